What follows belongs to an exercise in optimizing a design on an open flow for small area, a short achievable clock period and few clock cycles per item; a production flow would make more cautious choices. At most, simulation tests tie the RTL to the original design; equivalence was not proved. Order is by start time. A run may have started before the one above it ended, and the first run may already hold edits. Not every run is shown, and edits may drop behaviour that the tests do not exercise. Only the layout flow was run in runs 12 to 14, 34, 38, 41, 42, 44 to 52, 57, 58 and 64; the RTL was not checked for function there. Power figures rest on the tool's default switching activity, not on a simulated workload.

$ cat flow/run.sh
#!/bin/bash
# synth_recipe.tcl (not shown) runs the flow's synth.tcl, then flattens the netlist and writes it again
# the make line also repeats each setting of config.mk as NAME=value (left out here)
make -C /OpenROAD-flow-scripts/flow DESIGN_CONFIG=/design/flow/config.mk WORK_HOME=/design/flow/orfs CLKGATE_MAP_FILE= SYNTH_SCRIPT=/design/flow/synth_recipe.tcl finish
$ cat flow/config.mk
export PLATFORM = sky130hd
export DESIGN_NAME = kmeans_top
export DESIGN_NICKNAME = kmeans_top
export VERILOG_FILES = /design/flow/design.v
export SDC_FILE = /design/flow/constraint.sdc
export NUM_CORES = 4
export LEC_CHECK = 0
export CAP_MARGIN = 20
export CORE_MARGIN = 2
export CORE_UTILIZATION = 40
export SLEW_MARGIN = 20
$ cat flow/constraint.sdc
create_clock -name core_clock -period 5.5 [get_ports {clk}]
set_input_delay 1.1000 -clock core_clock [delete_from_list [all_inputs] [get_ports {clk}]]
set_output_delay 1.1000 -clock core_clock [all_outputs]
set_load 0.01 [all_outputs]
$ cat flow/design.v
`timescale 1ns/1ps
module nearest_centroid (
    input  logic                clk,
    input  logic                reset,
    input  logic                sample_valid,
    input  logic signed [16-1:0] sample,
    input  logic signed [16-1:0] c0,
    input  logic signed [16-1:0] c1,
    output logic                decision_valid,
    output logic                decision
);
    localparam int DIFF_W = 16 + 1;
    logic signed [DIFF_W-1:0] diff0;
    logic signed [DIFF_W-1:0] diff1;
    logic        [DIFF_W-1:0] dist0;
    logic        [DIFF_W-1:0] dist1;
    assign diff0 = {sample[16-1], sample} - {c0[16-1], c0};
    assign diff1 = {sample[16-1], sample} - {c1[16-1], c1};
    assign dist0 = diff0[DIFF_W-1] ? -diff0 : diff0;
    assign dist1 = diff1[DIFF_W-1] ? -diff1 : diff1;
    always_ff @(posedge clk)
    begin
        if (reset)
            decision_valid <= 1'b0;
        else
            decision_valid <= sample_valid;
    end
    always_ff @(posedge clk)
    begin
        if (sample_valid)
            decision <= (dist1 < dist0);
    end
endmodule
`timescale 1ns/1ps
module cluster_accum (
    input  logic                clk,
    input  logic                reset,
    input  logic                accum_clear,
    input  logic                decision_valid,
    input  logic                decision,
    input  logic signed [16-1:0] sample,
    output logic signed [32-1:0]    stats_sum0,
    output logic signed [32-1:0]    stats_sum1,
    output logic [16-1:0]  stats_count0,
    output logic [16-1:0]  stats_count1,
    output logic [16-1:0]  stats_neg0,
    output logic [16-1:0]  stats_neg1
);
    logic strong_neg;
    logic signed [32-1:0] sample_ext;
    assign strong_neg = (sample < (-10));
    assign sample_ext = sample;
    always_ff @(posedge clk)
    begin
        if (reset || accum_clear)
        begin
            stats_sum0   <= '0;
            stats_sum1   <= '0;
            stats_count0 <= '0;
            stats_count1 <= '0;
            stats_neg0   <= '0;
            stats_neg1   <= '0;
        end
        else if (decision_valid)
        begin
            if (decision)
            begin
                stats_sum1   <= stats_sum1 + sample_ext;
                stats_count1 <= stats_count1 + 1'b1;
                if (strong_neg)
                    stats_neg1 <= stats_neg1 + 1'b1;
            end
            else
            begin
                stats_sum0   <= stats_sum0 + sample_ext;
                stats_count0 <= stats_count0 + 1'b1;
                if (strong_neg)
                    stats_neg0 <= stats_neg0 + 1'b1;
            end
        end
    end
endmodule
`timescale 1ns/1ps
module centroid_divider (
    input  logic                clk,
    input  logic                reset,
    input  logic                div_start,
    input  logic signed [16-1:0] c0,
    input  logic signed [16-1:0] c1,
    input  logic signed [32-1:0]    stats_sum0,
    input  logic signed [32-1:0]    stats_sum1,
    input  logic [16-1:0]  stats_count0,
    input  logic [16-1:0]  stats_count1,
    output logic                div_done,
    output logic signed [16-1:0] new_c0,
    output logic signed [16-1:0] new_c1
);
    localparam int SUM_W  = 32;
    localparam int DEN_W  = 16;
    localparam int REM_W  = DEN_W + 1;
    localparam int STEP_W = $clog2(SUM_W);
    logic [REM_W-1:0]  rem0;
    logic [REM_W-1:0]  rem1;
    logic [SUM_W-1:0]  quo0;
    logic [SUM_W-1:0]  quo1;
    logic [16-1:0]            den0;
    logic [16-1:0]            den1;
    logic              neg0;
    logic              neg1;
    logic              busy;
    logic [STEP_W-1:0] step;
    function automatic logic [REM_W+SUM_W-1:0] div_step(
        input logic [REM_W-1:0] rem,
        input logic [SUM_W-1:0] quo,
        input logic [16-1:0]           den
    );
        logic [REM_W-1:0] rem_sh;
        logic [SUM_W-1:0] quo_sh;
        logic [REM_W:0]   trial;
        rem_sh = {rem[REM_W-2:0], quo[SUM_W-1]};
        quo_sh = {quo[SUM_W-2:0], 1'b0};
        trial  = {1'b0, rem_sh} - {2'b00, den};
        if (!trial[REM_W])
        begin
            rem_sh    = trial[REM_W-1:0];
            quo_sh[0] = 1'b1;
        end
        div_step = {rem_sh, quo_sh};
    endfunction
    function automatic logic signed [16-1:0] apply_sign(
        input logic [SUM_W-1:0] mag,
        input logic             negative
    );
        logic signed [16-1:0] q;
        q = mag[16-1:0];
        apply_sign = negative ? -q : q;
    endfunction
    always_ff @(posedge clk)
    begin
        if (reset)
        begin
            busy     <= 1'b0;
            step     <= '0;
            div_done <= 1'b0;
        end
        else
        begin
            div_done <= 1'b0;
            if (div_start)
            begin
                busy <= 1'b1;
                step <= '0;
            end
            else if (busy)
            begin
                step <= step + 1'b1;
                if (step == SUM_W - 1)
                begin
                    busy     <= 1'b0;
                    div_done <= 1'b1;
                end
            end
        end
    end
    always_ff @(posedge clk)
    begin
        if (div_start)
        begin
            rem0 <= '0;
            rem1 <= '0;
            quo0 <= stats_sum0[SUM_W-1] ? -stats_sum0 : stats_sum0;
            quo1 <= stats_sum1[SUM_W-1] ? -stats_sum1 : stats_sum1;
            neg0 <= stats_sum0[SUM_W-1];
            neg1 <= stats_sum1[SUM_W-1];
            den0 <= stats_count0;
            den1 <= stats_count1;
        end
        else if (busy)
        begin
            {rem0, quo0} <= div_step(rem0, quo0, den0);
            {rem1, quo1} <= div_step(rem1, quo1, den1);
        end
    end
    assign new_c0 = (den0 == '0) ? c0 : apply_sign(quo0, neg0);
    assign new_c1 = (den1 == '0) ? c1 : apply_sign(quo1, neg1);
endmodule
`timescale 1ns/1ps
module kmeans_ctrl #(
    parameter int num_pixels = 100,
    parameter int iterations = 3
) (
    input  logic                clk,
    input  logic                reset,
    input  logic                start,
    input  logic signed [16-1:0] a_data,
    input  logic                cluster_id_rdata,
    input  logic                rgb_dark,
    input  logic                decision_valid,
    input  logic                decision,
    input  logic                div_done,
    input  logic signed [16-1:0] new_c0,
    input  logic signed [16-1:0] new_c1,
    output logic [16-1:0]   pixel_addr,
    output logic                sample_valid,
    output logic signed [16-1:0] sample,
    output logic signed [16-1:0] c0,
    output logic signed [16-1:0] c1,
    output logic                accum_clear,
    output logic                div_start,
    input  logic [16-1:0]  stats_neg0,
    input  logic [16-1:0]  stats_neg1,
    output logic                cluster_id_we,
    output logic                cluster_id_wdata,
    output logic                lab_clear,
    output logic                done_kmeans,
    output logic                done_cluster
);
    typedef enum logic [3:0] {
        S_IDLE,
        S_KM_ADDR,
        S_KM_DATA,
        S_KM_WAIT,
        S_KM_WRITE,
        S_DIV,
        S_SELECT,
        S_RL_ADDR,
        S_RL_DATA,
        S_RL_WRITE
    } state_t;
    state_t state;
    logic [16-1:0] iter;
    logic   selected;
    logic   last_pixel;
    logic   last_iter;
    assign last_pixel = (pixel_addr == num_pixels - 1);
    assign last_iter  = (iter == iterations - 1);
    always_ff @(posedge clk)
    begin
        if (reset)
        begin
            state         <= S_IDLE;
            pixel_addr    <= '0;
            iter          <= '0;
            sample_valid  <= 1'b0;
            accum_clear   <= 1'b0;
            div_start     <= 1'b0;
            cluster_id_we <= 1'b0;
            lab_clear     <= 1'b0;
            done_kmeans   <= 1'b0;
            done_cluster  <= 1'b0;
        end
        else
        begin
            sample_valid  <= 1'b0;
            accum_clear   <= 1'b0;
            div_start     <= 1'b0;
            cluster_id_we <= 1'b0;
            lab_clear     <= 1'b0;
            case (state)
                S_IDLE:
                    if (start)
                    begin
                        pixel_addr   <= '0;
                        iter         <= '0;
                        c0           <= 0;
                        c1           <= 5;
                        accum_clear  <= 1'b1;
                        done_kmeans  <= 1'b0;
                        done_cluster <= 1'b0;
                        state        <= S_KM_ADDR;
                    end
                S_KM_ADDR:
                    state <= S_KM_DATA;
                S_KM_DATA:
                begin
                    sample       <= a_data;
                    sample_valid <= 1'b1;
                    state        <= S_KM_WAIT;
                end
                S_KM_WAIT:
                    if (decision_valid)
                    begin
                        cluster_id_we    <= 1'b1;
                        cluster_id_wdata <= decision;
                        state            <= S_KM_WRITE;
                    end
                S_KM_WRITE:
                    if (last_pixel)
                    begin
                        pixel_addr <= '0;
                        div_start  <= 1'b1;
                        state      <= S_DIV;
                    end
                    else
                    begin
                        pixel_addr <= pixel_addr + 1'b1;
                        state      <= S_KM_ADDR;
                    end
                S_DIV:
                    if (div_done)
                    begin
                        c0 <= new_c0;
                        c1 <= new_c1;
                        if (last_iter)
                        begin
                            done_kmeans <= 1'b1;
                            state       <= S_SELECT;
                        end
                        else
                        begin
                            iter        <= iter + 1'b1;
                            accum_clear <= 1'b1;
                            state       <= S_KM_ADDR;
                        end
                    end
                S_SELECT:
                begin
                    selected <= (stats_neg1 > stats_neg0);
                    state    <= S_RL_ADDR;
                end
                S_RL_ADDR:
                    state <= S_RL_DATA;
                S_RL_DATA:
                begin
                    cluster_id_we <= 1'b1;
                    if (cluster_id_rdata != selected)
                    begin
                        cluster_id_wdata <= 1'b0;
                        lab_clear        <= 1'b1;
                    end
                    else
                    begin
                        cluster_id_wdata <= 1'b1;
                        lab_clear        <= rgb_dark;
                    end
                    state <= S_RL_WRITE;
                end
                S_RL_WRITE:
                    if (last_pixel)
                    begin
                        done_cluster <= 1'b1;
                        state        <= S_IDLE;
                    end
                    else
                    begin
                        pixel_addr <= pixel_addr + 1'b1;
                        state      <= S_RL_ADDR;
                    end
                default:
                    state <= S_IDLE;
            endcase
        end
    end
endmodule
`timescale 1ns/1ps
module kmeans_top #(
    parameter int num_pixels = 100,
    parameter int iterations = 3
) (
    input  logic                clk,
    input  logic                reset,
    input  logic                start,
    output logic [16-1:0]   pixel_addr,
    input  logic signed [16-1:0] a_data,
    input  logic                cluster_id_rdata,
    input  logic                rgb_dark,
    output logic                cluster_id_we,
    output logic                cluster_id_wdata,
    output logic                lab_clear,
    output logic                done_kmeans,
    output logic                done_cluster
);
    logic    sample_valid;
    logic    decision_valid;
    logic    decision;
    logic    accum_clear;
    logic    div_start;
    logic    div_done;
    logic signed [16-1:0] sample;
    logic signed [16-1:0] c0;
    logic signed [16-1:0] c1;
    logic signed [16-1:0] new_c0;
    logic signed [16-1:0] new_c1;
    logic signed [32-1:0]   stats_sum0;
    logic signed [32-1:0]   stats_sum1;
    logic [16-1:0] stats_count0;
    logic [16-1:0] stats_count1;
    logic [16-1:0] stats_neg0;
    logic [16-1:0] stats_neg1;
    kmeans_ctrl #(
        .num_pixels (num_pixels),
        .iterations (iterations)
    ) i_ctrl (
        .clk              (clk),
        .reset            (reset),
        .start            (start),
        .a_data           (a_data),
        .cluster_id_rdata (cluster_id_rdata),
        .rgb_dark         (rgb_dark),
        .decision_valid   (decision_valid),
        .decision         (decision),
        .div_done         (div_done),
        .new_c0           (new_c0),
        .new_c1           (new_c1),
        .pixel_addr       (pixel_addr),
        .sample_valid     (sample_valid),
        .sample           (sample),
        .c0               (c0),
        .c1               (c1),
        .accum_clear      (accum_clear),
        .div_start        (div_start),
        .stats_neg0       (stats_neg0),
        .stats_neg1       (stats_neg1),
        .cluster_id_we    (cluster_id_we),
        .cluster_id_wdata (cluster_id_wdata),
        .lab_clear        (lab_clear),
        .done_kmeans      (done_kmeans),
        .done_cluster     (done_cluster)
    );
    nearest_centroid i_nearest (
        .clk            (clk),
        .reset          (reset),
        .sample_valid   (sample_valid),
        .sample         (sample),
        .c0             (c0),
        .c1             (c1),
        .decision_valid (decision_valid),
        .decision       (decision)
    );
    cluster_accum i_accum (
        .clk            (clk),
        .reset          (reset),
        .accum_clear    (accum_clear),
        .decision_valid (decision_valid),
        .decision       (decision),
        .sample         (sample),
        .stats_sum0     (stats_sum0),
        .stats_sum1     (stats_sum1),
        .stats_count0   (stats_count0),
        .stats_count1   (stats_count1),
        .stats_neg0     (stats_neg0),
        .stats_neg1     (stats_neg1)
    );
    centroid_divider i_divider (
        .clk       (clk),
        .reset     (reset),
        .div_start (div_start),
        .c0        (c0),
        .c1        (c1),
        .stats_sum0   (stats_sum0),
        .stats_sum1   (stats_sum1),
        .stats_count0 (stats_count0),
        .stats_count1 (stats_count1),
        .div_done  (div_done),
        .new_c0    (new_c0),
        .new_c1    (new_c1)
    );
endmodule
==> flow_summary_export.csv, run 1 <==
group,metric,value,unit
clocking,post_cts_buffers,0,
logic_synthesis,synth_compound_area_share,17.5,%
clocking,cts_buffers,43,
setup_path,slowest_stage,"o21ai_0",
global_routing,grt_pass1_wl,92200,µm
place,port_buffers,41,
power,p_leak,10.1,nW
floorplanning,rows,88,
floorplanning,dieArea,60300,µm²
drt,dr.pass1.iters,5,
logic_synthesis,yosys.area_share.simple,20.5,%
logic_synthesis,ys_ff_latch,360,
power,powerDensity,304,nW/µm²
timing,max_freq,208,MHz
logic_synthesis,synthMuxAreaShare,0.911,%
logic_synthesis,ys_warn_count,4,
drt,routed.top_layer,"met4",
drt,remaining_drc_errors,0,
setup_path,crit_family,"compound AO/OA/AOI/OAI gates",
place,placed_cells,3474,
setup_path,endpoint_kind,"flip-flop",
finish,utilization,45.0,%
clocking,cts_tree,"done",
job,maxCapViolCount,0,
finish,multi_input_area,13700,µm²
finish,syn_to_final_growth,11.2,%
finish,num_antenna_cells,0,
global_routing,grt_start_max_net_pins,75,
logic_synthesis,yosysTopAreaCell,"edfxtp_1",
run_status,status,"finished clean",
drt,met1_length,25800,µm
drt,routed_wl,56000,µm
drt,drt_iter0_drc,1247,
setup_path,critical_path.startpoint_type,"flip-flop",
setup_path,critPathRequiredTime,5.95,ns
floorplanning,num_io_pins,42,
timing,relSlewSlack,24.4,%
timing,rsz0062_at_grt,"false",
floorplanning,fp.dieW,246,µm
logic_synthesis,avgSynthCellArea,8.53,µm²
floorplanning,dieHeight,246,µm
drt,vias_per_cell,5.45,
logic_synthesis,syn_inst,2736,
logic_synthesis,synth_top_area_share,19.2,%
hold_path,hold_path_class,"flip-flop to flip-flop",
drt,final_antenna_net_count,0,
global_routing,grt_pass1_vias,18400,
logic_synthesis,synth_flop_cell,"dfxtp_1",
timing,tightest_slew,1.13,ns
clocking,clk_latency,0.59,ns
finish,nFillCells,5596,
logic_synthesis,yosysUniqueCellTypes,77,
timing,hold_ws,0.461,ns
logic_synthesis,synthArstFlopShare,0,%
place,hpwl,40500,µm
setup_path,crit_chain,"inv_1 > fa_1 > nor2b_1 > o311ai_1 > o21ai_0 > o31ai_1 > a21boi_0 > o21ai_0 > a31oi_2 > nor2_1 > xor2_1 > ha_1 > a21o_1 > a21o_1 > a21o_1 > a21o_1 > a211oi_1 > o21bai_1 > a21oi_1",
setup_path,cpPeakStageDelay,0.47,ns
logic_synthesis,yosys-top-cells-area,"edfxtp_1 (19%), dfxtp_1 (18%), ha_1 (9.3%)",
power,finalPower,7.89,mW
global_routing,overflow,0,
drt,route.met3.wl,2770,µm
setup_path,crit_top_cell,"a21o_1",
power,max-vdd-ir-drop,0.000200,V
clocking,cts_buffer_depth,3,
drt,route.vias.total,19300,
floorplanning,start_util,40.4,%
timing,fin_skew,0.0237,ns
setup_path,critPathArrivalTime,5.25,ns
logic_synthesis,synth_xor_xnor_area_share,10.1,%
timing,setup_viol,0,
timing,finalSetupTns,0,ns
logic_synthesis,synth_edf_count,149,
setup_path,path_class,"flip-flop to flip-flop",
finish,seqCellArea,8700,µm²
clocking,cts.clk_slew.worst_paths,0.07,ns
timing,hold_viol_final,0,
timing,maxSlewViolCount,0,
finish,fin_nets,2954,
finish,drive_above_1_share,4.63,%
setup_path,crit_buf_inv,1,
global_routing,grt_usage,18.4,%
logic_synthesis,syn_area,23300,µm²
drt,wl_per_cell,15.8,µm
clocking,cts_sinks,360,
floorplanning,coreArea,57700,µm²
timing,fin_crit,4.81,ns
setup_path,crit_fanout,9,
timing,fin_crit_sh,87.4,%
global_routing,antenna_found_initial,0,
place,gp_congestion,0.900,
logic_synthesis,yosys.area_share.adder,9.79,%
finish,layoutNonFillerInstCount,3553,
logic_synthesis,seq_area_frac_synth,37.3,%
clocking,cts_max_level,2,
logic_synthesis,synth_comb_area_leader,"simple AND/OR/NAND/NOR gates",
clocking,cts_hold_buf,0,
drt,wl_met2,26100,µm
clocking,clock-root-buffer,"clkbuf_16",
## sequential cells by signal, summed over array words and instances, names as in the netlist, 5 cells and up
name,cells
i_accum.stats_count0,16
i_accum.stats_count1,16
i_accum.stats_neg0,16
i_accum.stats_neg1,16
i_accum.stats_sum0,32
i_accum.stats_sum1,32
i_ctrl.c0,16
i_ctrl.c1,16
i_ctrl.iter,16
i_ctrl.pixel_addr,16
i_ctrl.sample,16
i_divider.den0,16
i_divider.den1,16
i_divider.quo0,32
i_divider.quo1,32
i_divider.rem0,16
i_divider.rem1,16
i_divider.step,5
## timing repair
action	in CTS	in global routing
endpoints found under the hold margin	0	0
gates resized for setup	0	2
endpoints found under the setup margin	0	1
## worst paths after layout
path / startpoint / to / slack [ns] / cells after the start
worst max-delay path: i_ctrl.sample[1] / i_nearest.decision / 0.69 / 19
worst min-delay path: i_accum.stats_count1[15] / i_divider.den1[15] / 0.46 / 0
worst max register to register: i_ctrl.sample[1] / i_nearest.decision / 0.69 / 19
worst min register to register: i_accum.stats_count1[15] / i_divider.den1[15] / 0.46 / 0
## synth_stat cells (11+ instances only)
cell type    n
o41ai_1     16
o31ai_1     39
o21ai_0    129
a21o_1      37
nand4_1     32
and2_1      11
nor3_1      62
inv_1      144
or2_2       13
xnor2_1     94
o21a_1      19
clkbuf_1    80
nor2_1     361
o21bai_1    11
nand2b_1    37
nand2_1    231
nand3_1     81
edfxtp_1   149
nor2b_1     35
a31oi_1     29
and3_1      26
dfxtp_1    211
ha_1       173
a211oi_1    44
xor2_1     176
nor4_1      32
mux2i_1     19
or3_1       30
a21oi_1    259
## power by group
group | internal, mW | switching, mW
combinational | 0.808 | 1.17
sequential | 2.89 | 0.139
clock | 1.70 | 1.18
total | 5.40 | 2.49
## metal layers
| layer | GRT usage, % | up-vias |
|---|---|---|
| li1 | - | 9850 |
| met1 | 24.2 | 9011 |
| met2 | 31.4 | 405 |
| met3 | 2.63 | 83 |
| met4 | 5.31 | 0 |
| met5 | 0 | - |
## cell usage in the layout, fill, tap and decap left out, drive strengths merged, types with 35 or more instances in the layout
master,synthesis,final
clkbuf,82,59
dfxtp,211,211
inv,144,145
a211oi,44,44
edfxtp,149,149
nand3,81,81
a21o,37,37
nand2,231,231
nor2,361,361
clkdlybuf4s50,0,41
o31ai,39,39
o21ai,129,129
nor2b,35,35
a21oi,259,259
nor3,62,62
ha,173,173
xnor2,94,94
xor2,176,176
nand2b,37,37
## cell families (layout without fill, tap and decap cells)
logic type,count (synthesis),count (layout)
adder cells (fa/ha/maj),179,179
AO/OA/AOI/OAI,664,664
AND/OR/NAND/NOR,1008,1008
buffers and inverters,234,286
XOR/XNOR,270,270
flip-flops,360,360
multiplexers,21,21
## final cells by class
class	count	area share [%]
multi-input combinational	2142	53.0
inverter	144	2.08
clock inverter	20	0.960
timing repair buffer	63	2.22
tap	765	3.69
sequential	360	33.5
clock buffer	59	4.53
## through the flow
stage / cell area, µm² / setup WS [ns]
3_3_place_gp: 24500 / 0.523
6_report: 25900 / 0.691
3_5_place_dp: 24500 / 0.464
2_1_floorplan: 23300 / 1.08
5_1_grt: 25900 / 0.175
4_1_cts: 25900 / 0.408
Testbench counts, summed over its fixed seeds: cycles 91,400, jobs 48.
==> inputs of run 2 (changes only) <==
==> flow/design.v (replaced) <==
`timescale 1ns/1ps
module kmeans_top #(
    parameter int num_pixels = 100,
    parameter int iterations = 3
) (
    input  logic                clk,
    input  logic                reset,
    input  logic                start,
    output logic [16-1:0]   pixel_addr,
    input  logic signed [16-1:0] a_data,
    input  logic                cluster_id_rdata,
    input  logic                rgb_dark,
    output logic                cluster_id_we,
    output logic                cluster_id_wdata,
    output logic                lab_clear,
    output logic                done_kmeans,
    output logic                done_cluster
);
    localparam int SW = 16;    
    localparam int AW = 7;               
    localparam int QW = 16;              
    localparam int RW = 7;               
    localparam int TW = RW + QW;         
    localparam logic [1:0] M_IDLE = 2'd0;
    localparam logic [1:0] M_RD   = 2'd1;    
    localparam logic [1:0] M_DV   = 2'd2;    
    localparam logic [1:0] M_IL   = 2'd3;    
    localparam logic [AW-1:0] LAST   = AW'(num_pixels - 1);
    localparam logic [AW-1:0] DV_JMP = AW'(128 - QW - 2);
    logic [1:0]    mode;
    logic          pass2;
    logic [AW-1:0] addr;
    logic          ph;       
    logic          ilf;      
    logic          dv, dvf;  
    logic          lv, lvf;  
    logic          fin1, fin2;
    logic signed [SW-1:0] a_q;
    logic          id_q, dark_q;
    logic signed [TW-1:0] sum0, sum1;
    logic [AW-1:0] n0, n1;
    logic signed [7:0] nd;    
    logic          s0, s1;
    logic          k0, k1;
    logic signed [SW-1:0] h;
    logic          we_q, wd_q, lc_q, dk_q, dc_q;
    assign pixel_addr       = {{(16-AW){1'b0}}, addr};
    assign cluster_id_we    = we_q;
    assign cluster_id_wdata = wd_q;
    assign lab_clear        = lc_q;
    assign done_kmeans      = dk_q;
    assign done_cluster     = dc_q;
    logic label, sneg, sel;
    assign label = (a_q > h);
    assign sneg  = (a_q < (-10));
    assign sel   = ~nd[7] & (|nd);
    logic clr, divstep, dfirst;
    assign clr     = (mode == M_IDLE && start) || fin2;
    assign divstep = (mode == M_DV) && (&addr[AW-1:4]);
    assign dfirst  = divstep && (addr[3:0] == 4'd0);
    function automatic logic [TW:0] dstep(
        input logic [TW-1:0] s,
        input logic          first,
        input logic          sgn_q,
        input logic [AW-1:0] den
    );
        logic          sg;
        logic [RW-1:0] r;
        logic [RW:0]   r2;
        logic [RW+1:0] t;
        sg = first ? s[TW-1] : sgn_q;
        r  = s[TW-1:QW] ^ {RW{first & sg}};
        r2 = {r, s[QW-1] ^ sg};
        t  = {1'b0, r2} - {2'b00, den};
        if (!t[RW+1])
            dstep = {sg, t[RW-1:0], s[QW-2:0], 1'b1};
        else
            dstep = {sg, r2[RW-1:0], s[QW-2:0], 1'b0};
    endfunction
    logic [TW:0] ds0, ds1;
    assign ds0 = dstep(sum0, dfirst, s0, n0);
    assign ds1 = dstep(sum1, dfirst, s1, n1);
    logic signed [SW:0] x0, x1, m;
    assign x0 = (n0 == '0) ? 17'sd0
                           : {s0, sum0[QW-1:0] ^ {QW{s0}}};
    assign x1 = (n1 == '0) ? 17'sd5
                           : {s1, sum1[QW-1:0] ^ {QW{s1}}};
    assign m  = x0 + x1 + {{SW{1'b0}}, k0} + {{SW{1'b0}}, k1};
    always_ff @(posedge clk)
    begin
        a_q    <= a_data;
        id_q   <= cluster_id_rdata;
        dark_q <= rgb_dark;
    end
    always_ff @(posedge clk)
    begin
        if (clr)
        begin
            sum0 <= '0;
            sum1 <= '0;
            n0   <= '0;
            n1   <= '0;
            nd   <= '0;
        end
        else if (divstep)
        begin
            {s0, sum0} <= ds0;
            {s1, sum1} <= ds1;
        end
        else if (lv && !lvf)
        begin
            if (label)
            begin
                sum1 <= sum1 + {{(TW-SW){a_q[SW-1]}}, a_q};
                n1   <= n1 + 1'b1;
                if (sneg)
                    nd <= nd + 1'b1;
            end
            else
            begin
                sum0 <= sum0 + {{(TW-SW){a_q[SW-1]}}, a_q};
                n0   <= n0 + 1'b1;
                if (sneg)
                    nd <= nd - 1'b1;
            end
        end
        if (fin1)
        begin
            k0 <= s0 && (n0 != '0) && (sum0[TW-1:QW] + 1'b1 != n0);
            k1 <= s1 && (n1 != '0) && (sum1[TW-1:QW] + 1'b1 != n1);
        end
        if (mode == M_IDLE && start)
            h <= SW'((0 + 5) >>> 1);
        else if (fin2)
            h <= m[SW:1];
    end
    always_ff @(posedge clk)
    begin
        if (reset)
        begin
            mode  <= M_IDLE;
            pass2 <= 1'b0;
            addr  <= '0;
            ph    <= 1'b0;
            ilf   <= 1'b0;
            dv    <= 1'b0;
            dvf   <= 1'b0;
            lv    <= 1'b0;
            lvf   <= 1'b0;
            fin1  <= 1'b0;
            fin2  <= 1'b0;
            we_q  <= 1'b0;
            wd_q  <= 1'b0;
            lc_q  <= 1'b0;
            dk_q  <= 1'b0;
            dc_q  <= 1'b0;
        end
        else
        begin
            lv   <= dv;
            lvf  <= dvf;
            dv   <= 1'b0;
            dvf  <= 1'b0;
            fin1 <= 1'b0;
            fin2 <= fin1;
            we_q <= 1'b0;
            lc_q <= 1'b0;
            case (mode)
                M_IDLE:
                    if (start)
                    begin
                        dv    <= 1'b1;
                        addr  <= addr + 1'b1;
                        mode  <= M_RD;
                        pass2 <= 1'b0;
                        dk_q  <= 1'b0;
                        dc_q  <= 1'b0;
                    end
                M_RD:
                begin
                    dv <= 1'b1;
                    if (addr == LAST)
                    begin
                        addr <= DV_JMP;
                        mode <= M_DV;
                    end
                    else
                        addr <= addr + 1'b1;
                end
                M_DV:
                begin
                    addr <= addr + 1'b1;
                    if (&addr)
                    begin
                        fin1  <= 1'b1;
                        pass2 <= 1'b1;
                        ph    <= 1'b0;
                        ilf   <= 1'b0;
                        mode  <= pass2 ? M_IL : M_RD;
                    end
                end
                default:  
                begin
                    ph <= ~ph;
                    if (!ph)
                    begin
                        dv   <= (addr <= LAST);
                        dvf  <= ilf;
                        addr <= (addr == '0) ? LAST : addr - 1'b1;
                        if (lv)
                        begin
                            we_q <= 1'b1;
                            if (lvf)
                            begin
                                wd_q <= ~(id_q ^ sel);
                                lc_q <= (id_q ^ sel) | dark_q;
                                dk_q <= 1'b1;
                            end
                            else
                                wd_q <= label;
                        end
                    end
                    else
                    begin
                        if (addr == LAST)
                        begin
                            if (dk_q)
                            begin
                                addr <= '0;
                                dc_q <= 1'b1;
                                mode <= M_IDLE;
                            end
                            else
                                addr <= AW'(1);
                        end
                        else if (!ilf && addr == LAST - 1'b1)
                        begin
                            addr <= '0;
                            ilf  <= 1'b1;
                        end
                        else
                            addr <= addr + 2'd2;
                    end
                end
            endcase
        end
    end
endmodule
==> flow_summary_export.csv, run 2 <==
group,metric,value,unit
timing,hold_ws,0.441,ns
timing,relSlewSlack,27.1,%
drt,wl_per_cell,17.5,µm
logic_synthesis,seq_area_frac_synth,23.9,%
timing,finalSetupTns,0,ns
clocking,cts_max_level,4,
job,maxCapViolCount,0,
finish,syn_to_final_growth,10.8,%
timing,setup_viol,0,
finish,drive_above_1_share,5.66,%
clocking,cts_buffers,17,
power,share_comb_of_total_power,46.7,%
place,port_buffers,32,
timing,rsz0062_at_grt,"false",
logic_synthesis,synth_edf_count,4,
place,gp_congestion,0.906,
timing,fin_crit,4.42,ns
clocking,cts_resized,0,
power,finalPower,4.64,mW
setup_path,crit_family,"simple AND/OR/NAND/NOR gates",
timing,hold_viol_final,0,
drt,dr.pass1.iters,5,
finish,layoutNonFillerInstCount,1737,
clocking,cts_hold_buf,0,
power,p_clk_share,25.3,%
power,seq_power_share,28.0,%
setup_path,cpPeakStageDelay,0.57,ns
global_routing,grt_start_max_net_pins,49,
hold_path,min_to,"lvf",
setup_path,crit_chain,"inv_1 > ha_1 > nor3b_2 > nand3_2 > a21boi_1 > xor2_1 > ha_1 > fa_1 > nor2b_1 > o31a_1 > o31a_1 > nor2b_1 > mux2_2 > nand2_1 > o21ai_1 > a21oi_1",
finish,utilization,45.1,%
place,placed_cells,1705,
power,pg_seq,1.30,mW
setup_path,critPathRequiredTime,5.86,ns
clocking,cts_buffer_depth,2,
drt,routed_wl,30400,µm
clocking,cts.clk_slew.worst_paths,0.06,ns
setup_path,endpoint_kind,"flip-flop",
place,placed_cell_area,11600,µm²
logic_synthesis,syn_area,11000,µm²
floorplanning,start_util,40.7,%
floorplanning,fp.dieW,170,µm
timing,layout_setup_ws,1.08,ns
drt,route.vias.total,9841,
floorplanning,dieHeight,170,µm
hold_path,min_from,"dvf",
run_status,status,"finished clean",
clocking,cts_tree,"done",
drt,drt_iter0_drc,693,
hold_path,hold_path_class,"flip-flop to flip-flop",
logic_synthesis,yosysMostFrequentCell,"nor2_1",
finish,fin_area,12200,µm²
finish,num_antenna_cells,0,
timing,tightest_slew,1.09,ns
setup_path,path_depth,16,
setup_path,path_class,"flip-flop to flip-flop",
timing,fin_skew,0.0113,ns
global_routing,grt_pass1_vias,9498,
setup_path,r2r_slack,1.08,ns
logic_synthesis,ys_warn_count,1,
finish,seqCellArea,2620,µm²
finish,largestRegisters,"sum0: 23 flops, sum1: 23 flops",
global_routing,grt_usage,21.6,%
logic_synthesis,ys_top_cells_by_count,"nor2_1 (151), ha_1 (127), dfxtp_1 (125)",
logic_synthesis,avgSynthCellArea,7.98,µm²
place,hpwl,22800,µm
logic_synthesis,yosysUniqueCellTypes,83,
clocking,clk_latency,0.44,ns
timing,maxSlewViolCount,0,
setup_path,r2r.worst_path.cells,16,
logic_synthesis,syn_inst,1376,
==> run 2: cell count changes after synthesis, sizes merged, moves of 54 or more <==
cell,delta
a21oi,-150
dfxtp,-86
edfxtp,-145
inv,-89
nand2,-128
nor2,-208
o21ai,-54
xor2,-142
==> run 2: layer usage <==
layer | wire length (µm) | track usage (%) | vias to the layer above
li1 | - | - | 4964
met1 | 14600 | 29.3 | 4621
met2 | 13800 | 35.1 | 204
met3 | 1190 | 3.10 | 52
met4 | 818 | 7.62 | 0
met5 | 0 | 0 | -
==> run 2: worst reg2reg max path: cells and delay by family, from the launching register on <==
family / cells / cell delay [ns]
buffers and inverters: 1 / 0.18
adders and majority gates: 3 / 0.67
and+or+nand+nor: 5 / 1.53
AOI/OAI and AO/OA: 5 / 0.98
muxes: 1 / 0.42
xor gates and xnor gates: 1 / 0.19
DFF: 1 / 0.38
==> run 2: how the worst max path moves through the flow <==
stage | endpoint | startpoint | slack (ns)
after floorplan | sum1[17] | mode[0] | 1.88
after global placement | sum1[17] | addr[1] | 1.23
after detailed placement | sum1[17] | addr[1] | 1.16
after CTS | sum1[17] | addr[1] | 1.13
after global routing | sum1[17] | addr[1] | 0.81
final | sum1[17] | addr[1] | 1.08
==> run 2: cell families after synthesis <==
family	after synthesis	synth area share, %
and+or+nand+nor	446	19.5
AOI/OAI and AO/OA	378	22.5
xor gates and xnor gates	137	10.9
adders and majority gates	134	15.7
DFF	129	23.9
buffers and inverters	121	4.58
muxes	30	2.78
other	1	0.0342
==> run 2: area by class of cell <==
cell class / instances / share of cell area (%)
clock buffers: 17 / 3.50
well taps: 341 / 3.51
inverters: 56 / 1.73
repair buffers: 45 / 3.44
flip-flops and latches: 129 / 21.6
clock inverters: 15 / 1.39
multi-input cells: 1134 / 64.9
Testbench counts for the RTL of run 2, summed over its fixed seeds: cycles 30,632, jobs 48.
==> inputs of run 3 (changes only) <==
--- a/flow/design.v
+++ b/flow/design.v
@@ -27,6 +27,8 @@
     localparam logic [1:0] M_IL   = 2'd3;    
     localparam logic [AW-1:0] LAST   = AW'(num_pixels - 1);
     localparam logic [AW-1:0] DV_JMP = AW'(128 - QW - 2);
+    localparam logic [QW-1:0] C0U = QW'(0 + 32768);
+    localparam logic [QW-1:0] C1U = QW'(5 + 32768);
     logic [1:0]    mode;
     logic          pass2;
     logic [AW-1:0] addr;
@@ -34,15 +36,13 @@
     logic          ilf;      
     logic          dv, dvf;  
     logic          lv, lvf;  
-    logic          fin1, fin2;
-    logic signed [SW-1:0] a_q;
-    logic          id_q, dark_q;
-    logic signed [TW-1:0] sum0, sum1;
+    logic [SW-1:0] u_q;
+    logic          lab_q, sn_q, id_q, dark_q;
+    logic [TW-1:0] acc0, acc1;
     logic [AW-1:0] n0, n1;
-    logic signed [7:0] nd;    
-    logic          s0, s1;
-    logic          k0, k1;
-    logic signed [SW-1:0] h;
+    logic [7:0]    nd;       
+    logic [QW:0]   v;
+    logic          fin_q;    
     logic          we_q, wd_q, lc_q, dk_q, dc_q;
     assign pixel_addr       = {{(16-AW){1'b0}}, addr};
     assign cluster_id_we    = we_q;
@@ -50,89 +50,114 @@
     assign lab_clear        = lc_q;
     assign done_kmeans      = dk_q;
     assign done_cluster     = dc_q;
-    logic label, sneg, sel;
-    assign label = (a_q > h);
-    assign sneg  = (a_q < (-10));
-    assign sel   = ~nd[7] & (|nd);
-    logic clr, divstep, dfirst;
-    assign clr     = (mode == M_IDLE && start) || fin2;
+    logic [SW-1:0] u_in;
+    logic          sel;
+    assign u_in = {~a_data[SW-1], a_data[SW-2:0]};
+    assign sel  = ~nd[7] & (|nd);
+    logic go, divstep, vclr;
+    assign go      = (mode == M_IDLE) && start;
     assign divstep = (mode == M_DV) && (&addr[AW-1:4]);
-    assign dfirst  = divstep && (addr[3:0] == 4'd0);
-    function automatic logic [TW:0] dstep(
+    assign vclr    = (mode == M_DV) && (addr[3:0] == 4'd0);
+    function automatic logic [TW-1:0] dstep(
         input logic [TW-1:0] s,
-        input logic          first,
-        input logic          sgn_q,
         input logic [AW-1:0] den
     );
-        logic          sg;
-        logic [RW-1:0] r;
         logic [RW:0]   r2;
         logic [RW+1:0] t;
-        sg = first ? s[TW-1] : sgn_q;
-        r  = s[TW-1:QW] ^ {RW{first & sg}};
-        r2 = {r, s[QW-1] ^ sg};
+        r2 = s[TW-1:QW-1];
         t  = {1'b0, r2} - {2'b00, den};
         if (!t[RW+1])
-            dstep = {sg, t[RW-1:0], s[QW-2:0], 1'b1};
+            dstep = {t[RW-1:0], s[QW-2:0], 1'b1};
         else
-            dstep = {sg, r2[RW-1:0], s[QW-2:0], 1'b0};
+            dstep = {r2[RW-1:0], s[QW-2:0], 1'b0};
     endfunction
-    logic [TW:0] ds0, ds1;
-    assign ds0 = dstep(sum0, dfirst, s0, n0);
-    assign ds1 = dstep(sum1, dfirst, s1, n1);
-    logic signed [SW:0] x0, x1, m;
-    assign x0 = (n0 == '0) ? 17'sd0
-                           : {s0, sum0[QW-1:0] ^ {QW{s0}}};
-    assign x1 = (n1 == '0) ? 17'sd5
-                           : {s1, sum1[QW-1:0] ^ {QW{s1}}};
-    assign m  = x0 + x1 + {{SW{1'b0}}, k0} + {{SW{1'b0}}, k1};
+    logic [TW-1:0] ds0, ds1;
+    assign ds0 = dstep(acc0, n0);
+    assign ds1 = dstep(acc1, n1);
+    logic [3:0] bi;
+    logic       b0, b1, bq0, bq1;
+    assign bi = ~addr[3:0];
+    assign b0 = (n0 == '0) ? C0U[bi] : ds0[0];
+    assign b1 = (n1 == '0) ? C1U[bi] : ds1[0];
+    logic k0, k1;
+    assign k0 = (n0 != '0) && !ds0[QW-1] && (|ds0[TW-1:QW]);
+    assign k1 = (n1 != '0) && !ds1[QW-1] && (|ds1[TW-1:QW]);
+    logic kq0, kq1;
+    logic kk0, kk1, xs1, xc1, xs2, xc2, xc3, x0, x1, x2;
+    assign kk0 = kq0 & fin_q;
+    assign kk1 = kq1 & fin_q;
+    assign xs1 = bq0 ^ bq1;
+    assign xc1 = bq0 & bq1;
+    assign xs2 = kk0 ^ kk1;
+    assign xc2 = kk0 & kk1;
+    assign xc3 = xs1 & xs2;
+    assign x0  = xs1 ^ xs2;
+    assign x1  = xc1 ^ xc2 ^ xc3;
+    assign x2  = (xc1 & xc2) | (xc1 & xc3) | (xc2 & xc3);
+    logic [QW-1:0] vt, vinc, vpre;
+    logic          vc1;
+    assign vt = v[QW-1:0];
+    assign vc1 = (vt[0] & x1) | x2;
+    assign vpre[0] = 1'b0;
+    assign vpre[1] = vc1;
+    for (genvar i = 2; i < QW; i++)
+    begin : g_vpre
+        assign vpre[i] = vc1 & (&vt[i-1:1]);
+    end
+    assign vinc = {vt[QW-1:1] ^ vpre[QW-1:1], vt[0] ^ x1};
     always_ff @(posedge clk)
     begin
-        a_q    <= a_data;
+        u_q    <= u_in;
+        lab_q  <= (u_in > v[QW:1]);
+        sn_q   <= (a_data < (-10));
         id_q   <= cluster_id_rdata;
         dark_q <= rgb_dark;
     end
     always_ff @(posedge clk)
     begin
-        if (clr)
-        begin
-            sum0 <= '0;
-            sum1 <= '0;
+        if (go || fin_q)
+        begin
+            acc0 <= '0;
+            acc1 <= '0;
             n0   <= '0;
             n1   <= '0;
             nd   <= '0;
         end
         else if (divstep)
         begin
-            {s0, sum0} <= ds0;
-            {s1, sum1} <= ds1;
+            acc0 <= ds0;
+            acc1 <= ds1;
         end
         else if (lv && !lvf)
         begin
-            if (label)
+            if (lab_q)
             begin
-                sum1 <= sum1 + {{(TW-SW){a_q[SW-1]}}, a_q};
+                acc1 <= acc1 + u_q;
                 n1   <= n1 + 1'b1;
-                if (sneg)
+                if (sn_q)
                     nd <= nd + 1'b1;
             end
             else
             begin
-                sum0 <= sum0 + {{(TW-SW){a_q[SW-1]}}, a_q};
+                acc0 <= acc0 + u_q;
                 n0   <= n0 + 1'b1;
-                if (sneg)
+                if (sn_q)
                     nd <= nd - 1'b1;
             end
         end
-        if (fin1)
-        begin
-            k0 <= s0 && (n0 != '0) && (sum0[TW-1:QW] + 1'b1 != n0);
-            k1 <= s1 && (n1 != '0) && (sum1[TW-1:QW] + 1'b1 != n1);
-        end
-        if (mode == M_IDLE && start)
-            h <= SW'((0 + 5) >>> 1);
-        else if (fin2)
-            h <= m[SW:1];
+        if (divstep)
+        begin
+            bq0 <= b0;
+            bq1 <= b1;
+            kq0 <= k0;
+            kq1 <= k1;
+        end
+        if (go)
+            v <= {1'b0, C0U} + {1'b0, C1U};
+        else if (vclr)
+            v <= '0;
+        else if (divstep || fin_q)
+            v <= {vinc, x0};
     end
     always_ff @(posedge clk)
     begin
@@ -147,8 +172,7 @@
             dvf   <= 1'b0;
             lv    <= 1'b0;
             lvf   <= 1'b0;
-            fin1  <= 1'b0;
-            fin2  <= 1'b0;
+            fin_q <= 1'b0;
             we_q  <= 1'b0;
             wd_q  <= 1'b0;
             lc_q  <= 1'b0;
@@ -157,14 +181,13 @@
         end
         else
         begin
-            lv   <= dv;
-            lvf  <= dvf;
-            dv   <= 1'b0;
-            dvf  <= 1'b0;
-            fin1 <= 1'b0;
-            fin2 <= fin1;
-            we_q <= 1'b0;
-            lc_q <= 1'b0;
+            lv    <= dv;
+            lvf   <= dvf;
+            dv    <= 1'b0;
+            dvf   <= 1'b0;
+            fin_q <= 1'b0;
+            we_q  <= 1'b0;
+            lc_q  <= 1'b0;
             case (mode)
                 M_IDLE:
                     if (start)
@@ -192,7 +215,7 @@
                     addr <= addr + 1'b1;
                     if (&addr)
                     begin
-                        fin1  <= 1'b1;
+                        fin_q <= 1'b1;
                         pass2 <= 1'b1;
                         ph    <= 1'b0;
                         ilf   <= 1'b0;
@@ -217,7 +240,7 @@
                                 dk_q <= 1'b1;
                             end
                             else
-                                wd_q <= label;
+                                wd_q <= lab_q;
                         end
                     end
                     else
--- a/flow/config.mk
+++ b/flow/config.mk
@@ -5,6 +5,7 @@
 export SDC_FILE = /design/flow/constraint.sdc
 export NUM_CORES = 4
 export LEC_CHECK = 0
+export ABC_AREA = 1
 export CAP_MARGIN = 20
 export CORE_MARGIN = 2
 export CORE_UTILIZATION = 40
==> flow_summary_export.csv, run 3 <==
group,metric,value,unit
run_status,status,"finished clean",
finish,syn_to_final_growth,12.1,%
setup_path,crit_top_cell,"buf_4",
logic_synthesis,synth_top_area_share,25.5,%
global_routing,overflow,0,
place,placed_cells,1899,
setup_path,crit_chain,"clkdlybuf4s50_1 > nand2_1 > inv_1 > nor2_2 > buf_4 > clkinv_1 > buf_4 > nor3b_1",
floorplanning,fp.dieW,162,µm
drt,route.vias.total,9931,
timing,setup_viol,0,
logic_synthesis,yosysTopAreaCell,"dfxtp_1",
drt,remaining_drc_errors,0,
clocking,cts_sinks,131,
timing,finalSetupTns,0,ns
logic_synthesis,yosys-top-cells-area,"dfxtp_1 (25%), nand2_1 (17%), ha_1 (11%)",
power,finalPower,4.54,mW
power,p_leak,5.31,nW
timing,fin_crit,3.09,ns
clocking,cts_buffers,17,
setup_path,path_class,"primary input to flip-flop",
setup_path,crit_family,"buffers and inverters",
timing,layout_setup_ws,2.41,ns
place,dp_slack,1.94,ns
clocking,cts.clk_slew.worst_paths,0.06,ns
place,gp_congestion,0.947,
global_routing,grt_pass1_vias,9564,
setup_path,critPathRequiredTime,5.84,ns
logic_synthesis,avgSynthCellArea,6.35,µm²
drt,vias_per_cell,5.15,
finish,fin_area,11200,µm²
finish,drive_above_1_share,3.92,%
setup_path,endpoint_kind,"flip-flop",
logic_synthesis,yosysMostFrequentCell,"nand2_1",
drt,final_antenna_net_count,0,
setup_path,slowest_stage,"clkinv_1",
finish,nFillCells,2562,
finish,utilization,45.9,%
drt,wl_per_cell,14.0,µm
setup_path,crit_buf_inv,5,
logic_synthesis,ys_top_cells_by_count,"nand2_1 (457), inv_1 (205), a21oi_1 (135)",
setup_path,cpPeakStageDelay,0.56,ns
finish,final_cell_mix,"nand2_1 (457), inv_1 (205), a21oi_1 (135)",
timing,maxSlewViolCount,0,
timing,tightest_slew,0.889,ns
global_routing,grt_pass1_wl,46200,µm
finish,fin_nets,1709,
logic_synthesis,yosysUniqueCellTypes,48,
floorplanning,coreArea,24400,µm²
logic_synthesis,seq_area_frac_synth,26.7,%
setup_path,crit_fanout,26,
clocking,cts_resized,0,
floorplanning,start_util,40.9,%
logic_synthesis,synth_flop_cell,"dfxtp_1",
power,max-vdd-ir-drop,0.000317,V
drt,dr.pass1.iters,5,
timing,hold_viol_final,0,
logic_synthesis,syn_area,9980,µm²
setup_path,critical_path.startpoint_type,"primary input",
clocking,cts_max_level,4,
clocking,clk_latency,0.43,ns
clocking,cts_hold_buf,0,
clocking,cts_tree,"done",
logic_synthesis,ys_ff_latch,131,
hold_path,hold_path_class,"flip-flop to flip-flop",
floorplanning,dieHeight,162,µm
clocking,cts_buffer_depth,2,
floorplanning,rows,57,
place,port_buffers,32,
clocking,post_cts_buffers,0,
logic_synthesis,syn_inst,1571,
timing,max_freq,324,MHz
place,placed_cell_area,10600,µm²
finish,layoutNonFillerInstCount,1930,
floorplanning,dieArea,26200,µm²
clocking,clock-root-buffer,"clkbuf_16",
setup_path,critPathArrivalTime,3.43,ns
job,maxCapViolCount,0,
finish,num_antenna_cells,0,
logic_synthesis,synth_edf_count,4,
logic_synthesis,synthArstFlopShare,0,%
power,powerDensity,405,nW/µm²
global_routing,antenna_found_initial,0,
global_routing,grt_usage,21.5,%
timing,hold_ws,0.406,ns
drt,routed_wl,27100,µm
drt,drt_iter0_drc,507,
place,hpwl,20700,µm
timing,relSlewSlack,40.4,%
finish,largestRegisters,"acc0: 23 flops, acc1: 23 flops, v: 17 flops",
finish,final_common_cell,"nand2_1",
timing,rsz0062_at_grt,"false",
global_routing,grt_start_max_net_pins,57,
floorplanning,num_io_pins,42,
logic_synthesis,ys_warn_count,1,
timing,fin_crit_sh,56.2,%
timing,fin_skew,0.0112,ns
==> run 3: cell type report <==
| type | instances | area [µm²] | share of cell area, % |
|---|---|---|---|
| clock buffer | 21 | 492 | 4.39 |
| clock inverter | 10 | 145 | 1.30 |
| inverter | 214 | 803 | 7.18 |
| multi-input combinational | 1195 | 6340 | 56.6 |
| sequential | 131 | 2660 | 23.8 |
| tap | 324 | 405 | 3.62 |
| timing repair buffer | 35 | 343 | 3.06 |
==> run 3: worst paths after layout <==
check	from	endpoint	slack, ns	depth (start not counted)
worst max-delay path	start	n0[4]	2.41	8
worst min-delay path	dv	lv	0.41	2
worst max register to register	mode[0]	v[2]	2.64	8
worst min register to register	dv	lv	0.41	2
==> run 3: report_power, final <==
part           leakage (nW)  switching [mW]  internal (mW)
clock                 0.307           0.450          0.777
sequential             1.07           0.174           1.10
combinational          3.93            1.32          0.712
==> run 3: worst register-to-register path: stages, from the launching register on <==
cell and delay [ns]:
dfxtp_1 0.40, inv_1 0.11, ha_1 0.26, nand2_1 0.18, nor2_8 0.04, buf_4 0.32, nor2_2 0.64, inv_1 0.43
o311ai_0 0.38
==> run 3: routing by layer <==
metal	global-route usage, %	part of all wire [%]	routed length, µm	vias up
li1	-	-	-	5173
met1	28.8	48	13100	4499
met2	36.0	45	12300	217
met3	2.81	4.3	1160	42
met4	6.60	1.8	487	0
met5	0	0	0	-
==> run 3: logic make-up after synthesis <==
| logic type | after synthesis | synth area share [%] |
|---|---|---|
| AOI/OAI and AO/OA | 281 | 15.1 |
| xor gates and xnor gates | 25 | 2.19 |
| adders and majority gates | 94 | 12.2 |
| buffers and inverters | 253 | 10.1 |
| DFF | 131 | 26.7 |
| other | 1 | 0.0376 |
| and+or+nand+nor | 786 | 33.6 |
Testbench counts for the RTL of run 3, summed over its fixed seeds: cycles 30,632, jobs 48.
==> inputs of run 4 (changes only) <==
--- a/flow/config.mk
+++ b/flow/config.mk
@@ -5,7 +5,6 @@
 export SDC_FILE = /design/flow/constraint.sdc
 export NUM_CORES = 4
 export LEC_CHECK = 0
-export ABC_AREA = 1
 export CAP_MARGIN = 20
 export CORE_MARGIN = 2
 export CORE_UTILIZATION = 40
==> flow_summary_export.csv, run 4 <==
group,metric,value,unit
floorplanning,rows,56,
clocking,clock-root-buffer,"clkbuf_16",
logic_synthesis,avgSynthCellArea,8.01,µm²
job,maxCapViolCount,0,
hold_path,holdPathStages,1,
setup_path,cpPeakStageDelay,0.51,ns
floorplanning,dieArea,24700,µm²
drt,route.met3.wl,759,µm
hold_path,min_from,"dvf",
floorplanning,start_util,40.4,%
timing,fin_skew,0.00817,ns
clocking,cts_hold_buf,0,
setup_path,r2r_slack,2.24,ns
finish,utilization,45.2,%
setup_path,path_class,"flip-flop to flip-flop",
timing,finalSetupTns,0,ns
global_routing,antenna_found_initial,0,
timing,relSlewSlack,39.9,%
timing,layout_setup_ws,2.24,ns
setup_path,crit_buf_inv,0,
clocking,cts_tree,"done",
setup_path,reg2reg_from,"fin_q",
global_routing,grtUsageMet1,27.4,%
global_routing,grt_usage,20.0,%
finish,final_common_cell,"dfxtp_1",
timing,tightest_slew,0.900,ns
place,port_buffers,32,
global_routing,grt_start_max_net_pins,60,
drt,drt_iter0_drc,453,
drt,met1_length,11700,µm
place,gp_congestion,0.834,
logic_synthesis,yosysUniqueCellTypes,73,
clocking,cts_resized,0,
timing,rsz0062_at_grt,"false",
drt,route.vias.total,8354,
logic_synthesis,yosysTopAreaCell,"dfxtp_1",
global_routing,overflow,0,
global_routing,grt_use_met3,2.64,%
setup_path,endpoint_kind,"flip-flop",
clocking,cts_max_level,4,
power,max-vdd-ir-drop,0.000376,V
timing,fin_crit_sh,59.2,%
setup_path,crit_chain,"and2_1 > ha_1 > ha_1 > fa_1 > ha_1 > o2111a_2 > nand4_2 > nor4_4 > nand4_2 > nor3_2 > xnor2_1 > o311ai_1",
setup_path,slowest_stage,"fa_1",
hold_path,hold_path_class,"flip-flop to flip-flop",
timing,fin_crit,3.26,ns
drt,remaining_drc_errors,0,
floorplanning,coreArea,23300,µm²
drt,routed.top_layer,"met4",
run_status,status,"finished clean",
finish,nFillCells,2368,
place,placed_cells,1475,
drt,routed_wl,23700,µm
logic_synthesis,synthArstFlopShare,0,%
drt,wl_per_cell,15.8,µm
global_routing,grt_pass1_vias,7863,
power,powerDensity,424,nW/µm²
place,hpwl,17200,µm
timing,max_freq,307,MHz
logic_synthesis,synth_edf_count,4,
floorplanning,num_io_pins,42,
finish,syn_to_final_growth,12.0,%
logic_synthesis,syn_inst,1173,
clocking,clk_latency,0.43,ns
drt,wl_met2,10800,µm
logic_synthesis,ys_ff_latch,131,
setup_path,critPathRequiredTime,5.79,ns
logic_synthesis,yosys-top-cells-area,"dfxtp_1 (27%), ha_1 (12%), a21oi_1 (5.9%)",
finish,num_antenna_cells,0,
drt,final_antenna_net_count,0,
finish,fin_nets,1290,
==> run 4: cell count changes after synthesis, sizes merged, moves of 12 or more <==
| cell | delta |
|---|---|
| a21o | +16 |
| nor2b | +23 |
| clkbuf | +31 |
| a21oi | -23 |
| nor2 | -20 |
| mux2i | +12 |
| o21ai | -21 |
| a211oi | +38 |
| o21a | +19 |
| nand3 | -84 |
| xnor2 | +37 |
| nand2 | -381 |
| inv | -147 |
==> run 4: area by class of cell <==
type	count	area (µm²)	share of cell area (%)
clock buffers	23	509	4.84
clock inverters	9	91.3	0.868
inverters	65	244	2.32
multi-input cells	924	6270	59.6
flip-flops and latches	131	2660	25.3
well taps	319	399	3.79
repair buffers	36	350	3.33
==> run 4: worst max path at each step <==
stage	start	slack, ns	endpoint
finish	fin_q	2.24	v[16]
CTS	fin_q	2.23	v[16]
floorplan	fin_q	2.62	v[16]
detailed placement	start	2.11	acc0[14]
global placement	start	2.14	acc0[14]
global route	fin_q	2.05	v[16]
==> run 4: stage by stage <==
| step | cell area [µm²] | total power [mW] | hold slack (ns) |
|---|---|---|---|
| 2_1_floorplan | 9430 | 2.84 | 0.414 |
| 3_3_place_gp | 9920 | 3.30 | 0.415 |
| 3_5_place_dp | 9920 | 3.31 | 0.423 |
| 4_1_cts | 10500 | 4.49 | 0.441 |
| 5_1_grt | 10500 | 4.82 | 0.473 |
| 6_report | 10500 | 4.46 | 0.437 |
==> run 4: cell families after synthesis <==
logic type	share of synthesized area [%]
other	0.0399
muxes	2.00
xor gates and xnor gates	6.06
DFF	28.3
buffers and inverters	5.43
adders and majority gates	13.0
AOI/OAI and AO/OA	25.0
and+or+nand+nor	20.2
==> run 4: power breakdown <==
group          leakage (nW)  total, mW  switching, mW  internal (mW)
registers              1.07       1.30          0.194           1.11
logic                  2.79       2.01           1.17          0.838
clock network         0.292       1.15          0.447          0.700
total                  4.16       4.46           1.82           2.65
==> inputs of run 5 (changes only) <==
--- a/flow/design.v
+++ b/flow/design.v
@@ -43,6 +43,7 @@
     logic [7:0]    nd;       
     logic [QW:0]   v;
     logic          fin_q;    
+    logic          divstep;  
     logic          we_q, wd_q, lc_q, dk_q, dc_q;
     assign pixel_addr       = {{(16-AW){1'b0}}, addr};
     assign cluster_id_we    = we_q;
@@ -54,10 +55,9 @@
     logic          sel;
     assign u_in = {~a_data[SW-1], a_data[SW-2:0]};
     assign sel  = ~nd[7] & (|nd);
-    logic go, divstep, vclr;
-    assign go      = (mode == M_IDLE) && start;
-    assign divstep = (mode == M_DV) && (&addr[AW-1:4]);
-    assign vclr    = (mode == M_DV) && (addr[3:0] == 4'd0);
+    logic idle, vclr;
+    assign idle    = (mode == M_IDLE);
+    assign vclr    = divstep && (addr[3:0] == 4'd0);
     function automatic logic [TW-1:0] dstep(
         input logic [TW-1:0] s,
         input logic [AW-1:0] den
@@ -105,6 +105,8 @@
         assign vpre[i] = vc1 & (&vt[i-1:1]);
     end
     assign vinc = {vt[QW-1:1] ^ vpre[QW-1:1], vt[0] ^ x1};
+    logic [TW-1:0] acc_sum;
+    assign acc_sum = (lab_q ? acc1 : acc0) + TW'(u_q);
     always_ff @(posedge clk)
     begin
         u_q    <= u_in;
@@ -115,7 +117,7 @@
     end
     always_ff @(posedge clk)
     begin
-        if (go || fin_q)
+        if (idle || fin_q)
         begin
             acc0 <= '0;
             acc1 <= '0;
@@ -132,14 +134,14 @@
         begin
             if (lab_q)
             begin
-                acc1 <= acc1 + u_q;
+                acc1 <= acc_sum;
                 n1   <= n1 + 1'b1;
                 if (sn_q)
                     nd <= nd + 1'b1;
             end
             else
             begin
-                acc0 <= acc0 + u_q;
+                acc0 <= acc_sum;
                 n0   <= n0 + 1'b1;
                 if (sn_q)
                     nd <= nd - 1'b1;
@@ -152,7 +154,7 @@
             kq0 <= k0;
             kq1 <= k1;
         end
-        if (go)
+        if (idle)
             v <= {1'b0, C0U} + {1'b0, C1U};
         else if (vclr)
             v <= '0;
@@ -173,6 +175,7 @@
             lv    <= 1'b0;
             lvf   <= 1'b0;
             fin_q <= 1'b0;
+            divstep <= 1'b0;
             we_q  <= 1'b0;
             wd_q  <= 1'b0;
             lc_q  <= 1'b0;
@@ -186,6 +189,7 @@
             dv    <= 1'b0;
             dvf   <= 1'b0;
             fin_q <= 1'b0;
+            divstep <= 1'b0;
             we_q  <= 1'b0;
             lc_q  <= 1'b0;
             case (mode)
@@ -212,7 +216,8 @@
                 end
                 M_DV:
                 begin
-                    addr <= addr + 1'b1;
+                    addr    <= addr + 1'b1;
+                    divstep <= (addr >= DV_JMP + 1'b1) && !(&addr);
                     if (&addr)
                     begin
                         fin_q <= 1'b1;
--- a/flow/config.mk
+++ b/flow/config.mk
@@ -5,6 +5,7 @@
 export SDC_FILE = /design/flow/constraint.sdc
 export NUM_CORES = 4
 export LEC_CHECK = 0
+export ABC_AREA = 1
 export CAP_MARGIN = 20
 export CORE_MARGIN = 2
 export CORE_UTILIZATION = 40
==> flow_summary_export.csv, run 5 <==
group,metric,value,unit
floorplanning,fp.dieW,153,µm
logic_synthesis,synth_top_area_share,28.8,%
finish,largest_class,"multi-input combinational cells",
timing,fin_skew,0.0128,ns
logic_synthesis,yosysMostFrequentCell,"nand2_1",
logic_synthesis,ys_top_cells_by_count,"nand2_1 (276), inv_1 (168), a21oi_1 (150)",
logic_synthesis,avgSynthCellArea,6.77,µm²
drt,route.vias.total,8512,
floorplanning,start_util,40.8,%
drt,final_antenna_net_count,0,
clocking,clk_latency,0.43,ns
power,p_leak,4.57,nW
timing,fin_crit_sh,56.2,%
global_routing,antenna_found_initial,1,
finish,nFlopsAndLatches,132,
timing,finalSetupTns,0,ns
global_routing,overflow,0,
finish,final-clk-cell-share,5.80,%
clocking,cts_sinks,132,
finish,drive_above_1_share,5.80,%
setup_path,path_class,"flip-flop to flip-flop",
job,maxCapViolCount,0,
timing,rsz0062_at_grt,"false",
floorplanning,coreArea,21800,µm²
logic_synthesis,synth_flop_cell,"dfxtp_1",
place,port_buffers,32,
finish,multi_input_gates,964,
finish,multi_input_area,5340,µm²
drt,vias_per_cell,5.24,
finish,final_common_cell,"nand2_1",
floorplanning,n_tap_cell,280,
setup_path,critical_path.startpoint_type,"flip-flop",
clocking,post_cts_buffers,0,
finish,nFillCells,2258,
setup_path,timing.critical_path.from,"lab_q",
drt,wl_per_cell,14.8,µm
drt,remaining_drc_errors,0,
logic_synthesis,yosysTopAreaCell,"dfxtp_1",
logic_synthesis,synth_edf_count,4,
drt,drt_iter0_drc,583,
global_routing,grt_start_max_net_pins,59,
timing,hold_viol_final,0,
place,hpwl,18100,µm
drt,routed_wl,24100,µm
power,max-vdd-ir-drop,0.000265,V
clocking,cts.clk_slew.worst_paths,0.06,ns
floorplanning,rows,54,
finish,nonClkBufAreaFrac,3.66,%
clocking,cts_resized,0,
setup_path,endpoint_kind,"flip-flop",
finish,inverters,179,
setup_path,crit_fanout,34,
logic_synthesis,ys_ff_latch,132,
finish,largestRegisters,"acc0: 23 flops, acc1: 23 flops, v: 17 flops",
floorplanning,num_io_pins,42,
finish,multi_input_area_share,53.4,%
setup_path,critPathArrivalTime,3.45,ns
logic_synthesis,syn_area,8900,µm²
timing,hold_ws,0.401,ns
finish,buffers_excl_clock,38,
timing,maxSlewViolCount,0,
logic_synthesis,syn_inst,1316,
floorplanning,dieArea,23500,µm²
power,powerDensity,375,nW/µm²
timing,setup_viol,0,
hold_path,min_from,"dv",
timing,tightest_slew,0.798,ns
logic_synthesis,yosysUniqueCellTypes,52,
place,gp_congestion,0.894,
finish,seqCellArea,2680,µm²
run_status,status,"finished clean",
hold_path,hold_path_class,"flip-flop to flip-flop",
logic_synthesis,ys_warn_count,1,
logic_synthesis,synthArstFlopShare,0,%
timing,layout_setup_ws,2.41,ns
clocking,cts_tree,"done",
clocking,cts_buffers,17,
floorplanning,dieHeight,153,µm
finish,num_antenna_cells,0,
setup_path,reg2reg_from,"lab_q",
drt,dr.pass1.iters,5,
clocking,cts_hold_buf,0,
global_routing,grt_pass1_wl,40300,µm
global_routing,grt_usage,21.0,%
logic_synthesis,seq_area_frac_synth,30.1,%
timing,relSlewSlack,46.7,%
finish,syn_to_final_growth,12.2,%
finish,fin_nets,1431,
logic_synthesis,yosys-top-cells-area,"dfxtp_1 (29%), nand2_1 (12%), ha_1 (10%)",
clocking,cts_buffer_depth,2,
clocking,cts_max_level,4,
finish,clockBufferCount,18,
clocking,clock-root-buffer,"clkbuf_16",
timing,fin_crit,3.09,ns
place,dp_slack,2.49,ns
global_routing,grt_pass1_vias,8118,
finish,final_cell_mix,"nand2_1 (276), inv_1 (168), a21oi_1 (150)",
finish,sh_seq_area,26.9,%
timing,max_freq,323,MHz
setup_path,critPathRequiredTime,5.86,ns
==> run 5: report_power, final <==
part	leakage [nW]	switching, mW	total, mW	internal (mW)
Clock	0.277	0.485	1.13	0.647
Combinational	3.21	0.978	1.46	0.482
Sequential	1.08	0.0993	1.15	1.05
==> run 5: per-layer routing <==
metal / GRT usage, % / routed length, µm
met5: 0 / 0
met4: 7.28 / 547
met3: 2.55 / 872
met2: 35.9 / 11300
met1: 27.3 / 11300
==> run 5: worst paths after layout <==
path | to | slack [ns] | depth (start not counted)
max reg2reg | acc0[20] | 2.41 | 16
max | acc0[20] | 2.41 | 16
min | lv | 0.40 | 2
min reg2reg | lv | 0.40 | 2
==> run 5: cell families after synthesis <==
logic type      synth area share [%]
compound gates                  19.5
xor+xnor                        2.46
fa+ha+maj                       11.4
buf+inv                         10.4
flops                           30.1
other cells                   0.0421
simple gates                    26.1
==> run 5: through the flow <==
step | util, % | instance area [µm²] | total power [mW] | instances
3_5_place_dp | 43.1 | 9410 | 2.61 | 1593
2_1_floorplan | - | 8930 | 2.22 | 1324
5_1_grt | 45.8 | 9990 | 4.02 | 1625
6_report | 45.8 | 9990 | 3.74 | 1625
3_3_place_gp | 43.1 | 9410 | 2.61 | 1593
4_1_cts | 45.8 | 9990 | 3.76 | 1625
==> run 5: worst max-delay path: stages, from the launching register on <==
cell     delay, ns
dfxtp_1       0.29
buf_4         0.24
inv_2         0.50
or2_2         0.21
o21ai_0       0.13
fa_1          0.46
inv_1         0.13
nand3_1       0.09
nand3_1       0.15
nand2_1       0.07
nand2_1       0.12
nand2_1       0.12
nand2_1       0.13
nand2_1       0.06
nand2_1       0.05
nand3_1       0.09
a21oi_1       0.16
Testbench counts for the RTL of run 5, summed over its fixed seeds: cycles 30,632, jobs 48.
==> inputs of run 6 (changes only) <==
--- a/flow/config.mk
+++ b/flow/config.mk
@@ -9,4 +9,5 @@
 export CAP_MARGIN = 20
 export CORE_MARGIN = 2
 export CORE_UTILIZATION = 40
+export SETUP_SLACK_MARGIN = 4.0
 export SLEW_MARGIN = 20
==> flow_summary_export.csv, run 6 <==
group,metric,value,unit
finish,final_common_cell,"nand2_1",
timing,relSlewSlack,64.5,%
timing,rsz0062_at_grt,"true",
finish,multi_input_area_share,52.6,%
clocking,cts_tree,"done",
logic_synthesis,ys_warn_count,1,
floorplanning,n_tap_cell,280,
logic_synthesis,synth_flop_cell,"dfxtp_1",
logic_synthesis,yosys-top-cells-area,"dfxtp_1 (29%), nand2_1 (12%), ha_1 (10%)",
finish,layoutNonFillerInstCount,1795,
floorplanning,coreArea,21800,µm²
place,port_buffers,32,
drt,remaining_drc_errors,0,
logic_synthesis,seq_area_frac_synth,30.1,%
logic_synthesis,synthArstFlopShare,0,%
power,finalPower,5.22,mW
finish,largestRegisters,"acc0: 23 flops, acc1: 23 flops, v: 17 flops",
global_routing,grt_pass1_vias,9354,
timing,layout_setup_ws,2.95,ns
logic_synthesis,ys_top_cells_by_count,"nand2_1 (276), inv_1 (168), a21oi_1 (150)",
finish,nonClkBufAreaFrac,14.4,%
hold_path,hold_path_class,"flip-flop to flip-flop",
global_routing,grt_usage,25.3,%
drt,routed_wl,32200,µm
clocking,clock-root-buffer,"clkbuf_16",
logic_synthesis,syn_inst,1316,
timing,fin_crit,2.55,ns
timing,maxSlewViolCount,0,
floorplanning,dieHeight,153,µm
finish,nFillCells,1793,
timing,tightest_slew,0.532,ns
logic_synthesis,synth_top_area_share,28.8,%
logic_synthesis,ys_ff_latch,132,
floorplanning,num_io_pins,42,
setup_path,endpoint_kind,"flip-flop",
global_routing,grt_pass1_wl,47600,µm
clocking,cts_hold_buf,0,
finish,clockBufferCount,21,
finish,fin_area,13600,µm²
timing,hold_ws,0.393,ns
logic_synthesis,yosysMostFrequentCell,"nand2_1",
power,p_leak,5.97,nW
finish,largest_class,"multi-input combinational cells",
floorplanning,fp.dieW,153,µm
floorplanning,rows,54,
global_routing,antenna_found_initial,2,
run_status,status,"finished clean",
clocking,cts_max_level,4,
finish,num_antenna_cells,0,
finish,syn_to_final_growth,53.1,%
place,gp_congestion,0.918,
job,maxCapViolCount,0,
finish,inverters,185,
timing,setup_viol,0,
place,hpwl,17600,µm
finish,final_cell_mix,"nand2_1 (223), inv_1 (137), dfxtp_1 (105)",
timing,fin_crit_sh,46.4,%
timing,hold_viol_final,0,
place,placed_cells,1591,
logic_synthesis,yosysUniqueCellTypes,52,
clocking,cts_buffer_depth,2,
clocking,cts.clk_slew.worst_paths,0.06,ns
drt,drt_iter0_drc,581,
global_routing,overflow,0,
drt,wl_per_cell,17.9,µm
finish,utilization,62.5,%
floorplanning,start_util,40.8,%
drt,vias_per_cell,5.55,
timing,max_freq,392,MHz
finish,nFlopsAndLatches,132,
finish,sh_seq_area,20.1,%
logic_synthesis,syn_area,8900,µm²
finish,seqCellArea,2740,µm²
finish,multi_input_gates,967,
setup_path,critPathRequiredTime,5.82,ns
drt,final_antenna_net_count,0,
logic_synthesis,synth_edf_count,4,
setup_path,critPathArrivalTime,2.87,ns
setup_path,crit_fanout,4,
timing,fin_skew,0.0166,ns
logic_synthesis,avgSynthCellArea,6.77,µm²
finish,multi_input_area,7170,µm²
power,powerDensity,383,nW/µm²
logic_synthesis,yosysTopAreaCell,"dfxtp_1",
global_routing,grt_start_max_net_pins,30,
finish,final-clk-cell-share,4.18,%
drt,dr.pass1.iters,5,
power,max-vdd-ir-drop,0.000313,V
setup_path,critical_path.startpoint_type,"flip-flop",
finish,fin_nets,1602,
timing,finalSetupTns,0,ns
place,placed_cell_area,9810,µm²
place,dp_slack,2.36,ns
clocking,cts_sinks,132,
clocking,cts_buffers,17,
setup_path,path_class,"flip-flop to flip-flop",
finish,buffers_excl_clock,200,
floorplanning,dieArea,23500,µm²
clocking,clk_latency,0.45,ns
finish,drive_above_1_share,41.2,%
drt,route.vias.total,9970,
[run 6: kinds of logic (layout without fill, tap and decap cells)]
family	Yosys count	in the layout	share of synthesized area, %
and+or+nand+nor	523	526	26.1
AOI/OAI and AO/OA	329	329	19.5
buffers and inverters	228	416	10.4
DFF	132	132	30.1
adders and majority gates	78	78	11.4
xor gates and xnor gates	25	25	2.46
other	1	9	0.0421
[run 6: layer usage]
metal	track usage, %	part of all wire, %
met1	30.7	40
met3	5.25	6.4
met2	43.2	49
met4	11.1	5.0
met5	0	0
[run 6: critical path: stages (launching register included)]
cell	delay, ns
edfxtp_1	0.43
nand2_1	0.08
inv_1	0.04
ha_1	0.28
ha_2	0.17
fa_1	0.45
ha_2	0.20
nor2_4	0.19
inv_2	0.10
ha_4	0.17
a21oi_2	0.12
o21ai_1	0.07
o21ai_1	0.07
nor2_1	0.05
[run 6: path summary, 6_finish.rpt]
check	from	end	slack, ns	depth (start not counted)
hold reg to reg	dv	lv	0.39	2
setup / recovery	kq0	v[3]	2.95	13
setup reg to reg	kq0	v[3]	2.95	13
hold / removal	dv	lv	0.39	2
[run 6: report_power, final]
part | leakage [nW] | internal [mW] | switching (mW)
Combinational | 4.61 | 1.29 | 1.64
Sequential | 1.09 | 1.07 | 0.0984
Clock | 0.271 | 0.660 | 0.466
Total | 5.97 | 3.01 | 2.21
[run 6: repair_timing]
action / 4_1_cts / 5_1_grt
endpoints found under the setup margin: 126 / 121
setup buffers: 108 / 52
pin swaps: 107 / 123
resized for setup: 365 / 237
cloned: 12 / 1
==> inputs of run 7 (changes only) <==
--- a/flow/config.mk
+++ b/flow/config.mk
@@ -9,5 +9,5 @@
 export CAP_MARGIN = 20
 export CORE_MARGIN = 2
 export CORE_UTILIZATION = 40
-export SETUP_SLACK_MARGIN = 4.0
+export SETUP_SLACK_MARGIN = 3.2
 export SLEW_MARGIN = 20
==> flow_summary_export.csv, run 7 <==
group,metric,value,unit
logic_synthesis,ys_ff_latch,132,
logic_synthesis,syn_inst,1316,
finish,largestRegisters,"acc0: 23 flops, acc1: 23 flops, v: 17 flops",
setup_path,slowest_stage,"fa_1",
drt,dr.pass1.iters,5,
timing,fin_crit,2.54,ns
drt,route.vias.total,9026,
finish,num_antenna_cells,0,
clocking,cts_hold_buf,0,
timing,finalSetupTns,0,ns
finish,drive_above_1_share,22.0,%
global_routing,grt_usage,21.6,%
setup_path,cpPeakStageDelay,0.50,ns
floorplanning,fp.dieW,153,µm
clocking,cts_buffers,17,
drt,wl_per_cell,15.9,µm
place,hpwl,18300,µm
hold_path,holdPathStages,2,
finish,final_common_cell,"nand2_1",
global_routing,antenna_found_initial,0,
setup_path,path_class,"flip-flop to flip-flop",
floorplanning,dieArea,23500,µm²
hold_path,hold_path_class,"flip-flop to flip-flop",
finish,utilization,52.4,%
clocking,cts_buffer_depth,2,
drt,final_antenna_net_count,0,
place,dp_slack,2.36,ns
clocking,cts.clk_slew.worst_paths,0.06,ns
timing,fin_skew,0.0107,ns
clocking,cts_max_level,4,
logic_synthesis,ys_warn_count,1,
clocking,clk_latency,0.44,ns
hold_path,min_from,"dvf",
setup_path,critical_path.startpoint_type,"flip-flop",
setup_path,reg2reg_from,"kq1",
setup_path,crit_top_cell,"ha_2",
power,p_leak,5.20,nW
timing,setup_viol,0,
setup_path,r2r.worst_path.cells,12,
timing,rsz0062_at_grt,"true",
logic_synthesis,yosys-top-cells-area,"dfxtp_1 (29%), nand2_1 (12%), ha_1 (10%)",
clocking,clock-root-buffer,"clkbuf_16",
power,powerDensity,367,nW/µm²
finish,fin_area,11400,µm²
finish,fin_nets,1488,
drt,remaining_drc_errors,0,
logic_synthesis,yosysUniqueCellTypes,52,
finish,syn_to_final_growth,28.5,%
timing,fin_crit_sh,46.2,%
logic_synthesis,synth_edf_count,4,
global_routing,grt_pass1_vias,8292,
logic_synthesis,avgSynthCellArea,6.77,µm²
timing,max_freq,394,MHz
floorplanning,coreArea,21800,µm²
power,max-vdd-ir-drop,0.000293,V
logic_synthesis,seq_area_frac_synth,30.1,%
setup_path,timing.critical_path.from,"kq1",
clocking,cts_tree,"done",
global_routing,overflow,0,
logic_synthesis,yosysTopAreaCell,"dfxtp_1",
place,port_buffers,32,
logic_synthesis,synth_flop_cell,"dfxtp_1",
hold_path,min_to,"lvf",
run_status,status,"finished clean",
clocking,cts_sinks,132,
setup_path,endpoint_kind,"flip-flop",
drt,routed_wl,26700,µm
drt,vias_per_cell,5.37,
job,maxCapViolCount,0,
logic_synthesis,syn_area,8900,µm²
setup_path,critPathRequiredTime,5.85,ns
[run 7: cell counts after synthesis]
Identical to the previous run, type by type.
[run 7: repair_timing]
action,CTS,global route
gates cloned,3,1
resized for setup,82,185
setup endpoints to repair,92,71
setup buffers,17,37
pin swaps,17,76
[run 7: routing by layer]
metal | global-route usage, % | routed length, µm | share of wire, % | vias up
met5 | 0 | 0 | 0 | -
met4 | 7.76 | 750 | 2.8 | 0
met3 | 4.25 | 1420 | 5.3 | 54
met2 | 36.3 | 13100 | 49 | 265
met1 | 27.5 | 11500 | 43 | 4198
li1 | - | - | - | 4509
[run 7: area by class of cell]
cell class,instances,area [µm²]
inverters,179,702
clock buffers,19,443
multi-input cells,967,6200
clock inverters,13,196
well taps,280,350
repair buffers,91,820
repair inverters,1,8.76
fillers,2144,10400
flip-flops and latches,132,2720
[run 7: critical path, delay by kind of cell (launching register included)]
family | cells | cell delay, ns
and+or+nand+nor | 3 | 0.32
DFF | 1 | 0.39
buffers and inverters | 2 | 0.14
AOI/OAI and AO/OA | 3 | 0.49
adders and majority gates | 4 | 1.14
[run 7: stage by stage]
step | total power [mW] | std cells | hold WS (ns)
6_report | 4.19 | 1682 | 0.405
3_5_place_dp | 2.62 | 1592 | 0.398
2_1_floorplan | 2.22 | 1324 | 0.388
5_1_grt | 4.47 | 1682 | 0.421
4_1_cts | 3.99 | 1644 | 0.403
3_3_place_gp | 2.61 | 1592 | 0.390
[run 7: cells by family after synthesis]
kind of cell    after synthesis  synth area share [%]
fa+ha+maj                    78                  11.4
other cells                   1                0.0421
compound gates              329                  19.5
flops                       132                  30.1
buf+inv                     228                  10.4
xor+xnor                     25                  2.46
simple gates                523                  26.1
[run 7: power by group]
group	switching [mW]	internal (mW)	total (mW)
sequential	0.107	1.06	1.17
clock	0.471	0.779	1.25
combinational	1.14	0.639	1.78
==> inputs of run 8 (changes only) <==
--- a/flow/config.mk
+++ b/flow/config.mk
@@ -9,5 +9,5 @@
 export CAP_MARGIN = 20
 export CORE_MARGIN = 2
 export CORE_UTILIZATION = 40
-export SETUP_SLACK_MARGIN = 3.2
+export SETUP_SLACK_MARGIN = 2.5
 export SLEW_MARGIN = 20
==> flow_summary_export.csv, run 8 <==
group,metric,value,unit
run_status,status,"finished clean",
timing,finalSetupTns,0,ns
timing,layout_setup_ws,2.76,ns
hold_path,holdPathStages,2,
logic_synthesis,syn_area,8900,µm²
finish,drive_above_1_share,5.95,%
drt,final_antenna_net_count,0,
logic_synthesis,yosys-top-cells-area,"dfxtp_1 (29%), nand2_1 (12%), ha_1 (10%)",
hold_path,hold_path_class,"flip-flop to flip-flop",
timing,fin_crit,2.74,ns
logic_synthesis,synthArstFlopShare,0,%
setup_path,endpoint_kind,"flip-flop",
drt,vias_per_cell,5.25,
timing,fin_crit_sh,49.8,%
clocking,cts_buffers,17,
timing,max_freq,365,MHz
finish,syn_to_final_growth,12.4,%
power,p_leak,4.58,nW
place,port_buffers,32,
logic_synthesis,seq_area_frac_synth,30.1,%
power,seq_power_share,30.7,%
power,max-vdd-ir-drop,0.000266,V
drt,remaining_drc_errors,0,
logic_synthesis,yosys.area_share.simple,26.1,%
drt,wl_per_cell,14.9,µm
floorplanning,dieHeight,153,µm
logic_synthesis,yosys.area_share.adder,11.4,%
global_routing,antenna_found_initial,1,
power,powerDensity,375,nW/µm²
place,hpwl,18100,µm
finish,final_common_cell,"nand2_1",
floorplanning,fp.dieW,153,µm
finish,fin_area,10000,µm²
global_routing,overflow,0,
floorplanning,start_util,40.8,%
setup_path,crit_fanout,4,
finish,num_antenna_cells,0,
setup_path,reg2reg_from,"fin_q",
finish,utilization,45.9,%
floorplanning,coreArea,21800,µm²
setup_path,critPathArrivalTime,3.04,ns
finish,layoutNonFillerInstCount,1625,
drt,route.vias.total,8530,
power,share_comb_of_total_power,39.1,%
timing,hold_viol_final,0,
logic_synthesis,yosysMostFrequentCell,"nand2_1",
clocking,cts_max_level,4,
hold_path,min_to,"lv",
floorplanning,dieArea,23500,µm²
power,p_clk,1.13,mW
setup_path,r2r.worst_path.cells,13,
logic_synthesis,ys_top_cells_by_count,"nand2_1 (276), inv_1 (168), a21oi_1 (150)",
clocking,post_cts_buffers,0,
drt,drt_iter0_drc,558,
setup_path,critPathRequiredTime,5.80,ns
setup_path,path_class,"flip-flop to flip-flop",
place,placed_cells,1593,
finish,final_cell_mix,"nand2_1 (275), inv_1 (168), a21oi_1 (150)",
timing,hold_ws,0.400,ns
setup_path,rr_endpoint,"v[3]",
timing,maxSlewViolCount,0,
logic_synthesis,synth_flop_cell,"dfxtp_1",
hold_path,min_from,"dv",
floorplanning,num_io_pins,42,
global_routing,grt_pass1_vias,8118,
place,placed_cell_area,9410,µm²
global_routing,grt_start_max_net_pins,59,
logic_synthesis,ys_warn_count,1,
timing,rsz0062_at_grt,"false",
clocking,cts_hold_buf,0,
finish,fin_nets,1431,
run 8: cell types whose count changed in the layout (fill, tap and decap cells not counted), moves of 17 or more:
cell,previous run,this run
a21oi_2,22,2
nand3_2,21,4
a21oi_1,128,150
nand2_2,37,5
ha_1,47,73
nor2_1,68,86
nand3_1,53,74
nand2_1,238,275
buf_4,49,5
clkdlybuf4s50_1,15,32
ha_4,20,0
o21ai_0,119,144
run 8: how the worst max path moves through the flow:
stage	from	end	slack, ns	cells past startpoint
2_1_floorplan	lab_q	acc0[20]	2.98	19
3_3_place_gp	lab_q	acc1[20]	2.57	16
3_5_place_dp	lab_q	acc1[20]	2.49	16
4_1_cts	fin_q	v[3]	2.60	13
5_1_grt	lab_q	acc0[20]	2.53	17
6_report	fin_q	v[3]	2.76	13
run 8: kinds of logic (layout without fill, tap and decap cells):
| kind of cell | count (synthesis) | count (layout) |
|---|---|---|
| adders and majority gates | 78 | 78 |
| AOI/OAI and AO/OA | 329 | 329 |
| other | 1 | 9 |
| DFF | 132 | 132 |
| and+or+nand+nor | 523 | 523 |
| xor gates and xnor gates | 25 | 25 |
| buffers and inverters | 228 | 249 |
run 8: cell type report:
| type | count | area [µm²] |
|---|---|---|
| clock inverters | 14 | 140 |
| clock buffers | 18 | 439 |
| multi-input cells | 964 | 5340 |
| well taps | 280 | 350 |
| fillers | 2254 | 11800 |
| inverters | 179 | 679 |
| flip-flops and latches | 132 | 2680 |
| repair buffers | 38 | 373 |
run 8: layer usage:
layer	share of wire [%]	global-route usage, %	routed length, µm	vias up
met5	0	0	0	-
met4	1.9	7.28	454	0
met3	3.5	2.55	855	29
met2	47	35.9	11400	170
met1	47	27.3	11400	3943
li1	-	-	-	4388
==> inputs of run 9 (changes only) <==
--- a/flow/design.v
+++ b/flow/design.v
@@ -26,7 +26,7 @@
     localparam logic [1:0] M_DV   = 2'd2;    
     localparam logic [1:0] M_IL   = 2'd3;    
     localparam logic [AW-1:0] LAST   = AW'(num_pixels - 1);
-    localparam logic [AW-1:0] DV_JMP = AW'(128 - QW - 2);
+    localparam logic [AW-1:0] DV_JMP = AW'(128 - QW - 3);
     localparam logic [QW-1:0] C0U = QW'(0 + 32768);
     localparam logic [QW-1:0] C1U = QW'(5 + 32768);
     logic [1:0]    mode;
@@ -37,11 +37,12 @@
     logic          dv, dvf;  
     logic          lv, lvf;  
     logic [SW-1:0] u_q;
-    logic          lab_q, sn_q, id_q, dark_q;
+    logic          lab_q, labn_q, sn_q, id_q, dark_q;
     logic [TW-1:0] acc0, acc1;
     logic [AW-1:0] n0, n1;
     logic [7:0]    nd;       
-    logic [QW:0]   v;
+    logic [QW+1:0] v;
+    logic          fin1_q;   
     logic          fin_q;    
     logic          divstep;  
     logic          we_q, wd_q, lc_q, dk_q, dc_q;
@@ -57,7 +58,7 @@
     assign sel  = ~nd[7] & (|nd);
     logic idle, vclr;
     assign idle    = (mode == M_IDLE);
-    assign vclr    = divstep && (addr[3:0] == 4'd0);
+    assign vclr    = divstep && (&addr[3:0]);
     function automatic logic [TW-1:0] dstep(
         input logic [TW-1:0] s,
         input logic [AW-1:0] den
@@ -74,43 +75,38 @@
     logic [TW-1:0] ds0, ds1;
     assign ds0 = dstep(acc0, n0);
     assign ds1 = dstep(acc1, n1);
-    logic [3:0] bi;
+    function automatic logic [QW-1:0] due_bits(input logic [QW-1:0] c);
+        for (int i = 0; i < QW; i++)
+            due_bits[i] = c[(QW + 14 - i) % QW];
+    endfunction
+    localparam logic [QW-1:0] C0D = due_bits(C0U);
+    localparam logic [QW-1:0] C1D = due_bits(C1U);
     logic       b0, b1, bq0, bq1;
-    assign bi = ~addr[3:0];
-    assign b0 = (n0 == '0) ? C0U[bi] : ds0[0];
-    assign b1 = (n1 == '0) ? C1U[bi] : ds1[0];
-    logic k0, k1;
-    assign k0 = (n0 != '0) && !ds0[QW-1] && (|ds0[TW-1:QW]);
-    assign k1 = (n1 != '0) && !ds1[QW-1] && (|ds1[TW-1:QW]);
+    assign b0 = (n0 == '0) ? C0D[addr[3:0]] : ds0[0];
+    assign b1 = (n1 == '0) ? C1D[addr[3:0]] : ds1[0];
     logic kq0, kq1;
-    logic kk0, kk1, xs1, xc1, xs2, xc2, xc3, x0, x1, x2;
-    assign kk0 = kq0 & fin_q;
-    assign kk1 = kq1 & fin_q;
-    assign xs1 = bq0 ^ bq1;
-    assign xc1 = bq0 & bq1;
-    assign xs2 = kk0 ^ kk1;
-    assign xc2 = kk0 & kk1;
-    assign xc3 = xs1 & xs2;
-    assign x0  = xs1 ^ xs2;
-    assign x1  = xc1 ^ xc2 ^ xc3;
-    assign x2  = (xc1 & xc2) | (xc1 & xc3) | (xc2 & xc3);
-    logic [QW-1:0] vt, vinc, vpre;
-    logic          vc1;
-    assign vt = v[QW-1:0];
+    logic x0, x1, x2;
+    assign x0 = !fin_q & (bq0 ^ bq1);
+    assign x1 = fin_q ? (kq0 ^ kq1) : (bq0 & bq1);
+    assign x2 = fin_q & kq0 & kq1;
+    logic [QW:0] vt, vinc, vpre;
+    logic        vc1;
+    assign vt = v[QW:0];
     assign vc1 = (vt[0] & x1) | x2;
     assign vpre[0] = 1'b0;
     assign vpre[1] = vc1;
-    for (genvar i = 2; i < QW; i++)
+    for (genvar i = 2; i <= QW; i++)
     begin : g_vpre
         assign vpre[i] = vc1 & (&vt[i-1:1]);
     end
-    assign vinc = {vt[QW-1:1] ^ vpre[QW-1:1], vt[0] ^ x1};
+    assign vinc = {vt[QW:1] ^ vpre[QW:1], vt[0] ^ x1};
     logic [TW-1:0] acc_sum;
     assign acc_sum = (lab_q ? acc1 : acc0) + TW'(u_q);
     always_ff @(posedge clk)
     begin
         u_q    <= u_in;
-        lab_q  <= (u_in > v[QW:1]);
+        lab_q  <= (u_in > v[QW+1:2]);
+        labn_q <= !(u_in > v[QW+1:2]);
         sn_q   <= (a_data < (-10));
         id_q   <= cluster_id_rdata;
         dark_q <= rgb_dark;
@@ -133,32 +129,37 @@
         else if (lv && !lvf)
         begin
             if (lab_q)
+                acc1 <= acc_sum;
+            else
+                acc0 <= acc_sum;
+            if (labn_q)
             begin
-                acc1 <= acc_sum;
-                n1   <= n1 + 1'b1;
+                n0 <= n0 + 1'b1;
+                if (sn_q)
+                    nd <= nd - 1'b1;
+            end
+            else
+            begin
+                n1 <= n1 + 1'b1;
                 if (sn_q)
                     nd <= nd + 1'b1;
             end
-            else
-            begin
-                acc0 <= acc_sum;
-                n0   <= n0 + 1'b1;
-                if (sn_q)
-                    nd <= nd - 1'b1;
-            end
         end
         if (divstep)
         begin
             bq0 <= b0;
             bq1 <= b1;
-            kq0 <= k0;
-            kq1 <= k1;
+        end
+        if (fin1_q)
+        begin
+            kq0 <= (n0 != '0) && !acc0[QW-1] && (|acc0[TW-1:QW]);
+            kq1 <= (n1 != '0) && !acc1[QW-1] && (|acc1[TW-1:QW]);
         end
         if (idle)
-            v <= {1'b0, C0U} + {1'b0, C1U};
+            v <= {({1'b0, C0U} + {1'b0, C1U}), 1'b0};
         else if (vclr)
             v <= '0;
-        else if (divstep || fin_q)
+        else if (divstep || fin1_q || fin_q)
             v <= {vinc, x0};
     end
     always_ff @(posedge clk)
@@ -174,6 +175,7 @@
             dvf   <= 1'b0;
             lv    <= 1'b0;
             lvf   <= 1'b0;
+            fin1_q <= 1'b0;
             fin_q <= 1'b0;
             divstep <= 1'b0;
             we_q  <= 1'b0;
@@ -188,7 +190,8 @@
             lvf   <= dvf;
             dv    <= 1'b0;
             dvf   <= 1'b0;
-            fin_q <= 1'b0;
+            fin1_q <= 1'b0;
+            fin_q <= fin1_q;
             divstep <= 1'b0;
             we_q  <= 1'b0;
             lc_q  <= 1'b0;
@@ -217,10 +220,10 @@
                 M_DV:
                 begin
                     addr    <= addr + 1'b1;
-                    divstep <= (addr >= DV_JMP + 1'b1) && !(&addr);
+                    divstep <= (addr >= DV_JMP + 1'b1) && (addr <= 7'd125);
+                    fin1_q  <= (addr == 7'd126);
                     if (&addr)
                     begin
-                        fin_q <= 1'b1;
                         pass2 <= 1'b1;
                         ph    <= 1'b0;
                         ilf   <= 1'b0;
@@ -245,7 +248,7 @@
                                 dk_q <= 1'b1;
                             end
                             else
-                                wd_q <= lab_q;
+                                wd_q <= !labn_q;
                         end
                     end
                     else
==> flow_summary_export.csv, run 9 <==
group,metric,value,unit
run_status,status,"finished clean",
power,seq_power_share,32.7,%
drt,wl_per_cell,14.3,µm
timing,relSlewSlack,31.8,%
logic_synthesis,synth_comb_area_leader,"simple AND/OR/NAND/NOR gates",
logic_synthesis,ys_top_cells_by_count,"nand2_1 (294), inv_1 (229), dfxtp_1 (131)",
clocking,post_cts_buffers,0,
logic_synthesis,synth_edf_count,4,
timing,finalSetupTns,0,ns
logic_synthesis,seq_area_frac_synth,29.5,%
finish,layoutNonFillerInstCount,1693,
setup_path,reg2reg_from,"lab_q",
global_routing,use_met2,34.2,%
finish,num_antenna_cells,0,
place,hpwl,18000,µm
setup_path,critPathArrivalTime,1.70,ns
setup_path,endpoint_kind,"output port",
drt,remaining_drc_errors,0,
logic_synthesis,avgSynthCellArea,6.75,µm²
clocking,cts_max_level,4,
hold_path,holdPathStages,2,
finish,nFillCells,2382,
timing,max_freq,357,MHz
setup_path,crit_fanout,13,
power,p_sw,1.48,mW
clocking,cts_buffers,17,
floorplanning,dieArea,24500,µm²
global_routing,grt_pass1_wl,40300,µm
global_routing,antenna_found_initial,0,
global_routing,overflow,0,
floorplanning,rows,55,
setup_path,r2r_slack,2.83,ns
timing,rsz0062_at_grt,"false",
logic_synthesis,yosys-top-cells-area,"dfxtp_1 (28%), nand2_1 (12%), ha_1 (10%)",
finish,seqCellArea,2750,µm²
clocking,cts_buffer_depth,2,
logic_synthesis,ys_ff_latch,135,
power,p_leak,4.59,nW
place,gp_congestion,0.918,
logic_synthesis,synth_flop_cell,"dfxtp_1",
logic_synthesis,synth_xor_xnor_area_share,3.02,%
job,maxCapViolCount,0,
hold_path,min_to,"lvf",
clocking,cts_hold_buf,0,
power,sw_frac_of_total,40.9,%
timing,setup_viol,0,
hold_path,hold_path_class,"flip-flop to flip-flop",
logic_synthesis,synthArstFlopShare,0,%
setup_path,path_depth,1,
setup_path,critPathRequiredTime,4.40,ns
finish,final_common_cell,"nand2_1",
timing,layout_setup_ws,2.70,ns
drt,wl_met2,11100,µm
timing,fin_skew,0.0104,ns
drt,met1_length,12000,µm
clocking,clock-root-buffer,"clkbuf_16",
global_routing,gr-max-usage-layer,"met2",
power,p_clk_share,30.5,%
place,port_buffers,32,
logic_synthesis,yosys.area_share.simple,27.2,%
clocking,cts_resized,1,
setup_path,r2r.worst_path.cells,15,
timing,fin_crit_sh,50.9,%
global_routing,grt_start_max_net_pins,56,
floorplanning,coreArea,22700,µm²
global_routing,grt_usage,20.5,%
finish,multi_input_area,5450,µm²
logic_synthesis,syn_area,9290,µm²
place,dp_slack,2.20,ns
finish,largestRegisters,"acc0: 23 flops, acc1: 23 flops, v: 18 flops",
setup_path,crit_chain,"clkdlybuf4s50_1",
run 9: cell count changes in the layout (fill, tap and decap cells not counted), moves of 5 or more:
cell and change:
inv_1 +61, o21ai_0 -55, a21oi_1 -31, nand3_1 +20
o22ai_1 +20, nand2_1 +19, a31oi_1 +16, xor2_1 +13
nor3_1 -7, xnor2_1 -6, inv_6 -5
run 9: area by class of cell:
cell class | count | area share (%)
Clock buffer | 19 | 4.18
Sequential cell | 135 | 26.5
Multi-Input combinational cell | 967 | 52.6
Timing Repair Buffer | 36 | 3.39
Clock inverter | 13 | 1.17
Tap cell | 285 | 3.45
Inverter | 238 | 8.63
run 9: power groups by stage:
| stage | Sequential [mW] | Combinational [mW] | Clock, mW |
|---|---|---|---|
| 2_1_floorplan | 1.15 | 1.00 | 0 |
| 3_3_place_gp | 1.20 | 1.32 | 0 |
| 3_5_place_dp | 1.20 | 1.32 | 0 |
| 4_1_cts | 1.18 | 1.33 | 1.13 |
| 5_1_grt | 1.19 | 1.50 | 1.16 |
| 6_report | 1.18 | 1.33 | 1.10 |
run 9: stage by stage:
step	area (µm²)	hold WS (ns)	total power [mW]	utilization, %
global placement	9790	0.391	2.52	43.1
detailed placement	9790	0.395	2.52	43.1
global route	10300	0.430	3.86	45.6
finish	10300	0.405	3.61	45.6
floorplan	9320	0.388	2.16	-
CTS	10300	0.405	3.64	45.6
run 9: cell families (layout without fill, tap and decap cells):
kind of cell,after synthesis,count (layout)
adders and majority gates,78,78
DFF,135,135
other,1,9
xor gates and xnor gates,32,32
buffers and inverters,282,306
AOI/OAI and AO/OA,287,287
and+or+nand+nor,561,561
run 9: tightest hold or removal path: cells and delay by family (launching register included):
| kind | cells | cell delay, ns |
|---|---|---|
| simple gates | 1 | 0.03 |
| flops | 1 | 0.30 |
| buf+inv | 1 | 0.04 |
Testbench counts for the RTL of run 9, summed over its fixed seeds: cycles 30,728, jobs 48.
==> inputs of run 10 (changes only) <==
--- a/flow/config.mk
+++ b/flow/config.mk
@@ -9,5 +9,5 @@
 export CAP_MARGIN = 20
 export CORE_MARGIN = 2
 export CORE_UTILIZATION = 40
-export SETUP_SLACK_MARGIN = 2.5
+export SETUP_SLACK_MARGIN = 3.0
 export SLEW_MARGIN = 20
==> flow_summary_export.csv, run 10 <==
group,metric,value,unit
logic_synthesis,synth_flop_cell,"dfxtp_1",
clocking,cts_hold_buf,0,
global_routing,antenna_found_initial,0,
global_routing,grt_pass1_vias,8635,
logic_synthesis,ys_ff_latch,135,
drt,remaining_drc_errors,0,
timing,fin_crit,2.43,ns
setup_path,endpoint_kind,"output port",
timing,rsz0062_at_grt,"true",
power,p_leak,4.75,nW
logic_synthesis,synthMuxAreaShare,0,%
finish,layoutNonFillerInstCount,1704,
logic_synthesis,synth_top_area_share,28.2,%
clocking,cts_max_level,4,
setup_path,path_class,"flip-flop to output port",
finish,fin_area,10600,µm²
floorplanning,num_io_pins,42,
setup_path,critPathRequiredTime,4.40,ns
global_routing,grt_usage,21.2,%
logic_synthesis,synthArstFlopShare,0,%
floorplanning,dieHeight,156,µm
drt,vias_per_cell,5.18,
finish,num_antenna_cells,0,
timing,hold_viol_final,0,
power,max-vdd-ir-drop,0.000235,V
setup_path,timing.critical_path.from,"wd_q",
run_status,status,"finished clean",
logic_synthesis,yosys.area_share.simple,27.2,%
finish,syn_to_final_growth,14.0,%
setup_path,critPathArrivalTime,1.33,ns
clocking,cts.clk_slew.worst_paths,0.07,ns
drt,drt_iter0_drc,456,
clocking,clk_latency,0.43,ns
global_routing,overflow,0,
finish,final_common_cell,"nand2_1",
logic_synthesis,synth_compound_area_share,17.2,%
drt,final_antenna_net_count,0,
global_routing,grt_pass1_wl,41800,µm
logic_synthesis,yosysMostFrequentCell,"nand2_1",
logic_synthesis,ys_warn_count,1,
clocking,cts_buffer_depth,2,
logic_synthesis,syn_inst,1376,
drt,routed.top_layer,"met4",
setup_path,slowest_stage,"clkdlybuf4s50_1",
hold_path,min_from,"dvf",
floorplanning,dieArea,24500,µm²
floorplanning,rows,55,
drt,dr.pass1.iters,5,
timing,setup_viol,0,
finish,final_cell_mix,"nand2_1 (287), inv_1 (228), dfxtp_1 (121)",
logic_synthesis,ys_top_cells_by_count,"nand2_1 (294), inv_1 (229), dfxtp_1 (131)",
job,maxCapViolCount,0,
drt,wl_per_cell,14.7,µm
place,placed_cells,1660,
setup_path,crit_fanout,2,
drt,met1_length,11800,µm
global_routing,grt_start_max_net_pins,56,
setup_path,crit_family,"buffers and inverters",
drt,route.met3.wl,993,µm
setup_path,cpPeakStageDelay,0.54,ns
drt,route.vias.total,8826,
timing,max_freq,411,MHz
logic_synthesis,synth_xor_xnor_area_share,3.02,%
setup_path,crit_chain,"clkdlybuf4s50_1",
finish,fin_nets,1505,
clocking,clock-root-buffer,"clkbuf_16",
floorplanning,coreArea,22700,µm²
timing,maxSlewViolCount,0,
logic_synthesis,synth_comb_area_leader,"simple AND/OR/NAND/NOR gates",
logic_synthesis,synth_edf_count,4,
place,gp_congestion,0.902,
-- run 10: cell count changes in the layout (fill, tap and decap cells not counted), sizes merged --
| cell | previous run | this run |
|---|---|---|
| clkbuf | 19 | 20 |
| bufinv | 1 | 0 |
| clkinvlp | 2 | 4 |
| buf | 4 | 14 |
| clkinv | 9 | 4 |
| dlymetal6s2s | 0 | 3 |
| dlygate4sd2 | 0 | 5 |
| clkdlybuf4s50 | 32 | 24 |
| inv | 239 | 243 |
-- run 10: metrics by stage --
stage	utilization (%)	power, mW	setup slack [ns]	hold slack (ns)
after floorplan	-	2.16	3.02	0.388
after global placement	43.1	2.52	2.51	0.397
after detailed placement	43.1	2.53	2.48	0.400
after CTS	45.8	3.67	3.01	0.413
after global routing	46.7	3.94	2.96	0.430
final	46.7	3.69	3.07	0.414
-- run 10: worst min-delay path, cell delays in order (launching register included) --
cell and delay (ns):
dfxtp_1 0.30, inv_1 0.04, nor2_1 0.03
-- run 10: power by group --
group | internal, mW | switching (mW)
clock network | 0.629 | 0.501
registers | 1.07 | 0.113
logic | 0.454 | 0.917
-- run 10: final cells by class --
type                            count  area, µm²
Inverter                          238        903
Timing Repair inverter              1       5.00
Timing Repair Buffer               46        447
Tap cell                          285        357
Fill cell                        2363      12100
Multi-Input combinational cell    967       5540
Clock inverter                     12        105
Clock buffer                       20        467
Sequential cell                   135       2770
-- run 10: final timing paths --
kind	slack, ns	end	cells past startpoint
setup reg to reg	3.14	acc1[19]	13
hold reg to reg	0.41	lvf	2
setup / recovery	3.07	cluster_id_wdata	1
hold / removal	0.41	lvf	2
-- run 10: routing by layer --
layer	GRT usage [%]	vias up
li1	-	4563
met1	27.4	4036
met5	0	-
met3	3.63	40
met2	36.0	187
met4	6.73	0
-- run 10: timing repair --
item	4_1_cts	5_1_grt
cloned	0	1
endpoints found under the setup margin	51	35
setup buffers	2	9
pin swaps	0	12
resized for setup	22	34
==> inputs of run 11 (changes only) <==
--- a/flow/config.mk
+++ b/flow/config.mk
@@ -9,5 +9,5 @@
 export CAP_MARGIN = 20
 export CORE_MARGIN = 2
 export CORE_UTILIZATION = 40
-export SETUP_SLACK_MARGIN = 3.0
+export SETUP_SLACK_MARGIN = 3.5
 export SLEW_MARGIN = 20
==> flow_summary_export.csv, run 11 <==
group,metric,value,unit
clocking,post_cts_buffers,41,
logic_synthesis,ys_warn_count,1,
logic_synthesis,yosys.area_share.adder,10.8,%
clocking,cts_buffers,17,
setup_path,critPathRequiredTime,5.87,ns
timing,hold_viol_final,0,
global_routing,grt_start_max_net_pins,56,
drt,remaining_drc_errors,0,
drt,final_antenna_net_count,0,
floorplanning,rows,55,
logic_synthesis,synth_top_area_share,28.2,%
floorplanning,coreArea,22700,µm²
timing,setup_viol,0,
logic_synthesis,avgSynthCellArea,6.75,µm²
setup_path,crit_fanout,5,
timing,hold_ws,0.407,ns
logic_synthesis,yosysUniqueCellTypes,53,
floorplanning,fp.dieW,156,µm
power,finalPower,4.14,mW
clocking,cts_sinks,135,
drt,routed_wl,28000,µm
global_routing,antenna_found_initial,0,
setup_path,reg2reg_from,"lab_q",
place,placed_cell_area,9910,µm²
clocking,clk_latency,0.43,ns
place,dp_slack,2.70,ns
finish,drive_above_1_share,29.8,%
setup_path,rr_endpoint,"acc0[20]",
logic_synthesis,yosysMostFrequentCell,"nand2_1",
hold_path,min_from,"dvf",
timing,tightest_slew,0.531,ns
place,hpwl,18000,µm
finish,final_common_cell,"nand2_1",
finish,num_antenna_cells,0,
finish,layoutNonFillerInstCount,1765,
logic_synthesis,synthMuxAreaShare,0,%
timing,fin_skew,0.0157,ns
timing,maxSlewViolCount,0,
global_routing,grt_usage,21.7,%
logic_synthesis,synthArstFlopShare,0,%
global_routing,gr-max-usage-layer,"met2",
timing,fin_crit,2.25,ns
setup_path,r2r_slack,3.25,ns
drt,vias_per_cell,5.30,
global_routing,grt_use_met3,3.93,%
job,maxCapViolCount,0,
logic_synthesis,syn_area,9290,µm²
timing,finalSetupTns,0,ns
timing,max_freq,444,MHz
setup_path,r2r.worst_path.cells,15,
setup_path,critPathArrivalTime,2.62,ns
clocking,cts_tree,"done",
logic_synthesis,yosysTopAreaCell,"dfxtp_1",
clocking,cts_max_level,4,
setup_path,endpoint_kind,"flip-flop",
global_routing,grt_pass1_wl,42600,µm
setup_path,critical_path.startpoint_type,"flip-flop",
timing,fin_crit_sh,41.0,%
drt,wl_per_cell,15.8,µm
global_routing,use_met2,37.0,%
run_status,status,"finished clean",
clocking,cts_hold_buf,0,
logic_synthesis,synth_compound_area_share,17.2,%
logic_synthesis,syn_inst,1376,
floorplanning,dieArea,24500,µm²
logic_synthesis,seq_area_frac_synth,29.5,%
logic_synthesis,yosys-top-cells-area,"dfxtp_1 (28%), nand2_1 (12%), ha_1 (10%)",
logic_synthesis,ys_ff_latch,135,
clocking,cts_buffer_depth,2,
clocking,clock-root-buffer,"clkbuf_16",
drt,route.vias.total,9354,
[run 11: report_power, final]
part	total, mW	switching (mW)	leakage, nW	internal [mW]
Sequential	1.15	0.0811	1.11	1.07
Clock	1.18	0.495	0.292	0.680
Combinational	1.81	1.12	3.94	0.692
Total	4.14	1.70	5.34	2.44
[run 11: cell families after synthesis]
logic type	Yosys count
AOI/OAI and AO/OA	287
DFF	135
buffers and inverters	282
other	1
xor gates and xnor gates	32
adders and majority gates	78
and+or+nand+nor	561
[run 11: routing by layer]
| metal | up-vias | share of wire (%) |
|---|---|---|
| met2 | 235 | 48 |
| met4 | 0 | 2.4 |
| met5 | - | 0 |
| met1 | 4387 | 45 |
| li1 | 4679 | - |
| met3 | 53 | 4.0 |
[run 11: final cells by class]
type | instances | area, µm²
Timing Repair inverter | 1 | 7.51
Clock buffer | 18 | 429
Fill cell | 2067 | 10300
Tap cell | 285 | 357
Clock inverter | 14 | 161
Timing Repair Buffer | 107 | 1030
Inverter | 238 | 938
Sequential cell | 135 | 2790
Multi-Input combinational cell | 967 | 6690
[run 11: how the worst max path moves through the flow]
stage,start,end,slack (ns)
4_1_cts,lab_q,acc1[18],3.28
3_5_place_dp,lab_q,acc1[13],2.70
3_3_place_gp,lab_q,acc0[13],2.76
5_1_grt,lab_q,acc1[16],3.15
2_1_floorplan,lab_q,acc1[16],3.25
6_report,lab_q,acc0[20],3.25
[run 11: critical path, cell delays in order, from the launching register on]
cell       delay, ns
dfxtp_4         0.38
buf_8           0.16
clkbuf_16       0.16
nand2_4         0.07
o21ai_4         0.06
ha_4            0.33
nand2_4         0.08
o21ai_2         0.19
nand2_2         0.11
nand2_4         0.10
nand2_4         0.07
nand2_4         0.09
nand2_1         0.05
nand2_1         0.08
nand3_2         0.12
a21oi_2         0.15
==> inputs of run 12 (changes only) <==
--- a/flow/design.v
+++ b/flow/design.v
@@ -42,6 +42,7 @@
     logic [AW-1:0] n0, n1;
     logic [7:0]    nd;       
     logic [QW+1:0] v;
+    logic          f0, f1;   
     logic          fin1_q;   
     logic          fin_q;    
     logic          divstep;  
@@ -82,8 +83,8 @@
     localparam logic [QW-1:0] C0D = due_bits(C0U);
     localparam logic [QW-1:0] C1D = due_bits(C1U);
     logic       b0, b1, bq0, bq1;
-    assign b0 = (n0 == '0) ? C0D[addr[3:0]] : ds0[0];
-    assign b1 = (n1 == '0) ? C1D[addr[3:0]] : ds1[0];
+    assign b0 = f0 ? C0D[addr[3:0]] : ds0[0];
+    assign b1 = f1 ? C1D[addr[3:0]] : ds1[0];
     logic kq0, kq1;
     logic x0, x1, x2;
     assign x0 = !fin_q & (bq0 ^ bq1);
@@ -101,7 +102,7 @@
     end
     assign vinc = {vt[QW:1] ^ vpre[QW:1], vt[0] ^ x1};
     logic [TW-1:0] acc_sum;
-    assign acc_sum = (lab_q ? acc1 : acc0) + TW'(u_q);
+    assign acc_sum = (lab_q ? (acc1 & {TW{!f1}}) : (acc0 & {TW{!f0}})) + TW'(u_q);
     always_ff @(posedge clk)
     begin
         u_q    <= u_in;
@@ -115,11 +116,9 @@
     begin
         if (idle || fin_q)
         begin
-            acc0 <= '0;
-            acc1 <= '0;
-            n0   <= '0;
-            n1   <= '0;
-            nd   <= '0;
+            f0 <= 1'b1;
+            f1 <= 1'b1;
+            nd <= '0;
         end
         else if (divstep)
         begin
@@ -129,18 +128,24 @@
         else if (lv && !lvf)
         begin
             if (lab_q)
+            begin
                 acc1 <= acc_sum;
+                f1   <= 1'b0;
+            end
             else
+            begin
                 acc0 <= acc_sum;
+                f0   <= 1'b0;
+            end
             if (labn_q)
             begin
-                n0 <= n0 + 1'b1;
+                n0 <= (n0 & {AW{!f0}}) + 1'b1;
                 if (sn_q)
                     nd <= nd - 1'b1;
             end
             else
             begin
-                n1 <= n1 + 1'b1;
+                n1 <= (n1 & {AW{!f1}}) + 1'b1;
                 if (sn_q)
                     nd <= nd + 1'b1;
             end
@@ -152,8 +157,8 @@
         end
         if (fin1_q)
         begin
-            kq0 <= (n0 != '0) && !acc0[QW-1] && (|acc0[TW-1:QW]);
-            kq1 <= (n1 != '0) && !acc1[QW-1] && (|acc1[TW-1:QW]);
+            kq0 <= !f0 && !acc0[QW-1] && (|acc0[TW-1:QW]);
+            kq1 <= !f1 && !acc1[QW-1] && (|acc1[TW-1:QW]);
         end
         if (idle)
             v <= {({1'b0, C0U} + {1'b0, C1U}), 1'b0};
--- a/flow/config.mk
+++ b/flow/config.mk
@@ -9,5 +9,5 @@
 export CAP_MARGIN = 20
 export CORE_MARGIN = 2
 export CORE_UTILIZATION = 40
-export SETUP_SLACK_MARGIN = 3.5
+export SETUP_SLACK_MARGIN = 3.0
 export SLEW_MARGIN = 20
==> flow_summary_export.csv, run 12 <==
group,metric,value,unit
run_status,status,"finished clean",
logic_synthesis,yosysMostFrequentCell,"nand2_1",
timing,max_freq,413,MHz
finish,fin_nets,1354,
drt,final_antenna_net_count,0,
job,maxCapViolCount,0,
logic_synthesis,synthArstFlopShare,0,%
setup_path,slowest_stage,"fa_2",
floorplanning,dieHeight,155,µm
setup_path,r2r_slack,3.08,ns
setup_path,crit_top_cell,"nand2_1",
timing,hold_viol_final,0,
timing,tightest_slew,1.04,ns
power,sw_frac_of_total,36.4,%
timing,relSlewSlack,30.9,%
power,p_leak,4.87,nW
power,p_comb,952,µW
clocking,cts_tree,"done",
drt,wl_per_cell,15.1,µm
timing,fin_skew,0.0143,ns
logic_synthesis,synth_edf_count,64,
setup_path,crit_buf_inv,1,
place,placed_cell_area,9650,µm²
power,seq_power_share,37.6,%
drt,remaining_drc_errors,0,
logic_synthesis,syn_inst,1202,
power,p_sw,1.20,mW
drt,drt_iter0_drc,513,
drt,routed_wl,23500,µm
finish,final_cell_mix,"nand2_1 (227), inv_1 (185), nor2_1 (96)",
timing,rsz0062_at_grt,"true",
setup_path,critPathRequiredTime,5.67,ns
timing,maxSlewViolCount,0,
setup_path,timing.critical_path.to,"acc0[20]",
clocking,cts_sinks,137,
finish,largestRegisters,"acc0: 23 flops, acc1: 23 flops, v: 18 flops",
timing,fin_crit_sh,44.0,%
logic_synthesis,yosysTopAreaCell,"edfxtp_1",
setup_path,critical_path.startpoint_type,"flip-flop",
setup_path,endpoint_kind,"flip-flop",
timing,setup_viol,0,
timing,fin_crit,2.42,ns
logic_synthesis,ys_ff_latch,137,
logic_synthesis,synth_top_area_share,21.2,%
drt,vias_per_cell,5.19,
setup_path,crit_family,"simple AND/OR/NAND/NOR gates",
floorplanning,num_io_pins,42,
power,share_comb_of_total_power,28.9,%
global_routing,grt_start_max_net_pins,58,
finish,syn_to_final_growth,18.9,%
floorplanning,rows,55,
setup_path,rr_endpoint,"acc0[20]",
logic_synthesis,avgSynthCellArea,7.56,µm²
floorplanning,coreArea,22400,µm²
logic_synthesis,seq_area_frac_synth,37.2,%
finish,utilization,48.1,%
power,finalPower,3.30,mW
clocking,clock-root-buffer,"clkbuf_16",
global_routing,grt_pass1_vias,7547,
power,pg_seq,1.24,mW
clocking,cts_hold_buf,0,
power,p_clk,1.11,mW
clocking,cts_buffer_depth,2,
setup_path,crit_fanout,10,
power,max-vdd-ir-drop,0.000214,V
clocking,cts.clk_slew.worst_paths,0.06,ns
place,gp_congestion,0.933,
global_routing,grt_usage,19.6,%
setup_path,path_class,"flip-flop to flip-flop",
logic_synthesis,syn_area,9090,µm²
place,dp_slack,2.46,ns
## run 12: changes by cell type after synthesis, moves of 30 or more
cell / previous run / this run
inv_1: 229 / 185
dfxtp_1: 131 / 73
nand2_1: 294 / 242
a21oi_1: 119 / 85
edfxtp_1: 4 / 64
nand3_1: 94 / 64
## run 12: worst min-delay path, cell delays in order (launching register included)
cell and delay, ns:
dfxtp_1 0.30, inv_1 0.04, nor2_1 0.03
## run 12: timing repair
item                       CTS  global route
setup endpoints to repair  106            57
gates resized for setup     37            73
gates cloned                 1             2
setup buffers                4            16
pin swaps                    2            23
## run 12: cell type report
cell class | instances | area [µm²]
inverter | 195 | 748
fill | 2188 | 11600
clock buffer | 18 | 450
sequential | 137 | 3420
clock inverter | 14 | 111
multi-input combinational | 849 | 5180
timing repair inverter | 2 | 15.0
timing repair buffer | 55 | 524
tap | 285 | 357
## run 12: worst min path at each step
| stage | startpoint | cells after the start | end | slack [ns] |
|---|---|---|---|---|
| global route | dv | 2 | lv | 0.42 |
| detailed placement | dv | 2 | lv | 0.39 |
| CTS | dv | 2 | lv | 0.40 |
| finish | dv | 2 | lv | 0.40 |
| global placement | dv | 2 | lv | 0.39 |
| floorplan | dv | 2 | lv | 0.39 |
## run 12: per-layer routing
layer,vias to the layer above,routed length [µm],GRT usage (%)
li1,4112,-,-
met1,3746,11100,26.6
met2,175,10900,31.7
met3,40,1050,3.67
met4,2,476,6.31
met5,-,13,0
## run 12: cells by family after synthesis
logic type	synth area share [%]
buffers and inverters	10.0
other	0.0413
adder cells (fa/ha/maj)	10.8
flip-flops	37.2
XOR/XNOR	2.99
AO/OA/AOI/OAI	15.6
AND/OR/NAND/NOR	23.4
## run 12: metrics by stage
stage / hold WS (ns) / cells
global placement: 0.389 / 1500
global route: 0.421 / 1555
CTS: 0.403 / 1537
finish: 0.402 / 1555
floorplan: 0.388 / 1210
detailed placement: 0.394 / 1500
==> inputs of run 13 (changes only) <==
--- a/flow/config.mk
+++ b/flow/config.mk
@@ -9,5 +9,5 @@
 export CAP_MARGIN = 20
 export CORE_MARGIN = 2
 export CORE_UTILIZATION = 40
-export SETUP_SLACK_MARGIN = 3.0
+export SETUP_SLACK_MARGIN = 3.2
 export SLEW_MARGIN = 20
==> flow_summary_export.csv, run 13 <==
group,metric,value,unit
finish,num_antenna_cells,0,
global_routing,grt_start_max_net_pins,58,
clocking,cts_max_level,4,
drt,route.met3.wl,1020,µm
logic_synthesis,synth_flop_cell,"dfxtp_1",
timing,fin_crit_sh,42.9,%
floorplanning,coreArea,22400,µm²
setup_path,crit_family,"simple AND/OR/NAND/NOR gates",
drt,met1_length,11300,µm
logic_synthesis,yosysTopAreaCell,"edfxtp_1",
setup_path,crit_buf_inv,4,
setup_path,critical_path.startpoint_type,"flip-flop",
timing,maxSlewViolCount,0,
logic_synthesis,avgSynthCellArea,7.56,µm²
place,hpwl,16800,µm
logic_synthesis,yosys-top-cells-area,"edfxtp_1 (21%), dfxtp_1 (16%), nand2_1 (10%)",
drt,routed_wl,24500,µm
timing,finalSetupTns,0,ns
logic_synthesis,synth_edf_count,64,
timing,fin_skew,0.0144,ns
clocking,cts_sinks,137,
drt,wl_met2,11900,µm
timing,max_freq,424,MHz
setup_path,cpPeakStageDelay,0.39,ns
global_routing,overflow,0,
hold_path,min_from,"dv",
logic_synthesis,synth_top_area_share,21.2,%
finish,largestRegisters,"acc0: 23 flops, acc1: 23 flops, v: 18 flops",
power,p_clk_share,35.1,%
finish,fin_nets,1369,
power,sw_frac_of_total,34.8,%
power,p_leak,5.07,nW
power,share_comb_of_total_power,29.1,%
finish,final_common_cell,"nand2_1",
power,power.internal,2.25,mW
logic_synthesis,yosysUniqueCellTypes,51,
clocking,clock-root-buffer,"clkbuf_16",
drt,wl_per_cell,15.6,µm
global_routing,grt_pass1_wl,40000,µm
timing,tightest_slew,0.650,ns
logic_synthesis,syn_inst,1202,
setup_path,r2r.worst_path.cells,15,
floorplanning,dieHeight,155,µm
global_routing,grt_usage,21.0,%
global_routing,grt_use_met3,4.43,%
power,p_clk,1.21,mW
logic_synthesis,yosysMostFrequentCell,"nand2_1",
global_routing,grtUsageMet1,26.4,%
logic_synthesis,ys_ff_latch,137,
run_status,status,"finished clean",
drt,drt_iter0_drc,540,
logic_synthesis,syn_area,9090,µm²
clocking,cts_tree,"done",
global_routing,gr-max-usage-layer,"met2",
power,power_leader,"sequential cells",
drt,remaining_drc_errors,0,
timing,hold_viol_final,0,
setup_path,endpoint_kind,"flip-flop",
place,port_buffers,32,
power,max-vdd-ir-drop,0.000225,V
job,maxCapViolCount,0,
power,pg_seq,1.24,mW
finish,final_cell_mix,"nand2_1 (213), inv_1 (183), nor2_1 (87)",
timing,relSlewSlack,56.7,%
power,finalPower,3.45,mW
global_routing,antenna_found_initial,1,
hold_path,hold_path_class,"flip-flop to flip-flop",
logic_synthesis,ys_warn_count,1,
global_routing,grt_pass1_vias,8150,
timing,fin_crit,2.36,ns
floorplanning,start_util,40.5,%
## run 13: layout make-up
type	instances	share of cell area [%]
clock inverters	9	0.831
repair buffers	71	5.67
multi-input cells	850	48.7
clock buffers	23	4.72
flip-flops and latches	137	30.2
inverters	195	6.66
well taps	285	3.16
## run 13: worst max path at each step
stage	start	end
after global routing	lab_q	acc0[22]
final	lab_q	acc0[22]
after floorplan	mode[0]	acc0[0]
after CTS	lab_q	acc0[21]
after detailed placement	lab_q	acc0[14]
after global placement	lab_q	acc1[14]
## run 13: tightest hold or removal path, delay by kind of cell (launching register included)
kind | cells | cell delay [ns]
AND/OR/NAND/NOR | 1 | 0.03
buffers and inverters | 1 | 0.04
flip-flops | 1 | 0.30
## run 13: timing repair
item / 4_1_cts / 5_1_grt
pin swaps: 51 / 27
setup endpoints to repair: 116 / 114
resized for setup: 136 / 58
cloned: 2 / 0
setup buffers: 32 / 4
## run 13: stage by stage
| step | hold WS, ns | util [%] | instance area [µm²] | setup WS [ns] | std cells |
|---|---|---|---|---|---|
| 2_1_floorplan | 0.388 | - | 9150 | 3.13 | 1210 |
| 3_3_place_gp | 0.391 | 43.0 | 9660 | 2.66 | 1500 |
| 3_5_place_dp | 0.395 | 43.0 | 9660 | 2.61 | 1500 |
| 4_1_cts | 0.406 | 49.1 | 11000 | 3.15 | 1566 |
| 5_1_grt | 0.445 | 50.4 | 11300 | 2.99 | 1570 |
| 6_report | 0.404 | 50.4 | 11300 | 3.14 | 1570 |
## run 13: cell families (layout without fill, tap and decap cells)
family                   Yosys count  in the layout  synth area share [%]
AND/OR/NAND/NOR                  482            484                  23.4
AO/OA/AOI/OAI                    250            250                  15.6
buffers and inverters            225            298                  10.0
flip-flops                       137            137                  37.2
adder cells (fa/ha/maj)           76             76                  10.8
XOR/XNOR                          31             31                  2.99
other                              1              9                0.0413
==> inputs of run 14 (changes only) <==
--- a/flow/config.mk
+++ b/flow/config.mk
@@ -9,5 +9,5 @@
 export CAP_MARGIN = 20
 export CORE_MARGIN = 2
 export CORE_UTILIZATION = 40
-export SETUP_SLACK_MARGIN = 3.2
+export SETUP_SLACK_MARGIN = 2.8
 export SLEW_MARGIN = 20
==> flow_summary_export.csv, run 14 <==
group,metric,value,unit
run_status,status,"finished clean",
timing,tightest_slew,1.00,ns
floorplanning,fp.dieW,155,µm
place,dp_slack,2.42,ns
floorplanning,rows,55,
hold_path,hold_path_class,"flip-flop to flip-flop",
global_routing,grt_start_max_net_pins,58,
logic_synthesis,ys_top_cells_by_count,"nand2_1 (242), inv_1 (185), nor2_1 (101)",
place,hpwl,16900,µm
clocking,cts_buffers,17,
drt,remaining_drc_errors,0,
setup_path,crit_chain,"clkdlybuf4s50_1",
setup_path,crit_buf_inv,1,
drt,route.vias.total,7942,
global_routing,grt_pass1_vias,7622,
setup_path,endpoint_kind,"output port",
floorplanning,start_util,40.5,%
setup_path,critPathRequiredTime,4.40,ns
finish,num_antenna_cells,0,
logic_synthesis,ys_warn_count,1,
power,max-vdd-ir-drop,0.000208,V
timing,setup_viol,0,
clocking,clock-root-buffer,"clkbuf_16",
timing,relSlewSlack,32.7,%
drt,routed_wl,22700,µm
setup_path,crit_fanout,12,
timing,rsz0062_at_grt,"true",
logic_synthesis,avgSynthCellArea,7.56,µm²
clocking,cts_tree,"done",
timing,maxSlewViolCount,0,
setup_path,path_depth,1,
floorplanning,dieArea,23900,µm²
logic_synthesis,yosysUniqueCellTypes,51,
place,placed_cell_area,9650,µm²
drt,wl_per_cell,14.8,µm
finish,fin_nets,1336,
clocking,cts.clk_slew.worst_paths,0.06,ns
setup_path,critPathArrivalTime,1.49,ns
setup_path,rr_endpoint,"acc1[18]",
drt,final_antenna_net_count,0,
setup_path,r2r.worst_path.cells,9,
finish,fin_area,10400,µm²
place,port_buffers,32,
finish,syn_to_final_growth,14.1,%
clocking,cts_max_level,4,
finish,drive_above_1_share,7.51,%
logic_synthesis,syn_area,9090,µm²
logic_synthesis,yosys-top-cells-area,"edfxtp_1 (21%), dfxtp_1 (16%), nand2_1 (10%)",
clocking,cts_sinks,137,
logic_synthesis,ys_ff_latch,137,
setup_path,r2r_slack,2.94,ns
logic_synthesis,yosysTopAreaCell,"edfxtp_1",
global_routing,overflow,0,
logic_synthesis,synth_edf_count,64,
setup_path,critical_path.startpoint_type,"flip-flop",
logic_synthesis,synth_flop_cell,"dfxtp_1",
timing,layout_setup_ws,2.91,ns
power,p_leak,4.68,nW
floorplanning,dieHeight,155,µm
timing,fin_skew,0.0150,ns
global_routing,grt_usage,19.6,%
finish,largestRegisters,"acc0: 23 flops, acc1: 23 flops, v: 18 flops",
drt,drt_iter0_drc,523,
setup_path,cpPeakStageDelay,0.59,ns
setup_path,crit_family,"buffers and inverters",
logic_synthesis,yosysMostFrequentCell,"nand2_1",
setup_path,path_class,"flip-flop to output port",
setup_path,slowest_stage,"clkdlybuf4s50_1",
finish,nFillCells,2259,
drt,vias_per_cell,5.17,
timing,finalSetupTns,0,ns
global_routing,antenna_found_initial,0,
timing,fin_crit,2.59,ns
logic_synthesis,syn_inst,1202,
finish,final_common_cell,"nand2_1",
setup_path,timing.critical_path.to,"pixel_addr[4]",
clocking,cts_buffer_depth,2,
job,maxCapViolCount,0,
logic_synthesis,seq_area_frac_synth,37.2,%
timing,hold_ws,0.407,ns
power,powerDensity,320,nW/µm²
global_routing,grt_pass1_wl,37400,µm
timing,hold_viol_final,0,
timing,fin_crit_sh,47.1,%
logic_synthesis,synthArstFlopShare,0,%
finish,final_cell_mix,"nand2_1 (242), inv_1 (185), nor2_1 (99)",
place,gp_congestion,0.935,
logic_synthesis,synth_top_area_share,21.2,%
floorplanning,coreArea,22400,µm²
floorplanning,num_io_pins,42,
timing,max_freq,386,MHz
setup_path,reg2reg_from,"acc1[15]",
setup_path,timing.critical_path.from,"addr[4]",
clocking,clk_latency,0.44,ns
drt,dr.pass1.iters,5,
-- run 14: metrics by stage --
step	instances	power, mW	utilization, %
6_report	1537	3.31	46.2
5_1_grt	1537	3.52	46.2
4_1_cts	1533	3.33	45.8
3_5_place_dp	1500	2.14	43.0
3_3_place_gp	1500	2.14	43.0
2_1_floorplan	1210	1.88	-
-- run 14: repair_timing --
action,in CTS,in global routing
gates resized for setup,14,13
endpoints found under the setup margin,63,55
pin swaps,1,1
hold buffers,0,0
cloned,0,1
setup buffers,1,3
hold endpoints to repair,0,0
-- run 14: cells by family after synthesis --
kind of cell    share of synthesized area (%)
simple gates                             23.4
compound gates                           15.6
buf+inv                                  10.0
flops                                    37.2
fa+ha+maj                                10.8
xor+xnor                                 2.99
other cells                            0.0413
-- run 14: power by group --
part | switching [mW] | internal (mW) | leakage [nW]
logic | 0.597 | 0.314 | 3.21
clock network | 0.466 | 0.698 | 0.290
registers | 0.0903 | 1.15 | 1.18
total | 1.15 | 2.16 | 4.68
-- run 14: routing by layer --
metal	global-route usage (%)	share of wire, %	up-vias
met2	32.3	46	177
met4	6.22	1.9	0
li1	-	-	4076
met5	0	0	-
met3	3.78	3.9	32
met1	25.9	48	3657
-- run 14: area by class of cell --
| class | instances | area (µm²) | share of cell area, % |
|---|---|---|---|
| Tap cell | 285 | 357 | 3.44 |
| Timing Repair Buffer | 39 | 385 | 3.72 |
| Sequential cell | 137 | 3400 | 32.8 |
| Inverter | 195 | 743 | 7.17 |
| Multi-Input combinational cell | 849 | 4890 | 47.2 |
| Clock inverter | 13 | 139 | 1.34 |
| Clock buffer | 19 | 454 | 4.38 |
-- run 14: how the worst min path moves through the flow --
stage | startpoint | end | cells after the start
after floorplan | dv | lv | 2
after global placement | dv | lv | 2
after detailed placement | dv | lv | 2
after CTS | dv | lv | 2
after global routing | dv | lv | 2
final | dv | lv | 2
==> inputs of run 15 (changes only) <==
--- a/flow/design.v
+++ b/flow/design.v
@@ -42,7 +42,6 @@
     logic [AW-1:0] n0, n1;
     logic [7:0]    nd;       
     logic [QW+1:0] v;
-    logic          f0, f1;   
     logic          fin1_q;   
     logic          fin_q;    
     logic          divstep;  
@@ -83,8 +82,8 @@
     localparam logic [QW-1:0] C0D = due_bits(C0U);
     localparam logic [QW-1:0] C1D = due_bits(C1U);
     logic       b0, b1, bq0, bq1;
-    assign b0 = f0 ? C0D[addr[3:0]] : ds0[0];
-    assign b1 = f1 ? C1D[addr[3:0]] : ds1[0];
+    assign b0 = (n0 == '0) ? C0D[addr[3:0]] : ds0[0];
+    assign b1 = (n1 == '0) ? C1D[addr[3:0]] : ds1[0];
     logic kq0, kq1;
     logic x0, x1, x2;
     assign x0 = !fin_q & (bq0 ^ bq1);
@@ -102,7 +101,7 @@
     end
     assign vinc = {vt[QW:1] ^ vpre[QW:1], vt[0] ^ x1};
     logic [TW-1:0] acc_sum;
-    assign acc_sum = (lab_q ? (acc1 & {TW{!f1}}) : (acc0 & {TW{!f0}})) + TW'(u_q);
+    assign acc_sum = (lab_q ? acc1 : acc0) + TW'(u_q);
     always_ff @(posedge clk)
     begin
         u_q    <= u_in;
@@ -116,9 +115,11 @@
     begin
         if (idle || fin_q)
         begin
-            f0 <= 1'b1;
-            f1 <= 1'b1;
-            nd <= '0;
+            acc0 <= '0;
+            acc1 <= '0;
+            n0   <= '0;
+            n1   <= '0;
+            nd   <= '0;
         end
         else if (divstep)
         begin
@@ -128,24 +129,18 @@
         else if (lv && !lvf)
         begin
             if (lab_q)
-            begin
                 acc1 <= acc_sum;
-                f1   <= 1'b0;
-            end
             else
-            begin
                 acc0 <= acc_sum;
-                f0   <= 1'b0;
-            end
             if (labn_q)
             begin
-                n0 <= (n0 & {AW{!f0}}) + 1'b1;
+                n0 <= n0 + 1'b1;
                 if (sn_q)
                     nd <= nd - 1'b1;
             end
             else
             begin
-                n1 <= (n1 & {AW{!f1}}) + 1'b1;
+                n1 <= n1 + 1'b1;
                 if (sn_q)
                     nd <= nd + 1'b1;
             end
@@ -157,8 +152,8 @@
         end
         if (fin1_q)
         begin
-            kq0 <= !f0 && !acc0[QW-1] && (|acc0[TW-1:QW]);
-            kq1 <= !f1 && !acc1[QW-1] && (|acc1[TW-1:QW]);
+            kq0 <= (n0 != '0) && !acc0[QW-1] && (|acc0[TW-1:QW]);
+            kq1 <= (n1 != '0) && !acc1[QW-1] && (|acc1[TW-1:QW]);
         end
         if (idle)
             v <= {({1'b0, C0U} + {1'b0, C1U}), 1'b0};
==> flow_summary_export.csv, run 15 <==
group,metric,value,unit
clocking,cts_buffers,17,
global_routing,grt_use_met3,2.58,%
logic_synthesis,synth_comb_area_leader,"simple AND/OR/NAND/NOR gates",
finish,fin_nets,1496,
setup_path,r2r.worst_path.cells,11,
timing,hold_viol_final,0,
timing,fin_crit_sh,47.4,%
power,powerDensity,348,nW/µm²
drt,met1_length,12000,µm
power,p_leak,4.60,nW
drt,dr.pass1.iters,5,
clocking,cts_tree,"done",
drt,final_antenna_net_count,0,
setup_path,path_class,"flip-flop to output port",
floorplanning,rows,55,
floorplanning,dieHeight,156,µm
drt,remaining_drc_errors,0,
logic_synthesis,seq_area_frac_synth,29.5,%
logic_synthesis,synth_xor_xnor_area_share,3.02,%
timing,maxSlewViolCount,0,
setup_path,endpoint_kind,"output port",
clocking,cts_hold_buf,0,
place,hpwl,18100,µm
finish,syn_to_final_growth,11.7,%
logic_synthesis,yosys.area_share.simple,27.2,%
place,port_buffers,32,
logic_synthesis,ys_warn_count,1,
logic_synthesis,yosysUniqueCellTypes,53,
floorplanning,dieArea,24500,µm²
finish,seqCellArea,2750,µm²
global_routing,grt_pass1_vias,8193,
global_routing,antenna_found_initial,0,
logic_synthesis,yosysTopAreaCell,"dfxtp_1",
finish,fin_area,10400,µm²
timing,fin_crit,2.61,ns
drt,route.vias.total,8668,
floorplanning,start_util,40.9,%
job,maxCapViolCount,0,
logic_synthesis,synthArstFlopShare,0,%
drt,vias_per_cell,5.11,
logic_synthesis,synth_top_area_share,28.2,%
setup_path,crit_fanout,13,
setup_path,critical_path.startpoint_type,"flip-flop",
hold_path,holdPathStages,2,
finish,final_cell_mix,"nand2_1 (294), inv_1 (229), dfxtp_1 (125)",
timing,relSlewSlack,51.0,%
setup_path,crit_family,"buffers and inverters",
finish,largestRegisters,"acc0: 23 flops, acc1: 23 flops, v: 18 flops",
logic_synthesis,syn_inst,1376,
drt,route.met3.wl,764,µm
timing,finalSetupTns,0,ns
hold_path,hold_path_class,"flip-flop to flip-flop",
setup_path,crit_buf_inv,1,
floorplanning,num_io_pins,42,
finish,multi_input_area,5450,µm²
logic_synthesis,syn_area,9290,µm²
finish,num_antenna_cells,0,
floorplanning,coreArea,22700,µm²
power,max-vdd-ir-drop,0.000269,V
setup_path,critPathRequiredTime,4.40,ns
finish,drive_above_1_share,6.88,%
global_routing,use_met2,34.5,%
logic_synthesis,ys_ff_latch,135,
timing,rsz0062_at_grt,"false",
logic_synthesis,yosys.area_share.adder,10.8,%
drt,routed_wl,24300,µm
global_routing,grt_usage,20.6,%
setup_path,critPathArrivalTime,1.51,ns
run_status,status,"finished clean",
logic_synthesis,synth_compound_area_share,17.2,%
floorplanning,fp.dieW,156,µm
run 15: cell types whose count changed after synthesis, moves of 6 or more:
cell	previous run	this run
buf_2	6	14
nand3_1	64	94
inv_1	185	229
nand2_1	242	294
dfxtp_1	73	131
nor4_1	3	9
nor2_1	101	85
edfxtp_1	64	4
a31oi_1	5	22
a21oi_1	85	119
o211ai_1	17	5
run 15: metrics by stage:
step                instances  setup WS, ns  power (mW)  util, %
floorplan                1384          2.86        2.16        -
global placement         1661          2.44        2.52     43.1
detailed placement       1661          2.35        2.52     43.1
CTS                      1693          2.77        3.63     45.6
global route             1695          2.81        3.87     45.7
finish                   1695          2.89        3.62     45.7
run 15: final timing paths:
check | slack, ns | startpoint | endpoint
worst min-delay path | 0.40 | dv | lv
worst max-delay path | 2.89 | addr[0] | pixel_addr[0]
worst min register to register | 0.40 | dv | lv
worst max register to register | 3.01 | acc1[15] | acc1[18]
run 15: what timing repair did:
item / in CTS / in global routing
setup buffers: 0 / 2
pin swaps: 0 / 0
resized for setup: 4 / 7
endpoints found under the setup margin: 43 / 38
hold endpoints to repair: 0 / 0
run 15: cell type report:
cell class | count | area share, %
clock inverters | 14 | 1.22
multi-input cells | 967 | 52.5
flip-flops and latches | 135 | 26.5
well taps | 285 | 3.43
clock buffers | 18 | 4.13
repair buffers | 38 | 3.59
inverters | 238 | 8.63
run 15: power breakdown:
part	internal (mW)	switching, mW
clock network	0.626	0.476
logic	0.446	0.893
registers	1.07	0.112
total	2.14	1.48
run 15: worst register-to-register path, delay by kind of cell, from the launching register on:
family          cells  cell delay (ns)
flops               1             0.35
compound gates      3             0.54
fa+ha+maj           2             0.65
buf+inv             2             0.13
simple gates        4             0.72
Testbench counts for the RTL of run 15, summed over its fixed seeds: cycles 30,728, jobs 48.
==> inputs of run 16 (changes only) <==
--- a/flow/config.mk
+++ b/flow/config.mk
@@ -9,5 +9,5 @@
 export CAP_MARGIN = 20
 export CORE_MARGIN = 2
 export CORE_UTILIZATION = 40
-export SETUP_SLACK_MARGIN = 2.8
+export SETUP_SLACK_MARGIN = 3.2
 export SLEW_MARGIN = 20
==> flow_summary_export.csv, run 16 <==
group,metric,value,unit
clocking,cts_tree,"done",
drt,final_antenna_net_count,0,
finish,final_common_cell,"nand2_1",
global_routing,grt_usage,20.9,%
power,max-vdd-ir-drop,0.000260,V
setup_path,critPathRequiredTime,5.87,ns
logic_synthesis,avgSynthCellArea,6.75,µm²
clocking,cts_max_level,4,
power,p_comb,1.48,mW
power,seq_power_share,32.0,%
floorplanning,num_io_pins,42,
logic_synthesis,synth_xor_xnor_area_share,3.02,%
run_status,status,"finished clean",
logic_synthesis,syn_inst,1376,
logic_synthesis,synth_comb_area_leader,"simple AND/OR/NAND/NOR gates",
finish,final_cell_mix,"nand2_1 (251), inv_1 (215), dfxtp_1 (121)",
power,p_sw,1.53,mW
setup_path,critPathArrivalTime,2.65,ns
global_routing,antenna_found_initial,0,
clocking,cts_buffers,17,
logic_synthesis,yosys.area_share.simple,27.2,%
place,gp_congestion,0.893,
power,finalPower,3.71,mW
logic_synthesis,yosys-top-cells-area,"dfxtp_1 (28%), nand2_1 (12%), ha_1 (10%)",
logic_synthesis,yosysTopAreaCell,"dfxtp_1",
timing,fin_skew,0.00891,ns
setup_path,crit_top_cell,"nand2_1",
timing,tightest_slew,0.750,ns
job,maxCapViolCount,0,
logic_synthesis,yosys.area_share.adder,10.8,%
drt,dr.pass1.iters,5,
setup_path,endpoint_kind,"flip-flop",
logic_synthesis,synth_top_area_share,28.2,%
finish,drive_above_1_share,18.6,%
timing,setup_viol,0,
logic_synthesis,synthMuxAreaShare,0,%
power,p_clk_share,28.2,%
finish,utilization,49.9,%
global_routing,grt_pass1_vias,8390,
logic_synthesis,seq_area_frac_synth,29.5,%
logic_synthesis,synthArstFlopShare,0,%
timing,finalSetupTns,0,ns
timing,fin_crit,2.28,ns
power,powerDensity,327,nW/µm²
logic_synthesis,synth_flop_cell,"dfxtp_1",
finish,num_antenna_cells,0,
setup_path,crit_chain,"buf_12 > buf_6 > o21ai_1 > ha_1 > nand2_1 > inv_1 > a21oi_2 > nor2_4 > nor2_4 > nand2_4 > nand2_1 > nand3_2 > nand3_2 > nand2_1 > inv_1",
drt,remaining_drc_errors,0,
finish,largestRegisters,"acc0: 23 flops, acc1: 23 flops, v: 18 flops",
power,share_comb_of_total_power,39.8,%
setup_path,critical_path.startpoint_type,"flip-flop",
floorplanning,rows,55,
logic_synthesis,ys_warn_count,1,
power,power_leader,"combinational cells",
clocking,clk_latency,0.42,ns
logic_synthesis,yosysUniqueCellTypes,53,
power,sw_frac_of_total,41.3,%
place,placed_cell_area,9790,µm²
timing,maxSlewViolCount,0,
logic_synthesis,yosysMostFrequentCell,"nand2_1",
clocking,clock-root-buffer,"clkbuf_16",
drt,wl_per_cell,15.1,µm
hold_path,hold_path_class,"flip-flop to flip-flop",
timing,fin_crit_sh,41.5,%
power,power.internal,2.18,mW
logic_synthesis,syn_area,9290,µm²
place,hpwl,18000,µm
timing,max_freq,438,MHz
timing,layout_setup_ws,3.22,ns
place,dp_slack,2.47,ns
setup_path,path_class,"flip-flop to flip-flop",
[run 16: cell counts after synthesis]
No cell type changed its count.
[run 16: metal layers]
metal  vias to the layer above  track usage, %  wire (µm)
li1                       4612               -          -
met1                      4155            28.2      12000
met2                       220            34.9      12400
met3                        51            2.49       1170
met4                         0            6.29        602
met5                         -               0          0
[run 16: cell families (layout without fill, tap and decap cells)]
| logic type | after synthesis | count (layout) |
|---|---|---|
| AO/OA/AOI/OAI | 287 | 287 |
| XOR/XNOR | 32 | 32 |
| adder cells (fa/ha/maj) | 78 | 78 |
| buffers and inverters | 282 | 341 |
| flip-flops | 135 | 135 |
| other | 1 | 9 |
| AND/OR/NAND/NOR | 561 | 561 |
[run 16: layout make-up]
type	count	area [µm²]
repair inverters	1	7.51
fillers	2209	11400
flip-flops and latches	135	2770
well taps	285	357
clock inverters	12	76.3
repair buffers	70	704
multi-input cells	967	6040
clock buffers	20	457
inverters	238	921
[run 16: repair_timing]
action,CTS,global route
endpoints found under the hold margin,0,0
pin swaps,10,74
setup buffers,13,20
endpoints found under the setup margin,82,54
gates resized for setup,52,166
cloned,0,3
[run 16: worst paths after layout]
| check | slack [ns] | from | depth (start not counted) | end |
|---|---|---|---|---|
| max reg2reg | 3.22 | lab_q | 15 | acc1[16] |
| min reg2reg | 0.41 | dv | 2 | lv |
| min | 0.41 | dv | 2 | lv |
| max | 3.22 | lab_q | 15 | acc1[16] |
[run 16: through the flow]
step | std cells | hold WS, ns
2_1_floorplan | 1384 | 0.388
3_3_place_gp | 1660 | 0.397
3_5_place_dp | 1660 | 0.402
4_1_cts | 1705 | 0.416
5_1_grt | 1728 | 0.433
6_report | 1728 | 0.414
==> inputs of run 17 (changes only) <==
--- a/flow/config.mk
+++ b/flow/config.mk
@@ -9,5 +9,7 @@
 export CAP_MARGIN = 20
 export CORE_MARGIN = 2
 export CORE_UTILIZATION = 40
-export SETUP_SLACK_MARGIN = 3.2
+export CTS_BUF_LIST = sky130_fd_sc_hd__clkbuf_8
+export CTS_CLUSTER_SIZE = 30
+export SETUP_SLACK_MARGIN = 3.0
 export SLEW_MARGIN = 20
==> flow_summary_export.csv, run 17 <==
group,metric,value,unit
logic_synthesis,synth_flop_cell,"dfxtp_1",
timing,rsz0062_at_grt,"true",
timing,setup_viol,0,
clocking,cts_hold_buf,0,
setup_path,crit_family,"buffers and inverters",
global_routing,grt_usage,21.0,%
global_routing,gr-max-usage-layer,"met2",
finish,final_common_cell,"nand2_1",
global_routing,grt_start_max_net_pins,56,
setup_path,endpoint_kind,"output port",
drt,routed_wl,25200,µm
clocking,cts_tree,"done",
floorplanning,start_util,40.9,%
logic_synthesis,yosysMostFrequentCell,"nand2_1",
power,finalPower,3.38,mW
global_routing,grt_pass1_wl,41600,µm
place,dp_slack,2.48,ns
clocking,cts_buffers,17,
logic_synthesis,ys_top_cells_by_count,"nand2_1 (294), inv_1 (229), dfxtp_1 (131)",
power,p_leak,4.67,nW
finish,num_antenna_cells,0,
drt,dr.pass1.iters,5,
timing,hold_viol_final,0,
timing,hold_ws,0.414,ns
clocking,clock-root-buffer,"clkbuf_8",
setup_path,cpPeakStageDelay,0.52,ns
global_routing,grt_pass1_vias,8569,
timing,finalSetupTns,0,ns
timing,layout_setup_ws,3.10,ns
floorplanning,dieArea,24500,µm²
logic_synthesis,synthArstFlopShare,0,%
global_routing,grtUsageMet1,27.3,%
drt,route.vias.total,8815,
logic_synthesis,ys_warn_count,1,
setup_path,critPathArrivalTime,1.30,ns
finish,final_cell_mix,"nand2_1 (282), inv_1 (227), dfxtp_1 (121)",
global_routing,antenna_found_initial,0,
hold_path,min_to,"lv",
drt,routed.top_layer,"met4",
drt,wl_met2,11900,µm
setup_path,crit_buf_inv,1,
setup_path,r2r_slack,3.16,ns
floorplanning,fp.dieW,156,µm
finish,drive_above_1_share,10.6,%
logic_synthesis,seq_area_frac_synth,29.5,%
logic_synthesis,yosys-top-cells-area,"dfxtp_1 (28%), nand2_1 (12%), ha_1 (10%)",
logic_synthesis,yosysUniqueCellTypes,53,
timing,tightest_slew,0.887,ns
floorplanning,num_io_pins,42,
global_routing,use_met2,36.1,%
setup_path,critPathRequiredTime,4.40,ns
timing,relSlewSlack,40.9,%
floorplanning,dieHeight,156,µm
drt,route.met3.wl,963,µm
place,placed_cells,1660,
run_status,status,"finished clean",
setup_path,path_class,"flip-flop to output port",
finish,seqCellArea,2770,µm²
timing,max_freq,417,MHz
setup_path,crit_fanout,1,
timing,fin_crit,2.40,ns
place,hpwl,18000,µm
logic_synthesis,syn_area,9290,µm²
drt,drt_iter0_drc,469,
finish,largestRegisters,"acc0: 23 flops, acc1: 23 flops, v: 18 flops",
global_routing,overflow,0,
logic_synthesis,ys_ff_latch,135,
setup_path,r2r.worst_path.cells,16,
hold_path,min_from,"dv",
drt,vias_per_cell,5.17,
logic_synthesis,synth_top_area_share,28.2,%
## run 17: cell counts after synthesis
Identical to the previous run, type by type.
## run 17: timing repair
action,4_1_cts,5_1_grt
resized for setup,25,53
endpoints found under the hold margin,0,0
pin swaps,0,18
setup buffers,5,5
endpoints found under the setup margin,52,34
gates cloned,0,2
## run 17: cells by family (layout without fill, tap and decap cells)
kind of cell | after synthesis | after routing | share of synthesized area, %
AO/OA/AOI/OAI | 287 | 287 | 17.2
flip-flops | 135 | 135 | 29.5
XOR/XNOR | 32 | 32 | 3.02
buffers and inverters | 282 | 317 | 12.2
adder cells (fa/ha/maj) | 78 | 78 | 10.8
AND/OR/NAND/NOR | 561 | 561 | 27.2
other | 1 | 9 | 0.0403
## run 17: report_power, final
group / internal (mW) / switching, mW
clock: 0.364 / 0.453
combinational: 0.455 / 0.926
sequential: 1.07 / 0.113
total: 1.89 / 1.49
## run 17: worst max path at each step
stage / slack, ns / from / endpoint / cells past startpoint
2_1_floorplan: 3.02 / lab_q / acc1[16] / 18
3_3_place_gp: 2.51 / lab_q / acc0[13] / 14
3_5_place_dp: 2.48 / lab_q / acc1[13] / 14
4_1_cts: 3.02 / dc_q / done_cluster / 1
5_1_grt: 2.96 / lab_q / acc0[18] / 16
6_report: 3.10 / lc_q / lab_clear / 1
## run 17: layout make-up
type / count / share of cell area [%]
multi-input combinational: 967 / 53.6
timing repair inverter: 1 / 0.0477
timing repair buffer: 46 / 4.30
clock buffer: 20 / 2.63
inverter: 238 / 8.59
clock inverter: 12 / 1.00
sequential: 135 / 26.4
tap: 285 / 3.40
## run 17: stage by stage
step	utilization, %	area, µm²
after global placement	43.1	9780
final	46.2	10500
after floorplan	-	9330
after global routing	46.2	10500
after detailed placement	43.1	9780
after CTS	45.0	10200
==> inputs of run 18 (changes only) <==
--- a/flow/config.mk
+++ b/flow/config.mk
@@ -8,8 +8,6 @@
 export ABC_AREA = 1
 export CAP_MARGIN = 20
 export CORE_MARGIN = 2
-export CORE_UTILIZATION = 40
-export CTS_BUF_LIST = sky130_fd_sc_hd__clkbuf_8
-export CTS_CLUSTER_SIZE = 30
+export CORE_UTILIZATION = 60
 export SETUP_SLACK_MARGIN = 3.0
 export SLEW_MARGIN = 20
==> flow_summary_export.csv, run 18 <==
group,metric,value,unit
clocking,clock-root-buffer,"clkbuf_16",
floorplanning,fp.dieW,128,µm
power,share_comb_of_total_power,37.7,%
finish,num_antenna_cells,0,
setup_path,path_class,"flip-flop to output port",
finish,utilization,69.7,%
power,sw_frac_of_total,41.9,%
finish,fin_nets,1506,
clocking,cts_max_level,4,
place,placed_cell_area,9660,µm²
floorplanning,start_util,61.4,%
floorplanning,num_io_pins,42,
timing,layout_setup_ws,3.05,ns
logic_synthesis,avgSynthCellArea,6.75,µm²
drt,vias_per_cell,5.63,
power,powerDensity,349,nW/µm²
global_routing,grtUsageMet1,39.6,%
job,maxCapViolCount,0,
logic_synthesis,synth_edf_count,4,
timing,fin_crit_sh,44.5,%
logic_synthesis,synth_top_area_share,28.2,%
floorplanning,coreArea,15100,µm²
finish,final_common_cell,"nand2_1",
clocking,cts.clk_slew.worst_paths,0.06,ns
clocking,clk_latency,0.43,ns
logic_synthesis,yosysTopAreaCell,"dfxtp_1",
setup_path,critPathArrivalTime,1.35,ns
setup_path,crit_family,"buffers and inverters",
power,p_leak,4.79,nW
power,finalPower,3.68,mW
logic_synthesis,ys_ff_latch,135,
setup_path,critPathRequiredTime,4.40,ns
global_routing,overflow,0,
power,power.internal,2.14,mW
finish,final_cell_mix,"nand2_1 (285), inv_1 (228), dfxtp_1 (120)",
finish,nFillCells,1331,
timing,max_freq,409,MHz
setup_path,crit_buf_inv,1,
clocking,cts_sinks,135,
setup_path,endpoint_kind,"output port",
logic_synthesis,ys_top_cells_by_count,"nand2_1 (294), inv_1 (229), dfxtp_1 (131)",
logic_synthesis,synth_flop_cell,"dfxtp_1",
drt,remaining_drc_errors,0,
drt,routed_wl,24200,µm
place,placed_cells,1563,
run_status,status,"finished clean",
timing,tightest_slew,1.05,ns
global_routing,antenna_found_initial,0,
finish,fin_area,10600,µm²
place,port_buffers,32,
floorplanning,rows,45,
logic_synthesis,syn_inst,1376,
setup_path,crit_fanout,4,
logic_synthesis,ys_warn_count,1,
clocking,cts_buffer_depth,2,
global_routing,use_met2,50.4,%
timing,relSlewSlack,30.0,%
drt,dr.pass1.iters,5,
timing,fin_crit,2.45,ns
finish,layoutNonFillerInstCount,1608,
timing,setup_viol,0,
logic_synthesis,yosysMostFrequentCell,"nand2_1",
logic_synthesis,synthArstFlopShare,0,%
floorplanning,dieArea,16500,µm²
timing,hold_viol_final,0,
global_routing,grt_use_met3,5.07,%
logic_synthesis,seq_area_frac_synth,29.5,%
logic_synthesis,yosys-top-cells-area,"dfxtp_1 (28%), nand2_1 (12%), ha_1 (10%)",
timing,finalSetupTns,0,ns
power,p_sw,1.54,mW
global_routing,grt_pass1_vias,8230,
power,p_clk_share,30.3,%
global_routing,gr-max-usage-layer,"met2",
global_routing,grt_usage,30.0,%
timing,hold_ws,0.407,ns
timing,maxSlewViolCount,0,
clocking,cts_tree,"done",
logic_synthesis,yosysUniqueCellTypes,53,
drt,final_antenna_net_count,0,
finish,drive_above_1_share,10.6,%
setup_path,cpPeakStageDelay,0.55,ns
finish,largestRegisters,"acc0: 23 flops, acc1: 23 flops, v: 18 flops",
clocking,cts_buffers,17,
place,hpwl,17400,µm
timing,fin_skew,0.00849,ns
setup_path,critical_path.startpoint_type,"flip-flop",
timing,rsz0062_at_grt,"true",
hold_path,hold_path_class,"flip-flop to flip-flop",
drt,drt_iter0_drc,628,
global_routing,grt_start_max_net_pins,56,
finish,syn_to_final_growth,13.5,%
place,dp_slack,2.51,ns
setup_path,slowest_stage,"clkdlybuf4s50_1",
floorplanning,dieHeight,128,µm
setup_path,crit_chain,"clkdlybuf4s50_1",
power,seq_power_share,32.0,%
global_routing,grt_pass1_wl,39800,µm
logic_synthesis,syn_area,9290,µm²
drt,wl_per_cell,15.0,µm
place,gp_congestion,0.933,
power,max-vdd-ir-drop,0.000315,V
drt,route.vias.total,9048,
run 18: cells by family after synthesis:
logic type	Yosys count	share of synthesized area (%)
fa+ha+maj	78	10.8
compound gates	287	17.2
xor+xnor	32	3.02
flops	135	29.5
simple gates	561	27.2
other cells	1	0.0403
buf+inv	282	12.2
run 18: path summary, 6_finish.rpt:
| path | startpoint | slack, ns | cells after the start | endpoint |
|---|---|---|---|---|
| max reg2reg | lab_q | 3.13 | 16 | acc1[18] |
| max | dk_q | 3.05 | 1 | done_kmeans |
| min reg2reg | dv | 0.41 | 2 | lv |
| min | dv | 0.41 | 2 | lv |
run 18: repair_timing:
action                     CTS  global route
setup buffers                3            10
pin swaps                    0            18
hold buffers                 0             0
hold endpoints to repair     0             0
resized for setup           16            50
setup endpoints to repair   50            37
run 18: metal layers:
| metal | vias up | share of wire [%] |
|---|---|---|
| met3 | 46 | 5.4 |
| met4 | 0 | 1.9 |
| met2 | 281 | 48 |
| li1 | 4564 | - |
| met5 | - | 0 |
| met1 | 4157 | 45 |
run 18: power by group through the flow:
stage	clock network, mW	registers, mW	logic [mW]
3_3_place_gp	0	1.20	1.29
4_1_cts	1.13	1.17	1.34
6_report	1.12	1.18	1.39
2_1_floorplan	0	1.15	1.00
5_1_grt	1.18	1.19	1.56
3_5_place_dp	0	1.20	1.30
run 18: layout make-up:
| type | count | area, µm² | share of cell area (%) |
|---|---|---|---|
| inverter | 238 | 900 | 8.53 |
| timing repair buffer | 48 | 472 | 4.47 |
| clock buffer | 17 | 425 | 4.03 |
| tap | 188 | 235 | 2.23 |
| multi-input combinational | 967 | 5600 | 53.1 |
| sequential | 135 | 2770 | 26.3 |
| clock inverter | 15 | 148 | 1.40 |
==> inputs of run 19 (changes only) <==
--- a/flow/config.mk
+++ b/flow/config.mk
@@ -8,6 +8,9 @@
 export ABC_AREA = 1
 export CAP_MARGIN = 20
 export CORE_MARGIN = 2
-export CORE_UTILIZATION = 60
+export CORE_UTILIZATION = 40
+export CTS_BUF_LIST = sky130_fd_sc_hd__clkbuf_4 sky130_fd_sc_hd__clkbuf_8
+export CTS_CLUSTER_DIAMETER = 100
+export CTS_CLUSTER_SIZE = 20
 export SETUP_SLACK_MARGIN = 3.0
 export SLEW_MARGIN = 20
==> flow_summary_export.csv, run 19 <==
group,metric,value,unit
run_status,status,"finished clean",
finish,multi_input_gates,967,
logic_synthesis,ys_top_cells_by_count,"nand2_1 (294), inv_1 (229), dfxtp_1 (131)",
finish,buffers_excl_clock,46,
setup_path,endpoint_kind,"output port",
drt,remaining_drc_errors,0,
floorplanning,num_io_pins,42,
timing,fin_crit,2.40,ns
power,powerDensity,323,nW/µm²
clocking,cts_sinks,135,
finish,largest_class,"multi-input combinational cells",
setup_path,cpPeakStageDelay,0.52,ns
floorplanning,rows,55,
timing,hold_ws,0.414,ns
power,p_leak,4.67,nW
hold_path,hold_path_class,"flip-flop to flip-flop",
setup_path,slowest_stage,"clkdlybuf4s50_1",
timing,relSlewSlack,40.9,%
setup_path,crit_family,"buffers and inverters",
drt,wl_per_cell,14.8,µm
setup_path,path_class,"flip-flop to output port",
global_routing,grt_usage,21.0,%
finish,num_antenna_cells,0,
logic_synthesis,synthArstFlopShare,0,%
finish,largestRegisters,"acc0: 23 flops, acc1: 23 flops, v: 18 flops",
setup_path,r2r_slack,3.16,ns
floorplanning,coreArea,22700,µm²
finish,nFillCells,2374,
timing,max_freq,417,MHz
global_routing,antenna_found_initial,0,
logic_synthesis,seq_area_frac_synth,29.5,%
finish,inverters,239,
finish,fin_nets,1505,
logic_synthesis,yosysUniqueCellTypes,53,
finish,final_cell_mix,"nand2_1 (282), inv_1 (227), dfxtp_1 (121)",
clocking,cts_tree,"done",
setup_path,crit_buf_inv,1,
setup_path,crit_chain,"clkdlybuf4s50_1",
drt,drt_iter0_drc,469,
clocking,cts_max_level,4,
clocking,cts_buffer_depth,2,
timing,layout_setup_ws,3.10,ns
logic_synthesis,yosysTopAreaCell,"dfxtp_1",
setup_path,critical_path.startpoint_type,"flip-flop",
drt,vias_per_cell,5.17,
floorplanning,fp.dieW,156,µm
clocking,cts.clk_slew.worst_paths,0.09,ns
job,maxCapViolCount,0,
drt,final_antenna_net_count,0,
finish,nonClkBufAreaFrac,4.30,%
finish,seqCellArea,2770,µm²
finish,sh_seq_area,26.4,%
logic_synthesis,syn_inst,1376,
timing,setup_viol,0,
finish,syn_to_final_growth,12.8,%
finish,multi_input_area_share,53.6,%
logic_synthesis,ys_warn_count,1,
logic_synthesis,yosysMostFrequentCell,"nand2_1",
place,dp_slack,2.48,ns
finish,multi_input_area,5620,µm²
setup_path,critPathRequiredTime,4.40,ns
timing,hold_viol_final,0,
setup_path,crit_fanout,1,
logic_synthesis,syn_area,9290,µm²
timing,finalSetupTns,0,ns
logic_synthesis,synth_flop_cell,"dfxtp_1",
drt,route.vias.total,8815,
timing,fin_skew,0.0150,ns
clocking,clk_latency,0.46,ns
timing,rsz0062_at_grt,"true",
logic_synthesis,synth_top_area_share,28.2,%
finish,drive_above_1_share,10.6,%
floorplanning,start_util,40.9,%
drt,routed_wl,25200,µm
global_routing,overflow,0,
global_routing,grt_start_max_net_pins,56,
finish,final_common_cell,"nand2_1",
place,port_buffers,32,
global_routing,grt_pass1_vias,8569,
logic_synthesis,yosys-top-cells-area,"dfxtp_1 (28%), nand2_1 (12%), ha_1 (10%)",
power,max-vdd-ir-drop,0.000227,V
timing,tightest_slew,0.887,ns
global_routing,grt_pass1_wl,41600,µm
finish,final-clk-cell-share,3.63,%
drt,dr.pass1.iters,5,
power,finalPower,3.38,mW
timing,fin_crit_sh,43.6,%
logic_synthesis,ys_ff_latch,135,
floorplanning,dieHeight,156,µm
timing,maxSlewViolCount,0,
finish,clockBufferCount,20,
place,gp_congestion,0.902,
floorplanning,n_tap_cell,285,
setup_path,critPathArrivalTime,1.30,ns
logic_synthesis,synth_edf_count,4,
clocking,clock-root-buffer,"clkbuf_8",
logic_synthesis,avgSynthCellArea,6.75,µm²
finish,nFlopsAndLatches,135,
clocking,cts_buffers,17,
floorplanning,dieArea,24500,µm²
place,hpwl,18000,µm
-- run 19: cell counts after synthesis --
No cell type changed its count.
-- run 19: routing by layer --
metal / GRT usage [%] / routed length, µm / vias to the layer above
met5: 0 / 0 / -
met4: 6.03 / 303 / 0
met3: 3.27 / 963 / 29
met2: 36.1 / 11900 / 179
met1: 27.3 / 12000 / 4058
li1: - / - / 4549
-- run 19: path summary, 6_finish.rpt --
path / start / endpoint / cells past startpoint
max: lc_q / lab_clear / 1
min: dv / lv / 2
max reg2reg: lab_q / acc1[19] / 16
min reg2reg: dv / lv / 2
-- run 19: report_power, final --
group	total [mW]	leakage, nW	internal, mW	switching (mW)
combinational	1.38	3.38	0.455	0.926
sequential	1.18	1.11	1.07	0.113
clock	0.817	0.192	0.364	0.453
-- run 19: per-stage QoR --
stage | utilization, % | std cells | area (µm²)
global placement | 43.1 | 1660 | 9780
CTS | 45.0 | 1697 | 10200
global route | 46.2 | 1704 | 10500
floorplan | - | 1384 | 9330
detailed placement | 43.1 | 1660 | 9780
finish | 46.2 | 1704 | 10500
-- run 19: logic make-up after synthesis --
| group | count (synthesis) | synth area share (%) |
|---|---|---|
| AO/OA/AOI/OAI | 287 | 17.2 |
| other | 1 | 0.0403 |
| AND/OR/NAND/NOR | 561 | 27.2 |
| XOR/XNOR | 32 | 3.02 |
| adder cells (fa/ha/maj) | 78 | 10.8 |
| buffers and inverters | 282 | 12.2 |
| flip-flops | 135 | 29.5 |
-- run 19: repair_timing --
action | in CTS | in global routing
resized for setup | 25 | 53
setup endpoints to repair | 52 | 34
pin swaps | 0 | 18
setup buffers | 5 | 5
gates cloned | 0 | 2
hold buffers | 0 | 0
==> inputs of run 20 (changes only) <==
--- a/flow/config.mk
+++ b/flow/config.mk
@@ -9,8 +9,6 @@
 export CAP_MARGIN = 20
 export CORE_MARGIN = 2
 export CORE_UTILIZATION = 40
-export CTS_BUF_LIST = sky130_fd_sc_hd__clkbuf_4 sky130_fd_sc_hd__clkbuf_8
-export CTS_CLUSTER_DIAMETER = 100
-export CTS_CLUSTER_SIZE = 20
+export GPL_TIMING_DRIVEN = 1
 export SETUP_SLACK_MARGIN = 3.0
 export SLEW_MARGIN = 20
==> flow_summary_export.csv, run 20 <==
group,metric,value,unit
logic_synthesis,yosysUniqueCellTypes,53,
timing,relSlewSlack,42.8,%
logic_synthesis,ys_top_cells_by_count,"nand2_1 (294), inv_1 (229), dfxtp_1 (131)",
drt,dr.pass1.iters,5,
setup_path,critPathRequiredTime,4.40,ns
clocking,cts_max_level,4,
global_routing,grt_use_met3,3.63,%
clocking,cts_buffer_depth,2,
floorplanning,dieHeight,156,µm
clocking,clk_latency,0.43,ns
global_routing,grt_usage,21.2,%
global_routing,grtUsageMet1,27.4,%
finish,num_antenna_cells,0,
power,p_leak,4.75,nW
setup_path,path_class,"flip-flop to output port",
global_routing,gr-max-usage-layer,"met2",
run_status,status,"finished clean",
setup_path,endpoint_kind,"output port",
finish,fin_nets,1505,
logic_synthesis,synth_top_area_share,28.2,%
floorplanning,dieArea,24500,µm²
drt,wl_per_cell,14.7,µm
finish,syn_to_final_growth,14.0,%
setup_path,critPathArrivalTime,1.33,ns
setup_path,timing.critical_path.from,"wd_q",
logic_synthesis,ys_warn_count,1,
timing,finalSetupTns,0,ns
place,hpwl,18000,µm
power,power.internal,2.16,mW
logic_synthesis,seq_area_frac_synth,29.5,%
hold_path,min_from,"dvf",
floorplanning,fp.dieW,156,µm
global_routing,antenna_found_initial,0,
drt,routed.top_layer,"met4",
hold_path,hold_path_class,"flip-flop to flip-flop",
finish,fin_area,10600,µm²
drt,routed_wl,25000,µm
drt,route.met3.wl,993,µm
timing,max_freq,411,MHz
logic_synthesis,yosysTopAreaCell,"dfxtp_1",
finish,nFillCells,2363,
logic_synthesis,yosys-top-cells-area,"dfxtp_1 (28%), nand2_1 (12%), ha_1 (10%)",
power,finalPower,3.69,mW
clocking,clock-root-buffer,"clkbuf_16",
power,p_clk_share,30.6,%
setup_path,crit_family,"buffers and inverters",
power,seq_power_share,32.2,%
drt,wl_met2,11800,µm
finish,multi_input_area,5540,µm²
timing,hold_viol_final,0,
finish,drive_above_1_share,9.23,%
timing,rsz0062_at_grt,"true",
place,gp_congestion,0.902,
timing,tightest_slew,0.859,ns
finish,final_common_cell,"nand2_1",
place,dp_slack,2.48,ns
global_routing,grt_start_max_net_pins,56,
setup_path,slowest_stage,"clkdlybuf4s50_1",
place,placed_cell_area,9780,µm²
clocking,cts.clk_slew.worst_paths,0.07,ns
timing,setup_viol,0,
floorplanning,rows,55,
floorplanning,coreArea,22700,µm²
logic_synthesis,syn_area,9290,µm²
power,max-vdd-ir-drop,0.000235,V
drt,final_antenna_net_count,0,
drt,met1_length,11800,µm
floorplanning,num_io_pins,42,
setup_path,crit_chain,"clkdlybuf4s50_1",
logic_synthesis,avgSynthCellArea,6.75,µm²
job,maxCapViolCount,0,
==> run 20: changes by cell type in the layout (fill, tap and decap cells not counted), moves of 5 or more <==
cell	delta
clkbuf_8	-17
clkbuf_16	+16
nand3_1	+7
nand3_2	-7
nand2_1	+5
nand2_2	-5
==> run 20: repair_timing <==
| action | 4_1_cts | 5_1_grt |
|---|---|---|
| gates resized for setup | 22 | 34 |
| setup buffers | 2 | 9 |
| cloned | 0 | 1 |
| pin swaps | 0 | 12 |
| setup endpoints to repair | 51 | 35 |
| hold buffers | 0 | 0 |
==> run 20: power groups by stage <==
stage / clock network (mW) / registers (mW) / logic (mW)
floorplan: 0 / 1.15 / 1.00
global placement: 0 / 1.20 / 1.32
detailed placement: 0 / 1.20 / 1.32
CTS: 1.15 / 1.19 / 1.34
global route: 1.19 / 1.20 / 1.55
finish: 1.13 / 1.19 / 1.37
==> run 20: worst paths after layout <==
path,end,slack (ns),depth (start not counted)
setup reg to reg,acc1[19],3.14,13
hold reg to reg,lvf,0.41,2
setup / recovery,cluster_id_wdata,3.07,1
hold / removal,lvf,0.41,2
==> run 20: stage by stage <==
step,utilization (%),hold slack [ns],std cells
finish,46.7,0.414,1704
global route,46.7,0.430,1704
CTS,45.8,0.413,1694
detailed placement,43.1,0.400,1660
global placement,43.1,0.397,1660
floorplan,-,0.388,1384
==> run 20: logic make-up (layout without fill, tap and decap cells) <==
kind of cell,Yosys count,in the layout,synth area share (%)
adders and majority gates,78,78,10.8
other,1,9,0.0403
buffers and inverters,282,317,12.2
AOI/OAI and AO/OA,287,287,17.2
and+or+nand+nor,561,561,27.2
DFF,135,135,29.5
xor gates and xnor gates,32,32,3.02
==> run 20: layout make-up <==
class,count,share of cell area (%)
sequential,135,26.1
clock inverter,12,0.992
tap,285,3.37
timing repair buffer,46,4.22
timing repair inverter,1,0.0472
clock buffer,20,4.41
inverter,238,8.53
multi-input combinational,967,52.3
==> inputs of run 21 (changes only) <==
--- a/flow/config.mk
+++ b/flow/config.mk
@@ -5,10 +5,10 @@
 export SDC_FILE = /design/flow/constraint.sdc
 export NUM_CORES = 4
 export LEC_CHECK = 0
-export ABC_AREA = 1
+export ABC_AREA = 0
 export CAP_MARGIN = 20
 export CORE_MARGIN = 2
 export CORE_UTILIZATION = 40
-export GPL_TIMING_DRIVEN = 1
+export CTS_BUF_LIST = sky130_fd_sc_hd__clkbuf_8
 export SETUP_SLACK_MARGIN = 3.0
 export SLEW_MARGIN = 20
==> flow_summary_export.csv, run 21 <==
group,metric,value,unit
run_status,status,"finished clean",
clocking,cts_max_level,4,
drt,dr.pass1.iters,5,
logic_synthesis,yosysMostFrequentCell,"dfxtp_1",
finish,utilization,49.3,%
finish,largestRegisters,"acc0: 23 flops, acc1: 23 flops, v: 18 flops",
logic_synthesis,syn_inst,1068,
timing,fin_crit,2.88,ns
clocking,cts_hold_buf,0,
setup_path,crit_fanout,7,
setup_path,endpoint_kind,"flip-flop",
timing,layout_setup_ws,2.62,ns
finish,final_cell_mix,"nor2_1 (127), dfxtp_1 (115), nand2_1 (72), a21oi_1 (72), inv_1 (60)",
clocking,cts_sinks,135,
global_routing,grt_start_max_net_pins,74,
timing,finalSetupTns,0,ns
floorplanning,coreArea,21800,µm²
logic_synthesis,synth_top_area_share,29.6,%
timing,relSlewSlack,37.8,%
place,hpwl,15400,µm
hold_path,hold_path_class,"flip-flop to flip-flop",
clocking,cts_tree,"done",
finish,nFillCells,2099,
finish,fin_area,10700,µm²
logic_synthesis,ys_ff_latch,135,
drt,wl_per_cell,16.1,µm
drt,vias_per_cell,5.42,
power,p_leak,4.11,nW
global_routing,grt_use_met3,2.79,%
global_routing,overflow,0,
setup_path,slowest_stage,"dfxtp_4",
global_routing,grt_usage,19.0,%
timing,hold_ws,0.434,ns
logic_synthesis,syn_area,8850,µm²
timing,tightest_slew,0.929,ns
finish,drive_above_1_share,19.5,%
drt,drt_iter0_drc,449,
setup_path,critPathArrivalTime,3.19,ns
logic_synthesis,seq_area_frac_synth,31.0,%
setup_path,critPathRequiredTime,5.80,ns
place,placed_cell_area,9470,µm²
global_routing,grt_pass1_vias,7200,
floorplanning,start_util,40.7,%
logic_synthesis,ys_warn_count,1,
floorplanning,num_io_pins,42,
global_routing,use_met2,31.4,%
logic_synthesis,ys_top_cells_by_count,"dfxtp_1 (131), nor2_1 (130), a21oi_1 (80)",
drt,route.met3.wl,806,µm
setup_path,path_class,"flip-flop to flip-flop",
clocking,clock-root-buffer,"clkbuf_8",
clocking,clk_latency,0.46,ns
setup_path,crit_chain,"mux2_2 > ha_4 > nand2_1 > o211ai_1 > o2111ai_4 > a211oi_4 > o21ai_4 > buf_4 > buf_6 > a2111oi_4 > a2111oi_2",
logic_synthesis,yosys-top-cells-area,"dfxtp_1 (30%), ha_1 (10%), nor2_1 (5.5%)",
timing,setup_viol,0,
logic_synthesis,yosysTopAreaCell,"dfxtp_1",
setup_path,crit_buf_inv,2,
floorplanning,dieArea,23300,µm²
drt,route.vias.total,7706,
drt,wl_met2,10900,µm
power,powerDensity,283,nW/µm²
logic_synthesis,synth_edf_count,4,
timing,rsz0062_at_grt,"true",
setup_path,r2r.worst_path.cells,11,
floorplanning,fp.dieW,153,µm
global_routing,antenna_found_initial,0,
global_routing,grt_pass1_wl,36800,µm
floorplanning,dieHeight,153,µm
job,maxCapViolCount,0,
logic_synthesis,avgSynthCellArea,8.29,µm²
power,finalPower,3.03,mW
finish,layoutNonFillerInstCount,1422,
## run 21: changes by cell type after synthesis, sizes merged, moves of 22 or more
cell | before | now
nor2 | 97 | 130
nand2 | 306 | 75
clkbuf | 15 | 37
a21oi | 120 | 83
o21ai | 98 | 57
xnor2 | 4 | 50
a211oi | 4 | 40
inv | 235 | 62
nand3 | 97 | 20
## run 21: where the power goes
group	leakage [nW]	switching [mW]	internal, mW
clock network	0.196	0.449	0.368
logic	2.81	0.654	0.432
registers	1.11	0.0797	1.05
total	4.11	1.18	1.85
## run 21: logic make-up (layout without fill, tap and decap cells)
| logic type | count (synthesis) | after routing | share of synthesized area [%] |
|---|---|---|---|
| AOI/OAI and AO/OA | 289 | 289 | 22.7 |
| DFF | 135 | 135 | 31.0 |
| muxes | 36 | 36 | 4.38 |
| xor gates and xnor gates | 63 | 63 | 6.23 |
| and+or+nand+nor | 346 | 346 | 18.7 |
| buffers and inverters | 120 | 186 | 5.57 |
| adders and majority gates | 78 | 78 | 11.4 |
| other | 1 | 9 | 0.0424 |
## run 21: path summary, 6_finish.rpt
kind | endpoint | start | slack [ns]
worst max register to register | acc1[21] | lab_q | 2.62
worst min register to register | lc_q | dark_q | 0.43
worst min-delay path | lc_q | dark_q | 0.43
worst max-delay path | acc1[21] | lab_q | 2.62
## run 21: what timing repair did
action / 4_1_cts / 5_1_grt
endpoints found under the hold margin: 0 / 0
setup buffers: 29 / 24
gates resized for setup: 71 / 64
pin swaps: 44 / 45
endpoints found under the setup margin: 59 / 51
## run 21: layout make-up
type | count | area [µm²] | share of cell area (%)
inverter | 62 | 233 | 2.17
multi-input combinational | 821 | 6150 | 57.4
sequential | 135 | 2790 | 26.0
tap | 280 | 350 | 3.27
clock inverter | 15 | 143 | 1.33
timing repair buffer | 92 | 826 | 7.70
clock buffer | 17 | 234 | 2.18
==> inputs of run 22 (changes only) <==
--- a/flow/design.v
+++ b/flow/design.v
@@ -100,8 +100,9 @@
         assign vpre[i] = vc1 & (&vt[i-1:1]);
     end
     assign vinc = {vt[QW:1] ^ vpre[QW:1], vt[0] ^ x1};
-    logic [TW-1:0] acc_sum;
-    assign acc_sum = (lab_q ? acc1 : acc0) + TW'(u_q);
+    logic [TW-1:0] acc_sum0, acc_sum1;
+    assign acc_sum0 = acc0 + TW'(u_q);
+    assign acc_sum1 = acc1 + TW'(u_q);
     always_ff @(posedge clk)
     begin
         u_q    <= u_in;
@@ -129,9 +130,9 @@
         else if (lv && !lvf)
         begin
             if (lab_q)
-                acc1 <= acc_sum;
+                acc1 <= acc_sum1;
             else
-                acc0 <= acc_sum;
+                acc0 <= acc_sum0;
             if (labn_q)
             begin
                 n0 <= n0 + 1'b1;
--- a/flow/config.mk
+++ b/flow/config.mk
@@ -5,7 +5,7 @@
 export SDC_FILE = /design/flow/constraint.sdc
 export NUM_CORES = 4
 export LEC_CHECK = 0
-export ABC_AREA = 0
+export ABC_AREA = 1
 export CAP_MARGIN = 20
 export CORE_MARGIN = 2
 export CORE_UTILIZATION = 40
==> flow_summary_export.csv, run 22 <==
group,metric,value,unit
logic_synthesis,syn_area,10100,µm²
setup_path,r2r.worst_path.cells,9,
hold_path,hold_path_class,"flip-flop to flip-flop",
hold_path,min_to,"lvf",
logic_synthesis,ys_warn_count,1,
global_routing,grt_usage,20.5,%
finish,final_common_cell,"nand2_1",
clocking,post_cts_buffers,0,
hold_path,min_from,"dvf",
finish,utilization,44.3,%
clocking,cts_buffer_depth,2,
clocking,cts_buffers,17,
hold_path,holdPathStages,2,
timing,fin_crit_sh,44.3,%
setup_path,slowest_stage,"clkdlybuf4s50_1",
drt,route.vias.total,9457,
global_routing,overflow,0,
setup_path,reg2reg_from,"labn_q",
setup_path,critical_path.startpoint_type,"flip-flop",
timing,relSlewSlack,51.2,%
timing,maxSlewViolCount,0,
power,p_sw,1.29,mW
finish,syn_to_final_growth,9.73,%
floorplanning,rows,58,
job,maxCapViolCount,0,
timing,fin_skew,0.0155,ns
timing,hold_viol_final,0,
global_routing,grt_pass1_vias,9035,
run_status,status,"finished clean",
finish,largestRegisters,"acc0: 23 flops, acc1: 23 flops, v: 18 flops",
drt,routed_wl,25800,µm
finish,fin_nets,1654,
clocking,cts.clk_slew.worst_paths,0.08,ns
place,gp_congestion,0.880,
logic_synthesis,yosysTopAreaCell,"dfxtp_1",
clocking,cts_hold_buf,0,
clocking,clk_latency,0.46,ns
setup_path,crit_chain,"clkdlybuf4s50_1",
global_routing,antenna_found_initial,0,
drt,final_antenna_net_count,0,
floorplanning,dieHeight,163,µm
drt,remaining_drc_errors,0,
clocking,cts_tree,"done",
setup_path,endpoint_kind,"output port",
logic_synthesis,synth_edf_count,4,
logic_synthesis,avgSynthCellArea,6.62,µm²
setup_path,rr_endpoint,"nd[6]",
clocking,clock-root-buffer,"clkbuf_8",
drt,vias_per_cell,5.03,
power,share_comb_of_total_power,36.2,%
logic_synthesis,yosysMostFrequentCell,"nand2_1",
power,power.internal,1.89,mW
setup_path,timing.critical_path.to,"cluster_id_we",
drt,drt_iter0_drc,443,
finish,final_cell_mix,"nand2_1 (350), inv_1 (229), nor2_1 (129)",
floorplanning,start_util,40.4,%
finish,num_antenna_cells,0,
floorplanning,dieArea,26400,µm²
timing,tightest_slew,0.726,ns
logic_synthesis,yosys-top-cells-area,"dfxtp_1 (26%), nand2_1 (13%), ha_1 (11%)",
timing,max_freq,411,MHz
setup_path,timing.critical_path.from,"we_q",
clocking,cts_max_level,4,
drt,dr.pass1.iters,5,
setup_path,cpPeakStageDelay,0.54,ns
timing,setup_viol,0,
setup_path,crit_fanout,1,
place,hpwl,19800,µm
drt,route.met3.wl,1010,µm
logic_synthesis,syn_inst,1519,
place,port_buffers,32,
[run 22: cell types whose count changed after synthesis, sizes merged, moves of 34 or more]
cell    before  now
xnor2       50    5
inv         62  236
a21oi       83  117
nand2       75  358
a211oi      40    5
nand3       20  110
[run 22: kinds of logic after synthesis]
kind of cell,after synthesis,synth area share [%]
flip-flops,135,27.3
buffers and inverters,283,11.4
other,1,0.0373
XOR/XNOR,43,3.75
AND/OR/NAND/NOR,691,30.5
adder cells (fa/ha/maj),94,12.1
AO/OA/AOI/OAI,272,15.0
[run 22: layout make-up]
type	count	area, µm²	share of cell area, %
Inverter	239	902	8.18
Sequential cell	135	2770	25.1
Multi-Input combinational cell	1109	6200	56.3
Timing Repair inverter	1	5.00	0.0454
Timing Repair Buffer	36	347	3.14
Clock inverter	11	126	1.15
Clock buffer	19	262	2.37
Tap cell	330	413	3.74
[run 22: stage by stage]
stage	cells	power (mW)	setup slack [ns]	cell area, µm²
finish	1880	3.18	3.06	11000
global placement	1849	2.36	2.76	10600
CTS	1879	3.20	2.92	11000
floorplan	1527	2.05	3.40	10100
global route	1880	3.43	2.87	11000
detailed placement	1849	2.35	2.70	10600
[run 22: power by group through the flow]
stage | clock network, mW | logic, mW | registers, mW
finish | 0.830 | 1.15 | 1.20
CTS | 0.861 | 1.14 | 1.20
global placement | 0 | 1.15 | 1.21
detailed placement | 0 | 1.15 | 1.21
global route | 0.897 | 1.32 | 1.21
floorplan | 0 | 0.895 | 1.15
[run 22: routing by layer]
| layer | vias to the layer above | GRT usage [%] |
|---|---|---|
| met2 | 186 | 33.8 |
| met3 | 31 | 2.75 |
| li1 | 5002 | - |
| met1 | 4238 | 27.9 |
| met4 | 0 | 5.83 |
| met5 | - | 0 |
[run 22: what timing repair did]
item	CTS	global route
resized for setup	23	7
cloned	0	1
setup endpoints to repair	9	29
Testbench counts for the RTL of run 22, summed over its fixed seeds: cycles 30,728, jobs 48.
==> inputs of run 23 (changes only) <==
--- a/flow/design.v
+++ b/flow/design.v
@@ -100,9 +100,8 @@
         assign vpre[i] = vc1 & (&vt[i-1:1]);
     end
     assign vinc = {vt[QW:1] ^ vpre[QW:1], vt[0] ^ x1};
-    logic [TW-1:0] acc_sum0, acc_sum1;
-    assign acc_sum0 = acc0 + TW'(u_q);
-    assign acc_sum1 = acc1 + TW'(u_q);
+    logic [TW-1:0] acc_sum;
+    assign acc_sum = (lab_q ? acc1 : acc0) + TW'(u_q);
     always_ff @(posedge clk)
     begin
         u_q    <= u_in;
@@ -130,9 +129,9 @@
         else if (lv && !lvf)
         begin
             if (lab_q)
-                acc1 <= acc_sum1;
+                acc1 <= acc_sum;
             else
-                acc0 <= acc_sum0;
+                acc0 <= acc_sum;
             if (labn_q)
             begin
                 n0 <= n0 + 1'b1;
--- a/flow/config.mk
+++ b/flow/config.mk
@@ -6,9 +6,9 @@
 export NUM_CORES = 4
 export LEC_CHECK = 0
 export ABC_AREA = 1
-export CAP_MARGIN = 20
+export CAP_MARGIN = 5
 export CORE_MARGIN = 2
 export CORE_UTILIZATION = 40
 export CTS_BUF_LIST = sky130_fd_sc_hd__clkbuf_8
 export SETUP_SLACK_MARGIN = 3.0
-export SLEW_MARGIN = 20
+export SLEW_MARGIN = 5
==> flow_summary_export.csv, run 23 <==
group,metric,value,unit
drt,met1_length,12000,µm
finish,utilization,46.2,%
timing,hold_ws,0.414,ns
logic_synthesis,ys_ff_latch,135,
global_routing,gr-max-usage-layer,"met2",
clocking,cts_sinks,135,
logic_synthesis,ys_warn_count,1,
setup_path,crit_fanout,1,
drt,vias_per_cell,5.17,
finish,layoutNonFillerInstCount,1704,
logic_synthesis,syn_inst,1376,
logic_synthesis,yosysUniqueCellTypes,53,
global_routing,grtUsageMet1,27.3,%
logic_synthesis,yosysTopAreaCell,"dfxtp_1",
floorplanning,dieArea,24500,µm²
timing,fin_skew,0.0150,ns
logic_synthesis,synth_flop_cell,"dfxtp_1",
power,p_clk_share,24.2,%
power,share_comb_of_total_power,40.8,%
power,p_leak,4.67,nW
timing,setup_viol,0,
drt,routed.top_layer,"met4",
clocking,cts_buffers,17,
logic_synthesis,synth_edf_count,4,
floorplanning,fp.dieW,156,µm
clocking,clk_latency,0.46,ns
global_routing,overflow,0,
drt,wl_per_cell,14.8,µm
logic_synthesis,ys_top_cells_by_count,"nand2_1 (294), inv_1 (229), dfxtp_1 (131)",
clocking,cts_tree,"done",
timing,tightest_slew,0.887,ns
logic_synthesis,synthArstFlopShare,0,%
power,sw_frac_of_total,44.1,%
logic_synthesis,yosys-top-cells-area,"dfxtp_1 (28%), nand2_1 (12%), ha_1 (10%)",
logic_synthesis,seq_area_frac_synth,29.5,%
finish,final_cell_mix,"nand2_1 (282), inv_1 (227), dfxtp_1 (121)",
setup_path,crit_chain,"clkdlybuf4s50_1",
power,max-vdd-ir-drop,0.000227,V
clocking,clock-root-buffer,"clkbuf_8",
place,placed_cells,1660,
power,finalPower,3.38,mW
timing,hold_viol_final,0,
finish,num_antenna_cells,0,
setup_path,critical_path.startpoint_type,"flip-flop",
floorplanning,start_util,40.9,%
logic_synthesis,avgSynthCellArea,6.75,µm²
drt,wl_met2,11900,µm
drt,final_antenna_net_count,0,
timing,fin_crit_sh,43.6,%
clocking,cts_hold_buf,0,
setup_path,path_class,"flip-flop to output port",
timing,maxSlewViolCount,0,
hold_path,hold_path_class,"flip-flop to flip-flop",
place,gp_congestion,0.902,
setup_path,critPathArrivalTime,1.30,ns
power,seq_power_share,35.0,%
setup_path,crit_buf_inv,1,
clocking,cts_buffer_depth,2,
timing,finalSetupTns,0,ns
drt,route.vias.total,8815,
setup_path,critPathRequiredTime,4.40,ns
hold_path,holdPathStages,2,
drt,remaining_drc_errors,0,
place,port_buffers,32,
floorplanning,coreArea,22700,µm²
drt,drt_iter0_drc,469,
finish,largestRegisters,"acc0: 23 flops, acc1: 23 flops, v: 18 flops",
power,powerDensity,323,nW/µm²
place,hpwl,18000,µm
setup_path,path_depth,1,
setup_path,r2r.worst_path.cells,16,
drt,route.met3.wl,963,µm
global_routing,grt_start_max_net_pins,56,
setup_path,slowest_stage,"clkdlybuf4s50_1",
finish,final_common_cell,"nand2_1",
finish,syn_to_final_growth,12.8,%
floorplanning,rows,55,
finish,drive_above_1_share,10.6,%
global_routing,grt_usage,21.0,%
setup_path,endpoint_kind,"output port",
global_routing,antenna_found_initial,0,
power,p_sw,1.49,mW
setup_path,crit_family,"buffers and inverters",
drt,routed_wl,25200,µm
timing,relSlewSlack,40.9,%
clocking,cts.clk_slew.worst_paths,0.09,ns
clocking,cts_max_level,4,
logic_synthesis,synth_top_area_share,28.2,%
global_routing,grt_pass1_vias,8569,
logic_synthesis,syn_area,9290,µm²
global_routing,grt_pass1_wl,41600,µm
timing,max_freq,417,MHz
run_status,status,"finished clean",
global_routing,use_met2,36.1,%
setup_path,cpPeakStageDelay,0.52,ns
floorplanning,num_io_pins,42,
global_routing,grt_use_met3,3.27,%
timing,rsz0062_at_grt,"true",
timing,fin_crit,2.40,ns
finish,nFillCells,2374,
power,power.internal,1.89,mW
logic_synthesis,yosysMostFrequentCell,"nand2_1",
run 23: timing repair:
| item | CTS | global route |
|---|---|---|
| setup buffers | 5 | 5 |
| resized for setup | 25 | 53 |
| cloned | 0 | 2 |
| setup endpoints to repair | 52 | 34 |
| pin swaps | 0 | 18 |
run 23: cells by family (layout without fill, tap and decap cells):
logic type	count (synthesis)	after routing	share of synthesized area (%)
flip-flops	135	135	29.5
AND/OR/NAND/NOR	561	561	27.2
XOR/XNOR	32	32	3.02
AO/OA/AOI/OAI	287	287	17.2
adder cells (fa/ha/maj)	78	78	10.8
buffers and inverters	282	317	12.2
other	1	9	0.0403
run 23: cell type report:
cell class                 count  area (µm²)  share of cell area (%)
sequential                   135        2770                    26.4
inverter                     238         901                    8.59
timing repair inverter         1        5.00                  0.0477
tap                          285         357                    3.40
clock buffer                  20         275                    2.63
timing repair buffer          46         450                    4.30
clock inverter                12         105                    1.00
multi-input combinational    967        5620                    53.6
run 23: power groups by stage:
stage | clock network (mW) | logic (mW) | registers (mW)
6_report | 0.817 | 1.38 | 1.18
3_3_place_gp | 0 | 1.32 | 1.20
3_5_place_dp | 0 | 1.32 | 1.20
5_1_grt | 0.879 | 1.56 | 1.20
2_1_floorplan | 0 | 1.00 | 1.15
4_1_cts | 0.839 | 1.34 | 1.18
run 23: through the flow:
stage               area (µm²)  worst slack [ns]
finish                   10500              3.10
detailed placement        9780              2.48
CTS                      10200              3.02
global placement          9780              2.51
global route             10500              2.96
floorplan                 9330              3.02
run 23: final timing paths:
path / slack (ns) / from / endpoint
worst max-delay path: 3.10 / lc_q / lab_clear
worst min-delay path: 0.41 / dv / lv
worst max register to register: 3.16 / lab_q / acc1[19]
worst min register to register: 0.41 / dv / lv
Testbench counts for the RTL of run 23, summed over its fixed seeds: cycles 30,728, jobs 48.
==> inputs of run 24 (changes only) <==
--- a/flow/config.mk
+++ b/flow/config.mk
@@ -6,9 +6,9 @@
 export NUM_CORES = 4
 export LEC_CHECK = 0
 export ABC_AREA = 1
-export CAP_MARGIN = 5
+export CAP_MARGIN = 20
 export CORE_MARGIN = 2
 export CORE_UTILIZATION = 40
 export CTS_BUF_LIST = sky130_fd_sc_hd__clkbuf_8
-export SETUP_SLACK_MARGIN = 3.0
-export SLEW_MARGIN = 5
+export SETUP_SLACK_MARGIN = 3.1
+export SLEW_MARGIN = 20
==> flow_summary_export.csv, run 24 <==
group,metric,value,unit
logic_synthesis,ys_top_cells_by_count,"nand2_1 (294), inv_1 (229), dfxtp_1 (131)",
logic_synthesis,syn_inst,1376,
timing,hold_viol_final,0,
clocking,cts_buffers,17,
global_routing,grt_start_max_net_pins,56,
global_routing,grt_usage,20.8,%
drt,route.vias.total,8805,
logic_synthesis,synth_comb_area_leader,"simple AND/OR/NAND/NOR gates",
place,gp_congestion,0.905,
drt,routed.top_layer,"met4",
setup_path,path_class,"flip-flop to flip-flop",
floorplanning,start_util,40.9,%
place,hpwl,18100,µm
drt,dr.pass1.iters,5,
clocking,clock-root-buffer,"clkbuf_8",
timing,finalSetupTns,0,ns
global_routing,antenna_found_initial,0,
power,max-vdd-ir-drop,0.000204,V
job,maxCapViolCount,0,
logic_synthesis,yosys-top-cells-area,"dfxtp_1 (28%), nand2_1 (12%), ha_1 (10%)",
logic_synthesis,yosysMostFrequentCell,"nand2_1",
setup_path,cpPeakStageDelay,0.39,ns
logic_synthesis,synth_top_area_share,28.2,%
global_routing,use_met2,34.7,%
drt,final_antenna_net_count,0,
drt,vias_per_cell,5.15,
finish,drive_above_1_share,12.6,%
drt,wl_per_cell,14.7,µm
logic_synthesis,yosysTopAreaCell,"dfxtp_1",
timing,setup_viol,0,
timing,maxSlewViolCount,0,
power,p_leak,4.78,nW
floorplanning,dieArea,24500,µm²
logic_synthesis,synthMuxAreaShare,0,%
timing,relSlewSlack,52.3,%
finish,final_common_cell,"nand2_1",
logic_synthesis,synth_edf_count,4,
finish,fin_nets,1510,
setup_path,crit_chain,"buf_6 > buf_16 > nand2_1 > o21ai_0 > ha_1 > nand2_1 > nor2_1 > inv_1 > nor3_2 > nand2_2 > nand2_2 > nand2_2 > nand3_2 > nand3_1 > nand2_1 > inv_1",
finish,nFillCells,2269,
setup_path,critPathRequiredTime,5.85,ns
drt,drt_iter0_drc,534,
timing,fin_crit,2.32,ns
finish,syn_to_final_growth,15.3,%
global_routing,grtUsageMet1,27.9,%
run_status,status,"finished clean",
floorplanning,dieHeight,156,µm
setup_path,endpoint_kind,"flip-flop",
setup_path,crit_family,"simple AND/OR/NAND/NOR gates",
clocking,cts_hold_buf,0,
clocking,cts_resized,30,
clocking,cts_sinks,135,
logic_synthesis,syn_area,9290,µm²
timing,max_freq,431,MHz
floorplanning,coreArea,22700,µm²
logic_synthesis,yosysUniqueCellTypes,53,
setup_path,critPathArrivalTime,2.67,ns
logic_synthesis,synth_compound_area_share,17.2,%
power,powerDensity,335,nW/µm²
logic_synthesis,seq_area_frac_synth,29.5,%
logic_synthesis,synth_flop_cell,"dfxtp_1",
clocking,cts.clk_slew.worst_paths,0.08,ns
global_routing,overflow,0,
drt,wl_met2,11900,µm
timing,fin_skew,0.0108,ns
clocking,cts_buffer_depth,2,
hold_path,hold_path_class,"flip-flop to flip-flop",
timing,fin_crit_sh,42.1,%
timing,rsz0062_at_grt,"true",
floorplanning,num_io_pins,42,
logic_synthesis,avgSynthCellArea,6.75,µm²
[run 24: changes by cell type in the layout (fill, tap and decap cells not counted), sizes merged]
cell	delta
bufinv	+5
buf	+6
clkdlybuf4s50	-3
inv	-3
clkbuf	-1
dlygate4sd2	+3
clkinvlp	-1
clkinv	-1
[run 24: worst min-delay path: stages, from the launching register on]
cell,delay [ns]
dfxtp_1,0.30
inv_1,0.04
nor2_1,0.03
[run 24: final cells by class]
class | count | area [µm²] | share of cell area [%]
Clock buffer | 19 | 262 | 2.44
Clock inverter | 13 | 218 | 2.03
Inverter | 238 | 907 | 8.47
Multi-Input combinational cell | 967 | 5700 | 53.2
Sequential cell | 135 | 2770 | 25.9
Tap cell | 285 | 357 | 3.33
Timing Repair Buffer | 52 | 503 | 4.69
[run 24: through the flow]
stage	hold slack [ns]	setup WS, ns	cells	util [%]	area, µm²
6_report	0.404	3.18	1709	47.2	10700
2_1_floorplan	0.388	3.14	1384	-	9340
5_1_grt	0.435	3.05	1709	47.2	10700
3_5_place_dp	0.395	2.48	1660	43.1	9790
4_1_cts	0.405	3.12	1698	45.6	10400
3_3_place_gp	0.401	2.55	1660	43.1	9790
[run 24: final timing paths]
check             start  cells past startpoint  slack [ns]       end
setup / recovery  lab_q                     16        3.18  acc1[18]
hold / removal       dv                      2        0.40        lv
setup reg to reg  lab_q                     16        3.18  acc1[18]
hold reg to reg      dv                      2        0.40        lv
[run 24: logic make-up after synthesis]
| family | after synthesis |
|---|---|
| compound gates | 287 |
| xor+xnor | 32 |
| fa+ha+maj | 78 |
| buf+inv | 282 |
| flops | 135 |
| other cells | 1 |
| simple gates | 561 |
[run 24: power breakdown]
| part | switching (mW) | leakage, nW | internal, mW |
|---|---|---|---|
| Sequential | 0.105 | 1.11 | 1.07 |
| Clock | 0.429 | 0.238 | 0.572 |
| Combinational | 0.940 | 3.44 | 0.469 |
==> inputs of run 25 (changes only) <==
--- a/flow/design.v
+++ b/flow/design.v
@@ -100,8 +100,9 @@
         assign vpre[i] = vc1 & (&vt[i-1:1]);
     end
     assign vinc = {vt[QW:1] ^ vpre[QW:1], vt[0] ^ x1};
-    logic [TW-1:0] acc_sum;
-    assign acc_sum = (lab_q ? acc1 : acc0) + TW'(u_q);
+    logic [TW-1:0] acc_sum0, acc_sum1;
+    assign acc_sum0 = acc0 + TW'(u_q);
+    assign acc_sum1 = acc1 + TW'(u_q);
     always_ff @(posedge clk)
     begin
         u_q    <= u_in;
@@ -129,9 +130,9 @@
         else if (lv && !lvf)
         begin
             if (lab_q)
-                acc1 <= acc_sum;
+                acc1 <= acc_sum1;
             else
-                acc0 <= acc_sum;
+                acc0 <= acc_sum0;
             if (labn_q)
             begin
                 n0 <= n0 + 1'b1;
--- a/flow/config.mk
+++ b/flow/config.mk
@@ -10,5 +10,5 @@
 export CORE_MARGIN = 2
 export CORE_UTILIZATION = 40
 export CTS_BUF_LIST = sky130_fd_sc_hd__clkbuf_8
-export SETUP_SLACK_MARGIN = 3.1
+export SETUP_SLACK_MARGIN = 3.2
 export SLEW_MARGIN = 20
==> flow_summary_export.csv, run 25 <==
group,metric,value,unit
run_status,status,"finished clean",
drt,wl_met2,11800,µm
logic_synthesis,seq_area_frac_synth,27.3,%
drt,final_antenna_net_count,0,
setup_path,crit_buf_inv,1,
setup_path,path_class,"flip-flop to output port",
logic_synthesis,ys_warn_count,1,
logic_synthesis,yosysUniqueCellTypes,53,
setup_path,crit_fanout,7,
logic_synthesis,synth_top_area_share,26.1,%
floorplanning,fp.dieW,163,µm
clocking,cts_hold_buf,0,
clocking,cts_tree,"done",
logic_synthesis,yosys.area_share.simple,30.5,%
timing,relSlewSlack,49.4,%
setup_path,reg2reg_from,"u_q[0]",
floorplanning,coreArea,24900,µm²
global_routing,grt_start_max_net_pins,43,
finish,num_antenna_cells,0,
logic_synthesis,yosys-top-cells-area,"dfxtp_1 (26%), nand2_1 (13%), ha_1 (11%)",
logic_synthesis,synth_compound_area_share,15.0,%
drt,route.vias.total,9542,
power,max-vdd-ir-drop,0.000253,V
hold_path,holdPathStages,2,
clocking,clock-root-buffer,"clkbuf_8",
clocking,cts_buffers,17,
global_routing,gr-max-usage-layer,"met2",
timing,setup_viol,0,
clocking,cts_max_level,4,
timing,layout_setup_ws,3.27,ns
logic_synthesis,synth_flop_cell,"dfxtp_1",
drt,vias_per_cell,5.05,
hold_path,min_to,"lvf",
finish,nFillCells,2579,
place,dp_slack,2.70,ns
drt,route.met3.wl,1000,µm
global_routing,use_met2,34.1,%
clocking,clk_latency,0.46,ns
place,gp_congestion,0.880,
hold_path,hold_path_class,"flip-flop to flip-flop",
timing,rsz0062_at_grt,"true",
logic_synthesis,yosysTopAreaCell,"dfxtp_1",
clocking,cts_sinks,135,
logic_synthesis,yosysMostFrequentCell,"nand2_1",
finish,final_cell_mix,"nand2_1 (344), inv_1 (228), nor2_1 (129)",
place,hpwl,19800,µm
finish,final_common_cell,"nand2_1",
global_routing,antenna_found_initial,0,
hold_path,min_from,"dvf",
setup_path,critPathRequiredTime,4.40,ns
floorplanning,start_util,40.4,%
drt,wl_per_cell,13.7,µm
timing,tightest_slew,0.753,ns
finish,drive_above_1_share,6.87,%
timing,fin_skew,0.0173,ns
timing,finalSetupTns,0,ns
floorplanning,dieArea,26400,µm²
logic_synthesis,ys_top_cells_by_count,"nand2_1 (352), inv_1 (229), dfxtp_1 (131)",
floorplanning,num_io_pins,42,
place,port_buffers,32,
finish,syn_to_final_growth,11.1,%
logic_synthesis,syn_inst,1519,
timing,fin_crit_sh,40.6,%
setup_path,path_depth,1,
setup_path,critical_path.startpoint_type,"flip-flop",
finish,largestRegisters,"acc0: 23 flops, acc1: 23 flops, v: 18 flops",
logic_synthesis,syn_area,10100,µm²
logic_synthesis,yosys.area_share.adder,12.1,%
clocking,cts_buffer_depth,2,
setup_path,r2r.worst_path.cells,13,
job,maxCapViolCount,0,
## run 25: where the power goes
group | leakage [nW] | internal [mW] | total [mW] | switching (mW)
Clock | 0.191 | 0.422 | 0.830 | 0.408
Sequential | 1.11 | 1.07 | 1.15 | 0.0819
Combinational | 3.79 | 0.440 | 1.26 | 0.822
Total | 5.09 | 1.93 | 3.24 | 1.31
## run 25: layout make-up
| class | count | area, µm² | share of cell area, % |
|---|---|---|---|
| clock buffers | 19 | 262 | 2.34 |
| clock inverters | 11 | 126 | 1.13 |
| inverters | 239 | 910 | 8.15 |
| multi-input cells | 1109 | 6250 | 56.0 |
| flip-flops and latches | 135 | 2770 | 24.9 |
| well taps | 330 | 413 | 3.70 |
| repair buffers | 44 | 423 | 3.79 |
| repair inverters | 1 | 5.00 | 0.0448 |
## run 25: stage by stage
| stage | std cells | area [µm²] | hold WS, ns | power (mW) | utilization [%] |
|---|---|---|---|---|---|
| floorplan | 1527 | 10100 | 0.388 | 2.05 | - |
| global placement | 1849 | 10600 | 0.393 | 2.36 | 42.6 |
| detailed placement | 1849 | 10600 | 0.395 | 2.35 | 42.6 |
| CTS | 1885 | 11100 | 0.415 | 3.22 | 44.4 |
| global route | 1888 | 11200 | 0.418 | 3.50 | 44.8 |
| finish | 1888 | 11200 | 0.408 | 3.24 | 44.8 |
## run 25: worst max path at each step
stage          startpoint            end
2_1_floorplan   a_data[1]          lab_q
3_3_place_gp        start        addr[0]
3_5_place_dp        start        addr[0]
4_1_cts           addr[2]  pixel_addr[2]
5_1_grt           mode[0]        addr[0]
6_report          addr[1]  pixel_addr[1]
## run 25: timing repair
item	in CTS	in global routing
setup buffers	5	3
resized for setup	31	23
setup endpoints to repair	36	72
hold endpoints to repair	0	0
pin swaps	0	2
cloned	1	0
Testbench counts for the RTL of run 25, summed over its fixed seeds: cycles 30,728, jobs 48.
==> inputs of run 26 (changes only) <==
--- a/flow/design.v
+++ b/flow/design.v
@@ -100,9 +100,8 @@
         assign vpre[i] = vc1 & (&vt[i-1:1]);
     end
     assign vinc = {vt[QW:1] ^ vpre[QW:1], vt[0] ^ x1};
-    logic [TW-1:0] acc_sum0, acc_sum1;
-    assign acc_sum0 = acc0 + TW'(u_q);
-    assign acc_sum1 = acc1 + TW'(u_q);
+    logic [TW-1:0] acc_sum;
+    assign acc_sum = (lab_q ? acc1 : acc0) + TW'(u_q);
     always_ff @(posedge clk)
     begin
         u_q    <= u_in;
@@ -130,9 +129,9 @@
         else if (lv && !lvf)
         begin
             if (lab_q)
-                acc1 <= acc_sum1;
+                acc1 <= acc_sum;
             else
-                acc0 <= acc_sum0;
+                acc0 <= acc_sum;
             if (labn_q)
             begin
                 n0 <= n0 + 1'b1;
==> flow/flow/run.sh (new file) <==
#!/bin/bash
set -euo pipefail
bash standard.sh finish "BUFFER_PORTS_ARGS=-buffer_cell sky130_fd_sc_hd__buf_4" \
    > standard_flow.log 2>&1
==> flow/standard.sh (new file) <==
#!/bin/bash
# synth_recipe.tcl (not shown) runs the flow's synth.tcl, then flattens the netlist and writes it again
# the make line also repeats each setting of config.mk as NAME=value (left out here)
make -C /OpenROAD-flow-scripts/flow DESIGN_CONFIG=/design/flow/config.mk WORK_HOME=/design/flow/orfs CLKGATE_MAP_FILE= SYNTH_SCRIPT=/design/flow/synth_recipe.tcl "${@:-finish}"
--- a/flow/config.mk
+++ b/flow/config.mk
@@ -10,5 +10,6 @@
 export CORE_MARGIN = 2
 export CORE_UTILIZATION = 40
 export CTS_BUF_LIST = sky130_fd_sc_hd__clkbuf_8
-export SETUP_SLACK_MARGIN = 3.2
+export CTS_CLUSTER_SIZE = 30
+export SETUP_SLACK_MARGIN = 3.0
 export SLEW_MARGIN = 20
removed: flow/run.sh
==> flow_summary_export.csv, run 26 <==
group,metric,value,unit
run_status,status,"finished clean",
clocking,cts.clk_slew.worst_paths,0.08,ns
global_routing,grt_usage,20.4,%
place,port_buffers,32,
power,max-vdd-ir-drop,0.000216,V
timing,fin_crit_sh,43.1,%
finish,num_antenna_cells,0,
hold_path,hold_path_class,"flip-flop to flip-flop",
finish,largestRegisters,"acc0: 23 flops, acc1: 23 flops, v: 18 flops",
logic_synthesis,syn_inst,1376,
setup_path,slowest_stage,"dfxtp_1",
clocking,cts_max_level,4,
logic_synthesis,synth_flop_cell,"dfxtp_1",
finish,fin_nets,1496,
logic_synthesis,syn_area,9290,µm²
clocking,cts_resized,3,
logic_synthesis,yosysMostFrequentCell,"nand2_1",
drt,route.vias.total,8794,
place,placed_cells,1660,
finish,final_common_cell,"nand2_1",
finish,nFillCells,2372,
finish,seqCellArea,2750,µm²
clocking,cts_buffers,17,
drt,routed_wl,24600,µm
logic_synthesis,yosys-top-cells-area,"dfxtp_1 (28%), nand2_1 (12%), ha_1 (10%)",
setup_path,critical_path.startpoint_type,"flip-flop",
setup_path,crit_buf_inv,1,
logic_synthesis,synth_edf_count,4,
logic_synthesis,ys_ff_latch,135,
drt,vias_per_cell,5.19,
global_routing,overflow,0,
drt,remaining_drc_errors,0,
floorplanning,dieArea,24500,µm²
drt,final_antenna_net_count,0,
finish,final_cell_mix,"nand2_1 (291), inv_1 (230), dfxtp_1 (127)",
clocking,cts_hold_buf,0,
logic_synthesis,seq_area_frac_synth,29.5,%
logic_synthesis,synthArstFlopShare,0,%
timing,max_freq,422,MHz
setup_path,crit_chain,"buf_4",
clocking,clock-root-buffer,"clkbuf_8",
setup_path,critPathRequiredTime,4.40,ns
global_routing,antenna_found_initial,0,
timing,relSlewSlack,44.9,%
clocking,cts_tree,"done",
finish,multi_input_area,5500,µm²
drt,dr.pass1.iters,7,
global_routing,grt_start_max_net_pins,56,
setup_path,endpoint_kind,"output port",
finish,drive_above_1_share,9.86,%
finish,layoutNonFillerInstCount,1695,
power,p_leak,4.59,nW
power,powerDensity,328,nW/µm²
setup_path,path_class,"flip-flop to output port",
drt,wl_per_cell,14.5,µm
timing,tightest_slew,0.827,ns
timing,hold_viol_final,0,
logic_synthesis,ys_top_cells_by_count,"nand2_1 (294), inv_1 (229), dfxtp_1 (131)",
timing,maxSlewViolCount,0,
floorplanning,dieHeight,156,µm
timing,finalSetupTns,0,ns
setup_path,crit_fanout,10,
place,hpwl,18000,µm
global_routing,grt_pass1_vias,8127,
setup_path,crit_family,"flip-flops",
logic_synthesis,avgSynthCellArea,6.75,µm²
timing,setup_viol,0,
place,gp_congestion,0.896,
floorplanning,num_io_pins,42,
power,finalPower,3.34,mW
finish,syn_to_final_growth,9.76,%
clocking,cts_sinks,135,
setup_path,cpPeakStageDelay,0.62,ns
floorplanning,coreArea,22700,µm²
timing,rsz0062_at_grt,"true",
logic_synthesis,yosysUniqueCellTypes,53,
floorplanning,start_util,40.9,%
setup_path,critPathArrivalTime,1.27,ns
drt,drt_iter0_drc,505,
floorplanning,fp.dieW,156,µm
timing,fin_crit,2.37,ns
logic_synthesis,yosysTopAreaCell,"dfxtp_1",
logic_synthesis,ys_warn_count,1,
global_routing,grt_pass1_wl,40200,µm
clocking,cts_buffer_depth,2,
timing,hold_ws,0.410,ns
job,maxCapViolCount,0,
clocking,clk_latency,0.45,ns
floorplanning,rows,55,
clocking,post_cts_buffers,2,
timing,fin_skew,0.0119,ns
logic_synthesis,synth_top_area_share,28.2,%
## run 26: where the power goes
part           internal (mW)  leakage [nW]  total, mW  switching, mW
clock network          0.405         0.199      0.817          0.412
logic                  0.442          3.29       1.35          0.906
registers               1.06          1.10       1.18          0.116
## run 26: worst paths after layout
kind / start / end / slack [ns] / cells after the start
max: addr[2] / pixel_addr[2] / 3.13 / 1
min: dv / lv / 0.41 / 2
max reg2reg: lab_q / acc1[18] / 3.14 / 14
min reg2reg: dv / lv / 0.41 / 2
## run 26: kinds of logic after synthesis
family	share of synthesized area, %
AND/OR/NAND/NOR	27.2
AO/OA/AOI/OAI	17.2
buffers and inverters	12.2
other	0.0403
adder cells (fa/ha/maj)	10.8
XOR/XNOR	3.02
flip-flops	29.5
## run 26: cell type report
class | instances | area share, %
Sequential cell | 135 | 27.0
Multi-Input combinational cell | 967 | 53.9
Tap cell | 285 | 3.50
Clock inverter | 11 | 0.969
Inverter | 238 | 8.79
Timing Repair Buffer | 38 | 3.03
Clock buffer | 21 | 2.83
## run 26: worst register-to-register path, delay by kind of cell, from the launching register on
| family | cells | cell delay [ns] |
|---|---|---|
| adders and majority gates | 1 | 0.38 |
| and+or+nand+nor | 9 | 0.97 |
| DFF | 1 | 0.43 |
| buffers and inverters | 3 | 0.30 |
| AOI/OAI and AO/OA | 1 | 0.16 |
## run 26: routing by layer
layer  vias to the layer above  wire, µm  GRT usage [%]
met4                         0       354           5.85
met1                      4025     11800           27.1
met5                         -         0              0
met2                       192     11400           34.3
li1                       4548         -              -
met3                        29       940           3.16
## run 26: stage by stage
stage | util (%) | setup WS [ns] | cell area, µm²
floorplan | - | 3.02 | 9330
global placement | 42.7 | 2.56 | 9700
detailed placement | 42.7 | 2.46 | 9700
CTS | 44.6 | 3.01 | 10100
global route | 44.9 | 3.00 | 10200
finish | 44.9 | 3.13 | 10200
Testbench counts for the RTL of run 26, summed over its fixed seeds: cycles 30,728, jobs 48.
==> inputs of run 27 (changes only) <==
--- a/flow/design.v
+++ b/flow/design.v
@@ -100,8 +100,9 @@
         assign vpre[i] = vc1 & (&vt[i-1:1]);
     end
     assign vinc = {vt[QW:1] ^ vpre[QW:1], vt[0] ^ x1};
-    logic [TW-1:0] acc_sum;
-    assign acc_sum = (lab_q ? acc1 : acc0) + TW'(u_q);
+    logic [TW-1:0] acc_sum0, acc_sum1;
+    assign acc_sum0 = acc0 + TW'(u_q);
+    assign acc_sum1 = acc1 + TW'(u_q);
     always_ff @(posedge clk)
     begin
         u_q    <= u_in;
@@ -129,9 +130,9 @@
         else if (lv && !lvf)
         begin
             if (lab_q)
-                acc1 <= acc_sum;
+                acc1 <= acc_sum1;
             else
-                acc0 <= acc_sum;
+                acc0 <= acc_sum0;
             if (labn_q)
             begin
                 n0 <= n0 + 1'b1;
--- a/flow/config.mk
+++ b/flow/config.mk
@@ -10,6 +10,5 @@
 export CORE_MARGIN = 2
 export CORE_UTILIZATION = 40
 export CTS_BUF_LIST = sky130_fd_sc_hd__clkbuf_8
-export CTS_CLUSTER_SIZE = 30
-export SETUP_SLACK_MARGIN = 3.0
+export SETUP_SLACK_MARGIN = 3.2
 export SLEW_MARGIN = 20
==> flow_summary_export.csv, run 27 <==
group,metric,value,unit
run_status,status,"finished clean",
place,hpwl,20300,µm
place,placed_cell_area,10500,µm²
global_routing,grt_pass1_wl,44200,µm
setup_path,endpoint_kind,"output port",
timing,relSlewSlack,47.5,%
logic_synthesis,yosysMostFrequentCell,"nand2_1",
hold_path,hold_path_class,"flip-flop to flip-flop",
finish,largestRegisters,"acc0: 23 flops, acc1: 23 flops, v: 18 flops",
setup_path,critPathRequiredTime,4.40,ns
finish,layoutNonFillerInstCount,1881,
logic_synthesis,seq_area_frac_synth,27.3,%
timing,tightest_slew,0.787,ns
power,finalPower,3.15,mW
drt,drt_iter0_drc,491,
clocking,cts_buffers,17,
finish,num_antenna_cells,0,
setup_path,slowest_stage,"dfxtp_2",
drt,final_antenna_net_count,0,
place,port_buffers,32,
logic_synthesis,yosysUniqueCellTypes,53,
timing,rsz0062_at_grt,"true",
place,gp_congestion,0.884,
timing,maxSlewViolCount,0,
drt,dr.pass1.iters,5,
logic_synthesis,ys_ff_latch,135,
power,max-vdd-ir-drop,0.000216,V
hold_path,holdPathStages,2,
logic_synthesis,synth_top_area_share,26.1,%
setup_path,r2r.worst_path.cells,8,
job,maxCapViolCount,0,
logic_synthesis,syn_area,10100,µm²
drt,routed_wl,26300,µm
drt,wl_per_cell,14.0,µm
finish,utilization,44.0,%
global_routing,overflow,0,
timing,setup_viol,0,
clocking,cts.clk_slew.worst_paths,0.08,ns
clocking,clock-root-buffer,"clkbuf_8",
finish,final_cell_mix,"nand2_1 (342), inv_1 (231), nor2_1 (129)",
timing,hold_ws,0.409,ns
logic_synthesis,avgSynthCellArea,6.62,µm²
setup_path,crit_buf_inv,1,
floorplanning,fp.dieW,163,µm
finish,fin_area,11000,µm²
clocking,cts_max_level,4,
floorplanning,dieHeight,163,µm
power,p_leak,5.03,nW
finish,fin_nets,1655,
drt,vias_per_cell,5.10,
timing,hold_viol_final,0,
drt,remaining_drc_errors,0,
power,powerDensity,287,nW/µm²
setup_path,reg2reg_from,"mode[0]",
timing,fin_crit,2.19,ns
setup_path,path_depth,1,
clocking,clk_latency,0.46,ns
logic_synthesis,synthArstFlopShare,0,%
setup_path,critical_path.startpoint_type,"flip-flop",
finish,syn_to_final_growth,9.07,%
logic_synthesis,ys_warn_count,1,
place,dp_slack,2.99,ns
floorplanning,coreArea,24900,µm²
setup_path,crit_fanout,9,
finish,drive_above_1_share,8.19,%
logic_synthesis,synth_flop_cell,"dfxtp_1",
setup_path,timing.critical_path.from,"addr[2]",
drt,route.vias.total,9587,
setup_path,critPathArrivalTime,1.09,ns
global_routing,grt_pass1_vias,9129,
clocking,cts_buffer_depth,2,
global_routing,antenna_found_initial,0,
setup_path,cpPeakStageDelay,0.47,ns
logic_synthesis,ys_top_cells_by_count,"nand2_1 (352), inv_1 (229), dfxtp_1 (131)",
setup_path,crit_chain,"buf_4",
logic_synthesis,yosys-top-cells-area,"dfxtp_1 (26%), nand2_1 (13%), ha_1 (11%)",
timing,fin_skew,0.0176,ns
clocking,cts_tree,"done",
hold_path,min_from,"dvf",
clocking,cts_sinks,135,
setup_path,crit_family,"flip-flops",
setup_path,path_class,"flip-flop to output port",
timing,max_freq,457,MHz
timing,layout_setup_ws,3.31,ns
timing,fin_crit_sh,39.8,%
floorplanning,dieArea,26400,µm²
floorplanning,rows,58,
logic_synthesis,syn_inst,1519,
floorplanning,num_io_pins,42,
logic_synthesis,synth_edf_count,4,
place,placed_cells,1849,
timing,finalSetupTns,0,ns
global_routing,grt_usage,20.6,%
logic_synthesis,yosysTopAreaCell,"dfxtp_1",
finish,final_common_cell,"nand2_1",
floorplanning,start_util,40.4,%
global_routing,grt_start_max_net_pins,43,
-- run 27: cell types whose count changed in the layout (fill, tap and decap cells not counted), sizes merged, moves of 4 or more --
cell / change
clkinv: -4
nand3: +13
xor2: +10
nor3: +8
a31oi: +4
o22ai: -9
o21ai: -17
o211ai: +11
ha: +15
nand2: +52
nor2: +43
-- run 27: cell families after synthesis --
group                      synth area share, %
AOI/OAI and AO/OA                         15.0
xor gates and xnor gates                  3.75
adders and majority gates                 12.1
buffers and inverters                     11.4
DFF                                       27.3
other                                   0.0373
and+or+nand+nor                           30.5
-- run 27: worst paths after layout --
| check | to | slack [ns] |
|---|---|---|
| max reg2reg | addr[0] | 3.35 |
| max | pixel_addr[2] | 3.31 |
| min reg2reg | lvf | 0.41 |
| min | lvf | 0.41 |
-- run 27: per-layer routing --
metal	track usage, %	share of wire (%)
met3	2.62	3.3
met4	6.03	1.5
met2	34.7	47
met1	27.7	49
met5	0	0
-- run 27: cell type report --
| cell class | instances | area, µm² |
|---|---|---|
| Multi-Input combinational cell | 1109 | 6240 |
| Tap cell | 330 | 413 |
| Clock buffer | 18 | 248 |
| Timing Repair Buffer | 38 | 289 |
| Sequential cell | 135 | 2760 |
| Clock inverter | 12 | 116 |
| Fill cell | 2609 | 13900 |
| Inverter | 239 | 905 |
-- run 27: where the power goes --
part | leakage [nW] | switching, mW | internal [mW]
registers | 1.11 | 0.125 | 1.06
clock network | 0.191 | 0.390 | 0.401
logic | 3.73 | 0.770 | 0.401
-- run 27: what timing repair did --
item | 4_1_cts | 5_1_grt
gates resized for setup | 9 | 20
hold endpoints to repair | 0 | 0
gates cloned | 0 | 0
hold buffers | 0 | 0
setup buffers | 2 | 0
setup endpoints to repair | 32 | 55
Testbench counts for the RTL of run 27, summed over its fixed seeds: cycles 30,728, jobs 48.
==> inputs of run 28 (changes only) <==
--- a/flow/design.v
+++ b/flow/design.v
@@ -40,7 +40,6 @@
     logic          lab_q, labn_q, sn_q, id_q, dark_q;
     logic [TW-1:0] acc0, acc1;
     logic [AW-1:0] n0, n1;
-    logic [7:0]    nd;       
     logic [QW+1:0] v;
     logic          fin1_q;   
     logic          fin_q;    
@@ -55,7 +54,7 @@
     logic [SW-1:0] u_in;
     logic          sel;
     assign u_in = {~a_data[SW-1], a_data[SW-2:0]};
-    assign sel  = ~nd[7] & (|nd);
+    assign sel  = (n1 > n0);
     logic idle, vclr;
     assign idle    = (mode == M_IDLE);
     assign vclr    = divstep && (&addr[3:0]);
@@ -120,7 +119,6 @@
             acc1 <= '0;
             n0   <= '0;
             n1   <= '0;
-            nd   <= '0;
         end
         else if (divstep)
         begin
@@ -133,17 +131,12 @@
                 acc1 <= acc_sum1;
             else
                 acc0 <= acc_sum0;
-            if (labn_q)
+            if (mode != M_IL || sn_q)
             begin
-                n0 <= n0 + 1'b1;
-                if (sn_q)
-                    nd <= nd - 1'b1;
-            end
-            else
-            begin
-                n1 <= n1 + 1'b1;
-                if (sn_q)
-                    nd <= nd + 1'b1;
+                if (labn_q)
+                    n0 <= n0 + 1'b1;
+                else
+                    n1 <= n1 + 1'b1;
             end
         end
         if (divstep)
==> flow_summary_export.csv, run 28 <==
group,metric,value,unit
timing,finalSetupTns,0,ns
drt,routed_wl,26100,µm
timing,tightest_slew,0.530,ns
drt,final_antenna_net_count,0,
power,p_leak,4.94,nW
finish,syn_to_final_growth,8.77,%
timing,fin_crit_sh,40.6,%
power,powerDensity,289,nW/µm²
finish,largest_class,"multi-input combinational cells",
clocking,cts_sinks,127,
logic_synthesis,ys_warn_count,1,
setup_path,cpPeakStageDelay,0.49,ns
hold_path,hold_path_class,"flip-flop to flip-flop",
finish,final-clk-cell-share,3.47,%
logic_synthesis,syn_area,9870,µm²
setup_path,crit_family,"flip-flops",
power,max-vdd-ir-drop,0.000239,V
global_routing,grt_pass1_vias,8962,
logic_synthesis,yosys-top-cells-area,"dfxtp_1 (25%), nand2_1 (14%), ha_1 (12%)",
clocking,post_cts_buffers,0,
run_status,status,"finished clean",
logic_synthesis,avgSynthCellArea,6.62,µm²
timing,layout_setup_ws,3.27,ns
clocking,clock-root-buffer,"clkbuf_8",
setup_path,slowest_stage,"dfxtp_1",
global_routing,overflow,0,
power,sw_frac_of_total,42.2,%
drt,remaining_drc_errors,0,
finish,seqCellArea,2600,µm²
finish,final_cell_mix,"nand2_1 (366), inv_1 (239), a21oi_1 (116)",
floorplanning,start_util,40.7,%
power,pg_seq,1.10,mW
finish,final_common_cell,"nand2_1",
finish,multi_input_area,6160,µm²
finish,sh_seq_area,24.2,%
timing,rsz0062_at_grt,"true",
finish,nFlopsAndLatches,127,
drt,wl_per_cell,14.1,µm
logic_synthesis,synth_edf_count,4,
global_routing,grt_start_max_net_pins,40,
floorplanning,dieHeight,161,µm
place,placed_cells,1820,
finish,layoutNonFillerInstCount,1851,
floorplanning,num_io_pins,42,
global_routing,antenna_found_initial,0,
timing,maxSlewViolCount,0,
place,port_buffers,32,
setup_path,critPathArrivalTime,1.13,ns
clocking,cts_tree,"done",
power,seq_power_share,35.4,%
logic_synthesis,synthArstFlopShare,0,%
power,p_comb,1.21,mW
clocking,cts_hold_buf,0,
finish,nonClkBufAreaFrac,2.55,%
place,hpwl,20300,µm
setup_path,critPathRequiredTime,4.40,ns
logic_synthesis,ys_top_cells_by_count,"nand2_1 (370), inv_1 (235), dfxtp_1 (123)",
power,p_clk_share,25.6,%
finish,clockBufferCount,18,
logic_synthesis,ys_ff_latch,127,
finish,num_antenna_cells,0,
power,share_comb_of_total_power,39.0,%
global_routing,grt_pass1_wl,43500,µm
floorplanning,n_tap_cell,324,
timing,hold_viol_final,0,
power,p_clk,794,µW
clocking,clk_latency,0.45,ns
finish,utilization,44.3,%
drt,route.vias.total,9456,
place,dp_slack,3.20,ns
power,power.internal,1.79,mW
==> run 28: changes by cell type in the layout (fill, tap and decap cells not counted), moves of 7 or more <==
cell / previous run / this run
inv_1: 231 / 239
nor2_1: 129 / 94
nor2_4: 3 / 10
xor2_1: 38 / 29
o21ai_0: 79 / 64
nand2_1: 342 / 366
dfxtp_1: 121 / 114
==> run 28: through the flow <==
stage | instance area (µm²) | power (mW)
floorplan | 9900 | 1.99
global placement | 10300 | 2.31
detailed placement | 10300 | 2.31
CTS | 10700 | 3.11
global route | 10700 | 3.32
finish | 10700 | 3.10
==> run 28: worst register-to-register path, delay by kind of cell (launching register included) <==
| family | cells | cell delay [ns] |
|---|---|---|
| AOI/OAI and AO/OA | 2 | 0.23 |
| adders and majority gates | 2 | 0.56 |
| buffers and inverters | 3 | 0.30 |
| DFF | 1 | 0.35 |
| and+or+nand+nor | 5 | 0.60 |
==> run 28: repair_timing <==
action / in CTS / in global routing
pin swaps: 0 / 0
gates resized for setup: 7 / 9
endpoints found under the setup margin: 7 / 17
==> run 28: logic make-up after synthesis <==
kind of cell / count (synthesis) / synth area share (%)
and+or+nand+nor: 686 / 31.4
buffers and inverters: 284 / 11.8
AOI/OAI and AO/OA: 262 / 14.9
DFF: 127 / 26.2
adders and majority gates: 96 / 12.5
xor gates and xnor gates: 36 / 3.19
other: 1 / 0.0380
==> run 28: final timing paths <==
path	startpoint	to	slack, ns	depth (start not counted)
hold reg to reg	dvf	lvf	0.42	2
hold / removal	dvf	lvf	0.42	2
setup reg to reg	acc0[15]	acc0[22]	3.36	12
setup / recovery	addr[1]	pixel_addr[1]	3.27	1
==> run 28: routing by layer <==
metal / global-route usage [%] / wire length (µm) / vias to the layer above
li1: - / - / 4920
met1: 27.6 / 12700 / 4328
met2: 34.3 / 12000 / 175
met3: 2.82 / 957 / 33
met4: 6.82 / 476 / 0
met5: 0 / 0 / -
Testbench counts for the RTL of run 28, summed over its fixed seeds: cycles 30,728, jobs 48.
==> inputs of run 29 (changes only) <==
--- a/flow/config.mk
+++ b/flow/config.mk
@@ -10,5 +10,5 @@
 export CORE_MARGIN = 2
 export CORE_UTILIZATION = 40
 export CTS_BUF_LIST = sky130_fd_sc_hd__clkbuf_8
-export SETUP_SLACK_MARGIN = 3.2
+export SETUP_SLACK_MARGIN = 3.4
 export SLEW_MARGIN = 20
==> flow_summary_export.csv, run 29 <==
group,metric,value,unit
timing,fin_skew,0.0176,ns
setup_path,endpoint_kind,"output port",
finish,nFillCells,2589,
floorplanning,fp.dieW,161,µm
global_routing,overflow,0,
logic_synthesis,synthMuxAreaShare,0,%
drt,dr.pass1.iters,5,
finish,num_antenna_cells,0,
drt,routed_wl,26400,µm
drt,remaining_drc_errors,0,
timing,rsz0062_at_grt,"true",
logic_synthesis,syn_inst,1492,
finish,largestRegisters,"acc0: 23 flops, acc1: 23 flops, v: 18 flops",
timing,fin_crit,2.05,ns
logic_synthesis,yosys.area_share.adder,12.5,%
clocking,clock-root-buffer,"clkbuf_8",
global_routing,grt_pass1_vias,9010,
finish,final_common_cell,"nand2_1",
timing,hold_viol_final,0,
global_routing,grt_start_max_net_pins,40,
logic_synthesis,yosysUniqueCellTypes,57,
hold_path,hold_path_class,"flip-flop to flip-flop",
logic_synthesis,ys_ff_latch,127,
timing,setup_viol,0,
finish,syn_to_final_growth,11.5,%
global_routing,grt_usage,20.7,%
logic_synthesis,seq_area_frac_synth,26.2,%
finish,utilization,45.4,%
clocking,clk_latency,0.45,ns
floorplanning,rows,57,
logic_synthesis,synth_xor_xnor_area_share,3.19,%
logic_synthesis,synth_comb_area_leader,"simple AND/OR/NAND/NOR gates",
drt,wl_per_cell,14.1,µm
clocking,cts_buffers,17,
run_status,status,"finished clean",
finish,drive_above_1_share,11.7,%
logic_synthesis,synth_edf_count,4,
power,p_leak,5.04,nW
timing,tightest_slew,0.503,ns
place,placed_cells,1820,
clocking,cts.clk_slew.worst_paths,0.09,ns
drt,final_antenna_net_count,0,
floorplanning,num_io_pins,42,
floorplanning,dieArea,26000,µm²
setup_path,slowest_stage,"dfxtp_4",
timing,hold_ws,0.427,ns
place,hpwl,20300,µm
global_routing,grt_pass1_wl,43600,µm
setup_path,cpPeakStageDelay,0.36,ns
timing,finalSetupTns,0,ns
setup_path,crit_chain,"buf_4",
setup_path,crit_buf_inv,1,
clocking,cts_max_level,4,
floorplanning,coreArea,24200,µm²
place,port_buffers,32,
clocking,cts_tree,"done",
logic_synthesis,synth_top_area_share,24.9,%
floorplanning,start_util,40.7,%
logic_synthesis,yosysTopAreaCell,"dfxtp_1",
floorplanning,dieHeight,161,µm
drt,route.vias.total,9550,
logic_synthesis,synth_compound_area_share,14.9,%
setup_path,critPathRequiredTime,4.40,ns
finish,layoutNonFillerInstCount,1866,
logic_synthesis,syn_area,9870,µm²
timing,max_freq,489,MHz
timing,relSlewSlack,66.2,%
clocking,cts_sinks,127,
timing,maxSlewViolCount,0,
logic_synthesis,synthArstFlopShare,0,%
power,powerDensity,288,nW/µm²
logic_synthesis,ys_top_cells_by_count,"nand2_1 (370), inv_1 (235), dfxtp_1 (123)",
global_routing,antenna_found_initial,0,
power,max-vdd-ir-drop,0.000240,V
setup_path,path_class,"flip-flop to output port",
place,gp_congestion,0.939,
timing,fin_crit_sh,37.2,%
setup_path,crit_fanout,2,
setup_path,critPathArrivalTime,0.95,ns
logic_synthesis,yosys-top-cells-area,"dfxtp_1 (25%), nand2_1 (14%), ha_1 (12%)",
finish,final_cell_mix,"nand2_1 (359), inv_1 (236), a21oi_1 (116)",
job,maxCapViolCount,0,
logic_synthesis,yosys.area_share.simple,31.4,%
logic_synthesis,avgSynthCellArea,6.62,µm²
clocking,cts_hold_buf,0,
finish,fin_nets,1647,
setup_path,crit_family,"flip-flops",
setup_path,critical_path.startpoint_type,"flip-flop",
logic_synthesis,yosysMostFrequentCell,"nand2_1",
drt,vias_per_cell,5.12,
logic_synthesis,synth_flop_cell,"dfxtp_1",
logic_synthesis,ys_warn_count,1,
clocking,cts_buffer_depth,2,
drt,drt_iter0_drc,403,
==> run 29: logic make-up after synthesis <==
kind of cell             after synthesis
AND/OR/NAND/NOR                      686
buffers and inverters                284
AO/OA/AOI/OAI                        262
flip-flops                           127
adder cells (fa/ha/maj)               96
XOR/XNOR                              36
other                                  1
==> run 29: power by group <==
group          internal [mW]  switching, mW  leakage [nW]  total, mW
registers              0.996         0.0690          1.05       1.06
logic                  0.433          0.877          3.79       1.31
clock network          0.406          0.390         0.200      0.796
total                   1.83           1.34          5.04       3.17
==> run 29: final cells by class <==
type	instances	area, µm²	area share, %
Multi-Input combinational cell	1089	6270	57.0
Sequential cell	127	2630	23.8
Inverter	244	932	8.47
Tap cell	324	405	3.68
Timing Repair Buffer	51	403	3.66
Clock buffer	18	248	2.25
Clock inverter	13	125	1.14
==> run 29: final timing paths <==
kind	slack, ns	cells past startpoint	end	startpoint
min reg2reg	0.43	2	lv	dv
max reg2reg	3.47	12	v[17]	bq0
min	0.43	2	lv	dv
max	3.45	1	pixel_addr[0]	addr[0]
==> run 29: through the flow <==
step                instance area, µm²  worst slack, ns  power, mW
floorplan                         9900             3.44       1.99
global placement                 10300             3.20       2.31
detailed placement               10300             3.20       2.31
CTS                              10800             3.33       3.15
global route                     11000             3.37       3.39
finish                           11000             3.45       3.17
==> run 29: routing by layer <==
layer,part of all wire (%),track usage (%)
met3,4.6,2.82
met2,47,34.6
met4,1.6,6.86
met1,47,27.6
met5,0,0
==> run 29: timing repair <==
item | in CTS | in global routing
setup endpoints to repair | 36 | 50
pin swaps | 1 | 6
setup buffers | 6 | 9
hold endpoints to repair | 0 | 0
gates resized for setup | 24 | 38
==> run 29: worst min-delay path: stages, from the launching register on <==
cell and delay (ns):
dfxtp_1 0.31, inv_1 0.04, nor2_1 0.03
==> inputs of run 30 (changes only) <==
--- a/flow/config.mk
+++ b/flow/config.mk
@@ -9,6 +9,5 @@
 export CAP_MARGIN = 20
 export CORE_MARGIN = 2
 export CORE_UTILIZATION = 40
-export CTS_BUF_LIST = sky130_fd_sc_hd__clkbuf_8
 export SETUP_SLACK_MARGIN = 3.4
 export SLEW_MARGIN = 20
==> flow_summary_export.csv, run 30 <==
group,metric,value,unit
logic_synthesis,ys_ff_latch,127,
drt,wl_met2,12500,µm
clocking,cts_sinks,127,
place,placed_cell_area,10300,µm²
timing,relSlewSlack,65.1,%
clocking,cts_max_level,4,
timing,fin_skew,0.0117,ns
setup_path,crit_family,"flip-flops",
drt,route.vias.total,9574,
floorplanning,coreArea,24200,µm²
global_routing,antenna_found_initial,0,
finish,syn_to_final_growth,13.2,%
logic_synthesis,synth_top_area_share,24.9,%
drt,dr.pass1.iters,5,
setup_path,cpPeakStageDelay,0.41,ns
global_routing,grt_start_max_net_pins,40,
logic_synthesis,synth_flop_cell,"dfxtp_1",
setup_path,crit_buf_inv,1,
timing,setup_viol,0,
setup_path,endpoint_kind,"output port",
logic_synthesis,yosysTopAreaCell,"dfxtp_1",
logic_synthesis,syn_inst,1492,
clocking,cts_buffer_depth,2,
logic_synthesis,ys_warn_count,1,
hold_path,hold_path_class,"flip-flop to flip-flop",
finish,fin_area,11200,µm²
finish,layoutNonFillerInstCount,1865,
global_routing,grt_pass1_vias,8979,
timing,fin_crit_sh,37.5,%
finish,multi_input_area,6270,µm²
finish,largestRegisters,"acc0: 23 flops, acc1: 23 flops, v: 18 flops",
timing,maxSlewViolCount,0,
clocking,cts_buffers,17,
timing,rsz0062_at_grt,"true",
setup_path,critPathRequiredTime,4.40,ns
logic_synthesis,yosysMostFrequentCell,"nand2_1",
hold_path,holdPathStages,2,
clocking,cts_hold_buf,0,
finish,final_common_cell,"nand2_1",
run_status,status,"finished clean",
logic_synthesis,yosysUniqueCellTypes,57,
clocking,cts.clk_slew.worst_paths,0.06,ns
setup_path,critical_path.startpoint_type,"flip-flop",
clocking,cts_tree,"done",
floorplanning,rows,57,
place,hpwl,20300,µm
floorplanning,start_util,40.7,%
finish,num_antenna_cells,0,
place,placed_cells,1820,
job,maxCapViolCount,0,
drt,vias_per_cell,5.13,
timing,fin_crit,2.06,ns
timing,max_freq,485,MHz
finish,final_cell_mix,"nand2_1 (360), inv_1 (232), a21oi_1 (116)",
setup_path,critPathArrivalTime,0.96,ns
drt,remaining_drc_errors,0,
timing,hold_viol_final,0,
drt,drt_iter0_drc,406,
power,max-vdd-ir-drop,0.000242,V
timing,hold_ws,0.414,ns
floorplanning,dieHeight,161,µm
timing,finalSetupTns,0,ns
logic_synthesis,yosys-top-cells-area,"dfxtp_1 (25%), nand2_1 (14%), ha_1 (12%)",
finish,drive_above_1_share,11.4,%
global_routing,grt_usage,20.8,%
logic_synthesis,synth_edf_count,4,
setup_path,r2r.worst_path.cells,12,
finish,seqCellArea,2620,µm²
drt,final_antenna_net_count,0,
power,finalPower,3.47,mW
global_routing,overflow,0,
finish,nFillCells,2558,
setup_path,path_depth,1,
drt,routed.top_layer,"met4",
logic_synthesis,avgSynthCellArea,6.62,µm²
power,powerDensity,310,nW/µm²
drt,wl_per_cell,14.2,µm
floorplanning,dieArea,26000,µm²
finish,fin_nets,1646,
setup_path,path_class,"flip-flop to output port",
logic_synthesis,synthArstFlopShare,0,%
floorplanning,fp.dieW,161,µm
power,p_leak,5.10,nW
logic_synthesis,syn_area,9870,µm²
clocking,clk_latency,0.42,ns
setup_path,crit_chain,"buf_4",
drt,met1_length,12600,µm
floorplanning,num_io_pins,42,
place,port_buffers,32,
global_routing,grt_pass1_wl,43800,µm
timing,tightest_slew,0.519,ns
setup_path,crit_fanout,8,
drt,routed_wl,26500,µm
drt,route.met3.wl,964,µm
logic_synthesis,seq_area_frac_synth,26.2,%
clocking,clock-root-buffer,"clkbuf_16",
place,gp_congestion,0.939,
logic_synthesis,ys_top_cells_by_count,"nand2_1 (370), inv_1 (235), dfxtp_1 (123)",
setup_path,slowest_stage,"dfxtp_4",
==> run 30: cell counts after synthesis <==
No cell type changed its count.
==> run 30: final timing paths <==
path / start / slack, ns / endpoint
worst max-delay path: addr[6] / 3.44 / pixel_addr[6]
worst min register to register: dv / 0.41 / lv
worst min-delay path: dv / 0.41 / lv
worst max register to register: kq1 / 3.49 / v[15]
==> run 30: area by class of cell <==
| class | instances | area share, % |
|---|---|---|
| multi-input combinational | 1089 | 56.1 |
| clock buffer | 22 | 4.06 |
| sequential | 127 | 23.4 |
| inverter | 244 | 8.34 |
| timing repair buffer | 50 | 3.50 |
| clock inverter | 9 | 0.985 |
| tap | 324 | 3.63 |
==> run 30: kinds of logic (layout without fill, tap and decap cells) <==
family                     count (synthesis)  in the layout  synth area share [%]
AOI/OAI and AO/OA                        262            262                  14.9
xor gates and xnor gates                  36             36                  3.19
adders and majority gates                 96             96                  12.5
buffers and inverters                    284            325                  11.8
DFF                                      127            127                  26.2
other                                      1              9                0.0380
and+or+nand+nor                          686            686                  31.4
==> run 30: where the power goes <==
part	switching, mW	internal (mW)
combinational	0.866	0.425
sequential	0.0803	0.998
clock	0.424	0.677
total	1.37	2.10
==> run 30: stage by stage <==
stage | worst slack (ns) | util (%)
final | 3.44 | 46.1
after global routing | 3.37 | 46.1
after CTS | 3.37 | 45.3
after detailed placement | 3.20 | 42.6
after global placement | 3.20 | 42.6
after floorplan | 3.44 | -
==> run 30: repair_timing <==
action,CTS,global route
endpoints found under the setup margin,36,50
setup buffers,3,11
resized for setup,25,31
pin swaps,1,5
==> run 30: routing by layer <==
metal,track usage [%],vias up
met1,27.8,4411
met3,2.57,27
met4,6.78,0
met2,34.8,180
met5,0,-
li1,-,4956
==> inputs of run 31 (changes only) <==
--- a/flow/config.mk
+++ b/flow/config.mk
@@ -9,5 +9,7 @@
 export CAP_MARGIN = 20
 export CORE_MARGIN = 2
 export CORE_UTILIZATION = 40
+export CTS_BUF_LIST = sky130_fd_sc_hd__clkbuf_8
 export SETUP_SLACK_MARGIN = 3.4
 export SLEW_MARGIN = 20
+export TNS_END_PERCENT = 0
==> flow_summary_export.csv, run 31 <==
group,metric,value,unit
power,p_comb,1.23,mW
run_status,status,"finished clean",
finish,num_antenna_cells,0,
clocking,cts_buffers,17,
global_routing,grt_pass1_vias,8964,
power,max-vdd-ir-drop,0.000239,V
timing,max_freq,464,MHz
power,share_comb_of_total_power,39.3,%
setup_path,path_class,"flip-flop to output port",
setup_path,crit_family,"flip-flops",
logic_synthesis,ys_top_cells_by_count,"nand2_1 (370), inv_1 (235), dfxtp_1 (123)",
logic_synthesis,seq_area_frac_synth,26.2,%
logic_synthesis,synthArstFlopShare,0,%
clocking,cts_sinks,127,
power,pg_seq,1.10,mW
finish,drive_above_1_share,9.80,%
setup_path,crit_buf_inv,1,
power,seq_power_share,35.2,%
global_routing,overflow,0,
setup_path,critPathRequiredTime,4.40,ns
logic_synthesis,yosys-top-cells-area,"dfxtp_1 (25%), nand2_1 (14%), ha_1 (12%)",
job,maxCapViolCount,0,
drt,routed.top_layer,"met4",
timing,fin_crit_sh,39.2,%
clocking,clk_latency,0.45,ns
logic_synthesis,ys_warn_count,1,
finish,final_common_cell,"nand2_1",
timing,relSlewSlack,65.4,%
drt,met1_length,12700,µm
timing,maxSlewViolCount,0,
setup_path,timing.critical_path.from,"addr[6]",
hold_path,holdPathStages,2,
drt,wl_met2,12100,µm
setup_path,crit_chain,"buf_4",
finish,syn_to_final_growth,9.63,%
power,p_clk_share,25.4,%
floorplanning,dieArea,26000,µm²
timing,finalSetupTns,0,ns
global_routing,use_met2,34.3,%
finish,final_cell_mix,"nand2_1 (364), inv_1 (238), a21oi_1 (116)",
finish,layoutNonFillerInstCount,1855,
logic_synthesis,yosysUniqueCellTypes,57,
global_routing,antenna_found_initial,0,
drt,route.vias.total,9452,
logic_synthesis,ys_ff_latch,127,
setup_path,rr_endpoint,"v[15]",
power,sw_frac_of_total,42.3,%
setup_path,slowest_stage,"dfxtp_2",
floorplanning,rows,57,
logic_synthesis,synth_flop_cell,"dfxtp_1",
drt,drt_iter0_drc,397,
logic_synthesis,syn_area,9870,µm²
global_routing,grt_usage,20.6,%
hold_path,hold_path_class,"flip-flop to flip-flop",
clocking,cts_hold_buf,0,
floorplanning,num_io_pins,42,
clocking,cts_max_level,4,
setup_path,reg2reg_from,"kq1",
drt,dr.pass1.iters,5,
finish,largestRegisters,"acc0: 23 flops, acc1: 23 flops, v: 18 flops",
clocking,cts.clk_slew.worst_paths,0.08,ns
setup_path,cpPeakStageDelay,0.44,ns
drt,routed_wl,26100,µm
global_routing,grtUsageMet1,27.6,%
drt,final_antenna_net_count,0,
floorplanning,fp.dieW,161,µm
logic_synthesis,synth_edf_count,4,
finish,fin_nets,1636,
setup_path,path_depth,1,
power,p_leak,4.97,nW
global_routing,grt_use_met3,2.82,%
## run 31: cell counts after synthesis
No cell type changed its count.
## run 31: logic make-up after synthesis
| family | count (synthesis) | share of synthesized area [%] |
|---|---|---|
| fa+ha+maj | 96 | 12.5 |
| other cells | 1 | 0.0380 |
| xor+xnor | 36 | 3.19 |
| buf+inv | 284 | 11.8 |
| simple gates | 686 | 31.4 |
| compound gates | 262 | 14.9 |
| flops | 127 | 26.2 |
## run 31: layout make-up
cell class	count	area, µm²	area share (%)
multi-input combinational	1089	6190	57.2
sequential	127	2610	24.1
inverter	244	928	8.58
tap	324	405	3.75
timing repair buffer	40	317	2.92
clock buffer	18	248	2.29
clock inverter	13	125	1.16
## run 31: metrics by stage
| step | setup slack [ns] | hold slack, ns | total power [mW] |
|---|---|---|---|
| finish | 3.34 | 0.424 | 3.12 |
| global route | 3.28 | 0.458 | 3.34 |
| CTS | 3.32 | 0.424 | 3.12 |
| detailed placement | 3.20 | 0.399 | 2.31 |
| global placement | 3.20 | 0.389 | 2.31 |
| floorplan | 3.44 | 0.388 | 1.99 |
## run 31: worst min-delay path by stage
stage           to  slack, ns
2_1_floorplan   lv       0.39
3_3_place_gp    lv       0.39
3_5_place_dp    lv       0.40
4_1_cts        lvf       0.42
5_1_grt        lvf       0.46
6_report        lv       0.42
## run 31: timing repair
| item | 4_1_cts | 5_1_grt |
|---|---|---|
| gates resized for setup | 14 | 15 |
| setup buffers | 0 | 4 |
| endpoints found under the hold margin | 0 | 0 |
| pin swaps | 0 | 2 |
| setup endpoints to repair | 36 | 68 |
## run 31: worst reg2reg max path, cell delays in order (launching register included)
cell and delay [ns]:
edfxtp_1 0.40, nand3_1 0.14, o21ai_0 0.10, nor2_1 0.10
ha_1 0.14, inv_1 0.04, nand2_2 0.15, inv_1 0.17
nor4_1 0.45, or2_2 0.19, nand3_1 0.06, nand2_1 0.07
inv_1 0.03
==> inputs of run 32 (changes only) <==
--- a/flow/config.mk
+++ b/flow/config.mk
@@ -10,6 +10,6 @@
 export CORE_MARGIN = 2
 export CORE_UTILIZATION = 40
 export CTS_BUF_LIST = sky130_fd_sc_hd__clkbuf_8
+export PLACE_DENSITY = 0.8
 export SETUP_SLACK_MARGIN = 3.4
 export SLEW_MARGIN = 20
-export TNS_END_PERCENT = 0
==> flow_summary_export.csv, run 32 <==
group,metric,value,unit
logic_synthesis,synth_xor_xnor_area_share,3.19,%
finish,seqCellArea,2620,µm²
power,share_comb_of_total_power,41.1,%
place,port_buffers,32,
global_routing,grt_start_max_net_pins,40,
logic_synthesis,syn_area,9870,µm²
timing,max_freq,483,MHz
clocking,cts_max_level,4,
logic_synthesis,seq_area_frac_synth,26.2,%
power,max-vdd-ir-drop,0.000315,V
timing,tightest_slew,0.703,ns
logic_synthesis,yosysMostFrequentCell,"nand2_1",
finish,final_cell_mix,"nand2_1 (360), inv_1 (235), a21oi_1 (112)",
place,placed_cells,1819,
floorplanning,dieArea,26000,µm²
setup_path,reg2reg_from,"u_q[0]",
global_routing,antenna_found_initial,0,
power,seq_power_share,33.7,%
setup_path,crit_fanout,6,
floorplanning,rows,57,
drt,dr.pass1.iters,5,
logic_synthesis,ys_warn_count,1,
logic_synthesis,ys_ff_latch,127,
clocking,clk_latency,0.47,ns
logic_synthesis,yosysUniqueCellTypes,57,
timing,maxSlewViolCount,0,
logic_synthesis,synth_flop_cell,"dfxtp_1",
logic_synthesis,yosysTopAreaCell,"dfxtp_1",
drt,vias_per_cell,5.27,
drt,wl_per_cell,14.0,µm
power,powerDensity,288,nW/µm²
global_routing,overflow,0,
logic_synthesis,ys_top_cells_by_count,"nand2_1 (370), inv_1 (235), dfxtp_1 (123)",
finish,largestRegisters,"acc0: 23 flops, acc1: 23 flops, v: 18 flops",
global_routing,grt_use_met3,2.23,%
setup_path,cpPeakStageDelay,0.37,ns
clocking,cts_buffer_depth,2,
timing,finalSetupTns,0,ns
drt,route.vias.total,9843,
setup_path,crit_buf_inv,1,
place,dp_slack,3.21,ns
hold_path,hold_path_class,"flip-flop to flip-flop",
setup_path,timing.critical_path.from,"addr[3]",
clocking,cts_hold_buf,0,
logic_synthesis,synthArstFlopShare,0,%
logic_synthesis,yosys.area_share.simple,31.4,%
setup_path,endpoint_kind,"output port",
logic_synthesis,yosys-top-cells-area,"dfxtp_1 (25%), nand2_1 (14%), ha_1 (12%)",
floorplanning,coreArea,24200,µm²
clocking,cts_tree,"done",
setup_path,r2r.worst_path.cells,12,
drt,drt_iter0_drc,729,
setup_path,r2r_slack,3.47,ns
logic_synthesis,synth_top_area_share,24.9,%
global_routing,grt_pass1_wl,43000,µm
power,p_sw,1.33,mW
run_status,status,"finished clean",
timing,layout_setup_ws,3.43,ns
timing,rsz0062_at_grt,"true",
timing,setup_viol,0,
finish,num_antenna_cells,0,
logic_synthesis,synthMuxAreaShare,0,%
logic_synthesis,synth_compound_area_share,14.9,%
job,maxCapViolCount,0,
global_routing,grt_pass1_vias,9180,
finish,layoutNonFillerInstCount,1868,
global_routing,grtUsageMet1,25.9,%
drt,remaining_drc_errors,0,
power,power.internal,1.84,mW
hold_path,min_to,"lvf",
setup_path,rr_endpoint,"acc1[20]",
[run 32: kinds of logic (layout without fill, tap and decap cells)]
logic type / after synthesis / in the layout
DFF: 127 / 127
buffers and inverters: 284 / 327
adders and majority gates: 96 / 96
and+or+nand+nor: 686 / 687
xor gates and xnor gates: 36 / 36
AOI/OAI and AO/OA: 262 / 262
other: 1 / 9
[run 32: area by class of cell]
| class | count | area share (%) |
|---|---|---|
| Sequential cell | 127 | 23.8 |
| Tap cell | 324 | 3.69 |
| Clock buffer | 22 | 2.75 |
| Inverter | 244 | 8.43 |
| Timing Repair Buffer | 51 | 3.51 |
| Clock inverter | 10 | 0.785 |
| Multi-Input combinational cell | 1090 | 57.1 |
[run 32: how the worst max path moves through the flow]
stage,endpoint,slack [ns],cells after the start
after floorplan,labn_q,3.44,9
after global placement,labn_q,3.22,10
after detailed placement,lab_q,3.21,7
after CTS,pixel_addr[3],3.22,1
after global routing,acc1[20],3.32,12
final,pixel_addr[3],3.43,1
[run 32: routing by layer]
layer,part of all wire [%],vias up
li1,-,4948
met1,45,4538
met2,47,297
met3,5.1,60
met4,2.4,0
met5,0,-
[run 32: timing repair]
item,CTS,global route
setup buffers,9,7
resized for setup,23,34
pin swaps,1,5
hold endpoints to repair,0,0
cloned,0,1
endpoints found under the setup margin,29,58
[run 32: metrics by stage]
step	utilization (%)	power [mW]	cell area (µm²)
global route	45.4	3.37	11000
global placement	42.6	2.27	10300
finish	45.4	3.17	11000
detailed placement	42.6	2.28	10300
CTS	44.7	3.12	10800
floorplan	-	1.99	9900
[run 32: power by group through the flow]
stage	clock, mW	sequential (mW)	combinational, mW
finish	0.800	1.07	1.30
global route	0.845	1.07	1.45
CTS	0.808	1.07	1.24
detailed placement	0	1.11	1.17
global placement	0	1.11	1.15
floorplan	0	1.08	0.917
==> inputs of run 33 (changes only) <==
--- a/flow/config.mk
+++ b/flow/config.mk
@@ -10,6 +10,5 @@
 export CORE_MARGIN = 2
 export CORE_UTILIZATION = 40
 export CTS_BUF_LIST = sky130_fd_sc_hd__clkbuf_8
-export PLACE_DENSITY = 0.8
-export SETUP_SLACK_MARGIN = 3.4
+export SETUP_SLACK_MARGIN = 3.5
 export SLEW_MARGIN = 20
==> flow_summary_export.csv, run 33 <==
group,metric,value,unit
timing,fin_skew,0.0116,ns
global_routing,overflow,0,
logic_synthesis,ys_ff_latch,127,
drt,remaining_drc_errors,0,
power,power.internal,2.05,mW
drt,wl_per_cell,14.4,µm
global_routing,antenna_found_initial,0,
timing,setup_viol,0,
setup_path,crit_family,"flip-flops",
logic_synthesis,seq_area_frac_synth,26.2,%
timing,fin_crit,2.03,ns
clocking,clock-root-buffer,"clkbuf_8",
finish,drive_above_1_share,18.1,%
run_status,status,"finished clean",
drt,route.vias.total,9732,
job,maxCapViolCount,0,
logic_synthesis,synthArstFlopShare,0,%
timing,maxSlewViolCount,0,
timing,max_freq,492,MHz
power,p_leak,5.23,nW
floorplanning,dieArea,26000,µm²
power,p_sw,1.39,mW
power,seq_power_share,31.2,%
place,gp_congestion,0.931,
clocking,cts_tree,"done",
place,port_buffers,32,
finish,num_antenna_cells,0,
logic_synthesis,syn_inst,1492,
power,share_comb_of_total_power,41.6,%
power,p_comb,1.43,mW
power,p_clk,935,µW
setup_path,critical_path.startpoint_type,"flip-flop",
drt,vias_per_cell,5.14,
floorplanning,num_io_pins,42,
logic_synthesis,yosysTopAreaCell,"dfxtp_1",
finish,largestRegisters,"acc0: 23 flops, acc1: 23 flops, v: 18 flops",
finish,fin_nets,1672,
setup_path,cpPeakStageDelay,0.36,ns
floorplanning,start_util,40.7,%
drt,routed_wl,27300,µm
timing,rsz0062_at_grt,"true",
timing,finalSetupTns,0,ns
place,hpwl,20500,µm
finish,syn_to_final_growth,19.5,%
power,power_leader,"combinational cells",
timing,fin_crit_sh,36.9,%
power,pg_seq,1.07,mW
floorplanning,dieHeight,161,µm
global_routing,grt_start_max_net_pins,40,
logic_synthesis,ys_top_cells_by_count,"nand2_1 (370), inv_1 (235), dfxtp_1 (123)",
setup_path,critPathRequiredTime,4.40,ns
global_routing,grt_pass1_wl,44300,µm
global_routing,grt_usage,21.0,%
floorplanning,rows,57,
setup_path,crit_buf_inv,1,
logic_synthesis,ys_warn_count,1,
clocking,cts_sinks,127,
clocking,cts_max_level,4,
timing,tightest_slew,0.532,ns
logic_synthesis,synth_flop_cell,"dfxtp_1",
finish,final_common_cell,"nand2_1",
global_routing,grt_pass1_vias,9085,
floorplanning,fp.dieW,161,µm
setup_path,path_class,"flip-flop to output port",
logic_synthesis,yosysMostFrequentCell,"nand2_1",
logic_synthesis,synth_edf_count,4,
power,powerDensity,292,nW/µm²
power,p_clk_share,27.2,%
setup_path,crit_chain,"buf_6",
timing,relSlewSlack,64.1,%
clocking,clk_latency,0.45,ns
setup_path,slowest_stage,"dfxtp_4",
drt,final_antenna_net_count,0,
power,max-vdd-ir-drop,0.000239,V
clocking,cts_buffer_depth,2,
clocking,cts.clk_slew.worst_paths,0.08,ns
setup_path,critPathArrivalTime,0.93,ns
setup_path,endpoint_kind,"output port",
logic_synthesis,yosys-top-cells-area,"dfxtp_1 (25%), nand2_1 (14%), ha_1 (12%)",
power,sw_frac_of_total,40.5,%
logic_synthesis,synth_top_area_share,24.9,%
power,finalPower,3.44,mW
clocking,cts_hold_buf,0,
finish,final_cell_mix,"nand2_1 (352), inv_1 (225), a21oi_1 (107)",
logic_synthesis,yosysUniqueCellTypes,57,
logic_synthesis,syn_area,9870,µm²
clocking,cts_buffers,17,
logic_synthesis,avgSynthCellArea,6.62,µm²
drt,drt_iter0_drc,424,
setup_path,crit_fanout,2,
drt,dr.pass1.iters,5,
hold_path,hold_path_class,"flip-flop to flip-flop",
floorplanning,coreArea,24200,µm²
timing,hold_viol_final,0,
==> run 33: layer usage <==
layer  wire [µm]  global-route usage [%]  share of wire (%)
met1       12700                    28.0                 46
met2       13100                    35.3                 48
met3        1120                    2.85                4.1
met4         388                    6.70                1.4
met5           0                       0                  0
==> run 33: cell type report <==
type	instances	area (µm²)
Timing Repair Buffer	74	636
Clock buffer	20	275
Tap cell	324	405
Clock inverter	12	181
Multi-Input combinational cell	1091	6710
Fill cell	2514	12500
Sequential cell	127	2650
Inverter	244	943
==> run 33: logic make-up after synthesis <==
logic type / Yosys count / share of synthesized area, %
buf+inv: 284 / 11.8
other cells: 1 / 0.0380
xor+xnor: 36 / 3.19
flops: 127 / 26.2
compound gates: 262 / 14.9
simple gates: 686 / 31.4
fa+ha+maj: 96 / 12.5
==> run 33: per-stage QoR <==
step / worst slack (ns) / utilization [%] / instance area (µm²) / cells / hold WS (ns)
floorplan: 3.47 / - / 9930 / 1500 / 0.388
global placement: 3.23 / 42.8 / 10400 / 1820 / 0.390
detailed placement: 3.22 / 42.8 / 10400 / 1820 / 0.395
CTS: 3.43 / 45.8 / 11100 / 1868 / 0.407
global route: 3.42 / 48.6 / 11800 / 1892 / 0.417
finish: 3.47 / 48.6 / 11800 / 1892 / 0.406
==> run 33: path summary, 6_finish.rpt <==
kind	endpoint	startpoint	depth (start not counted)	slack (ns)
worst max register to register	acc0[20]	u_q[0]	14	3.55
worst max-delay path	pixel_addr[0]	addr[0]	1	3.47
worst min-delay path	lvf	dvf	2	0.41
worst min register to register	lvf	dvf	2	0.41
==> run 33: what timing repair did <==
item / in CTS / in global routing
setup buffers: 16 / 22
setup endpoints to repair: 81 / 86
pin swaps: 4 / 33
cloned: 0 / 2
gates resized for setup: 55 / 111
==> inputs of run 34 (changes only) <==
--- a/flow/design.v
+++ b/flow/design.v
@@ -38,7 +38,12 @@
     logic          lv, lvf;  
     logic [SW-1:0] u_q;
     logic          lab_q, labn_q, sn_q, id_q, dark_q;
+    logic [QW-1:0] lo0, lo1;
+    logic [RW-1:0] hi0, hi1;
+    logic          c0, c1;
     logic [TW-1:0] acc0, acc1;
+    assign acc0 = {hi0 + RW'(c0), lo0};
+    assign acc1 = {hi1 + RW'(c1), lo1};
     logic [AW-1:0] n0, n1;
     logic [QW+1:0] v;
     logic          fin1_q;   
@@ -99,9 +104,9 @@
         assign vpre[i] = vc1 & (&vt[i-1:1]);
     end
     assign vinc = {vt[QW:1] ^ vpre[QW:1], vt[0] ^ x1};
-    logic [TW-1:0] acc_sum0, acc_sum1;
-    assign acc_sum0 = acc0 + TW'(u_q);
-    assign acc_sum1 = acc1 + TW'(u_q);
+    logic [QW:0] acc_sum0, acc_sum1;
+    assign acc_sum0 = {1'b0, lo0} + {1'b0, u_q};
+    assign acc_sum1 = {1'b0, lo1} + {1'b0, u_q};
     always_ff @(posedge clk)
     begin
         u_q    <= u_in;
@@ -115,22 +120,31 @@
     begin
         if (idle || fin_q)
         begin
-            acc0 <= '0;
-            acc1 <= '0;
+            {hi0, c0, lo0} <= '0;
+            {hi1, c1, lo1} <= '0;
             n0   <= '0;
             n1   <= '0;
         end
         else if (divstep)
         begin
-            acc0 <= ds0;
-            acc1 <= ds1;
-        end
-        else if (lv && !lvf)
+            {hi0, lo0} <= ds0;
+            {hi1, lo1} <= ds1;
+            c0 <= 1'b0;
+            c1 <= 1'b0;
+        end
+        else
+        begin
+            hi0 <= acc0[TW-1:QW];
+            hi1 <= acc1[TW-1:QW];
+            c0  <= 1'b0;
+            c1  <= 1'b0;
+        end
+        if (lv && !lvf)
         begin
             if (lab_q)
-                acc1 <= acc_sum1;
+                {c1, lo1} <= acc_sum1;
             else
-                acc0 <= acc_sum0;
+                {c0, lo0} <= acc_sum0;
             if (mode != M_IL || sn_q)
             begin
                 if (labn_q)
--- a/flow/config.mk
+++ b/flow/config.mk
@@ -10,5 +10,5 @@
 export CORE_MARGIN = 2
 export CORE_UTILIZATION = 40
 export CTS_BUF_LIST = sky130_fd_sc_hd__clkbuf_8
-export SETUP_SLACK_MARGIN = 3.5
+export SETUP_SLACK_MARGIN = 3.4
 export SLEW_MARGIN = 20
==> flow_summary_export.csv, run 34 <==
group,metric,value,unit
global_routing,grt_usage,20.3,%
timing,maxSlewViolCount,0,
logic_synthesis,syn_area,9170,µm²
place,placed_cells,1621,
hold_path,holdPathStages,2,
logic_synthesis,yosys-top-cells-area,"dfxtp_1 (27%), ha_1 (13%), nand2_1 (12%)",
logic_synthesis,syn_inst,1326,
logic_synthesis,ys_ff_latch,129,
finish,fin_area,10700,µm²
power,p_leak,4.86,nW
clocking,cts_buffers,17,
power,sw_frac_of_total,40.9,%
power,power_leader,"combinational cells",
clocking,cts.clk_slew.worst_paths,0.07,ns
floorplanning,rows,55,
clocking,cts_sinks,129,
drt,vias_per_cell,5.20,
timing,hold_viol_final,0,
global_routing,grt_pass1_vias,8132,
logic_synthesis,yosysTopAreaCell,"dfxtp_1",
logic_synthesis,ys_warn_count,1,
setup_path,critPathRequiredTime,5.69,ns
place,placed_cell_area,9710,µm²
power,p_sw,1.39,mW
logic_synthesis,yosysMostFrequentCell,"nand2_1",
power,finalPower,3.40,mW
global_routing,grt_pass1_wl,39900,µm
clocking,post_cts_buffers,19,
finish,final_cell_mix,"nand2_1 (277), inv_1 (158), dfxtp_1 (110)",
timing,relSlewSlack,62.1,%
drt,route.vias.total,8740,
clocking,cts_tree,"done",
logic_synthesis,synth_flop_cell,"dfxtp_1",
place,hpwl,17900,µm
setup_path,critical_path.startpoint_type,"flip-flop",
drt,drt_iter0_drc,537,
logic_synthesis,ys_top_cells_by_count,"nand2_1 (288), inv_1 (163), dfxtp_1 (125)",
global_routing,grt_start_max_net_pins,56,
finish,drive_above_1_share,15.2,%
power,p_comb,1.40,mW
finish,utilization,47.4,%
floorplanning,dieArea,24100,µm²
floorplanning,dieHeight,155,µm
logic_synthesis,avgSynthCellArea,6.91,µm²
logic_synthesis,synthArstFlopShare,0,%
floorplanning,num_io_pins,42,
clocking,cts_max_level,4,
run_status,status,"finished clean",
timing,max_freq,455,MHz
power,pg_seq,1.10,mW
timing,hold_ws,0.406,ns
power,seq_power_share,32.3,%
timing,fin_crit,2.20,ns
drt,final_antenna_net_count,0,
hold_path,hold_path_class,"flip-flop to flip-flop",
setup_path,r2r.worst_path.cells,14,
power,p_clk,900,µW
power,powerDensity,318,nW/µm²
drt,dr.pass1.iters,5,
global_routing,overflow,0,
power,p_clk_share,26.5,%
floorplanning,fp.dieW,155,µm
timing,layout_setup_ws,3.30,ns
logic_synthesis,yosysUniqueCellTypes,53,
finish,layoutNonFillerInstCount,1682,
timing,tightest_slew,0.567,ns
setup_path,path_class,"flip-flop to flip-flop",
clocking,cts_resized,53,
global_routing,antenna_found_initial,0,
finish,syn_to_final_growth,16.6,%
timing,fin_skew,0.0194,ns
logic_synthesis,seq_area_frac_synth,28.6,%
logic_synthesis,synth_top_area_share,27.3,%
drt,routed_wl,24300,µm
finish,final_common_cell,"nand2_1",
timing,rsz0062_at_grt,"true",
setup_path,critPathArrivalTime,2.39,ns
finish,largest_register,"v",
setup_path,endpoint_kind,"flip-flop",
finish,fin_nets,1504,
power,share_comb_of_total_power,41.2,%
finish,largest_reg_flops,18,
drt,remaining_drc_errors,0,
floorplanning,start_util,40.6,%
logic_synthesis,synth_edf_count,4,
drt,wl_per_cell,14.5,µm
clocking,cts_hold_buf,0,
timing,finalSetupTns,0,ns
clocking,clock-root-buffer,"clkbuf_8",
clocking,cts_buffer_depth,2,
floorplanning,coreArea,22600,µm²
clocking,clk_latency,0.45,ns
timing,fin_crit_sh,40.0,%
place,dp_slack,3.14,ns
place,gp_congestion,0.900,
setup_path,crit_fanout,8,
timing,setup_viol,0,
job,maxCapViolCount,0,
finish,num_antenna_cells,0,
power,max-vdd-ir-drop,0.000270,V
power,power.internal,2.01,mW
place,port_buffers,32,
## run 34: cell type report
| class | instances | area (µm²) |
|---|---|---|
| inverters | 170 | 642 |
| flip-flops and latches | 129 | 2660 |
| repair buffers | 65 | 510 |
| fillers | 2260 | 11900 |
| multi-input cells | 1001 | 6090 |
| well taps | 285 | 357 |
| clock buffers | 17 | 234 |
| clock inverters | 15 | 193 |
## run 34: worst max-delay path: stages, from the launching register on
cell	delay, ns
dfxtp_2	0.34
ha_4	0.17
ha_4	0.18
nand3_4	0.10
xor2_4	0.18
inv_2	0.07
ha_4	0.26
nand2_2	0.07
inv_2	0.04
nand3_2	0.06
nand3_2	0.10
nand2_4	0.16
nand2_8	0.10
nand2_1	0.07
o31ai_1	0.07
## run 34: final timing paths
| path | from | end | slack [ns] |
|---|---|---|---|
| setup / recovery | c1 | bq1 | 3.30 |
| hold / removal | dvf | lvf | 0.41 |
| setup reg to reg | c1 | bq1 | 3.30 |
| hold reg to reg | dvf | lvf | 0.41 |
## run 34: metal layers
| metal | GRT usage (%) | wire length, µm | share of wire, % |
|---|---|---|---|
| met5 | 0 | 0 | 0 |
| met4 | 5.20 | 349 | 1.4 |
| met3 | 3.40 | 1170 | 4.8 |
| met2 | 33.7 | 11300 | 47 |
| met1 | 27.6 | 11500 | 47 |
## run 34: logic make-up (layout without fill, tap and decap cells)
| family | Yosys count | in the layout | share of synthesized area [%] |
|---|---|---|---|
| AOI/OAI and AO/OA | 254 | 254 | 15.7 |
| other | 1 | 9 | 0.0409 |
| buffers and inverters | 204 | 267 | 9.01 |
| xor gates and xnor gates | 26 | 26 | 2.48 |
| muxes | 3 | 3 | 0.328 |
| adders and majority gates | 99 | 99 | 13.8 |
| and+or+nand+nor | 610 | 610 | 30.0 |
| DFF | 129 | 129 | 28.6 |
==> inputs of run 35 (changes only) <==
--- a/flow/design.v
+++ b/flow/design.v
@@ -38,12 +38,7 @@
     logic          lv, lvf;  
     logic [SW-1:0] u_q;
     logic          lab_q, labn_q, sn_q, id_q, dark_q;
-    logic [QW-1:0] lo0, lo1;
-    logic [RW-1:0] hi0, hi1;
-    logic          c0, c1;
     logic [TW-1:0] acc0, acc1;
-    assign acc0 = {hi0 + RW'(c0), lo0};
-    assign acc1 = {hi1 + RW'(c1), lo1};
     logic [AW-1:0] n0, n1;
     logic [QW+1:0] v;
     logic          fin1_q;   
@@ -104,9 +99,9 @@
         assign vpre[i] = vc1 & (&vt[i-1:1]);
     end
     assign vinc = {vt[QW:1] ^ vpre[QW:1], vt[0] ^ x1};
-    logic [QW:0] acc_sum0, acc_sum1;
-    assign acc_sum0 = {1'b0, lo0} + {1'b0, u_q};
-    assign acc_sum1 = {1'b0, lo1} + {1'b0, u_q};
+    logic [TW-1:0] acc_sum0, acc_sum1;
+    assign acc_sum0 = acc0 + TW'(u_q);
+    assign acc_sum1 = acc1 + TW'(u_q);
     always_ff @(posedge clk)
     begin
         u_q    <= u_in;
@@ -120,31 +115,22 @@
     begin
         if (idle || fin_q)
         begin
-            {hi0, c0, lo0} <= '0;
-            {hi1, c1, lo1} <= '0;
+            acc0 <= '0;
+            acc1 <= '0;
             n0   <= '0;
             n1   <= '0;
         end
         else if (divstep)
         begin
-            {hi0, lo0} <= ds0;
-            {hi1, lo1} <= ds1;
-            c0 <= 1'b0;
-            c1 <= 1'b0;
-        end
-        else
-        begin
-            hi0 <= acc0[TW-1:QW];
-            hi1 <= acc1[TW-1:QW];
-            c0  <= 1'b0;
-            c1  <= 1'b0;
-        end
-        if (lv && !lvf)
+            acc0 <= ds0;
+            acc1 <= ds1;
+        end
+        else if (lv && !lvf)
         begin
             if (lab_q)
-                {c1, lo1} <= acc_sum1;
+                acc1 <= acc_sum1;
             else
-                {c0, lo0} <= acc_sum0;
+                acc0 <= acc_sum0;
             if (mode != M_IL || sn_q)
             begin
                 if (labn_q)
--- a/flow/config.mk
+++ b/flow/config.mk
@@ -10,5 +10,5 @@
 export CORE_MARGIN = 2
 export CORE_UTILIZATION = 40
 export CTS_BUF_LIST = sky130_fd_sc_hd__clkbuf_8
-export SETUP_SLACK_MARGIN = 3.4
+export SETUP_SLACK_MARGIN = 3.3
 export SLEW_MARGIN = 20
==> flow_summary_export.csv, run 35 <==
group,metric,value,unit
floorplanning,coreArea,24200,µm²
timing,finalSetupTns,0,ns
timing,fin_crit_sh,39.3,%
logic_synthesis,syn_inst,1492,
global_routing,grt_pass1_wl,43500,µm
clocking,cts_buffers,17,
power,p_leak,4.98,nW
finish,clockBufferCount,18,
run_status,status,"finished clean",
finish,fin_area,10800,µm²
global_routing,grt_usage,20.6,%
finish,nFlopsAndLatches,127,
drt,drt_iter0_drc,401,
finish,seqCellArea,2610,µm²
timing,setup_viol,0,
setup_path,reg2reg_from,"kq1",
timing,relSlewSlack,67.0,%
finish,sh_seq_area,24.0,%
finish,syn_to_final_growth,9.89,%
finish,final_common_cell,"nand2_1",
setup_path,critPathArrivalTime,1.06,ns
logic_synthesis,ys_warn_count,1,
timing,maxSlewViolCount,0,
global_routing,grt_start_max_net_pins,40,
setup_path,crit_fanout,8,
clocking,cts_sinks,127,
setup_path,path_class,"flip-flop to output port",
logic_synthesis,syn_area,9870,µm²
setup_path,r2r_slack,3.37,ns
drt,route.vias.total,9473,
global_routing,grt_pass1_vias,8964,
clocking,cts_tree,"done",
floorplanning,dieHeight,161,µm
logic_synthesis,synth_flop_cell,"dfxtp_1",
setup_path,endpoint_kind,"output port",
setup_path,timing.critical_path.to,"pixel_addr[6]",
timing,fin_skew,0.0182,ns
drt,routed_wl,26200,µm
drt,vias_per_cell,5.10,
hold_path,hold_path_class,"flip-flop to flip-flop",
clocking,cts_buffer_depth,2,
logic_synthesis,ys_top_cells_by_count,"nand2_1 (370), inv_1 (235), dfxtp_1 (123)",
finish,multi_input_area,6200,µm²
finish,multi_input_gates,1089,
setup_path,rr_endpoint,"v[15]",
finish,multi_input_area_share,57.2,%
floorplanning,start_util,40.7,%
setup_path,crit_chain,"buf_4",
timing,max_freq,463,MHz
hold_path,holdPathStages,2,
finish,nonClkBufAreaFrac,3.06,%
logic_synthesis,ys_ff_latch,127,
clocking,clock-root-buffer,"clkbuf_8",
floorplanning,rows,57,
floorplanning,fp.dieW,161,µm
setup_path,crit_family,"flip-flops",
finish,nFillCells,2587,
setup_path,timing.critical_path.from,"addr[6]",
hold_path,min_from,"dvf",
power,max-vdd-ir-drop,0.000240,V
logic_synthesis,yosysTopAreaCell,"dfxtp_1",
logic_synthesis,yosysMostFrequentCell,"nand2_1",
logic_synthesis,synthArstFlopShare,0,%
finish,largest_class,"multi-input combinational cells",
place,dp_slack,3.20,ns
logic_synthesis,yosys-top-cells-area,"dfxtp_1 (25%), nand2_1 (14%), ha_1 (12%)",
finish,final_cell_mix,"nand2_1 (363), inv_1 (238), a21oi_1 (116)",
drt,wl_per_cell,14.1,µm
finish,largestRegisters,"acc0: 23 flops, acc1: 23 flops, v: 18 flops",
setup_path,r2r.worst_path.cells,12,
finish,drive_above_1_share,10.1,%
run 35: changes by cell type after synthesis, sizes merged, moves of 12 or more:
cell	before	now
nand2	298	385
inv	170	242
a31oi	5	27
o21ai	89	71
a21oi	104	117
nand3	124	112
run 35: kinds of logic (layout without fill, tap and decap cells):
family | after synthesis | in the layout | share of synthesized area [%]
flip-flops | 127 | 127 | 26.2
AND/OR/NAND/NOR | 686 | 686 | 31.4
AO/OA/AOI/OAI | 262 | 262 | 14.9
XOR/XNOR | 36 | 36 | 3.19
buffers and inverters | 284 | 317 | 11.8
adder cells (fa/ha/maj) | 96 | 96 | 12.5
other | 1 | 9 | 0.0380
run 35: stage by stage:
stage | instances | hold WS (ns) | utilization [%]
after global routing | 1857 | 0.458 | 44.7
after CTS | 1851 | 0.424 | 44.2
after global placement | 1820 | 0.389 | 42.6
final | 1857 | 0.424 | 44.7
after floorplan | 1500 | 0.388 | -
after detailed placement | 1820 | 0.399 | 42.6
run 35: timing repair:
item / 4_1_cts / 5_1_grt
resized for setup: 11 / 22
endpoints found under the hold margin: 0 / 0
pin swaps: 0 / 2
setup endpoints to repair: 9 / 50
setup buffers: 0 / 6
run 35: worst min-delay path: stages, from the launching register on:
cell     delay (ns)
dfxtp_1        0.30
inv_1          0.04
nor2_1         0.03
run 35: layer usage:
| metal | wire length, µm | up-vias | global-route usage (%) | share of wire (%) |
|---|---|---|---|---|
| li1 | - | 4936 | - | - |
| met1 | 12700 | 4339 | 27.6 | 49 |
| met2 | 12100 | 170 | 34.3 | 46 |
| met3 | 919 | 28 | 2.82 | 3.5 |
| met4 | 449 | 0 | 6.82 | 1.7 |
| met5 | 0 | - | 0 | 0 |
run 35: report_power, final:
part	internal (mW)	total (mW)	switching, mW
Sequential	0.995	1.10	0.104
Clock	0.406	0.793	0.387
Combinational	0.406	1.23	0.827
Testbench counts for the RTL of run 35, summed over its fixed seeds: cycles 30,728, jobs 48.
==> inputs of run 36 (changes only) <==
--- a/flow/design.v
+++ b/flow/design.v
@@ -26,7 +26,7 @@
     localparam logic [1:0] M_DV   = 2'd2;    
     localparam logic [1:0] M_IL   = 2'd3;    
     localparam logic [AW-1:0] LAST   = AW'(num_pixels - 1);
-    localparam logic [AW-1:0] DV_JMP = AW'(128 - QW - 3);
+    localparam logic [AW-1:0] DV_JMP = AW'(128 - QW - 4);
     localparam logic [QW-1:0] C0U = QW'(0 + 32768);
     localparam logic [QW-1:0] C1U = QW'(5 + 32768);
     logic [1:0]    mode;
@@ -38,7 +38,12 @@
     logic          lv, lvf;  
     logic [SW-1:0] u_q;
     logic          lab_q, labn_q, sn_q, id_q, dark_q;
+    logic [QW-1:0] lo0, lo1;
+    logic [RW-1:0] hi0, hi1;
+    logic          c0, c1;
     logic [TW-1:0] acc0, acc1;
+    assign acc0 = {hi0 + RW'(c0), lo0};
+    assign acc1 = {hi1 + RW'(c1), lo1};
     logic [AW-1:0] n0, n1;
     logic [QW+1:0] v;
     logic          fin1_q;   
@@ -72,8 +77,8 @@
             dstep = {r2[RW-1:0], s[QW-2:0], 1'b0};
     endfunction
     logic [TW-1:0] ds0, ds1;
-    assign ds0 = dstep(acc0, n0);
-    assign ds1 = dstep(acc1, n1);
+    assign ds0 = dstep({hi0, lo0}, n0);
+    assign ds1 = dstep({hi1, lo1}, n1);
     function automatic logic [QW-1:0] due_bits(input logic [QW-1:0] c);
         for (int i = 0; i < QW; i++)
             due_bits[i] = c[(QW + 14 - i) % QW];
@@ -99,9 +104,9 @@
         assign vpre[i] = vc1 & (&vt[i-1:1]);
     end
     assign vinc = {vt[QW:1] ^ vpre[QW:1], vt[0] ^ x1};
-    logic [TW-1:0] acc_sum0, acc_sum1;
-    assign acc_sum0 = acc0 + TW'(u_q);
-    assign acc_sum1 = acc1 + TW'(u_q);
+    logic [QW:0] acc_sum0, acc_sum1;
+    assign acc_sum0 = {1'b0, lo0} + {1'b0, u_q};
+    assign acc_sum1 = {1'b0, lo1} + {1'b0, u_q};
     always_ff @(posedge clk)
     begin
         u_q    <= u_in;
@@ -115,22 +120,31 @@
     begin
         if (idle || fin_q)
         begin
-            acc0 <= '0;
-            acc1 <= '0;
+            {hi0, c0, lo0} <= '0;
+            {hi1, c1, lo1} <= '0;
             n0   <= '0;
             n1   <= '0;
         end
         else if (divstep)
         begin
-            acc0 <= ds0;
-            acc1 <= ds1;
-        end
-        else if (lv && !lvf)
+            {hi0, lo0} <= ds0;
+            {hi1, lo1} <= ds1;
+            c0 <= 1'b0;
+            c1 <= 1'b0;
+        end
+        else
+        begin
+            hi0 <= acc0[TW-1:QW];
+            hi1 <= acc1[TW-1:QW];
+            c0  <= 1'b0;
+            c1  <= 1'b0;
+        end
+        if (lv && !lvf)
         begin
             if (lab_q)
-                acc1 <= acc_sum1;
+                {c1, lo1} <= acc_sum1;
             else
-                acc0 <= acc_sum0;
+                {c0, lo0} <= acc_sum0;
             if (mode != M_IL || sn_q)
             begin
                 if (labn_q)
@@ -146,8 +160,8 @@
         end
         if (fin1_q)
         begin
-            kq0 <= (n0 != '0) && !acc0[QW-1] && (|acc0[TW-1:QW]);
-            kq1 <= (n1 != '0) && !acc1[QW-1] && (|acc1[TW-1:QW]);
+            kq0 <= (n0 != '0) && !lo0[QW-1] && (|hi0);
+            kq1 <= (n1 != '0) && !lo1[QW-1] && (|hi1);
         end
         if (idle)
             v <= {({1'b0, C0U} + {1'b0, C1U}), 1'b0};
@@ -214,7 +228,7 @@
                 M_DV:
                 begin
                     addr    <= addr + 1'b1;
-                    divstep <= (addr >= DV_JMP + 1'b1) && (addr <= 7'd125);
+                    divstep <= (addr >= DV_JMP + 2'd2) && (addr <= 7'd125);
                     fin1_q  <= (addr == 7'd126);
                     if (&addr)
                     begin
--- a/flow/config.mk
+++ b/flow/config.mk
@@ -10,5 +10,5 @@
 export CORE_MARGIN = 2
 export CORE_UTILIZATION = 40
 export CTS_BUF_LIST = sky130_fd_sc_hd__clkbuf_8
-export SETUP_SLACK_MARGIN = 3.3
+export SETUP_SLACK_MARGIN = 3.4
 export SLEW_MARGIN = 20
==> flow_summary_export.csv, run 36 <==
group,metric,value,unit
run_status,status,"finished clean",
finish,syn_to_final_growth,12.0,%
logic_synthesis,yosys-top-cells-area,"dfxtp_1 (27%), ha_1 (13%), nand2_1 (12%)",
finish,num_antenna_cells,0,
logic_synthesis,synth_edf_count,4,
finish,largest_reg_flops,18,
clocking,cts_buffers,17,
drt,final_antenna_net_count,0,
power,powerDensity,322,nW/µm²
place,hpwl,17700,µm
place,placed_cell_area,9560,µm²
global_routing,overflow,0,
finish,utilization,45.3,%
logic_synthesis,avgSynthCellArea,6.93,µm²
setup_path,path_class,"flip-flop to output port",
setup_path,critical_path.startpoint_type,"flip-flop",
hold_path,min_from,"dvf",
power,max-vdd-ir-drop,0.000275,V
drt,dr.pass1.iters,7,
finish,layoutNonFillerInstCount,1655,
timing,finalSetupTns,0,ns
timing,maxSlewViolCount,0,
finish,fin_nets,1478,
finish,final_common_cell,"nand2_1",
timing,hold_ws,0.407,ns
floorplanning,start_util,40.4,%
place,dp_slack,3.12,ns
logic_synthesis,synth_top_area_share,27.5,%
timing,rsz0062_at_grt,"false",
place,placed_cells,1608,
hold_path,hold_path_class,"flip-flop to flip-flop",
global_routing,grt_pass1_wl,39000,µm
global_routing,grt_pass1_vias,8037,
floorplanning,num_io_pins,42,
setup_path,endpoint_kind,"output port",
global_routing,grt_usage,19.9,%
power,finalPower,3.29,mW
setup_path,crit_buf_inv,1,
clocking,cts_sinks,129,
floorplanning,dieArea,24000,µm²
timing,relSlewSlack,61.6,%
clocking,clock-root-buffer,"clkbuf_8",
logic_synthesis,synth_flop_cell,"dfxtp_1",
timing,hold_viol_final,0,
clocking,cts_hold_buf,0,
logic_synthesis,ys_warn_count,1,
drt,route.vias.total,8508,
logic_synthesis,yosysTopAreaCell,"dfxtp_1",
finish,drive_above_1_share,11.6,%
logic_synthesis,yosysUniqueCellTypes,51,
finish,final_cell_mix,"nand2_1 (285), inv_1 (158), nand3_1 (126)",
place,port_buffers,32,
setup_path,critPathRequiredTime,4.40,ns
drt,routed_wl,23300,µm
setup_path,critPathArrivalTime,0.95,ns
logic_synthesis,synthArstFlopShare,0,%
timing,setup_viol,0,
place,gp_congestion,0.928,
clocking,cts_tree,"done",
job,maxCapViolCount,0,
timing,tightest_slew,0.571,ns
global_routing,grt_start_max_net_pins,52,
drt,wl_per_cell,14.1,µm
logic_synthesis,ys_ff_latch,129,
logic_synthesis,syn_area,9100,µm²
logic_synthesis,seq_area_frac_synth,28.8,%
clocking,clk_latency,0.45,ns
clocking,cts_buffer_depth,2,
setup_path,crit_family,"flip-flops",
clocking,cts_max_level,4,
finish,largest_register,"v",
setup_path,reg2reg_from,"lo0[15]",
floorplanning,fp.dieW,155,µm
setup_path,crit_chain,"buf_4",
drt,drt_iter0_drc,523,
drt,remaining_drc_errors,0,
timing,fin_skew,0.0146,ns
timing,max_freq,487,MHz
logic_synthesis,ys_top_cells_by_count,"nand2_1 (292), inv_1 (161), nand3_1 (128)",
timing,fin_crit,2.05,ns
floorplanning,rows,55,
setup_path,timing.critical_path.from,"addr[0]",
clocking,cts.clk_slew.worst_paths,0.08,ns
logic_synthesis,yosysMostFrequentCell,"nand2_1",
setup_path,cpPeakStageDelay,0.37,ns
timing,layout_setup_ws,3.45,ns
timing,fin_crit_sh,37.3,%
global_routing,antenna_found_initial,0,
finish,fin_area,10200,µm²
drt,vias_per_cell,5.14,
power,p_leak,4.78,nW
logic_synthesis,syn_inst,1314,
setup_path,slowest_stage,"dfxtp_4",
setup_path,crit_fanout,2,
floorplanning,dieHeight,155,µm
floorplanning,coreArea,22500,µm²
-- run 36: final timing paths --
check                        to  slack [ns]  depth (start not counted)
hold reg to reg             lvf        0.41                          2
setup reg to reg            bq0        3.55                         10
setup / recovery  pixel_addr[0]        3.45                          1
hold / removal              lvf        0.41                          2
-- run 36: layer usage --
metal | share of wire, % | track usage [%] | wire length, µm | vias to the layer above
li1 | - | - | - | 4465
met1 | 49 | 27.0 | 11500 | 3884
met2 | 46 | 33.1 | 10800 | 139
met3 | 3.1 | 2.58 | 730 | 20
met4 | 1.3 | 6.04 | 313 | 0
met5 | 0 | 0 | 0 | -
-- run 36: repair_timing --
action                     4_1_cts  5_1_grt
pin swaps                        1        2
setup endpoints to repair       49       28
setup buffers                   10        5
gates cloned                     1        0
gates resized for setup         25       17
-- run 36: where the power goes --
group	total (mW)	internal, mW	leakage (nW)	switching (mW)
logic	1.33	0.457	3.51	0.875
registers	1.10	1.03	1.06	0.0765
clock network	0.850	0.458	0.213	0.392
total	3.29	1.94	4.78	1.34
-- run 36: final cells by class --
class | instances | area, µm²
repair buffers | 50 | 383
well taps | 285 | 357
clock inverters | 13 | 160
fillers | 2255 | 12300
flip-flops and latches | 129 | 2660
clock buffers | 18 | 248
multi-input cells | 986 | 5730
inverters | 173 | 653
repair inverters | 1 | 5.00
-- run 36: logic make-up (layout without fill, tap and decap cells) --
family	count (synthesis)	count (layout)	share of synthesized area [%]
muxes	5	5	0.550
adders and majority gates	99	99	13.9
buffers and inverters	207	255	9.32
other	1	9	0.0412
xor gates and xnor gates	26	26	2.50
DFF	129	129	28.8
and+or+nand+nor	600	600	29.4
AOI/OAI and AO/OA	247	247	15.4
Testbench counts for the RTL of run 36, summed over its fixed seeds: cycles 30,824, jobs 48.
==> inputs of run 37 (changes only) <==
--- a/flow/config.mk
+++ b/flow/config.mk
@@ -10,5 +10,5 @@
 export CORE_MARGIN = 2
 export CORE_UTILIZATION = 40
 export CTS_BUF_LIST = sky130_fd_sc_hd__clkbuf_8
-export SETUP_SLACK_MARGIN = 3.4
+export SETUP_SLACK_MARGIN = 3.3
 export SLEW_MARGIN = 20
==> flow_summary_export.csv, run 37 <==
group,metric,value,unit
clocking,cts_max_level,4,
clocking,cts_buffer_depth,2,
floorplanning,dieHeight,155,µm
logic_synthesis,yosysMostFrequentCell,"nand2_1",
clocking,cts.clk_slew.worst_paths,0.08,ns
timing,relSlewSlack,58.6,%
logic_synthesis,yosysUniqueCellTypes,51,
global_routing,grt_start_max_net_pins,52,
drt,routed_wl,23100,µm
power,p_leak,4.73,nW
hold_path,hold_path_class,"flip-flop to flip-flop",
setup_path,critPathRequiredTime,4.40,ns
finish,nFillCells,2250,
finish,largest_class,"multi-input combinational cells",
logic_synthesis,seq_area_frac_synth,28.8,%
global_routing,antenna_found_initial,0,
clocking,cts_tree,"done",
run_status,status,"finished clean",
drt,dr.pass1.iters,5,
setup_path,cpPeakStageDelay,0.44,ns
clocking,cts_sinks,129,
setup_path,critical_path.startpoint_type,"flip-flop",
timing,tightest_slew,0.621,ns
timing,finalSetupTns,0,ns
global_routing,overflow,0,
setup_path,endpoint_kind,"output port",
setup_path,path_class,"flip-flop to output port",
place,gp_congestion,0.928,
logic_synthesis,synth_flop_cell,"dfxtp_1",
logic_synthesis,yosys-top-cells-area,"dfxtp_1 (27%), ha_1 (13%), nand2_1 (12%)",
logic_synthesis,syn_inst,1314,
power,powerDensity,321,nW/µm²
finish,multi_input_area,5690,µm²
logic_synthesis,avgSynthCellArea,6.93,µm²
timing,maxSlewViolCount,0,
drt,route.vias.total,8484,
finish,largest_reg_flops,18,
timing,fin_crit_sh,38.9,%
setup_path,crit_fanout,9,
global_routing,grt_pass1_vias,7960,
finish,num_antenna_cells,0,
finish,largest_register,"v",
logic_synthesis,yosysTopAreaCell,"dfxtp_1",
timing,hold_viol_final,0,
finish,nFlopsAndLatches,129,
finish,inverters,174,
drt,vias_per_cell,5.15,
floorplanning,coreArea,22500,µm²
floorplanning,num_io_pins,42,
global_routing,grt_pass1_wl,38700,µm
finish,final-clk-cell-share,4.05,%
logic_synthesis,synthArstFlopShare,0,%
finish,drive_above_1_share,10.2,%
setup_path,critPathArrivalTime,1.04,ns
clocking,clock-root-buffer,"clkbuf_8",
logic_synthesis,syn_area,9100,µm²
drt,wl_per_cell,14.0,µm
drt,remaining_drc_errors,0,
timing,fin_crit,2.14,ns
finish,final_cell_mix,"nand2_1 (287), inv_1 (160), nand3_1 (128)",
timing,setup_viol,0,
clocking,clk_latency,0.45,ns
clocking,cts_buffers,17,
global_routing,grt_usage,19.7,%
finish,seqCellArea,2640,µm²
place,hpwl,17700,µm
timing,max_freq,467,MHz
finish,sh_seq_area,26.2,%
finish,nonClkBufAreaFrac,3.17,%
finish,multi_input_gates,986,
finish,buffers_excl_clock,42,
logic_synthesis,synth_top_area_share,27.5,%
floorplanning,rows,55,
finish,multi_input_area_share,56.5,%
timing,fin_skew,0.0139,ns
logic_synthesis,synth_edf_count,4,
finish,layoutNonFillerInstCount,1647,
finish,final_common_cell,"nand2_1",
drt,final_antenna_net_count,0,
logic_synthesis,ys_top_cells_by_count,"nand2_1 (292), inv_1 (161), nand3_1 (128)",
floorplanning,fp.dieW,155,µm
logic_synthesis,ys_warn_count,1,
setup_path,crit_chain,"buf_4",
setup_path,crit_buf_inv,1,
place,port_buffers,32,
logic_synthesis,ys_ff_latch,129,
clocking,cts_hold_buf,0,
setup_path,slowest_stage,"dfxtp_2",
floorplanning,start_util,40.4,%
setup_path,crit_family,"flip-flops",
drt,drt_iter0_drc,517,
finish,fin_nets,1470,
floorplanning,n_tap_cell,285,
place,placed_cells,1608,
timing,rsz0062_at_grt,"true",
finish,clockBufferCount,18,
job,maxCapViolCount,0,
floorplanning,dieArea,24000,µm²
power,max-vdd-ir-drop,0.000274,V
finish,syn_to_final_growth,10.7,%
-- run 37: what timing repair did --
item / 4_1_cts / 5_1_grt
pin swaps: 1 / 0
setup buffers: 3 / 4
cloned: 1 / 0
gates resized for setup: 13 / 9
setup endpoints to repair: 37 / 37
-- run 37: power breakdown --
group	switching [mW]	internal (mW)
clock	0.389	0.458
combinational	0.828	0.426
sequential	0.111	1.03
-- run 37: layer usage --
metal  track usage [%]  share of wire (%)  vias up
li1                  -                  -     4450
met3              2.55                3.9       22
met5                 0                  0        -
met1              26.9                 48     3848
met2              32.7                 46      164
met4              5.86                1.4        0
-- run 37: kinds of logic after synthesis --
| kind of cell | count (synthesis) | share of synthesized area [%] |
|---|---|---|
| flops | 129 | 28.8 |
| fa+ha+maj | 99 | 13.9 |
| simple gates | 600 | 29.4 |
| buf+inv | 207 | 9.32 |
| xor+xnor | 26 | 2.50 |
| compound gates | 247 | 15.4 |
| other cells | 1 | 0.0412 |
| mux | 5 | 0.550 |
-- run 37: stage by stage --
stage / utilization, % / hold WS, ns / cell area, µm² / total power [mW] / setup slack (ns)
finish: 44.8 / 0.407 / 10100 / 3.24 / 3.36
global route: 44.8 / 0.419 / 10100 / 3.48 / 3.27
CTS: 44.5 / 0.408 / 10000 / 3.25 / 3.25
detailed placement: 42.5 / 0.397 / 9560 / 2.36 / 3.12
global placement: 42.5 / 0.391 / 9560 / 2.36 / 3.18
floorplan: - / 0.388 / 9130 / 2.06 / 3.43
-- run 37: worst paths after layout --
check | from | end | slack (ns) | cells past startpoint
worst min register to register | dvf | lvf | 0.41 | 2
worst min-delay path | dvf | lvf | 0.41 | 2
worst max-delay path | addr[4] | pixel_addr[4] | 3.36 | 1
worst max register to register | lo0[15] | bq0 | 3.42 | 10
==> inputs of run 38 (changes only) <==
--- a/flow/design.v
+++ b/flow/design.v
@@ -31,7 +31,10 @@
     localparam logic [QW-1:0] C1U = QW'(5 + 32768);
     logic [1:0]    mode;
     logic          pass2;
-    logic [AW-1:0] addr;
+    logic [AW-1:0] addr;     
+    logic [AW-1:0] bddr;     
+    logic [AW-1:0] binc;
+    assign binc = bddr + 1'b1;
     logic          ph;       
     logic          ilf;      
     logic          dv, dvf;  
@@ -177,6 +180,7 @@
             mode  <= M_IDLE;
             pass2 <= 1'b0;
             addr  <= '0;
+            bddr  <= '0;
             ph    <= 1'b0;
             ilf   <= 1'b0;
             dv    <= 1'b0;
@@ -208,7 +212,8 @@
                     if (start)
                     begin
                         dv    <= 1'b1;
-                        addr  <= addr + 1'b1;
+                        addr  <= binc;
+                        bddr  <= binc;
                         mode  <= M_RD;
                         pass2 <= 1'b0;
                         dk_q  <= 1'b0;
@@ -217,20 +222,25 @@
                 M_RD:
                 begin
                     dv <= 1'b1;
-                    if (addr == LAST)
+                    if (bddr == LAST)
                     begin
                         addr <= DV_JMP;
+                        bddr <= DV_JMP;
                         mode <= M_DV;
                     end
                     else
-                        addr <= addr + 1'b1;
+                    begin
+                        addr <= binc;
+                        bddr <= binc;
+                    end
                 end
                 M_DV:
                 begin
-                    addr    <= addr + 1'b1;
-                    divstep <= (addr >= DV_JMP + 2'd2) && (addr <= 7'd125);
-                    fin1_q  <= (addr == 7'd126);
-                    if (&addr)
+                    addr    <= binc;
+                    bddr    <= binc;
+                    divstep <= (bddr >= DV_JMP + 2'd2) && (bddr <= 7'd125);
+                    fin1_q  <= (bddr == 7'd126);
+                    if (&bddr)
                     begin
                         pass2 <= 1'b1;
                         ph    <= 1'b0;
@@ -245,7 +255,8 @@
                     begin
                         dv   <= (addr <= LAST);
                         dvf  <= ilf;
-                        addr <= (addr == '0) ? LAST : addr - 1'b1;
+                        addr <= bddr;
+                        bddr <= addr;
                         if (lv)
                         begin
                             we_q <= 1'b1;
@@ -261,24 +272,20 @@
                     end
                     else
                     begin
-                        if (addr == LAST)
-                        begin
-                            if (dk_q)
-                            begin
-                                addr <= '0;
-                                dc_q <= 1'b1;
-                                mode <= M_IDLE;
-                            end
-                            else
-                                addr <= AW'(1);
-                        end
-                        else if (!ilf && addr == LAST - 1'b1)
+                        if (dk_q && addr == LAST)
                         begin
                             addr <= '0;
+                            bddr <= '0;
+                            dc_q <= 1'b1;
+                            mode <= M_IDLE;
+                        end
+                        else if (bddr == LAST)
+                        begin
+                            addr <= ilf ? AW'(num_pixels) : '0;
                             ilf  <= 1'b1;
                         end
                         else
-                            addr <= addr + 2'd2;
+                            addr <= binc;
                     end
                 end
             endcase
--- a/flow/config.mk
+++ b/flow/config.mk
@@ -10,5 +10,5 @@
 export CORE_MARGIN = 2
 export CORE_UTILIZATION = 40
 export CTS_BUF_LIST = sky130_fd_sc_hd__clkbuf_8
-export SETUP_SLACK_MARGIN = 3.3
+export SETUP_SLACK_MARGIN = 3.4
 export SLEW_MARGIN = 20
==> flow_summary_export.csv, run 38 <==
group,metric,value,unit
clocking,cts_tree,"done",
logic_synthesis,seq_area_frac_synth,30.3,%
clocking,clock-root-buffer,"clkbuf_8",
logic_synthesis,yosys-top-cells-area,"dfxtp_1 (29%), ha_1 (12%), nand2_1 (12%)",
job,maxCapViolCount,0,
finish,layoutNonFillerInstCount,1657,
place,placed_cell_area,9630,µm²
logic_synthesis,avgSynthCellArea,6.89,µm²
setup_path,crit_chain,"buf_4",
finish,syn_to_final_growth,11.8,%
logic_synthesis,yosysTopAreaCell,"dfxtp_1",
global_routing,use_met2,32.5,%
global_routing,grtUsageMet1,27.0,%
setup_path,r2r.worst_path.cells,11,
logic_synthesis,synth_edf_count,4,
power,p_leak,4.72,nW
finish,final_common_cell,"nand2_1",
finish,num_antenna_cells,0,
place,hpwl,17500,µm
timing,max_freq,483,MHz
timing,rsz0062_at_grt,"false",
global_routing,overflow,0,
power,powerDensity,321,nW/µm²
run_status,status,"finished clean",
logic_synthesis,syn_inst,1323,
timing,hold_ws,0.403,ns
timing,relSlewSlack,60.7,%
finish,largest_register,"v",
timing,finalSetupTns,0,ns
power,share_comb_of_total_power,35.5,%
power,max-vdd-ir-drop,0.000297,V
clocking,clk_latency,0.46,ns
timing,fin_crit,2.07,ns
power,p_sw,1.30,mW
setup_path,path_depth,1,
timing,layout_setup_ws,3.43,ns
timing,setup_viol,0,
hold_path,holdPathStages,2,
place,gp_congestion,0.890,
setup_path,slowest_stage,"dfxtp_4",
setup_path,critPathArrivalTime,0.97,ns
floorplanning,start_util,40.5,%
logic_synthesis,synthArstFlopShare,0,%
hold_path,hold_path_class,"flip-flop to flip-flop",
global_routing,grt_pass1_vias,7968,
logic_synthesis,syn_area,9120,µm²
place,dp_slack,3.15,ns
drt,dr.pass1.iters,5,
logic_synthesis,ys_warn_count,1,
drt,drt_iter0_drc,432,
finish,fin_area,10200,µm²
timing,tightest_slew,0.589,ns
timing,maxSlewViolCount,0,
clocking,cts_buffers,17,
power,seq_power_share,37.0,%
setup_path,crit_family,"flip-flops",
global_routing,grt_pass1_wl,38600,µm
power,power.internal,1.97,mW
logic_synthesis,yosysMostFrequentCell,"nand2_1",
finish,utilization,45.3,%
setup_path,crit_buf_inv,1,
setup_path,cpPeakStageDelay,0.37,ns
logic_synthesis,ys_ff_latch,136,
drt,wl_per_cell,14.0,µm
floorplanning,rows,55,
timing,hold_viol_final,0,
logic_synthesis,synth_flop_cell,"dfxtp_1",
global_routing,grt_use_met3,2.51,%
clocking,cts_max_level,4,
drt,vias_per_cell,5.17,
logic_synthesis,yosysUniqueCellTypes,49,
==> run 38: changes by cell type after synthesis, moves of 4 or more <==
cell      before  now
nand3_1      128  100
inv_2         12    7
o21ai_0       75   90
nor2_1        99  125
ha_1          95   88
nand2_2        4   10
nor2_2         6    2
nand4_1       15   21
clkbuf_1       7   13
buf_2         11    7
dfxtp_1      125  132
==> run 38: final timing paths <==
kind | from | to | slack (ns)
max | addr[1] | pixel_addr[1] | 3.43
min | dvf | lvf | 0.40
max reg2reg | n1[0] | hi1[3] | 3.54
min reg2reg | dvf | lvf | 0.40
==> run 38: kinds of logic (layout without fill, tap and decap cells) <==
group                      count (synthesis)  count (layout)  share of synthesized area [%]
xor gates and xnor gates                  26              26                           2.50
muxes                                      3               3                          0.329
AOI/OAI and AO/OA                        260             260                           16.2
other                                      1               9                         0.0411
and+or+nand+nor                          605             605                           29.0
adders and majority gates                 92              92                           13.0
buffers and inverters                    200             241                           8.70
DFF                                      136             136                           30.3
==> run 38: metal layers <==
metal  part of all wire, %  up-vias
met5                     0        -
met4                   1.5        0
met3                   4.1       23
met2                    45      191
met1                    49     3878
li1                      -     4473
==> run 38: repair_timing <==
action / in CTS / in global routing
setup endpoints to repair: 32 / 57
pin swaps: 0 / 1
resized for setup: 15 / 24
setup buffers: 2 / 2
==> run 38: final cells by class <==
type,count,area (µm²)
fill,2274,12300
timing repair buffer,42,315
tap,285,357
multi-input combinational,995,5680
sequential,136,2790
clock inverter,11,148
clock buffer,20,275
inverter,168,634
==> run 38: power by group through the flow <==
| stage | registers [mW] | logic [mW] | clock network (mW) |
|---|---|---|---|
| CTS | 1.21 | 1.12 | 0.917 |
| finish | 1.21 | 1.16 | 0.898 |
| floorplan | 1.19 | 0.803 | 0 |
| global route | 1.23 | 1.32 | 0.955 |
| detailed placement | 1.23 | 1.09 | 0 |
| global placement | 1.23 | 1.09 | 0 |
==> inputs of run 39 (changes only) <==
==> flow/design.v: back to that of run 36 <==
--- a/flow/config.mk
+++ b/flow/config.mk
@@ -10,5 +10,5 @@
 export CORE_MARGIN = 2
 export CORE_UTILIZATION = 40
 export CTS_BUF_LIST = sky130_fd_sc_hd__clkbuf_8
-export SETUP_SLACK_MARGIN = 3.4
+export SETUP_SLACK_MARGIN = 3.5
 export SLEW_MARGIN = 20
==> flow_summary_export.csv, run 39 <==
group,metric,value,unit
timing,relSlewSlack,61.7,%
timing,fin_crit_sh,37.0,%
power,power.internal,2.06,mW
finish,largest_reg_flops,18,
global_routing,antenna_found_initial,0,
clocking,cts_resized,45,
finish,fin_area,10500,µm²
drt,routed_wl,23500,µm
power,seq_power_share,32.0,%
timing,finalSetupTns,0,ns
logic_synthesis,syn_area,9100,µm²
setup_path,crit_chain,"buf_6",
global_routing,grt_pass1_vias,8049,
timing,maxSlewViolCount,0,
drt,route.vias.total,8543,
power,max-vdd-ir-drop,0.000247,V
logic_synthesis,synth_compound_area_share,15.4,%
logic_synthesis,ys_top_cells_by_count,"nand2_1 (292), inv_1 (161), nand3_1 (128)",
setup_path,slowest_stage,"dfxtp_4",
finish,drive_above_1_share,14.3,%
setup_path,crit_buf_inv,1,
clocking,post_cts_buffers,13,
logic_synthesis,yosys.area_share.adder,13.9,%
logic_synthesis,synth_top_area_share,27.5,%
floorplanning,num_io_pins,42,
floorplanning,start_util,40.4,%
logic_synthesis,syn_inst,1314,
clocking,cts_buffer_depth,2,
floorplanning,fp.dieW,155,µm
logic_synthesis,synth_edf_count,4,
power,powerDensity,329,nW/µm²
setup_path,critPathArrivalTime,0.93,ns
finish,final_common_cell,"nand2_1",
timing,fin_skew,0.0116,ns
clocking,cts_sinks,129,
finish,final_cell_mix,"nand2_1 (282), inv_1 (157), nand3_1 (126)",
finish,fin_nets,1491,
drt,final_antenna_net_count,0,
power,p_comb,1.44,mW
setup_path,critical_path.startpoint_type,"flip-flop",
finish,syn_to_final_growth,15.0,%
logic_synthesis,ys_warn_count,1,
finish,num_antenna_cells,0,
clocking,cts_tree,"done",
timing,setup_viol,0,
setup_path,path_class,"flip-flop to output port",
setup_path,crit_fanout,2,
timing,fin_crit,2.03,ns
power,p_leak,4.87,nW
setup_path,cpPeakStageDelay,0.37,ns
logic_synthesis,synth_comb_area_leader,"simple AND/OR/NAND/NOR gates",
power,sw_frac_of_total,40.2,%
power,share_comb_of_total_power,41.7,%
logic_synthesis,synth_flop_cell,"dfxtp_1",
run_status,status,"finished clean",
clocking,clock-root-buffer,"clkbuf_8",
clocking,cts_max_level,4,
global_routing,grt_usage,19.9,%
place,port_buffers,32,
logic_synthesis,seq_area_frac_synth,28.8,%
place,hpwl,17500,µm
floorplanning,dieArea,24000,µm²
timing,tightest_slew,0.569,ns
job,maxCapViolCount,0,
logic_synthesis,avgSynthCellArea,6.93,µm²
power,power_leader,"combinational cells",
logic_synthesis,ys_ff_latch,129,
drt,drt_iter0_drc,400,
drt,remaining_drc_errors,0,
clocking,cts.clk_slew.worst_paths,0.08,ns
setup_path,critPathRequiredTime,4.40,ns
-- run 39: changes by cell type in the layout (fill, tap and decap cells not counted), moves of 4 or more --
cell,before,now
nand3_1,97,126
nor2_1,122,97
dfxtp_1,121,105
o21ai_0,88,72
buf_6,0,13
buf_4,42,49
nand2_1,288,282
nand4_1,21,15
dfxtp_2,7,12
inv_2,9,14
nor2_4,5,10
dfxtp_4,4,8
ha_1,86,90
nor3_1,18,14
-- run 39: final timing paths --
kind / from / endpoint / slack [ns] / cells after the start
setup / recovery: addr[0] / pixel_addr[0] / 3.47 / 1
setup reg to reg: mode[0] / lo0[0] / 3.63 / 8
hold / removal: dvf / lvf / 0.41 / 2
hold reg to reg: dvf / lvf / 0.41 / 2
-- run 39: routing by layer --
layer | GRT usage [%] | share of wire [%] | vias up
met1 | 26.6 | 49 | 3881
met4 | 6.44 | 1.9 | 0
met3 | 2.83 | 3.2 | 35
met5 | 0 | 0 | -
li1 | - | - | 4490
met2 | 33.3 | 46 | 137
-- run 39: final cells by class --
cell class | count | area [µm²] | share of cell area [%]
sequential | 129 | 2670 | 25.5
multi-input combinational | 986 | 5810 | 55.5
timing repair buffer | 63 | 534 | 5.10
clock inverter | 14 | 189 | 1.80
timing repair inverter | 1 | 7.51 | 0.0717
tap | 285 | 357 | 3.41
inverter | 173 | 661 | 6.31
clock buffer | 18 | 248 | 2.37
-- run 39: stage by stage --
stage,setup slack [ns],total power [mW],hold slack [ns],cells
6_report,3.47,3.44,0.413,1669
4_1_cts,3.44,3.36,0.413,1655
2_1_floorplan,3.50,2.06,0.388,1322
5_1_grt,3.43,3.69,0.428,1669
3_5_place_dp,3.06,2.36,0.395,1609
3_3_place_gp,3.15,2.36,0.399,1609
-- run 39: worst min-delay path: stages (launching register included) --
cell	delay (ns)
dfxtp_1	0.30
inv_1	0.04
nor2_1	0.03
Testbench counts for the RTL of run 39, summed over its fixed seeds: cycles 30,824, jobs 48.
==> inputs of run 40 (changes only) <==
--- a/flow/config.mk
+++ b/flow/config.mk
@@ -10,5 +10,6 @@
 export CORE_MARGIN = 2
 export CORE_UTILIZATION = 40
 export CTS_BUF_LIST = sky130_fd_sc_hd__clkbuf_8
-export SETUP_SLACK_MARGIN = 3.5
+export PLACE_DENSITY = 0.7
+export SETUP_SLACK_MARGIN = 3.4
 export SLEW_MARGIN = 20
==> flow_summary_export.csv, run 40 <==
group,metric,value,unit
global_routing,grt_pass1_wl,38600,µm
floorplanning,fp.dieW,155,µm
power,powerDensity,323,nW/µm²
floorplanning,num_io_pins,42,
job,maxCapViolCount,0,
timing,setup_viol,0,
logic_synthesis,yosys.area_share.adder,13.9,%
logic_synthesis,synth_xor_xnor_area_share,2.50,%
finish,drive_above_1_share,11.9,%
drt,drt_iter0_drc,532,
power,p_comb,1.35,mW
power,sw_frac_of_total,41.7,%
setup_path,cpPeakStageDelay,0.36,ns
setup_path,critPathRequiredTime,4.40,ns
power,seq_power_share,33.5,%
logic_synthesis,ys_top_cells_by_count,"nand2_1 (292), inv_1 (161), nand3_1 (128)",
global_routing,antenna_found_initial,0,
clocking,cts_max_level,4,
finish,final_cell_mix,"nand2_1 (285), inv_1 (158), nand3_1 (127)",
finish,fin_nets,1483,
drt,final_antenna_net_count,0,
finish,largest_reg_flops,18,
timing,finalSetupTns,0,ns
clocking,cts_hold_buf,0,
timing,tightest_slew,0.564,ns
timing,rsz0062_at_grt,"false",
place,hpwl,17400,µm
clocking,cts.clk_slew.worst_paths,0.09,ns
finish,nFillCells,2260,
power,p_clk,842,µW
logic_synthesis,syn_inst,1314,
floorplanning,rows,55,
global_routing,grt_usage,19.8,%
floorplanning,start_util,40.4,%
logic_synthesis,syn_area,9100,µm²
timing,fin_crit,2.07,ns
drt,vias_per_cell,5.25,
logic_synthesis,ys_ff_latch,129,
timing,layout_setup_ws,3.43,ns
power,finalPower,3.30,mW
clocking,cts_buffer_depth,2,
drt,route.vias.total,8722,
logic_synthesis,synthArstFlopShare,0,%
finish,largest_register,"v",
setup_path,crit_family,"flip-flops",
drt,wl_per_cell,13.9,µm
floorplanning,dieArea,24000,µm²
global_routing,grt_pass1_vias,8097,
drt,remaining_drc_errors,0,
finish,utilization,45.5,%
clocking,cts_tree,"done",
finish,num_antenna_cells,0,
place,placed_cell_area,9560,µm²
timing,relSlewSlack,62.4,%
floorplanning,dieHeight,155,µm
finish,fin_area,10200,µm²
global_routing,overflow,0,
finish,final_common_cell,"nand2_1",
power,max-vdd-ir-drop,0.000337,V
power,p_leak,4.79,nW
run_status,status,"finished clean",
timing,hold_viol_final,0,
floorplanning,coreArea,22500,µm²
logic_synthesis,synth_top_area_share,27.5,%
finish,syn_to_final_growth,12.4,%
timing,maxSlewViolCount,0,
logic_synthesis,yosysMostFrequentCell,"nand2_1",
global_routing,grt_start_max_net_pins,52,
logic_synthesis,synth_compound_area_share,15.4,%
logic_synthesis,yosysTopAreaCell,"dfxtp_1",
setup_path,critPathArrivalTime,0.97,ns
place,port_buffers,32,
power,power.internal,1.92,mW
logic_synthesis,yosysUniqueCellTypes,51,
timing,fin_crit_sh,37.6,%
setup_path,path_class,"flip-flop to output port",
setup_path,crit_chain,"buf_4",
clocking,cts_buffers,17,
logic_synthesis,avgSynthCellArea,6.93,µm²
timing,max_freq,484,MHz
timing,fin_skew,0.0124,ns
logic_synthesis,synth_comb_area_leader,"simple AND/OR/NAND/NOR gates",
setup_path,endpoint_kind,"output port",
power,p_clk_share,25.5,%
drt,routed_wl,23100,µm
logic_synthesis,yosys.area_share.simple,29.4,%
clocking,cts_sinks,129,
drt,dr.pass1.iters,6,
place,gp_congestion,0.977,
setup_path,crit_fanout,2,
power,share_comb_of_total_power,41.0,%
hold_path,hold_path_class,"flip-flop to flip-flop",
power,p_sw,1.38,mW
clocking,clk_latency,0.46,ns
power,power_leader,"combinational cells",
logic_synthesis,seq_area_frac_synth,28.8,%
logic_synthesis,yosys-top-cells-area,"dfxtp_1 (27%), ha_1 (13%), nand2_1 (12%)",
logic_synthesis,ys_warn_count,1,
setup_path,crit_buf_inv,1,
logic_synthesis,synth_edf_count,4,
logic_synthesis,synthMuxAreaShare,0.550,%
setup_path,critical_path.startpoint_type,"flip-flop",
-- run 40: stage by stage --
stage	std cells	hold slack (ns)
detailed placement	1608	0.394
global placement	1608	0.391
CTS	1650	0.405
floorplan	1322	0.388
global route	1661	0.426
finish	1661	0.405
-- run 40: metal layers --
metal | part of all wire (%) | routed length, µm | global-route usage (%)
met4 | 2.3 | 529 | 7.10
met2 | 47 | 10800 | 33.1
met1 | 46 | 10600 | 25.4
met3 | 5.2 | 1210 | 3.70
met5 | 0 | 0 | 0
-- run 40: tightest hold or removal path, cell delays in order, from the launching register on --
cell and delay (ns):
dfxtp_1 0.30, inv_1 0.04, nor2_1 0.03
-- run 40: final cells by class --
cell class              instances  area [µm²]  area share (%)
repair buffers                 55         433            4.23
clock buffers                  18         248            2.42
flip-flops and latches        129        2660            26.0
repair inverters                1        5.00          0.0489
multi-input cells             986        5720            55.9
inverters                     173         653            6.38
clock inverters                14         156            1.53
well taps                     285         357            3.49
-- run 40: what timing repair did --
action                                  CTS  global route
endpoints found under the setup margin   50            39
cloned                                    1             0
setup buffers                             9            11
hold endpoints to repair                  0             0
resized for setup                        24            17
pin swaps                                 1             3
-- run 40: worst paths after layout --
path / endpoint / slack (ns) / cells after the start / start
setup / recovery: pixel_addr[0] / 3.43 / 1 / addr[0]
hold / removal: lv / 0.40 / 2 / dv
setup reg to reg: n0[2] / 3.55 / 7 / mode[0]
hold reg to reg: lv / 0.40 / 2 / dv
-- run 40: logic make-up (layout without fill, tap and decap cells) --
group | count (synthesis) | in the layout
compound gates | 247 | 247
xor+xnor | 26 | 26
fa+ha+maj | 99 | 99
mux | 5 | 5
flops | 129 | 129
simple gates | 600 | 600
other cells | 1 | 9
buf+inv | 207 | 261
==> inputs of run 41 (changes only) <==
==> flow/design.v: back to that of run 38 <==
--- a/flow/config.mk
+++ b/flow/config.mk
@@ -10,6 +10,5 @@
 export CORE_MARGIN = 2
 export CORE_UTILIZATION = 40
 export CTS_BUF_LIST = sky130_fd_sc_hd__clkbuf_8
-export PLACE_DENSITY = 0.7
-export SETUP_SLACK_MARGIN = 3.4
+export SETUP_SLACK_MARGIN = 3.5
 export SLEW_MARGIN = 20
==> flow_summary_export.csv, run 41 <==
group,metric,value,unit
run_status,status,"finished clean",
setup_path,crit_buf_inv,1,
timing,hold_viol_final,0,
logic_synthesis,yosysMostFrequentCell,"nand2_1",
floorplanning,start_util,40.5,%
power,p_leak,4.83,nW
finish,num_antenna_cells,0,
place,dp_slack,3.15,ns
power,sw_frac_of_total,39.7,%
clocking,cts_sinks,136,
power,power.internal,2.03,mW
timing,maxSlewViolCount,0,
floorplanning,rows,55,
hold_path,hold_path_class,"flip-flop to flip-flop",
power,p_clk_share,26.7,%
setup_path,crit_family,"flip-flops",
timing,rsz0062_at_grt,"true",
setup_path,slowest_stage,"dfxtp_2",
power,p_comb,1.26,mW
drt,wl_per_cell,14.0,µm
power,p_sw,1.34,mW
power,powerDensity,323,nW/µm²
place,gp_congestion,0.890,
place,port_buffers,32,
power,pg_seq,1.21,mW
drt,vias_per_cell,5.16,
finish,drive_above_1_share,12.5,%
clocking,cts_hold_buf,0,
finish,seqCellArea,2790,µm²
global_routing,grt_pass1_vias,8011,
setup_path,cpPeakStageDelay,0.37,ns
logic_synthesis,synth_edf_count,4,
clocking,clock-root-buffer,"clkbuf_8",
finish,largest_register,"v",
clocking,post_cts_buffers,12,
timing,setup_viol,0,
clocking,cts_resized,40,
logic_synthesis,ys_warn_count,1,
floorplanning,fp.dieW,155,µm
timing,tightest_slew,0.519,ns
setup_path,path_class,"flip-flop to output port",
clocking,cts_buffers,17,
global_routing,grt_pass1_wl,39000,µm
logic_synthesis,ys_ff_latch,136,
logic_synthesis,yosysTopAreaCell,"dfxtp_1",
finish,largest_reg_flops,18,
logic_synthesis,ys_top_cells_by_count,"nand2_1 (289), inv_1 (160), dfxtp_1 (132)",
timing,fin_crit,2.03,ns
drt,remaining_drc_errors,0,
job,maxCapViolCount,0,
drt,drt_iter0_drc,438,
clocking,cts_max_level,4,
setup_path,critical_path.startpoint_type,"flip-flop",
floorplanning,coreArea,22500,µm²
clocking,cts.clk_slew.worst_paths,0.09,ns
logic_synthesis,syn_area,9120,µm²
power,max-vdd-ir-drop,0.000275,V
logic_synthesis,synthArstFlopShare,0,%
finish,nFillCells,2247,
finish,final_common_cell,"nand2_1",
floorplanning,num_io_pins,42,
logic_synthesis,seq_area_frac_synth,30.3,%
clocking,clk_latency,0.46,ns
timing,relSlewSlack,65.1,%
timing,finalSetupTns,0,ns
finish,final_cell_mix,"nand2_1 (285), inv_1 (154), nor2_1 (121)",
clocking,cts_tree,"done",
power,share_comb_of_total_power,37.4,%
logic_synthesis,yosysUniqueCellTypes,49,
setup_path,critPathArrivalTime,0.93,ns
setup_path,endpoint_kind,"output port",
run 41: cell count changes in the layout (fill, tap and decap cells not counted), moves of 6 or more:
| cell | delta |
|---|---|
| dfxtp_4 | -6 |
| o21ai_0 | +11 |
| nand4_1 | +6 |
| dfxtp_2 | +12 |
| nand3_1 | -31 |
| buf_6 | +12 |
| buf_4 | -6 |
| nor2_1 | +24 |
| ha_1 | -10 |
run 41: worst min-delay path, stage by stage (launching register included):
cell	delay (ns)
dfxtp_1	0.31
inv_1	0.04
nor2_1	0.03
run 41: layout make-up:
type / count / share of cell area (%)
multi-input cells: 995 / 54.8
flip-flops and latches: 136 / 26.8
inverters: 168 / 6.14
repair buffers: 60 / 4.82
well taps: 285 / 3.42
clock buffers: 20 / 2.64
clock inverters: 11 / 1.42
run 41: per-stage QoR:
stage	std cells	utilization, %	hold slack, ns	power, mW	instance area (µm²)
after CTS	1665	45.6	0.406	3.32	10300
after global placement	1622	42.8	0.396	2.32	9630
after global routing	1675	46.3	0.423	3.59	10400
after detailed placement	1622	42.8	0.393	2.32	9630
after floorplan	1331	-	0.388	1.99	9150
final	1675	46.3	0.402	3.37	10400
run 41: path summary, 6_finish.rpt:
path	cells past startpoint	end	slack [ns]	from
setup / recovery	1	pixel_addr[4]	3.47	addr[4]
hold / removal	2	lvf	0.40	dvf
setup reg to reg	10	lo0[12]	3.64	u_q[0]
hold reg to reg	2	lvf	0.40	dvf
run 41: logic make-up after synthesis:
| logic type | synth area share [%] |
|---|---|
| compound gates | 16.2 |
| xor+xnor | 2.50 |
| fa+ha+maj | 13.0 |
| buf+inv | 8.70 |
| flops | 30.3 |
| mux | 0.329 |
| other cells | 0.0411 |
| simple gates | 29.0 |
run 41: layer usage:
metal	track usage, %	wire length [µm]	vias up
li1	-	-	4505
met1	27.4	11600	3941
met2	32.7	10600	170
met3	2.42	827	27
met4	5.42	366	0
met5	0	0	-
==> inputs of run 42 (changes only) <==
--- a/flow/config.mk
+++ b/flow/config.mk
@@ -9,6 +9,5 @@
 export CAP_MARGIN = 20
 export CORE_MARGIN = 2
 export CORE_UTILIZATION = 40
-export CTS_BUF_LIST = sky130_fd_sc_hd__clkbuf_8
-export SETUP_SLACK_MARGIN = 3.5
+export SETUP_SLACK_MARGIN = 3.4
 export SLEW_MARGIN = 20
==> flow_summary_export.csv, run 42 <==
group,metric,value,unit
logic_synthesis,syn_area,9120,µm²
floorplanning,fp.dieW,155,µm
global_routing,use_met2,32.7,%
setup_path,crit_fanout,4,
logic_synthesis,synth_xor_xnor_area_share,2.50,%
setup_path,slowest_stage,"dfxtp_1",
place,port_buffers,32,
power,p_leak,4.80,nW
logic_synthesis,yosysMostFrequentCell,"nand2_1",
logic_synthesis,synth_compound_area_share,16.2,%
clocking,cts_hold_buf,0,
place,dp_slack,3.15,ns
logic_synthesis,synthArstFlopShare,0,%
timing,fin_skew,0.0138,ns
logic_synthesis,synth_flop_cell,"dfxtp_1",
logic_synthesis,ys_ff_latch,136,
timing,finalSetupTns,0,ns
drt,drt_iter0_drc,398,
setup_path,r2r.worst_path.cells,10,
finish,num_antenna_cells,0,
finish,layoutNonFillerInstCount,1657,
drt,vias_per_cell,5.14,
setup_path,path_class,"flip-flop to output port",
finish,drive_above_1_share,10.1,%
logic_synthesis,synth_edf_count,4,
clocking,cts_buffer_depth,2,
global_routing,overflow,0,
timing,max_freq,490,MHz
clocking,cts_buffers,17,
drt,route.vias.total,8509,
setup_path,critical_path.startpoint_type,"flip-flop",
global_routing,grtUsageMet1,26.9,%
drt,routed_wl,23200,µm
timing,fin_crit_sh,37.1,%
setup_path,critPathRequiredTime,4.40,ns
clocking,cts.clk_slew.worst_paths,0.06,ns
finish,final_common_cell,"nand2_1",
global_routing,grt_use_met3,3.01,%
drt,wl_per_cell,14.0,µm
timing,hold_viol_final,0,
global_routing,gr-max-usage-layer,"met2",
logic_synthesis,ys_top_cells_by_count,"nand2_1 (289), inv_1 (160), dfxtp_1 (132)",
finish,nFillCells,2257,
power,finalPower,3.56,mW
place,placed_cells,1622,
power,powerDensity,343,nW/µm²
logic_synthesis,yosysUniqueCellTypes,49,
timing,tightest_slew,0.588,ns
run_status,status,"finished clean",
global_routing,antenna_found_initial,0,
setup_path,crit_chain,"buf_4",
finish,utilization,46.1,%
clocking,clk_latency,0.42,ns
setup_path,endpoint_kind,"output port",
global_routing,grt_pass1_vias,7983,
floorplanning,coreArea,22500,µm²
finish,final_cell_mix,"nand2_1 (288), inv_1 (157), nor2_1 (122), dfxtp_1 (122), a21oi_1 (104)",
finish,fin_nets,1473,
global_routing,grt_start_max_net_pins,52,
floorplanning,start_util,40.5,%
setup_path,critPathArrivalTime,0.94,ns
floorplanning,dieHeight,155,µm
global_routing,grt_pass1_wl,38700,µm
floorplanning,dieArea,24000,µm²
job,maxCapViolCount,0,
timing,maxSlewViolCount,0,
clocking,clock-root-buffer,"clkbuf_16",
clocking,cts_tree,"done",
drt,final_antenna_net_count,0,
timing,relSlewSlack,60.8,%
setup_path,path_depth,1,
floorplanning,rows,55,
clocking,cts_sinks,136,
hold_path,holdPathStages,2,
logic_synthesis,seq_area_frac_synth,30.3,%
logic_synthesis,yosysTopAreaCell,"dfxtp_1",
hold_path,min_to,"lv",
setup_path,crit_family,"flip-flops",
setup_path,crit_buf_inv,1,
logic_synthesis,synthMuxAreaShare,0.329,%
floorplanning,num_io_pins,42,
logic_synthesis,syn_inst,1323,
logic_synthesis,yosys-top-cells-area,"dfxtp_1 (29%), ha_1 (12%), nand2_1 (12%)",
finish,fin_area,10400,µm²
timing,rsz0062_at_grt,"false",
hold_path,min_from,"dv",
setup_path,r2r_slack,3.55,ns
power,max-vdd-ir-drop,0.000309,V
finish,largest_register,"v",
logic_synthesis,ys_warn_count,1,
logic_synthesis,synth_top_area_share,29.0,%
setup_path,cpPeakStageDelay,0.38,ns
drt,remaining_drc_errors,0,
timing,fin_crit,2.04,ns
timing,setup_viol,0,
timing,layout_setup_ws,3.46,ns
finish,largest_reg_flops,18,
place,placed_cell_area,9630,µm²
timing,hold_ws,0.403,ns
logic_synthesis,yosys.area_share.adder,13.0,%
global_routing,grt_usage,19.7,%
drt,dr.pass1.iters,7,
## run 42: how the worst max path moves through the flow
stage	startpoint	end	slack (ns)
3_5_place_dp	start	bddr[5]	3.15
5_1_grt	lo1[15]	hi1[3]	3.37
6_report	addr[6]	pixel_addr[6]	3.46
3_3_place_gp	start	bddr[0]	3.18
4_1_cts	addr[0]	pixel_addr[0]	3.40
2_1_floorplan	a_data[3]	labn_q	3.51
## run 42: cell type report
class / instances / area (µm²) / area share [%]
clock buffers: 22 / 495 / 4.78
repair buffers: 42 / 315 / 3.04
well taps: 285 / 357 / 3.44
multi-input cells: 995 / 5680 / 54.8
flip-flops and latches: 136 / 2780 / 26.8
clock inverters: 9 / 114 / 1.10
inverters: 168 / 634 / 6.12
## run 42: cell families after synthesis
family                     count (synthesis)
buffers and inverters                    200
AOI/OAI and AO/OA                        260
other                                      1
adders and majority gates                 92
muxes                                      3
xor gates and xnor gates                  26
DFF                                      136
and+or+nand+nor                          605
## run 42: report_power, final
part / total (mW) / switching [mW] / internal [mW] / leakage [nW]
Sequential: 1.21 / 0.119 / 1.09 / 1.11
Combinational: 1.16 / 0.767 / 0.393 / 3.39
Clock: 1.19 / 0.456 / 0.731 / 0.290
## run 42: timing repair
action,4_1_cts,5_1_grt
setup buffers,2,2
endpoints found under the setup margin,27,53
pin swaps,0,1
resized for setup,11,23
## run 42: metal layers
metal  wire, µm  part of all wire (%)
met5          0                     0
met1      11600                    50
met4        283                   1.2
met2      10600                    46
met3        763                   3.3
==> inputs of run 43 (changes only) <==
==> flow/design.v: back to that of run 36 <==
==> flow_summary_export.csv, run 43 <==
group,metric,value,unit
run_status,status,"finished clean",
timing,rsz0062_at_grt,"true",
drt,routed_wl,23400,µm
finish,utilization,46.0,%
timing,fin_crit,2.06,ns
global_routing,overflow,0,
place,placed_cell_area,9560,µm²
logic_synthesis,synthArstFlopShare,0,%
logic_synthesis,syn_inst,1314,
finish,layoutNonFillerInstCount,1653,
timing,relSlewSlack,63.2,%
drt,dr.pass1.iters,5,
logic_synthesis,yosysUniqueCellTypes,51,
finish,fin_area,10400,µm²
floorplanning,num_io_pins,42,
logic_synthesis,synth_edf_count,4,
timing,hold_ws,0.406,ns
setup_path,critPathRequiredTime,4.40,ns
setup_path,critical_path.startpoint_type,"flip-flop",
clocking,cts_sinks,129,
global_routing,grt_pass1_vias,7996,
timing,maxSlewViolCount,0,
floorplanning,rows,55,
finish,largest_reg_flops,18,
logic_synthesis,ys_warn_count,1,
finish,nFillCells,2231,
clocking,cts_tree,"done",
timing,fin_crit_sh,37.4,%
logic_synthesis,synth_flop_cell,"dfxtp_1",
job,maxCapViolCount,0,
power,powerDensity,345,nW/µm²
global_routing,grt_pass1_wl,39000,µm
finish,largest_register,"v",
logic_synthesis,synth_top_area_share,27.5,%
drt,remaining_drc_errors,0,
timing,setup_viol,0,
clocking,cts_buffers,17,
global_routing,grt_start_max_net_pins,52,
clocking,clock-root-buffer,"clkbuf_16",
clocking,cts_max_level,4,
timing,layout_setup_ws,3.44,ns
floorplanning,fp.dieW,155,µm
clocking,cts.clk_slew.worst_paths,0.06,ns
place,gp_congestion,0.928,
power,max-vdd-ir-drop,0.000277,V
place,port_buffers,32,
setup_path,crit_buf_inv,1,
logic_synthesis,yosysMostFrequentCell,"nand2_1",
logic_synthesis,yosys-top-cells-area,"dfxtp_1 (27%), ha_1 (13%), nand2_1 (12%)",
clocking,cts_resized,23,
hold_path,hold_path_class,"flip-flop to flip-flop",
logic_synthesis,avgSynthCellArea,6.93,µm²
logic_synthesis,syn_area,9100,µm²
global_routing,antenna_found_initial,0,
clocking,post_cts_buffers,5,
finish,drive_above_1_share,11.4,%
setup_path,endpoint_kind,"output port",
setup_path,crit_chain,"buf_4",
floorplanning,dieArea,24000,µm²
drt,drt_iter0_drc,499,
place,hpwl,17700,µm
clocking,clk_latency,0.42,ns
finish,final_common_cell,"nand2_1",
floorplanning,dieHeight,155,µm
clocking,cts_hold_buf,0,
timing,finalSetupTns,0,ns
floorplanning,start_util,40.4,%
place,placed_cells,1608,
finish,num_antenna_cells,0,
setup_path,critPathArrivalTime,0.96,ns
finish,syn_to_final_growth,13.8,%
setup_path,crit_family,"flip-flops",
finish,final_cell_mix,"nand2_1 (285), inv_1 (158), nand3_1 (127)",
finish,fin_nets,1476,
logic_synthesis,seq_area_frac_synth,28.8,%
floorplanning,coreArea,22500,µm²
drt,final_antenna_net_count,0,
logic_synthesis,ys_top_cells_by_count,"nand2_1 (292), inv_1 (161), nand3_1 (128)",
setup_path,crit_fanout,9,
logic_synthesis,ys_ff_latch,129,
clocking,cts_buffer_depth,2,
logic_synthesis,yosysTopAreaCell,"dfxtp_1",
setup_path,slowest_stage,"dfxtp_4",
drt,wl_per_cell,14.2,µm
place,dp_slack,3.12,ns
drt,route.vias.total,8522,
timing,tightest_slew,0.552,ns
power,finalPower,3.58,mW
global_routing,grt_usage,19.9,%
timing,hold_viol_final,0,
timing,max_freq,486,MHz
setup_path,cpPeakStageDelay,0.40,ns
drt,vias_per_cell,5.16,
power,p_leak,4.85,nW
timing,fin_skew,0.0104,ns
setup_path,path_class,"flip-flop to output port",
run 43: cell count changes after synthesis, sizes merged, moves of 5 or more:
cell    change
dfxtp       -7
nor3        -5
nand4       -6
inv         +6
clkbuf      -5
buf         +7
o21ai      -15
ha          +7
nand3      +30
nor2       -18
run 43: path summary, 6_finish.rpt:
check / from / endpoint / slack [ns] / cells past startpoint
worst max register to register: divstep / v[10] / 3.54 / 7
worst min-delay path: dvf / lvf / 0.41 / 2
worst max-delay path: addr[4] / pixel_addr[4] / 3.44 / 1
worst min register to register: dvf / lvf / 0.41 / 2
run 43: report_power, final:
part           total (mW)  switching, mW  internal (mW)
Sequential           1.13         0.0966           1.03
Clock                1.16          0.434          0.723
Combinational        1.29          0.851          0.443
run 43: final cells by class:
class | count | area, µm² | area share, %
Clock inverter | 13 | 160 | 1.55
Sequential cell | 129 | 2660 | 25.6
Timing Repair inverter | 1 | 5.00 | 0.0483
Inverter | 173 | 653 | 6.31
Tap cell | 285 | 357 | 3.44
Multi-Input combinational cell | 986 | 5730 | 55.3
Clock buffer | 18 | 439 | 4.24
Timing Repair Buffer | 48 | 364 | 3.51
run 43: cells by family after synthesis:
| group | after synthesis | share of synthesized area, % |
|---|---|---|
| adder cells (fa/ha/maj) | 99 | 13.9 |
| other | 1 | 0.0412 |
| XOR/XNOR | 26 | 2.50 |
| AO/OA/AOI/OAI | 247 | 15.4 |
| multiplexers | 5 | 0.550 |
| AND/OR/NAND/NOR | 600 | 29.4 |
| flip-flops | 129 | 28.8 |
| buffers and inverters | 207 | 9.32 |
run 43: metal layers:
metal	up-vias	routed length [µm]	global-route usage, %
met5	-	0	0
met4	0	278	4.98
met3	15	1010	2.89
met2	168	10900	33.2
met1	3875	11200	27.2
li1	4464	-	-
Testbench counts for the RTL of run 43, summed over its fixed seeds: cycles 30,824, jobs 48.
==> inputs of run 44 (changes only) <==
--- a/flow/design.v
+++ b/flow/design.v
@@ -45,9 +45,10 @@
     assign acc0 = {hi0 + RW'(c0), lo0};
     assign acc1 = {hi1 + RW'(c1), lo1};
     logic [AW-1:0] n0, n1;
-    logic [QW+1:0] v;
+    logic [QW-1:0] h;
     logic          fin1_q;   
     logic          fin_q;    
+    logic          opu_q;    
     logic          divstep;  
     logic          we_q, wd_q, lc_q, dk_q, dc_q;
     assign pixel_addr       = {{(16-AW){1'b0}}, addr};
@@ -60,9 +61,8 @@
     logic          sel;
     assign u_in = {~a_data[SW-1], a_data[SW-2:0]};
     assign sel  = (n1 > n0);
-    logic idle, vclr;
+    logic idle;
     assign idle    = (mode == M_IDLE);
-    assign vclr    = divstep && (&addr[3:0]);
     function automatic logic [TW-1:0] dstep(
         input logic [TW-1:0] s,
         input logic [AW-1:0] den
@@ -79,39 +79,25 @@
     logic [TW-1:0] ds0, ds1;
     assign ds0 = dstep({hi0, lo0}, n0);
     assign ds1 = dstep({hi1, lo1}, n1);
-    function automatic logic [QW-1:0] due_bits(input logic [QW-1:0] c);
-        for (int i = 0; i < QW; i++)
-            due_bits[i] = c[(QW + 14 - i) % QW];
-    endfunction
-    localparam logic [QW-1:0] C0D = due_bits(C0U);
-    localparam logic [QW-1:0] C1D = due_bits(C1U);
-    logic       b0, b1, bq0, bq1;
-    assign b0 = (n0 == '0) ? C0D[addr[3:0]] : ds0[0];
-    assign b1 = (n1 == '0) ? C1D[addr[3:0]] : ds1[0];
-    logic kq0, kq1;
-    logic x0, x1, x2;
-    assign x0 = !fin_q & (bq0 ^ bq1);
-    assign x1 = fin_q ? (kq0 ^ kq1) : (bq0 & bq1);
-    assign x2 = fin_q & kq0 & kq1;
-    logic [QW:0] vt, vinc, vpre;
-    logic        vc1;
-    assign vt = v[QW:0];
-    assign vc1 = (vt[0] & x1) | x2;
-    assign vpre[0] = 1'b0;
-    assign vpre[1] = vc1;
-    for (genvar i = 2; i <= QW; i++)
-    begin : g_vpre
-        assign vpre[i] = vc1 & (&vt[i-1:1]);
-    end
-    assign vinc = {vt[QW:1] ^ vpre[QW:1], vt[0] ^ x1};
-    logic [QW:0] acc_sum0, acc_sum1;
-    assign acc_sum0 = {1'b0, lo0} + {1'b0, u_q};
+    logic k0, k1, kq1;
+    logic e0q, e1q;      
+    assign k0 = !e0q && !lo0[QW-1] && (|hi0);
+    assign k1 = !e1q && !lo1[QW-1] && (|hi1);
+    logic [QW-1:0] opnd0;
+    logic          cin0;
+    logic [QW+1:0] acc_t0;
+    logic [QW:0]   acc_sum0, acc_sum1;
+    assign opnd0 = (u_q & {QW{opu_q}})
+                 | ({QW{fin_q}} & (e1q ? C1U : lo1));
+    assign cin0  = fin_q ? kq1 : (fin1_q & k0);
+    assign acc_t0   = {1'b0, lo0, 1'b1} + {1'b0, opnd0, cin0};
+    assign acc_sum0 = acc_t0[QW+1:1];
     assign acc_sum1 = {1'b0, lo1} + {1'b0, u_q};
     always_ff @(posedge clk)
     begin
         u_q    <= u_in;
-        lab_q  <= (u_in > v[QW+1:2]);
-        labn_q <= !(u_in > v[QW+1:2]);
+        lab_q  <= (u_in > h);
+        labn_q <= !(u_in > h);
         sn_q   <= (a_data < (-10));
         id_q   <= cluster_id_rdata;
         dark_q <= rgb_dark;
@@ -155,20 +141,18 @@
         end
         if (divstep)
         begin
-            bq0 <= b0;
-            bq1 <= b1;
+            e0q <= (n0 == '0);
+            e1q <= (n1 == '0);
         end
         if (fin1_q)
         begin
-            kq0 <= (n0 != '0) && !lo0[QW-1] && (|hi0);
-            kq1 <= (n1 != '0) && !lo1[QW-1] && (|hi1);
+            lo0 <= e0q ? C0U : acc_sum0[QW-1:0];
+            kq1 <= k1;
         end
         if (idle)
-            v <= {({1'b0, C0U} + {1'b0, C1U}), 1'b0};
-        else if (vclr)
-            v <= '0;
-        else if (divstep || fin1_q || fin_q)
-            v <= {vinc, x0};
+            h <= QW'(({1'b0, C0U} + {1'b0, C1U}) >> 1);
+        else if (fin_q)
+            h <= acc_sum0[QW:1];
     end
     always_ff @(posedge clk)
     begin
@@ -185,6 +169,7 @@
             lvf   <= 1'b0;
             fin1_q <= 1'b0;
             fin_q <= 1'b0;
+            opu_q <= 1'b1;
             divstep <= 1'b0;
             we_q  <= 1'b0;
             wd_q  <= 1'b0;
@@ -200,6 +185,7 @@
             dvf   <= 1'b0;
             fin1_q <= 1'b0;
             fin_q <= fin1_q;
+            opu_q <= !((mode == M_DV && addr == 7'd126) || fin1_q);
             divstep <= 1'b0;
             we_q  <= 1'b0;
             lc_q  <= 1'b0;
--- a/flow/config.mk
+++ b/flow/config.mk
@@ -9,5 +9,6 @@
 export CAP_MARGIN = 20
 export CORE_MARGIN = 2
 export CORE_UTILIZATION = 40
-export SETUP_SLACK_MARGIN = 3.4
+export CTS_BUF_LIST = sky130_fd_sc_hd__clkbuf_8
+export SETUP_SLACK_MARGIN = 3.3
 export SLEW_MARGIN = 20
==> flow_summary_export.csv, run 44 <==
group,metric,value,unit
timing,layout_setup_ws,3.14,ns
global_routing,grt_pass1_wl,40600,µm
drt,route.vias.total,8471,
floorplanning,dieHeight,151,µm
hold_path,hold_path_class,"flip-flop to flip-flop",
logic_synthesis,ys_top_cells_by_count,"nand2_1 (218), inv_1 (153), dfxtp_1 (124)",
logic_synthesis,synth_flop_cell,"dfxtp_1",
finish,syn_to_final_growth,19.3,%
job,maxCapViolCount,0,
global_routing,use_met2,36.1,%
logic_synthesis,synth_top_area_share,28.6,%
global_routing,grt_usage,22.7,%
place,gp_congestion,0.914,
power,power.internal,2.03,mW
timing,hold_viol_final,0,
setup_path,slowest_stage,"edfxtp_1",
logic_synthesis,yosysMostFrequentCell,"nand2_1",
timing,rsz0062_at_grt,"true",
logic_synthesis,yosysTopAreaCell,"dfxtp_1",
power,share_comb_of_total_power,42.4,%
logic_synthesis,ys_ff_latch,127,
place,placed_cells,1504,
timing,fin_crit_sh,43.0,%
logic_synthesis,synthArstFlopShare,0,%
setup_path,crit_fanout,4,
clocking,cts_tree,"done",
drt,remaining_drc_errors,0,
setup_path,critPathArrivalTime,2.71,ns
logic_synthesis,seq_area_frac_synth,29.7,%
timing,relSlewSlack,46.6,%
place,port_buffers,32,
clocking,cts_hold_buf,0,
global_routing,grt_start_max_net_pins,61,
clocking,cts_buffer_depth,2,
global_routing,grtUsageMet1,31.5,%
clocking,clock-root-buffer,"clkbuf_8",
finish,final_common_cell,"nand2_1",
drt,final_antenna_net_count,0,
global_routing,overflow,0,
logic_synthesis,yosys-top-cells-area,"dfxtp_1 (29%), ha_1 (13%), nand2_1 (9.4%)",
place,dp_slack,2.74,ns
drt,drt_iter0_drc,581,
floorplanning,rows,53,
setup_path,endpoint_kind,"flip-flop",
floorplanning,start_util,41.0,%
drt,wl_per_cell,16.4,µm
clocking,cts_buffers,17,
floorplanning,fp.dieW,151,µm
clocking,cts_sinks,127,
floorplanning,dieArea,22900,µm²
setup_path,crit_chain,"buf_6 > o21ai_2 > nand2_2 > ha_4 > a21oi_2 > nand2_2 > a21oi_4 > o21ai_4 > buf_6 > xnor2_4 > inv_1 > nand2_1 > o221ai_1",
setup_path,critPathRequiredTime,5.84,ns
logic_synthesis,avgSynthCellArea,7.10,µm²
power,seq_power_share,32.4,%
logic_synthesis,ys_warn_count,1,
floorplanning,coreArea,21200,µm²
timing,hold_ws,0.405,ns
power,max-vdd-ir-drop,0.000248,V
power,powerDensity,345,nW/µm²
global_routing,gr-max-usage-layer,"met2",
finish,layoutNonFillerInstCount,1562,
finish,fin_area,10300,µm²
run_status,status,"finished clean",
timing,tightest_slew,0.798,ns
setup_path,path_class,"flip-flop to flip-flop",
finish,num_antenna_cells,0,
finish,utilization,48.9,%
logic_synthesis,syn_area,8670,µm²
timing,max_freq,423,MHz
setup_path,cpPeakStageDelay,0.43,ns
timing,finalSetupTns,0,ns
-- run 44: changes by cell type after synthesis, moves of 6 or more --
cell	before	now
o32ai_1	7	1
o22ai_1	6	19
a31oi_1	2	10
o21ai_0	75	92
nand3_1	128	63
clkbuf_1	7	13
a32o_1	0	6
nand2_1	292	218
inv_1	161	153
nor3_1	16	25
nand2_2	4	14
-- run 44: area by class of cell --
class,count,area [µm²]
fillers,2089,10800
clock inverters,14,180
well taps,275,344
repair buffers,61,469
inverters,162,617
clock buffers,18,248
multi-input cells,905,5870
flip-flops and latches,127,2620
-- run 44: cells by family (layout without fill, tap and decap cells) --
logic type	count (synthesis)	in the layout	synth area share, %
and+or+nand+nor	470	470	23.9
muxes	3	3	0.346
adders and majority gates	94	94	13.9
xor gates and xnor gates	31	31	3.22
other	1	9	0.0433
buffers and inverters	197	255	9.12
DFF	127	127	29.7
AOI/OAI and AO/OA	298	298	19.8
-- run 44: repair_timing --
action | 4_1_cts | 5_1_grt
cloned | 0 | 0
setup endpoints to repair | 56 | 56
setup buffers | 19 | 7
resized for setup | 98 | 63
pin swaps | 29 | 14
-- run 44: worst paths after layout --
path,from,slack [ns],cells past startpoint,to
worst min-delay path,dvf,0.41,2,lvf
worst max-delay path,e1q,3.14,13,lo0[7]
worst min register to register,dvf,0.41,2,lvf
worst max register to register,e1q,3.14,13,lo0[7]
-- run 44: power by group through the flow --
stage | Clock, mW | Sequential [mW] | Combinational, mW
after global placement | 0 | 1.16 | 1.32
after floorplan | 0 | 1.12 | 0.995
after CTS | 0.907 | 1.15 | 1.43
final | 0.897 | 1.16 | 1.51
after detailed placement | 0 | 1.16 | 1.33
after global routing | 0.951 | 1.17 | 1.68
-- run 44: routing by layer --
metal	wire length [µm]	share of wire (%)	vias up
li1	-	-	4244
met1	12100	47	3946
met2	11800	46	239
met3	1270	5.0	42
met4	493	1.9	0
met5	0	0	-
==> inputs of run 45 (changes only) <==
--- a/flow/config.mk
+++ b/flow/config.mk
@@ -10,5 +10,5 @@
 export CORE_MARGIN = 2
 export CORE_UTILIZATION = 40
 export CTS_BUF_LIST = sky130_fd_sc_hd__clkbuf_8
-export SETUP_SLACK_MARGIN = 3.3
+export SETUP_SLACK_MARGIN = 3.4
 export SLEW_MARGIN = 20
==> flow_summary_export.csv, run 45 <==
group,metric,value,unit
finish,utilization,50.7,%
clocking,cts_hold_buf,0,
logic_synthesis,yosysMostFrequentCell,"nand2_1",
setup_path,slowest_stage,"dfxtp_4",
place,placed_cells,1505,
setup_path,cpPeakStageDelay,0.39,ns
power,share_comb_of_total_power,44.5,%
logic_synthesis,synth_top_area_share,28.6,%
place,gp_congestion,0.989,
drt,wl_per_cell,16.4,µm
power,power.internal,2.17,mW
timing,fin_crit_sh,43.1,%
logic_synthesis,avgSynthCellArea,7.10,µm²
hold_path,hold_path_class,"flip-flop to flip-flop",
setup_path,endpoint_kind,"flip-flop",
global_routing,grt_usage,22.7,%
finish,drive_above_1_share,21.9,%
logic_synthesis,synthArstFlopShare,0,%
setup_path,crit_chain,"buf_2 > a32o_1 > ha_1 > nand2_1 > inv_1 > a21oi_4 > o21ai_4 > nand3_2 > nand2_1 > nand2_1 > nand2_2 > nand2_1 > o21ai_1 > inv_1",
timing,maxSlewViolCount,0,
logic_synthesis,yosys-top-cells-area,"dfxtp_1 (29%), ha_1 (13%), nand2_1 (9.4%)",
finish,syn_to_final_growth,23.7,%
timing,fin_crit,2.37,ns
clocking,cts_max_level,4,
finish,final_cell_mix,"nand2_1 (195), inv_1 (145), dfxtp_1 (105)",
drt,remaining_drc_errors,0,
setup_path,crit_top_cell,"nand2_1",
place,hpwl,18700,µm
logic_synthesis,ys_top_cells_by_count,"nand2_1 (218), inv_1 (153), dfxtp_1 (124)",
clocking,cts_buffer_depth,2,
logic_synthesis,syn_inst,1221,
finish,multi_input_area,6130,µm²
logic_synthesis,ys_ff_latch,127,
floorplanning,fp.dieW,151,µm
timing,fin_skew,0.0130,ns
floorplanning,rows,53,
clocking,clk_latency,0.46,ns
timing,max_freq,422,MHz
global_routing,antenna_found_initial,0,
global_routing,grt_pass1_vias,7795,
finish,layoutNonFillerInstCount,1574,
power,seq_power_share,30.3,%
floorplanning,dieHeight,151,µm
power,p_clk_share,25.2,%
finish,fin_area,10700,µm²
timing,relSlewSlack,39.4,%
place,port_buffers,32,
job,maxCapViolCount,0,
finish,fin_nets,1401,
setup_path,crit_fanout,7,
finish,num_antenna_cells,0,
finish,nFillCells,1995,
power,p_clk,939,µW
setup_path,critPathRequiredTime,5.85,ns
finish,final_common_cell,"nand2_1",
drt,routed_wl,25900,µm
power,pg_seq,1.13,mW
drt,vias_per_cell,5.39,
clocking,cts.clk_slew.worst_paths,0.08,ns
run_status,status,"finished clean",
timing,tightest_slew,0.906,ns
timing,finalSetupTns,0,ns
logic_synthesis,seq_area_frac_synth,29.7,%
clocking,cts_tree,"done",
setup_path,critical_path.startpoint_type,"flip-flop",
clocking,clock-root-buffer,"clkbuf_8",
power,powerDensity,348,nW/µm²
power,p_sw,1.55,mW
global_routing,grt_pass1_wl,40200,µm
floorplanning,start_util,41.0,%
floorplanning,dieArea,22900,µm²
power,sw_frac_of_total,41.7,%
timing,hold_ws,0.409,ns
timing,setup_viol,0,
clocking,cts_sinks,127,
timing,rsz0062_at_grt,"true",
logic_synthesis,ys_warn_count,1,
global_routing,grt_start_max_net_pins,61,
drt,route.vias.total,8478,
timing,hold_viol_final,0,
logic_synthesis,synth_edf_count,3,
logic_synthesis,yosysUniqueCellTypes,56,
power,max-vdd-ir-drop,0.000222,V
drt,dr.pass1.iters,5,
finish,seqCellArea,2620,µm²
floorplanning,coreArea,21200,µm²
logic_synthesis,syn_area,8670,µm²
logic_synthesis,synth_flop_cell,"dfxtp_1",
setup_path,path_class,"flip-flop to flip-flop",
drt,drt_iter0_drc,570,
drt,final_antenna_net_count,0,
global_routing,overflow,0,
clocking,cts_buffers,17,
setup_path,critPathArrivalTime,2.72,ns
place,placed_cell_area,9170,µm²
logic_synthesis,yosysTopAreaCell,"dfxtp_1",
power,p_comb,1.66,mW
power,power_leader,"combinational cells",
power,p_leak,4.69,nW
floorplanning,num_io_pins,42,
run 45: cell counts after synthesis:
No cell type changed its count.
run 45: cell families after synthesis:
logic type	synth area share [%]
AND/OR/NAND/NOR	23.9
AO/OA/AOI/OAI	19.8
buffers and inverters	9.12
flip-flops	29.7
adder cells (fa/ha/maj)	13.9
XOR/XNOR	3.22
multiplexers	0.346
other	0.0433
run 45: what timing repair did:
item                                    4_1_cts  5_1_grt
setup buffers                                22       14
cloned                                        0        1
pin swaps                                    34       43
gates resized for setup                     126       96
endpoints found under the setup margin       77       60
run 45: critical path, delay by kind of cell (launching register included):
kind	cells	cell delay, ns
adders and majority gates	1	0.39
DFF	1	0.39
AOI/OAI and AO/OA	4	0.68
buffers and inverters	3	0.33
and+or+nand+nor	6	0.48
run 45: final timing paths:
check	from	endpoint	slack, ns	cells after the start
worst max-delay path	fin_q	lo0[15]	3.13	14
worst min-delay path	dvf	lvf	0.41	2
worst max register to register	fin_q	lo0[15]	3.13	14
worst min register to register	dvf	lvf	0.41	2
run 45: metrics by stage:
stage | setup slack (ns) | power, mW
floorplan | 3.40 | 2.11
global route | 3.01 | 3.96
finish | 3.13 | 3.73
detailed placement | 2.87 | 2.49
CTS | 3.14 | 3.58
global placement | 2.93 | 2.50
run 45: metal layers:
metal / part of all wire [%] / global-route usage [%]
met1: 46 / 30.8
met2: 47 / 36.5
met3: 5.6 / 4.19
met4: 2.0 / 6.73
met5: 0 / 0
run 45: area by class of cell:
cell class / count / area share, %
clock buffer: 18 / 2.31
clock inverter: 14 / 1.84
inverter: 162 / 5.82
multi-input combinational: 906 / 57.2
sequential: 127 / 24.5
tap: 275 / 3.21
timing repair buffer: 72 / 5.19
==> inputs of run 46 (changes only) <==
--- a/flow/design.v
+++ b/flow/design.v
@@ -88,7 +88,7 @@
     logic [QW+1:0] acc_t0;
     logic [QW:0]   acc_sum0, acc_sum1;
     assign opnd0 = (u_q & {QW{opu_q}})
-                 | ({QW{fin_q}} & (e1q ? C1U : lo1));
+                 | ({QW{fin_q}} & h);
     assign cin0  = fin_q ? kq1 : (fin1_q & k0);
     assign acc_t0   = {1'b0, lo0, 1'b1} + {1'b0, opnd0, cin0};
     assign acc_sum0 = acc_t0[QW+1:1];
@@ -151,6 +151,8 @@
         end
         if (idle)
             h <= QW'(({1'b0, C0U} + {1'b0, C1U}) >> 1);
+        else if (fin1_q)
+            h <= e1q ? C1U : lo1;
         else if (fin_q)
             h <= acc_sum0[QW:1];
     end
==> flow_summary_export.csv, run 46 <==
group,metric,value,unit
place,placed_cells,1513,
timing,layout_setup_ws,3.24,ns
setup_path,crit_chain,"inv_8 > o21ai_0 > ha_1 > nand3_1 > nor2_1 > nor3_2 > nand2_1 > nand2_2 > nand3_2 > a21oi_2",
clocking,cts_buffers,17,
logic_synthesis,synthArstFlopShare,0,%
finish,fin_area,10800,µm²
clocking,cts_buffer_depth,2,
logic_synthesis,yosysTopAreaCell,"dfxtp_1",
drt,route.vias.total,8567,
logic_synthesis,synth_top_area_share,28.4,%
drt,final_antenna_net_count,0,
finish,final_cell_mix,"nand2_1 (188), inv_1 (138), nor2_1 (110)",
floorplanning,coreArea,21600,µm²
setup_path,endpoint_kind,"flip-flop",
timing,relSlewSlack,48.8,%
setup_path,critPathRequiredTime,5.89,ns
logic_synthesis,ys_warn_count,1,
drt,vias_per_cell,5.33,
finish,syn_to_final_growth,24.0,%
job,maxCapViolCount,0,
setup_path,path_class,"flip-flop to flip-flop",
floorplanning,fp.dieW,152,µm
timing,setup_viol,0,
timing,finalSetupTns,0,ns
global_routing,grt_usage,22.1,%
global_routing,overflow,0,
logic_synthesis,yosysUniqueCellTypes,56,
setup_path,r2r.worst_path.cells,10,
setup_path,rr_endpoint,"h[13]",
power,max-vdd-ir-drop,0.000215,V
clocking,clock-root-buffer,"clkbuf_8",
setup_path,critPathArrivalTime,2.64,ns
logic_synthesis,synth_flop_cell,"dfxtp_1",
timing,fin_crit,2.26,ns
timing,max_freq,443,MHz
hold_path,holdPathStages,2,
floorplanning,dieHeight,152,µm
setup_path,slowest_stage,"dfxtp_4",
place,hpwl,18200,µm
setup_path,crit_buf_inv,1,
drt,drt_iter0_drc,543,
clocking,cts_hold_buf,0,
logic_synthesis,ys_top_cells_by_count,"nand2_1 (209), inv_1 (146), dfxtp_1 (124)",
floorplanning,num_io_pins,42,
run_status,status,"finished clean",
finish,drive_above_1_share,24.1,%
floorplanning,dieArea,23000,µm²
hold_path,min_from,"dvf",
clocking,clk_latency,0.46,ns
place,gp_congestion,0.895,
timing,maxSlewViolCount,0,
global_routing,grt_pass1_vias,7987,
timing,hold_ws,0.412,ns
global_routing,antenna_found_initial,0,
clocking,cts_sinks,127,
clocking,cts.clk_slew.worst_paths,0.08,ns
logic_synthesis,avgSynthCellArea,7.08,µm²
setup_path,reg2reg_from,"fin_q",
finish,fin_nets,1430,
finish,num_antenna_cells,0,
power,finalPower,3.41,mW
clocking,cts_max_level,4,
logic_synthesis,yosysMostFrequentCell,"nand2_1",
setup_path,critical_path.startpoint_type,"flip-flop",
drt,dr.pass1.iters,5,
logic_synthesis,seq_area_frac_synth,29.5,%
hold_path,hold_path_class,"flip-flop to flip-flop",
setup_path,crit_family,"simple AND/OR/NAND/NOR gates",
finish,final_common_cell,"nand2_1",
hold_path,min_to,"lvf",
timing,fin_crit_sh,41.0,%
[run 46: cell count changes after synthesis, moves of 8 or more]
cell / before / now
o21ai_0: 92 / 115
nor2_1: 100 / 117
nand2_1: 218 / 209
o31ai_1: 6 / 20
o22ai_1: 19 / 11
[run 46: area by class of cell]
cell class	instances	area, µm²
clock inverters	14	136
multi-input cells	916	6050
inverters	157	618
clock buffers	18	248
repair buffers	96	768
well taps	280	350
flip-flops and latches	127	2650
fillers	2073	10800
[run 46: report_power, final]
part           internal, mW  switching [mW]  leakage [nW]  total, mW
logic                 0.597           0.903          3.39       1.50
registers              1.01          0.0851          1.05       1.10
clock network         0.376           0.437         0.180      0.813
total                  1.99            1.43          4.63       3.41
[run 46: per-layer routing]
layer  GRT usage, %  vias to the layer above  part of all wire, %
met5              0                        -                    0
met4           5.51                        0                  1.6
met3           3.68                       38                  5.0
met2           36.9                      227                   47
met1           29.8                     3977                   47
li1               -                     4325                    -
[run 46: how the worst max path moves through the flow]
stage / from / endpoint / slack (ns) / depth (start not counted)
finish: fin_q / h[13] / 3.24 / 10
global route: opu_q / h[14] / 3.13 / 12
CTS: hi0[0] / h[10] / 3.32 / 13
detailed placement: lo1[15] / hi1[5] / 2.89 / 14
global placement: lo1[15] / hi1[5] / 2.92 / 14
floorplan: a_data[3] / labn_q / 3.38 / 10
[run 46: cells by family after synthesis]
family | synth area share, %
AND/OR/NAND/NOR | 22.8
AO/OA/AOI/OAI | 21.2
multiplexers | 0.229
adder cells (fa/ha/maj) | 13.8
flip-flops | 29.5
XOR/XNOR | 3.11
buffers and inverters | 9.34
other | 0.0430
[run 46: timing repair]
action | 4_1_cts | 5_1_grt
hold endpoints to repair | 0 | 0
pin swaps | 24 | 65
setup buffers | 40 | 22
gates cloned | 1 | 0
setup endpoints to repair | 88 | 67
gates resized for setup | 107 | 126
==> inputs of run 47 (changes only) <==
--- a/flow/config.mk
+++ b/flow/config.mk
@@ -10,5 +10,5 @@
 export CORE_MARGIN = 2
 export CORE_UTILIZATION = 40
 export CTS_BUF_LIST = sky130_fd_sc_hd__clkbuf_8
-export SETUP_SLACK_MARGIN = 3.4
+export SETUP_SLACK_MARGIN = 3.3
 export SLEW_MARGIN = 20
==> flow_summary_export.csv, run 47 <==
group,metric,value,unit
floorplanning,fp.dieW,152,µm
finish,drive_above_1_share,19.4,%
drt,wl_per_cell,16.2,µm
drt,remaining_drc_errors,0,
timing,fin_crit_sh,40.5,%
logic_synthesis,seq_area_frac_synth,29.5,%
floorplanning,start_util,40.4,%
clocking,cts_tree,"done",
place,hpwl,18400,µm
logic_synthesis,ys_top_cells_by_count,"nand2_1 (209), inv_1 (146), dfxtp_1 (124)",
setup_path,path_class,"flip-flop to flip-flop",
global_routing,grt_pass1_wl,40100,µm
clocking,cts_max_level,4,
place,placed_cell_area,9140,µm²
power,share_comb_of_total_power,40.0,%
run_status,status,"finished clean",
logic_synthesis,synthArstFlopShare,0,%
setup_path,endpoint_kind,"flip-flop",
drt,dr.pass1.iters,5,
clocking,clock-root-buffer,"clkbuf_8",
drt,wl_met2,11900,µm
power,max-vdd-ir-drop,0.000201,V
global_routing,grt_pass1_vias,7918,
job,maxCapViolCount,0,
global_routing,overflow,0,
logic_synthesis,ys_warn_count,1,
setup_path,critPathArrivalTime,2.57,ns
timing,max_freq,449,MHz
setup_path,crit_fanout,17,
finish,num_antenna_cells,0,
global_routing,grt_use_met3,3.26,%
power,seq_power_share,33.6,%
logic_synthesis,avgSynthCellArea,7.08,µm²
clocking,cts.clk_slew.worst_paths,0.08,ns
global_routing,grt_usage,22.2,%
drt,route.vias.total,8520,
drt,final_antenna_net_count,0,
logic_synthesis,synth_top_area_share,28.4,%
setup_path,timing.critical_path.from,"fin_q",
drt,route.met3.wl,1170,µm
power,power.internal,2.00,mW
logic_synthesis,syn_inst,1233,
power,p_clk_share,26.4,%
clocking,clk_latency,0.46,ns
setup_path,critPathRequiredTime,5.84,ns
global_routing,grtUsageMet1,30.5,%
timing,relSlewSlack,56.1,%
setup_path,slowest_stage,"dfxtp_4",
drt,drt_iter0_drc,554,
finish,fin_area,10400,µm²
logic_synthesis,yosysMostFrequentCell,"nand2_1",
setup_path,cpPeakStageDelay,0.38,ns
logic_synthesis,yosysTopAreaCell,"dfxtp_1",
timing,hold_viol_final,0,
logic_synthesis,synth_edf_count,3,
global_routing,use_met2,36.2,%
power,p_leak,4.51,nW
clocking,cts_sinks,127,
power,powerDensity,323,nW/µm²
setup_path,rr_endpoint,"lo0[15]",
timing,maxSlewViolCount,0,
finish,final_common_cell,"nand2_1",
logic_synthesis,synth_flop_cell,"dfxtp_1",
place,dp_slack,2.84,ns
timing,setup_viol,0,
finish,utilization,48.2,%
global_routing,antenna_found_initial,0,
drt,routed_wl,25600,µm
finish,syn_to_final_growth,19.5,%
setup_path,critical_path.startpoint_type,"flip-flop",
global_routing,grt_start_max_net_pins,57,
run 47: cell counts after synthesis:
No cell type changed its count.
run 47: worst min path at each step:
stage | slack, ns | depth (start not counted) | end
finish | 0.40 | 2 | lv
global route | 0.42 | 2 | lv
CTS | 0.41 | 2 | lv
detailed placement | 0.40 | 2 | lv
global placement | 0.40 | 2 | lv
floorplan | 0.39 | 2 | lv
run 47: repair_timing:
item,4_1_cts,5_1_grt
cloned,1,0
setup buffers,25,15
hold buffers,0,0
endpoints found under the setup margin,83,55
resized for setup,80,96
pin swaps,23,53
run 47: critical path: cells and delay by family, from the launching register on:
family                   cells  cell delay, ns
AND/OR/NAND/NOR              3            0.22
AO/OA/AOI/OAI                6            1.09
flip-flops                   1            0.38
buffers and inverters        1            0.07
adder cells (fa/ha/maj)      1            0.34
run 47: power by group through the flow:
stage | clock, mW | combinational (mW) | sequential [mW]
finish | 0.890 | 1.35 | 1.13
floorplan | 0 | 0.850 | 1.10
global placement | 0 | 1.10 | 1.14
detailed placement | 0 | 1.11 | 1.14
global route | 0.938 | 1.49 | 1.14
CTS | 0.900 | 1.23 | 1.12
run 47: area by class of cell:
| class | instances | area, µm² | share of cell area, % |
|---|---|---|---|
| clock inverter | 13 | 161 | 1.55 |
| inverter | 157 | 608 | 5.83 |
| multi-input combinational | 916 | 5830 | 55.9 |
| timing repair buffer | 74 | 598 | 5.73 |
| sequential | 127 | 2620 | 25.1 |
| clock buffer | 19 | 262 | 2.51 |
| tap | 280 | 350 | 3.36 |
run 47: logic make-up (layout without fill, tap and decap cells):
family	count (synthesis)	count (layout)	synth area share, %
buf+inv	199	263	9.34
other cells	1	9	0.0430
mux	2	2	0.229
compound gates	320	320	21.2
flops	127	127	29.5
simple gates	459	460	22.8
xor+xnor	31	31	3.11
fa+ha+maj	94	94	13.8
==> inputs of run 48 (changes only) <==
--- a/flow/design.v
+++ b/flow/design.v
@@ -48,7 +48,6 @@
     logic [QW-1:0] h;
     logic          fin1_q;   
     logic          fin_q;    
-    logic          opu_q;    
     logic          divstep;  
     logic          we_q, wd_q, lc_q, dk_q, dc_q;
     assign pixel_addr       = {{(16-AW){1'b0}}, addr};
@@ -83,19 +82,23 @@
     logic e0q, e1q;      
     assign k0 = !e0q && !lo0[QW-1] && (|hi0);
     assign k1 = !e1q && !lo1[QW-1] && (|hi1);
-    logic [QW-1:0] opnd0;
     logic          cin0;
     logic [QW+1:0] acc_t0;
     logic [QW:0]   acc_sum0, acc_sum1;
-    assign opnd0 = (u_q & {QW{opu_q}})
-                 | ({QW{fin_q}} & h);
     assign cin0  = fin_q ? kq1 : (fin1_q & k0);
-    assign acc_t0   = {1'b0, lo0, 1'b1} + {1'b0, opnd0, cin0};
+    assign acc_t0   = {1'b0, lo0, 1'b1} + {1'b0, u_q, cin0};
     assign acc_sum0 = acc_t0[QW+1:1];
     assign acc_sum1 = {1'b0, lo1} + {1'b0, u_q};
+    logic fin1_d;    
+    assign fin1_d = (mode == M_DV) && (addr == 7'd126);
     always_ff @(posedge clk)
     begin
-        u_q    <= u_in;
+        if (fin1_d)
+            u_q <= '0;
+        else if (fin1_q)
+            u_q <= e1q ? C1U : lo1;
+        else
+            u_q <= u_in;
         lab_q  <= (u_in > h);
         labn_q <= !(u_in > h);
         sn_q   <= (a_data < (-10));
@@ -151,8 +154,6 @@
         end
         if (idle)
             h <= QW'(({1'b0, C0U} + {1'b0, C1U}) >> 1);
-        else if (fin1_q)
-            h <= e1q ? C1U : lo1;
         else if (fin_q)
             h <= acc_sum0[QW:1];
     end
@@ -171,7 +172,6 @@
             lvf   <= 1'b0;
             fin1_q <= 1'b0;
             fin_q <= 1'b0;
-            opu_q <= 1'b1;
             divstep <= 1'b0;
             we_q  <= 1'b0;
             wd_q  <= 1'b0;
@@ -187,7 +187,6 @@
             dvf   <= 1'b0;
             fin1_q <= 1'b0;
             fin_q <= fin1_q;
-            opu_q <= !((mode == M_DV && addr == 7'd126) || fin1_q);
             divstep <= 1'b0;
             we_q  <= 1'b0;
             lc_q  <= 1'b0;
@@ -217,7 +216,7 @@
                 begin
                     addr    <= addr + 1'b1;
                     divstep <= (addr >= DV_JMP + 2'd2) && (addr <= 7'd125);
-                    fin1_q  <= (addr == 7'd126);
+                    fin1_q  <= fin1_d;
                     if (&addr)
                     begin
                         pass2 <= 1'b1;
--- a/flow/config.mk
+++ b/flow/config.mk
@@ -10,5 +10,5 @@
 export CORE_MARGIN = 2
 export CORE_UTILIZATION = 40
 export CTS_BUF_LIST = sky130_fd_sc_hd__clkbuf_8
-export SETUP_SLACK_MARGIN = 3.3
+export SETUP_SLACK_MARGIN = 3.4
 export SLEW_MARGIN = 20
==> flow_summary_export.csv, run 48 <==
group,metric,value,unit
finish,syn_to_final_growth,18.2,%
drt,route.vias.total,8267,
timing,maxSlewViolCount,0,
setup_path,path_depth,16,
logic_synthesis,yosys.area_share.adder,13.7,%
clocking,clock-root-buffer,"clkbuf_8",
drt,wl_met2,11200,µm
setup_path,crit_top_cell,"nand2_1",
clocking,clk_latency,0.46,ns
global_routing,grt_pass1_vias,7832,
logic_synthesis,seq_area_frac_synth,28.9,%
logic_synthesis,ys_ff_latch,126,
place,hpwl,17900,µm
drt,final_antenna_net_count,0,
finish,utilization,48.0,%
timing,rsz0062_at_grt,"true",
finish,drive_above_1_share,18.6,%
clocking,cts_sinks,126,
drt,met1_length,11700,µm
clocking,post_cts_buffers,19,
drt,route.met3.wl,1190,µm
hold_path,min_from,"dv",
setup_path,timing.critical_path.from,"fin_q",
clocking,cts_max_level,4,
global_routing,grt_use_met3,3.19,%
floorplanning,rows,54,
job,maxCapViolCount,0,
floorplanning,fp.dieW,153,µm
power,powerDensity,332,nW/µm²
logic_synthesis,yosysMostFrequentCell,"nand2_1",
global_routing,antenna_found_initial,0,
finish,nFillCells,2239,
logic_synthesis,yosys.area_share.simple,24.4,%
floorplanning,dieHeight,153,µm
logic_synthesis,synth_comb_area_leader,"simple AND/OR/NAND/NOR gates",
setup_path,crit_buf_inv,1,
run_status,status,"finished clean",
setup_path,timing.critical_path.to,"lo0[9]",
place,gp_congestion,0.907,
setup_path,reg2reg_from,"fin_q",
setup_path,slowest_stage,"dfxtp_2",
global_routing,grt_start_max_net_pins,64,
finish,final_cell_mix,"nand2_1 (215), inv_1 (145), a21oi_1 (110)",
logic_synthesis,yosysUniqueCellTypes,61,
power,p_leak,4.53,nW
clocking,cts_buffers,17,
floorplanning,dieArea,23300,µm²
clocking,cts_tree,"done",
drt,routed.top_layer,"met4",
setup_path,path_class,"flip-flop to flip-flop",
logic_synthesis,syn_inst,1234,
setup_path,crit_family,"simple AND/OR/NAND/NOR gates",
logic_synthesis,ys_top_cells_by_count,"nand2_1 (224), inv_1 (153), dfxtp_1 (123)",
hold_path,min_to,"lv",
finish,multi_input_area,5830,µm²
hold_path,hold_path_class,"flip-flop to flip-flop",
timing,fin_crit_sh,38.3,%
logic_synthesis,ys_warn_count,1,
setup_path,endpoint_kind,"flip-flop",
finish,fin_nets,1405,
timing,max_freq,475,MHz
logic_synthesis,yosysTopAreaCell,"dfxtp_1",
drt,wl_per_cell,15.5,µm
timing,hold_viol_final,0,
logic_synthesis,synth_xor_xnor_area_share,3.06,%
power,finalPower,3.47,mW
global_routing,grtUsageMet1,28.6,%
global_routing,grt_usage,21.0,%
floorplanning,num_io_pins,42,
timing,tightest_slew,1.07,ns
logic_synthesis,synth_top_area_share,27.9,%
## run 48: changes by cell type after synthesis, sizes merged, moves of 4 or more
cell | previous run | this run
nand2 | 217 | 244
nor2 | 124 | 97
o21ai | 122 | 103
o31ai | 21 | 7
a21oi | 109 | 122
mux2i | 2 | 11
inv | 154 | 162
nand3 | 67 | 74
o22ai | 11 | 17
o21bai | 8 | 3
or2 | 7 | 3
## run 48: where the power goes
part	total, mW	leakage, nW	internal [mW]	switching (mW)
logic	1.43	3.26	0.500	0.928
clock network	0.960	0.233	0.552	0.408
registers	1.08	1.04	1.00	0.0799
total	3.47	4.53	2.05	1.42
## run 48: area by class of cell
type / count / area share [%]
Multi-Input combinational cell: 911 / 55.9
Sequential cell: 126 / 25.0
Inverter: 164 / 6.29
Timing Repair Buffer: 69 / 5.00
Tap cell: 280 / 3.36
Clock buffer: 18 / 2.37
Clock inverter: 14 / 2.05
Timing Repair inverter: 1 / 0.0719
## run 48: stage by stage
stage	std cells	instance area [µm²]
after detailed placement	1516	9380
after global placement	1516	9370
final	1583	10400
after floorplan	1242	8970
after global routing	1583	10400
after CTS	1568	10100
## run 48: worst register-to-register path: stages (launching register included)
cell and delay (ns):
dfxtp_2 0.37, inv_2 0.08, nand2_1 0.11, nor2_4 0.04, o21ai_2 0.07, nand2_4 0.07
fa_2 0.36, nand3_2 0.09, nand2_4 0.07, nand3_4 0.08, nand2_4 0.08, a21bo_4 0.24
xor2_4 0.15, nand2_1 0.06, nand2_1 0.04, nand2_1 0.05, nand2_1 0.05
## run 48: cells by family (layout without fill, tap and decap cells)
logic type	after synthesis	after routing
compound gates	301	301
xor+xnor	30	30
other cells	1	9
simple gates	466	466
fa+ha+maj	94	94
flops	126	126
buf+inv	205	266
mux	11	11
==> inputs of run 49 (changes only) <==
--- a/flow/config.mk
+++ b/flow/config.mk
@@ -10,5 +10,5 @@
 export CORE_MARGIN = 2
 export CORE_UTILIZATION = 40
 export CTS_BUF_LIST = sky130_fd_sc_hd__clkbuf_8
-export SETUP_SLACK_MARGIN = 3.4
+export SETUP_SLACK_MARGIN = 3.5
 export SLEW_MARGIN = 20
==> flow_summary_export.csv, run 49 <==
group,metric,value,unit
setup_path,critical_path.startpoint_type,"flip-flop",
global_routing,grt_pass1_vias,8187,
setup_path,crit_fanout,3,
floorplanning,start_util,40.6,%
clocking,cts_buffer_depth,2,
logic_synthesis,yosysTopAreaCell,"dfxtp_1",
clocking,cts_tree,"done",
drt,remaining_drc_errors,0,
global_routing,grt_usage,22.2,%
floorplanning,rows,54,
timing,hold_ws,0.406,ns
power,p_comb,1.55,mW
logic_synthesis,synth_top_area_share,27.9,%
place,hpwl,19000,µm
drt,wl_per_cell,16.5,µm
power,finalPower,3.42,mW
power,power.internal,1.93,mW
logic_synthesis,yosys-top-cells-area,"dfxtp_1 (28%), ha_1 (13%), nand2_1 (9.5%)",
floorplanning,coreArea,21800,µm²
finish,syn_to_final_growth,21.4,%
logic_synthesis,synth_edf_count,3,
hold_path,min_from,"dvf",
timing,fin_crit,2.13,ns
run_status,status,"finished clean",
finish,final_cell_mix,"nand2_1 (208), inv_1 (136), a21oi_1 (102)",
setup_path,slowest_stage,"dfxtp_4",
timing,setup_viol,0,
timing,fin_crit_sh,38.7,%
setup_path,timing.critical_path.to,"h[12]",
timing,tightest_slew,0.927,ns
logic_synthesis,ys_ff_latch,126,
finish,fin_nets,1407,
timing,rsz0062_at_grt,"true",
setup_path,cpPeakStageDelay,0.35,ns
floorplanning,fp.dieW,153,µm
power,sw_frac_of_total,43.7,%
logic_synthesis,yosysUniqueCellTypes,61,
drt,drt_iter0_drc,763,
place,dp_slack,2.97,ns
setup_path,crit_chain,"nor2_4 > nand2_2 > o21ai_2 > nand2_4 > fa_2 > nand3_2 > nand2_4 > a21oi_2 > inv_1 > nand4_1 > nand2_1 > nand2_1 > nand3_1 > o21ai_0",
global_routing,antenna_found_initial,0,
clocking,cts.clk_slew.worst_paths,0.08,ns
timing,maxSlewViolCount,0,
timing,layout_setup_ws,3.37,ns
setup_path,critPathArrivalTime,2.51,ns
drt,routed_wl,26100,µm
power,power_leader,"combinational cells",
setup_path,timing.critical_path.from,"hi0[2]",
power,p_leak,4.54,nW
place,placed_cell_area,9390,µm²
floorplanning,dieArea,23300,µm²
finish,utilization,49.3,%
finish,layoutNonFillerInstCount,1585,
drt,dr.pass1.iters,5,
clocking,clock-root-buffer,"clkbuf_8",
timing,hold_viol_final,0,
place,port_buffers,32,
logic_synthesis,yosysMostFrequentCell,"nand2_1",
clocking,cts_sinks,126,
finish,final_common_cell,"nand2_1",
power,powerDensity,319,nW/µm²
hold_path,hold_path_class,"flip-flop to flip-flop",
logic_synthesis,avgSynthCellArea,7.16,µm²
clocking,cts_max_level,4,
setup_path,r2r.worst_path.cells,14,
logic_synthesis,seq_area_frac_synth,28.9,%
drt,final_antenna_net_count,0,
drt,vias_per_cell,5.38,
finish,drive_above_1_share,23.1,%
power,p_clk,783,µW
timing,relSlewSlack,38.0,%
-- run 49: changes by cell type in the layout (fill, tap and decap cells not counted), moves of 8 or more --
| cell | delta |
|---|---|
| buf_6 | +17 |
| buf_4 | -16 |
| ha_4 | +13 |
| a21oi_2 | +9 |
| ha_1 | -9 |
| inv_1 | -9 |
| a21oi_1 | -8 |
| dfxtp_1 | -8 |
| dfxtp_2 | +8 |
-- run 49: layer usage --
metal | up-vias | wire length [µm] | GRT usage [%]
li1 | 4272 | - | -
met3 | 42 | 1340 | 3.61
met4 | 0 | 518 | 5.91
met2 | 219 | 11800 | 36.5
met1 | 4001 | 12400 | 30.4
met5 | - | 0 | 0
-- run 49: layout make-up --
| cell class | count | area [µm²] | share of cell area, % |
|---|---|---|---|
| Timing Repair inverter | 1 | 7.51 | 0.0700 |
| Sequential cell | 126 | 2620 | 24.4 |
| Timing Repair Buffer | 71 | 613 | 5.72 |
| Multi-Input combinational cell | 911 | 6100 | 56.9 |
| Clock buffer | 18 | 248 | 2.31 |
| Clock inverter | 14 | 119 | 1.11 |
| Tap cell | 280 | 350 | 3.27 |
| Inverter | 164 | 662 | 6.18 |
-- run 49: worst min-delay path, stage by stage (launching register included) --
cell	delay, ns
dfxtp_1	0.30
inv_1	0.04
nor2_1	0.03
-- run 49: cell families after synthesis --
logic type	Yosys count	synth area share [%]
AOI/OAI and AO/OA	301	19.3
xor gates and xnor gates	30	3.06
adders and majority gates	94	13.7
buffers and inverters	205	9.39
DFF	126	28.9
muxes	11	1.25
other	1	0.0425
and+or+nand+nor	466	24.4
-- run 49: repair_timing --
item | 4_1_cts | 5_1_grt
setup buffers | 19 | 17
cloned | 1 | 0
setup endpoints to repair | 84 | 84
gates resized for setup | 90 | 101
pin swaps | 17 | 25
==> inputs of run 50 (changes only) <==
--- a/flow/config.mk
+++ b/flow/config.mk
@@ -10,5 +10,5 @@
 export CORE_MARGIN = 2
 export CORE_UTILIZATION = 40
 export CTS_BUF_LIST = sky130_fd_sc_hd__clkbuf_8
-export SETUP_SLACK_MARGIN = 3.5
+export SETUP_SLACK_MARGIN = 3.3
 export SLEW_MARGIN = 20
==> flow_summary_export.csv, run 50 <==
group,metric,value,unit
finish,seqCellArea,2590,µm²
global_routing,overflow,0,
timing,layout_setup_ws,3.30,ns
logic_synthesis,ys_top_cells_by_count,"nand2_1 (224), inv_1 (153), dfxtp_1 (123)",
setup_path,cpPeakStageDelay,0.37,ns
finish,largest_class,"multi-input combinational cells",
setup_path,critPathArrivalTime,2.54,ns
logic_synthesis,yosys.area_share.adder,13.7,%
timing,tightest_slew,1.02,ns
clocking,cts_sinks,126,
setup_path,endpoint_kind,"flip-flop",
global_routing,grt_pass1_wl,40400,µm
floorplanning,dieArea,23300,µm²
global_routing,grt_start_max_net_pins,62,
timing,maxSlewViolCount,0,
timing,fin_skew,0.00970,ns
job,maxCapViolCount,0,
clocking,cts_buffers,17,
setup_path,slowest_stage,"dfxtp_4",
drt,dr.pass1.iters,4,
finish,multi_input_area,5690,µm²
drt,wl_per_cell,15.9,µm
setup_path,crit_chain,"nor2_4 > nand2_2 > o21ai_2 > nand2_4 > fa_2 > nand3_2 > nand2_4 > nand3_4 > nand2_4 > a21bo_4 > xor2_2 > nand2_1 > nand2_1 > nand2_1 > nand2_1",
logic_synthesis,yosysUniqueCellTypes,61,
place,hpwl,18600,µm
floorplanning,start_util,40.6,%
logic_synthesis,ys_ff_latch,126,
power,p_leak,4.43,nW
logic_synthesis,yosys.area_share.simple,24.4,%
logic_synthesis,seq_area_frac_synth,28.9,%
logic_synthesis,yosysTopAreaCell,"dfxtp_1",
timing,hold_ws,0.403,ns
finish,clockBufferCount,21,
floorplanning,fp.dieW,153,µm
drt,routed_wl,24800,µm
floorplanning,coreArea,21800,µm²
place,dp_slack,2.90,ns
setup_path,critical_path.startpoint_type,"flip-flop",
logic_synthesis,yosys-top-cells-area,"dfxtp_1 (28%), ha_1 (13%), nand2_1 (9.5%)",
finish,drive_above_1_share,15.1,%
clocking,cts_tree,"done",
hold_path,hold_path_class,"flip-flop to flip-flop",
floorplanning,dieHeight,153,µm
logic_synthesis,synthArstFlopShare,0,%
logic_synthesis,synth_top_area_share,27.9,%
finish,fin_nets,1383,
run_status,status,"finished clean",
global_routing,antenna_found_initial,1,
timing,fin_crit,2.20,ns
finish,buffers_excl_clock,48,
place,port_buffers,32,
floorplanning,num_io_pins,42,
logic_synthesis,syn_area,8830,µm²
timing,fin_crit_sh,39.9,%
finish,nonClkBufAreaFrac,3.57,%
logic_synthesis,synth_edf_count,3,
drt,remaining_drc_errors,0,
place,gp_congestion,0.893,
clocking,cts.clk_slew.worst_paths,0.08,ns
clocking,clock-root-buffer,"clkbuf_8",
drt,drt_iter0_drc,560,
finish,inverters,164,
finish,num_antenna_cells,0,
clocking,cts_buffer_depth,2,
floorplanning,n_tap_cell,280,
global_routing,grt_pass1_vias,7939,
finish,final-clk-cell-share,4.72,%
timing,rsz0062_at_grt,"true",
finish,multi_input_gates,911,
finish,nFillCells,2233,
finish,multi_input_area_share,56.3,%
[run 50: final timing paths]
path,end,cells past startpoint,slack [ns],start
worst min-delay path,lvf,2,0.40,dvf
worst min register to register,lvf,2,0.40,dvf
worst max-delay path,lo0[9],15,3.30,hi0[1]
worst max register to register,lo0[9],15,3.30,hi0[1]
[run 50: worst max-delay path, delay by kind of cell (launching register included)]
kind                     cells  cell delay [ns]
flip-flops                   1             0.37
AO/OA/AOI/OAI                2             0.42
XOR/XNOR                     1             0.15
AND/OR/NAND/NOR             11             0.77
adder cells (fa/ha/maj)      1             0.37
[run 50: logic make-up after synthesis]
family | Yosys count
mux | 11
xor+xnor | 30
fa+ha+maj | 94
flops | 126
buf+inv | 205
other cells | 1
simple gates | 466
compound gates | 301
[run 50: stage by stage]
step	power, mW	area, µm²	util, %	cells
floorplan	2.02	8860	-	1242
global placement	2.35	9270	42.6	1516
detailed placement	2.35	9270	42.6	1516
CTS	3.35	9880	45.4	1551
global route	3.63	10100	46.5	1561
finish	3.41	10100	46.5	1561
[run 50: timing repair]
| item | CTS | global route |
|---|---|---|
| cloned | 0 | 0 |
| setup buffers | 3 | 10 |
| gates resized for setup | 41 | 39 |
| hold buffers | 0 | 0 |
| setup endpoints to repair | 43 | 56 |
| pin swaps | 5 | 13 |
[run 50: power breakdown]
group	leakage [nW]	switching (mW)	total [mW]	internal [mW]
registers	1.04	0.115	1.11	0.997
clock network	0.245	0.388	0.974	0.586
logic	3.14	0.874	1.32	0.446
total	4.43	1.38	3.41	2.03
[run 50: metal layers]
layer,GRT usage [%],wire length [µm],vias up,part of all wire [%]
met1,29.9,12200,3899,49
met5,0,8,-,0.032
met2,33.6,11000,185,44
met3,3.73,1050,39,4.2
li1,-,-,4222,-
met4,6.79,545,2,2.2
==> inputs of run 51 (changes only) <==
--- a/flow/design.v
+++ b/flow/design.v
@@ -26,7 +26,7 @@
     localparam logic [1:0] M_DV   = 2'd2;    
     localparam logic [1:0] M_IL   = 2'd3;    
     localparam logic [AW-1:0] LAST   = AW'(num_pixels - 1);
-    localparam logic [AW-1:0] DV_JMP = AW'(128 - QW - 4);
+    localparam logic [AW-1:0] DV_JMP = AW'(128 - QW - 6);
     localparam logic [QW-1:0] C0U = QW'(0 + 32768);
     localparam logic [QW-1:0] C1U = QW'(5 + 32768);
     logic [1:0]    mode;
@@ -46,7 +46,6 @@
     assign acc1 = {hi1 + RW'(c1), lo1};
     logic [AW-1:0] n0, n1;
     logic [QW-1:0] h;
-    logic          fin1_q;   
     logic          fin_q;    
     logic          divstep;  
     logic          we_q, wd_q, lc_q, dk_q, dc_q;
@@ -78,24 +77,24 @@
     logic [TW-1:0] ds0, ds1;
     assign ds0 = dstep({hi0, lo0}, n0);
     assign ds1 = dstep({hi1, lo1}, n1);
-    logic k0, k1, kq1;
+    logic k0, k1, kq0;
     logic e0q, e1q;      
     assign k0 = !e0q && !lo0[QW-1] && (|hi0);
     assign k1 = !e1q && !lo1[QW-1] && (|hi1);
-    logic          cin0;
-    logic [QW+1:0] acc_t0;
-    logic [QW:0]   acc_sum0, acc_sum1;
-    assign cin0  = fin_q ? kq1 : (fin1_q & k0);
-    assign acc_t0   = {1'b0, lo0, 1'b1} + {1'b0, u_q, cin0};
-    assign acc_sum0 = acc_t0[QW+1:1];
+    logic [QW:0] acc_sum0, acc_sum1;
+    assign acc_sum0 = {1'b0, lo0} + {1'b0, u_q};
     assign acc_sum1 = {1'b0, lo1} + {1'b0, u_q};
-    logic fin1_d;    
-    assign fin1_d = (mode == M_DV) && (addr == 7'd126);
+    logic upd1, upd2, upd3;
+    assign upd1 = (mode == M_DV) && (addr == 7'd125);
+    assign upd2 = (mode == M_DV) && (addr == 7'd126);
+    assign upd3 = (mode == M_DV) && (&addr);
     always_ff @(posedge clk)
     begin
-        if (fin1_d)
-            u_q <= '0;
-        else if (fin1_q)
+        if (upd1)
+            u_q <= QW'(k1);
+        else if (upd2)
+            u_q <= QW'(kq0);
+        else if (upd3)
             u_q <= e1q ? C1U : lo1;
         else
             u_q <= u_in;
@@ -147,11 +146,12 @@
             e0q <= (n0 == '0);
             e1q <= (n1 == '0);
         end
-        if (fin1_q)
-        begin
+        if (upd1)
+            kq0 <= k0;
+        if (upd2)
+            lo1 <= acc_sum1[QW-1:0];
+        if (upd3)
             lo0 <= e0q ? C0U : acc_sum0[QW-1:0];
-            kq1 <= k1;
-        end
         if (idle)
             h <= QW'(({1'b0, C0U} + {1'b0, C1U}) >> 1);
         else if (fin_q)
@@ -170,7 +170,6 @@
             dvf   <= 1'b0;
             lv    <= 1'b0;
             lvf   <= 1'b0;
-            fin1_q <= 1'b0;
             fin_q <= 1'b0;
             divstep <= 1'b0;
             we_q  <= 1'b0;
@@ -185,8 +184,7 @@
             lvf   <= dvf;
             dv    <= 1'b0;
             dvf   <= 1'b0;
-            fin1_q <= 1'b0;
-            fin_q <= fin1_q;
+            fin_q <= upd3;
             divstep <= 1'b0;
             we_q  <= 1'b0;
             lc_q  <= 1'b0;
@@ -215,8 +213,7 @@
                 M_DV:
                 begin
                     addr    <= addr + 1'b1;
-                    divstep <= (addr >= DV_JMP + 2'd2) && (addr <= 7'd125);
-                    fin1_q  <= fin1_d;
+                    divstep <= (addr >= DV_JMP + 2'd2) && (addr <= 7'd123);
                     if (&addr)
                     begin
                         pass2 <= 1'b1;
--- a/flow/config.mk
+++ b/flow/config.mk
@@ -10,5 +10,5 @@
 export CORE_MARGIN = 2
 export CORE_UTILIZATION = 40
 export CTS_BUF_LIST = sky130_fd_sc_hd__clkbuf_8
-export SETUP_SLACK_MARGIN = 3.3
+export SETUP_SLACK_MARGIN = 3.4
 export SLEW_MARGIN = 20
==> flow_summary_export.csv, run 51 <==
group,metric,value,unit
run_status,status,"finished clean",
setup_path,critical_path.startpoint_type,"flip-flop",
drt,vias_per_cell,5.27,
timing,maxSlewViolCount,0,
logic_synthesis,syn_inst,1379,
setup_path,critPathRequiredTime,4.40,ns
finish,multi_input_area,5810,µm²
logic_synthesis,ys_top_cells_by_count,"nand2_1 (331), inv_1 (197), nand3_1 (131)",
drt,dr.pass1.iters,7,
logic_synthesis,yosys-top-cells-area,"dfxtp_1 (27%), nand2_1 (14%), ha_1 (12%)",
drt,drt_iter0_drc,633,
setup_path,critPathArrivalTime,0.97,ns
drt,wl_per_cell,15.7,µm
setup_path,crit_fanout,4,
logic_synthesis,yosysUniqueCellTypes,52,
finish,num_antenna_cells,0,
clocking,cts_buffer_depth,2,
global_routing,grt_pass1_wl,43700,µm
setup_path,crit_buf_inv,1,
timing,fin_crit,2.07,ns
timing,finalSetupTns,0,ns
global_routing,antenna_found_initial,0,
hold_path,min_from,"dvf",
timing,hold_ws,0.423,ns
setup_path,timing.critical_path.from,"addr[1]",
drt,route.vias.total,9050,
finish,seqCellArea,2570,µm²
finish,final_common_cell,"nand2_1",
setup_path,reg2reg_from,"u_q[5]",
logic_synthesis,yosysMostFrequentCell,"nand2_1",
setup_path,crit_chain,"buf_4",
clocking,clock-root-buffer,"clkbuf_8",
drt,final_antenna_net_count,0,
hold_path,holdPathStages,2,
job,maxCapViolCount,0,
global_routing,grt_pass1_vias,8638,
finish,final_cell_mix,"nand2_1 (324), inv_1 (195), nand3_1 (127)",
clocking,cts.clk_slew.worst_paths,0.08,ns
place,port_buffers,32,
timing,fin_crit_sh,37.6,%
floorplanning,dieHeight,155,µm
clocking,clk_latency,0.46,ns
power,p_leak,5.20,nW
clocking,cts_tree,"done",
timing,layout_setup_ws,3.43,ns
place,hpwl,20200,µm
hold_path,min_to,"lvf",
global_routing,overflow,0,
timing,tightest_slew,0.513,ns
drt,routed_wl,27000,µm
place,dp_slack,3.13,ns
global_routing,grt_usage,22.6,%
power,finalPower,3.54,mW
clocking,cts_sinks,125,
clocking,cts_hold_buf,0,
timing,relSlewSlack,65.8,%
logic_synthesis,yosysTopAreaCell,"dfxtp_1",
timing,max_freq,484,MHz
logic_synthesis,synth_xor_xnor_area_share,3.25,%
timing,hold_viol_final,0,
floorplanning,num_io_pins,42,
logic_synthesis,synth_top_area_share,26.6,%
floorplanning,start_util,40.6,%
clocking,cts_buffers,17,
setup_path,path_class,"flip-flop to output port",
logic_synthesis,synthArstFlopShare,0,%
logic_synthesis,ys_ff_latch,125,
setup_path,r2r_slack,3.54,ns
logic_synthesis,yosys.area_share.simple,29.9,%
drt,remaining_drc_errors,0,
setup_path,rr_endpoint,"h[14]",
## run 51: cell types whose count changed after synthesis, sizes merged, moves of 14 or more
cell	delta
inv	+39
nand3	+57
a21oi	-29
nand2	+92
o22ai	-14
o21ai	-15
nor2	+20
## run 51: cells by family (layout without fill, tap and decap cells)
family                     count (synthesis)  after routing
and+or+nand+nor                          639            640
buffers and inverters                    245            290
AOI/OAI and AO/OA                        243            243
DFF                                      125            125
adders and majority gates                 92             92
xor gates and xnor gates                  34             34
other                                      1              9
## run 51: what timing repair did
| item | CTS | global route |
|---|---|---|
| setup buffers | 10 | 8 |
| gates cloned | 0 | 2 |
| gates resized for setup | 28 | 32 |
| pin swaps | 2 | 5 |
| hold endpoints to repair | 0 | 0 |
| endpoints found under the setup margin | 75 | 81 |
## run 51: layer usage
layer	part of all wire, %	track usage [%]	vias to the layer above
met5	0	0	-
met4	2.1	7.78	0
met3	6.5	4.23	41
met2	44	36.2	253
met1	47	30.6	4134
li1	-	-	4622
## run 51: cell type report
type | instances | share of cell area (%)
clock buffer | 18 | 2.37
clock inverter | 14 | 2.06
inverter | 203 | 7.42
multi-input combinational | 1018 | 55.7
sequential | 125 | 24.6
tap | 285 | 3.42
timing repair buffer | 55 | 4.44
## run 51: worst max path at each step
stage	end	slack, ns	depth (start not counted)
after floorplan	lab_q	3.43	8
after global placement	n0[2]	3.14	9
after detailed placement	n0[2]	3.13	9
after CTS	pixel_addr[4]	3.26	1
after global routing	h[15]	3.38	8
final	pixel_addr[1]	3.43	1
## run 51: where the power goes
group | switching, mW | internal (mW) | total, mW
Sequential | 0.0916 | 0.998 | 1.09
Clock | 0.409 | 0.553 | 0.962
Combinational | 0.951 | 0.534 | 1.48
==> inputs of run 52 (changes only) <==
--- a/flow/config.mk
+++ b/flow/config.mk
@@ -10,5 +10,5 @@
 export CORE_MARGIN = 2
 export CORE_UTILIZATION = 40
 export CTS_BUF_LIST = sky130_fd_sc_hd__clkbuf_8
-export SETUP_SLACK_MARGIN = 3.4
+export SETUP_SLACK_MARGIN = 3.3
 export SLEW_MARGIN = 20
==> flow_summary_export.csv, run 52 <==
group,metric,value,unit
logic_synthesis,syn_inst,1379,
logic_synthesis,syn_area,9180,µm²
logic_synthesis,yosysUniqueCellTypes,52,
logic_synthesis,synth_top_area_share,26.6,%
timing,tightest_slew,0.696,ns
clocking,post_cts_buffers,2,
timing,setup_viol,0,
logic_synthesis,synthArstFlopShare,0,%
global_routing,overflow,0,
floorplanning,num_io_pins,42,
power,max-vdd-ir-drop,0.000232,V
setup_path,reg2reg_from,"lo0[15]",
power,powerDensity,332,nW/µm²
global_routing,grt_start_max_net_pins,60,
logic_synthesis,yosysTopAreaCell,"dfxtp_1",
logic_synthesis,ys_top_cells_by_count,"nand2_1 (331), inv_1 (197), nand3_1 (131)",
global_routing,grt_usage,22.4,%
timing,hold_ws,0.423,ns
logic_synthesis,ys_ff_latch,125,
clocking,clock-root-buffer,"clkbuf_8",
drt,dr.pass1.iters,6,
timing,fin_crit_sh,39.1,%
job,maxCapViolCount,0,
setup_path,critical_path.startpoint_type,"flip-flop",
timing,max_freq,465,MHz
finish,syn_to_final_growth,11.7,%
setup_path,crit_fanout,9,
place,hpwl,20200,µm
global_routing,grt_pass1_vias,8601,
run_status,status,"finished clean",
finish,nFillCells,2344,
finish,drive_above_1_share,8.94,%
power,finalPower,3.40,mW
power,seq_power_share,32.7,%
setup_path,r2r_slack,3.44,ns
logic_synthesis,ys_warn_count,1,
drt,route.vias.total,8941,
setup_path,endpoint_kind,"output port",
setup_path,path_class,"flip-flop to output port",
drt,routed_wl,26200,µm
floorplanning,dieArea,24200,µm²
clocking,cts.clk_slew.worst_paths,0.08,ns
clocking,cts_max_level,4,
clocking,cts_resized,19,
drt,vias_per_cell,5.24,
power,p_sw,1.39,mW
place,gp_congestion,0.933,
clocking,cts_buffer_depth,2,
setup_path,crit_buf_inv,1,
timing,fin_crit,2.15,ns
floorplanning,fp.dieW,155,µm
timing,finalSetupTns,0,ns
finish,fin_area,10200,µm²
power,p_leak,5.10,nW
setup_path,cpPeakStageDelay,0.44,ns
global_routing,antenna_found_initial,0,
clocking,cts_sinks,125,
clocking,clk_latency,0.47,ns
finish,final_common_cell,"nand2_1",
timing,maxSlewViolCount,0,
timing,relSlewSlack,53.6,%
global_routing,grt_pass1_wl,43400,µm
setup_path,critPathArrivalTime,1.05,ns
power,sw_frac_of_total,41.0,%
logic_synthesis,synth_edf_count,3,
clocking,cts_hold_buf,0,
finish,fin_nets,1520,
power,power.internal,2.01,mW
logic_synthesis,avgSynthCellArea,6.65,µm²
floorplanning,dieHeight,155,µm
drt,wl_per_cell,15.4,µm
finish,final_cell_mix,"nand2_1 (327), inv_1 (195), nand3_1 (129)",
timing,fin_skew,0.0101,ns
clocking,cts_tree,"done",
setup_path,slowest_stage,"dfxtp_4",
place,port_buffers,32,
clocking,cts_buffers,17,
logic_synthesis,yosys-top-cells-area,"dfxtp_1 (27%), nand2_1 (14%), ha_1 (12%)",
drt,drt_iter0_drc,644,
logic_synthesis,synth_flop_cell,"dfxtp_1",
hold_path,hold_path_class,"flip-flop to flip-flop",
timing,hold_viol_final,0,
timing,rsz0062_at_grt,"false",
setup_path,crit_chain,"buf_4",
logic_synthesis,yosysMostFrequentCell,"nand2_1",
hold_path,min_from,"dvf",
logic_synthesis,seq_area_frac_synth,27.6,%
power,share_comb_of_total_power,39.1,%
floorplanning,coreArea,22600,µm²
drt,remaining_drc_errors,0,
floorplanning,start_util,40.6,%
setup_path,timing.critical_path.from,"addr[4]",
setup_path,critPathRequiredTime,4.40,ns
finish,num_antenna_cells,0,
power,p_clk_share,28.2,%
floorplanning,rows,55,
setup_path,crit_family,"flip-flops",
drt,final_antenna_net_count,0,
place,placed_cell_area,9600,µm²
-- run 52: cell counts after synthesis --
No cell type changed its count.
-- run 52: layout make-up --
class	instances	area (µm²)	share of cell area, %
timing repair buffer	43	348	3.40
clock buffer	18	248	2.42
tap	285	357	3.48
multi-input combinational	1017	5750	56.1
sequential	125	2550	24.9
inverter	203	772	7.54
clock inverter	14	215	2.10
-- run 52: power by group through the flow --
| stage | combinational, mW | sequential (mW) | clock (mW) |
|---|---|---|---|
| final | 1.33 | 1.11 | 0.959 |
| after global routing | 1.51 | 1.13 | 1.01 |
| after CTS | 1.26 | 1.11 | 0.970 |
| after detailed placement | 1.23 | 1.12 | 0 |
| after global placement | 1.23 | 1.12 | 0 |
| after floorplan | 0.916 | 1.08 | 0 |
-- run 52: final timing paths --
kind | to | cells past startpoint
setup reg to reg | hi0[4] | 12
hold / removal | lvf | 2
setup / recovery | pixel_addr[4] | 1
hold reg to reg | lvf | 2
-- run 52: logic make-up (layout without fill, tap and decap cells) --
kind of cell | count (synthesis) | after routing | synth area share, %
buffers and inverters | 245 | 278 | 10.9
AOI/OAI and AO/OA | 243 | 243 | 15.4
other | 1 | 9 | 0.0409
and+or+nand+nor | 639 | 639 | 29.9
DFF | 125 | 125 | 27.6
adders and majority gates | 92 | 92 | 12.9
xor gates and xnor gates | 34 | 34 | 3.25
-- run 52: metal layers --
metal	vias up	wire [µm]	global-route usage, %
li1	4602	-	-
met1	4092	12500	30.4
met2	205	11600	35.9
met3	42	1520	4.54
met4	0	574	7.21
met5	-	0	0
-- run 52: stage by stage --
step / utilization, % / setup slack [ns] / cells
5_1_grt: 45.4 / 3.30 / 1705
2_1_floorplan: - / 3.43 / 1387
6_report: 45.4 / 3.35 / 1705
3_3_place_gp: 42.5 / 3.14 / 1666
3_5_place_dp: 42.5 / 3.13 / 1666
4_1_cts: 44.9 / 3.26 / 1700
==> inputs of run 53 (changes only) <==
==> flow/design.v: back to that of run 36 <==
--- a/flow/config.mk
+++ b/flow/config.mk
@@ -10,5 +10,5 @@
 export CORE_MARGIN = 2
 export CORE_UTILIZATION = 40
 export CTS_BUF_LIST = sky130_fd_sc_hd__clkbuf_8
-export SETUP_SLACK_MARGIN = 3.3
+export SETUP_SLACK_MARGIN = 3.45
 export SLEW_MARGIN = 20
==> flow_summary_export.csv, run 53 <==
group,metric,value,unit
run_status,status,"finished clean",
timing,hold_viol_final,0,
finish,final_common_cell,"nand2_1",
global_routing,grt_usage,20.3,%
setup_path,timing.critical_path.to,"pixel_addr[0]",
power,power_leader,"combinational cells",
setup_path,critPathArrivalTime,0.93,ns
place,port_buffers,32,
drt,routed_wl,23600,µm
setup_path,reg2reg_from,"lo0[0]",
setup_path,critPathRequiredTime,4.40,ns
setup_path,endpoint_kind,"output port",
hold_path,hold_path_class,"flip-flop to flip-flop",
logic_synthesis,synth_flop_cell,"dfxtp_1",
hold_path,min_from,"dv",
logic_synthesis,syn_inst,1314,
global_routing,antenna_found_initial,0,
logic_synthesis,yosys-top-cells-area,"dfxtp_1 (27%), ha_1 (13%), nand2_1 (12%)",
clocking,cts_hold_buf,0,
setup_path,crit_chain,"buf_6",
drt,route.met3.wl,972,µm
setup_path,crit_family,"flip-flops",
power,p_comb,1.36,mW
finish,drive_above_1_share,12.9,%
logic_synthesis,synth_edf_count,4,
finish,syn_to_final_growth,13.8,%
drt,final_antenna_net_count,0,
setup_path,r2r.worst_path.cells,11,
setup_path,path_depth,1,
setup_path,path_class,"flip-flop to output port",
drt,remaining_drc_errors,0,
logic_synthesis,synth_top_area_share,27.5,%
logic_synthesis,syn_area,9100,µm²
timing,fin_crit,2.03,ns
clocking,clk_latency,0.45,ns
power,p_clk,964,µW
setup_path,r2r_slack,3.59,ns
timing,rsz0062_at_grt,"true",
timing,finalSetupTns,0,ns
clocking,cts.clk_slew.worst_paths,0.09,ns
logic_synthesis,seq_area_frac_synth,28.8,%
power,seq_power_share,32.3,%
power,p_sw,1.39,mW
drt,vias_per_cell,5.21,
timing,relSlewSlack,59.5,%
timing,setup_viol,0,
timing,fin_crit_sh,37.0,%
place,placed_cells,1608,
hold_path,holdPathStages,2,
drt,dr.pass1.iters,5,
setup_path,crit_buf_inv,1,
power,powerDensity,331,nW/µm²
setup_path,critical_path.startpoint_type,"flip-flop",
logic_synthesis,ys_top_cells_by_count,"nand2_1 (292), inv_1 (161), nand3_1 (128)",
timing,maxSlewViolCount,0,
setup_path,rr_endpoint,"lo0[10]",
drt,met1_length,11300,µm
power,p_leak,4.84,nW
global_routing,overflow,0,
finish,fin_nets,1483,
drt,wl_per_cell,14.2,µm
timing,fin_skew,0.0146,ns
clocking,cts_max_level,4,
logic_synthesis,yosysUniqueCellTypes,51,
finish,largest_reg_flops,18,
finish,utilization,46.0,%
drt,drt_iter0_drc,456,
clocking,cts_tree,"done",
job,maxCapViolCount,0,
drt,route.vias.total,8658,
drt,routed.top_layer,"met4",
floorplanning,start_util,40.4,%
floorplanning,rows,55,
floorplanning,num_io_pins,42,
setup_path,crit_fanout,2,
logic_synthesis,synthArstFlopShare,0,%
setup_path,cpPeakStageDelay,0.37,ns
power,sw_frac_of_total,40.5,%
logic_synthesis,yosysMostFrequentCell,"nand2_1",
power,power.internal,2.04,mW
place,hpwl,17700,µm
finish,num_antenna_cells,0,
finish,largest_register,"v",
drt,wl_met2,11000,µm
timing,tightest_slew,0.601,ns
setup_path,slowest_stage,"dfxtp_4",
floorplanning,fp.dieW,155,µm
clocking,clock-root-buffer,"clkbuf_8",
floorplanning,dieArea,24000,µm²
power,pg_seq,1.11,mW
place,gp_congestion,0.922,
logic_synthesis,avgSynthCellArea,6.93,µm²
floorplanning,dieHeight,155,µm
global_routing,grt_pass1_wl,39700,µm
power,p_clk_share,28.1,%
clocking,cts_buffers,17,
global_routing,grt_pass1_vias,8125,
timing,max_freq,491,MHz
clocking,cts_sinks,129,
logic_synthesis,yosysTopAreaCell,"dfxtp_1",
power,max-vdd-ir-drop,0.000281,V
finish,final_cell_mix,"nand2_1 (284), inv_1 (157), nand3_1 (125)",
[run 53: cell count changes after synthesis, moves of 6 or more]
cell,change
a211oi_1,-7
a211oi_2,-6
a21oi_1,+15
clkbuf_1,-10
ha_1,+7
inv_1,-36
inv_2,+9
nand2_1,-39
nand4_1,-9
nor2_1,-13
o21ai_0,-7
o32ai_1,+7
xor2_1,-10
[run 53: layout make-up]
class                   count  area, µm²
clock inverters            15        231
fillers                  2248      12100
flip-flops and latches    129       2660
repair buffers             55        450
well taps                 285        357
inverters                 173        657
repair inverters            1       5.00
clock buffers              17        234
multi-input cells         986       5760
[run 53: kinds of logic (layout without fill, tap and decap cells)]
group / after synthesis / count (layout) / synth area share (%)
DFF: 129 / 129 / 28.8
AOI/OAI and AO/OA: 247 / 247 / 15.4
adders and majority gates: 99 / 99 / 13.9
xor gates and xnor gates: 26 / 26 / 2.50
other: 1 / 9 / 0.0412
muxes: 5 / 5 / 0.550
and+or+nand+nor: 600 / 600 / 29.4
buffers and inverters: 207 / 261 / 9.32
[run 53: stage by stage]
stage          worst slack (ns)  total power, mW  hold slack, ns  cell area, µm²
2_1_floorplan              3.45             2.06           0.388            9140
3_3_place_gp               3.15             2.37           0.399            9560
3_5_place_dp               3.11             2.37           0.395            9560
4_1_cts                    3.43             3.42           0.407           10200
5_1_grt                    3.41             3.67           0.421           10400
6_report                   3.47             3.43           0.403           10400
[run 53: repair_timing]
item                                    CTS  global route
gates resized for setup                  36            28
pin swaps                                 1             5
cloned                                    1             0
endpoints found under the setup margin   55            58
setup buffers                            11             9
[run 53: layer usage]
layer / track usage (%) / vias up
li1: - / 4483
met1: 27.5 / 3935
met2: 33.7 / 209
met3: 2.38 / 31
met4: 6.61 / 0
met5: 0 / -
Testbench counts for the RTL of run 53, summed over its fixed seeds: cycles 30,824, jobs 48.
==> inputs of run 54 (changes only) <==
--- a/flow/config.mk
+++ b/flow/config.mk
@@ -10,5 +10,5 @@
 export CORE_MARGIN = 2
 export CORE_UTILIZATION = 40
 export CTS_BUF_LIST = sky130_fd_sc_hd__clkbuf_8
-export SETUP_SLACK_MARGIN = 3.45
+export SETUP_SLACK_MARGIN = 3.35
 export SLEW_MARGIN = 20
==> flow_summary_export.csv, run 54 <==
group,metric,value,unit
run_status,status,"finished clean",
finish,multi_input_gates,986,
logic_synthesis,synth_edf_count,4,
finish,final_common_cell,"nand2_1",
floorplanning,start_util,40.4,%
finish,final-clk-cell-share,4.02,%
power,p_leak,4.75,nW
floorplanning,fp.dieW,155,µm
setup_path,slowest_stage,"dfxtp_4",
logic_synthesis,ys_warn_count,1,
clocking,cts_max_level,4,
timing,rsz0062_at_grt,"true",
drt,remaining_drc_errors,0,
timing,finalSetupTns,0,ns
setup_path,crit_family,"flip-flops",
timing,fin_crit_sh,38.2,%
setup_path,critPathArrivalTime,1.00,ns
clocking,cts.clk_slew.worst_paths,0.08,ns
setup_path,endpoint_kind,"output port",
finish,syn_to_final_growth,11.4,%
finish,inverters,174,
timing,tightest_slew,0.564,ns
logic_synthesis,yosys-top-cells-area,"dfxtp_1 (27%), ha_1 (13%), nand2_1 (12%)",
finish,multi_input_area_share,56.3,%
floorplanning,coreArea,22500,µm²
global_routing,grt_start_max_net_pins,52,
finish,layoutNonFillerInstCount,1652,
finish,fin_area,10100,µm²
timing,fin_crit,2.10,ns
setup_path,path_class,"flip-flop to output port",
drt,dr.pass1.iters,7,
job,maxCapViolCount,0,
logic_synthesis,syn_inst,1314,
logic_synthesis,ys_ff_latch,129,
finish,nFlopsAndLatches,129,
power,powerDensity,322,nW/µm²
setup_path,r2r_slack,3.49,ns
clocking,cts_sinks,129,
hold_path,holdPathStages,2,
logic_synthesis,synth_top_area_share,27.5,%
clocking,clk_latency,0.45,ns
setup_path,crit_fanout,9,
setup_path,rr_endpoint,"bq0",
setup_path,crit_buf_inv,1,
setup_path,critPathRequiredTime,4.40,ns
logic_synthesis,seq_area_frac_synth,28.8,%
timing,layout_setup_ws,3.40,ns
finish,largest_class,"multi-input combinational cells",
drt,route.vias.total,8505,
drt,routed_wl,23200,µm
hold_path,min_to,"lvf",
clocking,cts_tree,"done",
place,hpwl,17700,µm
timing,relSlewSlack,62.2,%
power,finalPower,3.26,mW
finish,nonClkBufAreaFrac,3.52,%
setup_path,cpPeakStageDelay,0.41,ns
floorplanning,num_io_pins,42,
logic_synthesis,synthArstFlopShare,0,%
clocking,cts_hold_buf,0,
logic_synthesis,syn_area,9100,µm²
logic_synthesis,synth_flop_cell,"dfxtp_1",
clocking,cts_buffer_depth,2,
logic_synthesis,yosysUniqueCellTypes,51,
timing,fin_skew,0.0154,ns
setup_path,reg2reg_from,"lo0[15]",
clocking,cts_buffers,17,
power,max-vdd-ir-drop,0.000273,V
hold_path,min_from,"dvf",
logic_synthesis,yosysTopAreaCell,"dfxtp_1",
floorplanning,dieHeight,155,µm
place,gp_congestion,0.928,
finish,multi_input_area,5700,µm²
finish,fin_nets,1475,
floorplanning,rows,55,
finish,buffers_excl_clock,47,
clocking,clock-root-buffer,"clkbuf_8",
global_routing,grt_usage,19.8,%
global_routing,grt_pass1_wl,38800,µm
finish,num_antenna_cells,0,
finish,seqCellArea,2650,µm²
setup_path,critical_path.startpoint_type,"flip-flop",
finish,largest_register,"v",
logic_synthesis,yosysMostFrequentCell,"nand2_1",
setup_path,crit_chain,"buf_4",
timing,hold_viol_final,0,
place,placed_cell_area,9560,µm²
timing,setup_viol,0,
timing,maxSlewViolCount,0,
setup_path,r2r.worst_path.cells,10,
place,placed_cells,1608,
finish,final_cell_mix,"nand2_1 (287), inv_1 (158), nand3_1 (128)",
floorplanning,dieArea,24000,µm²
finish,largest_reg_flops,18,
logic_synthesis,avgSynthCellArea,6.93,µm²
timing,max_freq,476,MHz
global_routing,overflow,0,
logic_synthesis,ys_top_cells_by_count,"nand2_1 (292), inv_1 (161), nand3_1 (128)",
finish,clockBufferCount,18,
drt,vias_per_cell,5.15,
finish,nFillCells,2256,
global_routing,grt_pass1_vias,7998,
==> run 54: changes by cell type in the layout (fill, tap and decap cells not counted), moves of 3 or more <==
cell	previous run	this run
nand3_1	125	128
nand3_2	6	3
nand2_1	284	287
dfxtp_1	110	114
dfxtp_2	7	4
buf_6	10	1
==> run 54: routing by layer <==
metal	track usage, %	vias to the layer above	share of wire (%)
li1	-	4461	-
met1	27.0	3859	49
met2	32.8	161	46
met3	2.55	24	3.3
met4	5.95	0	1.5
met5	0	-	0
==> run 54: what timing repair did <==
item | CTS | global route
setup buffers | 5 | 7
gates cloned | 1 | 0
setup endpoints to repair | 46 | 37
gates resized for setup | 20 | 11
pin swaps | 1 | 1
==> run 54: how the worst max path moves through the flow <==
stage               start       endpoint  slack [ns]  depth (start not counted)
4_1_cts           addr[2]  pixel_addr[2]        3.25                          1
2_1_floorplan  a_data[15]         labn_q        3.43                          9
3_5_place_dp      divstep          v[10]        3.12                          7
6_report          addr[4]  pixel_addr[4]        3.40                          1
5_1_grt             n1[1]         hi1[6]        3.33                         12
3_3_place_gp      divstep          v[10]        3.18                          7
==> run 54: cell families (layout without fill, tap and decap cells) <==
| logic type | Yosys count | in the layout | share of synthesized area [%] |
|---|---|---|---|
| adder cells (fa/ha/maj) | 99 | 99 | 13.9 |
| other | 1 | 9 | 0.0412 |
| AO/OA/AOI/OAI | 247 | 247 | 15.4 |
| multiplexers | 5 | 5 | 0.550 |
| XOR/XNOR | 26 | 26 | 2.50 |
| buffers and inverters | 207 | 252 | 9.32 |
| flip-flops | 129 | 129 | 28.8 |
| AND/OR/NAND/NOR | 600 | 600 | 29.4 |
==> run 54: report_power, final <==
part           total (mW)  internal, mW  switching (mW)
Clock               0.850         0.458           0.392
Combinational        1.29         0.441           0.849
Sequential           1.12          1.03          0.0929
==> inputs of run 55 (changes only) <==
--- a/flow/config.mk
+++ b/flow/config.mk
@@ -8,7 +8,7 @@
 export ABC_AREA = 1
 export CAP_MARGIN = 20
 export CORE_MARGIN = 2
-export CORE_UTILIZATION = 40
+export CORE_UTILIZATION = 35
 export CTS_BUF_LIST = sky130_fd_sc_hd__clkbuf_8
-export SETUP_SLACK_MARGIN = 3.35
+export SETUP_SLACK_MARGIN = 3.4
 export SLEW_MARGIN = 20
==> flow_summary_export.csv, run 55 <==
group,metric,value,unit
run_status,status,"finished clean",
logic_synthesis,syn_area,9100,µm²
floorplanning,fp.dieW,165,µm
clocking,clk_latency,0.46,ns
setup_path,endpoint_kind,"output port",
job,maxCapViolCount,0,
floorplanning,rows,59,
clocking,cts_hold_buf,0,
logic_synthesis,avgSynthCellArea,6.93,µm²
setup_path,reg2reg_from,"u_q[0]",
logic_synthesis,ys_ff_latch,129,
timing,fin_crit,2.06,ns
clocking,cts_sinks,129,
finish,drive_above_1_share,11.9,%
global_routing,antenna_found_initial,0,
drt,wl_met2,11000,µm
setup_path,path_class,"flip-flop to output port",
setup_path,r2r_slack,3.54,ns
logic_synthesis,ys_warn_count,1,
global_routing,grt_start_max_net_pins,52,
logic_synthesis,yosys-top-cells-area,"dfxtp_1 (27%), ha_1 (13%), nand2_1 (12%)",
floorplanning,start_util,35.3,%
drt,dr.pass1.iters,5,
finish,final_cell_mix,"nand2_1 (286), inv_1 (157), nand3_1 (128)",
logic_synthesis,syn_inst,1314,
setup_path,cpPeakStageDelay,0.39,ns
finish,nFillCells,2666,
clocking,cts.clk_slew.worst_paths,0.08,ns
drt,final_antenna_net_count,0,
drt,route.vias.total,8546,
logic_synthesis,yosysTopAreaCell,"dfxtp_1",
finish,largest_reg_flops,18,
setup_path,timing.critical_path.from,"addr[0]",
setup_path,critPathRequiredTime,4.40,ns
drt,remaining_drc_errors,0,
logic_synthesis,synthArstFlopShare,0,%
floorplanning,num_io_pins,42,
logic_synthesis,yosysMostFrequentCell,"nand2_1",
drt,drt_iter0_drc,460,
setup_path,critical_path.startpoint_type,"flip-flop",
logic_synthesis,seq_area_frac_synth,28.8,%
place,gp_congestion,0.890,
finish,largest_register,"v",
finish,syn_to_final_growth,13.8,%
setup_path,crit_fanout,3,
place,dp_slack,3.07,ns
clocking,clock-root-buffer,"clkbuf_8",
logic_synthesis,synth_edf_count,4,
place,port_buffers,32,
global_routing,grt_pass1_vias,7982,
timing,layout_setup_ws,3.44,ns
finish,fin_area,10400,µm²
clocking,cts_buffer_depth,2,
timing,hold_ws,0.404,ns
finish,fin_nets,1484,
setup_path,crit_family,"flip-flops",
timing,tightest_slew,0.635,ns
logic_synthesis,synth_top_area_share,27.5,%
global_routing,overflow,0,
drt,vias_per_cell,4.99,
floorplanning,dieArea,27300,µm²
timing,fin_crit_sh,37.4,%
drt,wl_per_cell,13.8,µm
timing,relSlewSlack,57.3,%
finish,utilization,40.2,%
timing,rsz0062_at_grt,"true",
setup_path,critPathArrivalTime,0.96,ns
timing,finalSetupTns,0,ns
finish,final_common_cell,"nand2_1",
power,max-vdd-ir-drop,0.000285,V
drt,routed_wl,23600,µm
setup_path,slowest_stage,"dfxtp_4",
hold_path,hold_path_class,"flip-flop to flip-flop",
clocking,cts_buffers,17,
timing,setup_viol,0,
hold_path,min_from,"dvf",
clocking,cts_tree,"done",
drt,routed.top_layer,"met4",
global_routing,grt_pass1_wl,39100,µm
place,hpwl,17800,µm
power,p_leak,4.81,nW
logic_synthesis,synth_flop_cell,"dfxtp_1",
place,placed_cell_area,9620,µm²
setup_path,crit_buf_inv,1,
timing,fin_skew,0.0137,ns
timing,maxSlewViolCount,0,
finish,num_antenna_cells,0,
setup_path,crit_chain,"buf_6",
drt,met1_length,11300,µm
timing,max_freq,486,MHz
global_routing,grt_usage,18.0,%
logic_synthesis,ys_top_cells_by_count,"nand2_1 (292), inv_1 (161), nand3_1 (128)",
drt,route.met3.wl,1020,µm
timing,hold_viol_final,0,
floorplanning,coreArea,25800,µm²
floorplanning,dieHeight,165,µm
clocking,cts_max_level,4,
logic_synthesis,yosysUniqueCellTypes,51,
power,powerDensity,330,nW/µm²
run 55: cell counts after synthesis:
No cell type changed its count.
run 55: final timing paths:
check	to	depth (start not counted)
worst max-delay path	pixel_addr[0]	1
worst min-delay path	lvf	2
worst max register to register	lo1[14]	10
worst min register to register	lvf	2
run 55: metrics by stage:
stage               instances  power [mW]
floorplan                1322        2.06
global placement         1658        2.36
detailed placement       1658        2.36
CTS                      1702        3.40
global route             1712        3.64
finish                   1712        3.41
run 55: what timing repair did:
| action | in CTS | in global routing |
|---|---|---|
| endpoints found under the hold margin | 0 | 0 |
| gates cloned | 1 | 0 |
| pin swaps | 3 | 2 |
| gates resized for setup | 26 | 16 |
| setup buffers | 11 | 10 |
| setup endpoints to repair | 50 | 39 |
run 55: power breakdown:
part | switching (mW) | internal (mW)
clock | 0.429 | 0.528
combinational | 0.880 | 0.468
sequential | 0.0816 | 1.03
total | 1.39 | 2.02
run 55: logic make-up (layout without fill, tap and decap cells):
| group | after synthesis | in the layout | synth area share [%] |
|---|---|---|---|
| AOI/OAI and AO/OA | 247 | 247 | 15.4 |
| xor gates and xnor gates | 26 | 26 | 2.50 |
| muxes | 5 | 5 | 0.550 |
| DFF | 129 | 129 | 28.8 |
| adders and majority gates | 99 | 99 | 13.9 |
| buffers and inverters | 207 | 262 | 9.32 |
| and+or+nand+nor | 600 | 600 | 29.4 |
| other | 1 | 9 | 0.0412 |
run 55: layout make-up:
class	count	area, µm²	share of cell area [%]
Multi-Input combinational cell	986	5720	55.3
Clock buffer	19	262	2.53
Inverter	173	657	6.34
Tap cell	335	419	4.05
Timing Repair inverter	1	5.00	0.0483
Timing Repair Buffer	56	435	4.20
Sequential cell	129	2660	25.7
Clock inverter	13	199	1.92
run 55: layer usage:
metal  track usage (%)  vias up
met2              29.9      189
met4              5.69        0
met5                 0        -
met3              2.90       25
li1                  -     4477
met1              23.7     3855
==> inputs of run 56 (changes only) <==
--- a/flow/config.mk
+++ b/flow/config.mk
@@ -8,7 +8,8 @@
 export ABC_AREA = 1
 export CAP_MARGIN = 20
 export CORE_MARGIN = 2
-export CORE_UTILIZATION = 35
+export CORE_UTILIZATION = 40
 export CTS_BUF_LIST = sky130_fd_sc_hd__clkbuf_8
+export PLACE_DENSITY = 0.55
 export SETUP_SLACK_MARGIN = 3.4
 export SLEW_MARGIN = 20
==> flow_summary_export.csv, run 56 <==
group,metric,value,unit
finish,layoutNonFillerInstCount,1658,
logic_synthesis,yosysMostFrequentCell,"nand2_1",
finish,fin_area,10300,µm²
power,p_leak,4.80,nW
global_routing,grt_usage,20.5,%
power,sw_frac_of_total,40.7,%
power,share_comb_of_total_power,40.3,%
logic_synthesis,avgSynthCellArea,6.93,µm²
logic_synthesis,syn_inst,1314,
setup_path,r2r.worst_path.cells,11,
hold_path,hold_path_class,"flip-flop to flip-flop",
logic_synthesis,yosysTopAreaCell,"dfxtp_1",
setup_path,timing.critical_path.to,"pixel_addr[0]",
drt,wl_per_cell,14.3,µm
floorplanning,num_io_pins,42,
setup_path,critPathArrivalTime,0.96,ns
clocking,post_cts_buffers,9,
drt,vias_per_cell,5.10,
power,finalPower,3.37,mW
clocking,cts_hold_buf,0,
place,placed_cells,1608,
power,powerDensity,329,nW/µm²
setup_path,crit_buf_inv,1,
drt,route.vias.total,8458,
setup_path,path_class,"flip-flop to output port",
setup_path,crit_family,"flip-flops",
setup_path,cpPeakStageDelay,0.37,ns
power,power.internal,2.00,mW
logic_synthesis,synth_flop_cell,"dfxtp_1",
logic_synthesis,synth_top_area_share,27.5,%
logic_synthesis,syn_area,9100,µm²
logic_synthesis,seq_area_frac_synth,28.8,%
setup_path,path_depth,1,
drt,final_antenna_net_count,0,
timing,hold_viol_final,0,
setup_path,crit_fanout,2,
setup_path,timing.critical_path.from,"addr[0]",
timing,fin_crit,2.06,ns
drt,dr.pass1.iters,5,
setup_path,slowest_stage,"dfxtp_4",
finish,final_cell_mix,"nand2_1 (285), inv_1 (158), nand3_1 (127)",
finish,syn_to_final_growth,12.7,%
timing,maxSlewViolCount,0,
job,maxCapViolCount,0,
floorplanning,start_util,40.4,%
timing,rsz0062_at_grt,"false",
floorplanning,dieArea,24000,µm²
timing,tightest_slew,0.556,ns
global_routing,grt_pass1_vias,8131,
setup_path,rr_endpoint,"lo0[10]",
place,hpwl,17900,µm
setup_path,crit_chain,"buf_4",
power,p_clk_share,27.1,%
drt,remaining_drc_errors,0,
timing,relSlewSlack,62.9,%
finish,largest_reg_flops,18,
setup_path,reg2reg_from,"u_q[0]",
floorplanning,rows,55,
global_routing,grt_pass1_wl,39800,µm
place,gp_congestion,0.913,
run_status,status,"finished clean",
timing,max_freq,485,MHz
power,p_sw,1.37,mW
timing,hold_ws,0.404,ns
logic_synthesis,yosysUniqueCellTypes,51,
floorplanning,fp.dieW,155,µm
finish,fin_nets,1480,
setup_path,endpoint_kind,"output port",
timing,layout_setup_ws,3.44,ns
clocking,clk_latency,0.46,ns
timing,fin_crit_sh,37.5,%
-- run 56: cell counts after synthesis --
No cell type changed its count.
-- run 56: power by group through the flow --
stage / combinational [mW] / sequential (mW) / clock, mW
final: 1.36 / 1.10 / 0.915
after global routing: 1.53 / 1.11 / 0.983
after CTS: 1.30 / 1.10 / 0.944
after detailed placement: 1.21 / 1.15 / 0
after global placement: 1.21 / 1.15 / 0
after floorplan: 0.947 / 1.11 / 0
-- run 56: worst min path at each step --
stage | to | slack, ns | start | cells after the start
after global routing | lv | 0.43 | dv | 2
after global placement | lvf | 0.39 | dvf | 2
after detailed placement | lvf | 0.40 | dvf | 2
after floorplan | lv | 0.39 | dv | 2
final | lvf | 0.40 | dvf | 2
after CTS | lv | 0.40 | dv | 2
-- run 56: logic make-up (layout without fill, tap and decap cells) --
group                      Yosys count  count (layout)  synth area share, %
other                                1               9               0.0412
buffers and inverters              207             258                 9.32
adders and majority gates           99              99                 13.9
DFF                                129             129                 28.8
muxes                                5               5                0.550
and+or+nand+nor                    600             600                 29.4
xor gates and xnor gates            26              26                 2.50
AOI/OAI and AO/OA                  247             247                 15.4
-- run 56: final cells by class --
| type | instances | area [µm²] | area share [%] |
|---|---|---|---|
| sequential | 129 | 2660 | 25.9 |
| clock inverter | 11 | 151 | 1.48 |
| inverter | 173 | 653 | 6.37 |
| timing repair buffer | 53 | 414 | 4.04 |
| clock buffer | 21 | 289 | 2.82 |
| tap | 285 | 357 | 3.48 |
| multi-input combinational | 986 | 5730 | 55.9 |
-- run 56: routing by layer --
| layer | global-route usage, % | vias to the layer above | wire length, µm |
|---|---|---|---|
| met5 | 0 | - | 0 |
| met4 | 5.78 | 0 | 300 |
| met3 | 3.33 | 24 | 779 |
| met2 | 34.1 | 141 | 10800 |
| met1 | 27.5 | 3837 | 11700 |
| li1 | - | 4456 | - |
==> inputs of run 57 (changes only) <==
==> flow/design.v: back to that of run 51 <==
--- a/flow/config.mk
+++ b/flow/config.mk
@@ -10,6 +10,5 @@
 export CORE_MARGIN = 2
 export CORE_UTILIZATION = 40
 export CTS_BUF_LIST = sky130_fd_sc_hd__clkbuf_8
-export PLACE_DENSITY = 0.55
-export SETUP_SLACK_MARGIN = 3.4
+export SETUP_SLACK_MARGIN = 3.45
 export SLEW_MARGIN = 20
==> flow_summary_export.csv, run 57 <==
group,metric,value,unit
clocking,cts_tree,"done",
logic_synthesis,yosys.area_share.simple,29.9,%
drt,wl_per_cell,15.7,µm
hold_path,min_to,"lvf",
timing,maxSlewViolCount,0,
finish,nFillCells,2336,
timing,finalSetupTns,0,ns
drt,remaining_drc_errors,0,
logic_synthesis,synth_top_area_share,26.6,%
power,power_leader,"combinational cells",
floorplanning,start_util,40.6,%
timing,layout_setup_ws,3.44,ns
logic_synthesis,avgSynthCellArea,6.65,µm²
place,hpwl,20100,µm
finish,final_cell_mix,"nand2_1 (326), inv_1 (194), nand3_1 (126)",
place,dp_slack,3.08,ns
hold_path,min_from,"dvf",
clocking,cts_buffers,17,
logic_synthesis,ys_warn_count,1,
run_status,status,"finished clean",
job,maxCapViolCount,0,
setup_path,critPathArrivalTime,0.96,ns
logic_synthesis,synth_edf_count,3,
setup_path,critPathRequiredTime,4.40,ns
global_routing,grt_usage,22.4,%
clocking,clk_latency,0.46,ns
timing,hold_viol_final,0,
setup_path,rr_endpoint,"lo1[10]",
power,share_comb_of_total_power,43.0,%
setup_path,path_class,"flip-flop to output port",
power,power.internal,2.02,mW
global_routing,overflow,0,
global_routing,antenna_found_initial,0,
logic_synthesis,yosysUniqueCellTypes,52,
place,placed_cell_area,9600,µm²
finish,num_antenna_cells,0,
timing,hold_ws,0.421,ns
setup_path,endpoint_kind,"output port",
timing,max_freq,485,MHz
hold_path,holdPathStages,2,
hold_path,hold_path_class,"flip-flop to flip-flop",
drt,vias_per_cell,5.23,
place,port_buffers,32,
timing,tightest_slew,0.489,ns
power,powerDensity,328,nW/µm²
logic_synthesis,synth_compound_area_share,15.4,%
timing,fin_crit,2.06,ns
power,max-vdd-ir-drop,0.000309,V
power,sw_frac_of_total,41.4,%
drt,dr.pass1.iters,5,
finish,drive_above_1_share,11.4,%
setup_path,reg2reg_from,"mode[0]",
clocking,cts_hold_buf,0,
finish,seqCellArea,2570,µm²
setup_path,cpPeakStageDelay,0.39,ns
logic_synthesis,seq_area_frac_synth,27.6,%
floorplanning,coreArea,22600,µm²
finish,layoutNonFillerInstCount,1723,
setup_path,crit_chain,"buf_6",
setup_path,r2r.worst_path.cells,11,
clocking,clock-root-buffer,"clkbuf_8",
finish,fin_area,10500,µm²
power,finalPower,3.45,mW
finish,utilization,46.6,%
logic_synthesis,yosysMostFrequentCell,"nand2_1",
logic_synthesis,synthMuxAreaShare,0,%
logic_synthesis,yosysTopAreaCell,"dfxtp_1",
power,p_clk_share,25.3,%
floorplanning,dieArea,24200,µm²
clocking,cts_buffer_depth,2,
power,p_leak,5.20,nW
## run 57: changes by cell type in the layout (fill, tap and decap cells not counted), sizes merged, moves of 6 or more
cell / change
nand2: +39
inv: +26
a21oi: -18
a211oi: +13
xor2: +10
nand4: +9
ha: -7
o32ai: -7
buf: +6
o21ai: +6
## run 57: layer usage
| metal | wire (µm) | GRT usage [%] | vias up |
|---|---|---|---|
| li1 | - | - | 4626 |
| met2 | 12100 | 36.1 | 231 |
| met4 | 663 | 8.13 | 0 |
| met5 | 0 | 0 | - |
| met3 | 1270 | 3.34 | 44 |
| met1 | 12900 | 30.3 | 4106 |
## run 57: worst reg2reg max path, stage by stage (launching register included)
cell        delay, ns
dfxtp_1          0.38
inv_1            0.13
ha_2             0.27
nor2_4           0.20
buf_12           0.17
clkinvlp_4       0.15
buf_8            0.21
a21oi_1          0.14
o21ai_0          0.09
nand2_1          0.08
nand2_1          0.05
inv_1            0.04
## run 57: final cells by class
type                       count  share of cell area [%]
multi-input combinational   1018                    55.4
inverter                     203                    7.41
clock buffer                  23                    3.01
sequential                   125                    24.5
clock inverter                 9                    1.02
tap                          285                    3.39
timing repair buffer          60                    5.35
## run 57: kinds of logic after synthesis
group	after synthesis
fa+ha+maj	92
other cells	1
simple gates	639
compound gates	243
buf+inv	245
flops	125
xor+xnor	34
## run 57: repair_timing
action / 4_1_cts / 5_1_grt
setup buffers: 9 / 14
setup endpoints to repair: 64 / 66
cloned: 0 / 2
pin swaps: 2 / 4
gates resized for setup: 46 / 34
## run 57: how the worst max path moves through the flow
stage	start	endpoint	slack, ns	depth (start not counted)
final	addr[0]	pixel_addr[0]	3.44	1
after global routing	mode[0]	lo1[11]	3.37	11
after CTS	addr[3]	pixel_addr[3]	3.32	1
after detailed placement	a_data[1]	labn_q	3.08	9
after global placement	a_data[1]	labn_q	3.11	9
after floorplan	a_data[15]	lab_q	3.46	8
==> inputs of run 58 (changes only) <==
==> flow/design.v: back to that of run 38 <==
--- a/flow/config.mk
+++ b/flow/config.mk
@@ -8,7 +8,7 @@
 export ABC_AREA = 1
 export CAP_MARGIN = 20
 export CORE_MARGIN = 2
-export CORE_UTILIZATION = 40
+export CORE_UTILIZATION = 45
 export CTS_BUF_LIST = sky130_fd_sc_hd__clkbuf_8
-export SETUP_SLACK_MARGIN = 3.45
+export SETUP_SLACK_MARGIN = 3.4
 export SLEW_MARGIN = 20
==> flow_summary_export.csv, run 58 <==
group,metric,value,unit
setup_path,endpoint_kind,"output port",
timing,tightest_slew,0.593,ns
setup_path,crit_fanout,5,
run_status,status,"finished clean",
power,max-vdd-ir-drop,0.000262,V
power,power.internal,1.91,mW
floorplanning,dieArea,21400,µm²
place,hpwl,17500,µm
finish,nFillCells,2093,
setup_path,critical_path.startpoint_type,"flip-flop",
logic_synthesis,synth_top_area_share,29.0,%
logic_synthesis,synthArstFlopShare,0,%
place,gp_congestion,0.890,
logic_synthesis,synth_flop_cell,"dfxtp_1",
logic_synthesis,yosysUniqueCellTypes,49,
global_routing,grt_pass1_vias,8025,
logic_synthesis,synth_comb_area_leader,"simple AND/OR/NAND/NOR gates",
setup_path,path_class,"flip-flop to output port",
logic_synthesis,synth_edf_count,4,
power,p_sw,1.31,mW
power,p_leak,4.71,nW
logic_synthesis,yosys-top-cells-area,"dfxtp_1 (29%), ha_1 (12%), nand2_1 (12%)",
logic_synthesis,yosysMostFrequentCell,"nand2_1",
finish,seqCellArea,2780,µm²
setup_path,path_depth,1,
finish,largest_register,"v",
floorplanning,num_io_pins,42,
clocking,clock-root-buffer,"clkbuf_8",
floorplanning,coreArea,20000,µm²
clocking,cts.clk_slew.worst_paths,0.08,ns
timing,maxSlewViolCount,0,
setup_path,crit_chain,"buf_4",
logic_synthesis,syn_area,9120,µm²
logic_synthesis,ys_warn_count,1,
timing,setup_viol,0,
global_routing,grt_start_max_net_pins,52,
logic_synthesis,yosys.area_share.adder,13.0,%
floorplanning,rows,52,
drt,route.vias.total,8556,
clocking,clk_latency,0.46,ns
drt,route.met3.wl,726,µm
timing,max_freq,482,MHz
timing,fin_crit,2.07,ns
logic_synthesis,synthMuxAreaShare,0.329,%
drt,remaining_drc_errors,0,
logic_synthesis,yosys.area_share.simple,29.0,%
logic_synthesis,ys_ff_latch,136,
setup_path,crit_family,"flip-flops",
setup_path,crit_buf_inv,1,
global_routing,grt_usage,22.3,%
finish,syn_to_final_growth,11.2,%
drt,met1_length,11800,µm
logic_synthesis,ys_top_cells_by_count,"nand2_1 (289), inv_1 (160), dfxtp_1 (132)",
clocking,cts_tree,"done",
timing,fin_skew,0.0125,ns
setup_path,critPathRequiredTime,4.40,ns
finish,largest_reg_flops,18,
floorplanning,start_util,45.5,%
clocking,cts_buffers,17,
drt,final_antenna_net_count,0,
finish,fin_nets,1473,
finish,drive_above_1_share,10.5,%
clocking,cts_max_level,4,
power,p_clk_share,25.6,%
drt,vias_per_cell,5.21,
setup_path,critPathArrivalTime,0.97,ns
timing,hold_viol_final,0,
hold_path,holdPathStages,2,
timing,fin_crit_sh,37.7,%
logic_synthesis,avgSynthCellArea,6.89,µm²
power,powerDensity,318,nW/µm²
floorplanning,fp.dieW,146,µm
logic_synthesis,syn_inst,1323,
global_routing,grt_pass1_wl,39200,µm
timing,relSlewSlack,60.5,%
finish,final_common_cell,"nand2_1",
drt,wl_per_cell,14.2,µm
drt,routed.top_layer,"met4",
finish,final_cell_mix,"nand2_1 (288), inv_1 (157), nor2_1 (121)",
setup_path,slowest_stage,"dfxtp_2",
hold_path,min_from,"dvf",
drt,wl_met2,10500,µm
power,seq_power_share,37.7,%
logic_synthesis,yosysTopAreaCell,"dfxtp_1",
clocking,cts_hold_buf,0,
setup_path,cpPeakStageDelay,0.39,ns
logic_synthesis,synth_compound_area_share,16.2,%
global_routing,antenna_found_initial,0,
hold_path,hold_path_class,"flip-flop to flip-flop",
setup_path,reg2reg_from,"u_q[0]",
logic_synthesis,synth_xor_xnor_area_share,2.50,%
timing,rsz0062_at_grt,"true",
setup_path,r2r.worst_path.cells,10,
drt,drt_iter0_drc,410,
power,share_comb_of_total_power,36.7,%
job,maxCapViolCount,0,
global_routing,overflow,0,
finish,num_antenna_cells,0,
place,port_buffers,32,
setup_path,timing.critical_path.from,"addr[2]",
timing,finalSetupTns,0,ns
clocking,cts_sinks,136,
-- run 58: metrics by stage --
stage          hold WS (ns)  setup WS (ns)  instances  util, %  area [µm²]
2_1_floorplan         0.388           3.51       1331        -        9150
3_3_place_gp          0.399           3.18       1607     48.0        9610
3_5_place_dp          0.407           3.15       1607     48.0        9610
4_1_cts               0.410           3.38       1640     50.1       10000
5_1_grt               0.421           3.31       1642     50.6       10100
6_report              0.412           3.43       1642     50.6       10100
-- run 58: what timing repair did --
item,CTS,global route
pin swaps,0,2
setup buffers,2,2
gates resized for setup,12,26
endpoints found under the setup margin,28,66
-- run 58: area by class of cell --
class / count / share of cell area (%)
inverter: 168 / 6.26
clock inverter: 13 / 1.31
timing repair buffer: 42 / 3.27
multi-input combinational: 995 / 56.0
clock buffer: 18 / 2.44
tap: 270 / 3.33
sequential: 136 / 27.4
-- run 58: final timing paths --
path              slack, ns       endpoint
hold reg to reg        0.41            lvf
setup / recovery       3.43  pixel_addr[2]
hold / removal         0.41            lvf
setup reg to reg       3.55        lo0[12]
-- run 58: layer usage --
| metal | vias to the layer above | global-route usage, % |
|---|---|---|
| li1 | 4470 | - |
| met1 | 3917 | 31.2 |
| met2 | 147 | 36.3 |
| met3 | 22 | 2.94 |
| met4 | 0 | 5.78 |
| met5 | - | 0 |
-- run 58: power by group through the flow --
stage / sequential, mW / combinational [mW] / clock (mW)
after floorplan: 1.19 / 0.803 / 0
after global placement: 1.23 / 1.09 / 0
after detailed placement: 1.23 / 1.09 / 0
after CTS: 1.21 / 1.14 / 0.851
after global routing: 1.23 / 1.33 / 0.882
final: 1.21 / 1.18 / 0.825
==> inputs of run 59 (changes only) <==
==> flow/design.v: back to that of run 36 <==
--- a/flow/config.mk
+++ b/flow/config.mk
@@ -8,7 +8,9 @@
 export ABC_AREA = 1
 export CAP_MARGIN = 20
 export CORE_MARGIN = 2
-export CORE_UTILIZATION = 45
+export CORE_UTILIZATION = 40
 export CTS_BUF_LIST = sky130_fd_sc_hd__clkbuf_8
+export CTS_CLUSTER_DIAMETER = 60
+export CTS_CLUSTER_SIZE = 20
 export SETUP_SLACK_MARGIN = 3.4
 export SLEW_MARGIN = 20
==> flow_summary_export.csv, run 59 <==
group,metric,value,unit
floorplanning,fp.dieW,155,µm
clocking,post_cts_buffers,10,
setup_path,crit_buf_inv,1,
drt,wl_per_cell,14.1,µm
global_routing,grt_pass1_vias,8037,
finish,final_cell_mix,"nand2_1 (285), inv_1 (158), nand3_1 (126)",
setup_path,rr_endpoint,"bq0",
setup_path,path_depth,1,
setup_path,timing.critical_path.from,"addr[0]",
clocking,clk_latency,0.45,ns
drt,route.vias.total,8508,
job,maxCapViolCount,0,
setup_path,crit_chain,"buf_4",
logic_synthesis,yosysUniqueCellTypes,51,
finish,largest_reg_flops,18,
timing,relSlewSlack,61.6,%
global_routing,grt_start_max_net_pins,52,
logic_synthesis,syn_area,9100,µm²
finish,num_antenna_cells,0,
drt,routed_wl,23300,µm
drt,dr.pass1.iters,7,
place,placed_cells,1608,
finish,final_common_cell,"nand2_1",
floorplanning,coreArea,22500,µm²
drt,route.met3.wl,730,µm
setup_path,r2r_slack,3.55,ns
floorplanning,num_io_pins,42,
finish,drive_above_1_share,11.6,%
logic_synthesis,ys_warn_count,1,
setup_path,path_class,"flip-flop to output port",
timing,maxSlewViolCount,0,
logic_synthesis,yosys-top-cells-area,"dfxtp_1 (27%), ha_1 (13%), nand2_1 (12%)",
timing,hold_viol_final,0,
clocking,cts.clk_slew.worst_paths,0.08,ns
timing,max_freq,487,MHz
power,sw_frac_of_total,40.9,%
run_status,status,"finished clean",
finish,multi_input_area,5730,µm²
setup_path,critPathRequiredTime,4.40,ns
finish,syn_to_final_growth,12.0,%
setup_path,slowest_stage,"dfxtp_4",
place,placed_cell_area,9560,µm²
finish,largest_register,"v",
global_routing,overflow,0,
timing,finalSetupTns,0,ns
timing,tightest_slew,0.571,ns
timing,fin_skew,0.0146,ns
setup_path,critPathArrivalTime,0.95,ns
timing,fin_crit,2.05,ns
logic_synthesis,yosysMostFrequentCell,"nand2_1",
timing,fin_crit_sh,37.3,%
place,hpwl,17700,µm
drt,drt_iter0_drc,523,
place,dp_slack,3.12,ns
power,p_leak,4.78,nW
floorplanning,dieArea,24000,µm²
setup_path,reg2reg_from,"lo0[15]",
logic_synthesis,syn_inst,1314,
clocking,cts_max_level,4,
drt,wl_met2,10800,µm
power,share_comb_of_total_power,40.5,%
drt,routed.top_layer,"met4",
power,finalPower,3.29,mW
power,max-vdd-ir-drop,0.000275,V
finish,fin_area,10200,µm²
timing,layout_setup_ws,3.45,ns
logic_synthesis,synth_top_area_share,27.5,%
finish,fin_nets,1478,
logic_synthesis,yosysTopAreaCell,"dfxtp_1",
logic_synthesis,seq_area_frac_synth,28.8,%
floorplanning,start_util,40.4,%
place,gp_congestion,0.928,
power,p_clk_share,25.9,%
global_routing,antenna_found_initial,0,
power,powerDensity,322,nW/µm²
power,seq_power_share,33.6,%
hold_path,hold_path_class,"flip-flop to flip-flop",
clocking,cts_buffers,17,
power,power.internal,1.94,mW
drt,vias_per_cell,5.14,
setup_path,critical_path.startpoint_type,"flip-flop",
clocking,cts_sinks,129,
timing,setup_viol,0,
drt,met1_length,11500,µm
finish,nFillCells,2255,
clocking,cts_tree,"done",
logic_synthesis,ys_top_cells_by_count,"nand2_1 (292), inv_1 (161), nand3_1 (128)",
clocking,clock-root-buffer,"clkbuf_8",
global_routing,grt_pass1_wl,39000,µm
drt,remaining_drc_errors,0,
setup_path,endpoint_kind,"output port",
logic_synthesis,avgSynthCellArea,6.93,µm²
clocking,cts_hold_buf,0,
setup_path,crit_fanout,2,
logic_synthesis,synth_edf_count,4,
hold_path,holdPathStages,2,
logic_synthesis,ys_ff_latch,129,
finish,layoutNonFillerInstCount,1655,
setup_path,crit_family,"flip-flops",
clocking,cts_resized,25,
setup_path,cpPeakStageDelay,0.37,ns
power,p_sw,1.34,mW
run 59: cell types whose count changed after synthesis, sizes merged, moves of 6 or more:
| cell | previous run | this run |
|---|---|---|
| nand3 | 101 | 131 |
| buf | 19 | 26 |
| o21ai | 97 | 82 |
| inv | 167 | 173 |
| dfxtp | 132 | 125 |
| ha | 88 | 95 |
| nor2 | 131 | 113 |
| nand4 | 21 | 15 |
run 59: kinds of logic after synthesis:
kind of cell / after synthesis / share of synthesized area [%]
simple gates: 600 / 29.4
other cells: 1 / 0.0412
fa+ha+maj: 99 / 13.9
buf+inv: 207 / 9.32
flops: 129 / 28.8
compound gates: 247 / 15.4
xor+xnor: 26 / 2.50
mux: 5 / 0.550
run 59: worst min path at each step:
stage / from / to / slack (ns)
floorplan: dv / lv / 0.39
global placement: dvf / lvf / 0.39
detailed placement: dv / lv / 0.40
CTS: dvf / lvf / 0.41
global route: dv / lv / 0.42
finish: dvf / lvf / 0.41
run 59: per-layer routing:
layer | vias to the layer above | global-route usage [%]
met3 | 20 | 2.58
li1 | 4465 | -
met5 | - | 0
met4 | 0 | 6.04
met1 | 3884 | 27.0
met2 | 139 | 33.1
run 59: power groups by stage:
| stage | registers [mW] | logic, mW | clock network, mW |
|---|---|---|---|
| detailed placement | 1.15 | 1.21 | 0 |
| global placement | 1.15 | 1.21 | 0 |
| global route | 1.11 | 1.50 | 0.914 |
| finish | 1.10 | 1.33 | 0.850 |
| CTS | 1.10 | 1.30 | 0.876 |
| floorplan | 1.11 | 0.947 | 0 |
run 59: area by class of cell:
class	instances	area share, %
multi-input combinational	986	56.2
sequential	129	26.1
inverter	173	6.41
timing repair buffer	50	3.76
tap	285	3.50
clock buffer	18	2.43
clock inverter	13	1.57
timing repair inverter	1	0.0491
Testbench counts for the RTL of run 59, summed over its fixed seeds: cycles 30,824, jobs 48.
==> inputs of run 60 (changes only) <==
--- a/flow/config.mk
+++ b/flow/config.mk
@@ -8,9 +8,7 @@
 export ABC_AREA = 1
 export CAP_MARGIN = 20
 export CORE_MARGIN = 2
-export CORE_UTILIZATION = 40
+export CORE_UTILIZATION = 45
 export CTS_BUF_LIST = sky130_fd_sc_hd__clkbuf_8
-export CTS_CLUSTER_DIAMETER = 60
-export CTS_CLUSTER_SIZE = 20
 export SETUP_SLACK_MARGIN = 3.4
 export SLEW_MARGIN = 20
==> flow_summary_export.csv, run 60 <==
group,metric,value,unit
logic_synthesis,synth_edf_count,4,
global_routing,overflow,0,
finish,sh_seq_area,26.2,%
global_routing,grt_usage,22.1,%
finish,fin_nets,1480,
drt,vias_per_cell,5.20,
power,powerDensity,320,nW/µm²
clocking,cts_buffer_depth,2,
drt,wl_per_cell,14.1,µm
finish,syn_to_final_growth,11.8,%
place,placed_cells,1593,
timing,layout_setup_ws,3.46,ns
logic_synthesis,yosys-top-cells-area,"dfxtp_1 (27%), ha_1 (13%), nand2_1 (12%)",
finish,layoutNonFillerInstCount,1643,
job,maxCapViolCount,0,
finish,nFillCells,2091,
floorplanning,coreArea,20000,µm²
logic_synthesis,synth_compound_area_share,15.4,%
finish,drive_above_1_share,11.9,%
finish,utilization,50.8,%
finish,fin_area,10200,µm²
timing,maxSlewViolCount,0,
finish,multi_input_area,5720,µm²
finish,seqCellArea,2660,µm²
timing,tightest_slew,0.580,ns
finish,nFlopsAndLatches,129,
setup_path,r2r.worst_path.cells,11,
setup_path,critical_path.startpoint_type,"flip-flop",
clocking,cts_tree,"done",
place,gp_congestion,0.903,
timing,relSlewSlack,61.1,%
finish,final_common_cell,"nand2_1",
clocking,cts.clk_slew.worst_paths,0.09,ns
logic_synthesis,yosys.area_share.adder,13.9,%
logic_synthesis,synth_flop_cell,"dfxtp_1",
timing,setup_viol,0,
logic_synthesis,ys_ff_latch,129,
logic_synthesis,ys_top_cells_by_count,"nand2_1 (292), inv_1 (161), nand3_1 (128)",
global_routing,grt_pass1_wl,38700,µm
logic_synthesis,synthArstFlopShare,0,%
setup_path,endpoint_kind,"output port",
setup_path,crit_buf_inv,1,
logic_synthesis,synth_top_area_share,27.5,%
timing,hold_viol_final,0,
power,max-vdd-ir-drop,0.000233,V
setup_path,reg2reg_from,"u_q[0]",
timing,hold_ws,0.402,ns
logic_synthesis,syn_area,9100,µm²
floorplanning,n_tap_cell,270,
power,p_leak,4.78,nW
floorplanning,dieHeight,146,µm
timing,fin_crit,2.04,ns
place,placed_cell_area,9540,µm²
floorplanning,rows,52,
finish,largest_register,"v",
finish,nonClkBufAreaFrac,3.91,%
timing,rsz0062_at_grt,"true",
logic_synthesis,avgSynthCellArea,6.93,µm²
setup_path,crit_fanout,2,
drt,drt_iter0_drc,387,
timing,fin_skew,0.0174,ns
setup_path,timing.critical_path.from,"addr[2]",
logic_synthesis,ys_warn_count,1,
finish,multi_input_area_share,56.3,%
logic_synthesis,yosysUniqueCellTypes,51,
finish,largest_reg_flops,18,
drt,routed_wl,23200,µm
global_routing,grt_start_max_net_pins,52,
run_status,status,"finished clean",
place,dp_slack,3.07,ns
finish,final-clk-cell-share,3.84,%
==> run 60: cell types whose count changed in the layout (fill, tap and decap cells not counted), sizes merged <==
| cell | before | now |
|---|---|---|
| clkinv | 8 | 6 |
| clkbuf | 18 | 17 |
| inv | 174 | 177 |
| bufinv | 3 | 2 |
| clkinvlp | 2 | 4 |
| buf | 50 | 52 |
==> run 60: worst reg2reg max path, stage by stage, from the launching register on <==
cell      delay [ns]
dfxtp_1         0.34
ha_1            0.24
fa_2            0.36
nand2_1         0.08
nand3_1         0.09
nand3b_1        0.11
nand2_2         0.09
nand2_1         0.07
nand2_1         0.06
or2_2           0.27
nand3_1         0.08
nand2_1         0.06
==> run 60: kinds of logic after synthesis <==
group / count (synthesis)
xor gates and xnor gates: 26
and+or+nand+nor: 600
other: 1
muxes: 5
AOI/OAI and AO/OA: 247
DFF: 129
buffers and inverters: 207
adders and majority gates: 99
==> run 60: per-layer routing <==
metal	routed length, µm	global-route usage [%]
met1	11100	30.0
met2	10800	36.3
met3	1000	3.78
met4	278	5.92
met5	0	0
==> run 60: timing repair <==
item	in CTS	in global routing
pin swaps	1	3
endpoints found under the setup margin	48	50
setup buffers	12	5
hold buffers	0	0
cloned	1	0
hold endpoints to repair	0	0
resized for setup	23	22
==> run 60: power by group <==
part | switching, mW | leakage, nW | internal [mW]
Clock | 0.415 | 0.203 | 0.407
Sequential | 0.0750 | 1.06 | 1.03
Combinational | 0.871 | 3.52 | 0.458
Total | 1.36 | 4.78 | 1.89
==> run 60: final timing paths <==
| path | to | slack (ns) |
|---|---|---|
| hold reg to reg | lv | 0.40 |
| hold / removal | lv | 0.40 |
| setup / recovery | pixel_addr[2] | 3.46 |
| setup reg to reg | lo0[10] | 3.56 |
==> inputs of run 61 (changes only) <==
--- a/flow/config.mk
+++ b/flow/config.mk
@@ -8,7 +8,7 @@
 export ABC_AREA = 1
 export CAP_MARGIN = 20
 export CORE_MARGIN = 2
-export CORE_UTILIZATION = 45
+export CORE_UTILIZATION = 50
 export CTS_BUF_LIST = sky130_fd_sc_hd__clkbuf_8
 export SETUP_SLACK_MARGIN = 3.4
 export SLEW_MARGIN = 20
==> flow_summary_export.csv, run 61 <==
group,metric,value,unit
finish,drive_above_1_share,12.0,%
timing,finalSetupTns,0,ns
floorplanning,dieArea,19300,µm²
global_routing,grt_usage,23.9,%
drt,final_antenna_net_count,0,
timing,fin_crit,2.06,ns
power,powerDensity,326,nW/µm²
floorplanning,dieHeight,139,µm
setup_path,crit_family,"flip-flops",
power,p_leak,4.80,nW
place,placed_cells,1551,
power,max-vdd-ir-drop,0.000277,V
power,p_sw,1.36,mW
power,power.internal,1.95,mW
hold_path,hold_path_class,"flip-flop to flip-flop",
power,sw_frac_of_total,41.0,%
logic_synthesis,ys_warn_count,1,
place,hpwl,17300,µm
drt,vias_per_cell,5.40,
logic_synthesis,synth_edf_count,4,
power,share_comb_of_total_power,41.3,%
global_routing,overflow,0,
global_routing,grt_pass1_wl,38200,µm
finish,syn_to_final_growth,11.6,%
place,placed_cell_area,9480,µm²
timing,maxSlewViolCount,0,
floorplanning,coreArea,17900,µm²
logic_synthesis,synth_flop_cell,"dfxtp_1",
logic_synthesis,yosysMostFrequentCell,"nand2_1",
drt,wl_per_cell,14.5,µm
finish,final_cell_mix,"nand2_1 (285), inv_1 (159), nand3_1 (127)",
logic_synthesis,avgSynthCellArea,6.93,µm²
run_status,status,"finished clean",
finish,multi_input_area,5720,µm²
logic_synthesis,yosysUniqueCellTypes,51,
power,finalPower,3.32,mW
timing,hold_ws,0.405,ns
global_routing,grt_use_met3,3.94,%
timing,layout_setup_ws,3.44,ns
logic_synthesis,yosys.area_share.adder,13.9,%
drt,drt_iter0_drc,485,
timing,fin_crit_sh,37.4,%
floorplanning,start_util,50.8,%
finish,seqCellArea,2660,µm²
drt,routed_wl,23200,µm
clocking,cts_buffer_depth,2,
finish,final_common_cell,"nand2_1",
timing,fin_skew,0.0153,ns
logic_synthesis,ys_top_cells_by_count,"nand2_1 (292), inv_1 (161), nand3_1 (128)",
global_routing,grtUsageMet1,32.8,%
timing,rsz0062_at_grt,"true",
finish,fin_area,10200,µm²
setup_path,slowest_stage,"dfxtp_4",
clocking,clk_latency,0.45,ns
drt,route.vias.total,8665,
timing,relSlewSlack,59.6,%
logic_synthesis,synth_comb_area_leader,"simple AND/OR/NAND/NOR gates",
floorplanning,fp.dieW,139,µm
setup_path,endpoint_kind,"output port",
clocking,cts_buffers,17,
logic_synthesis,syn_area,9100,µm²
global_routing,antenna_found_initial,0,
setup_path,cpPeakStageDelay,0.37,ns
drt,remaining_drc_errors,0,
logic_synthesis,synth_top_area_share,27.5,%
global_routing,use_met2,39.1,%
setup_path,crit_chain,"buf_4",
global_routing,gr-max-usage-layer,"met2",
clocking,cts_max_level,4,
logic_synthesis,yosysTopAreaCell,"dfxtp_1",
clocking,cts.clk_slew.worst_paths,0.08,ns
place,dp_slack,3.20,ns
finish,nFillCells,1793,
finish,layoutNonFillerInstCount,1606,
global_routing,grt_pass1_vias,7972,
logic_synthesis,yosys.area_share.simple,29.4,%
setup_path,critPathRequiredTime,4.40,ns
place,port_buffers,32,
timing,tightest_slew,0.606,ns
logic_synthesis,seq_area_frac_synth,28.8,%
place,gp_congestion,0.912,
timing,setup_viol,0,
power,seq_power_share,33.2,%
setup_path,critPathArrivalTime,0.96,ns
floorplanning,num_io_pins,42,
timing,max_freq,486,MHz
finish,fin_nets,1484,
setup_path,path_class,"flip-flop to output port",
floorplanning,rows,49,
logic_synthesis,synthMuxAreaShare,0.550,%
setup_path,crit_buf_inv,1,
logic_synthesis,ys_ff_latch,129,
power,p_clk_share,25.5,%
finish,utilization,56.7,%
timing,hold_viol_final,0,
logic_synthesis,synth_compound_area_share,15.4,%
setup_path,critical_path.startpoint_type,"flip-flop",
drt,dr.pass1.iters,5,
logic_synthesis,syn_inst,1314,
clocking,cts_sinks,129,
job,maxCapViolCount,0,
hold_path,min_from,"dv",
-- run 61: path summary, 6_finish.rpt --
kind | endpoint | slack [ns] | cells after the start
max reg2reg | lo0[0] | 3.53 | 8
min reg2reg | lv | 0.40 | 2
min | lv | 0.40 | 2
max | done_kmeans | 3.44 | 1
-- run 61: timing repair --
action / 4_1_cts / 5_1_grt
hold buffers: 0 / 0
setup buffers: 8 / 15
endpoints found under the setup margin: 47 / 37
gates resized for setup: 23 / 18
pin swaps: 2 / 3
-- run 61: per-layer routing --
metal / part of all wire (%) / up-vias
met5: 0 / -
met3: 4.0 / 27
met1: 49 / 3984
met2: 46 / 173
met4: 1.5 / 0
li1: - / 4481
-- run 61: layout make-up --
type                    instances  area share, %
clock inverters                15           1.68
flip-flops and latches        129           26.2
well taps                     229           2.82
repair buffers                 57           4.21
multi-input cells             986           56.3
inverters                     173           6.47
clock buffers                  17           2.30
-- run 61: power by group through the flow --
stage | Clock [mW] | Combinational, mW | Sequential (mW)
6_report | 0.845 | 1.37 | 1.10
5_1_grt | 0.914 | 1.52 | 1.11
4_1_cts | 0.870 | 1.29 | 1.11
3_5_place_dp | 0 | 1.20 | 1.15
3_3_place_gp | 0 | 1.20 | 1.15
2_1_floorplan | 0 | 0.947 | 1.11
-- run 61: cells by family after synthesis --
kind of cell	Yosys count
simple gates	600
compound gates	247
buf+inv	207
flops	129
fa+ha+maj	99
xor+xnor	26
mux	5
other cells	1
==> inputs of run 62 (changes only) <==
--- a/flow/config.mk
+++ b/flow/config.mk
@@ -8,7 +8,7 @@
 export ABC_AREA = 1
 export CAP_MARGIN = 20
 export CORE_MARGIN = 2
-export CORE_UTILIZATION = 50
+export CORE_UTILIZATION = 45
 export CTS_BUF_LIST = sky130_fd_sc_hd__clkbuf_8
-export SETUP_SLACK_MARGIN = 3.4
+export SETUP_SLACK_MARGIN = 3.45
 export SLEW_MARGIN = 20
==> flow_summary_export.csv, run 62 <==
group,metric,value,unit
timing,layout_setup_ws,3.47,ns
clocking,cts_buffer_depth,2,
logic_synthesis,yosysTopAreaCell,"dfxtp_1",
setup_path,crit_fanout,2,
finish,nFillCells,2032,
global_routing,overflow,0,
setup_path,crit_family,"flip-flops",
power,max-vdd-ir-drop,0.000233,V
global_routing,antenna_found_initial,0,
logic_synthesis,ys_ff_latch,129,
floorplanning,start_util,45.4,%
timing,fin_skew,0.0157,ns
logic_synthesis,synthArstFlopShare,0,%
global_routing,grt_pass1_wl,39500,µm
logic_synthesis,seq_area_frac_synth,28.8,%
global_routing,grt_use_met3,3.56,%
setup_path,path_class,"flip-flop to output port",
floorplanning,dieHeight,146,µm
finish,syn_to_final_growth,13.7,%
logic_synthesis,yosysUniqueCellTypes,51,
logic_synthesis,ys_warn_count,1,
logic_synthesis,yosysMostFrequentCell,"nand2_1",
timing,tightest_slew,0.545,ns
logic_synthesis,synthMuxAreaShare,0.550,%
logic_synthesis,synth_top_area_share,27.5,%
setup_path,crit_buf_inv,1,
global_routing,grtUsageMet1,30.2,%
logic_synthesis,synth_edf_count,4,
clocking,clk_latency,0.46,ns
timing,maxSlewViolCount,0,
timing,max_freq,492,MHz
clocking,cts_hold_buf,0,
hold_path,min_from,"dv",
global_routing,gr-max-usage-layer,"met2",
global_routing,grt_usage,22.5,%
drt,final_antenna_net_count,0,
hold_path,min_to,"lv",
setup_path,critPathArrivalTime,0.93,ns
timing,finalSetupTns,0,ns
finish,final_common_cell,"nand2_1",
global_routing,grt_pass1_vias,8186,
global_routing,use_met2,37.1,%
hold_path,hold_path_class,"flip-flop to flip-flop",
finish,largest_reg_flops,18,
job,maxCapViolCount,0,
power,finalPower,3.39,mW
logic_synthesis,yosys.area_share.simple,29.4,%
clocking,cts_tree,"done",
finish,num_antenna_cells,0,
logic_synthesis,synth_compound_area_share,15.4,%
setup_path,endpoint_kind,"output port",
clocking,cts_buffers,17,
logic_synthesis,yosys.area_share.adder,13.9,%
place,hpwl,17400,µm
logic_synthesis,yosys-top-cells-area,"dfxtp_1 (27%), ha_1 (13%), nand2_1 (12%)",
finish,largest_register,"v",
setup_path,r2r.worst_path.cells,11,
timing,relSlewSlack,63.7,%
drt,route.vias.total,8603,
floorplanning,rows,52,
drt,vias_per_cell,5.22,
hold_path,holdPathStages,2,
setup_path,r2r_slack,3.58,ns
setup_path,rr_endpoint,"lo0[10]",
logic_synthesis,ys_top_cells_by_count,"nand2_1 (292), inv_1 (161), nand3_1 (128)",
finish,fin_nets,1487,
drt,route.met3.wl,1040,µm
clocking,cts_sinks,129,
logic_synthesis,synth_xor_xnor_area_share,2.50,%
timing,setup_viol,0,
drt,drt_iter0_drc,411,
setup_path,critical_path.startpoint_type,"flip-flop",
clocking,cts.clk_slew.worst_paths,0.08,ns
drt,remaining_drc_errors,0,
place,placed_cells,1593,
drt,met1_length,11400,µm
finish,utilization,51.6,%
floorplanning,fp.dieW,146,µm
logic_synthesis,syn_inst,1314,
drt,routed.top_layer,"met4",
timing,hold_viol_final,0,
clocking,cts_max_level,4,
power,powerDensity,327,nW/µm²
power,p_leak,4.84,nW
drt,routed_wl,23400,µm
setup_path,critPathRequiredTime,4.40,ns
drt,wl_per_cell,14.2,µm
floorplanning,num_io_pins,42,
floorplanning,dieArea,21400,µm²
drt,wl_met2,10600,µm
place,placed_cell_area,9540,µm²
timing,fin_crit_sh,37.0,%
place,port_buffers,32,
setup_path,slowest_stage,"dfxtp_4",
finish,layoutNonFillerInstCount,1649,
run_status,status,"finished clean",
setup_path,reg2reg_from,"u_q[0]",
timing,fin_crit,2.03,ns
global_routing,grt_start_max_net_pins,52,
logic_synthesis,syn_area,9100,µm²
setup_path,crit_chain,"buf_6",
timing,rsz0062_at_grt,"true",
-- run 62: cell counts after synthesis --
Identical to the previous run, type by type.
-- run 62: final cells by class --
class | instances | area [µm²] | area share, %
Timing Repair inverter | 1 | 7.51 | 0.0726
Inverter | 173 | 659 | 6.37
Clock inverter | 13 | 174 | 1.68
Sequential cell | 129 | 2660 | 25.7
Tap cell | 270 | 338 | 3.27
Timing Repair Buffer | 59 | 505 | 4.89
Clock buffer | 18 | 248 | 2.39
Multi-Input combinational cell | 986 | 5750 | 55.6
-- run 62: where the power goes --
part | total (mW) | internal, mW | switching [mW]
sequential | 1.11 | 1.03 | 0.0792
clock | 0.893 | 0.468 | 0.426
combinational | 1.39 | 0.503 | 0.885
total | 3.39 | 2.00 | 1.39
-- run 62: how the worst max path moves through the flow --
stage,cells past startpoint,slack [ns],start,to
after detailed placement,7,3.13,divstep,v[10]
after CTS,1,3.44,addr[0],pixel_addr[0]
after floorplan,10,3.45,a_data[15],lab_q
after global routing,11,3.43,u_q[0],lo0[10]
after global placement,7,3.16,divstep,v[10]
final,1,3.47,addr[0],pixel_addr[0]
-- run 62: timing repair --
action                                 4_1_cts  5_1_grt
setup endpoints to repair                   54       60
cloned                                       1        0
setup buffers                               10       14
gates resized for setup                     36       26
endpoints found under the hold margin        0        0
pin swaps                                    1        6
-- run 62: cell families (layout without fill, tap and decap cells) --
| family | count (synthesis) | after routing |
|---|---|---|
| fa+ha+maj | 99 | 99 |
| simple gates | 600 | 600 |
| xor+xnor | 26 | 26 |
| mux | 5 | 5 |
| other cells | 1 | 9 |
| buf+inv | 207 | 264 |
| flops | 129 | 129 |
| compound gates | 247 | 247 |
==> inputs of run 63 (changes only) <==
--- a/flow/config.mk
+++ b/flow/config.mk
@@ -10,5 +10,6 @@
 export CORE_MARGIN = 2
 export CORE_UTILIZATION = 45
 export CTS_BUF_LIST = sky130_fd_sc_hd__clkbuf_8
-export SETUP_SLACK_MARGIN = 3.45
+export PLACE_DENSITY = 0.65
+export SETUP_SLACK_MARGIN = 3.4
 export SLEW_MARGIN = 20
==> flow_summary_export.csv, run 63 <==
group,metric,value,unit
run_status,status,"finished clean",
floorplanning,rows,52,
finish,final_cell_mix,"nand2_1 (286), inv_1 (159), nand3_1 (127)",
place,dp_slack,3.11,ns
drt,dr.pass1.iters,5,
power,max-vdd-ir-drop,0.000289,V
floorplanning,start_util,45.4,%
timing,layout_setup_ws,3.45,ns
setup_path,critPathRequiredTime,4.40,ns
timing,fin_skew,0.0120,ns
clocking,clock-root-buffer,"clkbuf_8",
drt,wl_per_cell,14.0,µm
logic_synthesis,synth_edf_count,4,
place,placed_cells,1593,
power,p_leak,4.77,nW
logic_synthesis,yosysTopAreaCell,"dfxtp_1",
finish,fin_area,10200,µm²
finish,utilization,50.7,%
setup_path,endpoint_kind,"output port",
timing,rsz0062_at_grt,"true",
logic_synthesis,avgSynthCellArea,6.93,µm²
finish,fin_nets,1477,
clocking,cts_tree,"done",
setup_path,crit_buf_inv,1,
clocking,cts_buffer_depth,2,
timing,fin_crit,2.05,ns
drt,vias_per_cell,5.25,
finish,largest_reg_flops,18,
logic_synthesis,seq_area_frac_synth,28.8,%
timing,fin_crit_sh,37.2,%
place,gp_congestion,0.893,
drt,route.vias.total,8612,
logic_synthesis,ys_top_cells_by_count,"nand2_1 (292), inv_1 (161), nand3_1 (128)",
global_routing,grt_pass1_wl,38900,µm
floorplanning,num_io_pins,42,
clocking,cts_buffers,17,
setup_path,crit_chain,"buf_4",
logic_synthesis,ys_warn_count,1,
floorplanning,dieArea,21400,µm²
setup_path,critical_path.startpoint_type,"flip-flop",
drt,final_antenna_net_count,0,
floorplanning,fp.dieW,146,µm
clocking,cts.clk_slew.worst_paths,0.08,ns
timing,finalSetupTns,0,ns
global_routing,grt_usage,22.1,%
global_routing,grt_pass1_vias,8121,
finish,syn_to_final_growth,11.6,%
logic_synthesis,syn_inst,1314,
logic_synthesis,syn_area,9100,µm²
drt,wl_met2,10400,µm
finish,num_antenna_cells,0,
floorplanning,dieHeight,146,µm
logic_synthesis,yosys-top-cells-area,"dfxtp_1 (27%), ha_1 (13%), nand2_1 (12%)",
logic_synthesis,yosysMostFrequentCell,"nand2_1",
logic_synthesis,ys_ff_latch,129,
place,hpwl,17200,µm
clocking,cts_sinks,129,
finish,drive_above_1_share,11.2,%
floorplanning,coreArea,20000,µm²
timing,maxSlewViolCount,0,
timing,hold_viol_final,0,
drt,drt_iter0_drc,517,
timing,tightest_slew,0.598,ns
logic_synthesis,yosysUniqueCellTypes,51,
setup_path,slowest_stage,"dfxtp_4",
clocking,cts_hold_buf,0,
setup_path,path_class,"flip-flop to output port",
global_routing,antenna_found_initial,0,
drt,remaining_drc_errors,0,
timing,setup_viol,0,
drt,routed.top_layer,"met4",
setup_path,crit_family,"flip-flops",
finish,largest_register,"v",
logic_synthesis,synth_flop_cell,"dfxtp_1",
timing,relSlewSlack,59.8,%
timing,max_freq,489,MHz
logic_synthesis,synth_top_area_share,27.5,%
setup_path,crit_fanout,5,
clocking,cts_max_level,4,
place,placed_cell_area,9540,µm²
power,powerDensity,324,nW/µm²
logic_synthesis,synthArstFlopShare,0,%
setup_path,cpPeakStageDelay,0.36,ns
hold_path,hold_path_class,"flip-flop to flip-flop",
timing,hold_ws,0.417,ns
finish,final_common_cell,"nand2_1",
drt,met1_length,11000,µm
finish,layoutNonFillerInstCount,1639,
setup_path,critPathArrivalTime,0.95,ns
place,port_buffers,32,
clocking,clk_latency,0.45,ns
drt,routed_wl,22900,µm
global_routing,grt_start_max_net_pins,52,
drt,route.met3.wl,1020,µm
job,maxCapViolCount,0,
power,finalPower,3.29,mW
global_routing,overflow,0,
-- run 63: cell counts after synthesis --
No cell type changed its count.
-- run 63: final timing paths --
kind / startpoint / endpoint / slack (ns) / cells past startpoint
setup / recovery: dk_q / done_kmeans / 3.45 / 1
hold / removal: dvf / lvf / 0.42 / 2
setup reg to reg: mode[0] / lc_q / 3.53 / 7
hold reg to reg: dvf / lvf / 0.42 / 2
-- run 63: layer usage --
| metal | global-route usage (%) | vias up |
|---|---|---|
| met1 | 30.1 | 3938 |
| met5 | 0 | - |
| li1 | - | 4452 |
| met4 | 7.43 | 0 |
| met2 | 35.8 | 188 |
| met3 | 3.28 | 34 |
-- run 63: what timing repair did --
item	CTS	global route
gates cloned	1	0
endpoints found under the setup margin	52	29
gates resized for setup	25	13
pin swaps	2	3
setup buffers	9	5
-- run 63: report_power, final --
part	internal, mW	total [mW]	switching (mW)
logic	0.457	1.33	0.871
registers	1.03	1.10	0.0760
clock network	0.478	0.861	0.383
-- run 63: cell type report --
type	count	area (µm²)
sequential	129	2660
timing repair inverter	1	5.00
clock buffer	20	275
fill	2093	9880
timing repair buffer	49	372
tap	270	338
multi-input combinational	986	5720
clock inverter	11	138
inverter	173	657
-- run 63: cell families (layout without fill, tap and decap cells) --
kind of cell	count (synthesis)	after routing	synth area share, %
xor+xnor	26	26	2.50
other cells	1	9	0.0412
compound gates	247	247	15.4
mux	5	5	0.550
buf+inv	207	254	9.32
fa+ha+maj	99	99	13.9
flops	129	129	28.8
simple gates	600	600	29.4
==> inputs of run 64 (changes only) <==
==> flow/design.v: back to that of run 38 <==
==> flow_summary_export.csv, run 64 <==
group,metric,value,unit
run_status,status,"finished clean",
place,hpwl,17200,µm
timing,relSlewSlack,65.3,%
finish,utilization,50.7,%
logic_synthesis,syn_inst,1323,
finish,fin_area,10200,µm²
drt,remaining_drc_errors,0,
setup_path,cpPeakStageDelay,0.37,ns
floorplanning,coreArea,20000,µm²
setup_path,critPathArrivalTime,0.96,ns
floorplanning,num_io_pins,42,
clocking,cts_max_level,4,
logic_synthesis,seq_area_frac_synth,30.3,%
drt,final_antenna_net_count,0,
hold_path,hold_path_class,"flip-flop to flip-flop",
finish,fin_nets,1472,
place,port_buffers,32,
timing,rsz0062_at_grt,"true",
clocking,cts_buffer_depth,2,
setup_path,crit_chain,"buf_4",
logic_synthesis,ys_top_cells_by_count,"nand2_1 (289), inv_1 (160), dfxtp_1 (132)",
timing,setup_viol,0,
setup_path,critical_path.startpoint_type,"flip-flop",
global_routing,grt_start_max_net_pins,52,
global_routing,grt_pass1_vias,7951,
finish,final_cell_mix,"nand2_1 (288), inv_1 (158), nor2_1 (120), dfxtp_1 (120), a21oi_1 (105)",
global_routing,overflow,0,
power,p_leak,4.71,nW
logic_synthesis,yosysTopAreaCell,"dfxtp_1",
logic_synthesis,yosys-top-cells-area,"dfxtp_1 (29%), ha_1 (12%), nand2_1 (12%)",
finish,num_antenna_cells,0,
setup_path,crit_fanout,5,
power,powerDensity,320,nW/µm²
timing,fin_crit_sh,37.5,%
setup_path,crit_buf_inv,1,
floorplanning,dieArea,21400,µm²
setup_path,slowest_stage,"dfxtp_4",
logic_synthesis,yosysMostFrequentCell,"nand2_1",
logic_synthesis,synth_edf_count,4,
floorplanning,rows,52,
drt,vias_per_cell,5.19,
clocking,cts_hold_buf,0,
logic_synthesis,synth_flop_cell,"dfxtp_1",
finish,layoutNonFillerInstCount,1642,
timing,maxSlewViolCount,0,
finish,syn_to_final_growth,11.5,%
timing,hold_viol_final,0,
timing,tightest_slew,0.521,ns
drt,routed_wl,22800,µm
timing,max_freq,485,MHz
drt,wl_per_cell,13.9,µm
setup_path,critPathRequiredTime,4.40,ns
logic_synthesis,synthArstFlopShare,0,%
logic_synthesis,avgSynthCellArea,6.89,µm²
timing,finalSetupTns,0,ns
job,maxCapViolCount,0,
timing,hold_ws,0.408,ns
floorplanning,fp.dieW,146,µm
finish,final_common_cell,"nand2_1",
drt,dr.pass1.iters,5,
setup_path,path_class,"flip-flop to output port",
finish,nFillCells,2074,
setup_path,endpoint_kind,"output port",
place,gp_congestion,0.880,
timing,layout_setup_ws,3.44,ns
finish,drive_above_1_share,10.3,%
global_routing,grt_pass1_wl,38300,µm
timing,fin_crit,2.06,ns
drt,route.vias.total,8525,
finish,largest_reg_flops,18,
place,placed_cell_area,9610,µm²
power,max-vdd-ir-drop,0.000250,V
setup_path,r2r_slack,3.54,ns
clocking,cts_sinks,136,
clocking,clock-root-buffer,"clkbuf_8",
logic_synthesis,syn_area,9120,µm²
clocking,clk_latency,0.45,ns
place,dp_slack,3.13,ns
finish,largest_register,"v",
floorplanning,dieHeight,146,µm
drt,drt_iter0_drc,503,
power,finalPower,3.25,mW
global_routing,antenna_found_initial,0,
timing,fin_skew,0.0181,ns
floorplanning,start_util,45.5,%
global_routing,grt_usage,21.8,%
logic_synthesis,ys_warn_count,1,
setup_path,crit_family,"flip-flops",
logic_synthesis,synth_top_area_share,29.0,%
clocking,cts_tree,"done",
clocking,cts_buffers,17,
logic_synthesis,yosysUniqueCellTypes,49,
logic_synthesis,ys_ff_latch,136,
clocking,cts.clk_slew.worst_paths,0.09,ns
place,placed_cells,1607,
## run 64: kinds of logic (layout without fill, tap and decap cells)
| family | after synthesis | in the layout | synth area share [%] |
|---|---|---|---|
| multiplexers | 3 | 3 | 0.329 |
| buffers and inverters | 200 | 241 | 8.70 |
| flip-flops | 136 | 136 | 30.3 |
| adder cells (fa/ha/maj) | 92 | 92 | 13.0 |
| AO/OA/AOI/OAI | 260 | 260 | 16.2 |
| other | 1 | 9 | 0.0411 |
| AND/OR/NAND/NOR | 605 | 605 | 29.0 |
| XOR/XNOR | 26 | 26 | 2.50 |
## run 64: report_power, final
| part | internal [mW] | leakage, nW | switching (mW) |
|---|---|---|---|
| clock | 0.469 | 0.206 | 0.418 |
| combinational | 0.392 | 3.39 | 0.753 |
| sequential | 1.10 | 1.12 | 0.123 |
## run 64: final timing paths
| check | from | endpoint | cells past startpoint |
|---|---|---|---|
| worst min register to register | dv | lv | 2 |
| worst min-delay path | dv | lv | 2 |
| worst max register to register | n0[3] | bq0 | 8 |
| worst max-delay path | addr[2] | pixel_addr[2] | 1 |
## run 64: layer usage
layer  global-route usage [%]  share of wire (%)  vias to the layer above
li1                         -                  -                     4470
met1                     29.7                 48                     3856
met2                     36.4                 47                      175
met3                     3.41                4.3                       24
met4                     5.05               0.97                        0
met5                        0                  0                        -
## run 64: area by class of cell
type	instances	area, µm²	area share (%)
Clock buffer	19	262	2.57
Tap cell	270	338	3.32
Multi-Input combinational cell	995	5670	55.8
Inverter	168	634	6.24
Sequential cell	136	2790	27.4
Clock inverter	13	155	1.53
Timing Repair Buffer	41	324	3.19
## run 64: timing repair
item	4_1_cts	5_1_grt
resized for setup	16	24
pin swaps	1	2
setup endpoints to repair	47	62
setup buffers	2	1
endpoints found under the hold margin	0	0

re-timing with driven ports:
Ports are ideal in the flow. The routed layouts listed here were re-timed in OpenROAD.
Step 1 (the two cells are an assumption about what drives the block):
set clk [get_ports {clk}]
set_driving_cell -lib_cell sky130_fd_sc_hd__clkbuf_16 $clk
set_driving_cell -lib_cell sky130_fd_sc_hd__buf_2 [delete_from_list [all_inputs] $clk]
Step 2 adds t to the input delays and takes it off the output delays; t is the mean of the earliest and latest rising clock arrival at the registers after step 1. Input paths then give back, and output paths get back, about the clock's delay inside the block.
a / b / c = no drivers / after step 1 / after step 2; a / b = the first two.
run | t, ns | setup WS [ns] | worst hold slack (ns) | clock arrival spread, ns | worst register clock-pin slew, ns
run 1 | 0.635 | 0.691 / 0.691 / 0.691 | 0.461 / 0.461 / 0.461 | 0.026 / 0.026 | 0.07 / 0.07
run 2 | 0.479 | 1.082 / 1.082 / 1.082 | 0.441 / 0.441 / 0.441 | 0.011 / 0.011 | 0.06 / 0.06
run 3 | 0.472 | 2.410 / 2.439 / 1.967 | 0.406 / 0.406 / 0.406 | 0.012 / 0.012 | 0.07 / 0.07
run 4 | 0.477 | 2.243 / 2.243 / 2.079 | 0.437 / 0.437 / 0.437 | 0.012 / 0.011 | 0.06 / 0.06
run 5 | 0.471 | 2.409 / 2.409 / 2.409 | 0.401 / 0.401 / 0.401 | 0.015 / 0.015 | 0.07 / 0.07
run 6 | 0.489 | 2.950 / 2.950 / 2.950 | 0.393 / 0.393 / 0.393 | 0.016 / 0.017 | 0.06 / 0.06
run 7 | 0.478 | 2.960 / 2.960 / 2.813 | 0.405 / 0.405 / 0.405 | 0.015 / 0.015 | 0.07 / 0.07
run 8 | 0.471 | 2.760 / 2.718 / 2.646 | 0.400 / 0.400 / 0.400 | 0.011 / 0.012 | 0.07 / 0.07
run 9 | 0.476 | 2.698 / 2.652 / 2.587 | 0.405 / 0.405 / 0.405 | 0.012 / 0.012 | 0.07 / 0.07
run 10 | 0.476 | 3.066 / 3.020 / 2.698 | 0.414 / 0.414 / 0.414 | 0.010 / 0.010 | 0.07 / 0.07
run 11 | 0.470 | 3.247 / 3.247 / 3.093 | 0.407 / 0.407 / 0.407 | 0.018 / 0.019 | 0.07 / 0.07
run 12 | 0.471 | 3.077 / 3.038 / 2.689 | 0.402 / 0.402 / 0.402 | 0.015 / 0.015 | 0.07 / 0.07
run 13 | 0.474 | 3.143 / 3.143 / 2.820 | 0.404 / 0.404 / 0.404 | 0.015 / 0.015 | 0.07 / 0.07
run 14 | 0.475 | 2.912 / 2.866 / 2.741 | 0.407 / 0.407 / 0.407 | 0.015 / 0.015 | 0.07 / 0.07
run 15 | 0.471 | 2.891 / 2.844 / 2.643 | 0.400 / 0.400 / 0.400 | 0.014 / 0.013 | 0.07 / 0.07
run 16 | 0.466 | 3.215 / 3.207 / 2.869 | 0.414 / 0.414 / 0.414 | 0.009 / 0.009 | 0.06 / 0.06
run 17 | 0.497 | 3.102 / 3.057 / 2.687 | 0.414 / 0.414 / 0.414 | 0.018 / 0.018 | 0.09 / 0.09
run 18 | 0.473 | 3.053 / 3.006 / 2.724 | 0.407 / 0.407 / 0.407 | 0.009 / 0.008 | 0.07 / 0.07
run 19 | 0.497 | 3.102 / 3.057 / 2.687 | 0.414 / 0.414 / 0.414 | 0.018 / 0.018 | 0.09 / 0.09
run 20 | 0.476 | 3.066 / 3.020 / 2.698 | 0.414 / 0.414 / 0.414 | 0.010 / 0.010 | 0.07 / 0.07
run 21 | 0.498 | 2.616 / 2.616 / 2.616 | 0.434 / 0.434 / 0.434 | 0.016 / 0.016 | 0.09 / 0.09
run 22 | 0.496 | 3.064 / 3.022 / 2.785 | 0.410 / 0.410 / 0.410 | 0.016 / 0.017 | 0.08 / 0.08
run 23 | 0.497 | 3.102 / 3.057 / 2.687 | 0.414 / 0.414 / 0.414 | 0.018 / 0.018 | 0.09 / 0.09
run 24 | 0.486 | 3.182 / 3.182 / 2.813 | 0.404 / 0.404 / 0.404 | 0.011 / 0.011 | 0.09 / 0.09
run 25 | 0.494 | 3.268 / 3.225 / 2.827 | 0.408 / 0.408 / 0.408 | 0.019 / 0.019 | 0.08 / 0.08
run 26 | 0.482 | 3.130 / 3.090 / 3.126 | 0.410 / 0.410 / 0.410 | 0.012 / 0.011 | 0.08 / 0.08
run 27 | 0.489 | 3.312 / 3.269 / 3.126 | 0.409 / 0.409 / 0.409 | 0.019 / 0.019 | 0.08 / 0.08
run 28 | 0.490 | 3.267 / 3.223 / 3.202 | 0.424 / 0.424 / 0.424 | 0.017 / 0.018 | 0.08 / 0.08
run 29 | 0.487 | 3.453 / 3.407 / 3.186 | 0.427 / 0.427 / 0.427 | 0.019 / 0.019 | 0.09 / 0.09
run 30 | 0.462 | 3.437 / 3.388 / 3.174 | 0.414 / 0.414 / 0.414 | 0.013 / 0.013 | 0.06 / 0.06
run 31 | 0.488 | 3.344 / 3.300 / 3.204 | 0.424 / 0.424 / 0.424 | 0.019 / 0.019 | 0.08 / 0.08
run 32 | 0.496 | 3.430 / 3.389 / 3.199 | 0.400 / 0.400 / 0.400 | 0.019 / 0.019 | 0.09 / 0.09
run 33 | 0.490 | 3.469 / 3.425 / 3.230 | 0.406 / 0.406 / 0.406 | 0.012 / 0.012 | 0.08 / 0.08
run 34 | 0.486 | 3.301 / 3.301 / 3.153 | 0.406 / 0.406 / 0.406 | 0.020 / 0.020 | 0.09 / 0.09
run 35 | 0.490 | 3.341 / 3.297 / 3.202 | 0.424 / 0.424 / 0.424 | 0.021 / 0.021 | 0.08 / 0.08
run 36 | 0.477 | 3.447 / 3.408 / 3.145 | 0.407 / 0.407 / 0.407 | 0.018 / 0.017 | 0.09 / 0.09
run 37 | 0.480 | 3.358 / 3.319 / 3.115 | 0.407 / 0.407 / 0.407 | 0.016 / 0.016 | 0.08 / 0.08
run 38 | 0.494 | 3.428 / 3.386 / 3.206 | 0.403 / 0.403 / 0.403 | 0.017 / 0.016 | 0.09 / 0.09
run 39 | 0.485 | 3.466 / 3.426 / 3.224 | 0.413 / 0.413 / 0.413 | 0.013 / 0.012 | 0.08 / 0.08
run 40 | 0.497 | 3.433 / 3.392 / 3.146 | 0.405 / 0.405 / 0.405 | 0.016 / 0.016 | 0.09 / 0.09
run 41 | 0.495 | 3.467 / 3.424 / 3.210 | 0.402 / 0.402 / 0.402 | 0.017 / 0.017 | 0.09 / 0.09
run 42 | 0.464 | 3.460 / 3.412 / 3.222 | 0.403 / 0.403 / 0.403 | 0.013 / 0.014 | 0.06 / 0.06
run 43 | 0.459 | 3.444 / 3.400 / 3.147 | 0.406 / 0.406 / 0.406 | 0.011 / 0.011 | 0.06 / 0.06
run 44 | 0.499 | 3.135 / 3.135 / 2.998 | 0.405 / 0.405 / 0.405 | 0.012 / 0.012 | 0.09 / 0.09
run 45 | 0.497 | 3.131 / 3.131 / 3.000 | 0.409 / 0.409 / 0.409 | 0.014 / 0.014 | 0.08 / 0.08
run 46 | 0.493 | 3.244 / 3.244 / 3.031 | 0.412 / 0.412 / 0.412 | 0.012 / 0.011 | 0.09 / 0.09
run 47 | 0.489 | 3.274 / 3.274 / 2.879 | 0.402 / 0.402 / 0.402 | 0.013 / 0.013 | 0.08 / 0.08
run 48 | 0.489 | 3.393 / 3.393 / 3.087 | 0.396 / 0.396 / 0.396 | 0.016 / 0.017 | 0.09 / 0.09
run 49 | 0.498 | 3.370 / 3.370 / 3.126 | 0.406 / 0.406 / 0.406 | 0.017 / 0.016 | 0.08 / 0.08
run 50 | 0.483 | 3.305 / 3.305 / 2.959 | 0.403 / 0.403 / 0.403 | 0.011 / 0.011 | 0.08 / 0.08
run 51 | 0.492 | 3.433 / 3.396 / 3.165 | 0.423 / 0.423 / 0.423 | 0.013 / 0.014 | 0.08 / 0.08
run 52 | 0.498 | 3.347 / 3.310 / 3.119 | 0.423 / 0.423 / 0.423 | 0.010 / 0.010 | 0.08 / 0.08
run 53 | 0.485 | 3.465 / 3.423 / 3.190 | 0.403 / 0.403 / 0.403 | 0.015 / 0.015 | 0.09 / 0.09
run 54 | 0.484 | 3.399 / 3.360 / 3.153 | 0.407 / 0.407 / 0.407 | 0.018 / 0.018 | 0.09 / 0.09
run 55 | 0.495 | 3.443 / 3.400 / 3.147 | 0.404 / 0.404 / 0.404 | 0.016 / 0.015 | 0.09 / 0.09
run 56 | 0.493 | 3.436 / 3.393 / 3.141 | 0.404 / 0.404 / 0.404 | 0.014 / 0.015 | 0.09 / 0.09
run 57 | 0.499 | 3.440 / 3.395 / 3.054 | 0.421 / 0.421 / 0.421 | 0.014 / 0.014 | 0.08 / 0.08
run 58 | 0.489 | 3.425 / 3.388 / 3.242 | 0.412 / 0.412 / 0.412 | 0.013 / 0.012 | 0.09 / 0.09
run 59 | 0.477 | 3.447 / 3.408 / 3.145 | 0.407 / 0.407 / 0.407 | 0.018 / 0.017 | 0.09 / 0.09
run 60 | 0.486 | 3.462 / 3.418 / 3.130 | 0.402 / 0.402 / 0.402 | 0.018 / 0.018 | 0.09 / 0.09
run 61 | 0.485 | 3.440 / 3.399 / 3.173 | 0.405 / 0.405 / 0.405 | 0.016 / 0.016 | 0.08 / 0.08
run 62 | 0.489 | 3.467 / 3.426 / 3.213 | 0.406 / 0.406 / 0.406 | 0.019 / 0.019 | 0.09 / 0.09
run 63 | 0.481 | 3.453 / 3.411 / 3.140 | 0.417 / 0.417 / 0.417 | 0.015 / 0.015 | 0.08 / 0.08
run 64 | 0.486 | 3.438 / 3.397 / 3.220 | 0.408 / 0.408 / 0.408 | 0.019 / 0.019 | 0.09 / 0.09
After both steps every run listed still meets setup and hold. For run 3, which loses most, drivers alone change the setup slack by +0.029 ns; drivers and shift together by -0.443 ns.
